Background: an optimization exercise with open tools, aiming at small area, a short achievable clock period and few clock cycles. Do not read the settings as production practice. Where RTL was checked, it was by simulation tests only, not by an equivalence proof against the original. Runs are listed by start time; runs that overlapped did not see each other's results, and the first one shown may already differ from the original design. Not every run is shown, and edits may drop behaviour that the tests do not exercise. The RTL of runs 5 to 8, 12 and 14 to 18 was laid out without a check of its function. Power is estimated from default activity; no workload was simulated.

<file path="run.sh">
#!/bin/bash
# synth_recipe.tcl (not shown) runs the flow's synth.tcl, then flattens the netlist and writes it again
# the make line also repeats each setting of config.mk as NAME=value (left out here)
make -C /OpenROAD-flow-scripts/flow DESIGN_CONFIG=/design/flow/config.mk WORK_HOME=/design/flow/orfs CLKGATE_MAP_FILE= SYNTH_SCRIPT=/design/flow/synth_recipe.tcl finish
</file>
<file path="config.mk">
export PLATFORM = sky130hd
export DESIGN_NAME = instruction_hazard_detector_top
export DESIGN_NICKNAME = instruction_hazard_detector_top
export VERILOG_FILES = /design/flow/design.v
export SDC_FILE = /design/flow/constraint.sdc
export NUM_CORES = 4
export LEC_CHECK = 0
export CAP_MARGIN = 20
export CORE_MARGIN = 2
export CORE_UTILIZATION = 40
export SLEW_MARGIN = 20
</file>
<file path="constraint.sdc">
create_clock -name core_clock -period 4.5 [get_ports {clock}]
set_input_delay 0.9000 -clock core_clock [delete_from_list [all_inputs] [get_ports {clock}]]
set_output_delay 0.9000 -clock core_clock [all_outputs]
set_load 0.01 [all_outputs]
</file>
<file path="design.v">
`timescale 1ns / 1ps
`default_nettype none
package hdc_pkg;
   localparam int WINDOW_DEPTH = 16;
   localparam int REG_COUNT    = 32;
   localparam int IDX_W        = $clog2(WINDOW_DEPTH);
   localparam int COUNT_W      = $clog2(WINDOW_DEPTH + 1);
   localparam int REG_W  = 5;
   localparam int KIND_W = 3;
   localparam int OIDX_W = 4;
   localparam logic [KIND_W-1:0] KIND_RAW  = 3'd0;
   localparam logic [KIND_W-1:0] KIND_WAR  = 3'd1;
   localparam logic [KIND_W-1:0] KIND_WAW  = 3'd2;
   localparam logic [KIND_W-1:0] KIND_NONE = 3'd3;
   localparam logic [KIND_W-1:0] KIND_FULL = 3'd4;
   localparam int HIT_RAW = 0;
   localparam int HIT_WAR = 1;
   localparam int HIT_WAW = 2;
   typedef struct packed {
      logic [REG_W-1:0] dst;
      logic             dst_ok;
      logic [REG_W-1:0] sa;
      logic             sa_ok;
      logic [REG_W-1:0] sb;
      logic             sb_ok;
   } entry_type;
   typedef struct packed {
      logic [2:0]       hits;
      logic [REG_W-1:0] dst;
   } scan_type;
   function automatic logic [OIDX_W-1:0] to_oidx(input logic [IDX_W-1:0] v);
      logic [IDX_W+OIDX_W-1:0] w;
      w = {{OIDX_W{1'b0}}, v};
      to_oidx = w[OIDX_W-1:0];
   endfunction
endpackage
`default_nettype wire
`timescale 1ns / 1ps
`default_nettype none
module hdc_cell (
   input  wire logic               clock,
   input  wire logic               reset,
   input  wire logic               wr_en,
   input  wire hdc_pkg::entry_type cur,
   input  wire logic               live,
   input  wire logic               load,
   input  wire logic               shift,
   input  wire logic [2:0]         clr_mask,
   input  wire hdc_pkg::scan_type  chain_in,
   output hdc_pkg::scan_type       scan_out,
   output logic [2:0]              hit
);
   hdc_pkg::entry_type entry_ff;
   hdc_pkg::scan_type  scan_ff;
   hdc_pkg::scan_type  scan_in;
   always_comb begin
      hit[hdc_pkg::HIT_RAW] = entry_ff.dst_ok &&
                     ((cur.sa_ok && entry_ff.dst == cur.sa) ||
                      (cur.sb_ok && entry_ff.dst == cur.sb));
      hit[hdc_pkg::HIT_WAR] = cur.dst_ok &&
                     ((entry_ff.sa_ok && entry_ff.sa == cur.dst) ||
                      (entry_ff.sb_ok && entry_ff.sb == cur.dst));
      hit[hdc_pkg::HIT_WAW] = entry_ff.dst_ok && cur.dst_ok && entry_ff.dst == cur.dst;
      if (!live) begin
         hit = 3'b000;
      end
   end
   always_comb begin
      scan_in = scan_ff;
      if (load) begin
         scan_in.hits = hit;
         scan_in.dst  = entry_ff.dst;
      end else if (shift) begin
         scan_in = chain_in;
      end else begin
         scan_in.hits = scan_ff.hits & ~clr_mask;
      end
   end
   always_ff @(posedge clock) begin
      if (reset) begin
         scan_ff.hits <= 3'b000;
      end else begin
         scan_ff.hits <= scan_in.hits;
      end
      scan_ff.dst <= scan_in.dst;
   end
   always_ff @(posedge clock) begin
      if (wr_en) begin
         entry_ff <= cur;
      end
   end
   assign scan_out = scan_ff;
endmodule
`default_nettype wire
`timescale 1ns / 1ps
`default_nettype none
module instruction_hazard_detector_top (
   input  wire logic                       clock,
   input  wire logic                       reset,
   input  wire logic                       req_valid,
   output logic                            req_stall,
   input  wire logic                       req_start_program,
   input  wire logic [hdc_pkg::REG_W-1:0]  req_dest_reg,
   input  wire logic                       req_dest_present,
   input  wire logic [hdc_pkg::REG_W-1:0]  req_src_a_reg,
   input  wire logic                       req_src_a_present,
   input  wire logic [hdc_pkg::REG_W-1:0]  req_src_b_reg,
   input  wire logic                       req_src_b_present,
   output logic                            rsp_valid,
   input  wire logic                       rsp_stall,
   output logic [hdc_pkg::KIND_W-1:0]      rsp_dep_kind,
   output logic [hdc_pkg::OIDX_W-1:0]      rsp_earlier_index,
   output logic [hdc_pkg::OIDX_W-1:0]      rsp_later_index,
   output logic [hdc_pkg::REG_W-1:0]       rsp_shared_reg,
   output logic                            rsp_last_result
);
   hdc_pkg::entry_type          cur;
   logic [3*hdc_pkg::WINDOW_DEPTH-1:0] scan_hits;
   logic [hdc_pkg::REG_W*hdc_pkg::WINDOW_DEPTH-1:0] scan_dst;
   logic [hdc_pkg::WINDOW_DEPTH-1:0] hit_any;
   logic [hdc_pkg::WINDOW_DEPTH-1:0] pend_vec;
   logic [hdc_pkg::COUNT_W-1:0] count_ff, count_in;
   logic               scan_active_ff, scan_active_in;
   logic [hdc_pkg::IDX_W-1:0]   head_idx_ff, head_idx_in;
   logic [hdc_pkg::IDX_W-1:0]   later_ff, later_in;
   logic [hdc_pkg::REG_W-1:0]   cur_dst_ff, cur_dst_in;
   logic               rsp_valid_ff, rsp_valid_in;
   logic [hdc_pkg::KIND_W-1:0]  kind_ff, kind_in;
   logic [hdc_pkg::OIDX_W-1:0]  early_ff, early_in;
   logic [hdc_pkg::OIDX_W-1:0]  late_ff, late_in;
   logic [hdc_pkg::REG_W-1:0]   shreg_ff, shreg_in;
   logic               last_ff, last_in;
   logic               accept, out_free, full, any_hit, rest_any;
   logic [hdc_pkg::COUNT_W-1:0] eff_count;
   logic [hdc_pkg::IDX_W-1:0]   pos;
   logic               head_empty, emit, shift, load;
   logic [2:0]         pick, remain;
   assign cur.dst    = req_dest_reg;
   assign cur.dst_ok = req_dest_present;
   assign cur.sa     = req_src_a_reg;
   assign cur.sa_ok  = req_src_a_present;
   assign cur.sb     = req_src_b_reg;
   assign cur.sb_ok  = req_src_b_present;
   assign out_free  = !rsp_valid_ff || !rsp_stall;
   assign req_stall = scan_active_ff || !out_free;
   assign accept    = req_valid && !req_stall;
   assign eff_count = req_start_program ? '0 : count_ff;
   assign full      = eff_count == hdc_pkg::COUNT_W'(hdc_pkg::WINDOW_DEPTH);
   assign pos       = eff_count[hdc_pkg::IDX_W-1:0];
   assign load      = accept && !full;
   for (genvar i = 0; i < hdc_pkg::WINDOW_DEPTH; i++) begin : g_cell
      hdc_pkg::scan_type chain_in;
      hdc_pkg::scan_type scan_o;
      logic [2:0]        hits_o;
      if (i == hdc_pkg::WINDOW_DEPTH - 1) begin : g_tail
         assign chain_in = '0;
      end else begin : g_link
         assign chain_in = {scan_hits[3*(i+1) +: 3], scan_dst[hdc_pkg::REG_W*(i+1) +: hdc_pkg::REG_W]};
      end
      hdc_cell u_cell (
         .clock    (clock),
         .reset    (reset),
         .wr_en    (load && pos == hdc_pkg::IDX_W'(i)),
         .cur      (cur),
         .live     (hdc_pkg::COUNT_W'(i) < eff_count),
         .load     (load),
         .shift    (shift),
         .clr_mask ((i == 0 && emit) ? pick : 3'b000),
         .chain_in (chain_in),
         .scan_out (scan_o),
         .hit      (hits_o)
      );
      assign scan_hits[3*i +: 3] = scan_o.hits;
      assign scan_dst[hdc_pkg::REG_W*i +: hdc_pkg::REG_W] = scan_o.dst;
      assign hit_any[i]  = |hits_o;
      assign pend_vec[i] = |scan_o.hits;
   end
   assign any_hit  = |hit_any;
   assign rest_any = |pend_vec[hdc_pkg::WINDOW_DEPTH-1:1];
   always_comb begin
      pick = 3'b000;
      if (scan_hits[hdc_pkg::HIT_RAW]) begin
         pick[hdc_pkg::HIT_RAW] = 1'b1;
      end else if (scan_hits[hdc_pkg::HIT_WAR]) begin
         pick[hdc_pkg::HIT_WAR] = 1'b1;
      end else if (scan_hits[hdc_pkg::HIT_WAW]) begin
         pick[hdc_pkg::HIT_WAW] = 1'b1;
      end
   end
   assign remain     = scan_hits[2:0] & ~pick;
   assign head_empty = !pend_vec[0];
   assign emit       = scan_active_ff && !head_empty && out_free;
   assign shift      = scan_active_ff && (head_empty || (emit && remain == 3'b000));
   always_comb begin
      count_in       = count_ff;
      scan_active_in = scan_active_ff;
      head_idx_in    = head_idx_ff;
      later_in       = later_ff;
      cur_dst_in     = cur_dst_ff;
      rsp_valid_in   = rsp_valid_ff && rsp_stall;
      kind_in        = kind_ff;
      early_in       = early_ff;
      late_in        = late_ff;
      shreg_in       = shreg_ff;
      last_in        = last_ff;
      if (accept) begin
         rsp_valid_in = 1'b0;
         if (full) begin
            rsp_valid_in = 1'b1;
            kind_in      = hdc_pkg::KIND_FULL;
            early_in     = '0;
            late_in      = '0;
            shreg_in     = '0;
            last_in      = 1'b1;
            count_in     = eff_count;
         end else begin
            count_in = eff_count + hdc_pkg::COUNT_W'(1);
            if (any_hit) begin
               scan_active_in = 1'b1;
               head_idx_in    = '0;
               later_in       = pos;
               cur_dst_in     = req_dest_reg;
            end else begin
               rsp_valid_in = 1'b1;
               kind_in      = hdc_pkg::KIND_NONE;
               early_in     = '0;
               late_in      = hdc_pkg::to_oidx(pos);
               shreg_in     = '0;
               last_in      = 1'b1;
            end
         end
      end
      if (emit) begin
         rsp_valid_in = 1'b1;
         early_in     = hdc_pkg::to_oidx(head_idx_ff);
         late_in      = hdc_pkg::to_oidx(later_ff);
         last_in      = remain == 3'b000 && !rest_any;
         if (pick[hdc_pkg::HIT_RAW]) begin
            kind_in  = hdc_pkg::KIND_RAW;
            shreg_in = scan_dst[hdc_pkg::REG_W-1:0];
         end else if (pick[hdc_pkg::HIT_WAR]) begin
            kind_in  = hdc_pkg::KIND_WAR;
            shreg_in = cur_dst_ff;
         end else begin
            kind_in  = hdc_pkg::KIND_WAW;
            shreg_in = cur_dst_ff;
         end
         if (remain == 3'b000 && !rest_any) begin
            scan_active_in = 1'b0;
         end
      end
      if (shift) begin
         head_idx_in = head_idx_ff + hdc_pkg::IDX_W'(1);
      end
   end
   always_ff @(posedge clock) begin
      if (reset) begin
         count_ff       <= '0;
         scan_active_ff <= 1'b0;
         rsp_valid_ff   <= 1'b0;
      end else begin
         count_ff       <= count_in;
         scan_active_ff <= scan_active_in;
         rsp_valid_ff   <= rsp_valid_in;
      end
      head_idx_ff <= head_idx_in;
      later_ff    <= later_in;
      cur_dst_ff  <= cur_dst_in;
      kind_ff     <= kind_in;
      early_ff    <= early_in;
      late_ff     <= late_in;
      shreg_ff    <= shreg_in;
      last_ff     <= last_in;
   end
   assign rsp_valid         = rsp_valid_ff;
   assign rsp_dep_kind      = kind_ff;
   assign rsp_earlier_index = early_ff;
   assign rsp_later_index   = late_ff;
   assign rsp_shared_reg    = shreg_ff;
   assign rsp_last_result   = last_ff;
endmodule
`default_nettype wire
</file>
==> results of run 1 <==
==> synthesized netlist by cell type, drive strengths merged (3+ instances only) <==
master	count	share of area (%)
edfxtp	398	56
nand2	301	5.3
xor2	274	11
xnor2	129	5.2
nor4	98	3.0
buf	80	2.8
nor2	79	1.4
and3	55	1.6
dfxtp	55	5.1
nand3	40	0.93
clkbuf	30	0.52
a21oi	23	0.55
o21ai	21	0.49
nand4	20	0.58
a221oi	17	0.72
nor3	16	0.37
and2	12	0.35
a31oi	10	0.29
inv	10	0.17
a21o	9	0.32
a311oi	9	0.37
o211ai	8	0.30
a211o	6	0.24
ha	6	0.35
or2	6	0.19
mux2i	5	0.23
nand2b	4	0.12
nor2b	4	0.12
o2111ai	4	0.16
a211oi	3	0.10
a22oi	3	0.10
o221ai	3	0.12
or3	3	0.11
==> metal layers <==
layer	routed length, um	up-vias
li1	-	6413
met1	26800	6978
met2	28000	511
met3	3910	123
met4	1760	2
met5	9	-
==> through the flow <==
| step | cells | worst slack [ps] | cell area (um^2) |
|---|---|---|---|
| 2_1_floorplan | 1766 | 742 | 21500 |
| 3_3_place_gp | 2483 | 251 | 22900 |
| 3_5_place_dp | 2483 | 253 | 22900 |
| 4_1_cts | 2570 | 874 | 24500 |
| 5_1_grt | 2570 | 625 | 24500 |
| 6_report | 2570 | 724 | 24500 |
==> path summary, 6_finish.rpt <==
check	to	slack, ps	cells past startpoint
hold reg to reg	g_cell[10].u_cell.scan_ff[7]$_SDFFE_PP0P_	480	2
setup / recovery	kind_ff[0]$_DFFE_PP_	720	11
setup reg to reg	kind_ff[0]$_DFFE_PP_	1130	10
hold / removal	g_cell[10].u_cell.scan_ff[7]$_SDFFE_PP0P_	480	2
==> power breakdown <==
group	internal (W)	leakage [nW]	total [W]	switching [W]
Sequential	0.00470	4.12	0.00476	0.0000594
Combinational	0.000265	3.90	0.000761	0.000497
Clock	0.00240	0.782	0.00404	0.00164
Total	0.00737	8.80	0.00956	0.00219
==> cell type report <==
type | instances | share of cell area (%)
clock inverter | 30 | 1.33
clock buffer | 57 | 5.16
timing repair buffer | 131 | 5.07
tap | 696 | 3.55
sequential | 453 | 53.2
inverter | 10 | 0.158
multi-input combinational | 1193 | 31.6
==> placed cells by master, fill, tap and decap left out, types with 25 or more instances in the layout <==
| master | synthesis | layout |
|---|---|---|
| and3_1 | 55 | 55 |
| buf_4 | 23 | 77 |
| clkbuf_16 | 0 | 49 |
| clkdlybuf4s50_1 | 0 | 25 |
| dfxtp_1 | 55 | 55 |
| edfxtp_1 | 398 | 398 |
| nand2_1 | 300 | 299 |
| nand3_1 | 40 | 40 |
| nor2_1 | 78 | 78 |
| nor4_1 | 94 | 94 |
| xnor2_1 | 129 | 129 |
| xor2_1 | 274 | 274 |
==> flip-flops by register name, summed over array words and instances (netlist names), 3 cells and up <==
name	flops
g_cell.u_cell.entry_ff	288
cur_dst_ff	5
head_idx_ff	4
g_cell.u_cell.scan_ff	128
later_ff	4
count_ff	5
shreg_ff	5
early_ff	4
late_ff	4
kind_ff	3
==> kinds of logic after synthesis <==
family / count (synthesis) / share of synthesized area, %
and+or+nand+nor: 644 / 14.2
DFF: 453 / 60.6
xor gates and xnor gates: 403 / 16.4
AOI/OAI and AO/OA: 134 / 4.65
buffers and inverters: 120 / 3.52
adders and majority gates: 7 / 0.395
muxes: 5 / 0.232
==> critical path, cell delays in order <==
cell and delay (ps):
clkdlybuf4s50_1 640, buf_4 360, inv_2 170, nand2_1 280
nor2_1 100, o221ai_1 380, nand3_1 120, nor4_1 340
nand3_1 270, a31oi_2 320, buf_12 180
==> summary.md, run 1 <==
| Metric | Value |
|---|---|
| Met1 Use GR | `30.4%` |
| Fill count | `4803` |
| Post-Syn Nets | `1795` |
| Worst-path clk slew | `60 ps` |
| Worst Hold Launch | `g_cell[10].u_cell.scan_ff[7]$_SDFFE_PP0P_` |
| CTS Buf Count | `48` |
| Final setup skew | `18.2 ps` |
| Startpoint type of the worst setup path | `input pin` |
| Crit. End Element | `flip-flop` |
| Peak supply drop | `301 uV` |
| H-tree levels | `2` |
| Hold_buf cts | `0` |
| Fin util | `45.9%` |
| Max Cap Viol | `0` |
| Clk buf depth | `3` |
| CP arrival | `4070 ps` |
| Power per Cell Area | `390 mW/mm^2` |
| Fin. Hold Viols | `0` |
| Die area | `0.0557 mm^2` |
| Largest net degree at the start of global routing | `88` |
| Seq/Total Area, Yosys | `60.6%` |
| Vias per cell | `5.46` |
| Via count | `14000` |
| Grt met2 use | `34.9%` |
| Number of global-route vias before repair | `14100` |
| Remaining global-route overflow | `0` |
| Multi-input combinational cell area | `0.00774 mm^2` |
| Final worst-path cycle share | `83.9%` |
| Max Clk Rate | `265 MHz` |
| Number of synthesized flops with an enable pin | `398` |
| Core Region | `0.0535 mm^2` |
| Drt drc | `0` |
| CP Data Required Time | `4800 ps` |
| Routed WL per cell | `23.6 um` |
| Initial DRT Pass Iterations | `5` |
| Die height | `236 um` |
| Fraction of final layout cells with drive strength greater than 1 | `10.7%` |
| Async SR Flop Fraction | `0%` |
| Drt first-iter violations | `1260` |
| DRT Wirelength | `60500 um` |
| Clk Latency, worst-skew pair | `600 ps` |
| CTS tree | `built` |
| Layout Nets | `1866` |
| Final ANT Viol Nets | `0` |
| Ant. Diodes | `0` |
| Final setup fails | `0` |
| Initial Util | `40.3%` |
| Yosys warns | `2` |
| Synth Area per Inst | `12.2 um^2` |
| Die Wd | `236 um` |
| Initial antenna violation count | `1` |
| Area grow syn2layout | `14.0%` |
| GRT Max-Usage Layer | `met2` |
| Post-Synthesis Cells | `1766` |
| Final GP Congestion | `0.915` |
| I/O Buffers | `41` |
| Cell variety after synth | `70` |
| Detailed-placement wirelength estimate | `40600 um` |
| Leakage power | `8.80 nW` |
| Most used DFF post-synth | `edfxtp_1` |
| TNS Setup | `0 ps` |
| Fin Hold WS | `481 ps` |
| Reg-to-Reg Start | `count_ff[3]$_SDFFE_PP0P_` |
| Std cell rows | `85` |
| Register area | `0.0131 mm^2` |
| M3 GR Usage | `3.50%` |
| Total Power | `0.00956 W` |
| Root Driver | `clkbuf_16` |
| Clock sinks | `453` |
| Slew @ Worst Pin | `765 ps` |
| Status | `timing/DRC/antenna clean` |
| First-pass GRT wire length | `90900 um` |
| Resize count post-CTS | `0` |
| Max-slew headroom at the worst pin | `48.8%` |
| Min Tclk post-route | `3780 ps` |
| Post-CTS Setup Inserts | `0` |
| Crit path launch | `req_start_program` |
| Unrepaired setup endpoints after global routing | `false` |
| I/O pin cnt | `42` |
| Worst min-delay path class | `reg2reg` |
| CP max FO | `19` |
| FF+latch count, synth | `453` |
| Syn Std Cell Area | `0.0215 mm^2` |
| Slew Limit Fails | `0` |
| Setup Crit Path Kind | `in2reg` |
| Total Routing Usage GR | `21.8%` |
Testbench counts, summed over its fixed seeds: cycles 15,521.
==> run 2, diff against run 1 <==
==> design.v (replaced) <==
`timescale 1ns / 1ps
`default_nettype none
package hdc_pkg;
   localparam int WINDOW_DEPTH = 16;
   localparam int IDX_W        = $clog2(WINDOW_DEPTH);
   localparam int COUNT_W      = $clog2(WINDOW_DEPTH + 1);
   localparam int REG_W  = 5;
   localparam int KIND_W = 3;
   localparam int OIDX_W = 4;
   localparam logic [KIND_W-1:0] KIND_RAW  = 3'd0;
   localparam logic [KIND_W-1:0] KIND_WAR  = 3'd1;
   localparam logic [KIND_W-1:0] KIND_WAW  = 3'd2;
   localparam logic [KIND_W-1:0] KIND_NONE = 3'd3;
   localparam logic [KIND_W-1:0] KIND_FULL = 3'd4;
   localparam int HIT_RAW = 0;
   localparam int HIT_WAR = 1;
   localparam int HIT_WAW = 2;
endpackage
`default_nettype wire
`timescale 1ns / 1ps
`default_nettype none
module hdc_cell (
   input  wire logic                      clock,
   input  wire logic                      wr_en,
   input  wire logic                      live,
   input  wire logic [hdc_pkg::REG_W-1:0] c_dst,
   input  wire logic                      c_dok,
   input  wire logic [hdc_pkg::REG_W-1:0] c_sa,
   input  wire logic                      c_aok,
   input  wire logic [hdc_pkg::REG_W-1:0] c_sb,
   input  wire logic                      c_bok,
   output logic [hdc_pkg::REG_W-1:0]      dst,
   output logic [2:0]                     hit
);
   logic [hdc_pkg::REG_W-1:0] e_dst, e_sa, e_sb;
   logic                      e_dok, e_aok, e_bok;
   always_ff @(posedge clock) begin
      if (wr_en) begin
         e_dst <= c_dst;
         e_dok <= c_dok;
         e_sa  <= c_sa;
         e_aok <= c_aok;
         e_sb  <= c_sb;
         e_bok <= c_bok;
      end
   end
   assign hit[hdc_pkg::HIT_RAW] = live && e_dok &&
                                  ((c_aok && e_dst == c_sa) || (c_bok && e_dst == c_sb));
   assign hit[hdc_pkg::HIT_WAR] = live && c_dok &&
                                  ((e_aok && e_sa == c_dst) || (e_bok && e_sb == c_dst));
   assign hit[hdc_pkg::HIT_WAW] = live && e_dok && c_dok && e_dst == c_dst;
   assign dst = e_dst;
endmodule
`default_nettype wire
`timescale 1ns / 1ps
`default_nettype none
module instruction_hazard_detector_top (
   input  wire logic                       clock,
   input  wire logic                       reset,
   input  wire logic                       req_valid,
   output logic                            req_stall,
   input  wire logic                       req_start_program,
   input  wire logic [hdc_pkg::REG_W-1:0]  req_dest_reg,
   input  wire logic                       req_dest_present,
   input  wire logic [hdc_pkg::REG_W-1:0]  req_src_a_reg,
   input  wire logic                       req_src_a_present,
   input  wire logic [hdc_pkg::REG_W-1:0]  req_src_b_reg,
   input  wire logic                       req_src_b_present,
   output logic                            rsp_valid,
   input  wire logic                       rsp_stall,
   output logic [hdc_pkg::KIND_W-1:0]      rsp_dep_kind,
   output logic [hdc_pkg::OIDX_W-1:0]      rsp_earlier_index,
   output logic [hdc_pkg::OIDX_W-1:0]      rsp_later_index,
   output logic [hdc_pkg::REG_W-1:0]       rsp_shared_reg,
   output logic                            rsp_last_result
);
   localparam int D = hdc_pkg::WINDOW_DEPTH;
   localparam int N = 3 * D;
   logic [hdc_pkg::COUNT_W-1:0] count_ff, count_in;
   logic [N-1:0]                pend_ff, pend_in;
   logic                        fresh_ff, fresh_in;    
   logic                        fullk_ff, fullk_in;    
   logic [hdc_pkg::REG_W-1:0]   cdst_ff, cdst_in;
   logic [hdc_pkg::IDX_W-1:0]   later_ff, later_in;
   logic                        rsp_valid_ff, rsp_valid_in;
   logic [hdc_pkg::KIND_W-1:0]  kind_ff, kind_in;
   logic [hdc_pkg::OIDX_W-1:0]  early_ff, early_in;
   logic [hdc_pkg::OIDX_W-1:0]  late_ff, late_in;
   logic [hdc_pkg::REG_W-1:0]   shreg_ff, shreg_in;
   logic                        last_ff, last_in;
   logic [hdc_pkg::COUNT_W-1:0] eff_count;
   logic [hdc_pkg::IDX_W-1:0]   pos;
   logic                        full, accept, load, out_free, busy, single, move, pend_any;
   logic [N-1:0]                hits, clr;
   logic [D-1:0]                ent_any, sel;
   logic [hdc_pkg::REG_W*D-1:0] dsts;
   logic [2:0]                  kind_sel;
   logic [hdc_pkg::IDX_W-1:0]   sel_idx;
   logic [hdc_pkg::REG_W-1:0]   sel_dst;
   assign pend_any  = |pend_ff;
   assign busy      = pend_any || fresh_ff;
   assign out_free  = !rsp_valid_ff || !rsp_stall;
   assign req_stall = busy && !(single && out_free);
   assign accept    = req_valid && !req_stall;
   assign move      = busy && out_free;
   assign eff_count = req_start_program ? '0 : count_ff;
   assign full      = eff_count == hdc_pkg::COUNT_W'(D);
   assign pos       = eff_count[hdc_pkg::IDX_W-1:0];
   assign load      = accept && !full;
   for (genvar i = 0; i < D; i++) begin : g_cell
      hdc_cell u_cell (
         .clock (clock),
         .wr_en (load && pos == hdc_pkg::IDX_W'(i)),
         .live  (hdc_pkg::COUNT_W'(i) < eff_count),
         .c_dst (req_dest_reg),
         .c_dok (req_dest_present),
         .c_sa  (req_src_a_reg),
         .c_aok (req_src_a_present),
         .c_sb  (req_src_b_reg),
         .c_bok (req_src_b_present),
         .dst   (dsts[hdc_pkg::REG_W*i +: hdc_pkg::REG_W]),
         .hit   (hits[3*i +: 3])
      );
   end
   always_comb begin
      logic a, m;
      a = 1'b0;
      m = 1'b0;
      for (int j = 0; j < N; j++) begin
         m = m | (a & pend_ff[j]);
         a = a | pend_ff[j];
      end
      single = !m;
   end
   always_comb begin
      logic seen;
      seen = 1'b0;
      clr      = '0;
      kind_sel = '0;
      sel_idx  = '0;
      sel_dst  = '0;
      for (int i = 0; i < D; i++) begin
         ent_any[i] = |pend_ff[3*i +: 3];
         sel[i]     = ent_any[i] && !seen;
         seen       = seen || ent_any[i];
      end
      for (int i = 0; i < D; i++) begin
         logic [2:0] pk;
         pk[0] = pend_ff[3*i];
         pk[1] = pend_ff[3*i+1] && !pend_ff[3*i];
         pk[2] = pend_ff[3*i+2] && !pend_ff[3*i+1] && !pend_ff[3*i];
         clr[3*i +: 3] = sel[i] ? pk : 3'b000;
         kind_sel = kind_sel | clr[3*i +: 3];
         sel_idx  = sel_idx | (sel[i] ? hdc_pkg::IDX_W'(i) : '0);
         sel_dst  = sel_dst | (sel[i] ? dsts[hdc_pkg::REG_W*i +: hdc_pkg::REG_W] : '0);
      end
   end
   always_comb begin
      count_in     = count_ff;
      pend_in      = pend_ff;
      fresh_in     = fresh_ff;
      fullk_in     = fullk_ff;
      cdst_in      = cdst_ff;
      later_in     = later_ff;
      rsp_valid_in = rsp_valid_ff && rsp_stall;
      kind_in      = kind_ff;
      early_in     = early_ff;
      late_in      = late_ff;
      shreg_in     = shreg_ff;
      last_in      = last_ff;
      if (move) begin
         rsp_valid_in = 1'b1;
         pend_in      = pend_ff & ~clr;
         fresh_in     = 1'b0;
         if (pend_any) begin
            early_in = sel_idx;
            late_in  = later_ff;
            last_in  = single;
            if (kind_sel[hdc_pkg::HIT_RAW]) begin
               kind_in  = hdc_pkg::KIND_RAW;
               shreg_in = sel_dst;
            end else if (kind_sel[hdc_pkg::HIT_WAR]) begin
               kind_in  = hdc_pkg::KIND_WAR;
               shreg_in = cdst_ff;
            end else begin
               kind_in  = hdc_pkg::KIND_WAW;
               shreg_in = cdst_ff;
            end
         end else begin
            kind_in  = fullk_ff ? hdc_pkg::KIND_FULL : hdc_pkg::KIND_NONE;
            early_in = '0;
            late_in  = fullk_ff ? '0 : later_ff;
            shreg_in = '0;
            last_in  = 1'b1;
         end
      end
      if (accept) begin
         pend_in  = full ? '0 : hits;
         fresh_in = 1'b1;
         fullk_in = full;
         cdst_in  = req_dest_reg;
         later_in = pos;
         count_in = full ? eff_count : eff_count + hdc_pkg::COUNT_W'(1);
      end
   end
   always_ff @(posedge clock) begin
      if (reset) begin
         count_ff     <= '0;
         pend_ff      <= '0;
         fresh_ff     <= 1'b0;
         rsp_valid_ff <= 1'b0;
      end else begin
         count_ff     <= count_in;
         pend_ff      <= pend_in;
         fresh_ff     <= fresh_in;
         rsp_valid_ff <= rsp_valid_in;
      end
      fullk_ff <= fullk_in;
      cdst_ff  <= cdst_in;
      later_ff <= later_in;
      kind_ff  <= kind_in;
      early_ff <= early_in;
      late_ff  <= late_in;
      shreg_ff <= shreg_in;
      last_ff  <= last_in;
   end
   assign rsp_valid         = rsp_valid_ff;
   assign rsp_dep_kind      = kind_ff;
   assign rsp_earlier_index = early_ff;
   assign rsp_later_index   = late_ff;
   assign rsp_shared_reg    = shreg_ff;
   assign rsp_last_result   = last_ff;
endmodule
`default_nettype wire
==> summary.md, run 2 <==
| Metric | Value |
|---|---|
| Routed WL per cell | `25.5 um` |
| Worst-path clk slew | `60 ps` |
| I/O pin cnt | `42` |
| Initial DRT Pass Iterations | `9` |
| Clock sinks | `370` |
| Synth area leader | `edfxtp_1` |
| Largest cells by area after synthesis | `edfxtp_1, xor2_1, dfxtp_1` |
| Async SR Flop Fraction | `0%` |
| Ant. Diodes | `0` |
| Die height | `220 um` |
| Logic pwr share | `9.7%` |
| CP max FO | `5` |
| Die Wd | `220 um` |
| WP buf/inv | `3` |
| Layout Nets | `1736` |
| Worst Hold Launch | `pend_ff[15]$_SDFFE_PP0P_` |
| Worst path top cell family by delay | `simple AND/OR/NAND/NOR gates` |
| Post-synth top cells | `edfxtp_1, xor2_1, nand3_1` |
| Peak supply drop | `248 uV` |
| DRT Wirelength | `60000 um` |
| Initial Util | `40.3%` |
| Finished Layout Cells | `2349` |
| GRT Max-Usage Layer | `met2` |
| Max Clk Rate | `234 MHz` |
| Syn Std Cell Area | `0.0187 mm^2` |
| Crit Reg-Reg Endpoint | `pend_ff[46]$_SDFFE_PP0P_` |
| Sw power | `0.00195 W` |
| H-tree levels | `2` |
| Total Routing Usage GR | `25.1%` |
| Core Region | `0.0464 mm^2` |
| M3 GR Usage | `4.38%` |
| FF-to-FF setup slack | `420 ps` |
| Grt met2 use | `40.1%` |
| Hold worst-path end | `pend_ff[15]$_SDFFE_PP0P_` |
| Int Power | `0.00612 W` |
| Setup Crit Path Kind | `reg2out` |
| Vias per cell | `5.87` |
| First-pass GRT wire length | `88500 um` |
| Area grow syn2layout | `18.4%` |
| CTS Buf Count | `43` |
| CTS tree | `built` |
| Final setup fails | `0` |
| Crit. End Element | `primary output` |
| Post-Synthesis Cells | `1575` |
| Die area | `0.0485 mm^2` |
| Synth Area per Inst | `11.9 um^2` |
| WP depth | `10` |
| Startpoint type of the worst setup path | `flip-flop` |
| Clk Latency, worst-skew pair | `580 ps` |
| Reg-to-Reg Start | `pend_ff[2]$_SDFFE_PP0P_` |
| Unrepaired setup endpoints after global routing | `false` |
| Post-Syn Nets | `1602` |
| Slew @ Worst Pin | `956 ps` |
| Yosys warns | `2` |
| I/O Buffers | `41` |
| Cells on worst reg2reg path | `13` |
| Worst min-delay path class | `reg2reg` |
| Slew Limit Fails | `0` |
| CP Data Required Time | `3600 ps` |
| Drt first-iter violations | `1624` |
| Sequential share of power | `47.4%` |
| Cell variety after synth | `78` |
| Std cell rows | `79` |
| Min Tclk post-route | `4260 ps` |
| Final ANT Viol Nets | `0` |
| Largest net degree at the start of global routing | `35` |
| Clock power share | `42.8%` |
| Most used cell along the critical path | `or3_4` |
| Clk buf depth | `3` |
| Worst path max stage delay | `420 ps` |
| Dpl cells | `2262` |
| CP arrival | `3360 ps` |
| Drt drc | `0` |
| Crit path cell chain | `nor2_1 -> nand4_1 -> buf_4 -> or3_4 -> or3_4 -> a222oi_1 -> nand4b_1 -> o32ai_4 -> inv_1 -> clkbuf_2` |
| TNS Setup | `0 ps` |
| Leakage power | `7.84 nW` |
| FF+latch count, synth | `370` |
| Fraction of final layout cells with drive strength greater than 1 | `14.6%` |
| Most common cell after layout, fill and taps aside | `edfxtp_1` |
| Remaining global-route overflow | `0` |
| Worst path slowest cell | `or3_4` |
| Power per Cell Area | `364 mW/mm^2` |
| Seq/Total Area, Yosys | `56.5%` |
| Share of the synthesized area in the top cell type | `50.6%` |
| Top flop regs | `g_cell.u_cell.e_dst x80, g_cell.u_cell.e_sa x80, g_cell.u_cell.e_sb x80` |
| Met1 Use GR | `34.0%` |
| Via count | `13800` |
| Most used DFF post-synth | `edfxtp_1` |
| Most frequent cells in the layout | `edfxtp_1, xor2_1, buf_4` |
| Final GP Congestion | `0.931` |
| Max Cap Viol | `0` |
| Number of global-route vias before repair | `13500` |
| Sw Ratio | `24.1%` |
| Detailed-placement wirelength estimate | `41600 um` |
| Root Driver | `clkbuf_16` |
| Status | `timing/DRC/antenna clean` |
| Most common cell in the netlist | `edfxtp_1` |
| Final worst-path cycle share | `94.8%` |
| Number of synthesized flops with an enable pin | `315` |
| Fin. Hold Viols | `0` |
| Hold_buf cts | `0` |
| Final setup skew | `19.2 ps` |
| Max-slew headroom at the worst pin | `36.0%` |
| Initial antenna violation count | `1` |
| Hold path cells | `2` |
==> run 2: cell type report <==
class,instances,area [um^2]
Fill cell,4138,24200
Sequential cell,370,10600
Multi-Input combinational cell,1100,7800
Timing Repair Buffer,178,1560
Clock buffer,52,1150
Tap cell,607,759
Clock inverter,26,239
Inverter,16,60.1
==> run 2: cell families (layout without fill, tap and decap cells) <==
family | Yosys count | count (layout) | synth area share (%)
simple gates | 462 | 462 | 13.4
xor+xnor | 400 | 400 | 18.7
buf+inv | 105 | 272 | 2.31
compound gates | 230 | 230 | 8.55
flops | 370 | 370 | 56.5
mux | 1 | 1 | 0.0535
fa+ha+maj | 7 | 7 | 0.428
==> run 2: worst max path at each step <==
stage,from,endpoint,slack [ps]
floorplan,pend_ff[30]$_SDFFE_PP0P_,g_cell[0].u_cell.e_aok$_DFFE_PP_,280
global placement,pend_ff[2]$_SDFFE_PP0P_,req_stall,190
detailed placement,pend_ff[2]$_SDFFE_PP0P_,req_stall,170
CTS,pend_ff[10]$_SDFFE_PP0P_,req_stall,20
global route,pend_ff[13]$_SDFFE_PP0P_,req_stall,70
finish,pend_ff[7]$_SDFFE_PP0P_,req_stall,240
==> run 2: routing by layer <==
metal  vias to the layer above  share of wire [%]
met2                       616                 47
met4                         0                3.4
met1                      6906                 42
met3                       138                7.7
met5                         -                  0
li1                       6122                  -
==> run 2: metrics by stage <==
| step | hold slack, ps | worst slack [ps] | cell area (um^2) | util [%] | power, W |
|---|---|---|---|---|---|
| 2_1_floorplan | 460 | 280 | 18700 | - | 0.00430 |
| 3_3_place_gp | 491 | 194 | 20600 | 44.4 | 0.00466 |
| 3_5_place_dp | 500 | 174 | 20600 | 44.4 | 0.00467 |
| 4_1_cts | 507 | 21.7 | 22100 | 47.6 | 0.00813 |
| 5_1_grt | 537 | 71.9 | 22100 | 47.8 | 0.00833 |
| 6_report | 521 | 235 | 22100 | 47.8 | 0.00807 |
==> run 2: repair_timing <==
action | CTS | global route
resized for setup | 15 | 16
endpoints found under the setup margin | 1 | 1
pin swaps | 7 | 12
setup buffers | 4 | 5
==> run 2: tightest hold or removal path, cell delays in order, from the launching register on <==
cell	delay, ps
dfxtp_2	350
o21ai_0	70
a21oi_1	60
==> run 2: power by group through the flow <==
stage          registers, W  clock network (W)  logic [W]
5_1_grt             0.00383            0.00365   0.000842
2_1_floorplan       0.00391                  0   0.000396
3_3_place_gp        0.00390                  0   0.000762
4_1_cts             0.00383            0.00352   0.000782
3_5_place_dp        0.00390                  0   0.000772
6_report            0.00383            0.00346   0.000784
Testbench counts for the RTL of run 2, summed over its fixed seeds: cycles 6,807.
==> run 3, diff against run 2 <==
--- a/design.v
+++ b/design.v
@@ -78,10 +78,11 @@
    localparam int N = 3 * D;
    logic [hdc_pkg::COUNT_W-1:0] count_ff, count_in;
    logic [N-1:0]                pend_ff, pend_in;
-   logic                        fresh_ff, fresh_in;    
    logic                        fullk_ff, fullk_in;    
    logic [hdc_pkg::REG_W-1:0]   cdst_ff, cdst_in;
    logic [hdc_pkg::IDX_W-1:0]   later_ff, later_in;
+   logic                        busy_ff, busy_in;      
+   logic                        single_ff, single_in;  
    logic                        rsp_valid_ff, rsp_valid_in;
    logic [hdc_pkg::KIND_W-1:0]  kind_ff, kind_in;
    logic [hdc_pkg::OIDX_W-1:0]  early_ff, early_in;
@@ -90,7 +91,8 @@
    logic                        last_ff, last_in;
    logic [hdc_pkg::COUNT_W-1:0] eff_count;
    logic [hdc_pkg::IDX_W-1:0]   pos;
-   logic                        full, accept, load, out_free, busy, single, move, pend_any;
+   logic                        full, accept, load, out_free, move, pend_any;
+   logic                        hits_one, pend_two;
    logic [N-1:0]                hits, clr;
    logic [D-1:0]                ent_any, sel;
    logic [hdc_pkg::REG_W*D-1:0] dsts;
@@ -98,11 +100,10 @@
    logic [hdc_pkg::IDX_W-1:0]   sel_idx;
    logic [hdc_pkg::REG_W-1:0]   sel_dst;
    assign pend_any  = |pend_ff;
-   assign busy      = pend_any || fresh_ff;
    assign out_free  = !rsp_valid_ff || !rsp_stall;
-   assign req_stall = busy && !(single && out_free);
+   assign req_stall = busy_ff && !(single_ff && out_free);
    assign accept    = req_valid && !req_stall;
-   assign move      = busy && out_free;
+   assign move      = busy_ff && out_free;
    assign eff_count = req_start_program ? '0 : count_ff;
    assign full      = eff_count == hdc_pkg::COUNT_W'(D);
    assign pos       = eff_count[hdc_pkg::IDX_W-1:0];
@@ -123,14 +124,23 @@
       );
    end
    always_comb begin
-      logic a, m;
-      a = 1'b0;
-      m = 1'b0;
-      for (int j = 0; j < N; j++) begin
-         m = m | (a & pend_ff[j]);
-         a = a | pend_ff[j];
-      end
-      single = !m;
+      logic [63:0] ha, hm, pa, pm, pt;
+      ha = 64'(hits);
+      hm = '0;
+      pa = 64'(pend_ff);
+      pm = '0;
+      pt = '0;
+      for (int l = 1; l <= 6; l++) begin
+         for (int j = 0; j < (64 >> l); j++) begin
+            hm[j] = hm[2*j] | hm[2*j+1] | (ha[2*j] & ha[2*j+1]);
+            ha[j] = ha[2*j] | ha[2*j+1];
+            pt[j] = pt[2*j] | pt[2*j+1] | (pm[2*j] & pa[2*j+1]) | (pa[2*j] & pm[2*j+1]);
+            pm[j] = pm[2*j] | pm[2*j+1] | (pa[2*j] & pa[2*j+1]);
+            pa[j] = pa[2*j] | pa[2*j+1];
+         end
+      end
+      hits_one = !hm[0];
+      pend_two = !pt[0];
    end
    always_comb begin
       logic seen;
@@ -158,7 +168,6 @@
    always_comb begin
       count_in     = count_ff;
       pend_in      = pend_ff;
-      fresh_in     = fresh_ff;
       fullk_in     = fullk_ff;
       cdst_in      = cdst_ff;
       later_in     = later_ff;
@@ -168,14 +177,17 @@
       late_in      = late_ff;
       shreg_in     = shreg_ff;
       last_in      = last_ff;
+      busy_in      = busy_ff;
+      single_in    = single_ff;
       if (move) begin
          rsp_valid_in = 1'b1;
          pend_in      = pend_ff & ~clr;
-         fresh_in     = 1'b0;
+         busy_in      = !single_ff;
+         single_in    = pend_two;
          if (pend_any) begin
             early_in = sel_idx;
             late_in  = later_ff;
-            last_in  = single;
+            last_in  = single_ff;
             if (kind_sel[hdc_pkg::HIT_RAW]) begin
                kind_in  = hdc_pkg::KIND_RAW;
                shreg_in = sel_dst;
@@ -196,7 +208,8 @@
       end
       if (accept) begin
          pend_in  = full ? '0 : hits;
-         fresh_in = 1'b1;
+         busy_in  = 1'b1;
+         single_in = full || hits_one;
          fullk_in = full;
          cdst_in  = req_dest_reg;
          later_in = pos;
@@ -207,12 +220,14 @@
       if (reset) begin
          count_ff     <= '0;
          pend_ff      <= '0;
-         fresh_ff     <= 1'b0;
+         busy_ff      <= 1'b0;
+         single_ff    <= 1'b1;
          rsp_valid_ff <= 1'b0;
       end else begin
          count_ff     <= count_in;
          pend_ff      <= pend_in;
-         fresh_ff     <= fresh_in;
+         busy_ff      <= busy_in;
+         single_ff    <= single_in;
          rsp_valid_ff <= rsp_valid_in;
       end
       fullk_ff <= fullk_in;
==> summary.md, run 3 <==
| Metric | Value |
|---|---|
| Hold_buf cts | `0` |
| Root Driver | `clkbuf_16` |
| Unrepaired setup endpoints after global routing | `false` |
| Share of the synthesized area in the top cell type | `46.9%` |
| Slew @ Worst Pin | `958 ps` |
| Layout Nets | `1883` |
| Post-Synthesis Cells | `1788` |
| Die Wd | `229 um` |
| Dpl cells | `2485` |
| Crit Reg-Reg Endpoint | `shreg_ff[3]$_SDFFCE_PP0P_` |
| Post-synth top cells | `edfxtp_1, xor2_1, xnor2_1` |
| Drt first-iter violations | `1616` |
| Reg-to-Reg Start | `pend_ff[3]$_SDFFE_PP0P_` |
| Total Routing Usage GR | `25.4%` |
| Final worst-path cycle share | `82.6%` |
| Total Power | `0.00758 W` |
| Initial Util | `40.4%` |
| CTS tree | `built` |
| I/O Buffers | `41` |
| CP Data Required Time | `4930 ps` |
| Most frequent cells in the layout | `edfxtp_1, xor2_1, xnor2_1` |
| Finished Layout Cells | `2559` |
| FF-to-FF setup slack | `780 ps` |
| Seq/Total Area, Yosys | `52.5%` |
| Yosys warns | `2` |
| Vias per cell | `5.89` |
| Crit path launch | `pend_ff[3]$_SDFFE_PP0P_` |
| Finished layout cell area | `0.0227 mm^2` |
| Most common cell in the netlist | `edfxtp_1` |
| Resize count post-CTS | `0` |
| Largest cells by area after synthesis | `edfxtp_1, xor2_1, xnor2_1` |
| Startpoint type of the worst setup path | `flip-flop` |
| Fraction of final layout cells with drive strength greater than 1 | `11.2%` |
| Final setup skew | `18.9 ps` |
| Number of synthesized flops with an enable pin | `315` |
| Slew Limit Fails | `0` |
| Async SR Flop Fraction | `0%` |
| Leakage power | `7.77 nW` |
| Core Region | `0.0500 mm^2` |
| Post-CTS Setup Inserts | `0` |
| Number of global-route vias before repair | `14800` |
| Std cell rows | `82` |
| Syn Std Cell Area | `0.0202 mm^2` |
| Cells on worst reg2reg path | `10` |
| Hold path cells | `2` |
| Remaining global-route overflow | `0` |
| Fin. Hold Viols | `0` |
| Max-slew headroom at the worst pin | `36.1%` |
| Area grow syn2layout | `12.8%` |
| FF+latch count, synth | `371` |
| Initial antenna violation count | `0` |
| Drt drc | `0` |
| Max Clk Rate | `269 MHz` |
| First-pass GRT wire length | `98900 um` |
| Final ANT Viol Nets | `0` |
| Ant. Diodes | `0` |
| Clk Latency, worst-skew pair | `580 ps` |
| Power per Cell Area | `333 mW/mm^2` |
| Most used DFF post-synth | `edfxtp_1` |
| Detailed-placement wirelength estimate | `47800 um` |
| Post-Syn Nets | `1814` |
| Critical Path Sink | `shreg_ff[3]$_SDFFCE_PP0P_` |
| Die area | `0.0522 mm^2` |
| Setup Crit Path Kind | `reg2reg` |
| Status | `timing/DRC/antenna clean` |
| Worst min-delay path class | `reg2reg` |
| CP arrival | `4140 ps` |
| I/O pin cnt | `42` |
| TNS Setup | `0 ps` |
| DRT Wirelength | `66900 um` |
| Placed cell areas | `0.0215 mm^2` |
| Synth Area per Inst | `11.3 um^2` |
| Cell variety after synth | `82` |
| Via count | `15100` |
| Max Cap Viol | `0` |
| Routed WL per cell | `26.2 um` |
| Synth area leader | `edfxtp_1` |
| Initial DRT Pass Iterations | `7` |
| Most common cell after layout, fill and taps aside | `edfxtp_1` |
| Largest net degree at the start of global routing | `64` |
| Min Tclk post-route | `3720 ps` |
| Worst-path clk slew | `50 ps` |
| H-tree levels | `2` |
| Final GP Congestion | `1.04` |
| Crit. End Element | `flip-flop` |
| Top flop regs | `g_cell.u_cell.e_dst x80, g_cell.u_cell.e_sa x80, g_cell.u_cell.e_sb x80` |
| Peak supply drop | `356 uV` |
| CP max FO | `10` |
| Die height | `229 um` |
| CTS Buf Count | `42` |
| Final setup fails | `0` |
| Clk buf depth | `3` |
| Clock sinks | `371` |
## run 3: cell count changes after synthesis, moves of 17 or more
cell,change
and3_1,+17
xnor2_1,+52
buf_1,-18
nand3_1,-51
buf_6,+20
nand4_1,+37
a31oi_1,+21
xor2_1,-51
nor2_1,+88
## run 3: critical path: stages, from the launching register on
cell     delay (ps)
dfxtp_1         420
nor4_2          600
and2_1          350
nand2_4         120
nor3_1          380
and2_0          670
a22oi_1         260
nand4_1         330
a21oi_1         110
and3_4          200
a21oi_2         130
## run 3: stage by stage
step	utilization [%]	hold slack (ps)	worst slack (ps)
3_5_place_dp	43.0	494	426
3_3_place_gp	43.0	477	481
5_1_grt	45.5	521	576
4_1_cts	45.5	504	823
6_report	45.5	502	783
2_1_floorplan	-	458	1160
## run 3: final cells by class
| cell class | count | area [um^2] |
|---|---|---|
| Multi-Input combinational cell | 1288 | 8810 |
| Tap cell | 672 | 841 |
| Timing Repair Buffer | 141 | 1190 |
| Clock buffer | 54 | 1130 |
| Sequential cell | 371 | 10600 |
| Clock inverter | 20 | 141 |
| Fill cell | 4659 | 27200 |
| Inverter | 13 | 48.8 |
## run 3: cells by family after synthesis
kind of cell               share of synthesized area (%)
and+or+nand+nor                                     15.4
adders and majority gates                          0.931
DFF                                                 52.5
buffers and inverters                               3.90
AOI/OAI and AO/OA                                   9.93
xor gates and xnor gates                            17.4
## run 3: worst min-delay path by stage
stage | startpoint | end | slack [ps]
5_1_grt | busy_ff$_SDFFE_PP0P_ | rsp_valid_ff$_SDFF_PP0_ | 520
6_report | busy_ff$_SDFFE_PP0P_ | rsp_valid_ff$_SDFF_PP0_ | 500
3_5_place_dp | busy_ff$_SDFFE_PP0P_ | rsp_valid_ff$_SDFF_PP0_ | 490
4_1_cts | busy_ff$_SDFFE_PP0P_ | rsp_valid_ff$_SDFF_PP0_ | 500
2_1_floorplan | busy_ff$_SDFFE_PP0P_ | rsp_valid_ff$_SDFF_PP0_ | 460
3_3_place_gp | busy_ff$_SDFFE_PP0P_ | rsp_valid_ff$_SDFF_PP0_ | 480
## run 3: where the power goes
group          internal, W  total [W]  switching, W
clock network      0.00182    0.00323       0.00141
registers          0.00376    0.00378     0.0000214
logic             0.000199   0.000573      0.000374
## run 3: layer usage
metal | GRT usage, % | wire length, um
met2 | 39.4 | 30600
met1 | 34.3 | 28400
met4 | 12.0 | 3270
met3 | 4.64 | 4690
met5 | 0 | 0
Testbench counts for the RTL of run 3, summed over its fixed seeds: cycles 6,807.
==> run 4, diff against run 3 <==
--- a/config.mk
+++ b/config.mk
@@ -8,4 +8,5 @@
 export CAP_MARGIN = 20
 export CORE_MARGIN = 2
 export CORE_UTILIZATION = 40
+export SETUP_SLACK_MARGIN = 1.5
 export SLEW_MARGIN = 20
==> summary.md, run 4 <==
| Metric | Value |
|---|---|
| Unrepaired setup endpoints after global routing | `true` |
| Fin. Hold Viols | `0` |
| CP max FO | `15` |
| Most frequent cells in the layout | `edfxtp_1, xor2_1, xnor2_1` |
| Drt drc | `0` |
| Cell variety after synth | `82` |
| GRT Max-Usage Layer | `met2` |
| Remaining global-route overflow | `0` |
| Status | `timing/DRC/antenna clean` |
| CP Data Required Time | `5010 ps` |
| Fin util | `47.1%` |
| Die height | `229 um` |
| Fraction of final layout cells with drive strength greater than 1 | `15.5%` |
| Post-synth top cells | `edfxtp_1, xor2_1, xnor2_1` |
| Sw Ratio | `23.6%` |
| Most used DFF post-synth | `edfxtp_1` |
| CTS tree | `built` |
| Int Power | `0.00608 W` |
| CTS Buf Count | `43` |
| Crit. End Element | `flip-flop` |
| Sw power | `0.00188 W` |
| Most common cell in the netlist | `edfxtp_1` |
| Synth area leader | `edfxtp_1` |
| Number of synthesized flops with an enable pin | `315` |
| Final setup skew | `38.9 ps` |
| Top flop regs | `g_cell.u_cell.e_dst x80, g_cell.u_cell.e_sa x80, g_cell.u_cell.e_sb x80` |
| Die area | `0.0522 mm^2` |
| Max Clk Rate | `337 MHz` |
| Worst path slowest cell | `buf_4` |
| Hold_buf cts | `0` |
| Number of global-route vias before repair | `14800` |
| Via count | `15200` |
| Max Cap Viol | `0` |
| Largest net degree at the start of global routing | `64` |
| M3 GR Usage | `3.48%` |
| Final setup fails | `0` |
| TNS Setup | `0 ps` |
| Sequential share of power | `47.5%` |
| DRT Wirelength | `66300 um` |
| Syn Std Cell Area | `0.0202 mm^2` |
| Logic pwr share | `7.3%` |
| Most common cell after layout, fill and taps aside | `edfxtp_1` |
| Crit path cell chain | `buf_4 -> buf_4 -> xor2_1 -> nor4_1 -> and3_1 -> o21ai_1 -> nand4_1 -> nor4_4 -> nand3_1 -> maj3_2 -> o21ba_2 -> a211oi_1` |
| Std cell rows | `82` |
| Detailed-placement wirelength estimate | `47100 um` |
| Ant. Diodes | `0` |
| Vias per cell | `5.85` |
| Largest cells by area after synthesis | `edfxtp_1, xor2_1, xnor2_1` |
| Total Routing Usage GR | `25.0%` |
| Finished Layout Cells | `2594` |
| Seq/Total Area, Yosys | `52.5%` |
| Yosys warns | `2` |
| Final ANT Viol Nets | `0` |
| Max-slew headroom at the worst pin | `30.1%` |
| Final worst-path cycle share | `66.0%` |
| Die Wd | `229 um` |
| Drt first-iter violations | `1649` |
| First-pass GRT wire length | `98100 um` |
| Slew @ Worst Pin | `1050 ps` |
| Most used cell along the critical path | `buf_4` |
| Worst path max stage delay | `330 ps` |
| CP arrival | `3480 ps` |
| Clock power share | `45.2%` |
| Initial DRT Pass Iterations | `8` |
| Setup Crit Path Kind | `in2reg` |
| Worst min-delay path class | `reg2reg` |
| Layout Nets | `1914` |
| Core Region | `0.0500 mm^2` |
| Dpl cells | `2496` |
| Routed WL per cell | `25.6 um` |
| Grt met2 use | `40.2%` |
| Post-Syn Nets | `1814` |
| Initial Util | `40.4%` |
| Initial antenna violation count | `0` |
| Synth Area per Inst | `11.3 um^2` |
| Clk buf depth | `3` |
| Root Driver | `clkbuf_16` |
| Post-Synthesis Cells | `1788` |
| Async SR Flop Fraction | `0%` |
| Leakage power | `8.12 nW` |
| Final GP Congestion | `0.932` |
| I/O pin cnt | `42` |
| Min Tclk post-route | `2970 ps` |
| Startpoint type of the worst setup path | `input pin` |
| Worst-path clk slew | `60 ps` |
| Share of the synthesized area in the top cell type | `46.9%` |
| Met1 Use GR | `33.8%` |
| H-tree levels | `2` |
| Slew Limit Fails | `0` |
| Area grow syn2layout | `16.6%` |
| Power per Cell Area | `338 mW/mm^2` |
| Clk Latency, worst-skew pair | `600 ps` |
| Clock sinks | `371` |
| I/O Buffers | `41` |
| FF+latch count, synth | `371` |
| Peak supply drop | `348 uV` |
==> run 4: worst paths after layout <==
path | startpoint | to | cells past startpoint | slack (ps)
max | req_src_a_reg[1] | single_ff$_SDFFE_PP1P_ | 12 | 1530
max reg2reg | count_ff[2]$_SDFFE_PP0P_ | single_ff$_SDFFE_PP1P_ | 10 | 1560
min reg2reg | busy_ff$_SDFFE_PP0P_ | rsp_valid_ff$_SDFF_PP0_ | 2 | 510
min | busy_ff$_SDFFE_PP0P_ | rsp_valid_ff$_SDFF_PP0_ | 2 | 510
==> run 4: power groups by stage <==
stage	Sequential (W)	Combinational [W]	Clock (W)
floorplan	0.00385	0.000334	0
global placement	0.00385	0.000560	0
detailed placement	0.00385	0.000563	0
CTS	0.00378	0.000573	0.00365
global route	0.00378	0.000620	0.00377
finish	0.00378	0.000580	0.00359
==> run 4: cell type report <==
type                       count  area, um^2
fill                        4556       26500
sequential                   371       10600
multi-input combinational   1288        9050
timing repair buffer         171        1540
clock buffer                  54        1180
tap                          672         841
clock inverter                25         263
inverter                      13        48.8
==> run 4: repair_timing <==
item,4_1_cts,5_1_grt
setup endpoints to repair,220,42
pin swaps,5,9
cloned,0,1
gates resized for setup,57,39
setup buffers,7,11
==> run 4: through the flow <==
| stage | instance area (um^2) | hold slack [ps] | setup slack [ps] | total power [W] |
|---|---|---|---|---|
| after CTS | 23300 | 512 | 1500 | 0.00800 |
| final | 23500 | 509 | 1530 | 0.00795 |
| after floorplan | 20200 | 458 | 1510 | 0.00418 |
| after global placement | 21600 | 474 | 405 | 0.00441 |
| after global routing | 23500 | 559 | 1390 | 0.00817 |
| after detailed placement | 21600 | 499 | 408 | 0.00442 |
==> run 4: kinds of logic after synthesis <==
kind of cell	share of synthesized area [%]
simple gates	15.4
xor+xnor	17.4
flops	52.5
compound gates	9.93
buf+inv	3.90
fa+ha+maj	0.931
==> run 4: per-layer routing <==
layer  up-vias  wire length [um]
met5         -                 0
li1       6844                 -
met4         0              2980
met1      7552             28300
met3       152              4250
met2       633             30700
==> run 4: worst max-delay path, delay by kind of cell <==
kind | cells | cell delay (ps)
adders and majority gates | 1 | 320
buffers and inverters | 2 | 540
AOI/OAI and AO/OA | 3 | 610
and+or+nand+nor | 5 | 940
xor gates and xnor gates | 1 | 150
==> run 5, diff against run 4 <==
--- a/design.v
+++ b/design.v
@@ -74,24 +74,29 @@
    output logic [hdc_pkg::REG_W-1:0]       rsp_shared_reg,
    output logic                            rsp_last_result
 );
-   localparam int D = hdc_pkg::WINDOW_DEPTH;
-   localparam int N = 3 * D;
+   localparam int D  = hdc_pkg::WINDOW_DEPTH;
+   localparam int N  = 3 * D;
+   localparam int RW = hdc_pkg::KIND_W + 2 * hdc_pkg::OIDX_W + hdc_pkg::REG_W + 1;
    logic [hdc_pkg::COUNT_W-1:0] count_ff, count_in;
+   logic                        qv_ff, qv_in;
+   logic [N-1:0]                qhits_ff, qhits_in;
+   logic                        qfull_ff, qfull_in;
+   logic [hdc_pkg::REG_W-1:0]   qdst_ff, qdst_in;
+   logic [hdc_pkg::IDX_W-1:0]   qlater_ff, qlater_in;
    logic [N-1:0]                pend_ff, pend_in;
    logic                        fullk_ff, fullk_in;    
    logic [hdc_pkg::REG_W-1:0]   cdst_ff, cdst_in;
    logic [hdc_pkg::IDX_W-1:0]   later_ff, later_in;
    logic                        busy_ff, busy_in;      
    logic                        single_ff, single_in;  
-   logic                        rsp_valid_ff, rsp_valid_in;
-   logic [hdc_pkg::KIND_W-1:0]  kind_ff, kind_in;
-   logic [hdc_pkg::OIDX_W-1:0]  early_ff, early_in;
-   logic [hdc_pkg::OIDX_W-1:0]  late_ff, late_in;
-   logic [hdc_pkg::REG_W-1:0]   shreg_ff, shreg_in;
-   logic                        last_ff, last_in;
+   logic                        stall_ff, stall_in;
+   logic                        ov_ff, ov_in;
+   logic [hdc_pkg::REG_W-1:0]   dst0_ff, dst0_in;
+   logic                        hv_ff, hv_in, tv_ff, tv_in;
+   logic [RW-1:0]               head_ff, head_in, tail_ff, tail_in, item;
    logic [hdc_pkg::COUNT_W-1:0] eff_count;
    logic [hdc_pkg::IDX_W-1:0]   pos;
-   logic                        full, accept, load, out_free, move, pend_any;
+   logic                        full, accept, load, pop, move, pend_any, qmove;
    logic                        hits_one, pend_two;
    logic [N-1:0]                hits, clr;
    logic [D-1:0]                ent_any, sel;
@@ -99,11 +104,16 @@
    logic [2:0]                  kind_sel;
    logic [hdc_pkg::IDX_W-1:0]   sel_idx;
    logic [hdc_pkg::REG_W-1:0]   sel_dst;
+   logic [hdc_pkg::KIND_W-1:0]  it_kind;
+   logic [hdc_pkg::OIDX_W-1:0]  it_early, it_late;
+   logic [hdc_pkg::REG_W-1:0]   it_sh;
+   logic                        it_last;
    assign pend_any  = |pend_ff;
-   assign out_free  = !rsp_valid_ff || !rsp_stall;
-   assign req_stall = busy_ff && !(single_ff && out_free);
-   assign accept    = req_valid && !req_stall;
-   assign move      = busy_ff && out_free;
+   assign req_stall = stall_ff;
+   assign accept    = req_valid && !stall_ff;
+   assign pop       = hv_ff && !rsp_stall;
+   assign move      = busy_ff && (!tv_ff || pop);
+   assign qmove     = qv_ff && (!busy_ff || (single_ff && move));
    assign eff_count = req_start_program ? '0 : count_ff;
    assign full      = eff_count == hdc_pkg::COUNT_W'(D);
    assign pos       = eff_count[hdc_pkg::IDX_W-1:0];
@@ -125,7 +135,7 @@
    end
    always_comb begin
       logic [63:0] ha, hm, pa, pm, pt;
-      ha = 64'(hits);
+      ha = 64'(qhits_ff);
       hm = '0;
       pa = 64'(pend_ff);
       pm = '0;
@@ -143,107 +153,140 @@
       pend_two = !pt[0];
    end
    always_comb begin
-      logic seen;
-      seen = 1'b0;
       clr      = '0;
       kind_sel = '0;
       sel_idx  = '0;
       sel_dst  = '0;
       for (int i = 0; i < D; i++) begin
          ent_any[i] = |pend_ff[3*i +: 3];
-         sel[i]     = ent_any[i] && !seen;
-         seen       = seen || ent_any[i];
       end
       for (int i = 0; i < D; i++) begin
          logic [2:0] pk;
+         sel[i] = ent_any[i] && !(|(ent_any & D'((1 << i) - 1)));
          pk[0] = pend_ff[3*i];
          pk[1] = pend_ff[3*i+1] && !pend_ff[3*i];
          pk[2] = pend_ff[3*i+2] && !pend_ff[3*i+1] && !pend_ff[3*i];
          clr[3*i +: 3] = sel[i] ? pk : 3'b000;
          kind_sel = kind_sel | clr[3*i +: 3];
          sel_idx  = sel_idx | (sel[i] ? hdc_pkg::IDX_W'(i) : '0);
-         sel_dst  = sel_dst | (sel[i] ? dsts[hdc_pkg::REG_W*i +: hdc_pkg::REG_W] : '0);
-      end
-   end
-   always_comb begin
-      count_in     = count_ff;
-      pend_in      = pend_ff;
-      fullk_in     = fullk_ff;
-      cdst_in      = cdst_ff;
-      later_in     = later_ff;
-      rsp_valid_in = rsp_valid_ff && rsp_stall;
-      kind_in      = kind_ff;
-      early_in     = early_ff;
-      late_in      = late_ff;
-      shreg_in     = shreg_ff;
-      last_in      = last_ff;
-      busy_in      = busy_ff;
-      single_in    = single_ff;
+         if (i == 0) begin
+            sel_dst = sel_dst | (sel[i] ? (ov_ff ? dst0_ff : dsts[0 +: hdc_pkg::REG_W]) : '0);
+         end else begin
+            sel_dst = sel_dst | (sel[i] ? dsts[hdc_pkg::REG_W*i +: hdc_pkg::REG_W] : '0);
+         end
+      end
+   end
+   always_comb begin
+      if (pend_any) begin
+         it_early = sel_idx;
+         it_late  = later_ff;
+         it_last  = single_ff;
+         if (kind_sel[hdc_pkg::HIT_RAW]) begin
+            it_kind = hdc_pkg::KIND_RAW;
+            it_sh   = sel_dst;
+         end else if (kind_sel[hdc_pkg::HIT_WAR]) begin
+            it_kind = hdc_pkg::KIND_WAR;
+            it_sh   = cdst_ff;
+         end else begin
+            it_kind = hdc_pkg::KIND_WAW;
+            it_sh   = cdst_ff;
+         end
+      end else begin
+         it_kind  = fullk_ff ? hdc_pkg::KIND_FULL : hdc_pkg::KIND_NONE;
+         it_early = '0;
+         it_late  = fullk_ff ? '0 : later_ff;
+         it_sh    = '0;
+         it_last  = 1'b1;
+      end
+      item = {it_kind, it_early, it_late, it_sh, it_last};
+   end
+   always_comb begin
+      count_in  = count_ff;
+      qv_in     = qv_ff && !qmove;
+      qhits_in  = qhits_ff;
+      qfull_in  = qfull_ff;
+      qdst_in   = qdst_ff;
+      qlater_in = qlater_ff;
+      pend_in   = pend_ff;
+      ov_in     = ov_ff && !qmove;
+      dst0_in   = dst0_ff;
+      fullk_in  = fullk_ff;
+      cdst_in   = cdst_ff;
+      later_in  = later_ff;
+      busy_in   = busy_ff;
+      single_in = single_ff;
       if (move) begin
-         rsp_valid_in = 1'b1;
-         pend_in      = pend_ff & ~clr;
-         busy_in      = !single_ff;
-         single_in    = pend_two;
-         if (pend_any) begin
-            early_in = sel_idx;
-            late_in  = later_ff;
-            last_in  = single_ff;
-            if (kind_sel[hdc_pkg::HIT_RAW]) begin
-               kind_in  = hdc_pkg::KIND_RAW;
-               shreg_in = sel_dst;
-            end else if (kind_sel[hdc_pkg::HIT_WAR]) begin
-               kind_in  = hdc_pkg::KIND_WAR;
-               shreg_in = cdst_ff;
-            end else begin
-               kind_in  = hdc_pkg::KIND_WAW;
-               shreg_in = cdst_ff;
-            end
-         end else begin
-            kind_in  = fullk_ff ? hdc_pkg::KIND_FULL : hdc_pkg::KIND_NONE;
-            early_in = '0;
-            late_in  = fullk_ff ? '0 : later_ff;
-            shreg_in = '0;
-            last_in  = 1'b1;
-         end
+         pend_in   = pend_ff & ~clr;
+         busy_in   = !single_ff;
+         single_in = pend_two;
+      end
+      if (qmove) begin
+         pend_in   = qhits_ff;
+         busy_in   = 1'b1;
+         single_in = hits_one;
+         fullk_in  = qfull_ff;
+         cdst_in   = qdst_ff;
+         later_in  = qlater_ff;
       end
       if (accept) begin
-         pend_in  = full ? '0 : hits;
-         busy_in  = 1'b1;
-         single_in = full || hits_one;
-         fullk_in = full;
-         cdst_in  = req_dest_reg;
-         later_in = pos;
-         count_in = full ? eff_count : eff_count + hdc_pkg::COUNT_W'(1);
-      end
+         qv_in     = 1'b1;
+         qhits_in  = full ? '0 : hits;
+         qfull_in  = full;
+         qdst_in   = req_dest_reg;
+         qlater_in = pos;
+         count_in  = full ? eff_count : eff_count + hdc_pkg::COUNT_W'(1);
+         if (!full && pos == '0) begin
+            ov_in   = 1'b1;
+            dst0_in = dsts[0 +: hdc_pkg::REG_W];
+         end
+      end
+      head_in = head_ff;
+      hv_in   = hv_ff;
+      tail_in = tail_ff;
+      tv_in   = tv_ff && !pop;
+      if (!hv_ff || pop) begin
+         hv_in   = tv_ff || move;
+         head_in = tv_ff ? tail_ff : item;
+      end
+      if (move && (tv_ff || (hv_ff && !pop))) begin
+         tv_in   = 1'b1;
+         tail_in = item;
+      end
+      stall_in = qv_in && busy_in && (!single_in || tv_in);
    end
    always_ff @(posedge clock) begin
       if (reset) begin
-         count_ff     <= '0;
-         pend_ff      <= '0;
-         busy_ff      <= 1'b0;
-         single_ff    <= 1'b1;
-         rsp_valid_ff <= 1'b0;
+         count_ff  <= '0;
+         qv_ff     <= 1'b0;
+         pend_ff   <= '0;
+         busy_ff   <= 1'b0;
+         single_ff <= 1'b1;
+         stall_ff  <= 1'b0;
+         hv_ff     <= 1'b0;
+         tv_ff     <= 1'b0;
       end else begin
-         count_ff     <= count_in;
-         pend_ff      <= pend_in;
-         busy_ff      <= busy_in;
-         single_ff    <= single_in;
-         rsp_valid_ff <= rsp_valid_in;
-      end
+         count_ff  <= count_in;
+         qv_ff     <= qv_in;
+         pend_ff   <= pend_in;
+         busy_ff   <= busy_in;
+         single_ff <= single_in;
+         stall_ff  <= stall_in;
+         hv_ff     <= hv_in;
+         tv_ff     <= tv_in;
+      end
+      qhits_ff  <= qhits_in;
+      qfull_ff  <= qfull_in;
+      qdst_ff   <= qdst_in;
+      qlater_ff <= qlater_in;
       fullk_ff <= fullk_in;
+      ov_ff    <= ov_in;
+      dst0_ff  <= dst0_in;
       cdst_ff  <= cdst_in;
       later_ff <= later_in;
-      kind_ff  <= kind_in;
-      early_ff <= early_in;
-      late_ff  <= late_in;
-      shreg_ff <= shreg_in;
-      last_ff  <= last_in;
-   end
-   assign rsp_valid         = rsp_valid_ff;
-   assign rsp_dep_kind      = kind_ff;
-   assign rsp_earlier_index = early_ff;
-   assign rsp_later_index   = late_ff;
-   assign rsp_shared_reg    = shreg_ff;
-   assign rsp_last_result   = last_ff;
+      head_ff  <= head_in;
+      tail_ff  <= tail_in;
+   end
+   assign rsp_valid = hv_ff;
+   assign {rsp_dep_kind, rsp_earlier_index, rsp_later_index, rsp_shared_reg, rsp_last_result} = head_ff;
 endmodule
 `default_nettype wire
--- a/config.mk
+++ b/config.mk
@@ -5,8 +5,9 @@
 export SDC_FILE = /design/flow/constraint.sdc
 export NUM_CORES = 4
 export LEC_CHECK = 0
+export ABC_CLOCK_PERIOD_IN_PS = 2100
 export CAP_MARGIN = 20
 export CORE_MARGIN = 2
 export CORE_UTILIZATION = 40
-export SETUP_SLACK_MARGIN = 1.5
+export SETUP_SLACK_MARGIN = 2.4
 export SLEW_MARGIN = 20
==> summary.md, run 5 <==
| Metric | Value |
|---|---|
| Most common cell in the netlist | `edfxtp_1` |
| Std cell rows | `87` |
| FF-to-FF setup slack | `1770 ps` |
| Core Region | `0.0564 mm^2` |
| Root Driver | `clkbuf_16` |
| CTS tree | `built` |
| Number of synthesized flops with an enable pin | `395` |
| Vias per cell | `5.96` |
| Fin. Hold Viols | `0` |
| Initial antenna violation count | `0` |
| Worst Hold Launch | `qdst_ff[0]$_DFFE_PP_` |
| Drt first-iter violations | `2105` |
| Via count | `17200` |
| Adder-Cell Fraction of Synth Area | `0.789%` |
| Main combinational cell family by area after synthesis | `XOR/XNOR gates` |
| CP arrival | `3130 ps` |
| Clock power share | `38.5%` |
| Initial DRT Pass Iterations | `8` |
| Final worst-path cycle share | `60.6%` |
| Final setup fails | `0` |
| Largest cells by area after synthesis | `edfxtp_1, xor2_1, dfxtp_1` |
| Max Cap Viol | `0` |
| Crit Reg-Reg Endpoint | `head_ff[1]$_DFFE_PN_` |
| Number of global-route vias before repair | `16200` |
| Cell variety after synth | `83` |
| Placed cell areas | `0.0244 mm^2` |
| Crit. End Element | `flip-flop` |
| CP max FO | `5` |
| Register area | `0.0132 mm^2` |
| Finished Layout Cells | `2877` |
| Final setup skew | `32.3 ps` |
| CTS Buf Count | `48` |
| I/O pin cnt | `42` |
| Post-Synthesis Cells | `1922` |
| Die Wd | `243 um` |
| Total Routing Usage GR | `24.0%` |
| Slew Limit Fails | `0` |
| Slew @ Worst Pin | `837 ps` |
| Hold_buf cts | `0` |
| Crit path cell chain | `nor4_4 -> nand4_4 -> buf_6 -> buf_4 -> nor2_4 -> nand4_1 -> nand4_1 -> buf_6 -> buf_4 -> nor2_1 -> o41ai_2` |
| Layout Nets | `2108` |
| Async SR Flop Fraction | `0%` |
| Final GP Congestion | `1.02` |
| Cells on worst reg2reg path | `11` |
| WP buf/inv | `4` |
| Dpl cells | `2636` |
| Startpoint type of the worst setup path | `flip-flop` |
| Die height | `243 um` |
| Max-slew headroom at the worst pin | `44.0%` |
| Area grow syn2layout | `25.6%` |
| Reg-to-Reg Start | `pend_ff[8]$_SDFFE_PP0P_` |
| Seq/Total Area, Yosys | `57.2%` |
| Leakage power | `9.67 nW` |
| DRT Wirelength | `74200 um` |
| Initial Util | `40.5%` |
| Clk Latency, worst-skew pair | `610 ps` |
| Compound-Gate Fraction of Synth Area | `9.41%` |
| Fraction of final layout cells with drive strength greater than 1 | `27.6%` |
| Syn Std Cell Area | `0.0228 mm^2` |
| Clk buf depth | `3` |
| Remaining global-route overflow | `0` |
| Worst path slowest cell | `nor4_4` |
| Clock sinks | `455` |
| Logic pwr share | `14.9%` |
| Simple-gate portion of the synthesized area | `13.7%` |
| Sw Ratio | `26.0%` |
| Most used DFF post-synth | `edfxtp_1` |
| Worst min-delay path class | `reg2reg` |
| Post-synth top cells | `edfxtp_1, xor2_1, nand3_1` |
| FF+latch count, synth | `455` |
| I/O Buffers | `41` |
| Worst path max stage delay | `480 ps` |
| Synth area leader | `edfxtp_1` |
| Fill count | `4809` |
| Die area | `0.0590 mm^2` |
| Max Clk Rate | `367 MHz` |
| Share of the synthesized area in the top cell type | `52.0%` |
| Power per Cell Area | `364 mW/mm^2` |
| Finished layout cell area | `0.0287 mm^2` |
| Most common cell after layout, fill and taps aside | `edfxtp_1` |
| Multiplexer share of the synthesized area | `0.811%` |
| Final ANT Viol Nets | `0` |
| Worst path top cell family by delay | `simple AND/OR/NAND/NOR gates` |
| Hold worst-path end | `cdst_ff[0]$_DFFE_PP_` |
| Yosys warns | `2` |
| Largest net degree at the start of global routing | `62` |
| Drt drc | `0` |
| Multi-input combinational cell area | `0.0105 mm^2` |
| Hold path cells | `0` |
| Int Power | `0.00772 W` |
| Peak supply drop | `252 uV` |
| Sequential share of power | `46.6%` |
| TNS Setup | `0 ps` |
| First-pass GRT wire length | `106000 um` |
| Post-Syn Nets | `1949` |
| Ant. Diodes | `0` |
| Synth Area per Inst | `11.9 um^2` |
| Top flop regs | `g_cell.u_cell.e_dst x80, g_cell.u_cell.e_sa x80, g_cell.u_cell.e_sb x80` |
| Status | `timing/DRC/antenna clean` |
| Worst-path clk slew | `60 ps` |
| Detailed-placement wirelength estimate | `48200 um` |
| XOR/XNOR Fraction of Synth Area | `15.4%` |
| Min Tclk post-route | `2730 ps` |
| CP Data Required Time | `4900 ps` |
| Unrepaired setup endpoints after global routing | `true` |
| Most frequent cells in the layout | `edfxtp_1, xor2_1, buf_4` |
| H-tree levels | `2` |
| Routed WL per cell | `25.8 um` |
| Sw power | `0.00272 W` |
| Setup Crit Path Kind | `reg2reg` |
run 5: changes by cell type in the layout (fill, tap and decap cells not counted), moves of 20 or more:
cell	previous run	this run
edfxtp_1	315	395
xnor2_1	160	80
xor2_1	241	321
nor2_1	136	69
nand3_1	65	114
buf_6	10	51
dfxtp_1	49	11
nand4_1	50	15
a21oi_1	60	92
and3_1	34	6
buf_2	2	24
dfxtp_4	0	22
dfxtp_2	7	27
run 5: cell families after synthesis:
family                     Yosys count
and+or+nand+nor                    575
DFF                                455
xor gates and xnor gates           401
AOI/OAI and AO/OA                  307
buffers and inverters              150
muxes                               17
adders and majority gates           17
run 5: layer usage:
metal / global-route usage [%] / part of all wire [%]
met5: 0 / 0
met2: 37.8 / 46
met1: 33.4 / 42
met4: 8.63 / 4.0
met3: 4.06 / 8.3
run 5: stage by stage:
step | hold WS [ps] | util (%) | power [W] | setup WS [ps]
global placement | 405 | 43.2 | 0.00608 | 783
detailed placement | 405 | 43.2 | 0.00609 | 733
floorplan | 400 | - | 0.00565 | 1690
finish | 418 | 50.9 | 0.0104 | 1770
CTS | 419 | 48.6 | 0.0102 | 1850
global route | 422 | 50.9 | 0.0108 | 1680
run 5: power groups by stage:
stage,Combinational (W),Sequential [W],Clock [W]
finish,0.00156,0.00486,0.00402
global route,0.00164,0.00487,0.00425
CTS,0.00131,0.00485,0.00406
detailed placement,0.00115,0.00494,0
global placement,0.00114,0.00493,0
floorplan,0.000769,0.00488,0
run 5: how the worst max path moves through the flow:
stage	from	depth (start not counted)	slack [ps]	end
after floorplan	req_valid	5	1690	g_cell[0].u_cell.e_aok$_DFFE_PP_
after global placement	req_start_program	7	780	g_cell[6].u_cell.e_sb[2]$_DFFE_PP_
after detailed placement	req_start_program	7	730	g_cell[6].u_cell.e_sb[4]$_DFFE_PP_
after CTS	pend_ff[3]$_SDFFE_PP0P_	8	1850	head_ff[8]$_DFFE_PN_
after global routing	pend_ff[8]$_SDFFE_PP0P_	11	1680	head_ff[2]$_DFFE_PN_
final	pend_ff[8]$_SDFFE_PP0P_	11	1770	head_ff[1]$_DFFE_PN_
run 5: final cells by class:
cell class              count  share of cell area, %
repair buffers            237                   8.12
clock buffers              63                   4.53
multi-input cells        1319                   36.7
inverters                  20                  0.327
well taps                 756                   3.30
flip-flops and latches    455                   45.9
clock inverters            27                   1.05
run 5: what timing repair did:
item,CTS,global route
cloned,4,3
setup buffers,73,71
setup endpoints to repair,536,297
resized for setup,275,146
pin swaps,63,71
==> run 6, diff against run 5 <==
--- a/config.mk
+++ b/config.mk
@@ -5,9 +5,9 @@
 export SDC_FILE = /design/flow/constraint.sdc
 export NUM_CORES = 4
 export LEC_CHECK = 0
-export ABC_CLOCK_PERIOD_IN_PS = 2100
+export ABC_CLOCK_PERIOD_IN_PS = 1800
 export CAP_MARGIN = 20
 export CORE_MARGIN = 2
 export CORE_UTILIZATION = 40
-export SETUP_SLACK_MARGIN = 2.4
+export SETUP_SLACK_MARGIN = 2.7
 export SLEW_MARGIN = 20
==> summary.md, run 6 <==
| Metric | Value |
|---|---|
| Worst-path clk slew | `60 ps` |
| WP buf/inv | `1` |
| Initial DRT Pass Iterations | `6` |
| Synth Area per Inst | `11.9 um^2` |
| Final GP Congestion | `0.976` |
| Clk Latency, worst-skew pair | `620 ps` |
| Layout Nets | `2202` |
| CP max FO | `8` |
| Min Tclk post-route | `2790 ps` |
| Final ANT Viol Nets | `0` |
| Drt drc | `0` |
| Most used cell along the critical path | `a221o_1` |
| Fin util | `54.4%` |
| H-tree levels | `2` |
| Worst path top cell family by delay | `simple AND/OR/NAND/NOR gates` |
| Clock sinks | `455` |
| CTS Buf Count | `49` |
| Remaining global-route overflow | `0` |
| Total Power | `0.0108 W` |
| Drt first-iter violations | `2166` |
| Finished layout cell area | `0.0307 mm^2` |
| Most common cell after layout, fill and taps aside | `edfxtp_1` |
| Async SR Flop Fraction | `0%` |
| Most used DFF post-synth | `edfxtp_1` |
| Startpoint type of the worst setup path | `flip-flop` |
| Worst path slowest cell | `nor3_4` |
| Register area | `0.0132 mm^2` |
| Core Region | `0.0564 mm^2` |
| Final setup skew | `39.6 ps` |
| Placed cell areas | `0.0245 mm^2` |
| Detailed-placement wirelength estimate | `48500 um` |
| Fin. Hold Viols | `0` |
| Die area | `0.0590 mm^2` |
| Vias per cell | `5.99` |
| Max-slew headroom at the worst pin | `49.3%` |
| Hold path cells | `0` |
| Post-Syn Nets | `1949` |
| Final worst-path cycle share | `62.0%` |
| Unrepaired setup endpoints after global routing | `true` |
| Fraction of final layout cells with drive strength greater than 1 | `32.6%` |
| First-pass GRT wire length | `112000 um` |
| Slew @ Worst Pin | `758 ps` |
| Initial Util | `40.5%` |
| Dpl cells | `2645` |
| Number of synthesized flops with an enable pin | `395` |
| Share of the synthesized area in the top cell type | `52.0%` |
| Total Routing Usage GR | `25.4%` |
| Power per Cell Area | `352 mW/mm^2` |
| Max Cap Viol | `0` |
| Syn Std Cell Area | `0.0228 mm^2` |
| Area grow syn2layout | `34.3%` |
| Yosys warns | `2` |
| Crit. End Element | `flip-flop` |
| Synth area leader | `edfxtp_1` |
| Leakage power | `10.5 nW` |
| Crit path cell chain | `buf_6 -> nor3_4 -> nor2_1 -> a221o_1 -> a221o_1 -> nor4b_4 -> and3_1 -> a21oi_2 -> mux2_4` |
| CTS tree | `built` |
| Worst path max stage delay | `460 ps` |
| Ant. Diodes | `0` |
| Number of global-route vias before repair | `16900` |
| I/O Buffers | `41` |
| Fill count | `4605` |
| Final setup fails | `0` |
| TNS Setup | `0 ps` |
| Cell variety after synth | `83` |
| FF+latch count, synth | `455` |
| CP Data Required Time | `4870 ps` |
| Root Driver | `clkbuf_16` |
| Initial antenna violation count | `0` |
| Seq/Total Area, Yosys | `57.2%` |
| Finished Layout Cells | `2966` |
| Std cell rows | `87` |
| Cells on worst reg2reg path | `9` |
| Via count | `17800` |
| Routed WL per cell | `26.8 um` |
| Slew Limit Fails | `0` |
| Most frequent cells in the layout | `edfxtp_1, xor2_1, buf_4` |
| Peak supply drop | `307 uV` |
| Post-Synthesis Cells | `1922` |
| Multi-input combinational cell area | `0.0109 mm^2` |
| Most common cell in the netlist | `edfxtp_1` |
| Largest cells by area after synthesis | `edfxtp_1, xor2_1, dfxtp_1` |
| CP arrival | `3160 ps` |
| I/O pin cnt | `42` |
| Worst min-delay path class | `reg2reg` |
| WP depth | `9` |
| Post-synth top cells | `edfxtp_1, xor2_1, nand3_1` |
| Largest net degree at the start of global routing | `60` |
| DRT Wirelength | `79600 um` |
| Clk buf depth | `3` |
| Top flop regs | `g_cell.u_cell.e_dst x80, g_cell.u_cell.e_sa x80, g_cell.u_cell.e_sb x80` |
| Setup Crit Path Kind | `reg2reg` |
| Die height | `243 um` |
| Die Wd | `243 um` |
| Max Clk Rate | `359 MHz` |
| Status | `timing/DRC/antenna clean` |
## run 6: what timing repair did
action,4_1_cts,5_1_grt
endpoints found under the setup margin,536,396
setup buffers,120,86
pin swaps,80,64
hold buffers,0,0
gates cloned,17,12
resized for setup,407,148
## run 6: cells by family (layout without fill, tap and decap cells)
kind of cell,count (synthesis),after routing,synth area share (%)
XOR/XNOR,401,401,15.4
AND/OR/NAND/NOR,575,577,13.7
multiplexers,17,17,0.811
flip-flops,455,455,57.2
AO/OA/AOI/OAI,307,307,9.41
buffers and inverters,150,436,2.68
adder cells (fa/ha/maj),17,17,0.789
## run 6: final timing paths
path | from | to | slack (ps)
max | pend_ff[0]$_SDFFE_PP0P_ | head_ff[4]$_DFFE_PN_ | 1710
max reg2reg | pend_ff[0]$_SDFFE_PP0P_ | head_ff[4]$_DFFE_PN_ | 1710
min | qdst_ff[3]$_DFFE_PP_ | cdst_ff[3]$_DFFE_PP_ | 420
min reg2reg | qdst_ff[3]$_DFFE_PP_ | cdst_ff[3]$_DFFE_PP_ | 420
## run 6: layout make-up
type / instances / area share, %
timing repair inverter: 1 / 0.0245
timing repair buffer: 329 / 12.4
sequential: 455 / 43.0
clock buffer: 54 / 4.06
clock inverter: 32 / 1.41
multi-input combinational: 1319 / 35.6
tap: 756 / 3.08
inverter: 20 / 0.347
## run 6: metrics by stage
step | setup WS, ps | hold slack [ps]
final | 1710 | 418
after global routing | 1680 | 426
after CTS | 1750 | 420
after detailed placement | 744 | 405
after global placement | 766 | 403
after floorplan | 1690 | 400
## run 6: report_power, final
group	total, W	leakage, nW	switching [W]	internal, W
clock network	0.00426	0.807	0.00174	0.00252
logic	0.00168	5.47	0.000950	0.000732
registers	0.00485	4.19	0.000142	0.00471
total	0.0108	10.5	0.00283	0.00796
## run 6: layer usage
metal / up-vias / global-route usage [%] / wire, um
li1: 7727 / - / -
met1: 8880 / 35.1 / 32800
met2: 946 / 40.6 / 37000
met3: 219 / 4.08 / 6500
met4: 0 / 8.52 / 3260
met5: - / 0 / 0
==> run 7, diff against run 6 <==
--- a/design.v
+++ b/design.v
@@ -84,6 +84,7 @@
    logic [hdc_pkg::REG_W-1:0]   qdst_ff, qdst_in;
    logic [hdc_pkg::IDX_W-1:0]   qlater_ff, qlater_in;
    logic [N-1:0]                pend_ff, pend_in;
+   logic [D-1:0]                pany_ff, pany_in;      
    logic                        fullk_ff, fullk_in;    
    logic [hdc_pkg::REG_W-1:0]   cdst_ff, cdst_in;
    logic [hdc_pkg::IDX_W-1:0]   later_ff, later_in;
@@ -92,14 +93,16 @@
    logic                        stall_ff, stall_in;
    logic                        ov_ff, ov_in;
    logic [hdc_pkg::REG_W-1:0]   dst0_ff, dst0_in;
+   logic                        nv_ff, nv_in;
+   logic [RW-1:0]               nitem_ff, nitem_in;
    logic                        hv_ff, hv_in, tv_ff, tv_in;
    logic [RW-1:0]               head_ff, head_in, tail_ff, tail_in, item;
    logic [hdc_pkg::COUNT_W-1:0] eff_count;
    logic [hdc_pkg::IDX_W-1:0]   pos;
-   logic                        full, accept, load, pop, move, pend_any, qmove;
+   logic                        full, accept, load, pop, fmove, move, qmove;
    logic                        hits_one, pend_two;
    logic [N-1:0]                hits, clr;
-   logic [D-1:0]                ent_any, sel;
+   logic [D-1:0]                sel;
    logic [hdc_pkg::REG_W*D-1:0] dsts;
    logic [2:0]                  kind_sel;
    logic [hdc_pkg::IDX_W-1:0]   sel_idx;
@@ -108,11 +111,11 @@
    logic [hdc_pkg::OIDX_W-1:0]  it_early, it_late;
    logic [hdc_pkg::REG_W-1:0]   it_sh;
    logic                        it_last;
-   assign pend_any  = |pend_ff;
    assign req_stall = stall_ff;
    assign accept    = req_valid && !stall_ff;
    assign pop       = hv_ff && !rsp_stall;
-   assign move      = busy_ff && (!tv_ff || pop);
+   assign fmove     = nv_ff && (!tv_ff || pop);
+   assign move      = busy_ff && (!nv_ff || fmove);
    assign qmove     = qv_ff && (!busy_ff || (single_ff && move));
    assign eff_count = req_start_program ? '0 : count_ff;
    assign full      = eff_count == hdc_pkg::COUNT_W'(D);
@@ -158,14 +161,11 @@
       sel_idx  = '0;
       sel_dst  = '0;
       for (int i = 0; i < D; i++) begin
-         ent_any[i] = |pend_ff[3*i +: 3];
-      end
-      for (int i = 0; i < D; i++) begin
          logic [2:0] pk;
-         sel[i] = ent_any[i] && !(|(ent_any & D'((1 << i) - 1)));
+         sel[i] = pany_ff[i] && !(|(pany_ff & D'((1 << i) - 1)));
          pk[0] = pend_ff[3*i];
          pk[1] = pend_ff[3*i+1] && !pend_ff[3*i];
-         pk[2] = pend_ff[3*i+2] && !pend_ff[3*i+1] && !pend_ff[3*i];
+         pk[2] = !pend_ff[3*i+1] && !pend_ff[3*i];
          clr[3*i +: 3] = sel[i] ? pk : 3'b000;
          kind_sel = kind_sel | clr[3*i +: 3];
          sel_idx  = sel_idx | (sel[i] ? hdc_pkg::IDX_W'(i) : '0);
@@ -177,7 +177,7 @@
       end
    end
    always_comb begin
-      if (pend_any) begin
+      if (|pany_ff) begin
          it_early = sel_idx;
          it_late  = later_ff;
          it_last  = single_ff;
@@ -228,6 +228,9 @@
          cdst_in   = qdst_ff;
          later_in  = qlater_ff;
       end
+      for (int i = 0; i < D; i++) begin
+         pany_in[i] = |pend_in[3*i +: 3];
+      end
       if (accept) begin
          qv_in     = 1'b1;
          qhits_in  = full ? '0 : hits;
@@ -240,37 +243,43 @@
             dst0_in = dsts[0 +: hdc_pkg::REG_W];
          end
       end
+      nv_in    = move || (nv_ff && !fmove);
+      nitem_in = move ? item : nitem_ff;
       head_in = head_ff;
       hv_in   = hv_ff;
       tail_in = tail_ff;
       tv_in   = tv_ff && !pop;
       if (!hv_ff || pop) begin
-         hv_in   = tv_ff || move;
-         head_in = tv_ff ? tail_ff : item;
-      end
-      if (move && (tv_ff || (hv_ff && !pop))) begin
+         hv_in   = tv_ff || fmove;
+         head_in = tv_ff ? tail_ff : nitem_ff;
+      end
+      if (fmove && (tv_ff || (hv_ff && !pop))) begin
          tv_in   = 1'b1;
-         tail_in = item;
-      end
-      stall_in = qv_in && busy_in && (!single_in || tv_in);
+         tail_in = nitem_ff;
+      end
+      stall_in = qv_in && busy_in && (!single_in || (nv_in && tv_in));
    end
    always_ff @(posedge clock) begin
       if (reset) begin
          count_ff  <= '0;
          qv_ff     <= 1'b0;
          pend_ff   <= '0;
+         pany_ff   <= '0;
          busy_ff   <= 1'b0;
          single_ff <= 1'b1;
          stall_ff  <= 1'b0;
+         nv_ff     <= 1'b0;
          hv_ff     <= 1'b0;
          tv_ff     <= 1'b0;
       end else begin
          count_ff  <= count_in;
          qv_ff     <= qv_in;
          pend_ff   <= pend_in;
+         pany_ff   <= pany_in;
          busy_ff   <= busy_in;
          single_ff <= single_in;
          stall_ff  <= stall_in;
+         nv_ff     <= nv_in;
          hv_ff     <= hv_in;
          tv_ff     <= tv_in;
       end
@@ -278,13 +287,14 @@
       qfull_ff  <= qfull_in;
       qdst_ff   <= qdst_in;
       qlater_ff <= qlater_in;
-      fullk_ff <= fullk_in;
-      ov_ff    <= ov_in;
-      dst0_ff  <= dst0_in;
-      cdst_ff  <= cdst_in;
-      later_ff <= later_in;
-      head_ff  <= head_in;
-      tail_ff  <= tail_in;
+      fullk_ff  <= fullk_in;
+      cdst_ff   <= cdst_in;
+      later_ff  <= later_in;
+      ov_ff     <= ov_in;
+      dst0_ff   <= dst0_in;
+      nitem_ff  <= nitem_in;
+      head_ff   <= head_in;
+      tail_ff   <= tail_in;
    end
    assign rsp_valid = hv_ff;
    assign {rsp_dep_kind, rsp_earlier_index, rsp_later_index, rsp_shared_reg, rsp_last_result} = head_ff;
--- a/config.mk
+++ b/config.mk
@@ -5,9 +5,10 @@
 export SDC_FILE = /design/flow/constraint.sdc
 export NUM_CORES = 4
 export LEC_CHECK = 0
-export ABC_CLOCK_PERIOD_IN_PS = 1800
+export ABC_CLOCK_PERIOD_IN_PS = 2000
 export CAP_MARGIN = 20
 export CORE_MARGIN = 2
 export CORE_UTILIZATION = 40
-export SETUP_SLACK_MARGIN = 2.7
+export SETUP_SLACK_MARGIN = 2.5
 export SLEW_MARGIN = 20
+export TNS_END_PERCENT = 0
==> summary.md, run 7 <==
| Metric | Value |
|---|---|
| Hold_buf cts | `0` |
| Final GP Congestion | `0.962` |
| Async SR Flop Fraction | `0%` |
| Initial Util | `40.3%` |
| Logic pwr share | `9.9%` |
| Yosys warns | `2` |
| Largest cells by area after synthesis | `edfxtp_1, xor2_1, dfxtp_1` |
| Most common cell in the netlist | `edfxtp_1` |
| Min Tclk post-route | `2610 ps` |
| Drt first-iter violations | `1775` |
| Detailed-placement wirelength estimate | `44600 um` |
| FF-to-FF setup slack | `1890 ps` |
| Std cell rows | `89` |
| Sequential share of power | `49.6%` |
| Synth Area per Inst | `12.1 um^2` |
| Slew @ Worst Pin | `1070 ps` |
| Int Power | `0.00784 W` |
| Unrepaired setup endpoints after global routing | `true` |
| Total Routing Usage GR | `22.1%` |
| Die height | `247 um` |
| H-tree levels | `2` |
| Routed WL per cell | `24.0 um` |
| Root Driver | `clkbuf_16` |
| First-pass GRT wire length | `102000 um` |
| Max Cap Viol | `0` |
| Main combinational cell family by area after synthesis | `XOR/XNOR gates` |
| Clock sinks | `489` |
| Layout Nets | `2038` |
| Core Region | `0.0588 mm^2` |
| Fin. Hold Viols | `0` |
| Share of the synthesized area in the top cell type | `52.2%` |
| CTS tree | `built` |
| TNS Setup | `0 ps` |
| Most frequent cells in the layout | `edfxtp_1, xor2_1, nand3_1` |
| Most common cell after layout, fill and taps aside | `edfxtp_1` |
| Synth area leader | `edfxtp_1` |
| Clk Latency, worst-skew pair | `620 ps` |
| Cell variety after synth | `79` |
| Pre-CTS setup slack | `487 ps` |
| CP max FO | `8` |
| Post-Synthesis Cells | `1966` |
| Drt drc | `0` |
| Area grow syn2layout | `16.0%` |
| Simple-gate portion of the synthesized area | `13.3%` |
| Number of synthesized flops with an enable pin | `412` |
| Worst-path clk slew | `60 ps` |
| CTS Buf Count | `53` |
| Register area | `0.0140 mm^2` |
| CP Data Required Time | `4970 ps` |
| Syn Std Cell Area | `0.0237 mm^2` |
| Fill count | `5192` |
| Seq/Total Area, Yosys | `58.7%` |
| I/O Buffers | `41` |
| Post-synth top cells | `edfxtp_1, xor2_1, nand3_1` |
| Clock power share | `40.5%` |
| Power per Cell Area | `378 mW/mm^2` |
| Number of global-route vias before repair | `16300` |
| Worst min-delay path class | `reg2reg` |
| Post-route setup slack | `1890 ps` |
| Post-Syn Nets | `1993` |
| Compound-Gate Fraction of Synth Area | `8.80%` |
| Vias per cell | `5.89` |
| I/O pin cnt | `42` |
| Max-slew headroom at the worst pin | `28.9%` |
| Via count | `16600` |
| Max Clk Rate | `383 MHz` |
| Fin util | `46.8%` |
| Multiplexer share of the synthesized area | `1.06%` |
| Final worst-path cycle share | `58.1%` |
| Status | `timing/DRC/antenna clean` |
| Final setup fails | `0` |
| Startpoint type of the worst setup path | `flip-flop` |
| DRT Wirelength | `67800 um` |
| Multi-input combinational cell area | `0.00965 mm^2` |
| Final ANT Viol Nets | `0` |
| Die area | `0.0612 mm^2` |
| Final setup skew | `26.7 ps` |
| CP arrival | `3080 ps` |
| Clk buf depth | `3` |
| Sw power | `0.00257 W` |
| Largest net degree at the start of global routing | `66` |
| Adder-Cell Fraction of Synth Area | `0.718%` |
| Remaining global-route overflow | `0` |
| Die Wd | `247 um` |
| Crit. End Element | `flip-flop` |
| Setup Crit Path Kind | `reg2reg` |
| Peak supply drop | `320 uV` |
| Leakage power | `9.19 nW` |
| FF+latch count, synth | `489` |
| Most used DFF post-synth | `edfxtp_1` |
| Initial antenna violation count | `1` |
| XOR/XNOR Fraction of Synth Area | `14.8%` |
| Initial DRT Pass Iterations | `6` |
| Sw Ratio | `24.7%` |
| Top flop regs | `g_cell.u_cell.e_dst x80, g_cell.u_cell.e_sa x80, g_cell.u_cell.e_sb x80` |
| Slew Limit Fails | `0` |
| Fraction of final layout cells with drive strength greater than 1 | `15.5%` |
[run 7: worst paths after layout]
check	start	to	cells after the start
max	pend_ff[25]$_SDFF_PP0_	stall_ff$_SDFF_PP0_	7
min	qdst_ff[3]$_DFFE_PP_	cdst_ff[3]$_DFFE_PP_	0
max reg2reg	pend_ff[25]$_SDFF_PP0_	stall_ff$_SDFF_PP0_	7
min reg2reg	qdst_ff[3]$_DFFE_PP_	cdst_ff[3]$_DFFE_PP_	0
[run 7: worst max-delay path: stages (launching register included)]
cell and delay, ps:
dfxtp_2 370, or4_4 580, or3_4 410, or2_2 320
a221oi_1 320, o2111ai_1 160, o21ai_1 220, a31oi_1 110
[run 7: metal layers]
layer	vias to the layer above	track usage, %	share of wire [%]
li1	7485	-	-
met3	156	3.71	7.7
met1	8272	30.5	43
met2	732	34.9	46
met4	0	8.79	3.6
met5	-	0	0
[run 7: repair_timing]
item,CTS,global route
cloned,1,0
hold endpoints to repair,0,0
setup buffers,41,0
endpoints found under the setup margin,545,545
pin swaps,47,5
resized for setup,91,21
[run 7: logic make-up after synthesis]
logic type,Yosys count
compound gates,305
xor+xnor,402
fa+ha+maj,16
buf+inv,152
flops,489
mux,23
simple gates,579
[run 7: metrics by stage]
step	cell area, um^2	total power [W]	instances	hold WS, ps
6_report	27500	0.0104	2826	421
5_1_grt	27500	0.0108	2825	421
4_1_cts	27500	0.0105	2825	418
3_5_place_dp	25000	0.00617	2687	405
3_3_place_gp	25000	0.00615	2687	402
2_1_floorplan	23900	0.00580	1966	400
[run 7: power by group through the flow]
stage                     sequential (W)  clock, W  combinational, W
after floorplan                  0.00518         0          0.000623
after global placement           0.00524         0          0.000909
after detailed placement         0.00525         0          0.000925
after CTS                        0.00515   0.00428           0.00101
after global routing             0.00517   0.00449           0.00111
final                            0.00516   0.00422           0.00103
[run 7: cell type report]
cell class | instances | share of cell area [%]
sequential | 489 | 50.7
antenna | 1 | 0.00909
tap | 773 | 3.52
clock buffer | 65 | 5.17
timing repair buffer | 128 | 4.39
inverter | 13 | 0.209
multi-input combinational | 1326 | 35.1
clock inverter | 31 | 0.937
==> run 8, diff against run 7 <==
--- a/config.mk
+++ b/config.mk
@@ -11,4 +11,3 @@
 export CORE_UTILIZATION = 40
 export SETUP_SLACK_MARGIN = 2.5
 export SLEW_MARGIN = 20
-export TNS_END_PERCENT = 0
==> summary.md, run 8 <==
| Metric | Value |
|---|---|
| I/O pin cnt | `42` |
| Sequential share of power | `46.5%` |
| H-tree levels | `2` |
| Final worst-path cycle share | `57.9%` |
| Top flop regs | `g_cell.u_cell.e_dst x80, g_cell.u_cell.e_sa x80, g_cell.u_cell.e_sb x80` |
| Hold_buf cts | `0` |
| Remaining global-route overflow | `0` |
| FF+latch count, synth | `489` |
| I/O Buffers | `41` |
| Max Clk Rate | `383 MHz` |
| Ant. Diodes | `0` |
| Drt drc | `0` |
| First-pass GRT wire length | `108000 um` |
| Most used DFF post-synth | `edfxtp_1` |
| CP Data Required Time | `4840 ps` |
| Sw power | `0.00276 W` |
| Largest net degree at the start of global routing | `50` |
| Startpoint type of the worst setup path | `flip-flop` |
| Int Power | `0.00837 W` |
| Worst min-delay path class | `reg2reg` |
| Root Driver | `clkbuf_16` |
| Layout Nets | `2158` |
| Clock power share | `42.5%` |
| Total Routing Usage GR | `23.4%` |
| CTS Buf Count | `54` |
| Core Region | `0.0588 mm^2` |
| Initial antenna violation count | `0` |
| TNS Setup | `0 ps` |
| Synth Area per Inst | `12.1 um^2` |
| CP max FO | `5` |
| Final setup fails | `0` |
| Sw Ratio | `24.8%` |
| Via count | `17600` |
| Placed cell areas | `0.0253 mm^2` |
| Number of global-route vias before repair | `17100` |
| Die height | `247 um` |
| Logic pwr share | `11.0%` |
| Cell variety after synth | `79` |
| Slew @ Worst Pin | `1060 ps` |
| Most common cell after layout, fill and taps aside | `edfxtp_1` |
| Clock sinks | `489` |
| Routed WL per cell | `24.9 um` |
| Setup Crit Path Kind | `reg2reg` |
| Max Cap Viol | `0` |
| Yosys warns | `2` |
| Peak supply drop | `323 uV` |
| Syn Std Cell Area | `0.0237 mm^2` |
| Post-Syn Nets | `1993` |
| Status | `timing/DRC/antenna clean` |
| Die area | `0.0612 mm^2` |
| Most common cell in the netlist | `edfxtp_1` |
| Area grow syn2layout | `27.2%` |
| Leakage power | `10.4 nW` |
| Seq/Total Area, Yosys | `58.7%` |
| CP arrival | `2950 ps` |
| Max-slew headroom at the worst pin | `29.6%` |
| Fill count | `4943` |
| Final GP Congestion | `0.948` |
| Min Tclk post-route | `2610 ps` |
| Unrepaired setup endpoints after global routing | `true` |
| Final ANT Viol Nets | `0` |
| Most used cell along the critical path | `nand4_1` |
| Worst path top cell family by delay | `simple AND/OR/NAND/NOR gates` |
| Clk Latency, worst-skew pair | `630 ps` |
| Worst path slowest cell | `or4_4` |
| Fin. Hold Viols | `0` |
| Synth area leader | `edfxtp_1` |
| Die Wd | `247 um` |
| Finished layout cell area | `0.0302 mm^2` |
| Initial Util | `40.3%` |
| Vias per cell | `5.95` |
| Initial DRT Pass Iterations | `8` |
| Std cell rows | `89` |
| Post-synth top cells | `edfxtp_1, xor2_1, nand3_1` |
| Crit. End Element | `flip-flop` |
| Power per Cell Area | `369 mW/mm^2` |
| Fraction of final layout cells with drive strength greater than 1 | `28.4%` |
| Slew Limit Fails | `0` |
| DRT Wirelength | `73300 um` |
| Number of synthesized flops with an enable pin | `412` |
| Largest cells by area after synthesis | `edfxtp_1, xor2_1, dfxtp_1` |
| CTS tree | `built` |
| WP buf/inv | `0` |
| Dpl cells | `2690` |
| Most frequent cells in the layout | `edfxtp_1, xor2_1, buf_4` |
| Share of the synthesized area in the top cell type | `52.2%` |
| Async SR Flop Fraction | `0%` |
| Worst path max stage delay | `630 ps` |
| Detailed-placement wirelength estimate | `46700 um` |
| Finished Layout Cells | `2949` |
| Clk buf depth | `3` |
| Drt first-iter violations | `1912` |
| Final setup skew | `26.8 ps` |
| Crit path cell chain | `or4_4 -> nor4b_4 -> and3_4 -> nand3b_1 -> nand4_1 -> a311oi_2 -> nand4_1 -> o31ai_1` |
| Worst-path clk slew | `60 ps` |
| Post-Synthesis Cells | `1966` |
run 8: cell counts after synthesis:
No cell type changed its count.
run 8: path summary, 6_finish.rpt:
kind / from / to / slack [ps] / cells after the start
hold reg to reg: qdst_ff[1]$_DFFE_PP_ / cdst_ff[1]$_DFFE_PP_ / 420 / 0
setup / recovery: pany_ff[0]$_SDFF_PP0_ / nitem_ff[15]$_DFFE_PP_ / 1890 / 8
setup reg to reg: pany_ff[0]$_SDFF_PP0_ / nitem_ff[15]$_DFFE_PP_ / 1890 / 8
hold / removal: qdst_ff[1]$_DFFE_PP_ / cdst_ff[1]$_DFFE_PP_ / 420 / 0
run 8: kinds of logic (layout without fill, tap and decap cells):
kind of cell | after synthesis | count (layout) | share of synthesized area, %
xor+xnor | 402 | 402 | 14.8
simple gates | 579 | 580 | 13.3
mux | 23 | 23 | 1.06
buf+inv | 152 | 361 | 2.61
fa+ha+maj | 16 | 16 | 0.718
flops | 489 | 489 | 58.7
compound gates | 305 | 305 | 8.80
run 8: metal layers:
layer | global-route usage, % | share of wire, % | vias up
li1 | - | - | 7747
met1 | 32.1 | 42 | 8790
met2 | 37.6 | 47 | 826
met3 | 3.67 | 7.2 | 189
met4 | 8.44 | 3.9 | 0
met5 | 0 | 0 | -
run 8: per-stage QoR:
| stage | power, W | utilization [%] | hold slack (ps) | worst slack [ps] |
|---|---|---|---|---|
| 2_1_floorplan | 0.00588 | - | 400 | 1570 |
| 3_3_place_gp | 0.00618 | 43.1 | 402 | 891 |
| 3_5_place_dp | 0.00620 | 43.1 | 405 | 880 |
| 4_1_cts | 0.0111 | 49.6 | 419 | 1900 |
| 5_1_grt | 0.0115 | 51.3 | 427 | 1840 |
| 6_report | 0.0111 | 51.3 | 418 | 1890 |
run 8: area by class of cell:
cell class	instances	area, um^2	share of cell area [%]
clock inverters	31	374	1.24
repair buffers	246	2590	8.58
flip-flops and latches	489	14000	46.3
well taps	773	967	3.21
clock buffers	70	1540	5.10
multi-input cells	1326	10600	35.2
inverters	13	76.3	0.253
repair inverters	1	11.3	0.0373
run 8: repair_timing:
item | CTS | global route
setup endpoints to repair | 537 | 367
setup buffers | 107 | 35
pin swaps | 88 | 87
gates cloned | 13 | 3
resized for setup | 287 | 155
run 8: power groups by stage:
| stage | combinational [W] | sequential [W] | clock (W) |
|---|---|---|---|
| global placement | 0.000925 | 0.00526 | 0 |
| floorplan | 0.000699 | 0.00518 | 0 |
| global route | 0.00130 | 0.00518 | 0.00498 |
| detailed placement | 0.000941 | 0.00526 | 0 |
| CTS | 0.00112 | 0.00516 | 0.00480 |
| finish | 0.00123 | 0.00517 | 0.00473 |
==> run 9, diff against run 8 <==
==> design.v: back to that of run 3 <==
--- a/config.mk
+++ b/config.mk
@@ -5,9 +5,10 @@
 export SDC_FILE = /design/flow/constraint.sdc
 export NUM_CORES = 4
 export LEC_CHECK = 0
-export ABC_CLOCK_PERIOD_IN_PS = 2000
+export ABC_CLOCK_PERIOD_IN_PS = 2200
 export CAP_MARGIN = 20
 export CORE_MARGIN = 2
-export CORE_UTILIZATION = 40
-export SETUP_SLACK_MARGIN = 2.5
+export CORE_UTILIZATION = 60
+export SETUP_SLACK_MARGIN = 2.2
 export SLEW_MARGIN = 20
+export TNS_END_PERCENT = 0
==> summary.md, run 9 <==
| Metric | Value |
|---|---|
| Worst path slowest cell | `or4_4` |
| Fraction of final layout cells with drive strength greater than 1 | `25.1%` |
| Status | `timing/DRC/antenna clean` |
| Post-route setup slack | `1720 ps` |
| Most used DFF post-synth | `edfxtp_1` |
| Crit path cell chain | `or4_4 -> or2_4 -> or2_4 -> nor2_4 -> a22oi_1 -> nand4_1 -> a21oi_1 -> and3_4 -> a21oi_2` |
| CP Data Required Time | `4940 ps` |
| Final setup fails | `0` |
| I/O Buffers | `41` |
| Worst path max stage delay | `590 ps` |
| Clk Latency, worst-skew pair | `580 ps` |
| Remaining global-route overflow | `0` |
| Max Cap Viol | `0` |
| CP arrival | `3220 ps` |
| CTS Buf Count | `40` |
| Slew @ Worst Pin | `785 ps` |
| Number of synthesized flops with an enable pin | `315` |
| Clk buf depth | `3` |
| Pre-CTS setup slack | `463 ps` |
| Seq/Total Area, Yosys | `52.5%` |
| Synth Area per Inst | `11.3 um^2` |
| Min Tclk post-route | `2780 ps` |
| CTS tree | `built` |
| Dpl cells | `2235` |
| Die area | `0.0351 mm^2` |
| Std cell rows | `67` |
| Detailed-placement wirelength estimate | `43900 um` |
| Core Region | `0.0333 mm^2` |
| Largest net degree at the start of global routing | `64` |
| Power per Cell Area | `318 mW/mm^2` |
| Die Wd | `187 um` |
| Layout Nets | `1999` |
| Fin. Hold Viols | `0` |
| Worst min-delay path class | `reg2reg` |
| Drt first-iter violations | `2477` |
| FF+latch count, synth | `371` |
| Via count | `16600` |
| Area grow syn2layout | `25.3%` |
| Most frequent cells in the layout | `edfxtp_1, xor2_1, buf_4` |
| Slew Limit Fails | `0` |
| Syn Std Cell Area | `0.0202 mm^2` |
| TNS Setup | `0 ps` |
| Final ANT Viol Nets | `0` |
| Worst-path clk slew | `60 ps` |
| Die height | `187 um` |
| Most common cell in the netlist | `edfxtp_1` |
| Setup Crit Path Kind | `reg2reg` |
| Worst path top cell family by delay | `simple AND/OR/NAND/NOR gates` |
| Max Clk Rate | `360 MHz` |
| Post-Synthesis Cells | `1788` |
| Post-synth top cells | `edfxtp_1, xor2_1, xnor2_1` |
| Final worst-path cycle share | `61.8%` |
| Hold path cells | `1` |
| First-pass GRT wire length | `101000 um` |
| I/O pin cnt | `42` |
| Vias per cell | `6.77` |
| Leakage power | `8.95 nW` |
| Total Routing Usage GR | `39.1%` |
| Ant. Diodes | `0` |
| DRT Wirelength | `72200 um` |
| Yosys warns | `2` |
| Clock sinks | `371` |
| Finished Layout Cells | `2453` |
| Hold_buf cts | `0` |
| Final setup skew | `17.1 ps` |
| Routed WL per cell | `29.4 um` |
| Largest cells by area after synthesis | `edfxtp_1, xor2_1, xnor2_1` |
| Crit. End Element | `flip-flop` |
| WP depth | `9` |
| Unrepaired setup endpoints after global routing | `true` |
| CP max FO | `12` |
| Total Power | `0.00804 W` |
| Top flop regs | `g_cell.u_cell.e_dst x80, g_cell.u_cell.e_sa x80, g_cell.u_cell.e_sb x80` |
| Cell variety after synth | `82` |
| Async SR Flop Fraction | `0%` |
| Root Driver | `clkbuf_16` |
| Peak supply drop | `445 uV` |
| Drt drc | `0` |
| Final GP Congestion | `0.999` |
| Most common cell after layout, fill and taps aside | `edfxtp_1` |
| Initial DRT Pass Iterations | `6` |
| H-tree levels | `2` |
| Initial Util | `60.6%` |
| Cells on worst reg2reg path | `9` |
| Fin util | `75.9%` |
| Synth area leader | `edfxtp_1` |
| Share of the synthesized area in the top cell type | `46.9%` |
| Most used cell along the critical path | `or2_4` |
| Post-Syn Nets | `1814` |
| Max-slew headroom at the worst pin | `47.2%` |
| Initial antenna violation count | `0` |
| WP buf/inv | `0` |
| Number of global-route vias before repair | `15400` |
| Startpoint type of the worst setup path | `flip-flop` |
run 9: changes by cell type after synthesis, moves of 21 or more:
cell,delta
edfxtp_1,-97
dfxtp_1,-21
nand4_1,+24
a21oi_1,-42
buf_1,-29
clkbuf_1,-36
nor4_1,-29
xnor2_1,+79
nand3_1,-60
nor2_1,+76
xor2_1,-80
run 9: path summary, 6_finish.rpt:
path         slack, ps                         to                     start
max               1720  shreg_ff[1]$_SDFFCE_PP0P_  pend_ff[16]$_SDFFE_PP0P_
min                520       late_ff[1]$_DFFE_PP_     later_ff[1]$_DFFE_PP_
max reg2reg       1720  shreg_ff[1]$_SDFFCE_PP0P_  pend_ff[16]$_SDFFE_PP0P_
min reg2reg        520       late_ff[1]$_DFFE_PP_     later_ff[1]$_DFFE_PP_
run 9: report_power, final:
| group | switching, W | internal [W] | leakage (nW) | total (W) |
|---|---|---|---|---|
| logic | 0.000443 | 0.000323 | 4.95 | 0.000766 |
| registers | 0.0000181 | 0.00375 | 3.32 | 0.00377 |
| clock network | 0.00143 | 0.00207 | 0.670 | 0.00351 |
run 9: layer usage:
metal | vias to the layer above | global-route usage (%) | wire, um
met5 | - | 0 | 0
met4 | 0 | 18.3 | 4340
met3 | 299 | 7.67 | 7950
met2 | 1195 | 61.9 | 33400
met1 | 8097 | 52.2 | 26500
li1 | 7015 | - | -
run 9: cells by family after synthesis:
logic type               count (synthesis)  synth area share [%]
buffers and inverters                  129                  3.90
adder cells (fa/ha/maj)                 18                 0.931
XOR/XNOR                               401                  17.4
AND/OR/NAND/NOR                        582                  15.4
AO/OA/AOI/OAI                          287                  9.93
flip-flops                             371                  52.5
run 9: layout make-up:
| cell class | count | area [um^2] |
|---|---|---|
| clock buffers | 50 | 1050 |
| clock inverters | 24 | 325 |
| fillers | 2114 | 8020 |
| inverters | 13 | 48.8 |
| multi-input cells | 1288 | 9750 |
| flip-flops and latches | 371 | 10600 |
| well taps | 448 | 561 |
| repair buffers | 259 | 2910 |
run 9: timing repair:
action	CTS	global route
endpoints found under the setup margin	355	375
hold endpoints to repair	0	0
gates cloned	6	6
setup buffers	80	52
gates resized for setup	182	136
pin swaps	42	68
run 9: through the flow:
step,cell area (um^2),hold WS [ps]
detailed placement,21100,490
global route,25300,557
finish,25300,522
global placement,21100,471
floorplan,20500,458
CTS,24100,503
Testbench counts for the RTL of run 9, summed over its fixed seeds: cycles 6,807.
==> run 10, diff against run 9 <==
--- a/config.mk
+++ b/config.mk
@@ -11,4 +11,3 @@
 export CORE_UTILIZATION = 60
 export SETUP_SLACK_MARGIN = 2.2
 export SLEW_MARGIN = 20
-export TNS_END_PERCENT = 0
==> summary.md, run 10 <==
| Metric | Value |
|---|---|
| Status | `timing/DRC/antenna clean` |
| Post-Synthesis Cells | `1788` |
| I/O Buffers | `41` |
| Largest cells by area after synthesis | `edfxtp_1, xor2_1, xnor2_1` |
| DRT Wirelength | `71600 um` |
| Final setup fails | `0` |
| WP buf/inv | `4` |
| Hold_buf cts | `0` |
| Clock sinks | `371` |
| Worst path top cell family by delay | `simple AND/OR/NAND/NOR gates` |
| Logic pwr share | `9.6%` |
| Reg-to-Reg Start | `pend_ff[11]$_SDFFE_PP0P_` |
| Peak supply drop | `333 uV` |
| Most used DFF post-synth | `edfxtp_1` |
| Routed WL per cell | `28.9 um` |
| Worst-path clk slew | `60 ps` |
| Root Driver | `clkbuf_16` |
| Max Cap Viol | `0` |
| Crit path cell chain | `buf_16 -> buf_16 -> buf_4 -> xor2_1 -> nor4_1 -> and3_1 -> o21ai_0 -> buf_4 -> o22ai_1 -> nor2_1 -> o2111ai_1 -> nor4_2 -> nand3_1 -> a211oi_2` |
| Vias per cell | `6.70` |
| Seq/Total Area, Yosys | `52.5%` |
| Pre-CTS setup slack | `349 ps` |
| Die area | `0.0351 mm^2` |
| Die height | `187 um` |
| Layout Nets | `2020` |
| Post-route setup slack | `1680 ps` |
| Leakage power | `9.10 nW` |
| Detailed-placement wirelength estimate | `43900 um` |
| TNS Setup | `0 ps` |
| Drt first-iter violations | `2068` |
| Startpoint type of the worst setup path | `input pin` |
| Initial antenna violation count | `0` |
| Cells on worst reg2reg path | `8` |
| Crit Reg-Reg Endpoint | `shreg_ff[4]$_SDFFCE_PP0P_` |
| Ant. Diodes | `0` |
| Clk Latency, worst-skew pair | `570 ps` |
| Top flop regs | `g_cell.u_cell.e_dst x80, g_cell.u_cell.e_sa x80, g_cell.u_cell.e_sb x80` |
| Crit. End Element | `flip-flop` |
| Cell variety after synth | `82` |
| Most common cell in the netlist | `edfxtp_1` |
| CTS tree | `built` |
| CP arrival | `3310 ps` |
| Critical Path Sink | `single_ff$_SDFFE_PP1P_` |
| Sw power | `0.00186 W` |
| Synth Area per Inst | `11.3 um^2` |
| Fin. Hold Viols | `0` |
| Area grow syn2layout | `27.4%` |
| Dpl cells | `2241` |
| Post-synth top cells | `edfxtp_1, xor2_1, xnor2_1` |
| Int Power | `0.00597 W` |
| Unrepaired setup endpoints after global routing | `true` |
| Slew Limit Fails | `0` |
| FF-to-FF setup slack | `1760 ps` |
| Syn Std Cell Area | `0.0202 mm^2` |
| Initial Util | `60.6%` |
| Most common cell after layout, fill and taps aside | `edfxtp_1` |
| Final ANT Viol Nets | `0` |
| Die Wd | `187 um` |
| Most frequent cells in the layout | `edfxtp_1, xor2_1, buf_4` |
| Initial DRT Pass Iterations | `8` |
| Max Clk Rate | `355 MHz` |
| Largest net degree at the start of global routing | `64` |
| I/O pin cnt | `42` |
| Slew @ Worst Pin | `824 ps` |
| Max-slew headroom at the worst pin | `45.1%` |
| Min Tclk post-route | `2820 ps` |
| Clock power share | `42.2%` |
| WP depth | `14` |
| Final GP Congestion | `0.997` |
| Drt drc | `0` |
| Total Routing Usage GR | `39.6%` |
| Clk buf depth | `3` |
| Power per Cell Area | `305 mW/mm^2` |
| Sw Ratio | `23.7%` |
| Via count | `16600` |
| Number of synthesized flops with an enable pin | `315` |
| Setup Crit Path Kind | `in2reg` |
| CP max FO | `13` |
| Number of global-route vias before repair | `15700` |
| Post-Syn Nets | `1814` |
| Fraction of final layout cells with drive strength greater than 1 | `27.2%` |
| First-pass GRT wire length | `103000 um` |
| Worst path slowest cell | `o21ai_0` |
| Yosys warns | `2` |
| Remaining global-route overflow | `0` |
| Std cell rows | `67` |
| Sequential share of power | `48.2%` |
| Total Power | `0.00783 W` |
| Async SR Flop Fraction | `0%` |
| H-tree levels | `2` |
| Worst path max stage delay | `310 ps` |
| Finished Layout Cells | `2473` |
| CTS Buf Count | `39` |
| Core Region | `0.0333 mm^2` |
| CP Data Required Time | `5000 ps` |
| FF+latch count, synth | `371` |
| Final worst-path cycle share | `62.6%` |
| Synth area leader | `edfxtp_1` |
| Share of the synthesized area in the top cell type | `46.9%` |
| Final setup skew | `24.9 ps` |
| Crit path launch | `req_dest_reg[4]` |
| Worst min-delay path class | `reg2reg` |
-- run 10: cell counts after synthesis --
No cell type changed its count.
-- run 10: power groups by stage --
stage	Combinational [W]	Sequential [W]	Clock, W
after floorplan	0.000366	0.00385	0
after global placement	0.000546	0.00385	0
after detailed placement	0.000555	0.00385	0
after CTS	0.000678	0.00377	0.00330
after global routing	0.000776	0.00377	0.00344
final	0.000751	0.00377	0.00331
-- run 10: cell type report --
| class | count | area (um^2) |
|---|---|---|
| sequential | 371 | 10600 |
| timing repair buffer | 278 | 3170 |
| clock buffer | 50 | 1020 |
| inverter | 13 | 66.3 |
| clock inverter | 22 | 263 |
| tap | 448 | 561 |
| multi-input combinational | 1291 | 9970 |
| fill | 2076 | 7590 |
-- run 10: cells by family after synthesis --
group | count (synthesis) | share of synthesized area, %
simple gates | 582 | 15.4
flops | 371 | 52.5
fa+ha+maj | 18 | 0.931
xor+xnor | 401 | 17.4
buf+inv | 129 | 3.90
compound gates | 287 | 9.93
-- run 10: worst min-delay path by stage --
stage	cells after the start	to	slack (ps)	from
floorplan	2	rsp_valid_ff$_SDFF_PP0_	480	busy_ff$_SDFFE_PP0P_
global placement	2	rsp_valid_ff$_SDFF_PP0_	490	busy_ff$_SDFFE_PP0P_
detailed placement	1	late_ff[2]$_DFFE_PP_	500	later_ff[2]$_DFFE_PP_
CTS	2	pend_ff[9]$_SDFFE_PP0P_	520	pend_ff[9]$_SDFFE_PP0P_
global route	1	late_ff[1]$_DFFE_PP_	530	later_ff[1]$_DFFE_PP_
finish	1	late_ff[2]$_DFFE_PP_	520	later_ff[2]$_DFFE_PP_
-- run 10: what timing repair did --
item                                    CTS  global route
endpoints found under the hold margin     0             0
resized for setup                       280           106
setup buffers                            83            61
pin swaps                                75            70
endpoints found under the setup margin  377           201
gates cloned                             13             3
-- run 10: through the flow --
stage / area, um^2 / hold slack (ps) / util (%)
finish: 25700 / 522 / 77.2
global route: 25700 / 532 / 77.2
CTS: 24600 / 517 / 74.0
detailed placement: 21300 / 501 / 64.1
global placement: 21300 / 488 / 64.1
floorplan: 20700 / 478 / -
-- run 10: per-layer routing --
metal | track usage, % | share of wire (%) | vias up
li1 | - | - | 7064
met1 | 51.5 | 37 | 8117
met2 | 63.8 | 46 | 1112
met3 | 8.33 | 11 | 286
met4 | 18.8 | 6.3 | 0
met5 | 0 | 0 | -
==> run 11, diff against run 10 <==
--- a/config.mk
+++ b/config.mk
@@ -8,6 +8,8 @@
 export ABC_CLOCK_PERIOD_IN_PS = 2200
 export CAP_MARGIN = 20
 export CORE_MARGIN = 2
-export CORE_UTILIZATION = 60
+export CORE_UTILIZATION = 40
+export CTS_BUF_LIST = sky130_fd_sc_hd__clkbuf_4 sky130_fd_sc_hd__clkbuf_8
+export CTS_CLUSTER_SIZE = 30
 export SETUP_SLACK_MARGIN = 2.2
 export SLEW_MARGIN = 20
==> summary.md, run 11 <==
| Metric | Value |
|---|---|
| Status | `timing/DRC/antenna clean` |
| Unrepaired setup endpoints after global routing | `true` |
| Die area | `0.0522 mm^2` |
| Peak supply drop | `291 uV` |
| Worst Hold Launch | `rsp_valid_ff$_SDFF_PP0_` |
| Dpl cells | `2469` |
| H-tree levels | `3` |
| Leakage power | `8.71 nW` |
| Worst-path clk slew | `60 ps` |
| DRT Wirelength | `69700 um` |
| Final setup fails | `0` |
| Cell variety after synth | `82` |
| Post-synth top cells | `edfxtp_1, xor2_1, xnor2_1` |
| Worst min-delay path class | `reg2reg` |
| Final ANT Viol Nets | `0` |
| Reg-to-Reg Start | `pend_ff[10]$_SDFFE_PP0P_` |
| Placed cell areas | `0.0216 mm^2` |
| Hold_buf cts | `0` |
| TNS Setup | `0 ps` |
| Most frequent cells in the layout | `edfxtp_1, xor2_1, xnor2_1` |
| CP arrival | `3350 ps` |
| Initial Util | `40.4%` |
| CTS Buf Count | `67` |
| CTS tree | `built` |
| CP max FO | `6` |
| Syn Std Cell Area | `0.0202 mm^2` |
| Max-slew headroom at the worst pin | `45.7%` |
| Clock sinks | `371` |
| CP Data Required Time | `5020 ps` |
| Slew Limit Fails | `0` |
| Die height | `229 um` |
| Hold path cells | `2` |
| Sequential share of power | `49.3%` |
| FF-to-FF setup slack | `1670 ps` |
| Top flop regs | `g_cell.u_cell.e_dst x80, g_cell.u_cell.e_sa x80, g_cell.u_cell.e_sb x80` |
| Layout Nets | `1983` |
| Initial DRT Pass Iterations | `6` |
| Finished layout cell area | `0.0249 mm^2` |
| Share of the synthesized area in the top cell type | `46.9%` |
| Most common cell after layout, fill and taps aside | `edfxtp_1` |
| Post-Syn Nets | `1814` |
| Remaining global-route overflow | `0` |
| Max Clk Rate | `353 MHz` |
| Clk Latency, worst-skew pair | `660 ps` |
| Startpoint type of the worst setup path | `flip-flop` |
| Std cell rows | `82` |
| Synth Area per Inst | `11.3 um^2` |
| Hold worst-path end | `rsp_valid_ff$_SDFF_PP0_` |
| Root Driver | `clkbuf_8` |
| Ant. Diodes | `0` |
| Most used DFF post-synth | `edfxtp_1` |
| Fin util | `49.9%` |
| Min Tclk post-route | `2830 ps` |
| Core Region | `0.0500 mm^2` |
| Fraction of final layout cells with drive strength greater than 1 | `25.9%` |
| Via count | `15700` |
| Sw power | `0.00187 W` |
| Crit. End Element | `flip-flop` |
| Drt drc | `0` |
| Post-Synthesis Cells | `1788` |
| Final setup skew | `29.5 ps` |
| Power per Cell Area | `307 mW/mm^2` |
| Clock power share | `42.2%` |
| Slew @ Worst Pin | `814 ps` |
| Int Power | `0.00579 W` |
| Drt first-iter violations | `1561` |
| First-pass GRT wire length | `102000 um` |
| Number of synthesized flops with an enable pin | `315` |
| Fin. Hold Viols | `0` |
| Yosys warns | `2` |
| Seq/Total Area, Yosys | `52.5%` |
| Largest net degree at the start of global routing | `50` |
| Crit Reg-Reg Endpoint | `shreg_ff[4]$_SDFFCE_PP0P_` |
| Detailed-placement wirelength estimate | `46500 um` |
| Most common cell in the netlist | `edfxtp_1` |
| Finished Layout Cells | `2680` |
| Routed WL per cell | `26.0 um` |
| Logic pwr share | `8.5%` |
| Final worst-path cycle share | `63.0%` |
| I/O Buffers | `41` |
| Max Cap Viol | `0` |
| Number of global-route vias before repair | `15100` |
| Largest cells by area after synthesis | `edfxtp_1, xor2_1, xnor2_1` |
| Initial antenna violation count | `1` |
| Sw Ratio | `24.4%` |
| Setup Crit Path Kind | `reg2reg` |
| I/O pin cnt | `42` |
| Clk buf depth | `3` |
| Area grow syn2layout | `23.6%` |
| Total Routing Usage GR | `26.2%` |
| Async SR Flop Fraction | `0%` |
| Synth area leader | `edfxtp_1` |
| Vias per cell | `5.85` |
| Total Power | `0.00766 W` |
| Final GP Congestion | `0.952` |
| FF+latch count, synth | `371` |
| Cells on worst reg2reg path | `10` |
| Die Wd | `229 um` |
[run 11: cell counts after synthesis]
Identical to the previous run, type by type.
[run 11: final cells by class]
type | instances | area (um^2)
fill | 4452 | 25000
tap | 672 | 841
clock buffer | 96 | 1160
sequential | 371 | 10600
multi-input combinational | 1291 | 9790
clock inverter | 24 | 193
inverter | 13 | 61.3
timing repair buffer | 213 | 2240
[run 11: timing repair]
| action | 4_1_cts | 5_1_grt |
|---|---|---|
| pin swaps | 55 | 53 |
| setup buffers | 50 | 32 |
| cloned | 9 | 0 |
| endpoints found under the setup margin | 377 | 114 |
| gates resized for setup | 201 | 116 |
[run 11: how the worst max path moves through the flow]
stage,from,endpoint,slack [ps]
floorplan,req_dest_reg[0],single_ff$_SDFFE_PP1P_,1590
CTS,pend_ff[23]$_SDFFE_PP0P_,shreg_ff[3]$_SDFFCE_PP0P_,1750
global route,pend_ff[27]$_SDFFE_PP0P_,shreg_ff[3]$_SDFFCE_PP0P_,1580
global placement,req_start_program,single_ff$_SDFFE_PP1P_,490
detailed placement,req_start_program,single_ff$_SDFFE_PP1P_,470
finish,pend_ff[10]$_SDFFE_PP0P_,shreg_ff[4]$_SDFFCE_PP0P_,1670
[run 11: cell families (layout without fill, tap and decap cells)]
family | count (synthesis) | after routing | share of synthesized area, %
compound gates | 287 | 287 | 9.93
xor+xnor | 401 | 401 | 17.4
fa+ha+maj | 18 | 18 | 0.931
buf+inv | 129 | 346 | 3.90
flops | 371 | 371 | 52.5
simple gates | 582 | 585 | 15.4
[run 11: power by group through the flow]
| stage | logic [W] | registers [W] | clock network, W |
|---|---|---|---|
| floorplan | 0.000366 | 0.00385 | 0 |
| global placement | 0.000557 | 0.00385 | 0 |
| detailed placement | 0.000563 | 0.00385 | 0 |
| CTS | 0.000626 | 0.00378 | 0.00330 |
| global route | 0.000685 | 0.00377 | 0.00345 |
| finish | 0.000648 | 0.00377 | 0.00324 |
[run 11: critical path: stages (launching register included)]
cell      delay, ps
dfxtp_4         360
or4_4           600
nor2_4          170
nand2_4         100
nor3_4          310
nand4_4         180
nor3_4          250
and2_4          310
a221oi_2        100
and3_4          180
a21oi_2         120
[run 11: per-stage QoR]
| stage | hold WS, ps | setup slack (ps) |
|---|---|---|
| 6_report | 512 | 1670 |
| 5_1_grt | 527 | 1580 |
| 4_1_cts | 472 | 1750 |
| 3_5_place_dp | 505 | 473 |
| 3_3_place_gp | 491 | 488 |
| 2_1_floorplan | 478 | 1590 |
[run 11: per-layer routing]
layer,GRT usage (%),wire length [um],share of wire [%]
met1,35.5,29900,43
met5,0,0,0
met2,41.8,32600,47
met3,4.64,4500,6.5
met4,10.4,2630,3.8
==> run 12, diff against run 11 <==
--- a/design.v
+++ b/design.v
@@ -74,36 +74,48 @@
    output logic [hdc_pkg::REG_W-1:0]       rsp_shared_reg,
    output logic                            rsp_last_result
 );
-   localparam int D = hdc_pkg::WINDOW_DEPTH;
-   localparam int N = 3 * D;
+   localparam int D  = hdc_pkg::WINDOW_DEPTH;
+   localparam int N  = 3 * D;
+   localparam int RW = hdc_pkg::KIND_W + 2 * hdc_pkg::OIDX_W + hdc_pkg::REG_W + 1;
    logic [hdc_pkg::COUNT_W-1:0] count_ff, count_in;
+   logic                        qv_ff, qv_in;
+   logic [N-1:0]                qhits_ff, qhits_in;
+   logic                        qfull_ff, qfull_in;
+   logic [hdc_pkg::REG_W-1:0]   qdst_ff, qdst_in;
+   logic [hdc_pkg::IDX_W-1:0]   qlater_ff, qlater_in;
    logic [N-1:0]                pend_ff, pend_in;
+   logic [D-1:0]                pany_ff, pany_in;      
    logic                        fullk_ff, fullk_in;    
    logic [hdc_pkg::REG_W-1:0]   cdst_ff, cdst_in;
    logic [hdc_pkg::IDX_W-1:0]   later_ff, later_in;
    logic                        busy_ff, busy_in;      
    logic                        single_ff, single_in;  
-   logic                        rsp_valid_ff, rsp_valid_in;
-   logic [hdc_pkg::KIND_W-1:0]  kind_ff, kind_in;
-   logic [hdc_pkg::OIDX_W-1:0]  early_ff, early_in;
-   logic [hdc_pkg::OIDX_W-1:0]  late_ff, late_in;
-   logic [hdc_pkg::REG_W-1:0]   shreg_ff, shreg_in;
-   logic                        last_ff, last_in;
+   logic                        ov_ff, ov_in;
+   logic [hdc_pkg::REG_W-1:0]   dst0_ff, dst0_in;
+   logic                        nv_ff, nv_in;
+   logic [RW-1:0]               nitem_ff, nitem_in;
+   logic                        hv_ff, hv_in, tv_ff, tv_in;
+   logic [RW-1:0]               head_ff, head_in, tail_ff, tail_in, item;
    logic [hdc_pkg::COUNT_W-1:0] eff_count;
    logic [hdc_pkg::IDX_W-1:0]   pos;
-   logic                        full, accept, load, out_free, move, pend_any;
+   logic                        full, accept, load, pop, fmove, move, qmove;
    logic                        hits_one, pend_two;
    logic [N-1:0]                hits, clr;
-   logic [D-1:0]                ent_any, sel;
+   logic [D-1:0]                sel;
    logic [hdc_pkg::REG_W*D-1:0] dsts;
    logic [2:0]                  kind_sel;
    logic [hdc_pkg::IDX_W-1:0]   sel_idx;
    logic [hdc_pkg::REG_W-1:0]   sel_dst;
-   assign pend_any  = |pend_ff;
-   assign out_free  = !rsp_valid_ff || !rsp_stall;
-   assign req_stall = busy_ff && !(single_ff && out_free);
+   logic [hdc_pkg::KIND_W-1:0]  it_kind;
+   logic [hdc_pkg::OIDX_W-1:0]  it_early, it_late;
+   logic [hdc_pkg::REG_W-1:0]   it_sh;
+   logic                        it_last;
+   assign req_stall = qv_ff && busy_ff && (!single_ff || (nv_ff && tv_ff));
    assign accept    = req_valid && !req_stall;
-   assign move      = busy_ff && out_free;
+   assign pop       = hv_ff && !rsp_stall;
+   assign fmove     = nv_ff && (!tv_ff || pop);
+   assign move      = busy_ff && (!nv_ff || fmove);
+   assign qmove     = qv_ff && (!busy_ff || (single_ff && move));
    assign eff_count = req_start_program ? '0 : count_ff;
    assign full      = eff_count == hdc_pkg::COUNT_W'(D);
    assign pos       = eff_count[hdc_pkg::IDX_W-1:0];
@@ -125,7 +137,7 @@
    end
    always_comb begin
       logic [63:0] ha, hm, pa, pm, pt;
-      ha = 64'(hits);
+      ha = 64'(qhits_ff);
       hm = '0;
       pa = 64'(pend_ff);
       pm = '0;
@@ -143,107 +155,144 @@
       pend_two = !pt[0];
    end
    always_comb begin
-      logic seen;
-      seen = 1'b0;
       clr      = '0;
       kind_sel = '0;
       sel_idx  = '0;
       sel_dst  = '0;
       for (int i = 0; i < D; i++) begin
-         ent_any[i] = |pend_ff[3*i +: 3];
-         sel[i]     = ent_any[i] && !seen;
-         seen       = seen || ent_any[i];
-      end
-      for (int i = 0; i < D; i++) begin
          logic [2:0] pk;
+         sel[i] = pany_ff[i] && !(|(pany_ff & D'((1 << i) - 1)));
          pk[0] = pend_ff[3*i];
          pk[1] = pend_ff[3*i+1] && !pend_ff[3*i];
-         pk[2] = pend_ff[3*i+2] && !pend_ff[3*i+1] && !pend_ff[3*i];
+         pk[2] = !pend_ff[3*i+1] && !pend_ff[3*i];
          clr[3*i +: 3] = sel[i] ? pk : 3'b000;
          kind_sel = kind_sel | clr[3*i +: 3];
          sel_idx  = sel_idx | (sel[i] ? hdc_pkg::IDX_W'(i) : '0);
-         sel_dst  = sel_dst | (sel[i] ? dsts[hdc_pkg::REG_W*i +: hdc_pkg::REG_W] : '0);
-      end
-   end
-   always_comb begin
-      count_in     = count_ff;
-      pend_in      = pend_ff;
-      fullk_in     = fullk_ff;
-      cdst_in      = cdst_ff;
-      later_in     = later_ff;
-      rsp_valid_in = rsp_valid_ff && rsp_stall;
-      kind_in      = kind_ff;
-      early_in     = early_ff;
-      late_in      = late_ff;
-      shreg_in     = shreg_ff;
-      last_in      = last_ff;
-      busy_in      = busy_ff;
-      single_in    = single_ff;
+         if (i == 0) begin
+            sel_dst = sel_dst | (sel[i] ? (ov_ff ? dst0_ff : dsts[0 +: hdc_pkg::REG_W]) : '0);
+         end else begin
+            sel_dst = sel_dst | (sel[i] ? dsts[hdc_pkg::REG_W*i +: hdc_pkg::REG_W] : '0);
+         end
+      end
+   end
+   always_comb begin
+      if (|pany_ff) begin
+         it_early = sel_idx;
+         it_late  = later_ff;
+         it_last  = single_ff;
+         if (kind_sel[hdc_pkg::HIT_RAW]) begin
+            it_kind = hdc_pkg::KIND_RAW;
+            it_sh   = sel_dst;
+         end else if (kind_sel[hdc_pkg::HIT_WAR]) begin
+            it_kind = hdc_pkg::KIND_WAR;
+            it_sh   = cdst_ff;
+         end else begin
+            it_kind = hdc_pkg::KIND_WAW;
+            it_sh   = cdst_ff;
+         end
+      end else begin
+         it_kind  = fullk_ff ? hdc_pkg::KIND_FULL : hdc_pkg::KIND_NONE;
+         it_early = '0;
+         it_late  = fullk_ff ? '0 : later_ff;
+         it_sh    = '0;
+         it_last  = 1'b1;
+      end
+      item = {it_kind, it_early, it_late, it_sh, it_last};
+   end
+   always_comb begin
+      count_in  = count_ff;
+      qv_in     = qv_ff && !qmove;
+      qhits_in  = qhits_ff;
+      qfull_in  = qfull_ff;
+      qdst_in   = qdst_ff;
+      qlater_in = qlater_ff;
+      pend_in   = pend_ff;
+      ov_in     = ov_ff && !qmove;
+      dst0_in   = dst0_ff;
+      fullk_in  = fullk_ff;
+      cdst_in   = cdst_ff;
+      later_in  = later_ff;
+      busy_in   = busy_ff;
+      single_in = single_ff;
       if (move) begin
-         rsp_valid_in = 1'b1;
-         pend_in      = pend_ff & ~clr;
-         busy_in      = !single_ff;
-         single_in    = pend_two;
-         if (pend_any) begin
-            early_in = sel_idx;
-            late_in  = later_ff;
-            last_in  = single_ff;
-            if (kind_sel[hdc_pkg::HIT_RAW]) begin
-               kind_in  = hdc_pkg::KIND_RAW;
-               shreg_in = sel_dst;
-            end else if (kind_sel[hdc_pkg::HIT_WAR]) begin
-               kind_in  = hdc_pkg::KIND_WAR;
-               shreg_in = cdst_ff;
-            end else begin
-               kind_in  = hdc_pkg::KIND_WAW;
-               shreg_in = cdst_ff;
-            end
-         end else begin
-            kind_in  = fullk_ff ? hdc_pkg::KIND_FULL : hdc_pkg::KIND_NONE;
-            early_in = '0;
-            late_in  = fullk_ff ? '0 : later_ff;
-            shreg_in = '0;
-            last_in  = 1'b1;
-         end
+         pend_in   = pend_ff & ~clr;
+         busy_in   = !single_ff;
+         single_in = pend_two;
+      end
+      if (qmove) begin
+         pend_in   = qhits_ff;
+         busy_in   = 1'b1;
+         single_in = hits_one;
+         fullk_in  = qfull_ff;
+         cdst_in   = qdst_ff;
+         later_in  = qlater_ff;
+      end
+      for (int i = 0; i < D; i++) begin
+         pany_in[i] = |pend_in[3*i +: 3];
       end
       if (accept) begin
-         pend_in  = full ? '0 : hits;
-         busy_in  = 1'b1;
-         single_in = full || hits_one;
-         fullk_in = full;
-         cdst_in  = req_dest_reg;
-         later_in = pos;
-         count_in = full ? eff_count : eff_count + hdc_pkg::COUNT_W'(1);
+         qv_in     = 1'b1;
+         qhits_in  = full ? '0 : hits;
+         qfull_in  = full;
+         qdst_in   = req_dest_reg;
+         qlater_in = pos;
+         count_in  = full ? eff_count : eff_count + hdc_pkg::COUNT_W'(1);
+         if (!full && pos == '0) begin
+            ov_in   = 1'b1;
+            dst0_in = dsts[0 +: hdc_pkg::REG_W];
+         end
+      end
+      nv_in    = move || (nv_ff && !fmove);
+      nitem_in = move ? item : nitem_ff;
+      head_in = head_ff;
+      hv_in   = hv_ff;
+      tail_in = tail_ff;
+      tv_in   = tv_ff && !pop;
+      if (!hv_ff || pop) begin
+         hv_in   = tv_ff || fmove;
+         head_in = tv_ff ? tail_ff : nitem_ff;
+      end
+      if (fmove && (tv_ff || (hv_ff && !pop))) begin
+         tv_in   = 1'b1;
+         tail_in = nitem_ff;
       end
    end
    always_ff @(posedge clock) begin
       if (reset) begin
-         count_ff     <= '0;
-         pend_ff      <= '0;
-         busy_ff      <= 1'b0;
-         single_ff    <= 1'b1;
-         rsp_valid_ff <= 1'b0;
+         count_ff  <= '0;
+         qv_ff     <= 1'b0;
+         pend_ff   <= '0;
+         pany_ff   <= '0;
+         busy_ff   <= 1'b0;
+         single_ff <= 1'b1;
+         nv_ff     <= 1'b0;
+         hv_ff     <= 1'b0;
+         tv_ff     <= 1'b0;
       end else begin
-         count_ff     <= count_in;
-         pend_ff      <= pend_in;
-         busy_ff      <= busy_in;
-         single_ff    <= single_in;
-         rsp_valid_ff <= rsp_valid_in;
-      end
-      fullk_ff <= fullk_in;
-      cdst_ff  <= cdst_in;
-      later_ff <= later_in;
-      kind_ff  <= kind_in;
-      early_ff <= early_in;
-      late_ff  <= late_in;
-      shreg_ff <= shreg_in;
-      last_ff  <= last_in;
-   end
-   assign rsp_valid         = rsp_valid_ff;
-   assign rsp_dep_kind      = kind_ff;
-   assign rsp_earlier_index = early_ff;
-   assign rsp_later_index   = late_ff;
-   assign rsp_shared_reg    = shreg_ff;
-   assign rsp_last_result   = last_ff;
+         count_ff  <= count_in;
+         qv_ff     <= qv_in;
+         pend_ff   <= pend_in;
+         pany_ff   <= pany_in;
+         busy_ff   <= busy_in;
+         single_ff <= single_in;
+         nv_ff     <= nv_in;
+         hv_ff     <= hv_in;
+         tv_ff     <= tv_in;
+      end
+      qhits_ff  <= qhits_in;
+      qfull_ff  <= qfull_in;
+      qdst_ff   <= qdst_in;
+      qlater_ff <= qlater_in;
+      fullk_ff  <= fullk_in;
+      cdst_ff   <= cdst_in;
+      later_ff  <= later_in;
+      ov_ff     <= ov_in;
+      dst0_ff   <= dst0_in;
+      nitem_ff  <= nitem_in;
+      head_ff   <= head_in;
+      tail_ff   <= tail_in;
+   end
+   assign rsp_valid = hv_ff;
+   assign {rsp_dep_kind, rsp_earlier_index, rsp_later_index, rsp_shared_reg, rsp_last_result} = head_ff;
 endmodule
 `default_nettype wire
==> config.mk (replaced) <==
export PLATFORM = sky130hd
export DESIGN_NAME = instruction_hazard_detector_top
export DESIGN_NICKNAME = instruction_hazard_detector_top
export VERILOG_FILES = /design/flow/design.v
export SDC_FILE = /design/flow/constraint.sdc
export NUM_CORES = 4
export LEC_CHECK = 0
export ABC_CLOCK_PERIOD_IN_PS = 2000
export CAP_MARGIN = 20
export CORE_MARGIN = 2
export CORE_UTILIZATION = 60
export SETUP_SLACK_MARGIN = 2.5
export SLEW_MARGIN = 20
export TNS_END_PERCENT = 0
==> summary.md, run 12 <==
| Metric | Value |
|---|---|
| Die area | `0.0410 mm^2` |
| Synth Area per Inst | `11.9 um^2` |
| Final worst-path cycle share | `57.0%` |
| Dpl cells | `2461` |
| Finished layout cell area | `0.0273 mm^2` |
| Synth area leader | `edfxtp_1` |
| Remaining global-route overflow | `0` |
| Total Routing Usage GR | `34.6%` |
| Post-Syn Nets | `2008` |
| Max Cap Viol | `0` |
| Fraction of final layout cells with drive strength greater than 1 | `15.0%` |
| CTS tree | `built` |
| Startpoint type of the worst setup path | `input pin` |
| Area grow syn2layout | `15.7%` |
| Drt drc | `0` |
| Vias per cell | `6.49` |
| Seq/Total Area, Yosys | `58.8%` |
| CP max FO | `8` |
| Post-route setup slack | `1940 ps` |
| Routed WL per cell | `27.0 um` |
| DRT Wirelength | `70200 um` |
| Max Clk Rate | `390 MHz` |
| Worst-path clk slew | `60 ps` |
| Detailed-placement wirelength estimate | `45800 um` |
| Fill count | `2744` |
| Most used DFF post-synth | `edfxtp_1` |
| Slew Limit Fails | `0` |
| I/O Buffers | `41` |
| Die Wd | `202 um` |
| Fin util | `70.5%` |
| Largest net degree at the start of global routing | `50` |
| Leakage power | `9.21 nW` |
| Placed cell areas | `0.0248 mm^2` |
| Pre-CTS setup slack | `806 ps` |
| CP arrival | `2910 ps` |
| Syn Std Cell Area | `0.0236 mm^2` |
| Die height | `202 um` |
| Std cell rows | `72` |
| CTS Buf Count | `50` |
| Final ANT Viol Nets | `0` |
| Hold_buf cts | `0` |
| Worst min-delay path class | `reg2reg` |
| Drt first-iter violations | `1841` |
| Clk Latency, worst-skew pair | `600 ps` |
| Fin. Hold Viols | `0` |
| Number of synthesized flops with an enable pin | `412` |
| Most common cell in the netlist | `edfxtp_1` |
| Post-Synthesis Cells | `1981` |
| Peak supply drop | `451 uV` |
| Via count | `16900` |
| Most common cell after layout, fill and taps aside | `edfxtp_1` |
| Initial DRT Pass Iterations | `8` |
| Power per Cell Area | `372 mW/mm^2` |
| Number of global-route vias before repair | `16300` |
| Root Driver | `clkbuf_16` |
| Async SR Flop Fraction | `0%` |
| H-tree levels | `2` |
| Final setup skew | `13.6 ps` |
| Cell variety after synth | `70` |
| Finished Layout Cells | `2605` |
| Yosys warns | `2` |
| Most frequent cells in the layout | `edfxtp_1, xor2_1, nand3_1` |
| Largest cells by area after synthesis | `edfxtp_1, xor2_1, dfxtp_1` |
| TNS Setup | `0 ps` |
| Layout Nets | `2072` |
| Post-synth top cells | `edfxtp_1, xor2_1, nand3_1` |
| Slew @ Worst Pin | `866 ps` |
| Core Region | `0.0387 mm^2` |
| FF+latch count, synth | `488` |
| Final setup fails | `0` |
| Clock sinks | `488` |
| Min Tclk post-route | `2560 ps` |
| Final GP Congestion | `0.952` |
| Crit. End Element | `flip-flop` |
| Initial antenna violation count | `2` |
| Initial Util | `61.0%` |
| First-pass GRT wire length | `104000 um` |
| Max-slew headroom at the worst pin | `42.1%` |
| Unrepaired setup endpoints after global routing | `true` |
| Setup Crit Path Kind | `in2reg` |
| CP Data Required Time | `4850 ps` |
| Top flop regs | `g_cell.u_cell.e_dst x80, g_cell.u_cell.e_sa x80, g_cell.u_cell.e_sb x80` |
| Share of the synthesized area in the top cell type | `52.4%` |
| I/O pin cnt | `42` |
| Clk buf depth | `3` |
| Status | `timing/DRC/antenna clean` |
run 12: cell count changes after synthesis, sizes merged, moves of 24 or more:
cell and change:
nand4 -33, edfxtp +97, xnor2 -79, clkbuf +31, nand3 +66, xor2 +80
a21oi +34, nand2 +24, nor2 -57, and3 -29
run 12: report_power, final:
group	total (W)	switching (W)	internal [W]
registers	0.00513	0.000127	0.00500
logic	0.00104	0.000642	0.000400
clock network	0.00400	0.00172	0.00227
total	0.0102	0.00249	0.00767
run 12: path summary, 6_finish.rpt:
path / cells past startpoint / endpoint / startpoint / slack, ps
setup / recovery: 8 / qhits_ff[2]$_SDFFCE_PP0P_ / req_start_program / 1940
hold / removal: 0 / cdst_ff[2]$_DFFE_PP_ / qdst_ff[2]$_DFFE_PP_ / 420
setup reg to reg: 7 / single_ff$_SDFFE_PP1P_ / pend_ff[9]$_SDFF_PP0_ / 1970
hold reg to reg: 0 / cdst_ff[2]$_DFFE_PP_ / qdst_ff[2]$_DFFE_PP_ / 420
run 12: critical path: stages:
cell and delay (ps):
dlygate4sd2_1 370, buf_4 230, nand2b_1 160, inv_1 140
nor2_1 420, nand3_1 270, o211ai_1 330, nor2_1 80
run 12: cell families after synthesis:
logic type,Yosys count,synth area share (%)
buf+inv,152,2.53
mux,22,1.02
xor+xnor,402,14.9
fa+ha+maj,17,0.762
flops,488,58.8
simple gates,588,13.3
compound gates,312,8.72
run 12: timing repair:
action,CTS,global route
endpoints found under the setup margin,549,547
pin swaps,39,3
setup buffers,46,1
endpoints found under the hold margin,0,0
gates resized for setup,117,7
cloned,3,0
run 12: final cells by class:
class                      instances  area, um^2  area share, %
tap                              518         648           2.37
sequential                       488       13900           51.0
inverter                          19        80.1          0.293
clock inverter                    26         236          0.865
timing repair inverter             1        7.51         0.0275
clock buffer                      67        1340           4.89
antenna                            1        2.50        0.00916
timing repair buffer             144        1480           5.42
multi-input combinational       1341        9600           35.1
run 12: layer usage:
layer	global-route usage, %	up-vias	wire length, um
met5	0	-	17
li1	-	7514	-
met4	17.7	2	3820
met2	54.2	894	32300
met3	5.86	233	5700
met1	46.9	8253	28400
run 12: per-stage QoR:
stage	hold slack, ps	power (W)
after global routing	432	0.0105
after floorplan	400	0.00575
after CTS	417	0.0102
after detailed placement	405	0.00612
final	419	0.0102
after global placement	402	0.00610
==> run 13, diff against run 12 <==
==> design.v: back to that of run 3 <==
==> config.mk (replaced) <==
export PLATFORM = sky130hd
export DESIGN_NAME = instruction_hazard_detector_top
export DESIGN_NICKNAME = instruction_hazard_detector_top
export VERILOG_FILES = /design/flow/design.v
export SDC_FILE = /design/flow/constraint.sdc
export NUM_CORES = 4
export LEC_CHECK = 0
export ABC_CLOCK_PERIOD_IN_PS = 2200
export CAP_MARGIN = 20
export CORE_MARGIN = 2
export CORE_UTILIZATION = 40
export SETUP_SLACK_MARGIN = 2.2
export SLEW_MARGIN = 20
==> summary.md, run 13 <==
| Metric | Value |
|---|---|
| CP Data Required Time | `4930 ps` |
| Worst min-delay path class | `reg2reg` |
| Final setup skew | `18.7 ps` |
| Final ANT Viol Nets | `0` |
| Max Cap Viol | `0` |
| Die Wd | `229 um` |
| Std cell rows | `82` |
| Number of global-route vias before repair | `15100` |
| Sequential share of power | `48.7%` |
| I/O Buffers | `41` |
| Largest net degree at the start of global routing | `50` |
| CTS Buf Count | `43` |
| Initial Util | `40.4%` |
| Total Routing Usage GR | `26.0%` |
| Synth Area per Inst | `11.3 um^2` |
| Setup Crit Path Kind | `reg2reg` |
| Unrepaired setup endpoints after global routing | `true` |
| Sw Ratio | `24.0%` |
| TNS Setup | `0 ps` |
| Most common cell in the netlist | `edfxtp_1` |
| Async SR Flop Fraction | `0%` |
| Most frequent cells in the layout | `edfxtp_1, xor2_1, xnor2_1` |
| Cell variety after synth | `82` |
| Ant. Diodes | `0` |
| Number of synthesized flops with an enable pin | `315` |
| Clock sinks | `371` |
| Die height | `229 um` |
| Core Region | `0.0500 mm^2` |
| Drt first-iter violations | `1758` |
| Startpoint type of the worst setup path | `flip-flop` |
| Largest cells by area after synthesis | `edfxtp_1, xor2_1, xnor2_1` |
| Seq/Total Area, Yosys | `52.5%` |
| CTS tree | `built` |
| Max Clk Rate | `358 MHz` |
| Vias per cell | `5.89` |
| Crit path cell chain | `or4_4 -> or2_4 -> or2_4 -> nor3_4 -> buf_12 -> nand2_1 -> nand4_1 -> a21oi_2 -> and3_4 -> a21oi_2` |
| Clk buf depth | `3` |
| Hold_buf cts | `0` |
| Syn Std Cell Area | `0.0202 mm^2` |
| Slew Limit Fails | `0` |
| Logic pwr share | `8.8%` |
| Detailed-placement wirelength estimate | `46500 um` |
| Root Driver | `clkbuf_16` |
| Initial DRT Pass Iterations | `8` |
| Initial antenna violation count | `2` |
| Clock power share | `42.5%` |
| Yosys warns | `2` |
| Remaining global-route overflow | `0` |
| Share of the synthesized area in the top cell type | `46.9%` |
| Worst-path clk slew | `60 ps` |
| Drt drc | `0` |
| Top flop regs | `g_cell.u_cell.e_dst x80, g_cell.u_cell.e_sa x80, g_cell.u_cell.e_sb x80` |
| Worst path max stage delay | `570 ps` |
| H-tree levels | `2` |
| I/O pin cnt | `42` |
| Final worst-path cycle share | `62.2%` |
| Power per Cell Area | `307 mW/mm^2` |
| Crit. End Element | `flip-flop` |
| FF+latch count, synth | `371` |
| Fraction of final layout cells with drive strength greater than 1 | `25.1%` |
| Layout Nets | `1977` |
| Clk Latency, worst-skew pair | `590 ps` |
| Routed WL per cell | `26.2 um` |
| Max-slew headroom at the worst pin | `43.9%` |
| Post-synth top cells | `edfxtp_1, xor2_1, xnor2_1` |
| Pre-CTS setup slack | `473 ps` |
| Int Power | `0.00589 W` |
| Leakage power | `8.78 nW` |
| Post-route setup slack | `1700 ps` |
| CP arrival | `3230 ps` |
| Synth area leader | `edfxtp_1` |
| First-pass GRT wire length | `102000 um` |
| Most used DFF post-synth | `edfxtp_1` |
| Status | `timing/DRC/antenna clean` |
| CP max FO | `6` |
| Die area | `0.0522 mm^2` |
| Final GP Congestion | `0.952` |
| Final setup fails | `0` |
| DRT Wirelength | `69600 um` |
| Sw power | `0.00186 W` |
| Post-Syn Nets | `1814` |
| Peak supply drop | `307 uV` |
| Slew @ Worst Pin | `842 ps` |
| Fin. Hold Viols | `0` |
| Most common cell after layout, fill and taps aside | `edfxtp_1` |
| Area grow syn2layout | `25.2%` |
| Via count | `15600` |
| Min Tclk post-route | `2800 ps` |
| Worst path slowest cell | `or4_4` |
| Post-Synthesis Cells | `1788` |
run 13: what timing repair did:
item | CTS | global route
gates cloned | 9 | 4
pin swaps | 70 | 35
setup endpoints to repair | 378 | 207
resized for setup | 260 | 73
setup buffers | 62 | 34
run 13: stage by stage:
step / utilization (%) / power (W) / hold WS [ps] / std cells / area [um^2]
2_1_floorplan: - / 0.00421 / 478 / 1788 / 20700
3_3_place_gp: 43.3 / 0.00441 / 491 / 2469 / 21600
3_5_place_dp: 43.3 / 0.00441 / 505 / 2469 / 21600
4_1_cts: 49.1 / 0.00776 / 537 / 2616 / 24500
5_1_grt: 50.5 / 0.00798 / 550 / 2654 / 25200
6_report: 50.5 / 0.00776 / 529 / 2654 / 25200
run 13: power by group through the flow:
stage               clock, W  sequential [W]  combinational [W]
floorplan                  0         0.00385           0.000366
global placement           0         0.00385           0.000557
detailed placement         0         0.00385           0.000563
CTS                  0.00335         0.00378           0.000642
global route         0.00348         0.00378           0.000720
finish               0.00330         0.00377           0.000682
run 13: cell type report:
class / count / area, um^2
clock buffers: 56 / 1150
inverters: 13 / 61.3
well taps: 672 / 841
fillers: 4400 / 24700
clock inverters: 20 / 160
flip-flops and latches: 371 / 10600
repair buffers: 232 / 2570
multi-input cells: 1290 / 9820
run 13: cell families (layout without fill, tap and decap cells):
group                    count (synthesis)  in the layout  synth area share [%]
AND/OR/NAND/NOR                        582            584                  15.4
buffers and inverters                  129            321                  3.90
AO/OA/AOI/OAI                          287            287                  9.93
flip-flops                             371            371                  52.5
XOR/XNOR                               401            401                  17.4
adder cells (fa/ha/maj)                 18             18                 0.931
run 13: final timing paths:
kind	startpoint	endpoint	slack, ps	cells past startpoint
max	pend_ff[23]$_SDFFE_PP0P_	shreg_ff[4]$_SDFFCE_PP0P_	1700	10
min	later_ff[0]$_DFFE_PP_	late_ff[0]$_DFFE_PP_	530	1
max reg2reg	pend_ff[23]$_SDFFE_PP0P_	shreg_ff[4]$_SDFFCE_PP0P_	1700	10
min reg2reg	later_ff[0]$_DFFE_PP_	late_ff[0]$_DFFE_PP_	530	1
run 13: layer usage:
| layer | global-route usage [%] | share of wire (%) |
|---|---|---|
| met5 | 0 | 0 |
| met4 | 9.58 | 3.7 |
| met3 | 3.71 | 6.2 |
| met2 | 42.1 | 47 |
| met1 | 35.6 | 43 |
run 13: critical path: cells and delay by family, from the launching register on:
kind,cells,cell delay (ps)
simple gates,7,1980
compound gates,2,170
buf+inv,1,150
flops,1,340
Testbench counts for the RTL of run 13, summed over its fixed seeds: cycles 6,807.
==> run 14, diff against run 13 <==
--- a/design.v
+++ b/design.v
@@ -74,36 +74,48 @@
    output logic [hdc_pkg::REG_W-1:0]       rsp_shared_reg,
    output logic                            rsp_last_result
 );
-   localparam int D = hdc_pkg::WINDOW_DEPTH;
-   localparam int N = 3 * D;
+   localparam int D  = hdc_pkg::WINDOW_DEPTH;
+   localparam int N  = 3 * D;
+   localparam int RW = hdc_pkg::KIND_W + 2 * hdc_pkg::OIDX_W + hdc_pkg::REG_W + 1;
    logic [hdc_pkg::COUNT_W-1:0] count_ff, count_in;
+   logic                        qv_ff, qv_in;
+   logic [N-1:0]                qhits_ff, qhits_in;
+   logic                        qfull_ff, qfull_in;
+   logic [hdc_pkg::REG_W-1:0]   qdst_ff, qdst_in;
+   logic [hdc_pkg::IDX_W-1:0]   qlater_ff, qlater_in;
    logic [N-1:0]                pend_ff, pend_in;
+   logic [D-1:0]                pany_ff, pany_in;      
    logic                        fullk_ff, fullk_in;    
    logic [hdc_pkg::REG_W-1:0]   cdst_ff, cdst_in;
    logic [hdc_pkg::IDX_W-1:0]   later_ff, later_in;
    logic                        busy_ff, busy_in;      
    logic                        single_ff, single_in;  
-   logic                        rsp_valid_ff, rsp_valid_in;
-   logic [hdc_pkg::KIND_W-1:0]  kind_ff, kind_in;
-   logic [hdc_pkg::OIDX_W-1:0]  early_ff, early_in;
-   logic [hdc_pkg::OIDX_W-1:0]  late_ff, late_in;
-   logic [hdc_pkg::REG_W-1:0]   shreg_ff, shreg_in;
-   logic                        last_ff, last_in;
+   logic                        ov_ff, ov_in;
+   logic [hdc_pkg::REG_W-1:0]   dst0_ff, dst0_in;
+   logic                        nv_ff, nv_in;
+   logic [RW-1:0]               nitem_ff, nitem_in;
+   logic                        hv_ff, hv_in;
+   logic [RW-1:0]               head_ff, head_in, item;
    logic [hdc_pkg::COUNT_W-1:0] eff_count;
    logic [hdc_pkg::IDX_W-1:0]   pos;
-   logic                        full, accept, load, out_free, move, pend_any;
+   logic                        full, accept, load, hfree, nfree, move, qmove;
    logic                        hits_one, pend_two;
    logic [N-1:0]                hits, clr;
-   logic [D-1:0]                ent_any, sel;
+   logic [D-1:0]                sel;
    logic [hdc_pkg::REG_W*D-1:0] dsts;
    logic [2:0]                  kind_sel;
    logic [hdc_pkg::IDX_W-1:0]   sel_idx;
    logic [hdc_pkg::REG_W-1:0]   sel_dst;
-   assign pend_any  = |pend_ff;
-   assign out_free  = !rsp_valid_ff || !rsp_stall;
-   assign req_stall = busy_ff && !(single_ff && out_free);
+   logic [hdc_pkg::KIND_W-1:0]  it_kind;
+   logic [hdc_pkg::OIDX_W-1:0]  it_early, it_late;
+   logic [hdc_pkg::REG_W-1:0]   it_sh;
+   logic                        it_last;
+   assign hfree     = !hv_ff || !rsp_stall;
+   assign nfree     = !nv_ff || hfree;
+   assign move      = busy_ff && nfree;
+   assign qmove     = qv_ff && (!busy_ff || (single_ff && move));
+   assign req_stall = qv_ff && !qmove;
    assign accept    = req_valid && !req_stall;
-   assign move      = busy_ff && out_free;
    assign eff_count = req_start_program ? '0 : count_ff;
    assign full      = eff_count == hdc_pkg::COUNT_W'(D);
    assign pos       = eff_count[hdc_pkg::IDX_W-1:0];
@@ -125,7 +137,7 @@
    end
    always_comb begin
       logic [63:0] ha, hm, pa, pm, pt;
-      ha = 64'(hits);
+      ha = 64'(qhits_ff);
       hm = '0;
       pa = 64'(pend_ff);
       pm = '0;
@@ -143,107 +155,131 @@
       pend_two = !pt[0];
    end
    always_comb begin
-      logic seen;
-      seen = 1'b0;
       clr      = '0;
       kind_sel = '0;
       sel_idx  = '0;
       sel_dst  = '0;
       for (int i = 0; i < D; i++) begin
-         ent_any[i] = |pend_ff[3*i +: 3];
-         sel[i]     = ent_any[i] && !seen;
-         seen       = seen || ent_any[i];
-      end
-      for (int i = 0; i < D; i++) begin
          logic [2:0] pk;
+         sel[i] = pany_ff[i] && !(|(pany_ff & D'((1 << i) - 1)));
          pk[0] = pend_ff[3*i];
          pk[1] = pend_ff[3*i+1] && !pend_ff[3*i];
-         pk[2] = pend_ff[3*i+2] && !pend_ff[3*i+1] && !pend_ff[3*i];
+         pk[2] = !pend_ff[3*i+1] && !pend_ff[3*i];
          clr[3*i +: 3] = sel[i] ? pk : 3'b000;
          kind_sel = kind_sel | clr[3*i +: 3];
          sel_idx  = sel_idx | (sel[i] ? hdc_pkg::IDX_W'(i) : '0);
-         sel_dst  = sel_dst | (sel[i] ? dsts[hdc_pkg::REG_W*i +: hdc_pkg::REG_W] : '0);
-      end
-   end
-   always_comb begin
-      count_in     = count_ff;
-      pend_in      = pend_ff;
-      fullk_in     = fullk_ff;
-      cdst_in      = cdst_ff;
-      later_in     = later_ff;
-      rsp_valid_in = rsp_valid_ff && rsp_stall;
-      kind_in      = kind_ff;
-      early_in     = early_ff;
-      late_in      = late_ff;
-      shreg_in     = shreg_ff;
-      last_in      = last_ff;
-      busy_in      = busy_ff;
-      single_in    = single_ff;
+         if (i == 0) begin
+            sel_dst = sel_dst | (sel[i] ? (ov_ff ? dst0_ff : dsts[0 +: hdc_pkg::REG_W]) : '0);
+         end else begin
+            sel_dst = sel_dst | (sel[i] ? dsts[hdc_pkg::REG_W*i +: hdc_pkg::REG_W] : '0);
+         end
+      end
+   end
+   always_comb begin
+      if (|pany_ff) begin
+         it_early = sel_idx;
+         it_late  = later_ff;
+         it_last  = single_ff;
+         if (kind_sel[hdc_pkg::HIT_RAW]) begin
+            it_kind = hdc_pkg::KIND_RAW;
+            it_sh   = sel_dst;
+         end else if (kind_sel[hdc_pkg::HIT_WAR]) begin
+            it_kind = hdc_pkg::KIND_WAR;
+            it_sh   = cdst_ff;
+         end else begin
+            it_kind = hdc_pkg::KIND_WAW;
+            it_sh   = cdst_ff;
+         end
+      end else begin
+         it_kind  = fullk_ff ? hdc_pkg::KIND_FULL : hdc_pkg::KIND_NONE;
+         it_early = '0;
+         it_late  = fullk_ff ? '0 : later_ff;
+         it_sh    = '0;
+         it_last  = 1'b1;
+      end
+      item = {it_kind, it_early, it_late, it_sh, it_last};
+   end
+   always_comb begin
+      count_in  = count_ff;
+      qv_in     = qv_ff && !qmove;
+      qhits_in  = qhits_ff;
+      qfull_in  = qfull_ff;
+      qdst_in   = qdst_ff;
+      qlater_in = qlater_ff;
+      pend_in   = pend_ff;
+      ov_in     = ov_ff && !qmove;
+      dst0_in   = dst0_ff;
+      fullk_in  = fullk_ff;
+      cdst_in   = cdst_ff;
+      later_in  = later_ff;
+      busy_in   = busy_ff;
+      single_in = single_ff;
       if (move) begin
-         rsp_valid_in = 1'b1;
-         pend_in      = pend_ff & ~clr;
-         busy_in      = !single_ff;
-         single_in    = pend_two;
-         if (pend_any) begin
-            early_in = sel_idx;
-            late_in  = later_ff;
-            last_in  = single_ff;
-            if (kind_sel[hdc_pkg::HIT_RAW]) begin
-               kind_in  = hdc_pkg::KIND_RAW;
-               shreg_in = sel_dst;
-            end else if (kind_sel[hdc_pkg::HIT_WAR]) begin
-               kind_in  = hdc_pkg::KIND_WAR;
-               shreg_in = cdst_ff;
-            end else begin
-               kind_in  = hdc_pkg::KIND_WAW;
-               shreg_in = cdst_ff;
-            end
-         end else begin
-            kind_in  = fullk_ff ? hdc_pkg::KIND_FULL : hdc_pkg::KIND_NONE;
-            early_in = '0;
-            late_in  = fullk_ff ? '0 : later_ff;
-            shreg_in = '0;
-            last_in  = 1'b1;
-         end
+         pend_in   = pend_ff & ~clr;
+         busy_in   = !single_ff;
+         single_in = pend_two;
+      end
+      if (qmove) begin
+         pend_in   = qhits_ff;
+         busy_in   = 1'b1;
+         single_in = hits_one;
+         fullk_in  = qfull_ff;
+         cdst_in   = qdst_ff;
+         later_in  = qlater_ff;
+      end
+      for (int i = 0; i < D; i++) begin
+         pany_in[i] = |pend_in[3*i +: 3];
       end
       if (accept) begin
-         pend_in  = full ? '0 : hits;
-         busy_in  = 1'b1;
-         single_in = full || hits_one;
-         fullk_in = full;
-         cdst_in  = req_dest_reg;
-         later_in = pos;
-         count_in = full ? eff_count : eff_count + hdc_pkg::COUNT_W'(1);
-      end
+         qv_in     = 1'b1;
+         qhits_in  = full ? '0 : hits;
+         qfull_in  = full;
+         qdst_in   = req_dest_reg;
+         qlater_in = pos;
+         count_in  = full ? eff_count : eff_count + hdc_pkg::COUNT_W'(1);
+         if (!full && pos == '0) begin
+            ov_in   = 1'b1;
+            dst0_in = dsts[0 +: hdc_pkg::REG_W];
+         end
+      end
+      nv_in    = move || (nv_ff && !hfree);
+      nitem_in = move ? item : nitem_ff;
+      hv_in    = hfree ? nv_ff : hv_ff;
+      head_in  = hfree ? nitem_ff : head_ff;
    end
    always_ff @(posedge clock) begin
       if (reset) begin
-         count_ff     <= '0;
-         pend_ff      <= '0;
-         busy_ff      <= 1'b0;
-         single_ff    <= 1'b1;
-         rsp_valid_ff <= 1'b0;
+         count_ff  <= '0;
+         qv_ff     <= 1'b0;
+         pend_ff   <= '0;
+         pany_ff   <= '0;
+         busy_ff   <= 1'b0;
+         single_ff <= 1'b1;
+         nv_ff     <= 1'b0;
+         hv_ff     <= 1'b0;
       end else begin
-         count_ff     <= count_in;
-         pend_ff      <= pend_in;
-         busy_ff      <= busy_in;
-         single_ff    <= single_in;
-         rsp_valid_ff <= rsp_valid_in;
-      end
-      fullk_ff <= fullk_in;
-      cdst_ff  <= cdst_in;
-      later_ff <= later_in;
-      kind_ff  <= kind_in;
-      early_ff <= early_in;
-      late_ff  <= late_in;
-      shreg_ff <= shreg_in;
-      last_ff  <= last_in;
-   end
-   assign rsp_valid         = rsp_valid_ff;
-   assign rsp_dep_kind      = kind_ff;
-   assign rsp_earlier_index = early_ff;
-   assign rsp_later_index   = late_ff;
-   assign rsp_shared_reg    = shreg_ff;
-   assign rsp_last_result   = last_ff;
+         count_ff  <= count_in;
+         qv_ff     <= qv_in;
+         pend_ff   <= pend_in;
+         pany_ff   <= pany_in;
+         busy_ff   <= busy_in;
+         single_ff <= single_in;
+         nv_ff     <= nv_in;
+         hv_ff     <= hv_in;
+      end
+      qhits_ff  <= qhits_in;
+      qfull_ff  <= qfull_in;
+      qdst_ff   <= qdst_in;
+      qlater_ff <= qlater_in;
+      fullk_ff  <= fullk_in;
+      cdst_ff   <= cdst_in;
+      later_ff  <= later_in;
+      ov_ff     <= ov_in;
+      dst0_ff   <= dst0_in;
+      nitem_ff  <= nitem_in;
+      head_ff   <= head_in;
+   end
+   assign rsp_valid = hv_ff;
+   assign {rsp_dep_kind, rsp_earlier_index, rsp_later_index, rsp_shared_reg, rsp_last_result} = head_ff;
 endmodule
 `default_nettype wire
--- a/config.mk
+++ b/config.mk
@@ -5,9 +5,10 @@
 export SDC_FILE = /design/flow/constraint.sdc
 export NUM_CORES = 4
 export LEC_CHECK = 0
-export ABC_CLOCK_PERIOD_IN_PS = 2200
+export ABC_CLOCK_PERIOD_IN_PS = 2000
 export CAP_MARGIN = 20
 export CORE_MARGIN = 2
-export CORE_UTILIZATION = 40
-export SETUP_SLACK_MARGIN = 2.2
+export CORE_UTILIZATION = 50
+export SETUP_SLACK_MARGIN = 2.5
 export SLEW_MARGIN = 20
+export TNS_END_PERCENT = 0
==> summary.md, run 14 <==
| Metric | Value |
|---|---|
| Status | `timing/DRC/antenna clean` |
| Post-Synthesis Cells | `1913` |
| Drt drc | `0` |
| Most frequent cells in the layout | `edfxtp_1, xor2_1, nand3_1` |
| Synth Area per Inst | `12.0 um^2` |
| Final GP Congestion | `0.963` |
| Via count | `16400` |
| CP arrival | `3100 ps` |
| Fraction of final layout cells with drive strength greater than 1 | `15.2%` |
| Number of global-route vias before repair | `15900` |
| Cell variety after synth | `78` |
| CTS Buf Count | `51` |
| Total Power | `0.0103 W` |
| Routed WL per cell | `26.9 um` |
| CTS tree | `built` |
| CP max FO | `2` |
| Root Driver | `clkbuf_16` |
| Peak supply drop | `340 uV` |
| Min Tclk post-route | `2590 ps` |
| Synth area leader | `edfxtp_1` |
| Slew Limit Fails | `0` |
| Leakage power | `8.94 nW` |
| Crit. End Element | `flip-flop` |
| Top flop regs | `g_cell.u_cell.e_dst x80, g_cell.u_cell.e_sa x80, g_cell.u_cell.e_sb x80` |
| Dpl cells | `2489` |
| Async SR Flop Fraction | `0%` |
| Largest cells by area after synthesis | `edfxtp_1, xor2_1, dfxtp_1` |
| Unrepaired setup endpoints after global routing | `true` |
| DRT Wirelength | `70900 um` |
| Clk Latency, worst-skew pair | `610 ps` |
| Std cell rows | `78` |
| Worst-path clk slew | `60 ps` |
| Layout Nets | `2016` |
| Hold_buf cts | `0` |
| Detailed-placement wirelength estimate | `49000 um` |
| Crit path cell chain | `nor4_4 -> a22oi_1 -> or4_1 -> or4_1 -> nor3_2 -> a21oi_1 -> o21ai_1` |
| Reg-to-Reg Start | `qhits_ff[14]$_SDFFCE_PP0P_` |
| Cells on worst reg2reg path | `7` |
| Clock sinks | `470` |
| Fin Hold WS | `417 ps` |
| Slew @ Worst Pin | `1000 ps` |
| Fill count | `3732` |
| Die height | `218 um` |
| Remaining global-route overflow | `0` |
| Yosys warns | `2` |
| Most common cell in the netlist | `edfxtp_1` |
| Post-Syn Nets | `1940` |
| Initial antenna violation count | `1` |
| Final worst-path cycle share | `57.6%` |
| Most used cell along the critical path | `or4_1` |
| First-pass GRT wire length | `104000 um` |
| Die area | `0.0476 mm^2` |
| Hold worst-path end | `cdst_ff[2]$_DFFE_PP_` |
| I/O Buffers | `41` |
| Worst path max stage delay | `560 ps` |
| FF-to-FF setup slack | `1910 ps` |
| Crit Reg-Reg Endpoint | `single_ff$_SDFFE_PP1P_` |
| Setup Crit Path Kind | `reg2reg` |
| Drt first-iter violations | `1469` |
| Max Clk Rate | `386 MHz` |
| Seq/Total Area, Yosys | `58.3%` |
| Startpoint type of the worst setup path | `flip-flop` |
| Ant. Diodes | `0` |
| Number of synthesized flops with an enable pin | `395` |
| Power per Cell Area | `386 mW/mm^2` |
| Finished Layout Cells | `2632` |
| Worst Hold Launch | `qdst_ff[2]$_DFFE_PP_` |
| Hold path cells | `0` |
| Most used DFF post-synth | `edfxtp_1` |
| CP Data Required Time | `5010 ps` |
| Syn Std Cell Area | `0.0229 mm^2` |
| Area grow syn2layout | `16.2%` |
| Worst min-delay path class | `reg2reg` |
| TNS Setup | `0 ps` |
| Largest net degree at the start of global routing | `53` |
| Final ANT Viol Nets | `0` |
| Crit path launch | `qhits_ff[14]$_SDFFCE_PP0P_` |
| Die Wd | `218 um` |
| Initial DRT Pass Iterations | `6` |
| Vias per cell | `6.22` |
| Share of the synthesized area in the top cell type | `51.7%` |
| Max-slew headroom at the worst pin | `33.3%` |
| Core Region | `0.0453 mm^2` |
| Total Routing Usage GR | `30.0%` |
| I/O pin cnt | `42` |
| Final setup fails | `0` |
| Initial Util | `50.6%` |
| Post-synth top cells | `edfxtp_1, xor2_1, nand3_1` |
| Max Cap Viol | `0` |
| Fin. Hold Viols | `0` |
| FF+latch count, synth | `470` |
| Worst path slowest cell | `or4_1` |
| Most common cell after layout, fill and taps aside | `edfxtp_1` |
| Final setup skew | `26.4 ps` |
| H-tree levels | `2` |
| Clk buf depth | `3` |
==> run 14: cell types whose count changed after synthesis, moves of 19 or more <==
cell | before | now
dfxtp_1 | 56 | 75
xor2_1 | 241 | 321
nand4_1 | 50 | 24
edfxtp_1 | 315 | 395
clkbuf_1 | 56 | 94
xnor2_1 | 160 | 80
and3_1 | 34 | 12
a21oi_1 | 60 | 99
nand3_1 | 65 | 122
nor4_1 | 77 | 109
nor2_1 | 143 | 69
buf_1 | 3 | 25
buf_6 | 23 | 1
a31oi_1 | 26 | 5
==> run 14: cell families after synthesis <==
logic type	after synthesis	synth area share, %
adder cells (fa/ha/maj)	16	0.742
AND/OR/NAND/NOR	558	13.4
buffers and inverters	153	2.64
flip-flops	470	58.3
AO/OA/AOI/OAI	310	9.38
multiplexers	5	0.218
XOR/XNOR	401	15.3
==> run 14: cell type report <==
type	count	area (um^2)	area share, %
Sequential cell	470	13400	50.2
Multi-Input combinational cell	1290	9440	35.4
Clock buffer	65	1420	5.33
Timing Repair Buffer	152	1230	4.61
Tap cell	600	751	2.82
Clock inverter	31	340	1.28
Inverter	23	90.1	0.338
Timing Repair inverter	1	5.00	0.0188
==> run 14: per-layer routing <==
layer | global-route usage (%) | up-vias | wire length (um)
met5 | 0 | - | 0
met4 | 14.1 | 0 | 3440
li1 | - | 7335 | -
met3 | 4.01 | 173 | 4790
met1 | 39.6 | 8111 | 28600
met2 | 49.2 | 739 | 34100
==> run 14: timing repair <==
action | in CTS | in global routing
gates resized for setup | 100 | 8
cloned | 3 | 1
endpoints found under the setup margin | 517 | 492
setup buffers | 39 | 4
pin swaps | 21 | 6
hold endpoints to repair | 0 | 0
==> run 14: worst max-delay path by stage <==
stage / endpoint / slack [ps] / depth (start not counted)
3_3_place_gp: g_cell[8].u_cell.e_dst[3]$_DFFE_PP_ / 890 / 8
6_report: single_ff$_SDFFE_PP1P_ / 1910 / 7
5_1_grt: single_ff$_SDFFE_PP1P_ / 1860 / 7
4_1_cts: pany_ff[15]$_SDFF_PP0_ / 1960 / 8
2_1_floorplan: g_cell[5].u_cell.e_aok$_DFFE_PP_ / 1270 / 7
3_5_place_dp: qhits_ff[25]$_SDFFCE_PP0P_ / 780 / 7
==> run 14: stage by stage <==
stage	instance area, um^2	setup WS, ps	utilization, %
after global routing	26700	1860	58.9
after CTS	26600	1960	58.7
final	26700	1910	58.9
after floorplan	23100	1270	-
after global placement	24100	887	53.3
after detailed placement	24100	783	53.3
==> run 14: report_power, final <==
part           total [W]  switching (W)  leakage (nW)  internal, W
sequential       0.00496       0.000133          4.29      0.00482
clock            0.00436        0.00173         0.859      0.00263
combinational   0.000976       0.000613          3.79     0.000363
==> run 14: critical path, delay by kind of cell (launching register included) <==
family,cells,cell delay (ps)
flops,1,500
compound gates,3,390
simple gates,4,1590
==> run 15, diff against run 14 <==
--- a/design.v
+++ b/design.v
@@ -85,6 +85,7 @@
    logic [hdc_pkg::IDX_W-1:0]   qlater_ff, qlater_in;
    logic [N-1:0]                pend_ff, pend_in;
    logic [D-1:0]                pany_ff, pany_in;      
+   logic [D-1:0]                sel_ff, sel_in;        
    logic                        fullk_ff, fullk_in;    
    logic [hdc_pkg::REG_W-1:0]   cdst_ff, cdst_in;
    logic [hdc_pkg::IDX_W-1:0]   later_ff, later_in;
@@ -92,16 +93,14 @@
    logic                        single_ff, single_in;  
    logic                        ov_ff, ov_in;
    logic [hdc_pkg::REG_W-1:0]   dst0_ff, dst0_in;
-   logic                        nv_ff, nv_in;
-   logic [RW-1:0]               nitem_ff, nitem_in;
-   logic                        hv_ff, hv_in;
-   logic [RW-1:0]               head_ff, head_in, item;
+   logic                        hv_ff, hv_in, tv_ff, tv_in;
+   logic [RW-1:0]               head_ff, head_in, tail_ff, tail_in, item;
    logic [hdc_pkg::COUNT_W-1:0] eff_count;
    logic [hdc_pkg::IDX_W-1:0]   pos;
-   logic                        full, accept, load, hfree, nfree, move, qmove;
+   logic                        full, accept, load, pop, move, qmove;
    logic                        hits_one, pend_two;
    logic [N-1:0]                hits, clr;
-   logic [D-1:0]                sel;
+   logic [D-1:0]                qany, pany_mv, one_left;
    logic [hdc_pkg::REG_W*D-1:0] dsts;
    logic [2:0]                  kind_sel;
    logic [hdc_pkg::IDX_W-1:0]   sel_idx;
@@ -110,12 +109,18 @@
    logic [hdc_pkg::OIDX_W-1:0]  it_early, it_late;
    logic [hdc_pkg::REG_W-1:0]   it_sh;
    logic                        it_last;
-   assign hfree     = !hv_ff || !rsp_stall;
-   assign nfree     = !nv_ff || hfree;
-   assign move      = busy_ff && nfree;
+   function automatic logic [D-1:0] lowest(input logic [D-1:0] v);
+      logic [D-1:0] r;
+      for (int i = 0; i < D; i++) begin
+         r[i] = v[i] && !(|(v & D'((1 << i) - 1)));
+      end
+      lowest = r;
+   endfunction
+   assign req_stall = qv_ff && busy_ff && (!single_ff || tv_ff);
+   assign accept    = req_valid && !req_stall;
+   assign pop       = hv_ff && !rsp_stall;
+   assign move      = busy_ff && (!tv_ff || pop);
    assign qmove     = qv_ff && (!busy_ff || (single_ff && move));
-   assign req_stall = qv_ff && !qmove;
-   assign accept    = req_valid && !req_stall;
    assign eff_count = req_start_program ? '0 : count_ff;
    assign full      = eff_count == hdc_pkg::COUNT_W'(D);
    assign pos       = eff_count[hdc_pkg::IDX_W-1:0];
@@ -161,22 +166,31 @@
       sel_dst  = '0;
       for (int i = 0; i < D; i++) begin
          logic [2:0] pk;
-         sel[i] = pany_ff[i] && !(|(pany_ff & D'((1 << i) - 1)));
          pk[0] = pend_ff[3*i];
          pk[1] = pend_ff[3*i+1] && !pend_ff[3*i];
          pk[2] = !pend_ff[3*i+1] && !pend_ff[3*i];
-         clr[3*i +: 3] = sel[i] ? pk : 3'b000;
+         clr[3*i +: 3] = sel_ff[i] ? pk : 3'b000;
          kind_sel = kind_sel | clr[3*i +: 3];
-         sel_idx  = sel_idx | (sel[i] ? hdc_pkg::IDX_W'(i) : '0);
+         sel_idx  = sel_idx | (sel_ff[i] ? hdc_pkg::IDX_W'(i) : '0);
          if (i == 0) begin
-            sel_dst = sel_dst | (sel[i] ? (ov_ff ? dst0_ff : dsts[0 +: hdc_pkg::REG_W]) : '0);
+            sel_dst = sel_dst | (sel_ff[i] ? (ov_ff ? dst0_ff : dsts[0 +: hdc_pkg::REG_W]) : '0);
          end else begin
-            sel_dst = sel_dst | (sel[i] ? dsts[hdc_pkg::REG_W*i +: hdc_pkg::REG_W] : '0);
+            sel_dst = sel_dst | (sel_ff[i] ? dsts[hdc_pkg::REG_W*i +: hdc_pkg::REG_W] : '0);
          end
-      end
+         one_left[i] = (pend_ff[3*i] && (pend_ff[3*i+1] || pend_ff[3*i+2])) ||
+                       (pend_ff[3*i+1] && pend_ff[3*i+2]);
+         qany[i] = |qhits_ff[3*i +: 3];
+      end
+      pany_mv = pany_ff & ~(sel_ff & ~one_left);
    end
    always_comb begin
-      if (|pany_ff) begin
+      if (busy_ff && !(|pany_ff)) begin
+         it_kind  = fullk_ff ? hdc_pkg::KIND_FULL : hdc_pkg::KIND_NONE;
+         it_early = '0;
+         it_late  = fullk_ff ? '0 : later_ff;
+         it_sh    = '0;
+         it_last  = 1'b1;
+      end else begin
          it_early = sel_idx;
          it_late  = later_ff;
          it_last  = single_ff;
@@ -190,12 +204,6 @@
             it_kind = hdc_pkg::KIND_WAW;
             it_sh   = cdst_ff;
          end
-      end else begin
-         it_kind  = fullk_ff ? hdc_pkg::KIND_FULL : hdc_pkg::KIND_NONE;
-         it_early = '0;
-         it_late  = fullk_ff ? '0 : later_ff;
-         it_sh    = '0;
-         it_last  = 1'b1;
       end
       item = {it_kind, it_early, it_late, it_sh, it_last};
    end
@@ -207,6 +215,8 @@
       qdst_in   = qdst_ff;
       qlater_in = qlater_ff;
       pend_in   = pend_ff;
+      pany_in   = pany_ff;
+      sel_in    = sel_ff;
       ov_in     = ov_ff && !qmove;
       dst0_in   = dst0_ff;
       fullk_in  = fullk_ff;
@@ -216,19 +226,20 @@
       single_in = single_ff;
       if (move) begin
          pend_in   = pend_ff & ~clr;
+         pany_in   = pany_mv;
+         sel_in    = lowest(pany_mv);
          busy_in   = !single_ff;
          single_in = pend_two;
       end
       if (qmove) begin
          pend_in   = qhits_ff;
+         pany_in   = qany;
+         sel_in    = lowest(qany);
          busy_in   = 1'b1;
          single_in = hits_one;
          fullk_in  = qfull_ff;
          cdst_in   = qdst_ff;
          later_in  = qlater_ff;
-      end
-      for (int i = 0; i < D; i++) begin
-         pany_in[i] = |pend_in[3*i +: 3];
       end
       if (accept) begin
          qv_in     = 1'b1;
@@ -242,10 +253,18 @@
             dst0_in = dsts[0 +: hdc_pkg::REG_W];
          end
       end
-      nv_in    = move || (nv_ff && !hfree);
-      nitem_in = move ? item : nitem_ff;
-      hv_in    = hfree ? nv_ff : hv_ff;
-      head_in  = hfree ? nitem_ff : head_ff;
+      head_in = head_ff;
+      hv_in   = hv_ff;
+      tail_in = tail_ff;
+      tv_in   = tv_ff && !pop;
+      if (!hv_ff || pop) begin
+         hv_in   = tv_ff || move;
+         head_in = tv_ff ? tail_ff : item;
+      end
+      if (move && (tv_ff || (hv_ff && !pop))) begin
+         tv_in   = 1'b1;
+         tail_in = item;
+      end
    end
    always_ff @(posedge clock) begin
       if (reset) begin
@@ -255,8 +274,8 @@
          pany_ff   <= '0;
          busy_ff   <= 1'b0;
          single_ff <= 1'b1;
-         nv_ff     <= 1'b0;
          hv_ff     <= 1'b0;
+         tv_ff     <= 1'b0;
       end else begin
          count_ff  <= count_in;
          qv_ff     <= qv_in;
@@ -264,20 +283,21 @@
          pany_ff   <= pany_in;
          busy_ff   <= busy_in;
          single_ff <= single_in;
-         nv_ff     <= nv_in;
          hv_ff     <= hv_in;
+         tv_ff     <= tv_in;
       end
       qhits_ff  <= qhits_in;
       qfull_ff  <= qfull_in;
       qdst_ff   <= qdst_in;
       qlater_ff <= qlater_in;
+      sel_ff    <= sel_in;
       fullk_ff  <= fullk_in;
       cdst_ff   <= cdst_in;
       later_ff  <= later_in;
       ov_ff     <= ov_in;
       dst0_ff   <= dst0_in;
-      nitem_ff  <= nitem_in;
       head_ff   <= head_in;
+      tail_ff   <= tail_in;
    end
    assign rsp_valid = hv_ff;
    assign {rsp_dep_kind, rsp_earlier_index, rsp_later_index, rsp_shared_reg, rsp_last_result} = head_ff;
==> summary.md, run 15 <==
| Metric | Value |
|---|---|
| Post-synth top cells | `edfxtp_1, xor2_1, nand2_1` |
| Layout Nets | `2166` |
| Setup Crit Path Kind | `reg2reg` |
| Post-Synthesis Cells | `2101` |
| Slew Limit Fails | `0` |
| Clk buf depth | `3` |
| Crit path cell chain | `a22o_1 -> a221oi_1 -> nand4_1 -> o22ai_1 -> o31ai_1` |
| Remaining global-route overflow | `0` |
| Status | `timing/DRC/antenna clean` |
| Via count | `17900` |
| Fin. Hold Viols | `0` |
| Synth Area per Inst | `11.5 um^2` |
| Final worst-path cycle share | `56.2%` |
| Initial Util | `50.6%` |
| CTS tree | `built` |
| Min Tclk post-route | `2530 ps` |
| Hold path cells | `0` |
| Fraction of final layout cells with drive strength greater than 1 | `14.0%` |
| Worst path slowest cell | `edfxtp_1` |
| Final setup fails | `0` |
| Area grow syn2layout | `14.9%` |
| Synth area leader | `edfxtp_1` |
| Routed WL per cell | `27.3 um` |
| Seq/Total Area, Yosys | `57.3%` |
| Dpl cells | `2667` |
| CP Data Required Time | `4840 ps` |
| Die height | `224 um` |
| Clock sinks | `486` |
| Die Wd | `224 um` |
| Worst min-delay path class | `reg2reg` |
| Multi-input combinational cell area | `0.0101 mm^2` |
| FF-to-FF setup slack | `1970 ps` |
| Worst Hold Launch | `qdst_ff[4]$_DFFE_PP_` |
| Cell variety after synth | `66` |
| Leakage power | `9.18 nW` |
| Unrepaired setup endpoints after global routing | `true` |
| Cells on worst reg2reg path | `5` |
| Max Cap Viol | `0` |
| Async SR Flop Fraction | `0%` |
| Std cell rows | `80` |
| Top flop regs | `g_cell.u_cell.e_dst x80, g_cell.u_cell.e_sa x80, g_cell.u_cell.e_sb x80` |
| Initial antenna violation count | `1` |
| Max Clk Rate | `395 MHz` |
| Clk Latency, worst-skew pair | `610 ps` |
| Max-slew headroom at the worst pin | `27.8%` |
| FF+latch count, synth | `486` |
| Post-Syn Nets | `2128` |
| I/O pin cnt | `42` |
| Largest cells by area after synthesis | `edfxtp_1, xor2_1, dfxtp_1` |
| Yosys warns | `2` |
| CTS Buf Count | `51` |
| Finished Layout Cells | `2795` |
| Total Routing Usage GR | `30.8%` |
| Drt drc | `0` |
| Die area | `0.0501 mm^2` |
| Core Region | `0.0477 mm^2` |
| CP max FO | `11` |
| Most common cell after layout, fill and taps aside | `edfxtp_1` |
| Worst-path clk slew | `60 ps` |
| CP arrival | `2870 ps` |
| Final setup skew | `18.2 ps` |
| Power per Cell Area | `372 mW/mm^2` |
| Worst path max stage delay | `710 ps` |
| Slew @ Worst Pin | `1080 ps` |
| I/O Buffers | `41` |
| Peak supply drop | `315 uV` |
| Most used DFF post-synth | `edfxtp_1` |
| Register area | `0.0139 mm^2` |
| Final GP Congestion | `0.917` |
| H-tree levels | `2` |
| Crit. End Element | `flip-flop` |
| Drt first-iter violations | `2079` |
| Fill count | `3901` |
| Largest net degree at the start of global routing | `61` |
| Syn Std Cell Area | `0.0241 mm^2` |
| Crit Reg-Reg Endpoint | `head_ff[4]$_DFFE_PN_` |
| Root Driver | `clkbuf_16` |
| Startpoint type of the worst setup path | `flip-flop` |
| Hold worst-path end | `cdst_ff[4]$_DFFE_PP_` |
| Ant. Diodes | `0` |
| Most frequent cells in the layout | `edfxtp_1, xor2_1, nand2_1` |
| TNS Setup | `0 ps` |
| Vias per cell | `6.42` |
| Final ANT Viol Nets | `0` |
| Detailed-placement wirelength estimate | `51500 um` |
| Most common cell in the netlist | `edfxtp_1` |
| Share of the synthesized area in the top cell type | `51.1%` |
| First-pass GRT wire length | `114000 um` |
| Reg-to-Reg Start | `sel_ff[10]$_DFFE_PP_` |
| Initial DRT Pass Iterations | `6` |
| Number of synthesized flops with an enable pin | `411` |
| Number of global-route vias before repair | `17500` |
| DRT Wirelength | `76400 um` |
## run 15: changes by cell type after synthesis, sizes merged, moves of 13 or more
cell    previous run  this run
nor2              69        88
clkbuf            94       111
o211ai            21        41
nand2             88       155
nand3            122       135
mux2               0        14
edfxtp           395       411
o21ai             30        52
o31ai              1        17
## run 15: report_power, final
part | switching [W] | total, W | internal (W)
combinational | 0.000616 | 0.000979 | 0.000363
clock | 0.00176 | 0.00417 | 0.00242
sequential | 0.000167 | 0.00516 | 0.00499
total | 0.00254 | 0.0103 | 0.00777
## run 15: worst max path at each step
stage,from,end,slack [ps],depth (start not counted)
2_1_floorplan,req_start_program,g_cell[10].u_cell.e_aok$_DFFE_PP_,1740,8
3_3_place_gp,req_start_program,qhits_ff[37]$_SDFFCE_PP0P_,760,7
3_5_place_dp,req_start_program,qhits_ff[37]$_SDFFCE_PP0P_,680,7
4_1_cts,pend_ff[44]$_SDFFE_PP0P_,single_ff$_SDFFE_PP1P_,2020,7
5_1_grt,pend_ff[44]$_SDFFE_PP0P_,single_ff$_SDFFE_PP1P_,1910,7
6_report,sel_ff[10]$_DFFE_PP_,head_ff[4]$_DFFE_PN_,1970,5
## run 15: timing repair
item / in CTS / in global routing
gates resized for setup: 75 / 16
setup buffers: 30 / 2
hold buffers: 0 / 0
setup endpoints to repair: 582 / 570
hold endpoints to repair: 0 / 0
cloned: 2 / 0
pin swaps: 27 / 2
## run 15: worst max-delay path: cells and delay by family, from the launching register on
family / cells / cell delay (ps)
compound gates: 4 / 1360
flops: 1 / 710
simple gates: 1 / 200
## run 15: metal layers
layer	GRT usage, %	share of wire, %
met2	49.8	46
met4	13.2	4.9
met1	41.3	41
met3	5.05	7.7
met5	0	0.016
## run 15: metrics by stage
step | area, um^2 | utilization, % | hold WS [ps] | power [W] | setup slack, ps
after global placement | 25400 | 53.2 | 405 | 0.00613 | 764
after global routing | 27700 | 58.1 | 434 | 0.0106 | 1910
after floorplan | 24400 | - | 400 | 0.00575 | 1740
after CTS | 27700 | 58.0 | 421 | 0.0103 | 2020
final | 27700 | 58.1 | 418 | 0.0103 | 1970
after detailed placement | 25400 | 53.2 | 408 | 0.00614 | 679
## run 15: kinds of logic after synthesis
group                      Yosys count  synth area share (%)
AOI/OAI and AO/OA                  378                  10.6
xor gates and xnor gates           401                  14.5
adders and majority gates           21                 0.912
buffers and inverters              174                  2.83
DFF                                486                  57.3
muxes                               15                 0.695
and+or+nand+nor                    626                  13.1
## run 15: area by class of cell
cell class              instances  area share, %
multi-input cells            1442           36.5
inverters                      21          0.307
well taps                     615           2.77
clock inverters                25           1.01
flip-flops and latches        486           50.0
repair buffers                137           4.47
clock buffers                  69           4.92
==> run 16, diff against run 15 <==
--- a/design.v
+++ b/design.v
@@ -141,14 +141,19 @@
       );
    end
    always_comb begin
-      logic [63:0] ha, hm, pa, pm, pt;
-      ha = 64'(qhits_ff);
-      hm = '0;
-      pa = 64'(pend_ff);
-      pm = '0;
-      pt = '0;
-      for (int l = 1; l <= 6; l++) begin
-         for (int j = 0; j < (64 >> l); j++) begin
+      logic [D-1:0] ha, hm, pa, pm, pt;
+      for (int i = 0; i < D; i++) begin
+         logic h0, h1, h2, p0, p1, p2;
+         {h2, h1, h0} = qhits_ff[3*i +: 3];
+         {p2, p1, p0} = pend_ff[3*i +: 3];
+         ha[i] = h0 | h1 | h2;
+         hm[i] = (h0 & h1) | (h0 & h2) | (h1 & h2);
+         pa[i] = pany_ff[i];
+         pm[i] = (p0 & p1) | (p0 & p2) | (p1 & p2);
+         pt[i] = p0 & p1 & p2;
+      end
+      for (int l = 1; l <= 4; l++) begin
+         for (int j = 0; j < (D >> l); j++) begin
             hm[j] = hm[2*j] | hm[2*j+1] | (ha[2*j] & ha[2*j+1]);
             ha[j] = ha[2*j] | ha[2*j+1];
             pt[j] = pt[2*j] | pt[2*j+1] | (pm[2*j] & pa[2*j+1]) | (pa[2*j] & pm[2*j+1]);
==> summary.md, run 16 <==
| Metric | Value |
|---|---|
| Synth area leader | `edfxtp_1` |
| Via count | `17200` |
| Setup Crit Path Kind | `reg2reg` |
| Startpoint type of the worst setup path | `flip-flop` |
| Slew Limit Fails | `0` |
| GRT Max-Usage Layer | `met2` |
| Grt met2 use | `48.5%` |
| Cells on worst reg2reg path | `7` |
| Most used DFF post-synth | `edfxtp_1` |
| Number of global-route vias before repair | `16500` |
| Peak supply drop | `364 uV` |
| Unrepaired setup endpoints after global routing | `true` |
| Worst-path clk slew | `60 ps` |
| Max-slew headroom at the worst pin | `31.6%` |
| Cell variety after synth | `62` |
| Yosys warns | `2` |
| Max Cap Viol | `0` |
| Clk Latency, worst-skew pair | `620 ps` |
| Die Wd | `221 um` |
| Largest cells by area after synthesis | `edfxtp_1, xor2_1, dfxtp_1` |
| Hold path cells | `0` |
| Main combinational cell family by area after synthesis | `XOR/XNOR gates` |
| I/O Buffers | `41` |
| Worst Hold Launch | `qdst_ff[2]$_DFFE_PP_` |
| Crit Reg-Reg Endpoint | `head_ff[1]$_DFFE_PN_` |
| Clk buf depth | `3` |
| Vias per cell | `6.31` |
| Power per Cell Area | `378 mW/mm^2` |
| Drt first-iter violations | `2097` |
| Root Driver | `clkbuf_16` |
| Largest net degree at the start of global routing | `56` |
| Crit path launch | `sel_ff[1]$_DFFE_PP_` |
| Leakage power | `8.99 nW` |
| Post-Syn Nets | `2030` |
| Compound-Gate Fraction of Synth Area | `9.88%` |
| CP arrival | `2880 ps` |
| Adder-Cell Fraction of Synth Area | `0.938%` |
| Dpl cells | `2590` |
| Seq/Total Area, Yosys | `58.7%` |
| Detailed-placement wirelength estimate | `51900 um` |
| Core Region | `0.0466 mm^2` |
| Multiplexer share of the synthesized area | `0.610%` |
| Final GP Congestion | `0.983` |
| Simple-gate portion of the synthesized area | `12.5%` |
| Final setup skew | `24.9 ps` |
| Initial antenna violation count | `2` |
| Final ANT Viol Nets | `0` |
| Share of the synthesized area in the top cell type | `52.3%` |
| Hold worst-path end | `cdst_ff[2]$_DFFE_PP_` |
| CTS tree | `built` |
| Die height | `221 um` |
| Async SR Flop Fraction | `0%` |
| Fraction of final layout cells with drive strength greater than 1 | `13.1%` |
| Reg-to-Reg Start | `sel_ff[1]$_DFFE_PP_` |
| Most common cell in the netlist | `edfxtp_1` |
| Synth Area per Inst | `11.8 um^2` |
| Top flop regs | `g_cell.u_cell.e_dst x80, g_cell.u_cell.e_sa x80, g_cell.u_cell.e_sb x80` |
| Die area | `0.0489 mm^2` |
| Syn Std Cell Area | `0.0236 mm^2` |
| CP max FO | `4` |
| Initial DRT Pass Iterations | `6` |
| Most frequent cells in the layout | `edfxtp_1, xor2_1, nand3_1` |
| Min Tclk post-route | `2530 ps` |
| Most common cell after layout, fill and taps aside | `edfxtp_1` |
| Post-synth top cells | `edfxtp_1, xor2_1, nand3_1` |
| Initial Util | `50.7%` |
| Drt drc | `0` |
| Final setup fails | `0` |
| Area grow syn2layout | `14.4%` |
| Fin. Hold Viols | `0` |
| Worst min-delay path class | `reg2reg` |
| Remaining global-route overflow | `0` |
| FF+latch count, synth | `486` |
| Post-Synthesis Cells | `2003` |
| Finished Layout Cells | `2721` |
| Met1 Use GR | `41.5%` |
| First-pass GRT wire length | `111000 um` |
| Max Clk Rate | `395 MHz` |
| TNS Setup | `0 ps` |
| Number of synthesized flops with an enable pin | `411` |
| DRT Wirelength | `75900 um` |
| FF-to-FF setup slack | `1970 ps` |
| H-tree levels | `2` |
| Status | `timing/DRC/antenna clean` |
| Slew @ Worst Pin | `1030 ps` |
| M3 GR Usage | `5.23%` |
| Std cell rows | `79` |
| Hold_buf cts | `0` |
| Clock sinks | `486` |
| Layout Nets | `2101` |
| Routed WL per cell | `27.9 um` |
| CTS Buf Count | `52` |
| CP Data Required Time | `4850 ps` |
| Total Routing Usage GR | `30.9%` |
| I/O pin cnt | `42` |
| Crit. End Element | `flip-flop` |
| XOR/XNOR Fraction of Synth Area | `14.9%` |
| Final worst-path cycle share | `56.2%` |
## run 16: cell count changes after synthesis, moves of 12 or more
cell / change
a211oi_1: +12
buf_1: -18
clkbuf_1: -21
inv_1: +14
nand2_1: -31
nor2_1: -13
nor4_1: -18
## run 16: final cells by class
type	count	area, um^2
diodes	1	2.50
inverters	34	135
flip-flops and latches	486	13900
well taps	607	759
clock inverters	22	194
multi-input cells	1367	9480
clock buffers	71	1430
fillers	3802	19600
repair buffers	133	1140
## run 16: worst max-delay path, stage by stage (launching register included)
cell      delay (ps)
edfxtp_1         450
buf_6            180
a222oi_1         580
nand3_1          200
a21oi_2          230
nand4_1          350
o21ai_2          200
o31ai_2           70
## run 16: routing by layer
metal / vias to the layer above / part of all wire, %
met5: - / 0.021
met4: 2 / 5.3
met3: 221 / 8.1
met2: 821 / 46
met1: 8532 / 41
li1: 7591 / -
## run 16: report_power, final
part           internal [W]  total (W)  leakage, nW  switching (W)
Clock               0.00234    0.00412        0.785        0.00178
Sequential          0.00499    0.00512         4.42       0.000130
Combinational      0.000340   0.000956         3.78       0.000616
Total               0.00767     0.0102         8.99        0.00252
## run 16: stage by stage
| stage | area (um^2) | utilization, % | total power (W) | hold slack (ps) | worst slack, ps |
|---|---|---|---|---|---|
| final | 27000 | 58.0 | 0.0102 | 417 | 1970 |
| after global routing | 27000 | 58.0 | 0.0105 | 424 | 1960 |
| after CTS | 26900 | 57.7 | 0.0102 | 418 | 2040 |
| after detailed placement | 24800 | 53.2 | 0.00608 | 405 | 965 |
| after global placement | 24800 | 53.2 | 0.00607 | 401 | 1050 |
| after floorplan | 23700 | - | 0.00568 | 400 | 1880 |
## run 16: kinds of logic after synthesis
| family | Yosys count |
|---|---|
| xor gates and xnor gates | 401 |
| muxes | 13 |
| buffers and inverters | 153 |
| AOI/OAI and AO/OA | 355 |
| adders and majority gates | 21 |
| DFF | 486 |
| and+or+nand+nor | 574 |
## run 16: worst max path at each step
stage                     slack (ps)  cells after the start                                 end
after detailed placement         970                      8           qhits_ff[7]$_SDFFCE_PP0P_
after CTS                       2040                      7                head_ff[1]$_DFFE_PN_
after global placement          1050                      9  g_cell[3].u_cell.e_sa[4]$_DFFE_PP_
after global routing            1960                      6                sel_ff[11]$_DFFE_PP_
after floorplan                 1880                      8                sel_ff[13]$_DFFE_PP_
final                           1970                      7                head_ff[1]$_DFFE_PN_
## run 16: timing repair
item	in CTS	in global routing
resized for setup	59	20
cloned	3	0
pin swaps	20	10
setup buffers	28	6
setup endpoints to repair	583	558
==> run 17, diff against run 16 <==
==> design.v: back to that of run 14 <==
--- a/config.mk
+++ b/config.mk
@@ -5,10 +5,10 @@
 export SDC_FILE = /design/flow/constraint.sdc
 export NUM_CORES = 4
 export LEC_CHECK = 0
-export ABC_CLOCK_PERIOD_IN_PS = 2000
+export ABC_CLOCK_PERIOD_IN_PS = 2300
 export CAP_MARGIN = 20
 export CORE_MARGIN = 2
 export CORE_UTILIZATION = 50
-export SETUP_SLACK_MARGIN = 2.5
+export SETUP_SLACK_MARGIN = 2.0
 export SLEW_MARGIN = 20
 export TNS_END_PERCENT = 0
==> summary.md, run 17 <==
| Metric | Value |
|---|---|
| Worst path slowest cell | `dfxtp_1` |
| Unrepaired setup endpoints after global routing | `true` |
| Root Driver | `clkbuf_16` |
| Register area | `0.0134 mm^2` |
| Most common cell in the netlist | `edfxtp_1` |
| Slew Limit Fails | `0` |
| Logic pwr share | `9.2%` |
| Clock power share | `42.5%` |
| Die area | `0.0476 mm^2` |
| Vias per cell | `6.21` |
| Clk Latency, worst-skew pair | `610 ps` |
| Die height | `218 um` |
| FF+latch count, synth | `470` |
| Most used DFF post-synth | `edfxtp_1` |
| Drt first-iter violations | `1512` |
| Hold path cells | `0` |
| Largest cells by area after synthesis | `edfxtp_1, xor2_1, dfxtp_1` |
| Worst path max stage delay | `430 ps` |
| CP Data Required Time | `4840 ps` |
| Worst min-delay path class | `reg2reg` |
| CP arrival | `3020 ps` |
| Initial DRT Pass Iterations | `5` |
| Final setup fails | `0` |
| Final worst-path cycle share | `59.5%` |
| Leakage power | `8.87 nW` |
| Routed WL per cell | `26.9 um` |
| Worst-path clk slew | `60 ps` |
| Most frequent cells in the layout | `edfxtp_1, xor2_1, nand3_1` |
| Sw Ratio | `24.1%` |
| TNS Setup | `0 ps` |
| Core Region | `0.0453 mm^2` |
| Number of synthesized flops with an enable pin | `395` |
| Post-Synthesis Cells | `1913` |
| Fill count | `3737` |
| Peak supply drop | `341 uV` |
| Total Power | `0.0103 W` |
| Min Tclk post-route | `2680 ps` |
| Post-synth top cells | `edfxtp_1, xor2_1, nand3_1` |
| Max-slew headroom at the worst pin | `33.1%` |
| Detailed-placement wirelength estimate | `49000 um` |
| Total Routing Usage GR | `29.8%` |
| Sequential share of power | `48.3%` |
| Crit path cell chain | `nor2b_1 -> a221oi_1 -> o21ai_0 -> a221oi_1 -> and3_4 -> buf_2 -> a31o_1 -> a21oi_1` |
| Synth Area per Inst | `12.0 um^2` |
| Fin. Hold Viols | `0` |
| Top flop regs | `g_cell.u_cell.e_dst x80, g_cell.u_cell.e_sa x80, g_cell.u_cell.e_sb x80` |
| I/O Buffers | `41` |
| CP max FO | `12` |
| Power per Cell Area | `387 mW/mm^2` |
| CTS tree | `built` |
| Pre-CTS setup slack | `783 ps` |
| Drt drc | `0` |
| Layout Nets | `2006` |
| Most used cell along the critical path | `a221oi_1` |
| Post-Syn Nets | `1940` |
| H-tree levels | `2` |
| Remaining global-route overflow | `0` |
| CTS Buf Count | `51` |
| Worst Hold Launch | `nitem_ff[5]$_SDFFCE_PN0P_` |
| Yosys warns | `2` |
| Post-route setup slack | `1820 ps` |
| Largest net degree at the start of global routing | `53` |
| Cells on worst reg2reg path | `8` |
| DRT Wirelength | `70500 um` |
| Max Clk Rate | `373 MHz` |
| Crit Reg-Reg Endpoint | `nitem_ff[2]$_SDFFCE_PN0P_` |
| Status | `timing/DRC/antenna clean` |
| Reg-to-Reg Start | `pend_ff[6]$_SDFF_PP0_` |
| Max Cap Viol | `0` |
| Initial antenna violation count | `1` |
| Clock sinks | `470` |
| Synth area leader | `edfxtp_1` |
| Via count | `16300` |
| Sw power | `0.00247 W` |
| Clk buf depth | `3` |
| Hold worst-path end | `head_ff[5]$_DFFE_PP_` |
| Startpoint type of the worst setup path | `flip-flop` |
| FF-to-FF setup slack | `1820 ps` |
| First-pass GRT wire length | `104000 um` |
| Crit. End Element | `flip-flop` |
| Final GP Congestion | `0.963` |
| Initial Util | `50.6%` |
| Number of global-route vias before repair | `15800` |
| Final setup skew | `25.3 ps` |
| Int Power | `0.00780 W` |
| I/O pin cnt | `42` |
| Slew @ Worst Pin | `1000 ps` |
| Async SR Flop Fraction | `0%` |
| Ant. Diodes | `0` |
| Fraction of final layout cells with drive strength greater than 1 | `14.4%` |
| Die Wd | `218 um` |
| Seq/Total Area, Yosys | `58.3%` |
| Cell variety after synth | `78` |
| Std cell rows | `78` |
| Final ANT Viol Nets | `0` |
| Share of the synthesized area in the top cell type | `51.7%` |
| Syn Std Cell Area | `0.0229 mm^2` |
| Setup Crit Path Kind | `reg2reg` |
| Area grow syn2layout | `15.6%` |
| Most common cell after layout, fill and taps aside | `edfxtp_1` |
| Multi-input combinational cell area | `0.00940 mm^2` |
-- run 17: layout make-up --
type                       instances  share of cell area [%]
tap                              600                    2.83
timing repair inverter             1                  0.0189
clock inverter                    31                    1.28
sequential                       470                    50.4
multi-input combinational       1290                    35.4
inverter                          23                   0.340
timing repair buffer             142                    4.30
clock buffer                      65                    5.36
-- run 17: critical path, delay by kind of cell, from the launching register on --
kind / cells / cell delay, ps
flops: 1 / 430
simple gates: 2 / 530
buf+inv: 1 / 200
compound gates: 5 / 1270
-- run 17: through the flow --
step	area [um^2]	instances	hold slack, ps	utilization [%]
6_report	26500	2622	417	58.6
5_1_grt	26500	2622	423	58.6
4_1_cts	26400	2610	418	58.2
3_5_place_dp	24100	2489	405	53.3
3_3_place_gp	24100	2489	401	53.3
2_1_floorplan	23100	1913	400	-
-- run 17: cell families after synthesis --
logic type	count (synthesis)	synth area share, %
AO/OA/AOI/OAI	310	9.38
AND/OR/NAND/NOR	558	13.4
adder cells (fa/ha/maj)	16	0.742
buffers and inverters	153	2.64
flip-flops	470	58.3
multiplexers	5	0.218
XOR/XNOR	401	15.3
-- run 17: worst max-delay path by stage --
| stage | startpoint | end | slack [ps] | depth (start not counted) |
|---|---|---|---|---|
| after floorplan | rsp_stall | g_cell[5].u_cell.e_aok$_DFFE_PP_ | 1270 | 7 |
| after global placement | req_start_program | g_cell[8].u_cell.e_dst[3]$_DFFE_PP_ | 890 | 8 |
| after detailed placement | req_start_program | qhits_ff[25]$_SDFFCE_PP0P_ | 780 | 7 |
| after CTS | qhits_ff[19]$_SDFFCE_PP0P_ | single_ff$_SDFFE_PP1P_ | 1880 | 7 |
| after global routing | pany_ff[8]$_SDFF_PP0_ | nitem_ff[5]$_SDFFCE_PN0P_ | 1780 | 8 |
| final | pend_ff[6]$_SDFF_PP0_ | nitem_ff[2]$_SDFFCE_PN0P_ | 1820 | 8 |
-- run 17: layer usage --
metal  up-vias  wire, um  track usage, %
li1       7322         -               -
met1      8123     28700            39.5
met2       653     34100            49.2
met3       171      4320            3.86
met4         2      3260            13.5
met5         -        13               0
-- run 17: power groups by stage --
| stage | sequential [W] | clock (W) | combinational, W |
|---|---|---|---|
| 6_report | 0.00496 | 0.00436 | 0.000949 |
| 5_1_grt | 0.00497 | 0.00459 | 0.00102 |
| 4_1_cts | 0.00495 | 0.00441 | 0.000931 |
| 3_5_place_dp | 0.00504 | 0 | 0.000886 |
| 3_3_place_gp | 0.00504 | 0 | 0.000875 |
| 2_1_floorplan | 0.00497 | 0 | 0.000586 |
-- run 17: repair_timing --
item                       4_1_cts  5_1_grt
setup buffers                   24       11
cloned                           1        1
resized for setup               80       10
pin swaps                       14        4
hold buffers                     0        0
setup endpoints to repair      433      362
==> run 18, diff against run 17 <==
--- a/config.mk
+++ b/config.mk
@@ -5,10 +5,10 @@
 export SDC_FILE = /design/flow/constraint.sdc
 export NUM_CORES = 4
 export LEC_CHECK = 0
-export ABC_CLOCK_PERIOD_IN_PS = 2300
+export ABC_CLOCK_PERIOD_IN_PS = 1800
 export CAP_MARGIN = 20
 export CORE_MARGIN = 2
 export CORE_UTILIZATION = 50
-export SETUP_SLACK_MARGIN = 2.0
+export SETUP_SLACK_MARGIN = 2.8
 export SLEW_MARGIN = 20
 export TNS_END_PERCENT = 0
==> summary.md, run 18 <==
| Metric | Value |
|---|---|
| Final GP Congestion | `0.963` |
| Syn Std Cell Area | `0.0229 mm^2` |
| Setup Crit Path Kind | `reg2reg` |
| Startpoint type of the worst setup path | `flip-flop` |
| Die Wd | `218 um` |
| Largest cells by area after synthesis | `edfxtp_1, xor2_1, dfxtp_1` |
| Post-Syn Nets | `1940` |
| Initial Util | `50.6%` |
| Core Region | `0.0453 mm^2` |
| Synth Area per Inst | `12.0 um^2` |
| Most used cell along the critical path | `or4_1` |
| Initial antenna violation count | `1` |
| H-tree levels | `2` |
| Number of global-route vias before repair | `15900` |
| CP Data Required Time | `5010 ps` |
| Peak supply drop | `340 uV` |
| Unrepaired setup endpoints after global routing | `true` |
| I/O Buffers | `41` |
| Total Routing Usage GR | `30.0%` |
| Slew Limit Fails | `0` |
| Largest net degree at the start of global routing | `53` |
| TNS Setup | `0 ps` |
| I/O pin cnt | `42` |
| Root Driver | `clkbuf_16` |
| Drt first-iter violations | `1469` |
| Worst path slowest cell | `or4_1` |
| Status | `timing/DRC/antenna clean` |
| Die height | `218 um` |
| Hold_buf cts | `0` |
| Most frequent cells in the layout | `edfxtp_1, xor2_1, nand3_1` |
| First-pass GRT wire length | `104000 um` |
| Initial DRT Pass Iterations | `6` |
| Most common cell after layout, fill and taps aside | `edfxtp_1` |
| Post-Synthesis Cells | `1913` |
| Routed WL per cell | `26.9 um` |
| Async SR Flop Fraction | `0%` |
| FF+latch count, synth | `470` |
| Leakage power | `8.94 nW` |
| Remaining global-route overflow | `0` |
| Vias per cell | `6.22` |
| Max Cap Viol | `0` |
| Cell variety after synth | `78` |
| Final worst-path cycle share | `57.6%` |
| Crit path cell chain | `nor4_4 -> a22oi_1 -> or4_1 -> or4_1 -> nor3_2 -> a21oi_1 -> o21ai_1` |
| Share of the synthesized area in the top cell type | `51.7%` |
| Crit. End Element | `flip-flop` |
| Min Tclk post-route | `2590 ps` |
| Clk Latency, worst-skew pair | `610 ps` |
| Detailed-placement wirelength estimate | `49000 um` |
| Yosys warns | `2` |
| Most common cell in the netlist | `edfxtp_1` |
| CP arrival | `3100 ps` |
| Top flop regs | `g_cell.u_cell.e_dst x80, g_cell.u_cell.e_sa x80, g_cell.u_cell.e_sb x80` |
| DRT Wirelength | `70900 um` |
| Fin. Hold Viols | `0` |
| Slew @ Worst Pin | `1000 ps` |
| Number of synthesized flops with an enable pin | `395` |
| Worst-path clk slew | `60 ps` |
| Layout Nets | `2016` |
| Worst min-delay path class | `reg2reg` |
| CTS Buf Count | `51` |
| Drt drc | `0` |
| Worst path max stage delay | `560 ps` |
| Synth area leader | `edfxtp_1` |
| Die area | `0.0476 mm^2` |
| CTS tree | `built` |
| Seq/Total Area, Yosys | `58.3%` |
| Max Clk Rate | `386 MHz` |
| CP max FO | `2` |
| Final setup fails | `0` |
| Max-slew headroom at the worst pin | `33.3%` |
| Via count | `16400` |
| Fraction of final layout cells with drive strength greater than 1 | `15.2%` |
| Final setup skew | `26.4 ps` |
| Std cell rows | `78` |
| Clock sinks | `470` |
| Ant. Diodes | `0` |
| Most used DFF post-synth | `edfxtp_1` |
| Area grow syn2layout | `16.2%` |
| Power per Cell Area | `386 mW/mm^2` |
| Post-synth top cells | `edfxtp_1, xor2_1, nand3_1` |
| Final ANT Viol Nets | `0` |
| Clk buf depth | `3` |
| Total Power | `0.0103 W` |
run 18: cell count changes in the layout (fill, tap and decap cells not counted), sizes merged:
cell / delta
buf: +10
run 18: what timing repair did:
item,CTS,global route
gates resized for setup,100,8
setup endpoints to repair,577,542
pin swaps,21,6
gates cloned,3,1
endpoints found under the hold margin,0,0
setup buffers,39,4
run 18: per-layer routing:
metal / vias up / GRT usage [%] / part of all wire, %
met4: 0 / 14.1 / 4.9
met5: - / 0 / 0
met3: 173 / 4.01 / 6.8
met1: 8111 / 39.6 / 40
li1: 7335 / - / -
met2: 739 / 49.2 / 48
run 18: cell type report:
type                    count  area [um^2]
multi-input cells        1290         9440
fillers                  3732        18600
flip-flops and latches    470        13400
inverters                  23         90.1
repair inverters            1         5.00
repair buffers            152         1230
clock inverters            31          340
well taps                 600          751
clock buffers              65         1420
run 18: per-stage QoR:
stage	instance area (um^2)	utilization [%]	hold WS [ps]	worst slack, ps	instances
3_5_place_dp	24100	53.3	405	783	2489
2_1_floorplan	23100	-	400	1270	1913
5_1_grt	26700	58.9	423	1860	2632
6_report	26700	58.9	417	1910	2632
3_3_place_gp	24100	53.3	401	887	2489
4_1_cts	26600	58.7	418	1960	2627
run 18: worst paths after layout:
check / startpoint / to / slack (ps) / depth (start not counted)
worst max-delay path: qhits_ff[14]$_SDFFCE_PP0P_ / single_ff$_SDFFE_PP1P_ / 1910 / 7
worst min-delay path: qdst_ff[2]$_DFFE_PP_ / cdst_ff[2]$_DFFE_PP_ / 420 / 0
worst max register to register: qhits_ff[14]$_SDFFCE_PP0P_ / single_ff$_SDFFE_PP1P_ / 1910 / 7
worst min register to register: qdst_ff[2]$_DFFE_PP_ / cdst_ff[2]$_DFFE_PP_ / 420 / 0
run 18: worst max-delay path, delay by kind of cell, from the launching register on:
| family | cells | cell delay (ps) |
|---|---|---|
| simple gates | 4 | 1590 |
| flops | 1 | 500 |
| compound gates | 3 | 390 |
run 18: power by group:
| group | switching, W | internal (W) | total, W |
|---|---|---|---|
| sequential | 0.000133 | 0.00482 | 0.00496 |
| clock | 0.00173 | 0.00263 | 0.00436 |
| combinational | 0.000613 | 0.000363 | 0.000976 |
run 18: cell families after synthesis:
| kind of cell | Yosys count | synth area share [%] |
|---|---|---|
| simple gates | 558 | 13.4 |
| mux | 5 | 0.218 |
| fa+ha+maj | 16 | 0.742 |
| flops | 470 | 58.3 |
| buf+inv | 153 | 2.64 |
| xor+xnor | 401 | 15.3 |
| compound gates | 310 | 9.38 |
==> run 19, diff against run 18 <==
--- a/design.v
+++ b/design.v
@@ -120,10 +120,21 @@
    assign full      = eff_count == hdc_pkg::COUNT_W'(D);
    assign pos       = eff_count[hdc_pkg::IDX_W-1:0];
    assign load      = accept && !full;
+   logic [D-1:0] wr_en;
+   always_comb begin
+      for (int i = 0; i < D; i++) begin
+         if (i == 0) begin
+            wr_en[i] = req_start_program ? accept : (count_ff == '0);
+         end else begin
+            wr_en[i] = !req_start_program && count_ff == hdc_pkg::COUNT_W'(i) &&
+                       (!ov_ff || !req_stall);
+         end
+      end
+   end
    for (genvar i = 0; i < D; i++) begin : g_cell
       hdc_cell u_cell (
          .clock (clock),
-         .wr_en (load && pos == hdc_pkg::IDX_W'(i)),
+         .wr_en (wr_en[i]),
          .live  (hdc_pkg::COUNT_W'(i) < eff_count),
          .c_dst (req_dest_reg),
          .c_dok (req_dest_present),
@@ -230,12 +241,14 @@
       for (int i = 0; i < D; i++) begin
          pany_in[i] = |pend_in[3*i +: 3];
       end
-      if (accept) begin
-         qv_in     = 1'b1;
+      if (!req_stall) begin
+         qv_in     = req_valid;
          qhits_in  = full ? '0 : hits;
          qfull_in  = full;
          qdst_in   = req_dest_reg;
          qlater_in = pos;
+      end
+      if (accept) begin
          count_in  = full ? eff_count : eff_count + hdc_pkg::COUNT_W'(1);
          if (!full && pos == '0) begin
             ov_in   = 1'b1;
--- a/config.mk
+++ b/config.mk
@@ -5,10 +5,10 @@
 export SDC_FILE = /design/flow/constraint.sdc
 export NUM_CORES = 4
 export LEC_CHECK = 0
-export ABC_CLOCK_PERIOD_IN_PS = 1800
+export ABC_CLOCK_PERIOD_IN_PS = 2000
 export CAP_MARGIN = 20
 export CORE_MARGIN = 2
 export CORE_UTILIZATION = 50
-export SETUP_SLACK_MARGIN = 2.8
+export SETUP_SLACK_MARGIN = 2.5
 export SLEW_MARGIN = 20
 export TNS_END_PERCENT = 0
==> summary.md, run 19 <==
| Metric | Value |
|---|---|
| Routed WL per cell | `26.5 um` |
| Final ANT Viol Nets | `0` |
| Die area | `0.0473 mm^2` |
| Drt drc | `0` |
| CP max FO | `3` |
| Max Clk Rate | `386 MHz` |
| Root Driver | `clkbuf_16` |
| Most used DFF post-synth | `edfxtp_1` |
| Slew Limit Fails | `0` |
| Cell variety after synth | `81` |
| Remaining global-route overflow | `0` |
| Number of synthesized flops with an enable pin | `395` |
| Worst min-delay path class | `reg2reg` |
| CTS Buf Count | `49` |
| Largest cells by area after synthesis | `edfxtp_1, xor2_1, dfxtp_1` |
| CP arrival | `2930 ps` |
| Clk buf depth | `3` |
| Crit path launch | `pany_ff[1]$_SDFF_PP0_` |
| Final setup fails | `0` |
| Power per Cell Area | `362 mW/mm^2` |
| Area grow syn2layout | `15.5%` |
| CP Data Required Time | `4850 ps` |
| Die Wd | `217 um` |
| Synth area leader | `edfxtp_1` |
| Seq/Total Area, Yosys | `58.7%` |
| Final setup skew | `23.7 ps` |
| Post-synth top cells | `edfxtp_1, xor2_1, nand3_1` |
| Worst Hold Launch | `nitem_ff[9]$_DFFE_PP_` |
| Initial antenna violation count | `0` |
| Synth Area per Inst | `12.1 um^2` |
| Share of the synthesized area in the top cell type | `52.1%` |
| Fin. Hold Viols | `0` |
| Finished layout cell area | `0.0263 mm^2` |
| Std cell rows | `78` |
| Setup Crit Path Kind | `reg2reg` |
| Unrepaired setup endpoints after global routing | `true` |
| Leakage power | `8.96 nW` |
| Crit. End Element | `flip-flop` |
| Post-Syn Nets | `1910` |
| Top flop regs | `g_cell.u_cell.e_dst x80, g_cell.u_cell.e_sa x80, g_cell.u_cell.e_sb x80` |
| Async SR Flop Fraction | `0%` |
| FF-to-FF setup slack | `1910 ps` |
| Slew @ Worst Pin | `1070 ps` |
| Layout Nets | `1966` |
| I/O pin cnt | `42` |
| Via count | `16100` |
| Largest net degree at the start of global routing | `60` |
| Number of global-route vias before repair | `15500` |
| Ant. Diodes | `0` |
| Final GP Congestion | `0.962` |
| Yosys warns | `2` |
| Max Cap Viol | `0` |
| Most common cell in the netlist | `edfxtp_1` |
| Status | `timing/DRC/antenna clean` |
| Vias per cell | `6.22` |
| Min Tclk post-route | `2590 ps` |
| Fraction of final layout cells with drive strength greater than 1 | `14.1%` |
| Clock sinks | `470` |
| Post-Synthesis Cells | `1885` |
| Cells on worst reg2reg path | `10` |
| Initial DRT Pass Iterations | `7` |
| Most frequent cells in the layout | `edfxtp_1, xor2_1, nand3_1` |
| Startpoint type of the worst setup path | `flip-flop` |
| First-pass GRT wire length | `101000 um` |
| Worst-path clk slew | `60 ps` |
| Placed cell areas | `0.0239 mm^2` |
| TNS Setup | `0 ps` |
| CTS tree | `built` |
| Reg-to-Reg Start | `pany_ff[1]$_SDFF_PP0_` |
| H-tree levels | `2` |
| Most common cell after layout, fill and taps aside | `edfxtp_1` |
| Fill count | `3676` |
| Detailed-placement wirelength estimate | `45500 um` |
| Syn Std Cell Area | `0.0228 mm^2` |
| Drt first-iter violations | `1771` |
| Final worst-path cycle share | `57.5%` |
| I/O Buffers | `41` |
| Peak supply drop | `304 uV` |
| Core Region | `0.0452 mm^2` |
| DRT Wirelength | `68300 um` |
| Clk Latency, worst-skew pair | `600 ps` |
| Hold path cells | `0` |
| FF+latch count, synth | `470` |
| Total Routing Usage GR | `29.0%` |
| Initial Util | `50.4%` |
| Die height | `217 um` |
| Max-slew headroom at the worst pin | `28.3%` |
[run 19: cells by family after synthesis]
family	after synthesis	synth area share, %
AOI/OAI and AO/OA	306	9.27
xor gates and xnor gates	401	15.4
adders and majority gates	13	0.593
buffers and inverters	140	2.49
DFF	470	58.7
muxes	5	0.220
and+or+nand+nor	550	13.3
[run 19: timing repair]
| action | CTS | global route |
|---|---|---|
| endpoints found under the hold margin | 0 | 0 |
| pin swaps | 39 | 2 |
| hold buffers | 0 | 0 |
| gates resized for setup | 82 | 6 |
| endpoints found under the setup margin | 532 | 473 |
| setup buffers | 44 | 2 |
[run 19: final timing paths]
| path | endpoint |
|---|---|
| worst max register to register | nitem_ff[15]$_DFFE_PP_ |
| worst min register to register | head_ff[9]$_DFFE_PP_ |
| worst max-delay path | nitem_ff[15]$_DFFE_PP_ |
| worst min-delay path | head_ff[9]$_DFFE_PP_ |
[run 19: metal layers]
metal / routed length, um / GRT usage (%)
met3: 5160 / 4.74
met1: 27600 / 38.9
met5: 0 / 0
met4: 2850 / 11.7
met2: 32700 / 47.3
[run 19: stage by stage]
stage | utilization (%) | worst slack (ps) | power [W] | hold slack [ps] | instances
after floorplan | - | 1920 | 0.00520 | 400 | 1885
after global routing | 58.2 | 1820 | 0.00979 | 426 | 2581
after detailed placement | 52.9 | 771 | 0.00542 | 405 | 2444
after CTS | 58.1 | 1980 | 0.00958 | 418 | 2579
final | 58.2 | 1910 | 0.00952 | 419 | 2581
after global placement | 52.9 | 861 | 0.00542 | 403 | 2444
[run 19: area by class of cell]
type / instances / area, um^2 / share of cell area, %
clock buffer: 64 / 1360 / 5.16
clock inverter: 27 / 299 / 1.14
inverter: 15 / 71.3 / 0.271
multi-input combinational: 1275 / 9330 / 35.5
sequential: 470 / 13400 / 50.9
tap: 600 / 751 / 2.86
timing repair buffer: 130 / 1110 / 4.24
[run 19: power by group]
group          internal [W]  switching, W
registers           0.00476     0.0000366
clock network       0.00247       0.00170
logic              0.000179      0.000379
total               0.00740       0.00211
[run 19: worst max-delay path: stages (launching register included)]
cell and delay [ps]:
dfxtp_4 340, or4_4 620, buf_6 170, buf_6 120
nor3b_4 260, buf_4 160, nand3b_1 70, nand4_1 100
nor4_2 60, and4_4 200, a31o_2 240
Testbench counts for the RTL of run 19, summed over its fixed seeds: cycles 6,823.
==> run 20, diff against run 19 <==
--- a/design.v
+++ b/design.v
@@ -85,6 +85,7 @@
    logic [hdc_pkg::IDX_W-1:0]   qlater_ff, qlater_in;
    logic [N-1:0]                pend_ff, pend_in;
    logic [D-1:0]                pany_ff, pany_in;      
+   logic [D-1:0]                sel_ff, sel_in;        
    logic                        fullk_ff, fullk_in;    
    logic [hdc_pkg::REG_W-1:0]   cdst_ff, cdst_in;
    logic [hdc_pkg::IDX_W-1:0]   later_ff, later_in;
@@ -92,16 +93,14 @@
    logic                        single_ff, single_in;  
    logic                        ov_ff, ov_in;
    logic [hdc_pkg::REG_W-1:0]   dst0_ff, dst0_in;
-   logic                        nv_ff, nv_in;
-   logic [RW-1:0]               nitem_ff, nitem_in;
    logic                        hv_ff, hv_in;
    logic [RW-1:0]               head_ff, head_in, item;
    logic [hdc_pkg::COUNT_W-1:0] eff_count;
    logic [hdc_pkg::IDX_W-1:0]   pos;
-   logic                        full, accept, load, hfree, nfree, move, qmove;
+   logic                        full, accept, hfree, move, qmove;
    logic                        hits_one, pend_two;
    logic [N-1:0]                hits, clr;
-   logic [D-1:0]                sel;
+   logic [D-1:0]                qany, pany_mv, one_left;
    logic [hdc_pkg::REG_W*D-1:0] dsts;
    logic [2:0]                  kind_sel;
    logic [hdc_pkg::IDX_W-1:0]   sel_idx;
@@ -110,16 +109,21 @@
    logic [hdc_pkg::OIDX_W-1:0]  it_early, it_late;
    logic [hdc_pkg::REG_W-1:0]   it_sh;
    logic                        it_last;
+   function automatic logic [D-1:0] lowest(input logic [D-1:0] v);
+      logic [D-1:0] r;
+      for (int i = 0; i < D; i++) begin
+         r[i] = v[i] && !(|(v & D'((1 << i) - 1)));
+      end
+      lowest = r;
+   endfunction
    assign hfree     = !hv_ff || !rsp_stall;
-   assign nfree     = !nv_ff || hfree;
-   assign move      = busy_ff && nfree;
+   assign move      = busy_ff && hfree;
    assign qmove     = qv_ff && (!busy_ff || (single_ff && move));
    assign req_stall = qv_ff && !qmove;
    assign accept    = req_valid && !req_stall;
    assign eff_count = req_start_program ? '0 : count_ff;
    assign full      = eff_count == hdc_pkg::COUNT_W'(D);
    assign pos       = eff_count[hdc_pkg::IDX_W-1:0];
-   assign load      = accept && !full;
    logic [D-1:0] wr_en;
    always_comb begin
       for (int i = 0; i < D; i++) begin
@@ -147,14 +151,19 @@
       );
    end
    always_comb begin
-      logic [63:0] ha, hm, pa, pm, pt;
-      ha = 64'(qhits_ff);
-      hm = '0;
-      pa = 64'(pend_ff);
-      pm = '0;
-      pt = '0;
-      for (int l = 1; l <= 6; l++) begin
-         for (int j = 0; j < (64 >> l); j++) begin
+      logic [D-1:0] ha, hm, pa, pm, pt;
+      for (int i = 0; i < D; i++) begin
+         logic h0, h1, h2, p0, p1, p2;
+         {h2, h1, h0} = qhits_ff[3*i +: 3];
+         {p2, p1, p0} = pend_ff[3*i +: 3];
+         ha[i] = h0 | h1 | h2;
+         hm[i] = (h0 & h1) | (h0 & h2) | (h1 & h2);
+         pa[i] = pany_ff[i];
+         pm[i] = (p0 & p1) | (p0 & p2) | (p1 & p2);
+         pt[i] = p0 & p1 & p2;
+      end
+      for (int l = 1; l <= 4; l++) begin
+         for (int j = 0; j < (D >> l); j++) begin
             hm[j] = hm[2*j] | hm[2*j+1] | (ha[2*j] & ha[2*j+1]);
             ha[j] = ha[2*j] | ha[2*j+1];
             pt[j] = pt[2*j] | pt[2*j+1] | (pm[2*j] & pa[2*j+1]) | (pa[2*j] & pm[2*j+1]);
@@ -172,22 +181,31 @@
       sel_dst  = '0;
       for (int i = 0; i < D; i++) begin
          logic [2:0] pk;
-         sel[i] = pany_ff[i] && !(|(pany_ff & D'((1 << i) - 1)));
          pk[0] = pend_ff[3*i];
          pk[1] = pend_ff[3*i+1] && !pend_ff[3*i];
          pk[2] = !pend_ff[3*i+1] && !pend_ff[3*i];
-         clr[3*i +: 3] = sel[i] ? pk : 3'b000;
+         clr[3*i +: 3] = sel_ff[i] ? pk : 3'b000;
          kind_sel = kind_sel | clr[3*i +: 3];
-         sel_idx  = sel_idx | (sel[i] ? hdc_pkg::IDX_W'(i) : '0);
+         sel_idx  = sel_idx | (sel_ff[i] ? hdc_pkg::IDX_W'(i) : '0);
          if (i == 0) begin
-            sel_dst = sel_dst | (sel[i] ? (ov_ff ? dst0_ff : dsts[0 +: hdc_pkg::REG_W]) : '0);
+            sel_dst = sel_dst | (sel_ff[i] ? (ov_ff ? dst0_ff : dsts[0 +: hdc_pkg::REG_W]) : '0);
          end else begin
-            sel_dst = sel_dst | (sel[i] ? dsts[hdc_pkg::REG_W*i +: hdc_pkg::REG_W] : '0);
+            sel_dst = sel_dst | (sel_ff[i] ? dsts[hdc_pkg::REG_W*i +: hdc_pkg::REG_W] : '0);
          end
+         one_left[i] = (pend_ff[3*i] && (pend_ff[3*i+1] || pend_ff[3*i+2])) ||
+                       (pend_ff[3*i+1] && pend_ff[3*i+2]);
+         qany[i] = |qhits_ff[3*i +: 3];
       end
+      pany_mv = pany_ff & ~(sel_ff & ~one_left);
    end
    always_comb begin
-      if (|pany_ff) begin
+      if (busy_ff && !(|pany_ff)) begin
+         it_kind  = fullk_ff ? hdc_pkg::KIND_FULL : hdc_pkg::KIND_NONE;
+         it_early = '0;
+         it_late  = fullk_ff ? '0 : later_ff;
+         it_sh    = '0;
+         it_last  = 1'b1;
+      end else begin
          it_early = sel_idx;
          it_late  = later_ff;
          it_last  = single_ff;
@@ -201,12 +219,6 @@
             it_kind = hdc_pkg::KIND_WAW;
             it_sh   = cdst_ff;
          end
-      end else begin
-         it_kind  = fullk_ff ? hdc_pkg::KIND_FULL : hdc_pkg::KIND_NONE;
-         it_early = '0;
-         it_late  = fullk_ff ? '0 : later_ff;
-         it_sh    = '0;
-         it_last  = 1'b1;
       end
       item = {it_kind, it_early, it_late, it_sh, it_last};
    end
@@ -218,6 +230,8 @@
       qdst_in   = qdst_ff;
       qlater_in = qlater_ff;
       pend_in   = pend_ff;
+      pany_in   = pany_ff;
+      sel_in    = sel_ff;
       ov_in     = ov_ff && !qmove;
       dst0_in   = dst0_ff;
       fullk_in  = fullk_ff;
@@ -227,20 +241,21 @@
       single_in = single_ff;
       if (move) begin
          pend_in   = pend_ff & ~clr;
+         pany_in   = pany_mv;
+         sel_in    = lowest(pany_mv);
          busy_in   = !single_ff;
          single_in = pend_two;
       end
       if (qmove) begin
          pend_in   = qhits_ff;
+         pany_in   = qany;
+         sel_in    = lowest(qany);
          busy_in   = 1'b1;
          single_in = hits_one;
          fullk_in  = qfull_ff;
          cdst_in   = qdst_ff;
          later_in  = qlater_ff;
       end
-      for (int i = 0; i < D; i++) begin
-         pany_in[i] = |pend_in[3*i +: 3];
-      end
       if (!req_stall) begin
          qv_in     = req_valid;
          qhits_in  = full ? '0 : hits;
@@ -255,10 +270,8 @@
             dst0_in = dsts[0 +: hdc_pkg::REG_W];
          end
       end
-      nv_in    = move || (nv_ff && !hfree);
-      nitem_in = move ? item : nitem_ff;
-      hv_in    = hfree ? nv_ff : hv_ff;
-      head_in  = hfree ? nitem_ff : head_ff;
+      hv_in   = hfree ? move : hv_ff;
+      head_in = hfree ? item : head_ff;
    end
    always_ff @(posedge clock) begin
       if (reset) begin
@@ -268,7 +281,6 @@
          pany_ff   <= '0;
          busy_ff   <= 1'b0;
          single_ff <= 1'b1;
-         nv_ff     <= 1'b0;
          hv_ff     <= 1'b0;
       end else begin
          count_ff  <= count_in;
@@ -277,19 +289,18 @@
          pany_ff   <= pany_in;
          busy_ff   <= busy_in;
          single_ff <= single_in;
-         nv_ff     <= nv_in;
          hv_ff     <= hv_in;
       end
       qhits_ff  <= qhits_in;
       qfull_ff  <= qfull_in;
       qdst_ff   <= qdst_in;
       qlater_ff <= qlater_in;
+      sel_ff    <= sel_in;
       fullk_ff  <= fullk_in;
       cdst_ff   <= cdst_in;
       later_ff  <= later_in;
       ov_ff     <= ov_in;
       dst0_ff   <= dst0_in;
-      nitem_ff  <= nitem_in;
       head_ff   <= head_in;
    end
    assign rsp_valid = hv_ff;
==> summary.md, run 20 <==
| Metric | Value |
|---|---|
| Drt first-iter violations | `1733` |
| CTS Buf Count | `50` |
| CP Data Required Time | `4820 ps` |
| Largest cells by area after synthesis | `edfxtp_1, xor2_1, dfxtp_1` |
| Via count | `16700` |
| Fin. Hold Viols | `0` |
| Synth Area per Inst | `11.8 um^2` |
| Initial DRT Pass Iterations | `9` |
| Core Region | `0.0454 mm^2` |
| Seq/Total Area, Yosys | `58.0%` |
| Fraction of final layout cells with drive strength greater than 1 | `13.8%` |
| Status | `timing/DRC/antenna clean` |
| TNS Setup | `0 ps` |
| H-tree levels | `2` |
| Area grow syn2layout | `14.6%` |
| Placed cell areas | `0.0242 mm^2` |
| CP max FO | `9` |
| Crit path cell chain | `a222oi_1 -> o2111ai_1 -> nor2_1 -> a211oi_1` |
| Detailed-placement wirelength estimate | `51900 um` |
| Final setup fails | `0` |
| Post-Syn Nets | `1966` |
| I/O Buffers | `41` |
| Slew Limit Fails | `0` |
| FF+latch count, synth | `468` |
| Unrepaired setup endpoints after global routing | `true` |
| Clk Latency, worst-skew pair | `590 ps` |
| Max-slew headroom at the worst pin | `30.5%` |
| Routed WL per cell | `27.8 um` |
| M3 GR Usage | `4.63%` |
| Worst path slowest cell | `a222oi_1` |
| Post-Synthesis Cells | `1941` |
| I/O pin cnt | `42` |
| Post-synth top cells | `edfxtp_1, xor2_1, nand3_1` |
| DRT Wirelength | `73600 um` |
| Most common cell in the netlist | `edfxtp_1` |
| Die height | `218 um` |
| Initial antenna violation count | `3` |
| Final worst-path cycle share | `53.6%` |
| Total Power | `0.00985 W` |
| Worst-path clk slew | `60 ps` |
| Vias per cell | `6.30` |
| Total Routing Usage GR | `30.9%` |
| Async SR Flop Fraction | `0%` |
| Startpoint type of the worst setup path | `flip-flop` |
| Share of the synthesized area in the top cell type | `51.5%` |
| Root Driver | `clkbuf_16` |
| Peak supply drop | `358 uV` |
| Finished layout cell area | `0.0263 mm^2` |
| Cells on worst reg2reg path | `4` |
| Max Cap Viol | `0` |
| Cell variety after synth | `80` |
| Final GP Congestion | `0.981` |
| Worst min-delay path class | `reg2reg` |
| Final ANT Viol Nets | `0` |
| Most frequent cells in the layout | `edfxtp_1, xor2_1, nand3_1` |
| GRT Max-Usage Layer | `met2` |
| Power per Cell Area | `374 mW/mm^2` |
| Number of global-route vias before repair | `16000` |
| Setup Crit Path Kind | `reg2reg` |
| Most used DFF post-synth | `edfxtp_1` |
| Top flop regs | `g_cell.u_cell.e_dst x80, g_cell.u_cell.e_sa x80, g_cell.u_cell.e_sb x80` |
| Yosys warns | `2` |
| Slew @ Worst Pin | `1040 ps` |
| Clock sinks | `468` |
| CP arrival | `2730 ps` |
| Largest net degree at the start of global routing | `60` |
| Max Clk Rate | `414 MHz` |
| Clk buf depth | `3` |
| Std cell rows | `78` |
| Initial Util | `50.6%` |
| Min Tclk post-route | `2410 ps` |
| Met1 Use GR | `42.3%` |
| Layout Nets | `2033` |
| Worst path max stage delay | `840 ps` |
| Final setup skew | `13.7 ps` |
| Die Wd | `218 um` |
| Remaining global-route overflow | `0` |
| Die area | `0.0477 mm^2` |
| Synth area leader | `edfxtp_1` |
| First-pass GRT wire length | `108000 um` |
| Number of synthesized flops with an enable pin | `394` |
| Finished Layout Cells | `2649` |
| Drt drc | `0` |
| Leakage power | `8.98 nW` |
| Crit. End Element | `flip-flop` |
| CTS tree | `built` |
| Syn Std Cell Area | `0.0230 mm^2` |
| Hold path cells | `0` |
| Most common cell after layout, fill and taps aside | `edfxtp_1` |
| Dpl cells | `2526` |
| Grt met2 use | `49.3%` |
[run 20: cell count changes after synthesis, sizes merged, moves of 13 or more]
cell / change
a211oi: +32
o21ai: +22
or3: -22
a22oi: +19
nand2: +19
inv: +18
nand3: +17
nor4: -17
nor3: +16
nor2b: -13
[run 20: worst paths after layout]
check	from	to	slack, ps
worst max-delay path	sel_ff[10]$_DFFE_PP_	head_ff[5]$_SDFFCE_PP0N_	2090
worst min-delay path	qdst_ff[2]$_DFFE_PN_	cdst_ff[2]$_DFFE_PP_	420
worst max register to register	sel_ff[10]$_DFFE_PP_	head_ff[5]$_SDFFCE_PP0N_	2090
worst min register to register	qdst_ff[2]$_DFFE_PN_	cdst_ff[2]$_DFFE_PP_	420
[run 20: through the flow]
stage	util, %	worst slack [ps]	hold WS (ps)
floorplan	-	1310	400
global placement	53.4	1050	403
detailed placement	53.4	977	405
CTS	57.6	2090	417
global route	58.0	2090	422
finish	58.0	2090	416
[run 20: area by class of cell]
type / count / area [um^2]
clock buffer: 59 / 1330
timing repair buffer: 141 / 1140
fill: 3767 / 19100
multi-input combinational: 1315 / 9300
antenna: 1 / 2.50
inverter: 32 / 124
tap: 600 / 751
sequential: 468 / 13300
clock inverter: 33 / 350
[run 20: what timing repair did]
item | 4_1_cts | 5_1_grt
hold endpoints to repair | 0 | 0
hold buffers | 0 | 0
setup endpoints to repair | 539 | 449
setup buffers | 11 | 19
pin swaps | 4 | 5
gates resized for setup | 48 | 17
[run 20: logic make-up (layout without fill, tap and decap cells)]
family                   after synthesis  in the layout  synth area share, %
AO/OA/AOI/OAI                        356            356                 10.8
XOR/XNOR                             401            401                 15.3
adder cells (fa/ha/maj)               18             18                0.828
buffers and inverters                158            265                 2.74
flip-flops                           468            468                 58.0
multiplexers                           7              7                0.305
other                                  0              1                    0
AND/OR/NAND/NOR                      533            533                 12.1
[run 20: critical path, delay by kind of cell, from the launching register on]
kind,cells,cell delay (ps)
flip-flops,1,640
AO/OA/AOI/OAI,3,1180
AND/OR/NAND/NOR,1,310
[run 20: per-layer routing]
metal	wire length (um)	share of wire, %	up-vias
met3	5690	7.7	204
met1	30300	41	8273
met5	11	0.015	-
met2	34300	47	829
li1	-	-	7379
met4	3210	4.4	2
[run 20: where the power goes]
part           internal [W]  leakage [nW]  switching [W]  total (W)
registers           0.00476          4.39      0.0000903    0.00485
logic              0.000257          3.77       0.000501   0.000758
clock network       0.00250         0.828        0.00173    0.00424
Testbench counts for the RTL of run 20, summed over its fixed seeds: cycles 6,815.
==> run 21, diff against run 20 <==
==> flow/run.sh (new file) <==
#!/bin/bash
# The standard layout, with plain buf_2 cells as port buffers and the resizer free to
# change a cell's footprint when it repairs timing (the platform's default keeps each
# cell's footprint, which leaves slow delay cells on the ports).
set -euo pipefail
bash standard.sh MATCH_CELL_FOOTPRINT=0 "BUFFER_PORTS_ARGS=-buffer_cell sky130_fd_sc_hd__buf_2" finish > make_finish.log 2>&1
==> standard.sh (new file) <==
#!/bin/bash
# synth_recipe.tcl (not shown) runs the flow's synth.tcl, then flattens the netlist and writes it again
# the make line also repeats each setting of config.mk as NAME=value (left out here)
make -C /OpenROAD-flow-scripts/flow DESIGN_CONFIG=/design/flow/config.mk WORK_HOME=/design/flow/orfs CLKGATE_MAP_FILE= SYNTH_SCRIPT=/design/flow/synth_recipe.tcl "${@:-finish}"
removed: run.sh
==> summary.md, run 21 <==
| Metric | Value |
|---|---|
| Status | `timing/DRC/antenna clean` |
| CP Data Required Time | `4830 ps` |
| Power per Cell Area | `373 mW/mm^2` |
| Final setup fails | `0` |
| Worst path top cell family by delay | `compound AO/OA/AOI/OAI gates` |
| CTS Buf Count | `51` |
| Multi-input combinational cell area | `0.00933 mm^2` |
| Max Cap Viol | `0` |
| Worst min-delay path class | `reg2reg` |
| Most frequent cells in the layout | `edfxtp_1, xor2_1, nand3_1` |
| Cell variety after synth | `80` |
| Number of global-route vias before repair | `16000` |
| FF+latch count, synth | `468` |
| Max-slew headroom at the worst pin | `27.6%` |
| Crit path cell chain | `a222oi_1 -> o2111ai_1 -> nor2_1 -> a211oi_1` |
| Initial antenna violation count | `0` |
| Initial Util | `50.6%` |
| Most common cell in the netlist | `edfxtp_1` |
| Ant. Diodes | `0` |
| Most common cell after layout, fill and taps aside | `edfxtp_1` |
| Worst-path clk slew | `60 ps` |
| Fin. Hold Viols | `0` |
| Total Routing Usage GR | `31.1%` |
| Slew Limit Fails | `0` |
| Min Tclk post-route | `2450 ps` |
| TNS Setup | `0 ps` |
| Yosys warns | `2` |
| Final worst-path cycle share | `54.3%` |
| I/O Buffers | `41` |
| Post-synth top cells | `edfxtp_1, xor2_1, nand3_1` |
| Synth Area per Inst | `11.8 um^2` |
| Total Power | `0.00976 W` |
| Die area | `0.0477 mm^2` |
| Top flop regs | `g_cell.u_cell.e_dst x80, g_cell.u_cell.e_sa x80, g_cell.u_cell.e_sb x80` |
| Async SR Flop Fraction | `0%` |
| CP max FO | `8` |
| Max Clk Rate | `409 MHz` |
| Placed cell areas | `0.0240 mm^2` |
| Synth area leader | `edfxtp_1` |
| Unrepaired setup endpoints after global routing | `true` |
| Finished layout cell area | `0.0261 mm^2` |
| Pre-CTS setup slack | `762 ps` |
| Area grow syn2layout | `13.8%` |
| Post-Syn Nets | `1966` |
| Worst path slowest cell | `a222oi_1` |
| Cells on worst reg2reg path | `4` |
| Share of the synthesized area in the top cell type | `51.5%` |
| Number of synthesized flops with an enable pin | `394` |
| Initial DRT Pass Iterations | `6` |
| Peak supply drop | `356 uV` |
| Clk buf depth | `3` |
| WP buf/inv | `0` |
| Root Driver | `clkbuf_16` |
| Syn Std Cell Area | `0.0230 mm^2` |
| Core Region | `0.0454 mm^2` |
| Final setup skew | `20.7 ps` |
| Most used DFF post-synth | `edfxtp_1` |
| Setup Crit Path Kind | `reg2reg` |
| WP depth | `4` |
| First-pass GRT wire length | `108000 um` |
| I/O pin cnt | `42` |
| Via count | `16800` |
| Die Wd | `218 um` |
| Fin util | `57.6%` |
| Seq/Total Area, Yosys | `58.0%` |
| Post-route setup slack | `2050 ps` |
| Std cell rows | `78` |
| Crit. End Element | `flip-flop` |
| Clk Latency, worst-skew pair | `610 ps` |
| Fraction of final layout cells with drive strength greater than 1 | `13.4%` |
| Die height | `218 um` |
| Hold path cells | `0` |
| Drt drc | `0` |
| Leakage power | `8.87 nW` |
| Largest cells by area after synthesis | `edfxtp_1, xor2_1, dfxtp_1` |
| Layout Nets | `2016` |
| H-tree levels | `2` |
| Worst path max stage delay | `960 ps` |
| Startpoint type of the worst setup path | `flip-flop` |
| Register area | `0.0133 mm^2` |
| Remaining global-route overflow | `0` |
| Fill count | `3749` |
| Drt first-iter violations | `2129` |
| Largest net degree at the start of global routing | `60` |
| DRT Wirelength | `74000 um` |
| Vias per cell | `6.37` |
| Clock sinks | `468` |
| Post-Synthesis Cells | `1941` |
| Final ANT Viol Nets | `0` |
| Final GP Congestion | `0.963` |
| Detailed-placement wirelength estimate | `50500 um` |
| CP arrival | `2780 ps` |
| Routed WL per cell | `28.1 um` |
| Slew @ Worst Pin | `1090 ps` |
| CTS tree | `built` |
[run 21: changes by cell type in the layout (fill, tap and decap cells not counted), sizes merged, moves of 2 or more]
| cell | change |
|---|---|
| clkinv | -6 |
| inv | +2 |
| clkdlybuf4s50 | -20 |
| bufinv | -2 |
| clkbuf | +8 |
| dlymetal6s2s | -2 |
| buf | +4 |
[run 21: power by group]
part	total (W)	internal (W)	switching (W)	leakage (nW)
Combinational	0.000743	0.000242	0.000501	3.68
Sequential	0.00485	0.00476	0.0000879	4.39
Clock	0.00416	0.00242	0.00174	0.802
[run 21: metal layers]
layer	wire length, um	up-vias	global-route usage, %
met5	0	-	0
met4	3430	0	13.5
met3	6030	215	5.59
met2	33900	820	48.7
met1	30700	8366	42.5
li1	-	7356	-
[run 21: area by class of cell]
type | instances | share of cell area (%)
multi-input combinational | 1315 | 35.7
inverter | 32 | 0.479
clock buffer | 66 | 5.22
tap | 600 | 2.87
clock inverter | 26 | 1.03
timing repair buffer | 123 | 3.68
sequential | 468 | 51.0
[run 21: cell families (layout without fill, tap and decap cells)]
logic type / after synthesis / count (layout) / share of synthesized area, %
DFF: 468 / 468 / 58.0
adders and majority gates: 18 / 18 / 0.828
xor gates and xnor gates: 401 / 401 / 15.3
buffers and inverters: 158 / 247 / 2.74
AOI/OAI and AO/OA: 356 / 356 / 10.8
muxes: 7 / 7 / 0.305
and+or+nand+nor: 533 / 533 / 12.1
[run 21: final timing paths]
check	from	end	slack [ps]
max	sel_ff[14]$_DFFE_PP_	head_ff[5]$_SDFFCE_PP0N_	2050
min	qdst_ff[3]$_DFFE_PN_	cdst_ff[3]$_DFFE_PP_	420
max reg2reg	sel_ff[14]$_DFFE_PP_	head_ff[5]$_SDFFCE_PP0N_	2050
min reg2reg	qdst_ff[3]$_DFFE_PN_	cdst_ff[3]$_DFFE_PP_	420
[run 21: per-stage QoR]
stage / instances / hold WS, ps
4_1_cts: 2617 / 422
3_5_place_dp: 2510 / 408
5_1_grt: 2630 / 430
2_1_floorplan: 1941 / 400
3_3_place_gp: 2510 / 402
6_report: 2630 / 419
[run 21: timing repair]
action                                  CTS  global route
endpoints found under the setup margin  480           481
setup buffers                            15            13
pin swaps                                 9             6
resized for setup                        35            16
hold buffers                              0             0
[run 21: worst reg2reg max path, cell delays in order, from the launching register on]
cell and delay [ps]:
edfxtp_1 630, a222oi_1 960, o2111ai_1 220, nor2_1 250
a211oi_1 110
==> run 22, diff against run 21 <==
--- a/design.v
+++ b/design.v
@@ -92,7 +92,7 @@
    logic                        busy_ff, busy_in;      
    logic                        single_ff, single_in;  
    logic                        ov_ff, ov_in;
-   logic [hdc_pkg::REG_W-1:0]   dst0_ff, dst0_in;
+   logic [hdc_pkg::REG_W-1:0]   dst0_ff, dst0_in, dst1_ff, dst1_in;
    logic                        hv_ff, hv_in;
    logic [RW-1:0]               head_ff, head_in, item;
    logic [hdc_pkg::COUNT_W-1:0] eff_count;
@@ -100,7 +100,8 @@
    logic                        full, accept, hfree, move, qmove;
    logic                        hits_one, pend_two;
    logic [N-1:0]                hits, clr;
-   logic [D-1:0]                qany, pany_mv, one_left;
+   logic [D-1:0]                qany, pany_mv, one_left, sel2;
+   logic                        sel_done;
    logic [hdc_pkg::REG_W*D-1:0] dsts;
    logic [2:0]                  kind_sel;
    logic [hdc_pkg::IDX_W-1:0]   sel_idx;
@@ -130,8 +131,7 @@
          if (i == 0) begin
             wr_en[i] = req_start_program ? accept : (count_ff == '0);
          end else begin
-            wr_en[i] = !req_start_program && count_ff == hdc_pkg::COUNT_W'(i) &&
-                       (!ov_ff || !req_stall);
+            wr_en[i] = !req_start_program && count_ff == hdc_pkg::COUNT_W'(i);
          end
       end
    end
@@ -189,6 +189,8 @@
          sel_idx  = sel_idx | (sel_ff[i] ? hdc_pkg::IDX_W'(i) : '0);
          if (i == 0) begin
             sel_dst = sel_dst | (sel_ff[i] ? (ov_ff ? dst0_ff : dsts[0 +: hdc_pkg::REG_W]) : '0);
+         end else if (i == 1) begin
+            sel_dst = sel_dst | (sel_ff[i] ? (ov_ff ? dst1_ff : dsts[hdc_pkg::REG_W +: hdc_pkg::REG_W]) : '0);
          end else begin
             sel_dst = sel_dst | (sel_ff[i] ? dsts[hdc_pkg::REG_W*i +: hdc_pkg::REG_W] : '0);
          end
@@ -196,7 +198,9 @@
                        (pend_ff[3*i+1] && pend_ff[3*i+2]);
          qany[i] = |qhits_ff[3*i +: 3];
       end
-      pany_mv = pany_ff & ~(sel_ff & ~one_left);
+      pany_mv  = pany_ff & ~(sel_ff & ~one_left);
+      sel_done = |(sel_ff & ~one_left);
+      sel2     = lowest(pany_ff & ~sel_ff);
    end
    always_comb begin
       if (busy_ff && !(|pany_ff)) begin
@@ -234,6 +238,7 @@
       sel_in    = sel_ff;
       ov_in     = ov_ff && !qmove;
       dst0_in   = dst0_ff;
+      dst1_in   = dst1_ff;
       fullk_in  = fullk_ff;
       cdst_in   = cdst_ff;
       later_in  = later_ff;
@@ -242,7 +247,7 @@
       if (move) begin
          pend_in   = pend_ff & ~clr;
          pany_in   = pany_mv;
-         sel_in    = lowest(pany_mv);
+         sel_in    = sel_done ? sel2 : sel_ff;
          busy_in   = !single_ff;
          single_in = pend_two;
       end
@@ -268,6 +273,7 @@
          if (!full && pos == '0) begin
             ov_in   = 1'b1;
             dst0_in = dsts[0 +: hdc_pkg::REG_W];
+            dst1_in = dsts[hdc_pkg::REG_W +: hdc_pkg::REG_W];
          end
       end
       hv_in   = hfree ? move : hv_ff;
@@ -301,6 +307,7 @@
       later_ff  <= later_in;
       ov_ff     <= ov_in;
       dst0_ff   <= dst0_in;
+      dst1_ff   <= dst1_in;
       head_ff   <= head_in;
    end
    assign rsp_valid = hv_ff;
==> run.sh (new file) <==
#!/bin/bash
# synth_recipe.tcl (not shown) runs the flow's synth.tcl, then flattens the netlist and writes it again
# the make line also repeats each setting of config.mk as NAME=value (left out here)
make -C /OpenROAD-flow-scripts/flow DESIGN_CONFIG=/design/flow/config.mk WORK_HOME=/design/flow/orfs CLKGATE_MAP_FILE= SYNTH_SCRIPT=/design/flow/synth_recipe.tcl finish
removed: flow/run.sh
removed: standard.sh
==> summary.md, run 22 <==
| Metric | Value |
|---|---|
| Status | `timing/DRC/antenna clean` |
| Sw Ratio | `23.4%` |
| Worst min-delay path class | `reg2reg` |
| Most frequent cells in the layout | `edfxtp_1, xor2_1, nand3_1` |
| Post-route setup slack | `2110 ps` |
| Initial Util | `50.6%` |
| Hold_buf cts | `0` |
| Via count | `17200` |
| Async SR Flop Fraction | `0%` |
| Int Power | `0.00730 W` |
| Std cell rows | `78` |
| Most common cell in the netlist | `edfxtp_1` |
| Largest net degree at the start of global routing | `73` |
| Core Region | `0.0453 mm^2` |
| Crit. End Element | `flip-flop` |
| Setup Crit Path Kind | `reg2reg` |
| CP max FO | `6` |
| Clk Latency, worst-skew pair | `610 ps` |
| Remaining global-route overflow | `0` |
| CP Data Required Time | `4820 ps` |
| Synth area leader | `edfxtp_1` |
| Drt drc | `0` |
| Max Clk Rate | `418 MHz` |
| Fill count | `3727` |
| Final worst-path cycle share | `53.2%` |
| Sw power | `0.00223 W` |
| Power per Cell Area | `356 mW/mm^2` |
| Initial antenna violation count | `0` |
| Cell variety after synth | `71` |
| Die height | `218 um` |
| Detailed-placement wirelength estimate | `52000 um` |
| Unrepaired setup endpoints after global routing | `true` |
| Most common cell after layout, fill and taps aside | `edfxtp_1` |
| Area grow syn2layout | `16.6%` |
| Seq/Total Area, Yosys | `58.7%` |
| Fin. Hold Viols | `0` |
| Final setup fails | `0` |
| Vias per cell | `6.40` |
| Peak supply drop | `274 uV` |
| Synth Area per Inst | `11.9 um^2` |
| Final ANT Viol Nets | `0` |
| Die area | `0.0476 mm^2` |
| Slew @ Worst Pin | `1120 ps` |
| First-pass GRT wire length | `113000 um` |
| Clock sinks | `473` |
| Worst-path clk slew | `60 ps` |
| Max Cap Viol | `0` |
| Startpoint type of the worst setup path | `flip-flop` |
| Slew Limit Fails | `0` |
| Number of synthesized flops with an enable pin | `399` |
| Max-slew headroom at the worst pin | `25.1%` |
| Number of global-route vias before repair | `16500` |
| I/O pin cnt | `42` |
| Top flop regs | `g_cell.u_cell.e_dst x80, g_cell.u_cell.e_sa x80, g_cell.u_cell.e_sb x80` |
| Final setup skew | `22.6 ps` |
| Root Driver | `clkbuf_16` |
| Leakage power | `9.18 nW` |
| H-tree levels | `2` |
| CP arrival | `2710 ps` |
| Share of the synthesized area in the top cell type | `52.2%` |
| Sequential share of power | `51.0%` |
| Crit path cell chain | `buf_4 -> a221oi_1 -> nand3_1 -> a2111oi_4 -> a21oi_1` |
| I/O Buffers | `41` |
| TNS Setup | `0 ps` |
| Routed WL per cell | `28.6 um` |
| Pre-CTS setup slack | `661 ps` |
| Final GP Congestion | `1.01` |
| Layout Nets | `2080` |
| Logic pwr share | `7.6%` |
| Post-Syn Nets | `1956` |
| DRT Wirelength | `77100 um` |
| Die Wd | `218 um` |
| Initial DRT Pass Iterations | `6` |
| Worst path max stage delay | `590 ps` |
| Clk buf depth | `3` |
| CTS Buf Count | `51` |
| Min Tclk post-route | `2390 ps` |
| Most used DFF post-synth | `edfxtp_1` |
| FF+latch count, synth | `473` |
| Worst path slowest cell | `edfxtp_1` |
| Clock power share | `41.4%` |
| Post-Synthesis Cells | `1931` |
| Largest cells by area after synthesis | `edfxtp_1, xor2_1, dfxtp_1` |
| Fraction of final layout cells with drive strength greater than 1 | `15.3%` |
| Post-synth top cells | `edfxtp_1, xor2_1, nand3_1` |
| Syn Std Cell Area | `0.0229 mm^2` |
| Drt first-iter violations | `2143` |
| Total Routing Usage GR | `32.6%` |
| CTS tree | `built` |
| Yosys warns | `2` |
## run 22: cell types whose count changed after synthesis, moves of 10 or more
cell      previous run  this run
nand2_1            119       130
nor3_1              29        47
a211oi_1            45         6
nor2_1              71        49
buf_2               16         6
a21oi_1             80       100
clkbuf_1            90        72
nand3_1            121       131
nand2b_1            10        27
a22oi_1             43        33
## run 22: power by group through the flow
stage	Combinational, W	Sequential (W)	Clock, W
after floorplan	0.000385	0.00493	0
final	0.000722	0.00486	0.00395
after detailed placement	0.000636	0.00497	0
after global routing	0.000760	0.00487	0.00415
after global placement	0.000629	0.00497	0
after CTS	0.000701	0.00486	0.00398
## run 22: critical path, delay by kind of cell, from the launching register on
kind | cells | cell delay [ps]
buf+inv | 1 | 280
simple gates | 1 | 200
compound gates | 3 | 1050
flops | 1 | 590
## run 22: cell type report
type,count,area (um^2),share of cell area (%)
Multi-Input combinational cell,1326,9400,35.1
Clock buffer,70,1430,5.35
Inverter,29,114,0.426
Clock inverter,20,109,0.407
Antenna cell,1,2.50,0.00935
Timing Repair Buffer,174,1470,5.49
Tap cell,600,751,2.81
Sequential cell,473,13500,50.4
## run 22: worst paths after layout
path                                             start                        to  slack [ps]  cells after the start
worst max-delay path              sel_ff[13]$_DFFE_PP_  head_ff[4]$_SDFFCE_PP0N_        2110                      5
worst min register to register  qlater_ff[3]$_DFFE_PN_     later_ff[3]$_DFFE_PP_         420                      0
worst max register to register    sel_ff[13]$_DFFE_PP_  head_ff[4]$_SDFFCE_PP0N_        2110                      5
worst min-delay path            qlater_ff[3]$_DFFE_PN_     later_ff[3]$_DFFE_PP_         420                      0
## run 22: per-stage QoR
stage	utilization [%]	hold slack (ps)	area, um^2	cells	total power, W
after global routing	59.1	426	26700	2692	0.00978
after global placement	53.5	402	24200	2532	0.00560
after detailed placement	53.5	405	24200	2532	0.00561
after CTS	58.7	416	26600	2680	0.00954
final	59.1	415	26700	2693	0.00953
after floorplan	-	400	23000	1931	0.00531
## run 22: repair_timing
item / CTS / global route
gates cloned: 1 / 0
pin swaps: 26 / 17
gates resized for setup: 108 / 21
endpoints found under the hold margin: 0 / 0
setup buffers: 57 / 12
endpoints found under the setup margin: 554 / 461
## run 22: logic make-up (layout without fill, tap and decap cells)
logic type / count (synthesis) / in the layout / share of synthesized area, %
other cells: 0 / 1 / 0
flops: 473 / 473 / 58.7
buf+inv: 133 / 293 / 2.21
mux: 10 / 10 / 0.469
fa+ha+maj: 21 / 21 / 0.960
xor+xnor: 401 / 401 / 15.3
compound gates: 340 / 340 / 9.91
simple gates: 553 / 554 / 12.4
## run 22: per-layer routing
metal	wire [um]	track usage [%]	share of wire (%)	vias to the layer above
met5	0	0	0	-
li1	-	-	-	7484
met2	34000	49.4	44	957
met1	32100	45.5	42	8557
met4	3540	13.7	4.6	0
met3	7430	7.07	9.6	230
Testbench counts for the RTL of run 22, summed over its fixed seeds: cycles 6,815.
==> run 23, diff against run 22 <==
--- a/config.mk
+++ b/config.mk
@@ -5,7 +5,7 @@
 export SDC_FILE = /design/flow/constraint.sdc
 export NUM_CORES = 4
 export LEC_CHECK = 0
-export ABC_CLOCK_PERIOD_IN_PS = 2000
+export ABC_AREA = 1
 export CAP_MARGIN = 20
 export CORE_MARGIN = 2
 export CORE_UTILIZATION = 50
==> summary.md, run 23 <==
| Metric | Value |
|---|---|
| Status | `timing/DRC/antenna clean` |
| Final ANT Viol Nets | `0` |
| I/O Buffers | `41` |
| Most frequent cells in the layout | `edfxtp_1, nand2_1, inv_1` |
| TNS Setup | `0 ps` |
| Fill count | `4023` |
| Syn Std Cell Area | `0.0238 mm^2` |
| Sw Ratio | `24.9%` |
| Post-Synthesis Cells | `2396` |
| Crit. End Element | `flip-flop` |
| Hold_buf cts | `0` |
| Met1 wire length | `32000 um` |
| Setup Crit Path Kind | `in2reg` |
| Worst Hold Launch | `qdst_ff[2]$_DFFE_PN_` |
| Yosys warns | `2` |
| Largest net degree at the start of global routing | `64` |
| CP max FO | `10` |
| Peak supply drop | `386 uV` |
| Drt first-iter violations | `2311` |
| FF+latch count, synth | `473` |
| Most used DFF post-synth | `edfxtp_1` |
| Final GP Congestion | `0.967` |
| First-pass GRT wire length | `118000 um` |
| Drt drc | `0` |
| CP arrival | `2820 ps` |
| Slew Limit Fails | `0` |
| Detailed-placement wirelength estimate | `54600 um` |
| Area grow syn2layout | `13.2%` |
| Worst-path clk slew | `60 ps` |
| Number of global-route vias before repair | `18400` |
| Clk Latency, worst-skew pair | `610 ps` |
| Crit path launch | `req_src_b_present` |
| Seq/Total Area, Yosys | `56.6%` |
| Startpoint type of the worst setup path | `input pin` |
| Remaining global-route overflow | `0` |
| Final worst-path cycle share | `53.9%` |
| Fin Hold WS | `417 ps` |
| Total Power | `0.0103 W` |
| Clock sinks | `473` |
| Crit Reg-Reg Endpoint | `sel_ff[12]$_DFFE_PP_` |
| Layout Nets | `2483` |
| Async SR Flop Fraction | `0%` |
| Placed cell areas | `0.0249 mm^2` |
| Core Region | `0.0468 mm^2` |
| Fin. Hold Viols | `0` |
| Power per Cell Area | `382 mW/mm^2` |
| Unrepaired setup endpoints after global routing | `true` |
| Root Driver | `clkbuf_16` |
| CTS tree | `built` |
| Clk buf depth | `3` |
| Min Tclk post-route | `2430 ps` |
| Max-slew headroom at the worst pin | `39.6%` |
| Post-route setup slack | `2070 ps` |
| FF-to-FF setup slack | `2110 ps` |
| Cells on worst reg2reg path | `7` |
| Int Power | `0.00773 W` |
| Final setup fails | `0` |
| Reg-to-Reg Start | `sel_ff[12]$_DFFE_PP_` |
| CTS Buf Count | `51` |
| Sw power | `0.00257 W` |
| Largest cells by area after synthesis | `edfxtp_1, dfxtp_1, nand2_1` |
| I/O pin cnt | `42` |
| Vias per cell | `6.35` |
| Initial Util | `50.9%` |
| DRT Wirelength | `81200 um` |
| Worst min-delay path class | `reg2reg` |
| Post-synth top cells | `edfxtp_1, nand2_1, inv_1` |
| Leakage power | `9.88 nW` |
| Most common cell in the netlist | `edfxtp_1` |
| Post-Syn Nets | `2421` |
| Std cell rows | `79` |
| CP Data Required Time | `4900 ps` |
| Finished layout cell area | `0.0269 mm^2` |
| DR top layer | `met4` |
| Met2 WL | `36000 um` |
| Routed WL per cell | `26.2 um` |
| Synth area leader | `edfxtp_1` |
| Die area | `0.0493 mm^2` |
| Max Cap Viol | `0` |
| Die Wd | `222 um` |
| Hold path cells | `0` |
| Slew @ Worst Pin | `906 ps` |
| Synth Area per Inst | `9.93 um^2` |
| Initial DRT Pass Iterations | `6` |
| Pre-CTS setup slack | `850 ps` |
| H-tree levels | `2` |
| Number of synthesized flops with an enable pin | `399` |
| Fraction of final layout cells with drive strength greater than 1 | `10.5%` |
| Max Clk Rate | `412 MHz` |
| Ant. Diodes | `0` |
| Logic pwr share | `9.7%` |
| Most common cell after layout, fill and taps aside | `edfxtp_1` |
| Total Routing Usage GR | `32.5%` |
| Top flop regs | `g_cell.u_cell.e_dst x80, g_cell.u_cell.e_sa x80, g_cell.u_cell.e_sb x80` |
| Final setup skew | `22.2 ps` |
| Hold worst-path end | `cdst_ff[2]$_DFFE_PP_` |
| Via count | `19700` |
| Initial antenna violation count | `0` |
| Cell variety after synth | `65` |
| Die height | `222 um` |
| Sequential share of power | `48.2%` |
| Share of the synthesized area in the top cell type | `50.4%` |
| Met3 WL | `8080 um` |
| Clock power share | `42.1%` |
==> run 23: cell types whose count changed in the layout (fill, tap and decap cells not counted), moves of 72 or more <==
cell     before  now
o21ai_0      39  169
xor2_1      311   50
nor2_1       42  175
nand2_1     124  332
o22ai_1      20  112
nor4_1       82   10
inv_1        24  249
==> run 23: area by class of cell <==
type / instances / area (um^2) / share of cell area, %
clock buffer: 54 / 1290 / 4.78
clock inverter: 39 / 425 / 1.58
inverter: 281 / 1100 / 4.09
multi-input combinational: 1534 / 8870 / 32.9
sequential: 473 / 13500 / 50.0
tap: 607 / 759 / 2.82
timing repair buffer: 114 / 1000 / 3.73
timing repair inverter: 3 / 20.0 / 0.0743
==> run 23: cells by family (layout without fill, tap and decap cells) <==
| group | after synthesis | in the layout | synth area share [%] |
|---|---|---|---|
| xor gates and xnor gates | 124 | 124 | 4.57 |
| adders and majority gates | 3 | 3 | 0.147 |
| AOI/OAI and AO/OA | 646 | 646 | 17.1 |
| and+or+nand+nor | 760 | 761 | 14.8 |
| buffers and inverters | 390 | 491 | 6.78 |
| DFF | 473 | 473 | 56.6 |
==> run 23: what timing repair did <==
item,CTS,global route
hold endpoints to repair,0,0
setup endpoints to repair,551,516
pin swaps,4,1
cloned,4,1
gates resized for setup,65,23
setup buffers,7,10
==> run 23: how the worst max path moves through the flow <==
stage	end	depth (start not counted)
6_report	qhits_ff[3]$_SDFFCE_PP0N_	5
3_5_place_dp	dst0_ff[4]$_DFFE_PP_	6
5_1_grt	req_stall	5
4_1_cts	req_stall	5
2_1_floorplan	g_cell[0].u_cell.e_aok$_DFFE_PP_	7
3_3_place_gp	dst0_ff[2]$_DFFE_PP_	6
==> run 23: power groups by stage <==
| stage | logic [W] | clock network, W | registers [W] |
|---|---|---|---|
| final | 0.000994 | 0.00434 | 0.00497 |
| after global routing | 0.00106 | 0.00456 | 0.00498 |
| after CTS | 0.000958 | 0.00438 | 0.00496 |
| after detailed placement | 0.000947 | 0 | 0.00506 |
| after global placement | 0.000940 | 0 | 0.00505 |
| after floorplan | 0.000573 | 0 | 0.00502 |
==> run 23: through the flow <==
stage	utilization (%)	cells
3_3_place_gp	53.3	2990
5_1_grt	57.6	3105
6_report	57.6	3105
4_1_cts	57.3	3094
2_1_floorplan	-	2396
3_5_place_dp	53.3	2990
==> run 23: worst max-delay path: stages <==
cell and delay [ps]:
clkdlybuf4s15_1 650, inv_1 410, a21oi_1 420, nand4_1 140, a21oi_1 290
==> run 23: routing by layer <==
metal	vias to the layer above	global-route usage (%)
met1	9420	43.9
met5	-	0
met2	1190	50.5
met4	0	17.8
li1	8807	-
met3	290	4.88
==> run 24, diff against run 23 <==
--- a/config.mk
+++ b/config.mk
@@ -5,10 +5,10 @@
 export SDC_FILE = /design/flow/constraint.sdc
 export NUM_CORES = 4
 export LEC_CHECK = 0
-export ABC_AREA = 1
+export ABC_CLOCK_PERIOD_IN_PS = 1700
 export CAP_MARGIN = 20
 export CORE_MARGIN = 2
 export CORE_UTILIZATION = 50
-export SETUP_SLACK_MARGIN = 2.5
+export SETUP_SLACK_MARGIN = 3.0
 export SLEW_MARGIN = 20
 export TNS_END_PERCENT = 0
==> summary.md, run 24 <==
| Metric | Value |
|---|---|
| Most common cell after layout, fill and taps aside | `edfxtp_1` |
| Die Wd | `218 um` |
| Syn Std Cell Area | `0.0229 mm^2` |
| Top flop regs | `g_cell.u_cell.e_dst x80, g_cell.u_cell.e_sa x80, g_cell.u_cell.e_sb x80` |
| Final GP Congestion | `1.01` |
| Largest net degree at the start of global routing | `73` |
| Finished layout cell area | `0.0267 mm^2` |
| Initial antenna violation count | `0` |
| I/O pin cnt | `42` |
| Vias per cell | `6.40` |
| Fin. Hold Viols | `0` |
| Worst-path clk slew | `60 ps` |
| Logic pwr share | `7.6%` |
| Clock power share | `41.4%` |
| CTS tree | `built` |
| Sw Ratio | `23.4%` |
| Most common cell in the netlist | `edfxtp_1` |
| Async SR Flop Fraction | `0%` |
| Unrepaired setup endpoints after global routing | `true` |
| Status | `timing/DRC/antenna clean` |
| Area grow syn2layout | `16.6%` |
| Int Power | `0.00730 W` |
| Total Power | `0.00953 W` |
| CTS Buf Count | `51` |
| Number of synthesized flops with an enable pin | `399` |
| H-tree levels | `2` |
| Remaining global-route overflow | `0` |
| Post-Synthesis Cells | `1931` |
| Startpoint type of the worst setup path | `flip-flop` |
| Max Cap Viol | `0` |
| Initial Util | `50.6%` |
| Most frequent cells in the layout | `edfxtp_1, xor2_1, nand3_1` |
| Sequential share of power | `51.0%` |
| Fraction of final layout cells with drive strength greater than 1 | `15.3%` |
| Root Driver | `clkbuf_16` |
| Cell variety after synth | `71` |
| Peak supply drop | `274 uV` |
| Post-synth top cells | `edfxtp_1, xor2_1, nand3_1` |
| Placed cell areas | `0.0242 mm^2` |
| Pre-CTS setup slack | `661 ps` |
| DRT Wirelength | `77100 um` |
| FF+latch count, synth | `473` |
| Share of the synthesized area in the top cell type | `52.2%` |
| CP Data Required Time | `4820 ps` |
| Via count | `17200` |
| Final setup skew | `22.6 ps` |
| Seq/Total Area, Yosys | `58.7%` |
| Clk Latency, worst-skew pair | `610 ps` |
| Post-route setup slack | `2110 ps` |
| Final worst-path cycle share | `53.2%` |
| Detailed-placement wirelength estimate | `52000 um` |
| Slew @ Worst Pin | `1120 ps` |
| Drt drc | `0` |
| Drt first-iter violations | `2143` |
| Layout Nets | `2080` |
| Power per Cell Area | `356 mW/mm^2` |
| Max Clk Rate | `418 MHz` |
| Final setup fails | `0` |
| Most used DFF post-synth | `edfxtp_1` |
| Final ANT Viol Nets | `0` |
| Clock sinks | `473` |
| Std cell rows | `78` |
| Setup Crit Path Kind | `reg2reg` |
| Synth Area per Inst | `11.9 um^2` |
| Die area | `0.0476 mm^2` |
| TNS Setup | `0 ps` |
| CP arrival | `2710 ps` |
| Number of global-route vias before repair | `16500` |
| Max-slew headroom at the worst pin | `25.1%` |
| Slew Limit Fails | `0` |
| Core Region | `0.0453 mm^2` |
| CP max FO | `6` |
| Post-Syn Nets | `1956` |
| Min Tclk post-route | `2390 ps` |
| Initial DRT Pass Iterations | `6` |
| Crit. End Element | `flip-flop` |
| Synth area leader | `edfxtp_1` |
| Largest cells by area after synthesis | `edfxtp_1, xor2_1, dfxtp_1` |
| Die height | `218 um` |
| Worst min-delay path class | `reg2reg` |
| Total Routing Usage GR | `32.6%` |
| Routed WL per cell | `28.6 um` |
| First-pass GRT wire length | `113000 um` |
| Sw power | `0.00223 W` |
| Leakage power | `9.18 nW` |
| I/O Buffers | `41` |
| Clk buf depth | `3` |
| Yosys warns | `2` |
run 24: critical path: stages (launching register included):
cell       delay, ps
edfxtp_1         590
buf_4            280
a221oi_1         330
nand3_1          200
a2111oi_4        530
a21oi_1          190
run 24: cells by family (layout without fill, tap and decap cells):
logic type | count (synthesis) | after routing | synth area share, %
other | 0 | 1 | 0
and+or+nand+nor | 553 | 554 | 12.4
DFF | 473 | 473 | 58.7
adders and majority gates | 21 | 21 | 0.960
xor gates and xnor gates | 401 | 401 | 15.3
AOI/OAI and AO/OA | 340 | 340 | 9.91
buffers and inverters | 133 | 293 | 2.21
muxes | 10 | 10 | 0.469
run 24: final cells by class:
cell class | instances | area, um^2
Tap cell | 600 | 751
Clock buffer | 70 | 1430
Inverter | 29 | 114
Antenna cell | 1 | 2.50
Sequential cell | 473 | 13500
Multi-Input combinational cell | 1326 | 9400
Clock inverter | 20 | 109
Fill cell | 3727 | 18500
Timing Repair Buffer | 174 | 1470
run 24: layer usage:
layer,vias up,GRT usage [%],routed length [um]
met2,957,49.4,34000
met4,0,13.7,3540
met5,-,0,0
met1,8557,45.5,32100
met3,230,7.07,7430
li1,7484,-,-
run 24: what timing repair did:
item | CTS | global route
hold buffers | 0 | 0
setup endpoints to repair | 603 | 636
pin swaps | 26 | 17
gates cloned | 1 | 0
setup buffers | 57 | 12
gates resized for setup | 108 | 21
run 24: metrics by stage:
step / util (%) / std cells / hold slack [ps]
floorplan: - / 1931 / 400
global placement: 53.5 / 2532 / 402
detailed placement: 53.5 / 2532 / 405
CTS: 58.7 / 2680 / 416
global route: 59.1 / 2692 / 426
finish: 59.1 / 2693 / 415
run 24: power groups by stage:
| stage | clock (W) | combinational [W] | sequential, W |
|---|---|---|---|
| after floorplan | 0 | 0.000385 | 0.00493 |
| after global placement | 0 | 0.000629 | 0.00497 |
| after detailed placement | 0 | 0.000636 | 0.00497 |
| after CTS | 0.00398 | 0.000701 | 0.00486 |
| after global routing | 0.00415 | 0.000760 | 0.00487 |
| final | 0.00395 | 0.000722 | 0.00486 |
run 24: final timing paths:
check                              start  slack, ps                  endpoint  depth (start not counted)
setup reg to reg    sel_ff[13]$_DFFE_PP_       2110  head_ff[4]$_SDFFCE_PP0N_                          5
hold reg to reg   qlater_ff[3]$_DFFE_PN_        420     later_ff[3]$_DFFE_PP_                          0
setup / recovery    sel_ff[13]$_DFFE_PP_       2110  head_ff[4]$_SDFFCE_PP0N_                          5
hold / removal    qlater_ff[3]$_DFFE_PN_        420     later_ff[3]$_DFFE_PP_                          0
==> run 25, diff against run 24 <==
--- a/config.mk
+++ b/config.mk
@@ -5,10 +5,12 @@
 export SDC_FILE = /design/flow/constraint.sdc
 export NUM_CORES = 4
 export LEC_CHECK = 0
-export ABC_CLOCK_PERIOD_IN_PS = 1700
+export ABC_CLOCK_PERIOD_IN_PS = 2000
 export CAP_MARGIN = 20
 export CORE_MARGIN = 2
 export CORE_UTILIZATION = 50
-export SETUP_SLACK_MARGIN = 3.0
+export CTS_CLUSTER_DIAMETER = 100
+export CTS_CLUSTER_SIZE = 25
+export SETUP_SLACK_MARGIN = 2.5
 export SLEW_MARGIN = 20
 export TNS_END_PERCENT = 0
==> summary.md, run 25 <==
| Metric | Value |
|---|---|
| Std cell rows | `78` |
| I/O pin cnt | `42` |
| Power per Cell Area | `308 mW/mm^2` |
| Peak supply drop | `305 uV` |
| DR top layer | `met4` |
| Final GP Congestion | `1.01` |
| Most common cell after layout, fill and taps aside | `edfxtp_1` |
| Vias per cell | `6.39` |
| Number of synthesized flops with an enable pin | `399` |
| Final setup fails | `0` |
| Seq/Total Area, Yosys | `58.7%` |
| Slew Limit Fails | `0` |
| Core Region | `0.0453 mm^2` |
| Max Clk Rate | `419 MHz` |
| Initial DRT Pass Iterations | `7` |
| Post-synth top cells | `edfxtp_1, xor2_1, nand3_1` |
| Root Driver | `clkbuf_16` |
| Largest cells by area after synthesis | `edfxtp_1, xor2_1, dfxtp_1` |
| Min Tclk post-route | `2390 ps` |
| First-pass GRT wire length | `111000 um` |
| CP Data Required Time | `4810 ps` |
| Remaining global-route overflow | `0` |
| Synth area leader | `edfxtp_1` |
| Routed WL per cell | `28.9 um` |
| Met2 WL | `33800 um` |
| Max-slew headroom at the worst pin | `26.8%` |
| Clk Latency, worst-skew pair | `580 ps` |
| Most used DFF post-synth | `edfxtp_1` |
| Drt drc | `0` |
| Synth Area per Inst | `11.9 um^2` |
| Fraction of final layout cells with drive strength greater than 1 | `13.9%` |
| Startpoint type of the worst setup path | `flip-flop` |
| Post-Syn Nets | `1956` |
| Detailed-placement wirelength estimate | `52000 um` |
| Most common cell in the netlist | `edfxtp_1` |
| Final worst-path cycle share | `53.1%` |
| H-tree levels | `1` |
| Leakage power | `8.72 nW` |
| Clk buf depth | `3` |
| Setup Crit Path Kind | `reg2reg` |
| Final ANT Viol Nets | `0` |
| Worst min-delay path class | `reg2reg` |
| Syn Std Cell Area | `0.0229 mm^2` |
| Most frequent cells in the layout | `edfxtp_1, xor2_1, nand3_1` |
| CTS tree | `built` |
| Worst-path clk slew | `100 ps` |
| Largest net degree at the start of global routing | `73` |
| Via count | `16900` |
| Total Routing Usage GR | `32.1%` |
| Status | `timing/DRC/antenna clean` |
| Clock sinks | `473` |
| Post-Synthesis Cells | `1931` |
| Top flop regs | `g_cell.u_cell.e_dst x80, g_cell.u_cell.e_sa x80, g_cell.u_cell.e_sb x80` |
| Unrepaired setup endpoints after global routing | `true` |
| Fin. Hold Viols | `0` |
| FF+latch count, synth | `473` |
| CP arrival | `2700 ps` |
| Number of global-route vias before repair | `16200` |
| Max Cap Viol | `0` |
| Cell variety after synth | `71` |
| Met3 WL | `6640 um` |
| FF-to-FF setup slack | `2110 ps` |
| Async SR Flop Fraction | `0%` |
| Hold_buf cts | `0` |
| CTS Buf Count | `23` |
| Crit. End Element | `flip-flop` |
| Initial antenna violation count | `0` |
| I/O Buffers | `41` |
| TNS Setup | `0 ps` |
| Share of the synthesized area in the top cell type | `52.2%` |
| Die height | `218 um` |
| Met1 wire length | `32300 um` |
| Die area | `0.0476 mm^2` |
| Fin util | `57.1%` |
| Initial Util | `50.6%` |
| CP max FO | `6` |
| Slew @ Worst Pin | `1100 ps` |
| Drt first-iter violations | `1941` |
| Fill count | `3815` |
| Layout Nets | `2048` |
| DRT Wirelength | `76300 um` |
| Yosys warns | `2` |
| Area grow syn2layout | `12.7%` |
| Final setup skew | `16.1 ps` |
| Die Wd | `218 um` |
[run 25: worst paths after layout]
path,start,end,depth (start not counted)
hold reg to reg,qlater_ff[3]$_DFFE_PN_,later_ff[3]$_DFFE_PP_,0
setup / recovery,sel_ff[13]$_DFFE_PP_,head_ff[3]$_SDFFCE_PP0N_,6
setup reg to reg,sel_ff[13]$_DFFE_PP_,head_ff[3]$_SDFFCE_PP0N_,6
hold / removal,qlater_ff[3]$_DFFE_PN_,later_ff[3]$_DFFE_PP_,0
[run 25: what timing repair did]
item	in CTS	in global routing
endpoints found under the setup margin	554	461
pin swaps	21	14
setup buffers	55	11
gates resized for setup	92	28
[run 25: cell families after synthesis]
group,synth area share (%)
multiplexers,0.469
XOR/XNOR,15.3
AO/OA/AOI/OAI,9.91
buffers and inverters,2.21
AND/OR/NAND/NOR,12.4
adder cells (fa/ha/maj),0.960
flip-flops,58.7
[run 25: area by class of cell]
type	count	area [um^2]	share of cell area [%]
inverters	29	114	0.440
clock inverters	5	35.0	0.136
repair buffers	171	1440	5.56
clock buffers	36	634	2.45
flip-flops and latches	473	13500	52.2
well taps	600	751	2.90
diodes	1	2.50	0.00968
multi-input cells	1325	9390	36.3
[run 25: report_power, final]
part           total (W)  internal [W]  switching, W
Sequential       0.00485       0.00480     0.0000571
Combinational   0.000723      0.000244      0.000480
Clock            0.00239      0.000994       0.00140
[run 25: critical path: stages, from the launching register on]
cell,delay (ps)
edfxtp_1,590
buf_4,270
a221oi_1,400
nand3_1,130
a2111oi_1,420
buf_4,220
a21oi_1,100
[run 25: metal layers]
metal / global-route usage (%) / up-vias
met1: 45.7 / 8449
met3: 5.66 / 203
met2: 49.1 / 831
li1: - / 7375
met4: 12.4 / 0
met5: 0 / -
[run 25: through the flow]
stage	setup WS (ps)	power, W	hold WS, ps	instances	cell area [um^2]
finish	2110	0.00797	425	2640	25800
global route	1950	0.00819	437	2639	25800
CTS	2130	0.00798	430	2628	25700
detailed placement	661	0.00561	405	2532	24200
global placement	881	0.00560	402	2532	24200
floorplan	1870	0.00531	400	1931	23000
==> run 26, diff against run 25 <==
--- a/config.mk
+++ b/config.mk
@@ -10,7 +10,7 @@
 export CORE_MARGIN = 2
 export CORE_UTILIZATION = 50
 export CTS_CLUSTER_DIAMETER = 100
-export CTS_CLUSTER_SIZE = 25
+export CTS_CLUSTER_SIZE = 30
 export SETUP_SLACK_MARGIN = 2.5
 export SLEW_MARGIN = 20
 export TNS_END_PERCENT = 0
==> summary.md, run 26 <==
| Metric | Value |
|---|---|
| Power per Cell Area | `304 mW/mm^2` |
| Worst path top cell family by delay | `compound AO/OA/AOI/OAI gates` |
| Largest cells by area after synthesis | `edfxtp_1, xor2_1, dfxtp_1` |
| Leakage power | `8.73 nW` |
| Max Clk Rate | `423 MHz` |
| Compound-Gate Fraction of Synth Area | `9.91%` |
| Unrepaired setup endpoints after global routing | `true` |
| DRT Wirelength | `76000 um` |
| Die Wd | `218 um` |
| Total Routing Usage GR | `31.9%` |
| CTS Buf Count | `20` |
| Pre-CTS setup slack | `661 ps` |
| CP Data Required Time | `4830 ps` |
| Min Tclk post-route | `2360 ps` |
| CTS tree | `built` |
| Worst path slowest cell | `edfxtp_1` |
| Share of the synthesized area in the top cell type | `52.2%` |
| Final GP Congestion | `1.01` |
| WP buf/inv | `2` |
| Slew @ Worst Pin | `1100 ps` |
| Most common cell after layout, fill and taps aside | `edfxtp_1` |
| Top flop regs | `g_cell.u_cell.e_dst x80, g_cell.u_cell.e_sa x80, g_cell.u_cell.e_sb x80` |
| Post-Synthesis Cells | `1931` |
| Routed WL per cell | `28.8 um` |
| Cell variety after synth | `71` |
| H-tree levels | `1` |
| Crit path cell chain | `buf_4 -> a221oi_1 -> nand3_1 -> a2111oi_1 -> buf_4 -> a21oi_1` |
| Via count | `17000` |
| Initial Util | `50.6%` |
| FF+latch count, synth | `473` |
| Yosys warns | `2` |
| Hold_buf cts | `0` |
| Crit. End Element | `flip-flop` |
| CP arrival | `2690 ps` |
| Clk Latency, worst-skew pair | `570 ps` |
| Slew Limit Fails | `0` |
| Worst path max stage delay | `600 ps` |
| Worst-path clk slew | `120 ps` |
| Final ANT Viol Nets | `0` |
| Clock sinks | `473` |
| Number of global-route vias before repair | `16100` |
| Core Region | `0.0453 mm^2` |
| Initial antenna violation count | `1` |
| Final setup fails | `0` |
| TNS Setup | `0 ps` |
| Fin. Hold Viols | `0` |
| Number of synthesized flops with an enable pin | `399` |
| Remaining global-route overflow | `0` |
| Syn Std Cell Area | `0.0229 mm^2` |
| Async SR Flop Fraction | `0%` |
| Post-route setup slack | `2140 ps` |
| Peak supply drop | `314 uV` |
| Drt first-iter violations | `2182` |
| Largest net degree at the start of global routing | `73` |
| Adder-Cell Fraction of Synth Area | `0.960%` |
| Detailed-placement wirelength estimate | `52000 um` |
| XOR/XNOR Fraction of Synth Area | `15.3%` |
| Initial DRT Pass Iterations | `6` |
| Die area | `0.0476 mm^2` |
| Max-slew headroom at the worst pin | `26.2%` |
| Worst min-delay path class | `reg2reg` |
| Post-Syn Nets | `1956` |
| Most used cell along the critical path | `buf_4` |
| Most common cell in the netlist | `edfxtp_1` |
| Seq/Total Area, Yosys | `58.7%` |
| I/O pin cnt | `42` |
| Synth area leader | `edfxtp_1` |
| First-pass GRT wire length | `111000 um` |
| Simple-gate portion of the synthesized area | `12.4%` |
| Startpoint type of the worst setup path | `flip-flop` |
| Die height | `218 um` |
| Status | `timing/DRC/antenna clean` |
| Clk buf depth | `3` |
| Drt drc | `0` |
| Multiplexer share of the synthesized area | `0.469%` |
| Layout Nets | `2052` |
| Fraction of final layout cells with drive strength greater than 1 | `14.1%` |
| Final worst-path cycle share | `52.5%` |
| Area grow syn2layout | `12.7%` |
| Most used DFF post-synth | `edfxtp_1` |
| Final setup skew | `19.5 ps` |
| Root Driver | `clkbuf_16` |
| FF-to-FF setup slack | `2140 ps` |
| Post-synth top cells | `edfxtp_1, xor2_1, nand3_1` |
| Main combinational cell family by area after synthesis | `XOR/XNOR gates` |
| Most frequent cells in the layout | `edfxtp_1, xor2_1, buf_4` |
| I/O Buffers | `41` |
| Max Cap Viol | `0` |
| Vias per cell | `6.42` |
| Std cell rows | `78` |
| Synth Area per Inst | `11.9 um^2` |
| Setup Crit Path Kind | `reg2reg` |
| CP max FO | `6` |
-- run 26: worst paths after layout --
check,to,startpoint,depth (start not counted)
worst max register to register,head_ff[5]$_SDFFCE_PP0N_,sel_ff[5]$_DFFE_PP_,6
worst min register to register,later_ff[3]$_DFFE_PP_,qlater_ff[3]$_DFFE_PN_,0
worst min-delay path,later_ff[3]$_DFFE_PP_,qlater_ff[3]$_DFFE_PN_,0
worst max-delay path,head_ff[5]$_SDFFCE_PP0N_,sel_ff[5]$_DFFE_PP_,6
-- run 26: timing repair --
action	4_1_cts	5_1_grt
pin swaps	23	13
gates resized for setup	96	28
endpoints found under the setup margin	554	465
setup buffers	57	16
-- run 26: logic make-up after synthesis --
family          count (synthesis)
simple gates                  553
flops                         473
xor+xnor                      401
compound gates                340
buf+inv                       133
fa+ha+maj                      21
mux                            10
-- run 26: through the flow --
step | power, W | hold WS [ps] | std cells | cell area, um^2 | utilization (%)
finish | 0.00787 | 429 | 2643 | 25800 | 57.1
global route | 0.00808 | 441 | 2641 | 25800 | 57.1
CTS | 0.00787 | 430 | 2625 | 25600 | 56.6
detailed placement | 0.00561 | 405 | 2532 | 24200 | 53.5
global placement | 0.00560 | 402 | 2532 | 24200 | 53.5
floorplan | 0.00531 | 400 | 1931 | 23000 | -
-- run 26: final cells by class --
| class | instances | area (um^2) |
|---|---|---|
| fill | 3836 | 19400 |
| sequential | 473 | 13500 |
| multi-input combinational | 1325 | 9390 |
| timing repair buffer | 178 | 1490 |
| tap | 600 | 751 |
| clock buffer | 30 | 569 |
| inverter | 29 | 114 |
| clock inverter | 6 | 45.0 |
| antenna | 2 | 5.00 |
-- run 26: report_power, final --
group / switching [W] / internal [W]
logic: 0.000481 / 0.000245
clock network: 0.00138 / 0.000911
registers: 0.0000559 / 0.00480
-- run 26: routing by layer --
layer	track usage, %	up-vias	wire length (um)
met5	0	-	0
met3	5.82	215	7250
li1	-	7387	-
met2	48.5	923	33300
met4	12.7	0	3660
met1	45.4	8437	31800
==> run 27, diff against run 26 <==
--- a/config.mk
+++ b/config.mk
@@ -8,9 +8,9 @@
 export ABC_CLOCK_PERIOD_IN_PS = 2000
 export CAP_MARGIN = 20
 export CORE_MARGIN = 2
-export CORE_UTILIZATION = 50
+export CORE_UTILIZATION = 60
 export CTS_CLUSTER_DIAMETER = 100
-export CTS_CLUSTER_SIZE = 30
+export CTS_CLUSTER_SIZE = 25
 export SETUP_SLACK_MARGIN = 2.5
 export SLEW_MARGIN = 20
 export TNS_END_PERCENT = 0
==> summary.md, run 27 <==
| Metric | Value |
|---|---|
| Status | `timing/DRC/antenna clean` |
| CP Data Required Time | `3600 ps` |
| Clock sinks | `473` |
| Final ANT Viol Nets | `0` |
| Hold path cells | `0` |
| Number of global-route vias before repair | `16000` |
| Largest cells by area after synthesis | `edfxtp_1, xor2_1, dfxtp_1` |
| Remaining global-route overflow | `0` |
| Fin Hold WS | `435 ps` |
| Fin util | `68.7%` |
| Most frequent cells in the layout | `edfxtp_1, xor2_1, nand3_1` |
| Synth Area per Inst | `11.9 um^2` |
| Synth area leader | `edfxtp_1` |
| Max-slew headroom at the worst pin | `24.5%` |
| Layout Nets | `2043` |
| Final GP Congestion | `1.03` |
| Share of the synthesized area in the top cell type | `52.2%` |
| Worst Hold Launch | `qdst_ff[2]$_DFFE_PN_` |
| Post-Synthesis Cells | `1931` |
| Top flop regs | `g_cell.u_cell.e_dst x80, g_cell.u_cell.e_sa x80, g_cell.u_cell.e_sb x80` |
| H-tree levels | `1` |
| Cell variety after synth | `71` |
| Drt first-iter violations | `1945` |
| Root Driver | `clkbuf_16` |
| DRT Wirelength | `72800 um` |
| Worst path slowest cell | `a21bo_4` |
| Total Routing Usage GR | `36.6%` |
| Crit path cell chain | `buf_8 -> a21bo_4 -> nand3_4 -> inv_2 -> buf_6` |
| Max Clk Rate | `426 MHz` |
| Routed WL per cell | `28.6 um` |
| CP arrival | `1450 ps` |
| Area grow syn2layout | `12.9%` |
| Die area | `0.0398 mm^2` |
| TNS Setup | `0 ps` |
| Crit Reg-Reg Endpoint | `single_ff$_SDFFE_PP1P_` |
| Crit. End Element | `primary output` |
| Detailed-placement wirelength estimate | `48200 um` |
| FF+latch count, synth | `473` |
| Final worst-path cycle share | `52.2%` |
| Post-synth top cells | `edfxtp_1, xor2_1, nand3_1` |
| Largest net degree at the start of global routing | `73` |
| Drt drc | `0` |
| I/O Buffers | `41` |
| Fin. Hold Viols | `0` |
| Yosys warns | `2` |
| Hold worst-path end | `cdst_ff[2]$_DFFE_PP_` |
| Cells on worst reg2reg path | `7` |
| Most common cell after layout, fill and taps aside | `edfxtp_1` |
| Peak supply drop | `323 uV` |
| Clk Latency, worst-skew pair | `580 ps` |
| Core Region | `0.0377 mm^2` |
| Worst path max stage delay | `210 ps` |
| CP max FO | `2` |
| Syn Std Cell Area | `0.0229 mm^2` |
| Die height | `200 um` |
| Worst min-delay path class | `reg2reg` |
| Max Cap Viol | `0` |
| Number of synthesized flops with an enable pin | `399` |
| I/O pin cnt | `42` |
| Worst-path clk slew | `90 ps` |
| CTS Buf Count | `22` |
| Initial antenna violation count | `1` |
| Final setup skew | `20.9 ps` |
| Unrepaired setup endpoints after global routing | `true` |
| Std cell rows | `71` |
| Slew Limit Fails | `0` |
| CTS tree | `built` |
| Fraction of final layout cells with drive strength greater than 1 | `14.3%` |
| Power per Cell Area | `304 mW/mm^2` |
| Startpoint type of the worst setup path | `input pin` |
| Leakage power | `8.78 nW` |
| Most used DFF post-synth | `edfxtp_1` |
| Final setup fails | `0` |
| Initial Util | `60.9%` |
| First-pass GRT wire length | `105000 um` |
| Finished layout cell area | `0.0259 mm^2` |
| Slew @ Worst Pin | `1130 ps` |
| Die Wd | `200 um` |
| Clk buf depth | `3` |
| FF-to-FF setup slack | `2150 ps` |
| Post-Syn Nets | `1956` |
| Setup Crit Path Kind | `in2out` |
| Via count | `17000` |
| Seq/Total Area, Yosys | `58.7%` |
| Reg-to-Reg Start | `pend_ff[33]$_SDFFE_PP0P_` |
| Vias per cell | `6.69` |
| Placed cell areas | `0.0240 mm^2` |
| Min Tclk post-route | `2350 ps` |
| Initial DRT Pass Iterations | `5` |
| Async SR Flop Fraction | `0%` |
| Most common cell in the netlist | `edfxtp_1` |
-- run 27: cell counts after synthesis --
No cell type changed its count.
-- run 27: metal layers --
layer  wire [um]  part of all wire (%)  up-vias  track usage (%)
li1            -                     -     7360                -
met1       27900                    38     8358             49.0
met2       33200                    46     1030             57.5
met3        7130                   9.8      274             7.11
met4        4560                   6.3        0             18.2
met5           0                     0        -                0
-- run 27: layout make-up --
class,instances,area (um^2)
flip-flops and latches,473,13500
fillers,2893,11800
multi-input cells,1326,9600
repair buffers,166,1400
well taps,511,639
clock buffers,38,621
inverters,29,123
clock inverters,1,16.3
diodes,1,2.50
-- run 27: critical path, delay by kind of cell --
kind / cells / cell delay [ps]
AND/OR/NAND/NOR: 1 / 90
AO/OA/AOI/OAI: 1 / 210
buffers and inverters: 3 / 250
-- run 27: where the power goes --
| part | internal [W] | total (W) | leakage [nW] | switching, W |
|---|---|---|---|---|
| registers | 0.00480 | 0.00485 | 4.44 | 0.0000558 |
| logic | 0.000239 | 0.000723 | 4.04 | 0.000484 |
| clock network | 0.000954 | 0.00230 | 0.303 | 0.00135 |
-- run 27: how the worst max path moves through the flow --
stage                            startpoint                   endpoint  slack (ps)  depth (start not counted)
after global routing      req_start_program   count_ff[4]$_SDFFE_PP0P_        2100                         11
after floorplan                   rsp_stall                  req_stall        1870                          3
after global placement    req_start_program  qhits_ff[6]$_SDFFCE_PP0N_         680                          9
after CTS                         rsp_stall                  req_stall        2140                          5
after detailed placement  req_start_program  qhits_ff[6]$_SDFFCE_PP0N_         470                          9
final                             rsp_stall                  req_stall        2150                          5
-- run 27: kinds of logic after synthesis --
| logic type | share of synthesized area, % |
|---|---|
| flops | 58.7 |
| buf+inv | 2.21 |
| xor+xnor | 15.3 |
| simple gates | 12.4 |
| compound gates | 9.91 |
| mux | 0.469 |
| fa+ha+maj | 0.960 |
-- run 27: metrics by stage --
| step | setup slack [ps] | power [W] | instances |
|---|---|---|---|
| floorplan | 1870 | 0.00531 | 1931 |
| global placement | 679 | 0.00558 | 2431 |
| detailed placement | 472 | 0.00559 | 2431 |
| CTS | 2140 | 0.00786 | 2520 |
| global route | 2100 | 0.00808 | 2544 |
| finish | 2150 | 0.00788 | 2545 |
-- run 27: timing repair --
item / in CTS / in global routing
resized for setup: 100 / 68
pin swaps: 9 / 18
cloned: 1 / 1
setup endpoints to repair: 567 / 478
setup buffers: 49 / 23
hold buffers: 0 / 0
==> run 28, diff against run 27 <==
--- a/design.v
+++ b/design.v
@@ -75,7 +75,8 @@
    output logic                            rsp_last_result
 );
    localparam int D  = hdc_pkg::WINDOW_DEPTH;
-   localparam int N  = 3 * D;
+   localparam int C  = D - 1;
+   localparam int N  = 3 * C;
    localparam int RW = hdc_pkg::KIND_W + 2 * hdc_pkg::OIDX_W + hdc_pkg::REG_W + 1;
    logic [hdc_pkg::COUNT_W-1:0] count_ff, count_in;
    logic                        qv_ff, qv_in;
@@ -84,8 +85,8 @@
    logic [hdc_pkg::REG_W-1:0]   qdst_ff, qdst_in;
    logic [hdc_pkg::IDX_W-1:0]   qlater_ff, qlater_in;
    logic [N-1:0]                pend_ff, pend_in;
-   logic [D-1:0]                pany_ff, pany_in;      
-   logic [D-1:0]                sel_ff, sel_in;        
+   logic [C-1:0]                pany_ff, pany_in;      
+   logic [C-1:0]                sel_ff, sel_in;        
    logic                        fullk_ff, fullk_in;    
    logic [hdc_pkg::REG_W-1:0]   cdst_ff, cdst_in;
    logic [hdc_pkg::IDX_W-1:0]   later_ff, later_in;
@@ -100,9 +101,9 @@
    logic                        full, accept, hfree, move, qmove;
    logic                        hits_one, pend_two;
    logic [N-1:0]                hits, clr;
-   logic [D-1:0]                qany, pany_mv, one_left, sel2;
+   logic [C-1:0]                qany, pany_mv, one_left, sel2;
    logic                        sel_done;
-   logic [hdc_pkg::REG_W*D-1:0] dsts;
+   logic [hdc_pkg::REG_W*C-1:0] dsts;
    logic [2:0]                  kind_sel;
    logic [hdc_pkg::IDX_W-1:0]   sel_idx;
    logic [hdc_pkg::REG_W-1:0]   sel_dst;
@@ -110,10 +111,10 @@
    logic [hdc_pkg::OIDX_W-1:0]  it_early, it_late;
    logic [hdc_pkg::REG_W-1:0]   it_sh;
    logic                        it_last;
-   function automatic logic [D-1:0] lowest(input logic [D-1:0] v);
-      logic [D-1:0] r;
-      for (int i = 0; i < D; i++) begin
-         r[i] = v[i] && !(|(v & D'((1 << i) - 1)));
+   function automatic logic [C-1:0] lowest(input logic [C-1:0] v);
+      logic [C-1:0] r;
+      for (int i = 0; i < C; i++) begin
+         r[i] = v[i] && !(|(v & C'((1 << i) - 1)));
       end
       lowest = r;
    endfunction
@@ -125,9 +126,9 @@
    assign eff_count = req_start_program ? '0 : count_ff;
    assign full      = eff_count == hdc_pkg::COUNT_W'(D);
    assign pos       = eff_count[hdc_pkg::IDX_W-1:0];
-   logic [D-1:0] wr_en;
+   logic [C-1:0] wr_en;
    always_comb begin
-      for (int i = 0; i < D; i++) begin
+      for (int i = 0; i < C; i++) begin
          if (i == 0) begin
             wr_en[i] = req_start_program ? accept : (count_ff == '0);
          end else begin
@@ -135,7 +136,7 @@
          end
       end
    end
-   for (genvar i = 0; i < D; i++) begin : g_cell
+   for (genvar i = 0; i < C; i++) begin : g_cell
       hdc_cell u_cell (
          .clock (clock),
          .wr_en (wr_en[i]),
@@ -152,7 +153,12 @@
    end
    always_comb begin
       logic [D-1:0] ha, hm, pa, pm, pt;
-      for (int i = 0; i < D; i++) begin
+      ha = '0;
+      hm = '0;
+      pa = '0;
+      pm = '0;
+      pt = '0;
+      for (int i = 0; i < C; i++) begin
          logic h0, h1, h2, p0, p1, p2;
          {h2, h1, h0} = qhits_ff[3*i +: 3];
          {p2, p1, p0} = pend_ff[3*i +: 3];
@@ -179,7 +185,7 @@
       kind_sel = '0;
       sel_idx  = '0;
       sel_dst  = '0;
-      for (int i = 0; i < D; i++) begin
+      for (int i = 0; i < C; i++) begin
          logic [2:0] pk;
          pk[0] = pend_ff[3*i];
          pk[1] = pend_ff[3*i+1] && !pend_ff[3*i];
--- a/config.mk
+++ b/config.mk
@@ -8,7 +8,7 @@
 export ABC_CLOCK_PERIOD_IN_PS = 2000
 export CAP_MARGIN = 20
 export CORE_MARGIN = 2
-export CORE_UTILIZATION = 60
+export CORE_UTILIZATION = 50
 export CTS_CLUSTER_DIAMETER = 100
 export CTS_CLUSTER_SIZE = 25
 export SETUP_SLACK_MARGIN = 2.5
==> summary.md, run 28 <==
| Metric | Value |
|---|---|
| Leakage power | `8.08 nW` |
| Fraction of final layout cells with drive strength greater than 1 | `10.2%` |
| Clock sinks | `447` |
| Clock power share | `30.6%` |
| CTS tree | `built` |
| Most common cell in the netlist | `edfxtp_1` |
| Fin Hold WS | `430 ps` |
| Setup Crit Path Kind | `reg2reg` |
| Post-synth top cells | `edfxtp_1, xor2_1, nand2_1` |
| Final setup skew | `51.4 ps` |
| Sw power | `0.00183 W` |
| Initial Util | `50.4%` |
| Hold path cells | `0` |
| Synth area leader | `edfxtp_1` |
| Most common cell after layout, fill and taps aside | `edfxtp_1` |
| H-tree levels | `1` |
| Total Routing Usage GR | `30.1%` |
| CP Data Required Time | `4830 ps` |
| Root Driver | `clkbuf_16` |
| Sequential share of power | `61.1%` |
| Status | `timing/DRC/antenna clean` |
| Core Region | `0.0429 mm^2` |
| Sw Ratio | `24.4%` |
| Worst min-delay path class | `reg2reg` |
| Worst-path clk slew | `110 ps` |
| FF+latch count, synth | `447` |
| First-pass GRT wire length | `98400 um` |
| Fin. Hold Viols | `0` |
| TNS Setup | `0 ps` |
| Drt drc | `0` |
| Synth Area per Inst | `11.9 um^2` |
| Area grow syn2layout | `10.3%` |
| Die Wd | `212 um` |
| Number of synthesized flops with an enable pin | `377` |
| Final ANT Viol Nets | `0` |
| Share of the synthesized area in the top cell type | `52.4%` |
| Max-slew headroom at the worst pin | `28.7%` |
| Peak supply drop | `288 uV` |
| Top flop regs | `g_cell.u_cell.e_dst x75, g_cell.u_cell.e_sa x75, g_cell.u_cell.e_sb x75` |
| Initial antenna violation count | `0` |
| Most used DFF post-synth | `edfxtp_1` |
| Final GP Congestion | `1.02` |
| I/O Buffers | `41` |
| I/O pin cnt | `42` |
| Min Tclk post-route | `2460 ps` |
| Int Power | `0.00570 W` |
| Unrepaired setup endpoints after global routing | `true` |
| Largest cells by area after synthesis | `edfxtp_1, xor2_1, dfxtp_1` |
| Clk Latency, worst-skew pair | `600 ps` |
| Seq/Total Area, Yosys | `58.9%` |
| Async SR Flop Fraction | `0%` |
| Power per Cell Area | `316 mW/mm^2` |
| Slew Limit Fails | `0` |
| Layout Nets | `1893` |
| CP arrival | `2790 ps` |
| Largest net degree at the start of global routing | `70` |
| Max Cap Viol | `0` |
| Final setup fails | `0` |
| Slew @ Worst Pin | `1070 ps` |
| Syn Std Cell Area | `0.0216 mm^2` |
| Crit. End Element | `flip-flop` |
| Initial DRT Pass Iterations | `8` |
| Logic pwr share | `8.3%` |
| Std cell rows | `76` |
| Most frequent cells in the layout | `edfxtp_1, xor2_1, nand2_1` |
| Number of global-route vias before repair | `14700` |
| Final worst-path cycle share | `54.8%` |
| Cell variety after synth | `69` |
| Post-Syn Nets | `1847` |
| Detailed-placement wirelength estimate | `46200 um` |
| Cells on worst reg2reg path | `6` |
| CP max FO | `11` |
| Startpoint type of the worst setup path | `flip-flop` |
| Total Power | `0.00753 W` |
| Max Clk Rate | `406 MHz` |
| Routed WL per cell | `27.5 um` |
| Vias per cell | `6.27` |
| Die height | `212 um` |
| Via count | `15500` |
| Yosys warns | `2` |
| Drt first-iter violations | `1806` |
| Clk buf depth | `3` |
| Remaining global-route overflow | `0` |
| CTS Buf Count | `22` |
| DRT Wirelength | `67800 um` |
| Post-Synthesis Cells | `1822` |
| Die area | `0.0449 mm^2` |
| Ant. Diodes | `0` |
[run 28: changes by cell type after synthesis, sizes merged, moves of 7 or more]
cell,delta
a221oi,-9
a222oi,+7
a22o,-8
buf,-11
clkbuf,+10
edfxtp,-22
nand3,-23
nand4,+7
nor2,+7
nor3,-10
o21ai,-15
xor2,-22
[run 28: through the flow]
step                      cells  utilization [%]  setup slack (ps)  instance area, um^2
after detailed placement   2406             53.1               798                22800
after global routing       2468             55.6              1970                23800
final                      2468             55.6              2040                23800
after CTS                  2458             55.2              2060                23700
after floorplan            1822                -               658                21600
after global placement     2406             53.1               913                22800
[run 28: layout make-up]
type	count	area, um^2
Sequential cell	447	12700
Clock inverter	4	52.6
Tap cell	585	732
Fill cell	3598	19000
Clock buffer	35	599
Multi-Input combinational cell	1240	8580
Timing Repair Buffer	125	1010
Inverter	32	121
[run 28: path summary, 6_finish.rpt]
kind | slack [ps] | endpoint | startpoint
setup / recovery | 2040 | head_ff[3]$_SDFFCE_PP0N_ | sel_ff[11]$_DFFE_PP_
hold / removal | 430 | later_ff[3]$_DFFE_PP_ | qlater_ff[3]$_DFFE_PN_
setup reg to reg | 2040 | head_ff[3]$_SDFFCE_PP0N_ | sel_ff[11]$_DFFE_PP_
hold reg to reg | 430 | later_ff[3]$_DFFE_PP_ | qlater_ff[3]$_DFFE_PN_
[run 28: kinds of logic after synthesis]
logic type | count (synthesis) | share of synthesized area, %
and+or+nand+nor | 515 | 12.1
DFF | 447 | 58.9
xor gates and xnor gates | 376 | 15.2
AOI/OAI and AO/OA | 318 | 9.83
buffers and inverters | 135 | 2.45
adders and majority gates | 21 | 1.04
muxes | 10 | 0.463
[run 28: critical path, stage by stage (launching register included)]
cell and delay [ps]:
edfxtp_1 830, a222oi_1 230, and3_1 240, nand4_1 100, buf_4 260, nand4_1 330, o211a_1 240
[run 28: per-layer routing]
layer	vias up	routed length (um)	track usage, %
li1	6871	-	-
met4	0	3320	13.4
met3	176	5900	5.07
met2	808	31500	47.7
met1	7612	27000	40.9
met5	-	0	0
[run 28: repair_timing]
action / 4_1_cts / 5_1_grt
hold buffers: 0 / 0
hold endpoints to repair: 0 / 0
gates cloned: 0 / 1
gates resized for setup: 49 / 19
setup buffers: 13 / 9
pin swaps: 6 / 9
setup endpoints to repair: 524 / 378
[run 28: power by group through the flow]
| stage | combinational [W] | clock [W] | sequential, W |
|---|---|---|---|
| 5_1_grt | 0.000668 | 0.00247 | 0.00460 |
| 3_5_place_dp | 0.000595 | 0 | 0.00470 |
| 6_report | 0.000627 | 0.00230 | 0.00460 |
| 3_3_place_gp | 0.000591 | 0 | 0.00470 |
| 2_1_floorplan | 0.000361 | 0 | 0.00466 |
| 4_1_cts | 0.000611 | 0.00233 | 0.00460 |
Testbench counts for the RTL of run 28, summed over its fixed seeds: cycles 6,815.
==> run 29, diff against run 28 <==
--- a/config.mk
+++ b/config.mk
@@ -8,7 +8,7 @@
 export ABC_CLOCK_PERIOD_IN_PS = 2000
 export CAP_MARGIN = 20
 export CORE_MARGIN = 2
-export CORE_UTILIZATION = 50
+export CORE_UTILIZATION = 60
 export CTS_CLUSTER_DIAMETER = 100
 export CTS_CLUSTER_SIZE = 25
 export SETUP_SLACK_MARGIN = 2.5
==> summary.md, run 29 <==
| Metric | Value |
|---|---|
| Vias per cell | `6.65` |
| Min Tclk post-route | `2440 ps` |
| Worst-path clk slew | `110 ps` |
| Initial antenna violation count | `1` |
| Worst path max stage delay | `490 ps` |
| Synth Area per Inst | `11.9 um^2` |
| Largest cells by area after synthesis | `edfxtp_1, xor2_1, dfxtp_1` |
| FF+latch count, synth | `447` |
| Pre-CTS setup slack | `593 ps` |
| Total Routing Usage GR | `33.9%` |
| I/O pin cnt | `42` |
| Cell variety after synth | `69` |
| Post-Synthesis Cells | `1822` |
| Clock sinks | `447` |
| Die height | `194 um` |
| DRT Wirelength | `64700 um` |
| Clk buf depth | `3` |
| Drt first-iter violations | `1896` |
| Unrepaired setup endpoints after global routing | `true` |
| Top flop regs | `g_cell.u_cell.e_dst x75, g_cell.u_cell.e_sa x75, g_cell.u_cell.e_sb x75` |
| Clk Latency, worst-skew pair | `560 ps` |
| Std cell rows | `69` |
| Largest net degree at the start of global routing | `70` |
| Async SR Flop Fraction | `0%` |
| Leakage power | `8.07 nW` |
| Final worst-path cycle share | `54.2%` |
| Die area | `0.0375 mm^2` |
| Max-slew headroom at the worst pin | `30.8%` |
| Hold_buf cts | `0` |
| Area grow syn2layout | `9.58%` |
| Most frequent cells in the layout | `edfxtp_1, xor2_1, nand2_1` |
| Detailed-placement wirelength estimate | `43900 um` |
| WP buf/inv | `2` |
| Drt drc | `0` |
| CP max FO | `3` |
| Yosys warns | `2` |
| Peak supply drop | `470 uV` |
| Most used DFF post-synth | `edfxtp_1` |
| I/O Buffers | `41` |
| Post-Syn Nets | `1847` |
| Fin. Hold Viols | `0` |
| Share of the synthesized area in the top cell type | `52.4%` |
| Startpoint type of the worst setup path | `flip-flop` |
| First-pass GRT wire length | `95300 um` |
| Post-route setup slack | `2060 ps` |
| Final ANT Viol Nets | `0` |
| Slew Limit Fails | `0` |
| Slew @ Worst Pin | `1040 ps` |
| CTS Buf Count | `21` |
| CP arrival | `2800 ps` |
| Die Wd | `194 um` |
| Via count | `15500` |
| Initial Util | `60.9%` |
| Post-synth top cells | `edfxtp_1, xor2_1, nand2_1` |
| CTS tree | `built` |
| Seq/Total Area, Yosys | `58.9%` |
| TNS Setup | `0 ps` |
| Worst path slowest cell | `a2111oi_4` |
| Number of synthesized flops with an enable pin | `377` |
| Initial DRT Pass Iterations | `6` |
| Routed WL per cell | `27.7 um` |
| Most common cell in the netlist | `edfxtp_1` |
| Setup Crit Path Kind | `reg2reg` |
| Most common cell after layout, fill and taps aside | `edfxtp_1` |
| Syn Std Cell Area | `0.0216 mm^2` |
| Fraction of final layout cells with drive strength greater than 1 | `10.4%` |
| Remaining global-route overflow | `0` |
| Number of global-route vias before repair | `14900` |
| Placed cell areas | `0.0226 mm^2` |
| CP Data Required Time | `4860 ps` |
| Root Driver | `clkbuf_16` |
| Final GP Congestion | `0.968` |
| Core Region | `0.0355 mm^2` |
| Final setup fails | `0` |
| Status | `timing/DRC/antenna clean` |
| Fin util | `66.7%` |
| Crit. End Element | `flip-flop` |
| Layout Nets | `1890` |
| Crit path cell chain | `a21boi_4 -> buf_4 -> o21ai_4 -> inv_4 -> a2111oi_4 -> nand3_2 -> nor3b_4 -> nand3_1 -> o32ai_1` |
| Final setup skew | `26.2 ps` |
| Synth area leader | `edfxtp_1` |
| Max Cap Viol | `0` |
| Max Clk Rate | `410 MHz` |
| Finished layout cell area | `0.0237 mm^2` |
| Worst min-delay path class | `reg2reg` |
| Worst path top cell family by delay | `compound AO/OA/AOI/OAI gates` |
| H-tree levels | `1` |
| Power per Cell Area | `310 mW/mm^2` |
[run 29: metrics by stage]
| step | std cells | power (W) | hold WS [ps] |
|---|---|---|---|
| after floorplan | 1822 | 0.00502 | 400 |
| after global placement | 2271 | 0.00527 | 402 |
| after detailed placement | 2271 | 0.00528 | 405 |
| after CTS | 2313 | 0.00734 | 425 |
| after global routing | 2333 | 0.00754 | 435 |
| final | 2334 | 0.00735 | 423 |
[run 29: kinds of logic after synthesis]
group	synth area share, %
buf+inv	2.45
xor+xnor	15.2
compound gates	9.83
fa+ha+maj	1.04
simple gates	12.1
flops	58.9
mux	0.463
[run 29: layout make-up]
class                   instances  area [um^2]
clock buffers                  28          552
flip-flops and latches        447        12700
multi-input cells            1240         8620
well taps                     461          577
repair buffers                123         1050
inverters                      32          124
clock inverters                 2         12.5
fillers                      2712        11800
diodes                          1         2.50
[run 29: repair_timing]
item                                    CTS  global route
cloned                                    0             2
pin swaps                                10            12
endpoints found under the setup margin  537           283
gates resized for setup                  69            13
setup buffers                            12            18
[run 29: routing by layer]
layer / global-route usage [%] / up-vias / wire, um
met5: 0 / - / 13
met4: 15.3 / 2 / 3370
met3: 5.17 / 192 / 5340
met2: 55.1 / 841 / 30600
met1: 45.4 / 7636 / 25300
li1: - / 6841 / -
[run 29: worst paths after layout]
kind | startpoint | slack, ps | to | cells past startpoint
setup / recovery | single_ff$_SDFFE_PP1P_ | 2060 | sel_ff[13]$_DFFE_PP_ | 9
hold / removal | qdst_ff[1]$_DFFE_PN_ | 420 | cdst_ff[1]$_DFFE_PP_ | 0
setup reg to reg | single_ff$_SDFFE_PP1P_ | 2060 | sel_ff[13]$_DFFE_PP_ | 9
hold reg to reg | qdst_ff[1]$_DFFE_PN_ | 420 | cdst_ff[1]$_DFFE_PP_ | 0
[run 29: report_power, final]
| group | switching (W) | internal (W) | total [W] | leakage [nW] |
|---|---|---|---|---|
| combinational | 0.000404 | 0.000216 | 0.000620 | 3.60 |
| sequential | 0.0000680 | 0.00454 | 0.00460 | 4.20 |
| clock | 0.00125 | 0.000870 | 0.00212 | 0.273 |
| total | 0.00172 | 0.00562 | 0.00735 | 8.07 |
==> run 30, diff against run 29 <==
--- a/config.mk
+++ b/config.mk
@@ -5,12 +5,12 @@
 export SDC_FILE = /design/flow/constraint.sdc
 export NUM_CORES = 4
 export LEC_CHECK = 0
-export ABC_CLOCK_PERIOD_IN_PS = 2000
+export ABC_CLOCK_PERIOD_IN_PS = 2400
 export CAP_MARGIN = 20
 export CORE_MARGIN = 2
 export CORE_UTILIZATION = 60
 export CTS_CLUSTER_DIAMETER = 100
 export CTS_CLUSTER_SIZE = 25
-export SETUP_SLACK_MARGIN = 2.5
+export SETUP_SLACK_MARGIN = 2.1
 export SLEW_MARGIN = 20
 export TNS_END_PERCENT = 0
==> summary.md, run 30 <==
| Metric | Value |
|---|---|
| Detailed-placement wirelength estimate | `43900 um` |
| I/O pin cnt | `42` |
| Clock sinks | `447` |
| Most used DFF post-synth | `edfxtp_1` |
| Number of global-route vias before repair | `14800` |
| Clk Latency, worst-skew pair | `560 ps` |
| Reg-to-Reg Start | `qhits_ff[22]$_SDFFCE_PP0N_` |
| Simple-gate portion of the synthesized area | `12.1%` |
| Share of the synthesized area in the top cell type | `52.4%` |
| Remaining global-route overflow | `0` |
| FF+latch count, synth | `447` |
| Hold_buf cts | `0` |
| CP arrival | `1590 ps` |
| Initial Util | `60.9%` |
| Initial antenna violation count | `0` |
| Compound-Gate Fraction of Synth Area | `9.83%` |
| Worst path max stage delay | `200 ps` |
| Top flop regs | `g_cell.u_cell.e_dst x75, g_cell.u_cell.e_sa x75, g_cell.u_cell.e_sb x75` |
| CP max FO | `3` |
| Synth area leader | `edfxtp_1` |
| Worst min-delay path class | `reg2reg` |
| Fin util | `66.4%` |
| Max Clk Rate | `401 MHz` |
| Unrepaired setup endpoints after global routing | `true` |
| Main combinational cell family by area after synthesis | `XOR/XNOR gates` |
| XOR/XNOR Fraction of Synth Area | `15.2%` |
| H-tree levels | `1` |
| Drt first-iter violations | `1733` |
| CTS tree | `built` |
| Final setup fails | `0` |
| Startpoint type of the worst setup path | `input pin` |
| Leakage power | `7.99 nW` |
| CTS Buf Count | `21` |
| Peak supply drop | `471 uV` |
| Synth Area per Inst | `11.9 um^2` |
| First-pass GRT wire length | `94600 um` |
| Post-Synthesis Cells | `1822` |
| Slew @ Worst Pin | `1030 ps` |
| Final ANT Viol Nets | `0` |
| Root Driver | `clkbuf_16` |
| Fraction of final layout cells with drive strength greater than 1 | `9.63%` |
| Most frequent cells in the layout | `edfxtp_1, xor2_1, nand2_1` |
| Multiplexer share of the synthesized area | `0.463%` |
| Routed WL per cell | `27.8 um` |
| Status | `timing/DRC/antenna clean` |
| Crit path cell chain | `buf_8 -> a21boi_4 -> nand3b_1 -> inv_2 -> buf_6` |
| Syn Std Cell Area | `0.0216 mm^2` |
| Number of synthesized flops with an enable pin | `377` |
| Crit path launch | `rsp_stall` |
| Final GP Congestion | `0.968` |
| Crit. End Element | `primary output` |
| Final setup skew | `26.0 ps` |
| Die area | `0.0375 mm^2` |
| Seq/Total Area, Yosys | `58.9%` |
| DRT Wirelength | `64400 um` |
| Worst path slowest cell | `nand3b_1` |
| WP buf/inv | `3` |
| Std cell rows | `69` |
| FF-to-FF setup slack | `2060 ps` |
| Largest net degree at the start of global routing | `70` |
| CP Data Required Time | `3600 ps` |
| Worst Hold Launch | `qdst_ff[1]$_DFFE_PN_` |
| Post-Syn Nets | `1847` |
| Most common cell after layout, fill and taps aside | `edfxtp_1` |
| I/O Buffers | `41` |
| Vias per cell | `6.65` |
| Adder-Cell Fraction of Synth Area | `1.04%` |
| Yosys warns | `2` |
| Post-synth top cells | `edfxtp_1, xor2_1, nand2_1` |
| Layout Nets | `1877` |
| Cell variety after synth | `69` |
| Largest cells by area after synthesis | `edfxtp_1, xor2_1, dfxtp_1` |
| Die Wd | `194 um` |
| Die height | `194 um` |
| Fin Hold WS | `424 ps` |
| Drt drc | `0` |
| Max-slew headroom at the worst pin | `30.9%` |
| Worst path top cell family by delay | `buffers and inverters` |
| Setup Crit Path Kind | `in2out` |
| Min Tclk post-route | `2490 ps` |
| Core Region | `0.0355 mm^2` |
| Total Routing Usage GR | `33.7%` |
| Fill count | `2718` |
| Fin. Hold Viols | `0` |
| Worst-path clk slew | `110 ps` |
| Via count | `15400` |
| Area grow syn2layout | `9.02%` |
| Most common cell in the netlist | `edfxtp_1` |
| Clk buf depth | `3` |
| TNS Setup | `0 ps` |
| Slew Limit Fails | `0` |
| Power per Cell Area | `311 mW/mm^2` |
| Final worst-path cycle share | `55.4%` |
| Async SR Flop Fraction | `0%` |
| Initial DRT Pass Iterations | `8` |
| Max Cap Viol | `0` |
-- run 30: final timing paths --
| check | cells after the start | end |
|---|---|---|
| worst max-delay path | 5 | req_stall |
| worst min register to register | 0 | cdst_ff[1]$_DFFE_PP_ |
| worst max register to register | 6 | sel_ff[14]$_DFFE_PP_ |
| worst min-delay path | 0 | cdst_ff[1]$_DFFE_PP_ |
-- run 30: cells by family (layout without fill, tap and decap cells) --
family | Yosys count | in the layout
flip-flops | 447 | 447
AO/OA/AOI/OAI | 318 | 318
AND/OR/NAND/NOR | 515 | 515
XOR/XNOR | 376 | 376
multiplexers | 10 | 10
adder cells (fa/ha/maj) | 21 | 21
other | 0 | 1
buffers and inverters | 135 | 172
-- run 30: cell type report --
type / count / area (um^2) / share of cell area [%]
Multi-Input combinational cell: 1240 / 8590 / 36.5
Timing Repair Buffer: 110 / 947 / 4.02
Sequential cell: 447 / 12700 / 54.1
Clock buffer: 28 / 552 / 2.34
Clock inverter: 2 / 12.5 / 0.0531
Antenna cell: 1 / 2.50 / 0.0106
Tap cell: 461 / 577 / 2.45
Inverter: 32 / 126 / 0.536
-- run 30: report_power, final --
group          internal [W]  switching [W]  total (W)
Clock              0.000870        0.00124    0.00211
Combinational      0.000208       0.000401   0.000609
Sequential          0.00454      0.0000680    0.00460
Total               0.00561        0.00171    0.00733
-- run 30: what timing repair did --
item,in CTS,in global routing
setup buffers,2,15
gates resized for setup,10,69
pin swaps,1,11
gates cloned,0,2
endpoints found under the setup margin,175,120
endpoints found under the hold margin,0,0
-- run 30: routing by layer --
metal / GRT usage [%] / vias up / routed length, um
li1: - / 6827 / -
met1: 45.0 / 7569 / 24900
met5: 0 / - / 0
met3: 5.13 / 210 / 5750
met2: 54.6 / 839 / 30200
met4: 15.6 / 0 / 3600
-- run 30: per-stage QoR --
step | worst slack (ps) | total power (W) | cell area (um^2) | cells
after global routing | 1960 | 0.00753 | 23600 | 2320
after detailed placement | 593 | 0.00528 | 22600 | 2271
after global placement | 793 | 0.00527 | 22600 | 2271
after CTS | 1640 | 0.00733 | 23200 | 2303
final | 2010 | 0.00733 | 23600 | 2321
after floorplan | 658 | 0.00502 | 21600 | 1822
==> run 31, diff against run 30 <==
==> flow/run.sh (new file) <==
#!/bin/bash
# The standard layout, with the resizer free to change a cell's footprint when it
# repairs timing (the platform's default keeps each cell's footprint).
set -euo pipefail
bash standard.sh MATCH_CELL_FOOTPRINT=0 finish > make_finish.log 2>&1
==> standard.sh (new file) <==
#!/bin/bash
# synth_recipe.tcl (not shown) runs the flow's synth.tcl, then flattens the netlist and writes it again
# the make line also repeats each setting of config.mk as NAME=value (left out here)
make -C /OpenROAD-flow-scripts/flow DESIGN_CONFIG=/design/flow/config.mk WORK_HOME=/design/flow/orfs CLKGATE_MAP_FILE= SYNTH_SCRIPT=/design/flow/synth_recipe.tcl "${@:-finish}"
--- a/config.mk
+++ b/config.mk
@@ -5,12 +5,12 @@
 export SDC_FILE = /design/flow/constraint.sdc
 export NUM_CORES = 4
 export LEC_CHECK = 0
-export ABC_CLOCK_PERIOD_IN_PS = 2400
+export ABC_CLOCK_PERIOD_IN_PS = 2000
 export CAP_MARGIN = 20
 export CORE_MARGIN = 2
 export CORE_UTILIZATION = 60
 export CTS_CLUSTER_DIAMETER = 100
 export CTS_CLUSTER_SIZE = 25
-export SETUP_SLACK_MARGIN = 2.1
+export SETUP_SLACK_MARGIN = 2.5
 export SLEW_MARGIN = 20
 export TNS_END_PERCENT = 0
removed: run.sh
==> summary.md, run 31 <==
| Metric | Value |
|---|---|
| Status | `timing/DRC/antenna clean` |
| Max Cap Viol | `0` |
| Worst min-delay path class | `reg2reg` |
| Die Wd | `194 um` |
| Post-synth top cells | `edfxtp_1, xor2_1, nand2_1` |
| Unrepaired setup endpoints after global routing | `true` |
| Most frequent cells in the layout | `edfxtp_1, xor2_1, nand2_1` |
| Min Tclk post-route | `2440 ps` |
| Worst-path clk slew | `110 ps` |
| Layout Nets | `1888` |
| FF+latch count, synth | `447` |
| Top flop regs | `g_cell.u_cell.e_dst x75, g_cell.u_cell.e_sa x75, g_cell.u_cell.e_sb x75` |
| Std cell rows | `69` |
| Final worst-path cycle share | `54.3%` |
| CP arrival | `2820 ps` |
| Final setup skew | `25.9 ps` |
| Seq/Total Area, Yosys | `58.9%` |
| Hold_buf cts | `0` |
| I/O Buffers | `41` |
| Drt drc | `0` |
| Power per Cell Area | `310 mW/mm^2` |
| Finished layout cell area | `0.0237 mm^2` |
| Initial DRT Pass Iterations | `8` |
| DRT Wirelength | `64800 um` |
| Main combinational cell family by area after synthesis | `XOR/XNOR gates` |
| Fin. Hold Viols | `0` |
| Fill count | `2717` |
| Placed cell areas | `0.0226 mm^2` |
| Met1 Use GR | `45.4%` |
| Slew Limit Fails | `0` |
| Final setup fails | `0` |
| Most used DFF post-synth | `edfxtp_1` |
| Largest cells by area after synthesis | `edfxtp_1, xor2_1, dfxtp_1` |
| Total Routing Usage GR | `33.9%` |
| Routed WL per cell | `27.8 um` |
| Grt met2 use | `55.1%` |
| Compound-Gate Fraction of Synth Area | `9.83%` |
| Die height | `194 um` |
| Synth Area per Inst | `11.9 um^2` |
| Max-slew headroom at the worst pin | `29.4%` |
| Leakage power | `8.05 nW` |
| Most common cell after layout, fill and taps aside | `edfxtp_1` |
| Peak supply drop | `471 uV` |
| GRT Max-Usage Layer | `met2` |
| Slew @ Worst Pin | `1060 ps` |
| Yosys warns | `2` |
| Most common cell in the netlist | `edfxtp_1` |
| Startpoint type of the worst setup path | `flip-flop` |
| Cell variety after synth | `69` |
| Number of synthesized flops with an enable pin | `377` |
| Post-Synthesis Cells | `1822` |
| TNS Setup | `0 ps` |
| Root Driver | `clkbuf_16` |
| Final GP Congestion | `0.968` |
| Share of the synthesized area in the top cell type | `52.4%` |
| Synth area leader | `edfxtp_1` |
| Initial Util | `60.9%` |
| Clk Latency, worst-skew pair | `560 ps` |
| Number of global-route vias before repair | `14900` |
| Via count | `15500` |
| I/O pin cnt | `42` |
| Crit. End Element | `flip-flop` |
| Clk buf depth | `3` |
| Area grow syn2layout | `9.49%` |
| Core Region | `0.0355 mm^2` |
| Max Clk Rate | `409 MHz` |
| H-tree levels | `1` |
| CTS tree | `built` |
| Initial antenna violation count | `1` |
| CTS Buf Count | `21` |
| Ant. Diodes | `0` |
| XOR/XNOR Fraction of Synth Area | `15.2%` |
| Detailed-placement wirelength estimate | `43900 um` |
| Syn Std Cell Area | `0.0216 mm^2` |
| Multiplexer share of the synthesized area | `0.463%` |
| Simple-gate portion of the synthesized area | `12.1%` |
| Die area | `0.0375 mm^2` |
| Adder-Cell Fraction of Synth Area | `1.04%` |
| Clock sinks | `447` |
| CP Data Required Time | `4870 ps` |
| Post-route setup slack | `2060 ps` |
| Final ANT Viol Nets | `0` |
| M3 GR Usage | `5.17%` |
| Vias per cell | `6.65` |
| Drt first-iter violations | `1743` |
| Setup Crit Path Kind | `reg2reg` |
| First-pass GRT wire length | `95300 um` |
| CP max FO | `3` |
| Async SR Flop Fraction | `0%` |
| Pre-CTS setup slack | `593 ps` |
| Largest net degree at the start of global routing | `70` |
| Remaining global-route overflow | `0` |
| Post-Syn Nets | `1847` |
| Fraction of final layout cells with drive strength greater than 1 | `10.3%` |
run 31: cell type report:
type                       count  area [um^2]  area share [%]
clock buffer                  28          552            2.33
tap                          461          577            2.44
timing repair buffer         121         1030            4.35
sequential                   447        12700            53.9
clock inverter                 2         12.5          0.0529
multi-input combinational   1240         8620            36.4
inverter                      32          126           0.534
run 31: metrics by stage:
stage / hold WS (ps) / power [W] / std cells / util [%]
3_5_place_dp: 405 / 0.00528 / 2271 / 63.6
6_report: 424 / 0.00734 / 2331 / 66.7
5_1_grt: 435 / 0.00753 / 2331 / 66.7
2_1_floorplan: 400 / 0.00502 / 1822 / -
4_1_cts: 425 / 0.00734 / 2313 / 66.0
3_3_place_gp: 402 / 0.00527 / 2271 / 63.6
run 31: cell families (layout without fill, tap and decap cells):
logic type      Yosys count  in the layout
mux                      10             10
compound gates          318            318
flops                   447            447
simple gates            515            515
xor+xnor                376            376
buf+inv                 135            183
fa+ha+maj                21             21
run 31: final timing paths:
| check | endpoint | slack, ps | start | cells after the start |
|---|---|---|---|---|
| worst max-delay path | sel_ff[13]$_DFFE_PP_ | 2060 | single_ff$_SDFFE_PP1P_ | 9 |
| worst min-delay path | cdst_ff[1]$_DFFE_PP_ | 420 | qdst_ff[1]$_DFFE_PN_ | 0 |
| worst max register to register | sel_ff[13]$_DFFE_PP_ | 2060 | single_ff$_SDFFE_PP1P_ | 9 |
| worst min register to register | cdst_ff[1]$_DFFE_PP_ | 420 | qdst_ff[1]$_DFFE_PN_ | 0 |
run 31: per-layer routing:
| layer | share of wire, % | wire length (um) |
|---|---|---|
| met1 | 39 | 25200 |
| met2 | 47 | 30400 |
| met3 | 8.6 | 5570 |
| met4 | 5.4 | 3530 |
| met5 | 0.020 | 13 |
run 31: timing repair:
item	CTS	global route
setup buffers	12	16
resized for setup	66	14
gates cloned	0	2
endpoints found under the setup margin	537	245
pin swaps	10	12
run 31: where the power goes:
| part | leakage (nW) | total [W] | internal (W) | switching (W) |
|---|---|---|---|---|
| combinational | 3.58 | 0.000619 | 0.000214 | 0.000404 |
| clock | 0.273 | 0.00212 | 0.000870 | 0.00125 |
| sequential | 4.20 | 0.00461 | 0.00454 | 0.0000686 |
run 31: worst max-delay path, cell delays in order (launching register included):
cell and delay [ps]:
dfxtp_4 370, a21boi_4 140, buf_4 150, o21ai_4 230, inv_4 120, a2111oi_4 500
nand3_2 190, nor3b_4 280, nand3_1 150, o32ai_1 150
==> run 32, diff against run 31 <==
==> run.sh (new file) <==
#!/bin/bash
# synth_recipe.tcl (not shown) runs the flow's synth.tcl, then flattens the netlist and writes it again
# the make line also repeats each setting of config.mk as NAME=value (left out here)
make -C /OpenROAD-flow-scripts/flow DESIGN_CONFIG=/design/flow/config.mk WORK_HOME=/design/flow/orfs CLKGATE_MAP_FILE= SYNTH_SCRIPT=/design/flow/synth_recipe.tcl finish
--- a/config.mk
+++ b/config.mk
@@ -13,4 +13,4 @@
 export CTS_CLUSTER_SIZE = 25
 export SETUP_SLACK_MARGIN = 2.5
 export SLEW_MARGIN = 20
-export TNS_END_PERCENT = 0
+export TNS_END_PERCENT = 20
removed: flow/run.sh
removed: standard.sh
==> summary.md, run 32 <==
| Metric | Value |
|---|---|
| Status | `timing/DRC/antenna clean` |
| Die height | `194 um` |
| I/O pin cnt | `42` |
| Routed WL per cell | `28.3 um` |
| Min Tclk post-route | `2460 ps` |
| Clock sinks | `447` |
| Vias per cell | `6.68` |
| Drt first-iter violations | `2362` |
| Slew Limit Fails | `0` |
| Worst-path clk slew | `90 ps` |
| Drt drc | `0` |
| Clk buf depth | `3` |
| Crit. End Element | `primary output` |
| I/O Buffers | `41` |
| Seq/Total Area, Yosys | `58.9%` |
| Remaining global-route overflow | `0` |
| First-pass GRT wire length | `98500 um` |
| Most used cell along the critical path | `buf_6` |
| Most frequent cells in the layout | `edfxtp_1, xor2_1, nand2_1` |
| Final setup fails | `0` |
| Final ANT Viol Nets | `0` |
| CP max FO | `3` |
| Initial DRT Pass Iterations | `7` |
| FF-to-FF setup slack | `2050 ps` |
| Layout Nets | `1944` |
| Detailed-placement wirelength estimate | `44400 um` |
| CTS tree | `built` |
| CTS Buf Count | `22` |
| Ant. Diodes | `0` |
| Worst min-delay path class | `reg2reg` |
| Slew @ Worst Pin | `817 ps` |
| Die area | `0.0375 mm^2` |
| Synth area leader | `edfxtp_1` |
| Post-Synthesis Cells | `1822` |
| Clk Latency, worst-skew pair | `580 ps` |
| CP Data Required Time | `3600 ps` |
| TNS Setup | `0 ps` |
| Number of synthesized flops with an enable pin | `377` |
| Initial antenna violation count | `1` |
| Crit path launch | `rsp_stall` |
| Share of the synthesized area in the top cell type | `52.4%` |
| Top flop regs | `g_cell.u_cell.e_dst x75, g_cell.u_cell.e_sa x75, g_cell.u_cell.e_sb x75` |
| Die Wd | `194 um` |
| Max Clk Rate | `407 MHz` |
| Fin. Hold Viols | `0` |
| Worst Hold Launch | `qlater_ff[3]$_DFFE_PN_` |
| FF+latch count, synth | `447` |
| Largest cells by area after synthesis | `edfxtp_1, xor2_1, dfxtp_1` |
| Post-Syn Nets | `1847` |
| Cells on worst reg2reg path | `7` |
| Peak supply drop | `412 uV` |
| Crit path cell chain | `buf_6 -> a21boi_4 -> nand3b_1 -> inv_2 -> buf_6` |
| Hold_buf cts | `0` |
| Leakage power | `8.50 nW` |
| Final setup skew | `50.4 ps` |
| Cell variety after synth | `69` |
| Std cell rows | `69` |
| Root Driver | `clkbuf_16` |
| WP buf/inv | `3` |
| Worst path max stage delay | `200 ps` |
| Number of global-route vias before repair | `15200` |
| Crit Reg-Reg Endpoint | `single_ff$_SDFFE_PP1P_` |
| Power per Cell Area | `310 mW/mm^2` |
| Hold path cells | `0` |
| Area grow syn2layout | `13.2%` |
| Max Cap Viol | `0` |
| H-tree levels | `1` |
| Async SR Flop Fraction | `0%` |
| Most used DFF post-synth | `edfxtp_1` |
| Syn Std Cell Area | `0.0216 mm^2` |
| Worst path slowest cell | `nand3b_1` |
| Worst path top cell family by delay | `buffers and inverters` |
| Synth Area per Inst | `11.9 um^2` |
| Core Region | `0.0355 mm^2` |
| Initial Util | `60.9%` |
| Reg-to-Reg Start | `pend_ff[9]$_SDFFE_PP0P_` |
| Setup Crit Path Kind | `in2out` |
| Max-slew headroom at the worst pin | `45.5%` |
| Final worst-path cycle share | `54.6%` |
| Final GP Congestion | `1.01` |
| Total Power | `0.00759 W` |
| Hold worst-path end | `later_ff[3]$_DFFE_PP_` |
| Post-synth top cells | `edfxtp_1, xor2_1, nand2_1` |
| Unrepaired setup endpoints after global routing | `true` |
| Fraction of final layout cells with drive strength greater than 1 | `15.7%` |
| Yosys warns | `2` |
| Via count | `16000` |
| Most common cell after layout, fill and taps aside | `edfxtp_1` |
| Total Routing Usage GR | `35.2%` |
| Startpoint type of the worst setup path | `input pin` |
| CP arrival | `1560 ps` |
| Most common cell in the netlist | `edfxtp_1` |
| Largest net degree at the start of global routing | `70` |
| DRT Wirelength | `67800 um` |
## run 32: worst max path at each step
| stage | slack, ps | cells after the start | endpoint |
|---|---|---|---|
| floorplan | 660 | 4 | g_cell[0].u_cell.e_aok$_DFFE_PP_ |
| CTS | 2030 | 1 | rsp_valid |
| detailed placement | 760 | 10 | single_ff$_SDFFE_PP1P_ |
| global route | 1960 | 7 | single_ff$_SDFFE_PP1P_ |
| global placement | 830 | 10 | single_ff$_SDFFE_PP1P_ |
| finish | 2040 | 5 | req_stall |
## run 32: through the flow
stage	utilization, %	hold slack [ps]	cell area, um^2	setup slack [ps]	instances
finish	68.9	426	24500	2040	2396
global route	68.9	438	24500	1960	2396
CTS	67.6	431	24000	2030	2356
detailed placement	63.9	406	22700	759	2275
global placement	63.9	402	22700	829	2275
floorplan	-	400	21700	663	1822
## run 32: where the power goes
part,leakage [nW],internal [W],switching [W]
clock network,0.317,0.000986,0.00132
logic,3.98,0.000255,0.000452
registers,4.20,0.00453,0.0000455
total,8.50,0.00577,0.00182
## run 32: metal layers
metal / wire length [um] / vias to the layer above / share of wire [%] / track usage [%]
li1: - / 6967 / - / -
met1: 25800 / 7787 / 38 / 47.2
met2: 31400 / 1000 / 46 / 56.3
met3: 6610 / 246 / 9.7 / 5.79
met4: 4050 / 2 / 6.0 / 16.8
met5: 4 / - / 0.0059 / 1.28
## run 32: layout make-up
type,instances,area (um^2)
Clock inverter,2,31.3
Inverter,32,138
Multi-Input combinational cell,1240,8740
Sequential cell,447,12800
Fill cell,2598,11000
Timing Repair inverter,1,3.75
Clock buffer,38,632
Tap cell,461,577
Timing Repair Buffer,175,1560
## run 32: cell families (layout without fill, tap and decap cells)
group / Yosys count / after routing / share of synthesized area [%]
compound gates: 318 / 318 / 9.83
flops: 447 / 447 / 58.9
mux: 10 / 10 / 0.463
simple gates: 515 / 515 / 12.1
buf+inv: 135 / 248 / 2.45
xor+xnor: 376 / 376 / 15.2
fa+ha+maj: 21 / 21 / 1.04
## run 32: what timing repair did
item | in CTS | in global routing
cloned | 2 | 1
endpoints found under the setup margin | 530 | 232
setup buffers | 39 | 39
gates resized for setup | 106 | 85
pin swaps | 19 | 25
==> run 33, diff against run 32 <==
--- a/config.mk
+++ b/config.mk
@@ -8,9 +8,9 @@
 export ABC_CLOCK_PERIOD_IN_PS = 2000
 export CAP_MARGIN = 20
 export CORE_MARGIN = 2
-export CORE_UTILIZATION = 60
+export CORE_UTILIZATION = 70
 export CTS_CLUSTER_DIAMETER = 100
 export CTS_CLUSTER_SIZE = 25
 export SETUP_SLACK_MARGIN = 2.5
 export SLEW_MARGIN = 20
-export TNS_END_PERCENT = 20
+export TNS_END_PERCENT = 0
==> summary.md, run 33 <==
| Metric | Value |
|---|---|
| Sw power | `0.00172 W` |
| Finished layout cell area | `0.0234 mm^2` |
| Final worst-path cycle share | `55.1%` |
| Largest net degree at the start of global routing | `70` |
| Die area | `0.0323 mm^2` |
| Final GP Congestion | `1.03` |
| Status | `timing/DRC/antenna clean` |
| Sequential share of power | `62.6%` |
| Max Clk Rate | `403 MHz` |
| CTS Buf Count | `21` |
| H-tree levels | `1` |
| Fill count | `1976` |
| Synth area leader | `edfxtp_1` |
| Post-route setup slack | `2020 ps` |
| Min Tclk post-route | `2480 ps` |
| Routed WL per cell | `28.0 um` |
| Compound-Gate Fraction of Synth Area | `9.83%` |
| CTS tree | `built` |
| Worst Hold Launch | `qlater_ff[1]$_DFFE_PN_` |
| Final setup fails | `0` |
| Worst min-delay path class | `reg2reg` |
| Root Driver | `clkbuf_16` |
| Main combinational cell family by area after synthesis | `XOR/XNOR gates` |
| Remaining global-route overflow | `0` |
| Most frequent cells in the layout | `edfxtp_1, xor2_1, nand2_1` |
| Post-synth top cells | `edfxtp_1, xor2_1, nand2_1` |
| Drt drc | `0` |
| Simple-gate portion of the synthesized area | `12.1%` |
| Placed cell areas | `0.0225 mm^2` |
| Fin util | `76.8%` |
| Ant. Diodes | `0` |
| Register area | `0.0127 mm^2` |
| Multi-input combinational cell area | `0.00857 mm^2` |
| Seq/Total Area, Yosys | `58.9%` |
| Number of synthesized flops with an enable pin | `377` |
| Core Region | `0.0305 mm^2` |
| Crit. End Element | `flip-flop` |
| Clk buf depth | `3` |
| Most common cell after layout, fill and taps aside | `edfxtp_1` |
| Multiplexer share of the synthesized area | `0.463%` |
| I/O Buffers | `41` |
| Unrepaired setup endpoints after global routing | `true` |
| Met1 wire length | `22200 um` |
| Most used DFF post-synth | `edfxtp_1` |
| Top flop regs | `g_cell.u_cell.e_dst x75, g_cell.u_cell.e_sa x75, g_cell.u_cell.e_sb x75` |
| Final setup skew | `25.5 ps` |
| Die Wd | `180 um` |
| Final ANT Viol Nets | `0` |
| Clock power share | `29.2%` |
| Power per Cell Area | `314 mW/mm^2` |
| Pre-CTS setup slack | `816 ps` |
| Leakage power | `7.97 nW` |
| Setup Crit Path Kind | `in2reg` |
| Syn Std Cell Area | `0.0216 mm^2` |
| Area grow syn2layout | `8.48%` |
| Adder-Cell Fraction of Synth Area | `1.04%` |
| CP arrival | `2790 ps` |
| Sw Ratio | `23.4%` |
| CP max FO | `15` |
| Vias per cell | `7.01` |
| Initial antenna violation count | `1` |
| Startpoint type of the worst setup path | `input pin` |
| Slew @ Worst Pin | `1130 ps` |
| Via count | `15900` |
| Async SR Flop Fraction | `0%` |
| Reg-to-Reg Start | `qhits_ff[7]$_SDFFCE_PP0N_` |
| Most common cell in the netlist | `edfxtp_1` |
| Number of global-route vias before repair | `15200` |
| I/O pin cnt | `42` |
| Largest cells by area after synthesis | `edfxtp_1, xor2_1, dfxtp_1` |
| FF+latch count, synth | `447` |
| Std cell rows | `64` |
| Drt first-iter violations | `2263` |
| DRT Wirelength | `63400 um` |
| Initial DRT Pass Iterations | `9` |
| DR top layer | `met5` |
| TNS Setup | `0 ps` |
| Clock sinks | `447` |
| Logic pwr share | `8.3%` |
| Slew Limit Fails | `0` |
| Yosys warns | `2` |
| XOR/XNOR Fraction of Synth Area | `15.2%` |
| Clk Latency, worst-skew pair | `570 ps` |
| Int Power | `0.00564 W` |
| Initial Util | `70.8%` |
| Crit Reg-Reg Endpoint | `single_ff$_SDFFE_PP1P_` |
| Synth Area per Inst | `11.9 um^2` |
| FF-to-FF setup slack | `2020 ps` |
| Fraction of final layout cells with drive strength greater than 1 | `9.53%` |
| Layout Nets | `1877` |
| Worst-path clk slew | `100 ps` |
| Total Power | `0.00736 W` |
| Cells on worst reg2reg path | `7` |
| Hold path cells | `0` |
| Max-slew headroom at the worst pin | `24.3%` |
| Peak supply drop | `358 uV` |
| Post-Syn Nets | `1847` |
| Fin. Hold Viols | `0` |
| Post-Synthesis Cells | `1822` |
| Max Cap Viol | `0` |
| Die height | `180 um` |
| Share of the synthesized area in the top cell type | `52.4%` |
| Met3 WL | `7390 um` |
| First-pass GRT wire length | `94100 um` |
| Hold_buf cts | `0` |
| Detailed-placement wirelength estimate | `43000 um` |
| Cell variety after synth | `69` |
| CP Data Required Time | `4810 ps` |
| Hold worst-path end | `later_ff[1]$_DFFE_PP_` |
| Met2 WL | `29000 um` |
| Total Routing Usage GR | `38.7%` |
[run 33: cell counts after synthesis]
No cell type changed its count.
[run 33: metal layers]
| metal | GRT usage (%) | up-vias |
|---|---|---|
| li1 | - | 6826 |
| met1 | 50.0 | 7539 |
| met4 | 22.0 | 2 |
| met3 | 8.93 | 351 |
| met5 | 0.296 | - |
| met2 | 60.8 | 1151 |
[run 33: how the worst max path moves through the flow]
stage / slack (ps) / startpoint / endpoint / cells after the start
floorplan: 660 / rsp_stall / g_cell[0].u_cell.e_aok$_DFFE_PP_ / 4
global placement: 920 / req_start_program / qhits_ff[38]$_SDFFCE_PP0N_ / 9
detailed placement: 820 / req_start_program / qhits_ff[8]$_SDFFCE_PP0N_ / 9
CTS: 2010 / rsp_stall / req_stall / 5
global route: 1940 / qhits_ff[8]$_SDFFCE_PP0N_ / single_ff$_SDFFE_PP1P_ / 7
finish: 2020 / req_src_a_present / qhits_ff[42]$_SDFFCE_PP0N_ / 5
[run 33: worst max-delay path, cell delays in order]
cell and delay, ps:
clkdlybuf4s50_1 940, buf_4 440, and3_1 160, a31oi_1 230
nor3_1 90
[run 33: power by group through the flow]
stage | logic [W] | clock network (W) | registers (W)
6_report | 0.000608 | 0.00215 | 0.00460
4_1_cts | 0.000583 | 0.00215 | 0.00460
3_5_place_dp | 0.000569 | 0 | 0.00470
5_1_grt | 0.000639 | 0.00229 | 0.00461
2_1_floorplan | 0.000361 | 0 | 0.00466
3_3_place_gp | 0.000556 | 0 | 0.00470
[run 33: timing repair]
item / 4_1_cts / 5_1_grt
setup buffers: 10 / 10
cloned: 0 / 1
resized for setup: 50 / 24
setup endpoints to repair: 534 / 372
hold endpoints to repair: 0 / 0
pin swaps: 4 / 10
[run 33: cell type report]
cell class	instances	area share, %
clock buffer	36	2.48
clock inverter	2	0.0587
inverter	32	0.518
multi-input combinational	1240	36.5
sequential	447	54.4
tap	396	2.11
timing repair buffer	110	3.89
[run 33: kinds of logic after synthesis]
group / after synthesis
muxes: 10
xor gates and xnor gates: 376
adders and majority gates: 21
DFF: 447
buffers and inverters: 135
and+or+nand+nor: 515
AOI/OAI and AO/OA: 318
[run 33: per-stage QoR]
step	hold slack, ps	std cells
6_report	426	2263
2_1_floorplan	400	1822
3_3_place_gp	401	2204
5_1_grt	436	2263
4_1_cts	425	2252
3_5_place_dp	405	2204

[static timing again, ports no longer ideal]
How much do the figures lean on ideal ports? The routed layouts below were timed once more, with nothing changed but the port constraints.
Step 1: set_driving_cell puts a clkbuf_16 on clock and a buf_2 on each other input, an assumption about the parent block.
Step 2 times the ports against the registers' clock, not the clock port: input delays grow and output delays shrink by t, the midpoint of the rising clock arrivals with the driver on.
a / b / c = no drivers / after step 1 / after step 2; a / b = the first two.
| run | shift t [ns] | setup WS [ns] | worst setup path after step 2 | worst register clock-pin slew, ns |
|---|---|---|---|---|
| run 1 | 0.642 | 0.724 / 0.754 / 0.112 | input to register | 0.07 / 0.07 |
| run 2 | 0.623 | 0.235 / 0.180 / 0.380 | input to register | 0.07 / 0.07 |
| run 3 | 0.623 | 0.783 / 0.783 / 0.325 | input to register | 0.06 / 0.06 |
| run 4 | 0.639 | 1.530 / 1.548 / 0.909 | input to register | 0.07 / 0.07 |
| run 5 | 0.650 | 1.774 / 1.774 / 1.550 | input to register | 0.07 / 0.07 |
| run 6 | 0.661 | 1.712 / 1.712 / 1.572 | input to register | 0.06 / 0.06 |
| run 7 | 0.659 | 1.888 / 1.888 / 1.354 | input to register | 0.06 / 0.06 |
| run 8 | 0.675 | 1.892 / 1.892 / 1.535 | input to register | 0.07 / 0.07 |
| run 9 | 0.633 | 1.720 / 1.646 / 1.013 | input to register | 0.07 / 0.07 |
| run 10 | 0.617 | 1.684 / 1.621 / 1.005 | input to register | 0.07 / 0.07 |
| run 11 | 0.706 | 1.665 / 1.665 / 1.022 | input to register | 0.07 / 0.07 |
| run 12 | 0.651 | 1.936 / 1.900 / 1.250 | input to register | 0.06 / 0.06 |
| run 13 | 0.639 | 1.703 / 1.699 / 1.059 | input to register | 0.06 / 0.06 |
| run 14 | 0.657 | 1.910 / 1.910 / 1.357 | input to register | 0.06 / 0.06 |
| run 15 | 0.655 | 1.970 / 1.970 / 1.322 | input to register | 0.07 / 0.07 |
| run 16 | 0.671 | 1.969 / 1.969 / 1.438 | input to register | 0.06 / 0.06 |
| run 17 | 0.657 | 1.822 / 1.822 / 1.310 | input to register | 0.06 / 0.06 |
| run 18 | 0.657 | 1.910 / 1.910 / 1.357 | input to register | 0.06 / 0.06 |
| run 19 | 0.643 | 1.911 / 1.911 / 1.456 | input to register | 0.07 / 0.07 |
| run 20 | 0.644 | 2.086 / 2.055 / 1.530 | input to register | 0.06 / 0.06 |
| run 21 | 0.664 | 2.054 / 2.041 / 1.478 | input to register | 0.07 / 0.07 |
| run 22 | 0.657 | 2.107 / 2.102 / 1.540 | input to register | 0.06 / 0.06 |
| run 23 | 0.654 | 2.074 / 2.094 / 1.456 | input to register | 0.07 / 0.07 |
| run 24 | 0.657 | 2.107 / 2.102 / 1.540 | input to register | 0.06 / 0.06 |
| run 25 | 0.630 | 2.111 / 2.103 / 1.567 | input to register | 0.11 / 0.11 |
| run 26 | 0.620 | 2.136 / 2.109 / 1.630 | input to register | 0.12 / 0.12 |
| run 27 | 0.625 | 2.150 / 2.101 / 1.586 | input to register | 0.11 / 0.11 |
| run 28 | 0.633 | 2.036 / 2.018 / 1.513 | input to register | 0.12 / 0.12 |
| run 29 | 0.603 | 2.060 / 2.037 / 1.491 | input to register | 0.11 / 0.11 |
| run 30 | 0.605 | 2.007 / 1.966 / 1.533 | input to register | 0.11 / 0.11 |
| run 31 | 0.603 | 2.056 / 2.038 / 1.485 | input to register | 0.11 / 0.11 |
| run 32 | 0.615 | 2.044 / 1.991 / 1.526 | input to register | 0.12 / 0.12 |
| run 33 | 0.608 | 2.019 / 1.967 / 1.437 | input to register | 0.11 / 0.11 |
After both steps every run listed still meets setup and hold. The setup slack of run 9, which loses most, moves by -0.074 ns with the drivers and by -0.707 ns with both steps.
